This is an optimization exercise on Yosys and OpenROAD, whose aim is small area, a short achievable clock period and few clock cycles per item, not a production implementation.
RTL that was checked went through simulation tests only; none was proved equivalent to the original.
Order is by start time. A run may have started before the one above it ended, and the first run may already hold edits.
Some runs may be left out. An edit can pass the tests and still lose a function that they never use.
No functional check of the RTL was part of runs 2 to 6, 13 to 15 and 27 to 34.

## flow/design.v

```verilog
`timescale 1ns / 1ps
`default_nettype none
package rybb_pkg;
  localparam int unsigned BLOCK_SAMPLES_DEF = 64;
  localparam int unsigned SUM_W = 18;
  localparam logic signed [SUM_W-1:0] W_Y_R  = 18'sd77;
  localparam logic signed [SUM_W-1:0] W_Y_G  = 18'sd150;
  localparam logic signed [SUM_W-1:0] W_Y_B  = 18'sd29;
  localparam logic signed [SUM_W-1:0] W_CB_R = -18'sd43;
  localparam logic signed [SUM_W-1:0] W_CB_G = -18'sd85;
  localparam logic signed [SUM_W-1:0] W_CB_B = 18'sd128;
  localparam logic signed [SUM_W-1:0] W_CR_R = 18'sd128;
  localparam logic signed [SUM_W-1:0] W_CR_G = -18'sd107;
  localparam logic signed [SUM_W-1:0] W_CR_B = -18'sd21;
  localparam logic signed [SUM_W-1:0] CHROMA_BIAS = 18'sd128;
  localparam logic signed [SUM_W-1:0] BYTE_MAX    = 18'sd255;
  localparam logic [7:0]              BIAS_BYTE   = 8'd128;
  localparam int unsigned WORD_W = 24;
  typedef enum logic [0:0] {
    KIND_PIXEL = 1'b0,
    KIND_PULL  = 1'b1
  } kind_e;
  typedef enum logic [1:0] {
    BT_Y  = 2'd0,
    BT_CB = 2'd1,
    BT_CR = 2'd2
  } block_type_e;
  typedef enum logic [2:0] {
    PEND_NONE = 3'b000,
    PEND_CR   = 3'b100,
    PEND_CBCR = 3'b110,
    PEND_ALL  = 3'b111
  } pending_e;
  function automatic logic [7:0] clamp_component(input logic signed [SUM_W-1:0] sum,
                                                 input logic add_bias);
    logic signed [SUM_W-1:0] sh;
    sh = (sum >>> 8) + (add_bias ? CHROMA_BIAS : 18'sd0);
    if (sh < 18'sd0) begin
      clamp_component = 8'd0;
    end else if (sh > BYTE_MAX) begin
      clamp_component = 8'hFF;
    end else begin
      clamp_component = sh[7:0];
    end
  endfunction
endpackage
`default_nettype wire
`timescale 1ns / 1ps
`default_nettype none
module rybb_ram #(
  parameter int unsigned WIDTH = 8,
  parameter int unsigned DEPTH = 64
) (
  input  wire logic                     clk_i,
  input  wire logic                     we_i,
  input  wire logic [$clog2(DEPTH)-1:0] waddr_i,
  input  wire logic [WIDTH-1:0]         wdata_i,
  input  wire logic                     re_i,
  input  wire logic [$clog2(DEPTH)-1:0] raddr_i,
  output logic      [WIDTH-1:0]         rdata_o
);
  logic [WIDTH-1:0] mem [DEPTH];
  logic [WIDTH-1:0] rdata_q;
  always_ff @(posedge clk_i) begin
    if (we_i) begin
      mem[waddr_i] <= wdata_i;
    end
    if (re_i) begin
      rdata_q <= mem[raddr_i];
    end
  end
  assign rdata_o = rdata_q;
endmodule
`default_nettype wire
`timescale 1ns / 1ps
`default_nettype none
module rgb_to_ycbcr_block_builder_unit #(
  parameter int unsigned BLOCK_SAMPLES = rybb_pkg::BLOCK_SAMPLES_DEF
) (
  input  wire logic              clk_i,
  input  wire logic              rst_ni,
  input  wire logic              in_vld_i,
  output logic                   in_stall_o,
  input  wire logic              kind_i,
  input  wire logic [7:0]        red_i,
  input  wire logic [7:0]        green_i,
  input  wire logic [7:0]        blue_i,
  output logic                   out_vld_o,
  input  wire logic              out_stall_i,
  output logic                   pixel_taken_o,
  output logic                   sample_valid_o,
  output logic signed [8:0]      sample_o,
  output logic        [1:0]      block_type_o,
  output logic        [5:0]      element_index_o,
  output logic                   last_of_block_o
);
  localparam int unsigned IDX_W = $clog2(BLOCK_SAMPLES);
  localparam logic [IDX_W-1:0] LAST_IDX = IDX_W'(BLOCK_SAMPLES - 1);
  localparam int unsigned SW = rybb_pkg::SUM_W;
  typedef struct packed {
    logic                      taken;
    logic                      sval;
    rybb_pkg::block_type_e     phase;
    logic [IDX_W-1:0]          idx;
    logic                      last;
    logic [7:0]                r;
    logic [7:0]                g;
    logic [7:0]                b;
  } stage_a_t;
  typedef struct packed {
    logic                      taken;
    logic                      sval;
    rybb_pkg::block_type_e     phase;
    logic [IDX_W-1:0]          idx;
    logic                      last;
    logic signed [8:0]         smp;
    logic signed [SW-1:0]      y_sum;
    logic signed [SW-1:0]      cb_sum;
    logic signed [SW-1:0]      cr_sum;
  } stage_b_t;
  logic [IDX_W-1:0]        fill_q, fill_d;
  rybb_pkg::pending_e      pending_q, pending_d;
  rybb_pkg::block_type_e   phase_q, phase_d;
  logic [IDX_W-1:0]        emit_idx_q, emit_idx_d;
  logic a_v_q, b_v_q, out_v_q;
  stage_a_t a_q, a_d;
  stage_b_t b_q, b_d;
  logic out_open, b_adv, a_adv, accept;
  logic busy;
  assign out_open   = !out_v_q || !out_stall_i;
  assign b_adv      = !b_v_q || out_open;
  assign a_adv      = !a_v_q || b_adv;
  assign in_stall_o = !a_adv;
  assign accept     = in_vld_i && a_adv;
  assign busy       = (pending_q != rybb_pkg::PEND_NONE);
  logic                                ram_we, ram_re;
  logic [IDX_W-1:0]                    ram_waddr;
  logic [rybb_pkg::WORD_W-1:0]         ram_wdata, ram_rdata;
  logic [IDX_W-1:0]                    b_waddr_q;
  always_comb begin
    fill_d     = fill_q;
    pending_d  = pending_q;
    phase_d    = phase_q;
    emit_idx_d = emit_idx_q;
    ram_re     = 1'b0;
    a_d       = '0;
    a_d.phase = rybb_pkg::BT_Y;
    a_d.r     = red_i;
    a_d.g     = green_i;
    a_d.b     = blue_i;
    a_d.idx   = fill_q;
    if (accept) begin
      if (rybb_pkg::kind_e'(kind_i) == rybb_pkg::KIND_PIXEL) begin
        if (!busy) begin
          a_d.taken = 1'b1;
          if (fill_q == LAST_IDX) begin
            fill_d     = '0;
            pending_d  = rybb_pkg::PEND_ALL;
            phase_d    = rybb_pkg::BT_Y;
            emit_idx_d = '0;
          end else begin
            fill_d = fill_q + 1'b1;
          end
        end
      end else if (busy) begin
        ram_re     = 1'b1;
        a_d.sval   = 1'b1;
        a_d.phase  = phase_q;
        a_d.idx    = emit_idx_q;
        a_d.last   = (emit_idx_q == LAST_IDX);
        if (emit_idx_q == LAST_IDX) begin
          emit_idx_d = '0;
          unique case (phase_q)
            rybb_pkg::BT_Y: begin
              phase_d   = rybb_pkg::BT_CB;
              pending_d = rybb_pkg::PEND_CBCR;
            end
            rybb_pkg::BT_CB: begin
              phase_d   = rybb_pkg::BT_CR;
              pending_d = rybb_pkg::PEND_CR;
            end
            default: begin
              phase_d   = rybb_pkg::BT_Y;
              pending_d = rybb_pkg::PEND_NONE;
            end
          endcase
        end else begin
          emit_idx_d = emit_idx_q + 1'b1;
        end
      end
    end
  end
  logic signed [SW-1:0] r_s, g_s, b_s;
  logic [7:0]           pick;
  assign r_s = $signed({{(SW-8){1'b0}}, a_q.r});
  assign g_s = $signed({{(SW-8){1'b0}}, a_q.g});
  assign b_s = $signed({{(SW-8){1'b0}}, a_q.b});
  always_comb begin
    unique case (a_q.phase)
      rybb_pkg::BT_Y:  pick = ram_rdata[7:0];
      rybb_pkg::BT_CB: pick = ram_rdata[15:8];
      default:         pick = ram_rdata[23:16];
    endcase
    b_d        = '0;
    b_d.taken  = a_q.taken;
    b_d.sval   = a_q.sval;
    b_d.phase  = a_q.phase;
    b_d.idx    = a_q.idx;
    b_d.last   = a_q.last;
    b_d.y_sum  = rybb_pkg::W_Y_R * r_s + rybb_pkg::W_Y_G * g_s + rybb_pkg::W_Y_B * b_s;
    b_d.cb_sum = rybb_pkg::W_CB_R * r_s + rybb_pkg::W_CB_G * g_s + rybb_pkg::W_CB_B * b_s;
    b_d.cr_sum = rybb_pkg::W_CR_R * r_s + rybb_pkg::W_CR_G * g_s + rybb_pkg::W_CR_B * b_s;
    if (a_q.phase == rybb_pkg::BT_Y) begin
      b_d.smp = $signed({1'b0, pick});
    end else begin
      b_d.smp = $signed({pick[7], pick});
    end
  end
  logic [7:0] y_byte, cb_byte, cr_byte;
  assign y_byte  = rybb_pkg::clamp_component(b_q.y_sum, 1'b0);
  assign cb_byte = 8'(rybb_pkg::clamp_component(b_q.cb_sum, 1'b1) - rybb_pkg::BIAS_BYTE);
  assign cr_byte = 8'(rybb_pkg::clamp_component(b_q.cr_sum, 1'b1) - rybb_pkg::BIAS_BYTE);
  assign ram_we    = b_v_q && out_open && b_q.taken;
  assign ram_waddr = b_waddr_q;
  assign ram_wdata = {cr_byte, cb_byte, y_byte};
  logic [IDX_W+5:0] idx_ext;
  assign idx_ext = {6'b0, b_q.idx};
  logic              taken_q, sval_q, last_q;
  logic signed [8:0] smp_q;
  logic [1:0]        btype_q;
  logic [5:0]        eidx_q;
  always_ff @(posedge clk_i or negedge rst_ni) begin
    if (!rst_ni) begin
      fill_q     <= '0;
      pending_q  <= rybb_pkg::PEND_NONE;
      phase_q    <= rybb_pkg::BT_Y;
      emit_idx_q <= '0;
      a_v_q      <= 1'b0;
      b_v_q      <= 1'b0;
      out_v_q    <= 1'b0;
    end else begin
      fill_q     <= fill_d;
      pending_q  <= pending_d;
      phase_q    <= phase_d;
      emit_idx_q <= emit_idx_d;
      if (a_adv)    a_v_q   <= in_vld_i;
      if (b_adv)    b_v_q   <= a_v_q;
      if (out_open) out_v_q <= b_v_q;
    end
  end
  always_ff @(posedge clk_i) begin
    if (accept) begin
      a_q <= a_d;
    end
    if (b_adv && a_v_q) begin
      b_q       <= b_d;
      b_waddr_q <= a_q.idx;
    end
    if (out_open && b_v_q) begin
      taken_q <= b_q.taken;
      sval_q  <= b_q.sval;
      smp_q   <= b_q.sval ? b_q.smp : 9'sd0;
      btype_q <= b_q.sval ? b_q.phase : rybb_pkg::BT_Y;
      eidx_q  <= b_q.sval ? idx_ext[5:0] : 6'd0;
      last_q  <= b_q.sval && b_q.last;
    end
  end
  rybb_ram #(
    .WIDTH (rybb_pkg::WORD_W),
    .DEPTH (BLOCK_SAMPLES)
  ) u_store (
    .clk_i   (clk_i),
    .we_i    (ram_we),
    .waddr_i (ram_waddr),
    .wdata_i (ram_wdata),
    .re_i    (ram_re),
    .raddr_i (emit_idx_q),
    .rdata_o (ram_rdata)
  );
  assign out_vld_o       = out_v_q;
  assign pixel_taken_o   = taken_q;
  assign sample_valid_o  = sval_q;
  assign sample_o        = smp_q;
  assign block_type_o    = btype_q;
  assign element_index_o = eidx_q;
  assign last_of_block_o = last_q;
endmodule
`default_nettype wire
```

## flow/run.sh

```bash
#!/bin/bash
# synth_recipe.tcl (not shown) runs the flow's synth.tcl, then flattens the netlist and writes it again
# the make line also repeats each setting of config.mk as NAME=value (left out here)
make -C /OpenROAD-flow-scripts/flow DESIGN_CONFIG=/design/flow/config.mk WORK_HOME=/design/flow/orfs CLKGATE_MAP_FILE= SYNTH_SCRIPT=/design/flow/synth_recipe.tcl finish
```

## flow/config.mk

```make
export PLATFORM = sky130hd
export DESIGN_NAME = rgb_to_ycbcr_block_builder_unit
export DESIGN_NICKNAME = rgb_to_ycbcr_block_builder_unit
export VERILOG_FILES = /design/flow/design.v
export SDC_FILE = /design/flow/constraint.sdc
export NUM_CORES = 4
export LEC_CHECK = 0
export CAP_MARGIN = 20
export CORE_MARGIN = 2
export CORE_UTILIZATION = 40
export SLEW_MARGIN = 20
```

## flow/constraint.sdc

```tcl
create_clock -name core_clock -period 7.0 [get_ports {clk_i}]
set_input_delay 1.4000 -clock core_clock [delete_from_list [all_inputs] [get_ports {clk_i}]]
set_output_delay 1.4000 -clock core_clock [all_outputs]
set_load 0.01 [all_outputs]
```

==> metrics.md, run 1 <==
| Metric | Value |
|---|---|
| Average vias per placed instance | `5.57` |
| Setup TNS | `0 ns` |
| Skew-Pair Late Insertion Delay | `0.81 ns` |
| Fillers | `15034` |
| CP Data Required Time | `7.55 ns` |
| Starting DRT DRC Count | `3592` |
| Status | `timing/DRC/antenna clean` |
| Clock tree buffer depth | `3` |
| Final period util | `94.3%` |
| Max-Cap Viols | `0` |
| Vert. Die Dim | `429 um` |
| Simple-gate share of the synthesized area | `2.01%` |
| Num rows | `155` |
| # DRC | `0` |
| Number of global-route vias before repair | `36387` |
| Skew final | `0.0477 ns` |
| CP max FO | `6` |
| Final Routed Wirelength | `179000 um` |
| CTS Root Cell | `clkbuf_16` |
| FMAX | `151 MHz` |
| Startpoint types | `flip-flop` |
| H-tree Lvls | `4` |
| Most common cell after layout, fill and taps aside | `edfxtp_1` |
| Largest family of logic cells by synthesized area | `multiplexers` |
| Util after Layout | `45.8%` |
| Synthesis warning total | `2` |
| CTS buffer count | `171` |
| Placer Congestion | `0.832` |
| Slew @ Worst Pin | `1.07 ns` |
| Synth async-reset ratio | `1.19%` |
| Final HPWL DP | `106000 um` |
| Antenna Nets Post-Route | `0` |
| Share of layout cells above drive strength 1 | `20.2%` |
| Synth Flop Type | `edfxtp_1` |
| Setup CP Type | `reg2reg` |
| Final Hold Viols | `0` |
| Reg clk slew, reported paths | `0.07 ns` |
| #FFs+latches synth | `1684` |
| Routed WL per cell | `27.8 um` |
| Leading area contributor after synthesis | `edfxtp_1` |
| Synth unique cells | `59` |
| Max-slew headroom | `28.8%` |
| Antenna violations before repair | `7` |
| Area Overhead vs Synth | `13.5%` |
| TritonRoute pass-1 iters | `5` |
| CTS tree | `done` |
| TritonCTS Sinks | `1684` |
| Fin nets | `4351` |
| Mux cell area share after synthesis | `14.0%` |
| Port bufs | `50` |
| Crit path DAT | `7.16 ns` |
| Routed via count | `35858` |
| Die area | `184000 sq um` |
| Mapped Area | `72300 sq um` |
| Post-synthesis adder-cell area fraction | `8.04%` |
| Die X | `429 um` |
| XOR/XNOR Fraction of Synth Area | `0.473%` |
| Seq/Total Area, Yosys | `69.8%` |
| Initial Utilization | `40.4%` |
| Crit path capture type | `flip-flop` |
| Cells after synthesis | `3741` |
| Slew Limit Fails | `0` |
| Syn Nets | `4142` |
| RSZ-0062 raised after global routing | `false` |
| GRT Total Usage | `19.4%` |
| Most frequent cells in the layout | `edfxtp_1, mux4_2, inv_1` |
| Synth top area share | `69.2%` |
| Synth top area cells | `edfxtp_1, mux4_2, fa_1, ha_1, mux2i_1` |
| Largest net degree at the start of global routing | `128` |
| Post-layout min period | `6.60 ns` |
| Compound-gate portion of the synthesized area | `3.16%` |
| Syn_area_per_cell | `19.3 sq um` |
| Top-level I/O count | `51` |
| Core area | `179000 sq um` |
| EDFF count, synth | `1664` |
| Hold/Removal Path Class | `reg2reg` |
| Final setup viols | `0` |
| Total grt overflow | `0` |
| Global-route wire length before repair | `259000 um` |
==> metrics by stage <==
step                instance area, sq um  std cells  setup WS (ns)  hold slack [ns]
finish                             82000       6441          0.396            0.418
floorplan                          72300       3741          0.597            0.400
global placement                   76500       6127          0.389            0.401
detailed placement                 76600       6130          0.363            0.405
global route                       82000       6438         0.0303            0.418
CTS                                82000       6435          0.358            0.413
==> per-layer routing <==
layer / GRT usage [%] / share of wire, %
met5: 0 / 0
met4: 4.21 / 1.8
met3: 3.49 / 7.0
met2: 31.7 / 49
met1: 27.4 / 42
==> state kept, by name, indices dropped and copies added, names as in the netlist, 2 cells and up <==
name and count:
smp_q 9, btype_q 2, b_q 49, phase_q 2, u_store.rdata_q 24, pending_q 3, eidx_q 6, fill_q 6
u_store.mem 1536, a_q 35, emit_idx_q 6
==> kinds of logic after synthesis <==
logic type,after synthesis
DFF,1684
xor gates and xnor gates,39
and+or+nand+nor,315
adders and majority gates,372
muxes,559
buffers and inverters,452
AOI/OAI and AO/OA,320
==> final timing paths <==
kind / start / slack (ns) / endpoint / cells past startpoint
min in group asynchronous: rst_ni / 1.13 / b_v_q$_DFFE_PN0P_ / 1
hold reg to reg: a_q[25]$_DFFE_PP_ / 0.42 / b_q[64]$_DFFE_PP_ / 0
hold / removal: a_q[25]$_DFFE_PP_ / 0.42 / b_q[64]$_DFFE_PP_ / 0
setup / recovery: a_q[11]$_DFFE_PP_ / 0.40 / b_q[52]$_DFFE_PP_ / 24
setup reg to reg: a_q[11]$_DFFE_PP_ / 0.40 / b_q[52]$_DFFE_PP_ / 24
max in group asynchronous: rst_ni / 5.17 / emit_idx_q[1]$_DFFE_PN0P_ / 1
==> cells in the mapped netlist, types with 9 or more instances <==
| master | count |
|---|---|
| xor2_1 | 12 |
| xnor2_1 | 27 |
| clkbuf_1 | 91 |
| mux2i_1 | 199 |
| a21oi_1 | 31 |
| mux4_2 | 360 |
| nor3_1 | 15 |
| o21ai_1 | 14 |
| or2_2 | 9 |
| a22oi_1 | 43 |
| nor2_1 | 107 |
| dfrtp_1 | 20 |
| nand3_1 | 20 |
| edfxtp_1 | 1664 |
| and2_1 | 28 |
| a221oi_1 | 92 |
| ha_1 | 218 |
| a21o_1 | 16 |
| inv_1 | 300 |
| buf_2 | 43 |
| o21ai_0 | 65 |
| o21a_1 | 17 |
| fa_1 | 154 |
| nand2_1 | 91 |
==> layout make-up <==
| class | instances | area, sq um | area share [%] |
|---|---|---|---|
| Sequential cell | 1684 | 50500 | 61.5 |
| Timing Repair Buffer | 186 | 1650 | 2.01 |
| Tap cell | 2355 | 2950 | 3.59 |
| Multi-Input combinational cell | 1605 | 20400 | 24.9 |
| Antenna cell | 4 | 10.0 | 0.0122 |
| Clock inverter | 85 | 870 | 1.06 |
| Clock buffer | 220 | 4540 | 5.53 |
| Inverter | 302 | 1140 | 1.39 |
==> critical path, stage by stage, from the launching register on <==
cell	delay (ns)
edfxtp_1	0.50
inv_1	0.11
ha_1	0.30
inv_1	0.13
ha_1	0.25
ha_1	0.28
inv_1	0.04
fa_1	0.47
inv_1	0.04
ha_1	0.31
a21oi_2	0.15
xor2_1	0.20
fa_1	0.47
fa_1	0.51
fa_1	0.50
fa_1	0.49
inv_1	0.04
ha_1	0.31
and2_1	0.17
a221o_1	0.31
a41oi_1	0.17
buf_4	0.17
a211o_1	0.17
a21oi_1	0.10
a21o_1	0.18
==> what timing repair did <==
| item | CTS | global route |
|---|---|---|
| setup endpoints to repair | 0 | 2 |
| setup buffers | 0 | 1 |
| hold buffers | 0 | 0 |
| gates resized for setup | 0 | 1 |
Testbench counts, summed over its fixed seeds: cycles 38,767, items 32,768.
Power of run 1 is not shown: the default activity estimate is doubtful for this run.
==> run 2, diff against run 1 <==
==> flow/design.v (replaced) <==
`timescale 1ns / 1ps
`default_nettype none
package rybb_pkg;
  localparam int unsigned BLOCK_SAMPLES_DEF = 64;
  localparam logic [1:0] TOK_NONE   = 2'd0;   
  localparam logic [1:0] TOK_TAKEN  = 2'd1;   
  localparam logic [1:0] TOK_SAMPLE = 2'd2;   
endpackage
`default_nettype wire
`timescale 1ns / 1ps
`default_nettype none
module rybb_conv (
  input  wire logic       clk_i,
  input  wire logic [7:0] r_i,
  input  wire logic [7:0] g_i,
  input  wire logic [7:0] b_i,
  output logic      [7:0] y_o,
  output logic      [7:0] cb_o,
  output logic      [7:0] cr_o
);
  logic [7:0] r0, g0, b0;
  always_ff @(posedge clk_i) begin
    r0 <= r_i;
    g0 <= g_i;
    b0 <= b_i;
  end
  logic [7:0] g1;
  logic [8:0] d11, d21;
  logic [9:0] e1;
  always_ff @(posedge clk_i) begin
    g1  <= g0;
    d11 <= {1'b0, r0} - {1'b0, g0};
    d21 <= {1'b0, b0} - {1'b0, g0};
    e1  <= {2'b0, r0} + {2'b0, b0} - {1'b0, g0, 1'b0};
  end
  wire ty_0 = e1[0] ^ ~e1[3];
  wire ty_1 = e1[0] & ~e1[3];
  wire ty_2 = e1[1] ^ ~e1[4] ^ e1[6];
  wire ty_3 = (e1[1] & ~e1[4]) | (e1[1] & e1[6]) | (~e1[4] & e1[6]);
  wire ty_4 = e1[2] ^ ~e1[5] ^ e1[7];
  wire ty_5 = (e1[2] & ~e1[5]) | (e1[2] & e1[7]) | (~e1[5] & e1[7]);
  wire ty_6 = e1[3] ^ ~e1[6] ^ e1[8];
  wire ty_7 = (e1[3] & ~e1[6]) | (e1[3] & e1[8]) | (~e1[6] & e1[8]);
  wire ty_8 = e1[4] ^ ~e1[7] ^ ~e1[9];
  wire ty_9 = (e1[4] & ~e1[7]) | (e1[4] & ~e1[9]) | (~e1[7] & ~e1[9]);
  wire ty_10 = d11[4] ^ d11[5];
  wire ty_11 = d11[4] & d11[5];
  wire ty_12 = e1[5] ^ ~e1[8] ^ d11[5];
  wire ty_13 = (e1[5] & ~e1[8]) | (e1[5] & d11[5]) | (~e1[8] & d11[5]);
  wire ty_14 = d11[6] ^ 1'b1;
  wire ty_15 = d11[6] & 1'b1;
  wire ty_16 = e1[6] ^ e1[9] ^ d11[6];
  wire ty_17 = (e1[6] & e1[9]) | (e1[6] & d11[6]) | (e1[9] & d11[6]);
  wire ty_18 = ty_0 ^ e1[5];
  wire ty_19 = ty_0 & e1[5];
  wire ty_20 = ty_2 ^ d11[1] ^ d11[2];
  wire ty_21 = (ty_2 & d11[1]) | (ty_2 & d11[2]) | (d11[1] & d11[2]);
  wire ty_22 = ty_4 ^ d11[2] ^ d11[3];
  wire ty_23 = (ty_4 & d11[2]) | (ty_4 & d11[3]) | (d11[2] & d11[3]);
  wire ty_24 = ty_6 ^ d11[3] ^ d11[4];
  wire ty_25 = (ty_6 & d11[3]) | (ty_6 & d11[4]) | (d11[3] & d11[4]);
  wire ty_26 = ty_8 ^ ty_10 ^ 1'b1;
  wire ty_27 = (ty_8 & ty_10) | (ty_8 & 1'b1) | (ty_10 & 1'b1);
  wire ty_28 = ty_12 ^ ty_14 ^ ty_9;
  wire ty_29 = (ty_12 & ty_14) | (ty_12 & ty_9) | (ty_14 & ty_9);
  wire ty_30 = ty_16 ^ d11[7] ^ ty_13;
  wire ty_31 = (ty_16 & d11[7]) | (ty_16 & ty_13) | (d11[7] & ty_13);
  wire ty_32 = e1[7] ^ d11[7] ^ ~d11[8];
  wire ty_33 = (e1[7] & d11[7]) | (e1[7] & ~d11[8]) | (d11[7] & ~d11[8]);
  wire ty_34 = ~e1[0] ^ e1[2];
  wire ty_35 = ~e1[0] & e1[2];
  wire ty_36 = ~e1[1] ^ e1[3];
  wire ty_37 = ~e1[1] & e1[3];
  wire ty_38 = ~e1[2] ^ e1[4] ^ d11[0];
  wire ty_39 = (~e1[2] & e1[4]) | (~e1[2] & d11[0]) | (e1[4] & d11[0]);
  wire ty_40 = ty_18 ^ d11[0] ^ d11[1];
  wire ty_41 = (ty_18 & d11[0]) | (ty_18 & d11[1]) | (d11[0] & d11[1]);
  wire ty_42 = ty_20 ^ ty_1 ^ ty_19;
  wire ty_43 = (ty_20 & ty_1) | (ty_20 & ty_19) | (ty_1 & ty_19);
  wire ty_44 = ty_22 ^ ty_3 ^ ty_21;
  wire ty_45 = (ty_22 & ty_3) | (ty_22 & ty_21) | (ty_3 & ty_21);
  wire ty_46 = ty_24 ^ ty_5 ^ ty_23;
  wire ty_47 = (ty_24 & ty_5) | (ty_24 & ty_23) | (ty_5 & ty_23);
  wire ty_48 = ty_26 ^ ty_7 ^ ty_25;
  wire ty_49 = (ty_26 & ty_7) | (ty_26 & ty_25) | (ty_7 & ty_25);
  wire ty_50 = ty_28 ^ ty_11 ^ ty_27;
  wire ty_51 = (ty_28 & ty_11) | (ty_28 & ty_27) | (ty_11 & ty_27);
  wire ty_52 = ty_30 ^ ty_15 ^ ty_29;
  wire ty_53 = (ty_30 & ty_15) | (ty_30 & ty_29) | (ty_15 & ty_29);
  wire ty_54 = ty_32 ^ ty_17 ^ ty_31;
  wire ty_55 = (ty_32 & ty_17) | (ty_32 & ty_31) | (ty_17 & ty_31);
  wire ty_56 = e1[8] ^ ~d11[8] ^ ty_33;
  wire ty_57 = (e1[8] & ~d11[8]) | (e1[8] & ty_33) | (~d11[8] & ty_33);
  wire [15:0] ty_a = {1'b1, ~e1[9], ty_56, ty_54, ty_52, ty_50, ty_48, ty_46, ty_44, ty_42, ty_40, ty_38, ty_36, ty_34, e1[1], e1[0]};
  wire [15:0] ty_b = {1'b0, ty_57, ty_55, ty_53, ty_51, ty_49, ty_47, ty_45, ty_43, ty_41, ty_39, ty_37, ty_35, 1'b1, 1'b0, 1'b0};
  wire tb_0 = ~d11[0] ^ ~d11[2];
  wire tb_1 = ~d11[0] & ~d11[2];
  wire tb_2 = ~d11[1] ^ ~d11[3];
  wire tb_3 = ~d11[1] & ~d11[3];
  wire tb_4 = d21[0] ^ ~d11[2] ^ ~d11[4];
  wire tb_5 = (d21[0] & ~d11[2]) | (d21[0] & ~d11[4]) | (~d11[2] & ~d11[4]);
  wire tb_6 = d21[1] ^ ~d11[3] ^ ~d11[5];
  wire tb_7 = (d21[1] & ~d11[3]) | (d21[1] & ~d11[5]) | (~d11[3] & ~d11[5]);
  wire tb_8 = ~d11[7] ^ d11[8];
  wire tb_9 = ~d11[7] & d11[8];
  wire tb_10 = d21[2] ^ ~d11[4] ^ ~d11[6];
  wire tb_11 = (d21[2] & ~d11[4]) | (d21[2] & ~d11[6]) | (~d11[4] & ~d11[6]);
  wire tb_12 = d21[3] ^ ~d11[5];
  wire tb_13 = d21[3] & ~d11[5];
  wire tb_14 = ~d11[0] ^ ~d11[2];
  wire tb_15 = ~d11[0] & ~d11[2];
  wire tb_16 = ~d11[1] ^ ~d11[3];
  wire tb_17 = ~d11[1] & ~d11[3];
  wire tb_18 = tb_0 ^ ~d11[4] ^ ~d11[5];
  wire tb_19 = (tb_0 & ~d11[4]) | (tb_0 & ~d11[5]) | (~d11[4] & ~d11[5]);
  wire tb_20 = tb_2 ^ ~d11[5] ^ ~d11[6];
  wire tb_21 = (tb_2 & ~d11[5]) | (tb_2 & ~d11[6]) | (~d11[5] & ~d11[6]);
  wire tb_22 = tb_4 ^ ~d11[6] ^ ~d11[7];
  wire tb_23 = (tb_4 & ~d11[6]) | (tb_4 & ~d11[7]) | (~d11[6] & ~d11[7]);
  wire tb_24 = tb_6 ^ tb_8 ^ 1'b1;
  wire tb_25 = (tb_6 & tb_8) | (tb_6 & 1'b1) | (tb_8 & 1'b1);
  wire tb_26 = tb_10 ^ d11[8] ^ tb_7;
  wire tb_27 = (tb_10 & d11[8]) | (tb_10 & tb_7) | (d11[8] & tb_7);
  wire tb_28 = tb_12 ^ ~d11[7] ^ 1'b1;
  wire tb_29 = (tb_12 & ~d11[7]) | (tb_12 & 1'b1) | (~d11[7] & 1'b1);
  wire tb_30 = d21[4] ^ ~d11[6] ^ d11[8];
  wire tb_31 = (d21[4] & ~d11[6]) | (d21[4] & d11[8]) | (~d11[6] & d11[8]);
  wire tb_32 = d21[5] ^ ~d11[7];
  wire tb_33 = d21[5] & ~d11[7];
  wire tb_34 = ~d11[0] ^ ~d11[1];
  wire tb_35 = ~d11[0] & ~d11[1];
  wire tb_36 = ~d11[1] ^ ~d11[2];
  wire tb_37 = ~d11[1] & ~d11[2];
  wire tb_38 = tb_14 ^ ~d11[3] ^ 1'b1;
  wire tb_39 = (tb_14 & ~d11[3]) | (tb_14 & 1'b1) | (~d11[3] & 1'b1);
  wire tb_40 = tb_16 ^ ~d11[4] ^ tb_15;
  wire tb_41 = (tb_16 & ~d11[4]) | (tb_16 & tb_15) | (~d11[4] & tb_15);
  wire tb_42 = tb_18 ^ 1'b1 ^ tb_17;
  wire tb_43 = (tb_18 & 1'b1) | (tb_18 & tb_17) | (1'b1 & tb_17);
  wire tb_44 = tb_20 ^ tb_1 ^ tb_19;
  wire tb_45 = (tb_20 & tb_1) | (tb_20 & tb_19) | (tb_1 & tb_19);
  wire tb_46 = tb_22 ^ tb_3 ^ tb_21;
  wire tb_47 = (tb_22 & tb_3) | (tb_22 & tb_21) | (tb_3 & tb_21);
  wire tb_48 = tb_24 ^ tb_5 ^ tb_23;
  wire tb_49 = (tb_24 & tb_5) | (tb_24 & tb_23) | (tb_5 & tb_23);
  wire tb_50 = tb_26 ^ tb_9 ^ tb_25;
  wire tb_51 = (tb_26 & tb_9) | (tb_26 & tb_25) | (tb_9 & tb_25);
  wire tb_52 = tb_28 ^ tb_11 ^ tb_27;
  wire tb_53 = (tb_28 & tb_11) | (tb_28 & tb_27) | (tb_11 & tb_27);
  wire tb_54 = tb_30 ^ tb_13 ^ tb_29;
  wire tb_55 = (tb_30 & tb_13) | (tb_30 & tb_29) | (tb_13 & tb_29);
  wire tb_56 = tb_32 ^ 1'b1 ^ tb_31;
  wire tb_57 = (tb_32 & 1'b1) | (tb_32 & tb_31) | (1'b1 & tb_31);
  wire tb_58 = d21[6] ^ d11[8] ^ tb_33;
  wire tb_59 = (d21[6] & d11[8]) | (d21[6] & tb_33) | (d11[8] & tb_33);
  wire tb_60 = d21[7] ^ 1'b1;
  wire tb_61 = d21[7] & 1'b1;
  wire [15:0] tb_a = {~d21[8], tb_60, tb_58, tb_56, tb_54, tb_52, tb_50, tb_48, tb_46, tb_44, tb_42, tb_40, tb_38, tb_36, tb_34, ~d11[0]};
  wire [15:0] tb_b = {tb_61, tb_59, tb_57, tb_55, tb_53, tb_51, tb_49, tb_47, tb_45, tb_43, tb_41, tb_39, tb_37, tb_35, 1'b1, 1'b1};
  wire tr_0 = d11[1] ^ ~d21[4];
  wire tr_1 = d11[1] & ~d21[4];
  wire tr_2 = d11[2] ^ ~d21[5];
  wire tr_3 = d11[2] & ~d21[5];
  wire tr_4 = ~d21[0] ^ ~d21[2];
  wire tr_5 = ~d21[0] & ~d21[2];
  wire tr_6 = ~d21[1] ^ ~d21[3];
  wire tr_7 = ~d21[1] & ~d21[3];
  wire tr_8 = ~d21[2] ^ ~d21[4];
  wire tr_9 = ~d21[2] & ~d21[4];
  wire tr_10 = d11[0] ^ ~d21[3] ^ ~d21[5];
  wire tr_11 = (d11[0] & ~d21[3]) | (d11[0] & ~d21[5]) | (~d21[3] & ~d21[5]);
  wire tr_12 = tr_0 ^ ~d21[6] ^ d21[8];
  wire tr_13 = (tr_0 & ~d21[6]) | (tr_0 & d21[8]) | (~d21[6] & d21[8]);
  wire tr_14 = tr_2 ^ ~d21[7] ^ 1'b1;
  wire tr_15 = (tr_2 & ~d21[7]) | (tr_2 & 1'b1) | (~d21[7] & 1'b1);
  wire tr_16 = d11[3] ^ ~d21[6] ^ d21[8];
  wire tr_17 = (d11[3] & ~d21[6]) | (d11[3] & d21[8]) | (~d21[6] & d21[8]);
  wire tr_18 = d11[4] ^ ~d21[7];
  wire tr_19 = d11[4] & ~d21[7];
  wire tr_20 = ~d21[0] ^ ~d21[2];
  wire tr_21 = ~d21[0] & ~d21[2];
  wire tr_22 = ~d21[1] ^ ~d21[3];
  wire tr_23 = ~d21[1] & ~d21[3];
  wire tr_24 = tr_4 ^ ~d21[4] ^ 1'b1;
  wire tr_25 = (tr_4 & ~d21[4]) | (tr_4 & 1'b1) | (~d21[4] & 1'b1);
  wire tr_26 = tr_6 ^ ~d21[5] ^ tr_5;
  wire tr_27 = (tr_6 & ~d21[5]) | (tr_6 & tr_5) | (~d21[5] & tr_5);
  wire tr_28 = tr_8 ^ ~d21[6] ^ tr_7;
  wire tr_29 = (tr_8 & ~d21[6]) | (tr_8 & tr_7) | (~d21[6] & tr_7);
  wire tr_30 = tr_10 ^ ~d21[7] ^ tr_9;
  wire tr_31 = (tr_10 & ~d21[7]) | (tr_10 & tr_9) | (~d21[7] & tr_9);
  wire tr_32 = tr_12 ^ 1'b1 ^ tr_11;
  wire tr_33 = (tr_12 & 1'b1) | (tr_12 & tr_11) | (1'b1 & tr_11);
  wire tr_34 = tr_14 ^ tr_1 ^ tr_13;
  wire tr_35 = (tr_14 & tr_1) | (tr_14 & tr_13) | (tr_1 & tr_13);
  wire tr_36 = tr_16 ^ tr_3 ^ tr_15;
  wire tr_37 = (tr_16 & tr_3) | (tr_16 & tr_15) | (tr_3 & tr_15);
  wire tr_38 = tr_18 ^ 1'b1 ^ tr_17;
  wire tr_39 = (tr_18 & 1'b1) | (tr_18 & tr_17) | (1'b1 & tr_17);
  wire tr_40 = d11[5] ^ d21[8] ^ tr_19;
  wire tr_41 = (d11[5] & d21[8]) | (d11[5] & tr_19) | (d21[8] & tr_19);
  wire tr_42 = d11[6] ^ 1'b1;
  wire tr_43 = d11[6] & 1'b1;
  wire tr_44 = d11[7] ^ 1'b1;
  wire tr_45 = d11[7] & 1'b1;
  wire [15:0] tr_a = {~d11[8], tr_44, tr_42, tr_40, tr_38, tr_36, tr_34, tr_32, tr_30, tr_28, tr_26, tr_24, tr_22, tr_20, ~d21[1], ~d21[0]};
  wire [15:0] tr_b = {tr_45, tr_43, tr_41, tr_39, tr_37, tr_35, tr_33, tr_31, tr_29, tr_27, tr_25, tr_23, tr_21, 1'b1, 1'b0, 1'b1};
  function automatic logic [2:0] lo_gp(input logic [7:0] a, input logic [7:0] b);
    logic [4:0] lo, hi;
    lo = {1'b0, a[3:0]} + {1'b0, b[3:0]};
    hi = {1'b0, a[7:4]} + {1'b0, b[7:4]};
    lo_gp = {hi[4], &(a[7:4] ^ b[7:4]), lo[4]};
  endfunction
  logic [7:0] g2, ya2, yb2, ba2, bb2, ra2, rb2;
  logic [2:0] ygp2, bgp2, rgp2;
  always_ff @(posedge clk_i) begin
    g2   <= g1;
    ya2  <= ty_a[15:8];
    yb2  <= ty_b[15:8];
    ygp2 <= lo_gp(ty_a[7:0], ty_b[7:0]);
    ba2  <= tb_a[15:8];
    bb2  <= tb_b[15:8];
    bgp2 <= lo_gp(tb_a[7:0], tb_b[7:0]);
    ra2  <= tr_a[15:8];
    rb2  <= tr_b[15:8];
    rgp2 <= lo_gp(tr_a[7:0], tr_b[7:0]);
  end
  logic yc, bc, rc;
  assign yc = ygp2[2] | (ygp2[1] & ygp2[0]);
  assign bc = bgp2[2] | (bgp2[1] & bgp2[0]);
  assign rc = rgp2[2] | (rgp2[1] & rgp2[0]);
  assign y_o  = g2 + ya2 + yb2 + {7'b0, yc};
  assign cb_o = ba2 + bb2 + {7'b0, bc};
  assign cr_o = ra2 + rb2 + {7'b0, rc};
endmodule
`default_nettype wire
`timescale 1ns / 1ps
`default_nettype none
module rgb_to_ycbcr_block_builder_unit (
  input  wire logic              clk_i,
  input  wire logic              rst_ni,
  input  wire logic              in_vld_i,
  output logic                   in_stall_o,
  input  wire logic              kind_i,
  input  wire logic [7:0]        red_i,
  input  wire logic [7:0]        green_i,
  input  wire logic [7:0]        blue_i,
  output logic                   out_vld_o,
  input  wire logic              out_stall_i,
  output logic                   pixel_taken_o,
  output logic                   sample_valid_o,
  output logic signed [8:0]      sample_o,
  output logic        [1:0]      block_type_o,
  output logic        [5:0]      element_index_o,
  output logic                   last_of_block_o
);
  localparam int unsigned FD = 8;      
  localparam int unsigned FW = 3;      
  localparam int unsigned TQ = 3;      
  logic       stall_q;
  logic       pend_q;
  logic [7:0] cnt_q;
  logic [5:0] wph_q;      
  logic       accept, take_px, take_pl;
  logic [1:0] tok;
  assign accept  = in_vld_i && !stall_q;
  assign take_px = accept && !kind_i && !pend_q;
  assign take_pl = accept &&  kind_i &&  pend_q;
  assign tok     = take_px ? rybb_pkg::TOK_TAKEN :
                   take_pl ? rybb_pkg::TOK_SAMPLE : rybb_pkg::TOK_NONE;
  logic       pend_d;
  logic [7:0] cnt_d;
  logic [5:0] wph_d;
  always_comb begin
    pend_d = pend_q;
    cnt_d  = cnt_q;
    if (take_px) begin
      if (cnt_q[5:0] == 6'd63) begin
        pend_d = 1'b1;
        cnt_d  = '0;
      end else begin
        cnt_d  = cnt_q + 8'd1;
      end
    end else if (take_pl) begin
      if (cnt_q == 8'd191) begin
        pend_d = 1'b0;
        cnt_d  = '0;
      end else begin
        cnt_d  = cnt_q + 8'd1;
      end
    end
    wph_d = take_px ? 6'd0 : wph_q + 6'd1;
  end
  always_ff @(posedge clk_i or negedge rst_ni) begin
    if (!rst_ni) begin
      pend_q <= 1'b0;
      cnt_q  <= '0;
    end else begin
      pend_q <= pend_d;
      cnt_q  <= cnt_d;
    end
  end
  always_ff @(posedge clk_i) begin
    wph_q <= wph_d;
  end
  logic [7:0] y_c, cb_c, cr_c;
  rybb_conv u_conv (
    .clk_i (clk_i),
    .r_i   (red_i),
    .g_i   (green_i),
    .b_i   (blue_i),
    .y_o   (y_c),
    .cb_o  (cb_c),
    .cr_o  (cr_c)
  );
  logic [2:0] wr_q;      
  logic [2:0] wlast_q;   
  always_ff @(posedge clk_i or negedge rst_ni) begin
    if (!rst_ni) begin
      wr_q <= '0;
    end else begin
      wr_q <= {wr_q[1:0], take_px};
    end
  end
  always_ff @(posedge clk_i) begin
    wlast_q <= {wlast_q[1:0], cnt_q[5:0] == 6'd63};
  end
  logic [23:0] ring_q [64];
  always_ff @(posedge clk_i) begin
    ring_q[0] <= wr_q[2] ? {cr_c, cb_c, y_c} : ring_q[63];
    for (int i = 1; i < 64; i++) ring_q[i] <= ring_q[i-1];
  end
  logic          rd_act_q;    
  logic [5:0]    pos_q;       
  logic [7:0]    rn_q;        
  logic [FW:0]   fcnt_q;      
  logic          rd;
  logic [23:0]   tap;
  logic [7:0]    rd_byte;
  assign rd  = rd_act_q && (pos_q[2:0] == 3'd7) && (fcnt_q != (FW+1)'(FD));
  assign tap = ring_q[{pos_q[5:3], 3'd7}];
  always_comb begin
    unique case (rn_q[7:6])
      2'd0:    rd_byte = tap[7:0];
      2'd1:    rd_byte = tap[15:8];
      default: rd_byte = tap[23:16];
    endcase
  end
  logic rd_act_d;
  always_comb begin
    rd_act_d = rd_act_q;
    if (wr_q[2] && wlast_q[2])       rd_act_d = 1'b1;
    else if (rd && rn_q == 8'd191)   rd_act_d = 1'b0;
  end
  always_ff @(posedge clk_i or negedge rst_ni) begin
    if (!rst_ni) rd_act_q <= 1'b0;
    else         rd_act_q <= rd_act_d;
  end
  always_ff @(posedge clk_i) begin
    if (wr_q[2] && wlast_q[2]) begin
      pos_q <= 6'd63;
      rn_q  <= '0;
    end else if (rd) begin
      rn_q  <= rn_q + 8'd1;
    end else begin
      pos_q <= pos_q + 6'd1;
    end
  end
  logic [7:0]    fifo_q [FD];
  logic [FW-1:0] fwp_q, frp_q;
  logic          fpop;
  always_ff @(posedge clk_i) begin
    if (rd) fifo_q[fwp_q] <= rd_byte;
  end
  always_ff @(posedge clk_i or negedge rst_ni) begin
    if (!rst_ni) begin
      fwp_q  <= '0;
      frp_q  <= '0;
      fcnt_q <= '0;
    end else begin
      if (rd)   fwp_q <= fwp_q + 1'b1;
      if (fpop) frp_q <= frp_q + 1'b1;
      fcnt_q <= fcnt_q + (FW+1)'(rd) - (FW+1)'(fpop);
    end
  end
  logic [1:0] tq_cls_q [TQ];
  logic [7:0] tq_cnt_q [TQ];
  logic [1:0] hp_q, wp_q, tp, ne_q;
  logic [7:0] oc_q;
  logic       open, tok_avail, consume, extend, push_new, retire;
  logic [1:0] head_cls;
  logic [7:0] head_cnt;
  logic [7:0] oc_after;
  logic [1:0] ne_d;
  function automatic logic [1:0] qinc(input logic [1:0] p);
    qinc = (p == 2'(TQ - 1)) ? 2'd0 : p + 2'd1;
  endfunction
  assign tp        = (wp_q == 2'd0) ? 2'(TQ - 1) : wp_q - 2'd1;
  assign head_cls  = tq_cls_q[hp_q];
  assign head_cnt  = tq_cnt_q[hp_q];
  assign tok_avail = (ne_q != 2'd0) && (oc_q != head_cnt) &&
                     ((head_cls != rybb_pkg::TOK_SAMPLE) || (fcnt_q != '0));
  assign open      = !out_v_q || !out_stall_i;
  assign consume   = open && tok_avail;
  assign extend    = accept && (ne_q != 2'd0) && (tq_cls_q[tp] == tok) && (tq_cnt_q[tp] != 8'd255);
  assign push_new  = accept && !extend;
  assign oc_after  = oc_q + 8'(consume);
  assign retire    = (ne_q != 2'd0) &&
                     (oc_after == head_cnt + 8'(extend && (ne_q == 2'd1))) &&
                     ((ne_q != 2'd1) || push_new);
  assign ne_d      = ne_q + 2'(push_new) - 2'(retire);
  assign fpop      = consume && (head_cls == rybb_pkg::TOK_SAMPLE);
  always_ff @(posedge clk_i or negedge rst_ni) begin
    if (!rst_ni) begin
      hp_q <= '0;
      wp_q <= '0;
      ne_q <= '0;
      oc_q <= '0;
    end else begin
      if (retire) begin
        hp_q <= qinc(hp_q);
        oc_q <= '0;
      end else begin
        oc_q <= oc_after;
      end
      if (push_new) wp_q <= qinc(wp_q);
      ne_q <= ne_d;
    end
  end
  always_ff @(posedge clk_i) begin
    if (push_new) begin
      tq_cls_q[wp_q] <= tok;
      tq_cnt_q[wp_q] <= 8'd1;
    end else if (extend) begin
      tq_cnt_q[tp] <= tq_cnt_q[tp] + 8'd1;
    end
  end
  always_ff @(posedge clk_i or negedge rst_ni) begin
    if (!rst_ni) begin
      stall_q <= 1'b0;
    end else begin
      stall_q <= (ne_d == 2'(TQ)) ||
                 (!pend_d && rd_act_d) ||
                 (!pend_d && (cnt_d[5:0] != 6'd0) && (wph_d != 6'd0));
    end
  end
  logic       out_v_q;
  logic [7:0] ocnt_q;
  logic       taken_q, sval_q, last_q;
  logic [8:0] smp_q;
  logic [1:0] btype_q;
  logic [5:0] eidx_q;
  logic [7:0] fhead;
  logic       is_smp;
  assign fhead  = fifo_q[frp_q];
  assign is_smp = (head_cls == rybb_pkg::TOK_SAMPLE);
  always_ff @(posedge clk_i or negedge rst_ni) begin
    if (!rst_ni) begin
      out_v_q <= 1'b0;
      ocnt_q  <= '0;
    end else begin
      if (open) out_v_q <= tok_avail;
      if (fpop) ocnt_q <= (ocnt_q == 8'd191) ? 8'd0 : ocnt_q + 8'd1;
    end
  end
  always_ff @(posedge clk_i) begin
    if (open) begin
      taken_q <= (head_cls == rybb_pkg::TOK_TAKEN);
      sval_q  <= is_smp;
      smp_q   <= is_smp ? {(ocnt_q[7:6] != 2'd0) && fhead[7], fhead} : 9'd0;
      btype_q <= is_smp ? ocnt_q[7:6] : 2'd0;
      eidx_q  <= is_smp ? ocnt_q[5:0] : 6'd0;
      last_q  <= is_smp && (ocnt_q[5:0] == 6'd63);
    end
  end
  assign in_stall_o      = stall_q;
  assign out_vld_o       = out_v_q;
  assign pixel_taken_o   = taken_q;
  assign sample_valid_o  = sval_q;
  assign sample_o        = smp_q;
  assign block_type_o    = btype_q;
  assign element_index_o = eidx_q;
  assign last_of_block_o = last_q;
endmodule
`default_nettype wire
==> run 2 against run 1 <==
Compared with the run above:
- final cell count is 25% lower
- fmax rose by 19%
- critical path depth fell by 3
- global-route usage down 7.7 points
- non-clock buffer count down 121
- synthesized cell count fell by 20%
==> metrics.md, run 2 <==
| Metric | Value |
|---|---|
| Buf+Inv Stages, Crit Path | `2` |
| CTS Hold Bufs | `0` |
| Total grt overflow | `0` |
| Global-route wire length before repair | `112000 um` |
| Synth cell count leaders | `dfxtp_1, inv_1, ha_1` |
| CP Data Required Time | `7.67 ns` |
| RSZ-0062 raised after global routing | `false` |
| Synth unique cells | `66` |
| Setup CP Type | `reg2reg` |
| Cells after synthesis | `3006` |
| Die X | `349 um` |
| Routed via count | `20161` |
| Critical-path top delay cell | `dfrtp_1` |
| Port bufs | `50` |
| Synthesis warning total | `3` |
| Post-layout min period | `5.57 ns` |
| CP max FO | `23` |
| Largest Register | `ring_q` |
| Most common cell after layout, fill and taps aside | `dfxtp_1` |
| Hold Path Cell Cnt | `0` |
| Syn Nets | `3220` |
| # DRC | `0` |
| Slew Limit Fails | `0` |
| CTS Root Cell | `clkbuf_16` |
| Setup bufs post-CTS | `0` |
| Largest regs | `ring_q (1536), fifo_q (64), tq_cnt_q (24)` |
| Antenna Nets Post-Route | `0` |
| Synth top area share | `70.6%` |
| R2R cell count | `21` |
| Most frequent cells in the layout | `dfxtp_1, clkbuf_16, inv_1` |
| Synth Flop Type | `dfxtp_1` |
| Fin nets | `3399` |
| Routed WL per cell | `14.3 um` |
| Top-level I/O count | `51` |
| TritonCTS Sinks | `1843` |
| Setup TNS | `0 ns` |
| Critical path's top delay family | `simple AND/OR/NAND/NOR gates` |
| Max-Cap Viols | `0` |
| #FFs+latches synth | `1843` |
| Clock tree buffer depth | `3` |
| Max FFs per register | `1536` |
| Num rows | `126` |
| Max-slew headroom | `27.2%` |
| Status | `timing/DRC/antenna clean` |
| Final Routed Wirelength | `69100 um` |
| Count leader, synth | `dfxtp_1` |
| Area Overhead vs Synth | `16.3%` |
| FMAX | `180 MHz` |
| Leading area contributor after synthesis | `dfxtp_1` |
| Initial Utilization | `40.4%` |
| Syn_area_per_cell | `15.9 sq um` |
| Share of layout cells above drive strength 1 | `11.3%` |
| Largest net degree at the start of global routing | `48` |
| Reg clk slew, reported paths | `0.07 ns` |
| Peak per-stage delay on the critical path | `1.00 ns` |
| Setup ws final | `1.43 ns` |
| Place WS | `1.39 ns` |
| Hold/Removal Path Class | `reg2reg` |
| Crit path capture type | `flip-flop` |
| Antenna Cells | `0` |
| Die area | `122000 sq um` |
| TritonRoute pass-1 iters | `6` |
| Skew-Pair Late Insertion Delay | `0.76 ns` |
| Final period util | `79.5%` |
| Final Hold Viols | `0` |
| CTS resizes | `0` |
| Number of global-route vias before repair | `20701` |
| Crit path DAT | `6.24 ns` |
| CP Depth | `21` |
| EDFF count, synth | `114` |
| GRT Total Usage | `11.8%` |
| Slew @ Worst Pin | `1.08 ns` |
| Vert. Die Dim | `349 um` |
| Core area | `118000 sq um` |
| Starting DRT DRC Count | `902` |
| CTS buffer count | `165` |
| Synth top area cells | `dfxtp_1, edfxtp_1, ha_1, fa_1, dfrtp_1` |
| Final setup viols | `0` |
| Antenna violations before repair | `2` |
| Placer Congestion | `0.763` |
| H-tree Lvls | `4` |
| Skew final | `0.0202 ns` |
| Average vias per placed instance | `4.16` |
| Startpoint types | `flip-flop` |
| CP cell instances | `nor2_1 > a21oi_1 > nand2_1 > o21a_1 > ha_1 > ha_1 > nand2_1 > nor2_1 > xnor2_1 > mux2_2 > nor2_1 > nor4_2 > nor4b_2 > buf_4 > ha_1 > inv_1 > ha_1 > xnor2_1 > xnor2_1 > nand2_1 > o21ai_0` |
| CP most frequent cell | `ha_1` |
| Mapped Area | `47700 sq um` |
| Final HPWL DP | `42600 um` |
| Synth async-reset ratio | `2.55%` |
| CTS tree | `done` |
| Seq/Total Area, Yosys | `80.3%` |
run 2: worst paths after layout:
path,startpoint,to,slack (ns)
min,ring_q[9][8]$_DFF_P_,ring_q[10][8]$_DFF_P_,0.32
max,hp_q[1]$_DFFE_PN0P_,stall_q$_DFF_PN0_,1.43
max in group asynchronous,rst_ni,wr_q[2]$_DFF_PN0_,5.78
min in group asynchronous,rst_ni,oc_q[1]$_DFF_PN0_,0.74
min reg2reg,ring_q[9][8]$_DFF_P_,ring_q[10][8]$_DFF_P_,0.32
max reg2reg,hp_q[1]$_DFFE_PN0P_,stall_q$_DFF_PN0_,1.43
run 2: layout make-up:
cell class | instances | area, sq um
well taps | 1536 | 1920
flip-flops and latches | 1843 | 38300
clock buffers | 226 | 4610
repair buffers | 65 | 608
inverters | 160 | 601
fillers | 10030 | 62700
clock inverters | 66 | 847
multi-input cells | 950 | 8560
run 2: worst reg2reg max path, cell delays in order, from the launching register on:
cell and delay [ns]:
dfrtp_1 1.00, nor2_1 0.11, a21oi_1 0.58, nand2_1 0.46, o21a_1 0.33, ha_1 0.23, ha_1 0.23, nand2_1 0.07
nor2_1 0.05, xnor2_1 0.48, mux2_2 0.40, nor2_1 0.11, nor4_2 0.07, nor4b_2 0.25, buf_4 0.23, ha_1 0.25
inv_1 0.05, ha_1 0.14, xnor2_1 0.13, xnor2_1 0.17, nand2_1 0.09, o21ai_0 0.07
run 2: cell families after synthesis:
kind of cell / share of synthesized area, %
flip-flops: 80.3
AND/OR/NAND/NOR: 3.21
AO/OA/AOI/OAI: 2.83
buffers and inverters: 1.80
adder cells (fa/ha/maj): 5.86
multiplexers: 4.09
XOR/XNOR: 1.91
run 2: through the flow:
stage / hold slack, ns / util, % / instance area (sq um) / instances
2_1_floorplan: 0.310 / - / 47700 / 3006
6_report: 0.316 / 46.9 / 55400 / 4846
4_1_cts: 0.315 / 46.9 / 55400 / 4846
3_3_place_gp: 0.310 / 42.3 / 50000 / 4554
5_1_grt: 0.323 / 46.9 / 55400 / 4846
3_5_place_dp: 0.312 / 42.3 / 50000 / 4554
run 2: per-layer routing:
metal | up-vias | track usage [%] | share of wire (%)
met5 | - | 0 | 0
li1 | 10212 | - | -
met3 | 124 | 2.62 | 3.6
met4 | 0 | 4.59 | 2.1
met2 | 261 | 17.3 | 42
met1 | 9564 | 16.8 | 52
Power of run 2 is not shown: the default activity estimate is doubtful for this run.
==> run 3, diff against run 2 <==
--- a/flow/design.v
+++ b/flow/design.v
@@ -26,2 +26,6 @@
   end
+  logic [9:0] e_m, e_s, e_c;
+  assign e_m = ~{1'b0, g0, 1'b0};
+  assign e_s = {2'b0, r0} ^ {2'b0, b0} ^ e_m;
+  assign e_c = ({2'b0, r0} & {2'b0, b0}) | ({2'b0, r0} & e_m) | ({2'b0, b0} & e_m);
   logic [7:0] g1;
@@ -33,3 +37,3 @@
     d21 <= {1'b0, b0} - {1'b0, g0};
-    e1  <= {2'b0, r0} + {2'b0, b0} - {1'b0, g0, 1'b0};
+    e1  <= e_s + {e_c[8:0], 1'b1};
   end
@@ -208,6 +212,9 @@
   function automatic logic [2:0] lo_gp(input logic [7:0] a, input logic [7:0] b);
-    logic [4:0] lo, hi;
-    lo = {1'b0, a[3:0]} + {1'b0, b[3:0]};
-    hi = {1'b0, a[7:4]} + {1'b0, b[7:4]};
-    lo_gp = {hi[4], &(a[7:4] ^ b[7:4]), lo[4]};
+    logic [7:0] g, p;
+    logic lo, hi;
+    g  = a & b;
+    p  = a | b;
+    lo = g[3] | (p[3] & g[2]) | (p[3] & p[2] & g[1]) | (p[3] & p[2] & p[1] & g[0]);
+    hi = g[7] | (p[7] & g[6]) | (p[7] & p[6] & g[5]) | (p[7] & p[6] & p[5] & g[4]);
+    lo_gp = {hi, &p[7:4], lo};
   endfunction
@@ -387,16 +394,10 @@
   logic [7:0] tq_cnt_q [TQ];
-  logic [1:0] hp_q, wp_q, tp, ne_q;
-  logic [7:0] oc_q;
+  logic [2:0] tq_v_q;           
+  logic [1:0] tcls_q;           
+  logic       h0_q, h1_q;       
   logic       open, tok_avail, consume, extend, push_new, retire;
+  logic [2:0] inc;              
   logic [1:0] head_cls;
-  logic [7:0] head_cnt;
-  logic [7:0] oc_after;
-  logic [1:0] ne_d;
-  function automatic logic [1:0] qinc(input logic [1:0] p);
-    qinc = (p == 2'(TQ - 1)) ? 2'd0 : p + 2'd1;
-  endfunction
-  assign tp        = (wp_q == 2'd0) ? 2'(TQ - 1) : wp_q - 2'd1;
-  assign head_cls  = tq_cls_q[hp_q];
-  assign head_cnt  = tq_cnt_q[hp_q];
-  assign tok_avail = (ne_q != 2'd0) && (oc_q != head_cnt) &&
+  assign head_cls  = tq_cls_q[0];
+  assign tok_avail = tq_v_q[0] && !h0_q &&
                      ((head_cls != rybb_pkg::TOK_SAMPLE) || (fcnt_q != '0));
@@ -404,25 +405,31 @@
   assign consume   = open && tok_avail;
-  assign extend    = accept && (ne_q != 2'd0) && (tq_cls_q[tp] == tok) && (tq_cnt_q[tp] != 8'd255);
+  assign extend    = accept && tq_v_q[0] && (tcls_q == tok) && (tok != rybb_pkg::TOK_NONE);
   assign push_new  = accept && !extend;
-  assign oc_after  = oc_q + 8'(consume);
-  assign retire    = (ne_q != 2'd0) &&
-                     (oc_after == head_cnt + 8'(extend && (ne_q == 2'd1))) &&
-                     ((ne_q != 2'd1) || push_new);
-  assign ne_d      = ne_q + 2'(push_new) - 2'(retire);
+  assign inc       = {3{extend}} & (tq_v_q & ~{1'b0, tq_v_q[2:1]});
+  assign retire    = tq_v_q[0] && !inc[0] && (h0_q || (h1_q && consume)) &&
+                     (tq_v_q[1] || push_new);
   assign fpop      = consume && (head_cls == rybb_pkg::TOK_SAMPLE);
-  always_ff @(posedge clk_i or negedge rst_ni) begin
-    if (!rst_ni) begin
-      hp_q <= '0;
-      wp_q <= '0;
-      ne_q <= '0;
-      oc_q <= '0;
-    end else begin
-      if (retire) begin
-        hp_q <= qinc(hp_q);
-        oc_q <= '0;
+  logic [7:0] cnt_g [TQ];
+  always_comb begin
+    for (int i = 0; i < TQ; i++) cnt_g[i] = tq_cnt_q[i] + 8'(inc[i]);
+    cnt_g[0] = tq_cnt_q[0] + 8'(inc[0]) - 8'(consume);
+  end
+  logic [2:0] v_s, slot;
+  assign v_s  = retire ? {1'b0, tq_v_q[2:1]} : tq_v_q;
+  assign slot = {3{push_new}} & (~v_s & {v_s[1:0], 1'b1});
+  logic [1:0] tq_cls_d [TQ];
+  logic [7:0] tq_cnt_d [TQ];
+  always_comb begin
+    for (int i = 0; i < TQ; i++) begin
+      if (retire && (i < TQ - 1)) begin
+        tq_cls_d[i] = tq_cls_q[i+1];
+        tq_cnt_d[i] = cnt_g[i+1];
       end else begin
-        oc_q <= oc_after;
+        tq_cls_d[i] = tq_cls_q[i];
+        tq_cnt_d[i] = cnt_g[i];
+      end
+      if (slot[i]) begin
+        tq_cls_d[i] = tok;
+        tq_cnt_d[i] = 8'd1;
       end
-      if (push_new) wp_q <= qinc(wp_q);
-      ne_q <= ne_d;
     end
@@ -430,7 +437,18 @@
   always_ff @(posedge clk_i) begin
-    if (push_new) begin
-      tq_cls_q[wp_q] <= tok;
-      tq_cnt_q[wp_q] <= 8'd1;
-    end else if (extend) begin
-      tq_cnt_q[tp] <= tq_cnt_q[tp] + 8'd1;
+    for (int i = 0; i < TQ; i++) begin
+      tq_cls_q[i] <= tq_cls_d[i];
+      tq_cnt_q[i] <= tq_cnt_d[i];
+    end
+  end
+  always_ff @(posedge clk_i or negedge rst_ni) begin
+    if (!rst_ni) begin
+      tq_v_q <= '0;
+      tcls_q <= rybb_pkg::TOK_NONE;
+      h0_q   <= 1'b0;
+      h1_q   <= 1'b0;
+    end else begin
+      tq_v_q <= v_s | slot;
+      if (push_new) tcls_q <= tok;
+      h0_q   <= (tq_cnt_d[0] == 8'd0);
+      h1_q   <= (tq_cnt_d[0] == 8'd1);
     end
@@ -441,3 +459,3 @@
     end else begin
-      stall_q <= (ne_d == 2'(TQ)) ||
+      stall_q <= tq_v_q[2] || (tq_v_q[1] && push_new) ||
                  (!pend_d && rd_act_d) ||
--- a/flow/config.mk
+++ b/flow/config.mk
@@ -10,2 +10,3 @@
 export CORE_UTILIZATION = 40
+export SETUP_SLACK_MARGIN = 4.2
 export SLEW_MARGIN = 20
==> run 3 against run 2 <==
Compared with the run above:
- still clean
- critical path depth decreased by 4
- die area decreased by 1.2%
- sequential cell count decreased by 7
- sequential share of layout area decreased by 0.92 points
- cell area increased by 0.27%
- clock skew increased by 0.025 ns
- via count increased by 2.1%
- utilization increased by 0.76 points
==> metrics.md, run 3 <==
| Metric | Value |
|---|---|
| Status | `timing/DRC/antenna clean` |
| Hold Path Cell Cnt | `0` |
| Number of global-route vias before repair | `20950` |
| Final Hold Viols | `0` |
| Final HPWL DP | `44100 um` |
| Min-Delay Endpoint | `ring_q[3][8]$_DFF_P_` |
| Area Overhead vs Synth | `18.0%` |
| Core area | `117000 sq um` |
| Die area | `121000 sq um` |
| Cells after synthesis | `3017` |
| XOR/XNOR Fraction of Synth Area | `1.39%` |
| Synth async-reset ratio | `2.18%` |
| RSZ-0062 raised after global routing | `true` |
| TritonRoute pass-1 iters | `5` |
| Seq/Total Area, Yosys | `80.4%` |
| Synth top area cells | `dfxtp_1, edfxtp_1, fa_1, ha_1, dfrtp_1` |
| Critical-path top delay cell | `fa_2` |
| Port bufs | `50` |
| GRT Total Usage | `12.0%` |
| Compound-gate portion of the synthesized area | `3.62%` |
| Slew @ Worst Pin | `0.965 ns` |
| GR Util met3 | `2.86%` |
| Worst R2R End | `h1_q$_DFF_PN0_` |
| Skew-Pair Late Insertion Delay | `0.74 ns` |
| CTS Hold Bufs | `0` |
| Syn_area_per_cell | `15.6 sq um` |
| CP Data Required Time | `7.64 ns` |
| Max-slew headroom | `35.7%` |
| Post-layout min period | `3.33 ns` |
| H-tree Lvls | `4` |
| Mapped Area | `47100 sq um` |
| EDFF count, synth | `90` |
| CP most frequent cell | `buf_6` |
| Placed insts | `4557` |
| Reg-to-reg startpoint | `tq_cls_q[0][1]$_DFFE_PP_` |
| Met2 Resource Use GR | `17.8%` |
| Fillers | `9889` |
| Antenna Nets Post-Route | `0` |
| Clock tree buffer depth | `3` |
| R2R cell count | `17` |
| Top-level I/O count | `51` |
| Crit path DAT | `3.97 ns` |
| #FFs+latches synth | `1836` |
| Initial Utilization | `40.4%` |
| Hold/Removal Path Class | `reg2reg` |
| CP cell instances | `buf_8 > and2_4 > a311oi_2 > ha_1 > inv_2 > ha_4 > fa_2 > a211oi_2 > o21bai_1 > a21oi_1 > xnor2_1 > buf_4 > buf_6 > buf_6 > buf_6 > nand4bb_4 > a221oi_2` |
| Largest family of logic cells by synthesized area | `adder cells` |
| GR Util met1 | `16.9%` |
| Reg clk slew, reported paths | `0.06 ns` |
| CTS buffer count | `164` |
| Simple-gate share of the synthesized area | `3.48%` |
| Final period util | `47.6%` |
| Antenna violations before repair | `0` |
| Crit path capture type | `flip-flop` |
| Post-synthesis adder-cell area fraction | `5.84%` |
| Max-Cap Viols | `0` |
| Global-route wire length before repair | `113000 um` |
| Worst Hold Launch | `ring_q[2][8]$_DFF_P_` |
| Skew final | `0.0456 ns` |
| Setup TNS | `0 ns` |
| Routed via count | `20584` |
| Leading area contributor after synthesis | `dfxtp_1` |
| # DRC | `0` |
| Largest regs | `ring_q (1536), fifo_q (64), tq_cnt_q (24)` |
| Most common cell after layout, fill and taps aside | `dfxtp_1` |
| Largest Register | `ring_q` |
| Mux cell area share after synthesis | `3.35%` |
| Synthesis warning total | `8` |
| Reg2reg setup slack | `3.79 ns` |
| TritonCTS Sinks | `1836` |
| Share of layout cells above drive strength 1 | `14.9%` |
| CTS tree | `done` |
| Synth cell count leaders | `dfxtp_1, inv_1, ha_1` |
| Critical path's top delay family | `compound AO/OA/AOI/OAI gates` |
| Starting DRT DRC Count | `919` |
| Setup CP Type | `in2reg` |
| Startpoint types | `input port` |
| Most frequent cells in the layout | `dfxtp_1, inv_1, clkbuf_16` |
| CP max FO | `2` |
| Slew Limit Fails | `0` |
| CTS Root Cell | `clkbuf_16` |
| Average vias per placed instance | `4.21` |
| Synth Flop Type | `dfxtp_1` |
| Total grt overflow | `0` |
| FMAX | `300 MHz` |
| Buf+Inv Stages, Crit Path | `6` |
| Finished Layout Cells | `4889` |
| Synth unique cells | `79` |
| Synth top area share | `72.5%` |
| Final setup viols | `0` |
| Die X | `347 um` |
| Peak per-stage delay on the critical path | `0.35 ns` |
| Count leader, synth | `dfxtp_1` |
| Final Routed Wirelength | `70500 um` |
| Placer Congestion | `0.766` |
| Max FFs per register | `1536` |
| Num rows | `125` |
| Syn Nets | `3216` |
| Fin nets | `3428` |
| Routed WL per cell | `14.4 um` |
| Layer with the highest usage | `met2` |
| Vert. Die Dim | `347 um` |
| Largest net degree at the start of global routing | `41` |
run 3: changes by cell type after synthesis, moves of 15 or more:
cell      before   now
inv_1        160   188
a21oi_1       86    62
dfxtp_1     1682  1706
edfxtp_1     114    90
mux2i_1       49    25
ha_1         121    99
xor2_1        46    31
run 3: how the worst max path moves through the flow:
stage	start	to	slack, ns	cells after the start
2_1_floorplan	out_stall_i	h0_q$_DFF_PN0_	3.11	12
3_3_place_gp	in_vld_i	h0_q$_DFF_PN0_	2.35	12
3_5_place_dp	in_vld_i	h0_q$_DFF_PN0_	2.27	12
4_1_cts	out_stall_i	h0_q$_DFF_PN0_	3.59	13
5_1_grt	out_stall_i	h1_q$_DFF_PN0_	3.51	17
6_report	out_stall_i	h1_q$_DFF_PN0_	3.67	17
run 3: logic make-up (layout without fill, tap and decap cells):
group | count (synthesis) | count (layout)
AO/OA/AOI/OAI | 251 | 251
XOR/XNOR | 75 | 75
adder cells (fa/ha/maj) | 179 | 179
buffers and inverters | 237 | 584
flip-flops | 1836 | 1836
multiplexers | 107 | 107
other | 0 | 1
AND/OR/NAND/NOR | 332 | 332
run 3: worst reg2reg max path: stages (launching register included):
cell and delay, ns:
edfxtp_1 0.48, nand2b_4 0.13, clkinvlp_4 0.10, a311oi_2 0.27
ha_1 0.19, inv_2 0.05, ha_4 0.15, fa_2 0.35
a211oi_2 0.18, o21bai_1 0.09, a21oi_1 0.15, xnor2_1 0.10
buf_4 0.14, buf_6 0.10, buf_6 0.10, buf_6 0.10
nand4bb_4 0.19, a221oi_2 0.24
run 3: cell type report:
class / count / area [sq um] / area share (%)
repair buffers: 94 / 826 / 1.49
clock inverters: 56 / 759 / 1.37
diodes: 1 / 2.50 / 0.00450
flip-flops and latches: 1836 / 37900 / 68.1
inverters: 189 / 717 / 1.29
well taps: 1524 / 1910 / 3.43
clock buffers: 245 / 4800 / 8.63
multi-input cells: 944 / 8690 / 15.6
run 3: layer usage:
layer,part of all wire [%],wire length [um]
met3,4.1,2880
met5,0,0
met4,2.5,1770
met2,42,29800
met1,51,36100
run 3: what timing repair did:
item	4_1_cts	5_1_grt
pin swaps	21	19
hold endpoints to repair	0	0
setup buffers	18	12
endpoints found under the setup margin	180	101
resized for setup	115	44
run 3: metrics by stage:
step / util, % / setup slack (ns) / hold slack (ns) / instance area, sq um
after detailed placement: 42.6 / 2.27 / 0.312 / 49600
after CTS: 47.6 / 3.59 / 0.301 / 55400
after global placement: 42.6 / 2.35 / 0.310 / 49600
after floorplan: - / 3.11 / 0.310 / 47300
final: 47.7 / 3.67 / 0.307 / 55600
after global routing: 47.7 / 3.51 / 0.304 / 55600
Power of run 3 is not shown: the default activity estimate is doubtful for this run.
==> run 4, diff against run 3 <==
--- a/flow/config.mk
+++ b/flow/config.mk
@@ -10,3 +10,2 @@
 export CORE_UTILIZATION = 40
-export SETUP_SLACK_MARGIN = 4.2
 export SLEW_MARGIN = 20
==> run 4 against run 3 <==
Compared with the run above:
- still clean
- synthesized cell count unchanged
- cell area down 1.1%
- sequential cell count stayed put
- clock-buffer cell count did not move
- final cell count is 0.61% lower
- first-iteration DRC count rose by 5.3%
- die area did not move
- non-clock buffer count down 28
- wire length shrank 0.15%
- critical path depth is 4 lower
- global-route usage is 0.062 points higher
- utilization shrank 0.51 points
- critical path type unchanged
- highest routed layer unchanged
==> metrics.md, run 4 <==
| Metric | Value |
|---|---|
| Crit path DAT | `4.71 ns` |
| Met2 Resource Use GR | `17.7%` |
| Clock tree buffer depth | `3` |
| FMAX | `245 MHz` |
| CTS Root Cell | `clkbuf_16` |
| Seq/Total Area, Yosys | `80.4%` |
| Count leader, synth | `dfxtp_1` |
| Final period util | `58.3%` |
| Syn_area_per_cell | `15.6 sq um` |
| Number of global-route vias before repair | `20857` |
| Initial Utilization | `40.4%` |
| Cells after synthesis | `3017` |
| Critical-path top delay cell | `or4b_1` |
| Area Overhead vs Synth | `16.7%` |
| RSZ-0062 raised after global routing | `false` |
| Fin nets | `3400` |
| Routed WL per cell | `14.5 um` |
| R2R cell count | `13` |
| Vert. Die Dim | `347 um` |
| Synth async-reset ratio | `2.18%` |
| Global-route wire length before repair | `114000 um` |
| Max-Cap Viols | `0` |
| #FFs+latches synth | `1836` |
| Synthesis warning total | `8` |
| Mapped Area | `47100 sq um` |
| Min-Delay Endpoint | `ring_q[59][8]$_DFF_P_` |
| Final Hold Viols | `0` |
| Max-slew headroom | `27.2%` |
| Skew final | `0.0266 ns` |
| Antenna Cells | `0` |
| Hold Path Cell Cnt | `0` |
| Synth cell count leaders | `dfxtp_1, inv_1, ha_1` |
| Buf+Inv Stages, Crit Path | `1` |
| Synth top area cells | `dfxtp_1, edfxtp_1, fa_1, ha_1, dfrtp_1` |
| Average vias per placed instance | `4.20` |
| Reg clk slew, reported paths | `0.06 ns` |
| Hold/Removal Path Class | `reg2reg` |
| Largest Register | `ring_q` |
| Port bufs | `50` |
| Num rows | `125` |
| Slew @ Worst Pin | `1.09 ns` |
| Starting DRT DRC Count | `968` |
| Setup bufs post-CTS | `0` |
| Reg2reg setup slack | `3.07 ns` |
| Leading area contributor after synthesis | `dfxtp_1` |
| Startpoint types | `input port` |
| GR Util met3 | `2.72%` |
| Critical path's top delay family | `simple AND/OR/NAND/NOR gates` |
| Status | `timing/DRC/antenna clean` |
| CTS Hold Bufs | `0` |
| Most frequent cells in the layout | `dfxtp_1, inv_1, clkbuf_16` |
| TritonCTS Sinks | `1836` |
| CP cell instances | `clkdlybuf4s50_1 > nor4b_2 > nand2b_1 > nand3_1 > nor2b_1 > ha_1 > fa_1 > a211oi_2 > o21bai_1 > a21oi_1 > xnor2_1 > or4b_1 > a2111oi_2` |
| Routed via count | `20412` |
| Peak per-stage delay on the critical path | `0.54 ns` |
| Setup CP Type | `in2reg` |
| Syn Nets | `3216` |
| Layer with the highest usage | `met2` |
| Core area | `117000 sq um` |
| Worst R2R End | `h0_q$_DFF_PN0_` |
| Placer Congestion | `0.764` |
| Antenna violations before repair | `1` |
| CTS buffer count | `164` |
| Crit path capture type | `flip-flop` |
| Worst Hold Launch | `ring_q[58][8]$_DFF_P_` |
| Skew-Pair Late Insertion Delay | `0.74 ns` |
| Largest net degree at the start of global routing | `41` |
| Die area | `121000 sq um` |
| # DRC | `0` |
| CP max FO | `6` |
| Top-level I/O count | `51` |
| Die X | `347 um` |
| EDFF count, synth | `90` |
| Slew Limit Fails | `0` |
| CTS resizes | `0` |
| CP Data Required Time | `7.63 ns` |
| H-tree Lvls | `4` |
| Synth Flop Type | `dfxtp_1` |
| CTS tree | `done` |
| Reg-to-reg startpoint | `tq_cls_q[0][1]$_DFFE_PP_` |
| Final Routed Wirelength | `70400 um` |
| Setup TNS | `0 ns` |
| Antenna Nets Post-Route | `0` |
| Post-layout min period | `4.08 ns` |
| Total grt overflow | `0` |
| Most common cell after layout, fill and taps aside | `dfxtp_1` |
| Share of layout cells above drive strength 1 | `11.5%` |
| GRT Total Usage | `12.0%` |
| GR Util met1 | `17.2%` |
| Final setup viols | `0` |
| Largest regs | `ring_q (1536), fifo_q (64), tq_cnt_q (24)` |
| Synth top area share | `72.5%` |
| TritonRoute pass-1 iters | `5` |
| Max FFs per register | `1536` |
| Synth unique cells | `79` |
| Final HPWL DP | `44100 um` |
run 4: through the flow:
step                util, %  worst slack [ns]  hold WS, ns  area [sq um]  instances
finish                 47.2              2.92        0.306         55000       4859
global route           47.2              2.70        0.312         55000       4859
CTS                    47.2              3.00        0.302         55000       4858
detailed placement     42.4              2.21        0.312         49400       4558
global placement       42.4              2.28        0.310         49400       4558
floorplan                 -              2.99        0.310         47100       3017
run 4: worst reg2reg max path, delay by kind of cell, from the launching register on:
family	cells	cell delay (ns)
AOI/OAI and AO/OA	5	1.20
xor gates and xnor gates	1	0.12
adders and majority gates	3	0.83
and+or+nand+nor	2	0.93
buffers and inverters	2	0.30
DFF	1	0.44
run 4: logic make-up (layout without fill, tap and decap cells):
logic type / count (synthesis) / in the layout / share of synthesized area [%]
muxes: 107 / 107 / 3.35
adders and majority gates: 179 / 179 / 5.84
and+or+nand+nor: 332 / 332 / 3.48
AOI/OAI and AO/OA: 251 / 251 / 3.62
xor gates and xnor gates: 75 / 75 / 1.39
DFF: 1836 / 1836 / 80.4
buffers and inverters: 237 / 555 / 1.95
run 4: layout make-up:
| cell class | count | area, sq um |
|---|---|---|
| fill | 9881 | 61500 |
| sequential | 1836 | 37900 |
| multi-input combinational | 944 | 8340 |
| clock buffer | 245 | 4890 |
| tap | 1524 | 1910 |
| inverter | 189 | 709 |
| timing repair buffer | 66 | 636 |
| clock inverter | 55 | 629 |
run 4: worst max-delay path by stage:
| stage | from | end | slack (ns) | cells past startpoint |
|---|---|---|---|---|
| 2_1_floorplan | out_stall_i | h0_q$_DFF_PN0_ | 2.99 | 12 |
| 3_3_place_gp | kind_i | h0_q$_DFF_PN0_ | 2.28 | 13 |
| 3_5_place_dp | kind_i | h0_q$_DFF_PN0_ | 2.21 | 13 |
| 4_1_cts | kind_i | h0_q$_DFF_PN0_ | 3.00 | 13 |
| 5_1_grt | tq_cls_q[0][1]$_DFFE_PP_ | h0_q$_DFF_PN0_ | 2.70 | 13 |
| 6_report | kind_i | h0_q$_DFF_PN0_ | 2.92 | 13 |
run 4: metal layers:
| metal | routed length (um) | part of all wire (%) |
|---|---|---|
| met1 | 36500 | 52 |
| met2 | 29600 | 42 |
| met3 | 2630 | 3.7 |
| met4 | 1610 | 2.3 |
| met5 | 0 | 0 |
Power of run 4 is not shown: the default activity estimate is doubtful for this run.
==> run 5, diff against run 4 <==
--- a/flow/design.v
+++ b/flow/design.v
@@ -412,5 +412,9 @@
   logic [7:0] cnt_g [TQ];
+  logic [7:0] cnt0_p, cnt0_m;
+  assign cnt0_p = tq_cnt_q[0] + 8'd1;
+  assign cnt0_m = tq_cnt_q[0] - 8'd1;
   always_comb begin
-    for (int i = 0; i < TQ; i++) cnt_g[i] = tq_cnt_q[i] + 8'(inc[i]);
-    cnt_g[0] = tq_cnt_q[0] + 8'(inc[0]) - 8'(consume);
+    for (int i = 0; i < TQ; i++) cnt_g[i] = inc[i] ? tq_cnt_q[i] + 8'd1 : tq_cnt_q[i];
+    if (consume) cnt_g[0] = inc[0] ? tq_cnt_q[0] : cnt0_m;
+    else         cnt_g[0] = inc[0] ? cnt0_p : tq_cnt_q[0];
   end
--- a/flow/config.mk
+++ b/flow/config.mk
@@ -10,2 +10,3 @@
 export CORE_UTILIZATION = 40
+export SETUP_SLACK_MARGIN = 4.4
 export SLEW_MARGIN = 20
==> run 5 against run 4 <==
Compared with the run above:
- register-to-register slack better by 1.3 ns
- first-iteration DRC count is 5.2% higher
- utilization up 1.2 points
- sequential cell count unchanged
- wire length is 3.1% higher
- still clean
- cell area increased by 0.89%
- critical endpoint unchanged
- sequential share of layout area down 0.55 points
- critical path depth fell by 2
- die area is 1.5% lower
- clock skew shrank 0.0093 ns
==> metrics.md, run 5 <==
| Metric | Value |
|---|---|
| Cells after synthesis | `2966` |
| CP most frequent cell | `buf_4` |
| Largest net degree at the start of global routing | `41` |
| Setup CP Type | `in2reg` |
| Skew final | `0.0173 ns` |
| Top-level I/O count | `51` |
| RSZ-0062 raised after global routing | `true` |
| CP max FO | `6` |
| Place WS | `2.71 ns` |
| Seq/Total Area, Yosys | `81.6%` |
| Util after Layout | `48.4%` |
| Area Overhead vs Synth | `19.6%` |
| TritonCTS Sinks | `1836` |
| Starting DRT DRC Count | `1018` |
| Synth async-reset ratio | `2.18%` |
| Synthesis warning total | `8` |
| Synth cell count leaders | `dfxtp_1, inv_1, ha_1` |
| Count leader, synth | `dfxtp_1` |
| Critical path's top delay family | `buffers and inverters` |
| Fin nets | `3419` |
| CTS buffer count | `166` |
| Final period util | `39.0%` |
| Synth Flop Type | `dfxtp_1` |
| Synth unique cells | `71` |
| Final Hold Viols | `0` |
| Final setup viols | `0` |
| Core area | `115000 sq um` |
| Port bufs | `50` |
| Max-Cap Viols | `0` |
| GRT Total Usage | `12.5%` |
| Vert. Die Dim | `344 um` |
| Most common cell after layout, fill and taps aside | `dfxtp_1` |
| Number of global-route vias before repair | `20770` |
| CTS Root Cell | `clkbuf_16` |
| Total grt overflow | `0` |
| Fillers | `9585` |
| Status | `timing/DRC/antenna clean` |
| Routed WL per cell | `14.9 um` |
| Reg clk slew, reported paths | `0.06 ns` |
| Critical-path top delay cell | `a41oi_2` |
| Die area | `119000 sq um` |
| Clock tree buffer depth | `3` |
| Global-route wire length before repair | `114000 um` |
| Final Routed Wirelength | `72500 um` |
| Placer Congestion | `0.753` |
| Syn Nets | `3156` |
| Crit path DAT | `3.35 ns` |
| Final HPWL DP | `41700 um` |
| CP Data Required Time | `7.62 ns` |
| Leading area contributor after synthesis | `dfxtp_1` |
| CP cell instances | `buf_8 > nor4b_4 > buf_4 > o2111ai_4 > buf_4 > buf_4 > nor2_1 > xor2_1 > nand2_1 > a41oi_2 > nor4b_2` |
| Crit path capture type | `flip-flop` |
| Antenna Cells | `0` |
| TritonRoute pass-1 iters | `4` |
| Syn_area_per_cell | `15.6 sq um` |
| Skew-Pair Late Insertion Delay | `0.75 ns` |
| EDFF count, synth | `90` |
| Routed via count | `20769` |
| Post-layout min period | `2.73 ns` |
| # DRC | `0` |
| Mapped Area | `46400 sq um` |
| Die X | `344 um` |
| Max FFs per register | `1536` |
| Largest Register | `ring_q` |
| Slew @ Worst Pin | `0.952 ns` |
| CTS tree | `done` |
| Largest regs | `ring_q (1536), fifo_q (64), tq_cnt_q (24)` |
| Setup TNS | `0 ns` |
| Most frequent cells in the layout | `dfxtp_1, clkbuf_16, inv_1` |
| Peak per-stage delay on the critical path | `0.34 ns` |
| CTS Hold Bufs | `0` |
| Synth top area share | `73.7%` |
| Post-DP Area | `48900 sq um` |
| Startpoint types | `input port` |
| Share of layout cells above drive strength 1 | `17.1%` |
| Synth top area cells | `dfxtp_1, edfxtp_1, fa_1, ha_1, dfrtp_1` |
| Slew Limit Fails | `0` |
| FMAX | `366 MHz` |
| Finished Cell Area | `55500 sq um` |
| H-tree Lvls | `4` |
| Buf+Inv Stages, Crit Path | `4` |
| Setup ws final | `4.27 ns` |
| Max-slew headroom | `36.5%` |
| Average vias per placed instance | `4.25` |
| #FFs+latches synth | `1836` |
| Antenna Nets Post-Route | `0` |
| Num rows | `124` |
| Antenna violations before repair | `1` |
| Initial Utilization | `40.4%` |
| Hold/Removal Path Class | `reg2reg` |
==> run 5: layer usage <==
metal	GRT usage, %	routed length, um	vias to the layer above
met5	0	0	-
met4	4.51	1500	0
met2	18.7	31500	303
li1	-	-	10306
met3	2.79	2600	121
met1	17.6	36900	10039
==> run 5: path summary, 6_finish.rpt <==
path | start | cells after the start | slack, ns | to
min in group asynchronous | rst_ni | 1 | 0.79 | h1_q$_DFF_PN0_
max in group asynchronous | rst_ni | 1 | 5.53 | tq_v_q[0]$_DFF_PN0_
setup / recovery | kind_i | 11 | 4.27 | h0_q$_DFF_PN0_
hold / removal | ring_q[27][8]$_DFF_P_ | 0 | 0.31 | ring_q[28][8]$_DFF_P_
setup reg to reg | fcnt_q[3]$_DFF_PN0_ | 12 | 4.39 | fcnt_q[1]$_DFF_PN0_
hold reg to reg | ring_q[27][8]$_DFF_P_ | 0 | 0.31 | ring_q[28][8]$_DFF_P_
==> run 5: final cells by class <==
type / instances / area [sq um] / share of cell area (%)
Timing Repair Buffer: 143 / 1170 / 2.11
Clock buffer: 253 / 4930 / 8.88
Tap cell: 1512 / 1890 / 3.41
Inverter: 176 / 679 / 1.22
Multi-Input combinational cell: 906 / 8290 / 14.9
Clock inverter: 57 / 622 / 1.12
Sequential cell: 1836 / 37900 / 68.3
==> run 5: cells by family (layout without fill, tap and decap cells) <==
group	Yosys count	in the layout	synth area share, %
flops	1836	1836	81.6
simple gates	333	334	3.70
compound gates	272	272	4.01
buf+inv	225	629	1.88
fa+ha+maj	168	168	5.63
xor+xnor	81	81	1.53
mux	51	51	1.60
==> run 5: through the flow <==
| step | hold WS (ns) | instances |
|---|---|---|
| floorplan | 0.310 | 2966 |
| global placement | 0.310 | 4494 |
| detailed placement | 0.312 | 4494 |
| CTS | 0.310 | 4853 |
| global route | 0.302 | 4883 |
| finish | 0.310 | 4883 |
==> run 5: worst register-to-register path: stages (launching register included) <==
cell and delay [ns]:
dfrtp_1 0.38, inv_1 0.06, ha_2 0.16, or3b_4 0.39, o2111ai_4 0.35, buf_6 0.16
nor2_4 0.04, ha_4 0.21, inv_2 0.06, ha_4 0.12, inv_2 0.03, fa_2 0.50
inv_1 0.04
==> run 5: what timing repair did <==
action                     in CTS  in global routing
setup endpoints to repair     161                104
pin swaps                      31                 48
cloned                          1                  0
setup buffers                  48                 30
resized for setup             180                 80
Power of run 5 is not shown: the default activity estimate is doubtful for this run.
==> run 6, diff against run 5 <==
--- a/flow/config.mk
+++ b/flow/config.mk
@@ -10,2 +10,4 @@
 export CORE_UTILIZATION = 40
+export CTS_BUF_LIST = sky130_fd_sc_hd__clkbuf_4 sky130_fd_sc_hd__clkbuf_8
+export CTS_CLUSTER_SIZE = 30
 export SETUP_SLACK_MARGIN = 4.4
==> run 6 against run 5 <==
Compared with the run above:
- sequential share of layout area fell by 0.50 points
- first-iteration DRC count fell by 7.1%
- cell area up 0.76%
- hold slack worse by 0.051 ns
- synthesized area is the same
- critical path type is now reg2out
==> metrics.md, run 6 <==
| Metric | Value |
|---|---|
| Status | `timing/DRC/antenna clean` |
| Count leader, synth | `dfxtp_1` |
| Crit path DAT | `1.45 ns` |
| Final period util | `40.7%` |
| Fillers | `9643` |
| #FFs+latches synth | `1836` |
| Total grt overflow | `0` |
| EDFF count, synth | `90` |
| Synth top area share | `73.7%` |
| Slew Limit Fails | `0` |
| Hold/Removal Path Class | `reg2reg` |
| Reg clk slew, reported paths | `0.06 ns` |
| Final Hold Viols | `0` |
| Starting DRT DRC Count | `946` |
| Vert. Die Dim | `344 um` |
| Mux cell area share after synthesis | `1.60%` |
| Largest family of logic cells by synthesized area | `adder cells` |
| Placed insts | `4494` |
| Die area | `119000 sq um` |
| GRT Total Usage | `12.6%` |
| Slew @ Worst Pin | `0.959 ns` |
| CP Data Required Time | `5.60 ns` |
| H-tree Lvls | `5` |
| Average vias per placed instance | `4.24` |
| Final Routed Wirelength | `73200 um` |
| Setup TNS | `0 ns` |
| Synth async-reset ratio | `2.18%` |
| Synth top area cells | `dfxtp_1, edfxtp_1, fa_1, ha_1, dfrtp_1` |
| CP max FO | `2` |
| Synth cell count leaders | `dfxtp_1, inv_1, ha_1` |
| TritonRoute pass-1 iters | `5` |
| FMAX | `351 MHz` |
| Post-synthesis adder-cell area fraction | `5.63%` |
| Global-route wire length before repair | `116000 um` |
| CTS Hold Bufs | `0` |
| Largest regs | `ring_q (1536), fifo_q (64), tq_cnt_q (24)` |
| Synth unique cells | `71` |
| Clock tree buffer depth | `4` |
| # DRC | `0` |
| Skew-Pair Late Insertion Delay | `0.91 ns` |
| RSZ-0062 raised after global routing | `true` |
| Compound-gate portion of the synthesized area | `4.01%` |
| Cells after synthesis | `2966` |
| Setup ws final | `4.15 ns` |
| Antenna Nets Post-Route | `0` |
| Max-Cap Viols | `0` |
| Mapped Area | `46400 sq um` |
| Critical-path top delay cell | `dfrtp_2` |
| Syn_area_per_cell | `15.6 sq um` |
| Placer Congestion | `0.753` |
| Startpoint types | `flip-flop` |
| CTS Root Cell | `clkbuf_8` |
| Place WS | `2.71 ns` |
| Setup CP Type | `reg2out` |
| Buf+Inv Stages, Crit Path | `1` |
| R2R cell count | `12` |
| Synthesis warning total | `8` |
| Area Overhead vs Synth | `20.5%` |
| Post-layout min period | `2.85 ns` |
| CP cell instances | `buf_6` |
| Final HPWL DP | `41700 um` |
| Syn Nets | `3156` |
| Fin nets | `3529` |
| Max FFs per register | `1536` |
| Hold Path Cell Cnt | `0` |
| Core area | `115000 sq um` |
| Die X | `344 um` |
| Leading area contributor after synthesis | `dfxtp_1` |
| Max-slew headroom | `36.1%` |
| Final setup viols | `0` |
| Largest Register | `ring_q` |
| Top-level I/O count | `51` |
| Simple-gate share of the synthesized area | `3.70%` |
| Most common cell after layout, fill and taps aside | `dfxtp_1` |
| Crit path capture type | `output port` |
| Seq/Total Area, Yosys | `81.6%` |
| TritonCTS Sinks | `1836` |
| Most frequent cells in the layout | `dfxtp_1, clkbuf_8, inv_1` |
| CP Depth | `1` |
| Largest net degree at the start of global routing | `41` |
| CTS tree | `done` |
| Number of global-route vias before repair | `21766` |
| Util after Layout | `48.7%` |
| Synth Flop Type | `dfxtp_1` |
| Initial Utilization | `40.4%` |
| CTS buffer count | `292` |
| Num rows | `124` |
| Peak per-stage delay on the critical path | `0.41 ns` |
| Routed via count | `21425` |
| Skew final | `0.0755 ns` |
| Share of layout cells above drive strength 1 | `22.3%` |
| Port bufs | `50` |
| XOR/XNOR Fraction of Synth Area | `1.53%` |
| Routed WL per cell | `14.5 um` |
| Finished Layout Cells | `5057` |
| Critical path's top delay family | `flip-flops` |
| Antenna violations before repair | `2` |
-- run 6: cell types whose count changed in the layout (fill, tap and decap cells not counted), sizes merged --
cell / previous run / this run
buf: 117 / 100
bufinv: 7 / 6
clkbuf: 255 / 466
clkinv: 34 / 20
diode: 0 / 1
dlygate4sd2: 0 / 1
inv: 183 / 176
-- run 6: cell families (layout without fill, tap and decap cells) --
group	Yosys count	after routing
flops	1836	1836
simple gates	333	334
compound gates	272	272
buf+inv	225	802
fa+ha+maj	168	168
xor+xnor	81	81
mux	51	51
other cells	0	1
-- run 6: per-stage QoR --
step / hold WS (ns) / area (sq um)
2_1_floorplan: 0.310 / 46600
3_3_place_gp: 0.310 / 48900
3_5_place_dp: 0.312 / 48900
4_1_cts: 0.258 / 55500
5_1_grt: 0.262 / 55900
6_report: 0.259 / 55900
-- run 6: final timing paths --
path	endpoint	start	slack, ns
max	out_vld_o	out_v_q$_DFFE_PN0N_	4.15
min	ring_q[35][2]$_DFF_P_	ring_q[34][2]$_DFF_P_	0.26
max reg2reg	fcnt_q[1]$_DFF_PN0_	fcnt_q[2]$_DFF_PN0_	4.42
min reg2reg	ring_q[35][2]$_DFF_P_	ring_q[34][2]$_DFF_P_	0.26
max in group asynchronous	frp_q[0]$_DFFE_PN0P_	rst_ni	5.68
min in group asynchronous	h0_q$_DFF_PN0_	rst_ni	0.63
-- run 6: layer usage --
| layer | wire [um] | vias to the layer above | global-route usage [%] |
|---|---|---|---|
| li1 | - | 10573 | - |
| met1 | 36700 | 10368 | 17.4 |
| met2 | 32300 | 358 | 18.8 |
| met3 | 2740 | 126 | 3.05 |
| met4 | 1500 | 0 | 5.52 |
| met5 | 0 | - | 0 |
-- run 6: area by class of cell --
type / instances / area (sq um) / area share [%]
sequential: 1836 / 37900 / 67.8
antenna: 1 / 2.50 / 0.00448
clock inverter: 35 / 353 / 0.631
tap: 1512 / 1890 / 3.38
inverter: 176 / 686 / 1.23
clock buffer: 464 / 5820 / 10.4
timing repair buffer: 127 / 1010 / 1.81
multi-input combinational: 906 / 8230 / 14.7
-- run 6: repair_timing --
action,CTS,global route
setup buffers,41,21
pin swaps,36,38
gates cloned,1,0
gates resized for setup,178,63
setup endpoints to repair,155,99
Power of run 6 is not shown: the default activity estimate is doubtful for this run.
==> run 7, diff against run 6 <==
--- a/flow/design.v
+++ b/flow/design.v
@@ -21,7 +21,5 @@
   logic [7:0] r0, g0, b0;
-  always_ff @(posedge clk_i) begin
-    r0 <= r_i;
-    g0 <= g_i;
-    b0 <= b_i;
-  end
+  assign r0 = r_i;
+  assign g0 = g_i;
+  assign b0 = b_i;
   logic [9:0] e_m, e_s, e_c;
@@ -266,2 +264,5 @@
   localparam int unsigned TQ = 3;      
+  localparam logic [1:0] T_NONE   = rybb_pkg::TOK_NONE;
+  localparam logic [1:0] T_TAKEN  = rybb_pkg::TOK_TAKEN;
+  localparam logic [1:0] T_SAMPLE = rybb_pkg::TOK_SAMPLE;
   logic       stall_q;
@@ -275,7 +276,9 @@
   assign take_pl = accept &&  kind_i &&  pend_q;
-  assign tok     = take_px ? rybb_pkg::TOK_TAKEN :
-                   take_pl ? rybb_pkg::TOK_SAMPLE : rybb_pkg::TOK_NONE;
+  assign tok     = take_px ? T_TAKEN : take_pl ? T_SAMPLE : T_NONE;
+  logic cnt_last_px, cnt_last_pl;
+  assign cnt_last_px = (cnt_q[5:0] == 6'd63);
+  assign cnt_last_pl = (cnt_q == 8'd191);
   logic       pend_d;
-  logic [7:0] cnt_d;
-  logic [5:0] wph_d;
+  logic [7:0] cnt_d, cnt_inc;
+  assign cnt_inc = cnt_q + 8'd1;
   always_comb begin
@@ -284,17 +287,8 @@
     if (take_px) begin
-      if (cnt_q[5:0] == 6'd63) begin
-        pend_d = 1'b1;
-        cnt_d  = '0;
-      end else begin
-        cnt_d  = cnt_q + 8'd1;
-      end
+      pend_d = cnt_last_px;
+      cnt_d  = cnt_last_px ? 8'd0 : cnt_inc;
     end else if (take_pl) begin
-      if (cnt_q == 8'd191) begin
-        pend_d = 1'b0;
-        cnt_d  = '0;
-      end else begin
-        cnt_d  = cnt_q + 8'd1;
-      end
+      pend_d = !cnt_last_pl;
+      cnt_d  = cnt_last_pl ? 8'd0 : cnt_inc;
     end
-    wph_d = take_px ? 6'd0 : wph_q + 6'd1;
   end
@@ -310,3 +304,3 @@
   always_ff @(posedge clk_i) begin
-    wph_q <= wph_d;
+    wph_q <= take_px ? 6'd0 : wph_q + 6'd1;
   end
@@ -322,4 +316,4 @@
   );
-  logic [2:0] wr_q;      
-  logic [2:0] wlast_q;   
+  logic [1:0] wr_q;      
+  logic [1:0] wlast_q;   
   always_ff @(posedge clk_i or negedge rst_ni) begin
@@ -328,3 +322,3 @@
     end else begin
-      wr_q <= {wr_q[1:0], take_px};
+      wr_q <= {wr_q[0], take_px};
     end
@@ -332,3 +326,3 @@
   always_ff @(posedge clk_i) begin
-    wlast_q <= {wlast_q[1:0], cnt_q[5:0] == 6'd63};
+    wlast_q <= {wlast_q[0], cnt_last_px};
   end
@@ -336,3 +330,3 @@
   always_ff @(posedge clk_i) begin
-    ring_q[0] <= wr_q[2] ? {cr_c, cb_c, y_c} : ring_q[63];
+    ring_q[0] <= wr_q[1] ? {cr_c, cb_c, y_c} : ring_q[63];
     for (int i = 1; i < 64; i++) ring_q[i] <= ring_q[i-1];
@@ -342,7 +336,7 @@
   logic [7:0]    rn_q;        
-  logic [FW:0]   fcnt_q;      
-  logic          rd;
+  logic [FD-1:0] fth_q;
+  logic          rd, fpop;
   logic [23:0]   tap;
   logic [7:0]    rd_byte;
-  assign rd  = rd_act_q && (pos_q[2:0] == 3'd7) && (fcnt_q != (FW+1)'(FD));
+  assign rd  = rd_act_q && (pos_q[2:0] == 3'd7) && !fth_q[FD-1];
   assign tap = ring_q[{pos_q[5:3], 3'd7}];
@@ -358,3 +352,3 @@
     rd_act_d = rd_act_q;
-    if (wr_q[2] && wlast_q[2])       rd_act_d = 1'b1;
+    if (wr_q[1] && wlast_q[1])       rd_act_d = 1'b1;
     else if (rd && rn_q == 8'd191)   rd_act_d = 1'b0;
@@ -366,3 +360,3 @@
   always_ff @(posedge clk_i) begin
-    if (wr_q[2] && wlast_q[2]) begin
+    if (wr_q[1] && wlast_q[1]) begin
       pos_q <= 6'd63;
@@ -377,3 +371,2 @@
   logic [FW-1:0] fwp_q, frp_q;
-  logic          fpop;
   always_ff @(posedge clk_i) begin
@@ -383,5 +376,5 @@
     if (!rst_ni) begin
-      fwp_q  <= '0;
-      frp_q  <= '0;
-      fcnt_q <= '0;
+      fwp_q <= '0;
+      frp_q <= '0;
+      fth_q <= '0;
     end else begin
@@ -389,3 +382,4 @@
       if (fpop) frp_q <= frp_q + 1'b1;
-      fcnt_q <= fcnt_q + (FW+1)'(rd) - (FW+1)'(fpop);
+      if (rd && !fpop)      fth_q <= {fth_q[FD-2:0], 1'b1};
+      else if (fpop && !rd) fth_q <= {1'b0, fth_q[FD-1:1]};
     end
@@ -396,17 +390,55 @@
   logic [1:0] tcls_q;           
-  logic       h0_q, h1_q;       
-  logic       open, tok_avail, consume, extend, push_new, retire;
-  logic [2:0] inc;              
+  logic       h0_q, h1_q, h2_q, e1one_q;
+  logic       open, tok_avail, consume;
   logic [1:0] head_cls;
   assign head_cls  = tq_cls_q[0];
-  assign tok_avail = tq_v_q[0] && !h0_q &&
-                     ((head_cls != rybb_pkg::TOK_SAMPLE) || (fcnt_q != '0));
+  assign tok_avail = tq_v_q[0] && !h0_q && ((head_cls != T_SAMPLE) || fth_q[0]);
   assign open      = !out_v_q || !out_stall_i;
   assign consume   = open && tok_avail;
-  assign extend    = accept && tq_v_q[0] && (tcls_q == tok) && (tok != rybb_pkg::TOK_NONE);
-  assign push_new  = accept && !extend;
-  assign inc       = {3{extend}} & (tq_v_q & ~{1'b0, tq_v_q[2:1]});
-  assign retire    = tq_v_q[0] && !inc[0] && (h0_q || (h1_q && consume)) &&
-                     (tq_v_q[1] || push_new);
-  assign fpop      = consume && (head_cls == rybb_pkg::TOK_SAMPLE);
+  assign fpop      = consume && (head_cls == T_SAMPLE);
+  logic px_ext, pl_ext, extend, push_new;
+  assign px_ext   = tq_v_q[0] && !pend_q && (tcls_q == T_TAKEN);
+  assign pl_ext   = tq_v_q[0] &&  pend_q && (tcls_q == T_SAMPLE);
+  assign extend   = accept && (kind_i ? pl_ext : px_ext);
+  assign push_new = accept && !(kind_i ? pl_ext : px_ext);
+  typedef struct packed {
+    logic       retire;
+    logic [2:0] v;
+    logic [2:0] slot;
+    logic [2:0] inc;
+    logic       h0, h1;
+  } tq_step_t;
+  function automatic tq_step_t tq_step(input logic ext, input logic pnew, input logic cons,
+                                       input logic [2:0] v, input logic h0, input logic h1,
+                                       input logic h2, input logic e1one);
+    tq_step_t st;
+    logic [2:0] v_s;
+    st.inc    = {3{ext}} & (v & ~{1'b0, v[2:1]});
+    st.retire = v[0] && !st.inc[0] && (h0 || (h1 && cons)) && (v[1] || pnew);
+    v_s       = st.retire ? {1'b0, v[2:1]} : v;
+    st.slot   = {3{pnew}} & (~v_s & {v_s[1:0], 1'b1});
+    st.v      = v_s | st.slot;
+    if (st.retire) begin
+      st.h0 = 1'b0;
+      st.h1 = v[1] ? (e1one && !st.inc[1]) : 1'b1;
+    end else if (st.slot[0]) begin
+      st.h0 = 1'b0;
+      st.h1 = 1'b1;
+    end else begin
+      st.h0 = !st.inc[0] && (h0 || (h1 && cons));
+      st.h1 = (h1 && (st.inc[0] == cons)) || (h0 && st.inc[0] && !cons) ||
+              (h2 && cons && !st.inc[0]);
+    end
+    tq_step = st;
+  endfunction
+  tq_step_t st_n0, st_n1, st_x0, st_x1, st_p0, st_p1, st;
+  assign st_n0 = tq_step(1'b0, 1'b0, 1'b0, tq_v_q, h0_q, h1_q, h2_q, e1one_q);
+  assign st_n1 = tq_step(1'b0, 1'b0, 1'b1, tq_v_q, h0_q, h1_q, h2_q, e1one_q);
+  assign st_x0 = tq_step(1'b1, 1'b0, 1'b0, tq_v_q, h0_q, h1_q, h2_q, e1one_q);
+  assign st_x1 = tq_step(1'b1, 1'b0, 1'b1, tq_v_q, h0_q, h1_q, h2_q, e1one_q);
+  assign st_p0 = tq_step(1'b0, 1'b1, 1'b0, tq_v_q, h0_q, h1_q, h2_q, e1one_q);
+  assign st_p1 = tq_step(1'b0, 1'b1, 1'b1, tq_v_q, h0_q, h1_q, h2_q, e1one_q);
+  assign st    = extend   ? (consume ? st_x1 : st_x0) :
+                 push_new ? (consume ? st_p1 : st_p0) :
+                            (consume ? st_n1 : st_n0);
   logic [7:0] cnt_g [TQ];
@@ -416,9 +448,6 @@
   always_comb begin
-    for (int i = 0; i < TQ; i++) cnt_g[i] = inc[i] ? tq_cnt_q[i] + 8'd1 : tq_cnt_q[i];
-    if (consume) cnt_g[0] = inc[0] ? tq_cnt_q[0] : cnt0_m;
-    else         cnt_g[0] = inc[0] ? cnt0_p : tq_cnt_q[0];
-  end
-  logic [2:0] v_s, slot;
-  assign v_s  = retire ? {1'b0, tq_v_q[2:1]} : tq_v_q;
-  assign slot = {3{push_new}} & (~v_s & {v_s[1:0], 1'b1});
+    for (int i = 0; i < TQ; i++) cnt_g[i] = st.inc[i] ? tq_cnt_q[i] + 8'd1 : tq_cnt_q[i];
+    if (consume) cnt_g[0] = st.inc[0] ? tq_cnt_q[0] : cnt0_m;
+    else         cnt_g[0] = st.inc[0] ? cnt0_p : tq_cnt_q[0];
+  end
   logic [1:0] tq_cls_d [TQ];
@@ -427,3 +456,3 @@
     for (int i = 0; i < TQ; i++) begin
-      if (retire && (i < TQ - 1)) begin
+      if (st.retire && (i < TQ - 1)) begin
         tq_cls_d[i] = tq_cls_q[i+1];
@@ -434,3 +463,3 @@
       end
-      if (slot[i]) begin
+      if (st.slot[i]) begin
         tq_cls_d[i] = tok;
@@ -448,21 +477,31 @@
     if (!rst_ni) begin
-      tq_v_q <= '0;
-      tcls_q <= rybb_pkg::TOK_NONE;
-      h0_q   <= 1'b0;
-      h1_q   <= 1'b0;
+      tq_v_q  <= '0;
+      tcls_q  <= T_NONE;
+      h0_q    <= 1'b0;
+      h1_q    <= 1'b0;
+      h2_q    <= 1'b0;
+      e1one_q <= 1'b0;
     end else begin
-      tq_v_q <= v_s | slot;
+      tq_v_q  <= st.v;
       if (push_new) tcls_q <= tok;
-      h0_q   <= (tq_cnt_d[0] == 8'd0);
-      h1_q   <= (tq_cnt_d[0] == 8'd1);
+      h0_q    <= st.h0;
+      h1_q    <= st.h1;
+      h2_q    <= (tq_cnt_d[0] == 8'd2);
+      e1one_q <= (tq_cnt_d[1] == 8'd1);
     end
   end
+  logic st_none, st_pix, st_pull;
+  always_comb begin
+    st_none = tq_v_q[2] ||
+              (!pend_q && rd_act_d) ||
+              (!pend_q && (cnt_q[5:0] != 6'd0) && (wph_q != 6'd63));
+    st_pix  = tq_v_q[2] || (tq_v_q[1] && !px_ext) ||
+              (!pend_q && !cnt_last_px && rd_act_d);
+    st_pull = tq_v_q[2] || (tq_v_q[1] && !pl_ext) ||
+              (pend_q ? (cnt_last_pl && rd_act_d)
+                      : (rd_act_d || ((cnt_q[5:0] != 6'd0) && (wph_q != 6'd63))));
+  end
   always_ff @(posedge clk_i or negedge rst_ni) begin
-    if (!rst_ni) begin
-      stall_q <= 1'b0;
-    end else begin
-      stall_q <= tq_v_q[2] || (tq_v_q[1] && push_new) ||
-                 (!pend_d && rd_act_d) ||
-                 (!pend_d && (cnt_d[5:0] != 6'd0) && (wph_d != 6'd0));
-    end
+    if (!rst_ni) stall_q <= 1'b0;
+    else         stall_q <= !accept ? st_none : kind_i ? st_pull : st_pix;
   end
@@ -477,3 +516,3 @@
   assign fhead  = fifo_q[frp_q];
-  assign is_smp = (head_cls == rybb_pkg::TOK_SAMPLE);
+  assign is_smp = (head_cls == T_SAMPLE);
   always_ff @(posedge clk_i or negedge rst_ni) begin
@@ -489,3 +528,3 @@
     if (open) begin
-      taken_q <= (head_cls == rybb_pkg::TOK_TAKEN);
+      taken_q <= (head_cls == T_TAKEN);
       sval_q  <= is_smp;
--- a/flow/config.mk
+++ b/flow/config.mk
@@ -10,4 +10,4 @@
 export CORE_UTILIZATION = 40
-export CTS_BUF_LIST = sky130_fd_sc_hd__clkbuf_4 sky130_fd_sc_hd__clkbuf_8
-export CTS_CLUSTER_SIZE = 30
+export CTS_CLUSTER_DIAMETER = 80
+export CTS_CLUSTER_SIZE = 24
 export SETUP_SLACK_MARGIN = 4.4
==> run 7 against run 6 <==
Compared with the run above:
- synthesized area decreased by 0.38%
- largest cell class unchanged
- clock skew down 0.054 ns
- clock-buffer cell count is 364 lower
- cell area shrank 6.2%
- die area shrank 0.37%
- sequential share of layout area rose by 3.7 points
==> metrics.md, run 7 <==
| Metric | Value |
|---|---|
| Num rows | `124` |
| Top-level I/O count | `51` |
| Reg clk slew, reported paths | `0.09 ns` |
| Worst Hold Launch | `ring_q[12][21]$_DFF_P_` |
| Routed WL per cell | `15.0 um` |
| CTS Hold Bufs | `0` |
| Buf+Inv Stages, Crit Path | `3` |
| EDFF count, synth | `90` |
| Reg2reg setup slack | `4.28 ns` |
| GR Util met1 | `18.0%` |
| Status | `timing/DRC/antenna clean` |
| Initial Utilization | `40.3%` |
| Synth async-reset ratio | `2.48%` |
| Util after Layout | `45.8%` |
| Met2 Resource Use GR | `17.6%` |
| Slew Limit Fails | `0` |
| Final setup viols | `0` |
| FMAX | `347 MHz` |
| Die X | `344 um` |
| GRT Total Usage | `12.0%` |
| Die area | `118000 sq um` |
| Worst R2R End | `e1one_q$_DFF_PN0_` |
| Final period util | `41.1%` |
| Number of global-route vias before repair | `19750` |
| Share of layout cells above drive strength 1 | `13.4%` |
| TritonCTS Sinks | `1816` |
| Synth unique cells | `71` |
| Core area | `115000 sq um` |
| CTS Root Cell | `clkbuf_16` |
| Port bufs | `50` |
| Synth cell count leaders | `dfxtp_1, inv_1, nand2_1` |
| Synth top area share | `72.9%` |
| Final Hold Viols | `0` |
| Routed via count | `20339` |
| Synth top area cells | `dfxtp_1, edfxtp_1, fa_1, dfrtp_1, ha_1` |
| CTS tree | `done` |
| CP most frequent cell | `buf_4` |
| Finished Layout Cells | `4713` |
| Startpoint types | `input port` |
| Seq/Total Area, Yosys | `81.1%` |
| Layer with the highest usage | `met1` |
| Count leader, synth | `dfxtp_1` |
| Largest regs | `ring_q (1536), fifo_q (64), tq_cnt_q (24)` |
| Synthesis warning total | `8` |
| Post-layout min period | `2.88 ns` |
| Reg-to-reg startpoint | `pend_q$_DFFE_PN0P_` |
| H-tree Lvls | `3` |
| Final Routed Wirelength | `70800 um` |
| Most frequent cells in the layout | `dfxtp_1, inv_1, nand2_1` |
| Finished Cell Area | `52500 sq um` |
| Final HPWL DP | `42500 um` |
| Setup CP Type | `in2reg` |
| Antenna violations before repair | `0` |
| Largest Register | `ring_q` |
| Slew @ Worst Pin | `1.00 ns` |
| Setup TNS | `0 ns` |
| Skew-Pair Late Insertion Delay | `0.67 ns` |
| Antenna Nets Post-Route | `0` |
| Critical-path top delay cell | `or4b_4` |
| Clock tree buffer depth | `3` |
| Post-DP Area | `48800 sq um` |
| CP max FO | `4` |
| CP Data Required Time | `7.58 ns` |
| Max-Cap Viols | `0` |
| CP Depth | `10` |
| Mapped Area | `46200 sq um` |
| R2R cell count | `9` |
| Max FFs per register | `1536` |
| Placed insts | `4533` |
| Syn Nets | `3195` |
| Hold Path Cell Cnt | `0` |
| Syn_area_per_cell | `15.3 sq um` |
| Global-route wire length before repair | `111000 um` |
| Area Overhead vs Synth | `13.6%` |
| Crit path capture type | `flip-flop` |
| RSZ-0062 raised after global routing | `true` |
| Average vias per placed instance | `4.32` |
| Fin nets | `3363` |
| Leading area contributor after synthesis | `dfxtp_1` |
| Fillers | `10050` |
| Total grt overflow | `0` |
| TritonRoute pass-1 iters | `4` |
| Most common cell after layout, fill and taps aside | `dfxtp_1` |
| Crit path DAT | `3.46 ns` |
| Cells after synthesis | `3010` |
| Max-slew headroom | `33.2%` |
| CP cell instances | `buf_12 > or4b_4 > buf_4 > buf_4 > a2111oi_2 > xnor2_1 > nand2_1 > nor2_1 > o21bai_1 > nor4_2` |
| Hold/Removal Path Class | `reg2reg` |
| Antenna Cells | `0` |
| # DRC | `0` |
| Peak per-stage delay on the critical path | `0.50 ns` |
| CTS buffer count | `88` |
| Vert. Die Dim | `344 um` |
| GR Util met3 | `2.29%` |
| Largest net degree at the start of global routing | `46` |
| Min-Delay Endpoint | `ring_q[13][21]$_DFF_P_` |
| Synth Flop Type | `dfxtp_1` |
| Skew final | `0.0217 ns` |
| Placer Congestion | `0.776` |
| Critical path's top delay family | `simple AND/OR/NAND/NOR gates` |
| #FFs+latches synth | `1816` |
| Starting DRT DRC Count | `1129` |
[run 7: changes by cell type after synthesis, moves of 6 or more]
cell | previous run | this run
a21o_1 | 29 | 16
and3_1 | 16 | 8
clkbuf_1 | 33 | 50
dfxtp_1 | 1706 | 1681
mux2i_1 | 12 | 18
nand2_1 | 89 | 114
nand3_1 | 20 | 27
nand4_1 | 34 | 40
o21ai_0 | 51 | 72
o31ai_1 | 3 | 9
xnor2_1 | 41 | 50
xor2_1 | 40 | 30
[run 7: metal layers]
| metal | wire (um) | vias up |
|---|---|---|
| met5 | 0 | - |
| met2 | 29500 | 270 |
| li1 | - | 10172 |
| met3 | 2730 | 111 |
| met4 | 1610 | 0 |
| met1 | 36900 | 9786 |
[run 7: logic make-up (layout without fill, tap and decap cells)]
logic type                 after synthesis  count (layout)  synth area share [%]
AOI/OAI and AO/OA                      293             294                  4.24
and+or+nand+nor                        371             371                  4.02
adders and majority gates              163             163                  5.50
xor gates and xnor gates                80              80                  1.52
muxes                                   55              55                  1.69
buffers and inverters                  232             422                  1.89
DFF                                   1816            1816                  81.1
[run 7: layout make-up]
class | instances | area [sq um] | area share [%]
clock buffer | 100 | 2370 | 4.52
clock inverter | 13 | 161 | 0.308
inverter | 175 | 723 | 1.38
multi-input combinational | 963 | 8650 | 16.5
sequential | 1816 | 37500 | 71.5
tap | 1512 | 1890 | 3.61
timing repair buffer | 133 | 1130 | 2.16
timing repair inverter | 1 | 5.00 | 0.00954
[run 7: metrics by stage]
| step | setup WS (ns) | hold WS, ns |
|---|---|---|
| 6_report | 4.12 | 0.316 |
| 5_1_grt | 4.04 | 0.329 |
| 4_1_cts | 4.12 | 0.316 |
| 3_5_place_dp | 2.54 | 0.312 |
| 3_3_place_gp | 2.60 | 0.309 |
| 2_1_floorplan | 3.53 | 0.310 |
[run 7: worst max-delay path by stage]
stage,startpoint,end,slack (ns)
2_1_floorplan,kind_i,e1one_q$_DFF_PN0_,3.53
3_3_place_gp,kind_i,e1one_q$_DFF_PN0_,2.60
3_5_place_dp,kind_i,e1one_q$_DFF_PN0_,2.54
4_1_cts,kind_i,e1one_q$_DFF_PN0_,4.12
5_1_grt,kind_i,e1one_q$_DFF_PN0_,4.04
6_report,kind_i,e1one_q$_DFF_PN0_,4.12
[run 7: timing repair]
action,4_1_cts,5_1_grt
endpoints found under the hold margin,0,0
cloned,2,0
setup endpoints to repair,196,123
resized for setup,243,87
pin swaps,32,36
setup buffers,41,24
Testbench counts for the RTL of run 7, summed over its fixed seeds: cycles 38,999, items 32,768.
Power of run 7 is not shown: the default activity estimate is doubtful for this run.
==> run 8, diff against run 7 <==
--- a/flow/config.mk
+++ b/flow/config.mk
@@ -10,4 +10,4 @@
 export CORE_UTILIZATION = 40
-export CTS_CLUSTER_DIAMETER = 80
-export CTS_CLUSTER_SIZE = 24
+export CTS_CLUSTER_DIAMETER = 100
+export CTS_CLUSTER_SIZE = 30
 export SETUP_SLACK_MARGIN = 4.4
==> run 8 against run 7 <==
Compared with the run above:
- largest cell class unchanged
- sequential cell count did not move
- setup slack got worse by 0.0030 ns
- synthesized area did not move
- clock skew rose by 0.0015 ns
==> metrics.md, run 8 <==
| Metric | Value |
|---|---|
| Status | `timing/DRC/antenna clean` |
| Critical-path top delay cell | `or4b_4` |
| Area Overhead vs Synth | `12.6%` |
| Reg clk slew, reported paths | `0.10 ns` |
| Synthesis warning total | `8` |
| Starting DRT DRC Count | `1145` |
| Max-slew headroom | `33.0%` |
| Vert. Die Dim | `344 um` |
| Antenna Nets Post-Route | `0` |
| Num rows | `124` |
| Final setup viols | `0` |
| Crit path DAT | `3.44 ns` |
| Syn_area_per_cell | `15.3 sq um` |
| Final period util | `41.2%` |
| CP Data Required Time | `7.56 ns` |
| Peak per-stage delay on the critical path | `0.52 ns` |
| Cells after synthesis | `3010` |
| Max-Cap Viols | `0` |
| # DRC | `0` |
| Largest regs | `ring_q (1536), fifo_q (64), tq_cnt_q (24)` |
| Largest net degree at the start of global routing | `46` |
| Most common cell after layout, fill and taps aside | `dfxtp_1` |
| Crit path capture type | `flip-flop` |
| Largest Register | `ring_q` |
| H-tree Lvls | `3` |
| Routed via count | `20181` |
| Setup CP Type | `in2reg` |
| Synth top area cells | `dfxtp_1, edfxtp_1, fa_1, dfrtp_1, ha_1` |
| Antenna Cells | `0` |
| Syn Nets | `3195` |
| Antenna violations before repair | `0` |
| Setup TNS | `0 ns` |
| Met2 Resource Use GR | `17.8%` |
| Final Routed Wirelength | `70800 um` |
| CTS tree | `done` |
| Skew-Pair Late Insertion Delay | `0.65 ns` |
| Hold/Removal Path Class | `reg2reg` |
| CP most frequent cell | `buf_6` |
| Synth top area share | `72.9%` |
| Final HPWL DP | `42500 um` |
| Synth Flop Type | `dfxtp_1` |
| CTS Root Cell | `clkbuf_16` |
| Slew Limit Fails | `0` |
| Clock tree buffer depth | `3` |
| Mapped Area | `46200 sq um` |
| Fillers | `10069` |
| CTS Hold Bufs | `0` |
| Startpoint types | `input port` |
| TritonCTS Sinks | `1816` |
| CP max FO | `7` |
| GR Util met3 | `2.09%` |
| Layer with the highest usage | `met1` |
| Share of layout cells above drive strength 1 | `13.1%` |
| Die area | `118000 sq um` |
| Top-level I/O count | `51` |
| Initial Utilization | `40.3%` |
| Leading area contributor after synthesis | `dfxtp_1` |
| CTS buffer count | `72` |
| Max FFs per register | `1536` |
| GRT Total Usage | `12.0%` |
| Synth cell count leaders | `dfxtp_1, inv_1, nand2_1` |
| GR Util met1 | `18.0%` |
| Total grt overflow | `0` |
| Skew final | `0.0232 ns` |
| Fin nets | `3346` |
| Seq/Total Area, Yosys | `81.1%` |
| Average vias per placed instance | `4.30` |
| Final Hold Viols | `0` |
| Global-route wire length before repair | `110000 um` |
| Die X | `344 um` |
| Number of global-route vias before repair | `19649` |
| Placer Congestion | `0.776` |
| #FFs+latches synth | `1816` |
| Slew @ Worst Pin | `1.00 ns` |
| Most frequent cells in the layout | `dfxtp_1, inv_1, nand2_1` |
| Core area | `115000 sq um` |
| CP cell instances | `buf_12 > or4b_4 > a2111oi_4 > buf_6 > buf_6 > xnor2_4 > nor2_1 > a211o_1 > nand4bb_1 > nor4_2` |
| Post-layout min period | `2.88 ns` |
| Synth async-reset ratio | `2.48%` |
| Port bufs | `50` |
| TritonRoute pass-1 iters | `5` |
| Synth unique cells | `71` |
| RSZ-0062 raised after global routing | `true` |
| EDFF count, synth | `90` |
| Routed WL per cell | `15.1 um` |
| FMAX | `347 MHz` |
| Count leader, synth | `dfxtp_1` |
[run 8: cell counts after synthesis]
Identical to the previous run, type by type.
[run 8: what timing repair did]
item	4_1_cts	5_1_grt
setup buffers	45	19
resized for setup	248	82
gates cloned	2	0
hold endpoints to repair	0	0
pin swaps	32	39
endpoints found under the setup margin	198	133
[run 8: critical path, delay by kind of cell]
kind                      cells  cell delay (ns)
and+or+nand+nor               4             0.94
AOI/OAI and AO/OA             2             0.58
buffers and inverters         3             0.41
xor gates and xnor gates      1             0.11
[run 8: final timing paths]
kind                       slack, ns                      from  depth (start not counted)               endpoint
setup reg to reg                4.21  tq_cls_q[0][0]$_DFFE_PP_                          7         h2_q$_DFF_PN0_
hold reg to reg                 0.32     ring_q[26][8]$_DFF_P_                          0  ring_q[27][8]$_DFF_P_
max in group asynchronous       5.69                    rst_ni                          2      wr_q[1]$_DFF_PN0_
min in group asynchronous       0.85                    rst_ni                          2       h0_q$_DFFE_PN0P_
setup / recovery                4.12                    kind_i                         10         h2_q$_DFF_PN0_
hold / removal                  0.32     ring_q[26][8]$_DFF_P_                          0  ring_q[27][8]$_DFF_P_
[run 8: logic make-up after synthesis]
family / Yosys count / share of synthesized area (%)
flops: 1816 / 81.1
compound gates: 293 / 4.24
mux: 55 / 1.69
xor+xnor: 80 / 1.52
fa+ha+maj: 163 / 5.50
simple gates: 371 / 4.02
buf+inv: 232 / 1.89
[run 8: cell type report]
cell class,count,area [sq um],area share (%)
Inverter,175,718,1.38
Timing Repair inverter,1,5.00,0.00963
Clock buffer,82,1910,3.68
Timing Repair Buffer,132,1080,2.08
Clock inverter,12,160,0.308
Sequential cell,1816,37500,72.1
Tap cell,1512,1890,3.64
Multi-Input combinational cell,963,8720,16.8
[run 8: per-layer routing]
layer / share of wire (%) / up-vias / wire length [um]
li1: - / 10124 / -
met5: 0 / - / 0
met3: 3.5 / 85 / 2490
met1: 53 / 9744 / 37300
met2: 42 / 228 / 29800
met4: 1.7 / 0 / 1200
[run 8: per-stage QoR]
stage / hold WS [ns] / cell area [sq um] / setup slack [ns] / utilization, % / std cells
global route: 0.323 / 52000 / 4.08 / 45.4 / 4693
finish: 0.320 / 52000 / 4.12 / 45.4 / 4693
detailed placement: 0.312 / 48800 / 2.54 / 42.6 / 4533
floorplan: 0.310 / 46500 / 3.53 / - / 3010
global placement: 0.309 / 48800 / 2.60 / 42.6 / 4533
CTS: 0.315 / 51500 / 4.09 / 45.0 / 4674
Power of run 8 is not shown: the default activity estimate is doubtful for this run.
==> run 9, diff against run 8 <==
--- a/flow/design.v
+++ b/flow/design.v
@@ -21,5 +21,7 @@
   logic [7:0] r0, g0, b0;
-  assign r0 = r_i;
-  assign g0 = g_i;
-  assign b0 = b_i;
+  always_ff @(posedge clk_i) begin
+    r0 <= r_i;
+    g0 <= g_i;
+    b0 <= b_i;
+  end
   logic [9:0] e_m, e_s, e_c;
@@ -236,5 +238,7 @@
   assign rc = rgp2[2] | (rgp2[1] & rgp2[0]);
-  assign y_o  = g2 + ya2 + yb2 + {7'b0, yc};
-  assign cb_o = ba2 + bb2 + {7'b0, bc};
-  assign cr_o = ra2 + rb2 + {7'b0, rc};
+  always_ff @(posedge clk_i) begin
+    y_o  <= g2 + ya2 + yb2 + {7'b0, yc};
+    cb_o <= ba2 + bb2 + {7'b0, bc};
+    cr_o <= ra2 + rb2 + {7'b0, rc};
+  end
 endmodule
@@ -316,4 +320,4 @@
   );
-  logic [1:0] wr_q;      
-  logic [1:0] wlast_q;   
+  logic [3:0] wr_q;      
+  logic [3:0] wlast_q;   
   always_ff @(posedge clk_i or negedge rst_ni) begin
@@ -322,3 +326,3 @@
     end else begin
-      wr_q <= {wr_q[0], take_px};
+      wr_q <= {wr_q[2:0], take_px};
     end
@@ -326,3 +330,3 @@
   always_ff @(posedge clk_i) begin
-    wlast_q <= {wlast_q[0], cnt_last_px};
+    wlast_q <= {wlast_q[2:0], cnt_last_px};
   end
@@ -330,3 +334,3 @@
   always_ff @(posedge clk_i) begin
-    ring_q[0] <= wr_q[1] ? {cr_c, cb_c, y_c} : ring_q[63];
+    ring_q[0] <= wr_q[3] ? {cr_c, cb_c, y_c} : ring_q[63];
     for (int i = 1; i < 64; i++) ring_q[i] <= ring_q[i-1];
@@ -352,3 +356,3 @@
     rd_act_d = rd_act_q;
-    if (wr_q[1] && wlast_q[1])       rd_act_d = 1'b1;
+    if (wr_q[3] && wlast_q[3])       rd_act_d = 1'b1;
     else if (rd && rn_q == 8'd191)   rd_act_d = 1'b0;
@@ -360,3 +364,3 @@
   always_ff @(posedge clk_i) begin
-    if (wr_q[1] && wlast_q[1]) begin
+    if (wr_q[3] && wlast_q[3]) begin
       pos_q <= 6'd63;
@@ -391,2 +395,6 @@
   logic       h0_q, h1_q, h2_q, e1one_q;
+  assign h0_q    = (tq_cnt_q[0] == 8'd0);
+  assign h1_q    = (tq_cnt_q[0] == 8'd1);
+  assign h2_q    = (tq_cnt_q[0] == 8'd2);
+  assign e1one_q = (tq_cnt_q[1] == 8'd1);
   logic       open, tok_avail, consume;
@@ -479,6 +487,2 @@
       tcls_q  <= T_NONE;
-      h0_q    <= 1'b0;
-      h1_q    <= 1'b0;
-      h2_q    <= 1'b0;
-      e1one_q <= 1'b0;
     end else begin
@@ -486,6 +490,2 @@
       if (push_new) tcls_q <= tok;
-      h0_q    <= st.h0;
-      h1_q    <= st.h1;
-      h2_q    <= (tq_cnt_d[0] == 8'd2);
-      e1one_q <= (tq_cnt_d[1] == 8'd1);
     end
==> run 9 against run 8 <==
Compared with the run above:
- first-iteration DRC count up 9.2%
- via count increased by 1.1%
- sequential share of layout area up 0.55 points
- non-clock buffer count is 15 lower
- hold slack worse by 0.012 ns
- still clean on timing, DRC and antenna
- clock-buffer cell count rose by 5
- clock skew up 0.010 ns
- critical endpoint is now tq_cnt_q[0][7]$_SDFFE_PP0P_
==> metrics.md, run 9 <==
| Metric | Value |
|---|---|
| Status | `timing/DRC/antenna clean` |
| Final Routed Wirelength | `72200 um` |
| Skew-Pair Late Insertion Delay | `0.67 ns` |
| Largest regs | `ring_q (1536), fifo_q (64), tq_cnt_q (24)` |
| Synth top area cells | `dfxtp_1, edfxtp_1, fa_1, ha_1, dfrtp_1` |
| Most frequent cells in the layout | `dfxtp_1, inv_1, nand2_1` |
| CTS Root Cell | `clkbuf_16` |
| CTS buffer count | `73` |
| Die area | `122000 sq um` |
| Clock tree buffer depth | `3` |
| Startpoint types | `input port` |
| Number of global-route vias before repair | `20005` |
| Starting DRT DRC Count | `1250` |
| Fin nets | `3389` |
| Core area | `118000 sq um` |
| Average vias per placed instance | `4.29` |
| Final setup viols | `0` |
| Max-slew headroom | `35.2%` |
| Post-layout min period | `2.65 ns` |
| TritonCTS Sinks | `1864` |
| Most common cell after layout, fill and taps aside | `dfxtp_1` |
| Critical path's top delay family | `simple AND/OR/NAND/NOR gates` |
| Placer Congestion | `0.775` |
| Setup CP Type | `in2reg` |
| GR Util met3 | `1.90%` |
| FMAX | `377 MHz` |
| GR Util met1 | `17.5%` |
| CP max FO | `6` |
| Crit path DAT | `3.23 ns` |
| Top-level I/O count | `51` |
| Routed via count | `20409` |
| Reg clk slew, reported paths | `0.11 ns` |
| GRT Total Usage | `11.9%` |
| Syn_area_per_cell | `15.5 sq um` |
| # DRC | `0` |
| Leading area contributor after synthesis | `dfxtp_1` |
| Synth Flop Type | `dfxtp_1` |
| Count leader, synth | `dfxtp_1` |
| Num rows | `126` |
| Vert. Die Dim | `349 um` |
| Buf+Inv Stages, Crit Path | `5` |
| Synth cell count leaders | `dfxtp_1, inv_1, nand2_1` |
| Synth top area share | `72.8%` |
| Max-Cap Viols | `0` |
| Total grt overflow | `0` |
| Peak per-stage delay on the critical path | `0.60 ns` |
| Share of layout cells above drive strength 1 | `11.5%` |
| Final HPWL DP | `45500 um` |
| Slew @ Worst Pin | `0.972 ns` |
| Synth async-reset ratio | `2.31%` |
| EDFF count, synth | `90` |
| Cells after synthesis | `3064` |
| CP most frequent cell | `buf_6` |
| Routed WL per cell | `15.2 um` |
| TritonRoute pass-1 iters | `5` |
| Critical-path top delay cell | `or4b_4` |
| Synth unique cells | `78` |
| Antenna violations before repair | `0` |
| RSZ-0062 raised after global routing | `true` |
| CP cell instances | `buf_6 > or4b_4 > buf_6 > a211oi_4 > nor4_4 > buf_6 > buf_4 > buf_4 > nor3_2 > nor3_1` |
| Mapped Area | `47600 sq um` |
| Synthesis warning total | `8` |
| Final Hold Viols | `0` |
| Syn Nets | `3251` |
| Largest Register | `ring_q` |
| Initial Utilization | `40.3%` |
| Largest net degree at the start of global routing | `51` |
| Crit path capture type | `flip-flop` |
| Layer with the highest usage | `met2` |
| Skew final | `0.0333 ns` |
| Hold/Removal Path Class | `reg2reg` |
| Setup TNS | `0 ns` |
| Antenna Nets Post-Route | `0` |
| H-tree Lvls | `3` |
| Max FFs per register | `1536` |
| CTS tree | `done` |
| Met2 Resource Use GR | `18.0%` |
| Global-route wire length before repair | `112000 um` |
| Area Overhead vs Synth | `11.2%` |
| CP Data Required Time | `7.57 ns` |
| #FFs+latches synth | `1864` |
| Seq/Total Area, Yosys | `80.7%` |
| Port bufs | `50` |
| Final period util | `37.9%` |
| Slew Limit Fails | `0` |
| Die X | `349 um` |
==> run 9: cell count changes after synthesis, moves of 11 or more <==
cell / change
mux4_2: +11
a22oi_1: -69
mux2i_1: +23
dfxtp_1: +50
mux2_2: +38
nor2_1: +24
clkbuf_1: -21
nand4_1: -27
==> run 9: worst reg2reg max path, cell delays in order (launching register included) <==
cell and delay, ns:
dfxtp_2 0.34, inv_2 0.04, fa_1 0.53, inv_1 0.05
fa_1 0.52, fa_1 0.45, maj3_2 0.33, maj3_2 0.30
==> run 9: area by class of cell <==
| cell class | instances | area, sq um |
|---|---|---|
| antenna | 2 | 5.00 |
| clock buffer | 87 | 1940 |
| clock inverter | 8 | 136 |
| fill | 10292 | 65200 |
| inverter | 165 | 632 |
| multi-input combinational | 981 | 8770 |
| sequential | 1864 | 38500 |
| tap | 1536 | 1920 |
| timing repair buffer | 117 | 1040 |
==> run 9: final timing paths <==
path / from / endpoint / slack (ns) / depth (start not counted)
worst min register to register: ring_q[3][8]$_DFF_P_ / ring_q[4][8]$_DFF_P_ / 0.31 / 0
worst min-delay path: ring_q[3][8]$_DFF_P_ / ring_q[4][8]$_DFF_P_ / 0.31 / 0
worst max-delay path: kind_i / tq_cnt_q[0][7]$_SDFFE_PP0P_ / 4.35 / 10
min in group asynchronous: rst_ni / ocnt_q[3]$_DFFE_PN0P_ / 0.73 / 1
worst max register to register: u_conv.e1[1]$_DFF_P_ / u_conv.ygp2[2]$_DFF_P_ / 4.35 / 7
max in group asynchronous: rst_ni / wr_q[3]$_DFF_PN0_ / 5.81 / 1
==> run 9: cells by family (layout without fill, tap and decap cells) <==
logic type | after synthesis | count (layout) | synth area share, %
flops | 1864 | 1864 | 80.7
simple gates | 378 | 379 | 3.86
compound gates | 239 | 239 | 3.38
buf+inv | 220 | 377 | 1.79
fa+ha+maj | 167 | 167 | 5.43
mux | 126 | 126 | 3.51
xor+xnor | 70 | 70 | 1.29
other cells | 0 | 2 | 0
==> run 9: per-layer routing <==
metal  up-vias  wire [um]
li1      10231          -
met1      9814      37400
met2       272      30900
met3        92       2230
met4         0       1640
met5         -          0
==> run 9: timing repair <==
| action | CTS | global route |
|---|---|---|
| hold buffers | 0 | 0 |
| resized for setup | 157 | 63 |
| endpoints found under the hold margin | 0 | 0 |
| setup buffers | 20 | 32 |
| gates cloned | 1 | 1 |
| pin swaps | 12 | 25 |
| setup endpoints to repair | 176 | 117 |
==> run 9: through the flow <==
step                util, %  hold WS, ns  area, sq um  setup WS, ns  instances
global route           44.8        0.314        52900          4.26       4758
CTS                    44.4        0.314        52400          4.27       4725
detailed placement     42.4        0.312        50000          3.08       4609
finish                 44.8        0.307        52900          4.35       4760
global placement       42.4        0.310        50000          3.13       4609
floorplan                 -        0.310        47800          3.92       3064
Testbench counts for the RTL of run 9, summed over its fixed seeds: cycles 39,080, items 32,768.
Power of run 9 is not shown: the default activity estimate is doubtful for this run.
==> run 10, diff against run 9 <==
--- a/flow/config.mk
+++ b/flow/config.mk
@@ -9,3 +9,3 @@
 export CORE_MARGIN = 2
-export CORE_UTILIZATION = 40
+export CORE_UTILIZATION = 65
 export CTS_CLUSTER_DIAMETER = 100
==> run 10 against run 9 <==
Compared with the run above:
- still clean on timing, DRC and antenna
- clock-buffer cell count shrank 5
- clock skew fell by 0.0038 ns
- fmax rose by 1.0%
- critical path type unchanged
- critical endpoint is now tq_cnt_q[0][1]$_SDFFE_PP0P_
- largest cell class unchanged
==> metrics.md, run 10 <==
| Metric | Value |
|---|---|
| Synthesis warning total | `8` |
| H-tree Lvls | `3` |
| CP cell instances | `buf_8 > or4b_4 > a2111oi_4 > buf_4 > mux2_4 > o21ai_2 > nor2_1` |
| Synth unique cells | `78` |
| Syn Nets | `3251` |
| Largest Register | `ring_q` |
| CTS tree | `done` |
| Most common cell after layout, fill and taps aside | `dfxtp_1` |
| Buf+Inv Stages, Crit Path | `2` |
| Final HPWL DP | `47700 um` |
| CP max FO | `4` |
| Hold_ws | `0.320 ns` |
| CTS buffer count | `72` |
| #FFs+latches synth | `1864` |
| Reg clk slew, reported paths | `0.10 ns` |
| Cells after synthesis | `3064` |
| Skew-Pair Late Insertion Delay | `0.66 ns` |
| Peak per-stage delay on the critical path | `0.53 ns` |
| Die X | `275 um` |
| Hold/Removal Path Class | `reg2reg` |
| Synth cell count leaders | `dfxtp_1, inv_1, nand2_1` |
| Antenna violations before repair | `3` |
| Leading area contributor after synthesis | `dfxtp_1` |
| CTS Root Cell | `clkbuf_16` |
| Largest net degree at the start of global routing | `44` |
| Synth top area cells | `dfxtp_1, edfxtp_1, fa_1, ha_1, dfrtp_1` |
| Skew final | `0.0295 ns` |
| Slew @ Worst Pin | `0.894 ns` |
| Port bufs | `50` |
| Synth Flop Type | `dfxtp_1` |
| Max-slew headroom | `40.2%` |
| Synth top area share | `72.8%` |
| Core area | `72700 sq um` |
| Num rows | `99` |
| Setup CP Type | `in2reg` |
| Util after Layout | `71.5%` |
| Max-Cap Viols | `0` |
| TritonRoute pass-1 iters | `4` |
| Share of layout cells above drive strength 1 | `11.3%` |
| GRT Total Usage | `20.4%` |
| Largest regs | `ring_q (1536), fifo_q (64), tq_cnt_q (24)` |
| Synth async-reset ratio | `2.31%` |
| Crit path capture type | `flip-flop` |
| FMAX | `380 MHz` |
| Die area | `75400 sq um` |
| Mapped Area | `47600 sq um` |
| Clock tree buffer depth | `3` |
| Setup TNS | `0 ns` |
| Top-level I/O count | `51` |
| Final period util | `37.5%` |
| Fin nets | `3387` |
| Routed via count | `20699` |
| Count leader, synth | `dfxtp_1` |
| Syn_area_per_cell | `15.5 sq um` |
| CTS Hold Bufs | `0` |
| Slew Limit Fails | `0` |
| Max FFs per register | `1536` |
| Critical path's top delay family | `simple AND/OR/NAND/NOR gates` |
| Area Overhead vs Synth | `9.29%` |
| Average vias per placed instance | `4.96` |
| Placer Congestion | `0.818` |
| CP Data Required Time | `7.54 ns` |
| Seq/Total Area, Yosys | `80.7%` |
| Post-layout min period | `2.63 ns` |
| Critical-path top delay cell | `or4b_4` |
| Final Routed Wirelength | `75400 um` |
| Antenna Nets Post-Route | `0` |
| # DRC | `0` |
| Most frequent cells in the layout | `dfxtp_1, inv_1, nand2_1` |
| Vert. Die Dim | `275 um` |
| EDFF count, synth | `90` |
| RSZ-0062 raised after global routing | `true` |
| Global-route wire length before repair | `118000 um` |
| Startpoint types | `input port` |
| TritonCTS Sinks | `1864` |
| Starting DRT DRC Count | `1045` |
| Total grt overflow | `0` |
| Final setup viols | `0` |
| Crit path DAT | `3.16 ns` |
| Routed WL per cell | `18.0 um` |
| Final Hold Viols | `0` |
| Status | `timing/DRC/antenna clean` |
| Initial Utilization | `65.5%` |
| Number of global-route vias before repair | `21383` |
-- run 10: layer usage --
layer,vias up,global-route usage (%),part of all wire [%]
li1,10222,-,-
met1,10132,28.8,49
met2,229,33.0,46
met3,116,3.33,2.7
met4,0,5.69,2.6
met5,-,0,0
-- run 10: path summary, 6_finish.rpt --
path                                              from                           to  slack (ns)  depth (start not counted)
worst max-delay path                            kind_i  tq_cnt_q[0][1]$_SDFFE_PP0P_        4.37                          7
worst min-delay path            ring_q[59][18]$_DFF_P_       ring_q[60][18]$_DFF_P_        0.32                          0
worst max register to register    u_conv.e1[1]$_DFF_P_       u_conv.ygp2[2]$_DFF_P_        4.40                          7
worst min register to register  ring_q[59][18]$_DFF_P_       ring_q[60][18]$_DFF_P_        0.32                          0
max in group asynchronous                       rst_ni          out_v_q$_DFFE_PN0P_        5.82                          1
min in group asynchronous                       rst_ni        ocnt_q[0]$_DFFE_PN0P_        0.72                          1
-- run 10: final cells by class --
cell class	instances	area, sq um
diodes	1	2.50
repair buffers	115	975
clock buffers	82	1860
flip-flops and latches	1864	38500
well taps	959	1200
multi-input cells	982	8770
clock inverters	8	114
fillers	4727	20700
inverters	165	628
-- run 10: kinds of logic after synthesis --
group | Yosys count | synth area share, %
flip-flops | 1864 | 80.7
AND/OR/NAND/NOR | 378 | 3.86
AO/OA/AOI/OAI | 239 | 3.38
buffers and inverters | 220 | 1.79
adder cells (fa/ha/maj) | 167 | 5.43
multiplexers | 126 | 3.51
XOR/XNOR | 70 | 1.29
-- run 10: per-stage QoR --
step	instance area, sq um	std cells	setup WS [ns]
floorplan	47800	3064	3.92
global placement	49300	4037	3.05
detailed placement	49300	4037	2.98
CTS	51700	4158	4.36
global route	52000	4175	4.29
finish	52000	4176	4.37
-- run 10: repair_timing --
action,in CTS,in global routing
endpoints found under the setup margin,170,109
setup buffers,30,16
cloned,1,1
resized for setup,160,50
pin swaps,17,13
Power of run 10 is not shown: the default activity estimate is doubtful for this run.
==> run 11, diff against run 10 <==
--- a/flow/config.mk
+++ b/flow/config.mk
@@ -12,3 +12,3 @@
 export CTS_CLUSTER_SIZE = 30
-export SETUP_SLACK_MARGIN = 4.4
+export SETUP_SLACK_MARGIN = 4.2
 export SLEW_MARGIN = 20
==> run 11 against run 10 <==
Compared with the run above:
- fmax down 6.0%
- synthesized area unchanged
- die area unchanged
==> metrics.md, run 11 <==
| Metric | Value |
|---|---|
| Status | `timing/DRC/antenna clean` |
| Cells after synthesis | `3064` |
| Max FFs per register | `1536` |
| CTS tree | `done` |
| Critical path origin | `u_conv.e1[1]$_DFF_P_` |
| Synth Flop Type | `dfxtp_1` |
| Initial Utilization | `65.5%` |
| RSZ-0062 raised after global routing | `true` |
| Largest Register | `ring_q` |
| Crit path capture type | `flip-flop` |
| Reg clk slew, reported paths | `0.11 ns` |
| Synth top area share | `72.8%` |
| Average vias per placed instance | `4.91` |
| Final Routed Wirelength | `73000 um` |
| EDFF count, synth | `90` |
| Number of global-route vias before repair | `20936` |
| Synth top area cells | `dfxtp_1, edfxtp_1, fa_1, ha_1, dfrtp_1` |
| CP Data Required Time | `7.53 ns` |
| GRT Total Usage | `19.7%` |
| Synth unique cells | `78` |
| Synth cell count leaders | `dfxtp_1, inv_1, nand2_1` |
| Most frequent cells in the layout | `dfxtp_1, inv_1, nand2_1` |
| Vert. Die Dim | `275 um` |
| Slew Limit Fails | `0` |
| Antenna Cells | `0` |
| Antenna violations before repair | `1` |
| CTS buffer count | `72` |
| Hold/Removal Path Class | `reg2reg` |
| Slew @ Worst Pin | `0.783 ns` |
| Seq/Total Area, Yosys | `80.7%` |
| Crit path DAT | `3.32 ns` |
| Placer Congestion | `0.827` |
| Met2 WL post-DR | `32800 um` |
| Reg-to-reg startpoint | `u_conv.e1[1]$_DFF_P_` |
| FMAX | `358 MHz` |
| Startpoint types | `flip-flop` |
| Fillers | `4751` |
| Placed insts | `4033` |
| M1 WL | `36600 um` |
| CTS Root Cell | `clkbuf_16` |
| Antenna Nets Post-Route | `0` |
| Hold_ws | `0.317 ns` |
| Synth async-reset ratio | `2.31%` |
| Final period util | `39.9%` |
| Uppermost layer routed | `met4` |
| Routed via count | `20359` |
| Largest net degree at the start of global routing | `47` |
| CP max FO | `2` |
| Max-slew headroom | `47.8%` |
| Die X | `275 um` |
| Synthesis warning total | `8` |
| # DRC | `0` |
| Setup TNS | `0 ns` |
| Final HPWL DP | `47200 um` |
| Num rows | `99` |
| Syn_area_per_cell | `15.5 sq um` |
| Count leader, synth | `dfxtp_1` |
| Skew-Pair Late Insertion Delay | `0.66 ns` |
| Worst Hold Launch | `ring_q[29][8]$_DFF_P_` |
| Share of layout cells above drive strength 1 | `8.47%` |
| TritonCTS Sinks | `1864` |
| Top-level I/O count | `51` |
| Finished Layout Cells | `4148` |
| Starting DRT DRC Count | `1013` |
| Post-layout min period | `2.79 ns` |
| Skew final | `0.0288 ns` |
| Final setup viols | `0` |
| Setup CP Type | `reg2reg` |
| Core area | `72700 sq um` |
| H-tree Lvls | `3` |
| Fin nets | `3360` |
| Total grt overflow | `0` |
| Global-route wire length before repair | `114000 um` |
| Met3 routed WL | `2040 um` |
| Mapped Area | `47600 sq um` |
| Die area | `75400 sq um` |
| Largest regs | `ring_q (1536), fifo_q (64), tq_cnt_q (24)` |
| #FFs+latches synth | `1864` |
| Max-Cap Viols | `0` |
| Area Overhead vs Synth | `8.45%` |
| Routed WL per cell | `17.6 um` |
| TritonRoute pass-1 iters | `4` |
| Final Hold Viols | `0` |
| Clock tree buffer depth | `3` |
| Leading area contributor after synthesis | `dfxtp_1` |
| CTS Hold Bufs | `0` |
| Syn Nets | `3251` |
| Most common cell after layout, fill and taps aside | `dfxtp_1` |
| Port bufs | `50` |
-- run 11: cell counts after synthesis --
Identical to the previous run, type by type.
-- run 11: logic make-up after synthesis --
logic type                 after synthesis  synth area share [%]
xor gates and xnor gates                70                  1.29
DFF                                   1864                  80.7
and+or+nand+nor                        378                  3.86
AOI/OAI and AO/OA                      239                  3.38
adders and majority gates              167                  5.43
muxes                                  126                  3.51
buffers and inverters                  220                  1.79
-- run 11: what timing repair did --
| item | CTS | global route |
|---|---|---|
| endpoints found under the setup margin | 153 | 65 |
| gates cloned | 1 | 0 |
| resized for setup | 52 | 26 |
| setup buffers | 19 | 5 |
| pin swaps | 9 | 4 |
-- run 11: area by class of cell --
class	count	area (sq um)	share of cell area (%)
clock buffers	84	1890	3.66
multi-input cells	981	8520	16.5
repair buffers	89	821	1.59
inverters	165	623	1.21
clock inverters	6	110	0.213
flip-flops and latches	1864	38500	74.5
well taps	959	1200	2.32
-- run 11: worst max-delay path: stages, from the launching register on --
cell     delay, ns
dfxtp_1       0.33
inv_1         0.07
fa_1          0.55
inv_1         0.06
fa_1          0.51
fa_1          0.44
maj3_1        0.37
maj3_1        0.35
-- run 11: path summary, 6_finish.rpt --
path                       slack (ns)  cells past startpoint                      to
max in group asynchronous        5.79                      1     out_v_q$_DFFE_PN0P_
hold / removal                   0.32                      0   ring_q[30][8]$_DFF_P_
setup reg to reg                 4.21                      7  u_conv.ygp2[2]$_DFF_P_
hold reg to reg                  0.32                      0   ring_q[30][8]$_DFF_P_
setup / recovery                 4.21                      7  u_conv.ygp2[2]$_DFF_P_
min in group asynchronous        0.74                      1   ocnt_q[7]$_DFFE_PN0P_
-- run 11: metal layers --
metal	GRT usage, %	up-vias
met2	31.2	243
li1	-	10147
met4	5.08	0
met5	0	-
met1	28.8	9874
met3	2.92	95
-- run 11: through the flow --
| stage | area [sq um] | setup slack (ns) | utilization [%] |
|---|---|---|---|
| 6_report | 51600 | 4.21 | 71.0 |
| 5_1_grt | 51600 | 4.13 | 71.0 |
| 4_1_cts | 51500 | 4.10 | 70.9 |
| 3_5_place_dp | 49300 | 3.02 | 67.8 |
| 3_3_place_gp | 49300 | 3.09 | 67.8 |
| 2_1_floorplan | 47700 | 3.92 | - |
Power of run 11 is not shown: the default activity estimate is doubtful for this run.
==> run 12, diff against run 11 <==
--- a/flow/config.mk
+++ b/flow/config.mk
@@ -12,3 +12,3 @@
 export CTS_CLUSTER_SIZE = 30
-export SETUP_SLACK_MARGIN = 4.2
+export SETUP_SLACK_MARGIN = 4.7
 export SLEW_MARGIN = 20
==> run 12 against run 11 <==
Compared with the run above:
- wire length is 4.4% higher
- setup slack better by 0.16 ns
- register-to-register slack gained 0.16 ns
- die area stayed put
- cell area up 3.1%
- critical path type unchanged
- first-iteration DRC count is 8.1% higher
==> metrics.md, run 12 <==
| Metric | Value |
|---|---|
| Synth unique cells | `78` |
| Fin nets | `3435` |
| Synth cell count leaders | `dfxtp_1, inv_1, nand2_1` |
| #FFs+latches synth | `1864` |
| Register Area | `38500 sq um` |
| Seq/Total Area, Yosys | `80.7%` |
| Syn Nets | `3251` |
| Syn_area_per_cell | `15.5 sq um` |
| Clock tree buffer depth | `3` |
| Synth top area cells | `dfxtp_1, edfxtp_1, fa_1, ha_1, dfrtp_1` |
| Largest net degree at the start of global routing | `44` |
| Met2 WL post-DR | `35200 um` |
| Average vias per placed instance | `4.99` |
| Count leader, synth | `dfxtp_1` |
| Die X | `275 um` |
| Uppermost layer routed | `met4` |
| Post-DP Area | `49400 sq um` |
| Post-layout min period | `2.64 ns` |
| Synth Flop Type | `dfxtp_1` |
| Core area | `72700 sq um` |
| Largest Register | `ring_q` |
| Most frequent cells in the layout | `dfxtp_1, inv_1, nand2_1` |
| EDFF count, synth | `90` |
| Max FFs per register | `1536` |
| CTS buffer count | `72` |
| Crit path DAT | `3.20 ns` |
| # DRC | `0` |
| RSZ-0062 raised after global routing | `true` |
| Routed via count | `21089` |
| Skew-Pair Late Insertion Delay | `0.66 ns` |
| Starting DRT DRC Count | `1095` |
| Min-Delay Endpoint | `ring_q[5][17]$_DFF_P_` |
| Synthesis warning total | `8` |
| Reg2reg setup slack | `4.36 ns` |
| Final setup viols | `0` |
| Routed WL per cell | `18.0 um` |
| Num rows | `99` |
| Final period util | `37.7%` |
| Skew final | `0.0311 ns` |
| Cells after synthesis | `3064` |
| Global-route wire length before repair | `118000 um` |
| Max-Cap Viols | `0` |
| Mapped Area | `47600 sq um` |
| Final HPWL DP | `47500 um` |
| Vert. Die Dim | `275 um` |
| TritonRoute pass-1 iters | `5` |
| GRT Total Usage | `20.3%` |
| Startpoint types | `flip-flop` |
| Reg-to-reg startpoint | `u_conv.e1[6]$_DFF_P_` |
| Antenna violations before repair | `2` |
| Slew @ Worst Pin | `0.793 ns` |
| Initial Utilization | `65.5%` |
| TritonCTS Sinks | `1864` |
| Number of global-route vias before repair | `21459` |
| Synth async-reset ratio | `2.31%` |
| Setup TNS | `0 ns` |
| Final Routed Wirelength | `76200 um` |
| Hold/Removal Path Class | `reg2reg` |
| Total grt overflow | `0` |
| Most common cell after layout, fill and taps aside | `dfxtp_1` |
| H-tree Lvls | `3` |
| Status | `timing/DRC/antenna clean` |
| Crit path capture type | `flip-flop` |
| Antenna Nets Post-Route | `0` |
| Share of layout cells above drive strength 1 | `15.7%` |
| Antenna Cells | `0` |
| FMAX | `379 MHz` |
| Reg clk slew, reported paths | `0.11 ns` |
| CP max FO | `2` |
| Port bufs | `50` |
| Multi-input logic area | `9400 sq um` |
| CTS Root Cell | `clkbuf_16` |
| CP Data Required Time | `7.56 ns` |
| R2R cell count | `7` |
| Leading area contributor after synthesis | `dfxtp_1` |
| Hold Path Cell Cnt | `0` |
| Placer Congestion | `0.832` |
| Synth top area share | `72.8%` |
| M1 WL | `37000 um` |
| Fillers | `4572` |
| Largest regs | `ring_q (1536), fifo_q (64), tq_cnt_q (24)` |
| Worst R2R End | `u_conv.ygp2[2]$_DFF_P_` |
| Finished Cell Area | `53200 sq um` |
| Die area | `75400 sq um` |
| Top-level I/O count | `51` |
| Max-slew headroom | `47.1%` |
| Final Hold Viols | `0` |
| Area Overhead vs Synth | `11.8%` |
| Met3 routed WL | `2220 um` |
| Setup CP Type | `reg2reg` |
| Worst Hold Launch | `ring_q[4][17]$_DFF_P_` |
| Slew Limit Fails | `0` |
| CTS tree | `done` |
## run 12: changes by cell type in the layout (fill, tap and decap cells not counted), sizes merged
cell | previous run | this run
clkinv | 3 | 4
dlygate4sd2 | 19 | 1
nand4 | 14 | 15
clkdlybuf4s50 | 25 | 24
clkdlybuf4s15 | 3 | 0
inv | 167 | 165
buf | 41 | 137
clkinvlp | 1 | 3
## run 12: how the worst max path moves through the flow
stage                    startpoint  slack [ns]                   endpoint  depth (start not counted)
2_1_floorplan                kind_i        3.92  tq_cnt_q[1][5]$_SDFF_PP0_                          6
3_3_place_gp                 kind_i        3.03   tq_cls_q[0][0]$_DFFE_PP_                          6
3_5_place_dp                 kind_i        2.97   tq_cls_q[0][0]$_DFFE_PP_                          6
4_1_cts         out_v_q$_DFFE_PN0P_        4.34                  out_vld_o                          1
5_1_grt        u_conv.e1[6]$_DFF_P_        4.30     u_conv.ygp2[2]$_DFF_P_                          7
6_report       u_conv.e1[6]$_DFF_P_        4.36     u_conv.ygp2[2]$_DFF_P_                          7
## run 12: worst max-delay path, cell delays in order (launching register included)
cell	delay (ns)
dfxtp_4	0.37
inv_2	0.04
fa_1	0.54
inv_2	0.04
fa_1	0.52
fa_1	0.44
maj3_2	0.31
maj3_2	0.29
## run 12: cells by family (layout without fill, tap and decap cells)
logic type | count (synthesis) | count (layout) | share of synthesized area [%]
AO/OA/AOI/OAI | 239 | 239 | 3.38
XOR/XNOR | 70 | 70 | 1.29
adder cells (fa/ha/maj) | 167 | 167 | 5.43
buffers and inverters | 220 | 419 | 1.79
flip-flops | 1864 | 1864 | 80.7
multiplexers | 126 | 126 | 3.51
AND/OR/NAND/NOR | 378 | 380 | 3.86
## run 12: layout make-up
type	count	share of cell area, %
sequential	1864	72.4
multi-input combinational	982	17.7
clock buffer	84	3.51
timing repair buffer	163	2.78
tap	959	2.26
inverter	165	1.22
clock inverter	7	0.219
## run 12: layer usage
metal	vias to the layer above	global-route usage, %
li1	10317	-
met4	0	5.21
met1	10369	29.0
met5	-	0
met3	110	2.74
met2	293	33.0
## run 12: repair_timing
| action | in CTS | in global routing |
|---|---|---|
| cloned | 4 | 1 |
| pin swaps | 77 | 39 |
| hold buffers | 0 | 0 |
| gates resized for setup | 292 | 73 |
| setup buffers | 75 | 20 |
| setup endpoints to repair | 215 | 147 |
## run 12: through the flow
stage	worst slack (ns)	hold WS [ns]	std cells	util [%]
2_1_floorplan	3.92	0.310	3064	-
3_3_place_gp	3.03	0.310	4033	68.0
3_5_place_dp	2.97	0.312	4033	68.0
4_1_cts	4.34	0.314	4203	72.5
5_1_grt	4.30	0.322	4224	73.2
6_report	4.36	0.317	4224	73.2
Power of run 12 is not shown: the default activity estimate is doubtful for this run.
==> run 13, diff against run 12 <==
--- a/flow/design.v
+++ b/flow/design.v
@@ -394,11 +394,13 @@
   logic [1:0] tcls_q;           
-  logic       h0_q, h1_q, h2_q, e1one_q;
-  assign h0_q    = (tq_cnt_q[0] == 8'd0);
-  assign h1_q    = (tq_cnt_q[0] == 8'd1);
-  assign h2_q    = (tq_cnt_q[0] == 8'd2);
-  assign e1one_q = (tq_cnt_q[1] == 8'd1);
+  logic       acc_q;            
+  logic [1:0] tok_q;            
   logic       open, tok_avail, consume;
   logic [1:0] head_cls;
-  assign head_cls  = tq_cls_q[0];
-  assign tok_avail = tq_v_q[0] && !h0_q && ((head_cls != T_SAMPLE) || fth_q[0]);
+  logic       h0, h1, h2, e1one;
+  assign h0       = (tq_cnt_q[0] == 8'd0);
+  assign h1       = (tq_cnt_q[0] == 8'd1);
+  assign h2       = (tq_cnt_q[0] == 8'd2);
+  assign e1one    = (tq_cnt_q[1] == 8'd1);
+  assign head_cls = tq_cls_q[0];
+  assign tok_avail = tq_v_q[0] && !h0 && ((head_cls != T_SAMPLE) || fth_q[0]);
   assign open      = !out_v_q || !out_stall_i;
@@ -406,7 +408,14 @@
   assign fpop      = consume && (head_cls == T_SAMPLE);
-  logic px_ext, pl_ext, extend, push_new;
-  assign px_ext   = tq_v_q[0] && !pend_q && (tcls_q == T_TAKEN);
-  assign pl_ext   = tq_v_q[0] &&  pend_q && (tcls_q == T_SAMPLE);
-  assign extend   = accept && (kind_i ? pl_ext : px_ext);
-  assign push_new = accept && !(kind_i ? pl_ext : px_ext);
+  always_ff @(posedge clk_i or negedge rst_ni) begin
+    if (!rst_ni) begin
+      acc_q <= 1'b0;
+      tok_q <= T_NONE;
+    end else begin
+      acc_q <= accept;
+      tok_q <= tok;
+    end
+  end
+  logic extend, push_new;
+  assign extend   = acc_q && tq_v_q[0] && (tcls_q == tok_q) && (tok_q != T_NONE);
+  assign push_new = acc_q && !extend;
   typedef struct packed {
@@ -416,7 +425,5 @@
     logic [2:0] inc;
-    logic       h0, h1;
   } tq_step_t;
   function automatic tq_step_t tq_step(input logic ext, input logic pnew, input logic cons,
-                                       input logic [2:0] v, input logic h0, input logic h1,
-                                       input logic h2, input logic e1one);
+                                       input logic [2:0] v, input logic hz, input logic ho);
     tq_step_t st;
@@ -424,3 +431,3 @@
     st.inc    = {3{ext}} & (v & ~{1'b0, v[2:1]});
-    st.retire = v[0] && !st.inc[0] && (h0 || (h1 && cons)) && (v[1] || pnew);
+    st.retire = v[0] && !st.inc[0] && (hz || (ho && cons)) && (v[1] || pnew);
     v_s       = st.retire ? {1'b0, v[2:1]} : v;
@@ -428,25 +435,8 @@
     st.v      = v_s | st.slot;
-    if (st.retire) begin
-      st.h0 = 1'b0;
-      st.h1 = v[1] ? (e1one && !st.inc[1]) : 1'b1;
-    end else if (st.slot[0]) begin
-      st.h0 = 1'b0;
-      st.h1 = 1'b1;
-    end else begin
-      st.h0 = !st.inc[0] && (h0 || (h1 && cons));
-      st.h1 = (h1 && (st.inc[0] == cons)) || (h0 && st.inc[0] && !cons) ||
-              (h2 && cons && !st.inc[0]);
-    end
     tq_step = st;
   endfunction
-  tq_step_t st_n0, st_n1, st_x0, st_x1, st_p0, st_p1, st;
-  assign st_n0 = tq_step(1'b0, 1'b0, 1'b0, tq_v_q, h0_q, h1_q, h2_q, e1one_q);
-  assign st_n1 = tq_step(1'b0, 1'b0, 1'b1, tq_v_q, h0_q, h1_q, h2_q, e1one_q);
-  assign st_x0 = tq_step(1'b1, 1'b0, 1'b0, tq_v_q, h0_q, h1_q, h2_q, e1one_q);
-  assign st_x1 = tq_step(1'b1, 1'b0, 1'b1, tq_v_q, h0_q, h1_q, h2_q, e1one_q);
-  assign st_p0 = tq_step(1'b0, 1'b1, 1'b0, tq_v_q, h0_q, h1_q, h2_q, e1one_q);
-  assign st_p1 = tq_step(1'b0, 1'b1, 1'b1, tq_v_q, h0_q, h1_q, h2_q, e1one_q);
-  assign st    = extend   ? (consume ? st_x1 : st_x0) :
-                 push_new ? (consume ? st_p1 : st_p0) :
-                            (consume ? st_n1 : st_n0);
+  tq_step_t st_c0, st_c1, st;
+  assign st_c0 = tq_step(extend, push_new, 1'b0, tq_v_q, h0, h1);
+  assign st_c1 = tq_step(extend, push_new, 1'b1, tq_v_q, h0, h1);
+  assign st    = consume ? st_c1 : st_c0;
   logic [7:0] cnt_g [TQ];
@@ -472,3 +462,3 @@
       if (st.slot[i]) begin
-        tq_cls_d[i] = tok;
+        tq_cls_d[i] = tok_q;
         tq_cnt_d[i] = 8'd1;
@@ -485,17 +475,25 @@
     if (!rst_ni) begin
-      tq_v_q  <= '0;
-      tcls_q  <= T_NONE;
+      tq_v_q <= '0;
+      tcls_q <= T_NONE;
     end else begin
-      tq_v_q  <= st.v;
-      if (push_new) tcls_q <= tok;
+      tq_v_q <= st.v;
+      if (push_new) tcls_q <= tok_q;
     end
   end
+  logic [1:0] tcls_n;      
+  logic       px_new, pl_new;
+  assign tcls_n = push_new ? tok_q : tcls_q;
+  assign px_new = pend_q  || !((tq_v_q[0] || acc_q) && (tcls_n == T_TAKEN));
+  assign pl_new = !pend_q || !((tq_v_q[0] || acc_q) && (tcls_n == T_SAMPLE));
+  function automatic logic tq_full(input logic [2:0] v, input logic pnow, input logic pnext);
+    tq_full = v[2] || (v[1] && (pnow || pnext)) || (v[0] && pnow && pnext);
+  endfunction
   logic st_none, st_pix, st_pull;
   always_comb begin
-    st_none = tq_v_q[2] ||
+    st_none = tq_full(tq_v_q, push_new, 1'b0) ||
               (!pend_q && rd_act_d) ||
               (!pend_q && (cnt_q[5:0] != 6'd0) && (wph_q != 6'd63));
-    st_pix  = tq_v_q[2] || (tq_v_q[1] && !px_ext) ||
+    st_pix  = tq_full(tq_v_q, push_new, px_new) ||
               (!pend_q && !cnt_last_px && rd_act_d);
-    st_pull = tq_v_q[2] || (tq_v_q[1] && !pl_ext) ||
+    st_pull = tq_full(tq_v_q, push_new, pl_new) ||
               (pend_q ? (cnt_last_pl && rd_act_d)
--- a/flow/config.mk
+++ b/flow/config.mk
@@ -12,3 +12,3 @@
 export CTS_CLUSTER_SIZE = 30
-export SETUP_SLACK_MARGIN = 4.7
+export SETUP_SLACK_MARGIN = 4.4
 export SLEW_MARGIN = 20
==> run 13 against run 12 <==
Compared with the run above:
- non-clock buffer count down 71
- still clean
- utilization is 2.2 points lower
- synthesized cell count is 0.65% lower
- first-iteration DRC count shrank 2.6%
- cell area shrank 3.0%
==> metrics.md, run 13 <==
| Metric | Value |
|---|---|
| Status | `timing/DRC/antenna clean` |
| TritonRoute pass-1 iters | `5` |
| Most frequent cells in the layout | `dfxtp_1, inv_1, nand2_1` |
| CTS tree | `done` |
| Share of layout cells above drive strength 1 | `9.88%` |
| Fillers | `4718` |
| TritonCTS Sinks | `1866` |
| Post-layout min period | `2.61 ns` |
| Synth Flop Type | `dfxtp_1` |
| Syn_area_per_cell | `15.6 sq um` |
| Slew @ Worst Pin | `0.770 ns` |
| Final period util | `37.2%` |
| Antenna violations before repair | `3` |
| Antenna Nets Post-Route | `0` |
| Synth unique cells | `76` |
| Slew Limit Fails | `0` |
| Most common cell after layout, fill and taps aside | `dfxtp_1` |
| Count leader, synth | `dfxtp_1` |
| Average vias per placed instance | `4.94` |
| CTS Hold Bufs | `0` |
| Critical path's top delay family | `flip-flops` |
| CP max FO | `2` |
| EDFF count, synth | `90` |
| Critical-path top delay cell | `dfrtp_1` |
| GR Util met1 | `28.7%` |
| Layer with the highest usage | `met2` |
| Max-Cap Viols | `0` |
| Routed via count | `20430` |
| Global-route wire length before repair | `112000 um` |
| Max-slew headroom | `48.7%` |
| FMAX | `384 MHz` |
| Clock tree buffer depth | `3` |
| GR Util met3 | `2.96%` |
| Largest regs | `ring_q (1536), fifo_q (64), tq_cnt_q (24)` |
| Largest Register | `ring_q` |
| Core area | `72700 sq um` |
| Reg clk slew, reported paths | `0.12 ns` |
| CTS buffer count | `72` |
| Multi-input logic area | `8530 sq um` |
| Skew-Pair Late Insertion Delay | `0.67 ns` |
| Met2 Resource Use GR | `29.9%` |
| CP cell instances | `buf_2` |
| Largest net degree at the start of global routing | `46` |
| Final Hold Viols | `0` |
| Synthesis warning total | `8` |
| Skew final | `0.0311 ns` |
| Max FFs per register | `1536` |
| RSZ-0062 raised after global routing | `true` |
| Total grt overflow | `0` |
| Setup CP Type | `reg2out` |
| Synth async-reset ratio | `2.41%` |
| Synth top area cells | `dfxtp_1, edfxtp_1, fa_1, dfrtp_1, ha_1` |
| Cells after synthesis | `3044` |
| Num rows | `99` |
| Placer Congestion | `0.787` |
| H-tree Lvls | `3` |
| Top-level I/O count | `51` |
| Register Area | `38500 sq um` |
| Crit path DAT | `1.21 ns` |
| Startpoint types | `flip-flop` |
| Die X | `275 um` |
| Leading area contributor after synthesis | `dfxtp_1` |
| Starting DRT DRC Count | `1067` |
| Mapped Area | `47600 sq um` |
| GRT Total Usage | `19.3%` |
| #FFs+latches synth | `1866` |
| Synth top area share | `72.8%` |
| Antenna Cells | `0` |
| CP Data Required Time | `5.60 ns` |
| CTS Root Cell | `clkbuf_16` |
| Syn Nets | `3231` |
| # DRC | `0` |
| Port bufs | `50` |
| Number of global-route vias before repair | `20685` |
| Fin nets | `3349` |
| Hold/Removal Path Class | `reg2reg` |
| Final setup viols | `0` |
| Final HPWL DP | `47100 um` |
| Buf+Inv Stages, Crit Path | `1` |
| Area Overhead vs Synth | `8.43%` |
| Seq/Total Area, Yosys | `80.9%` |
| Crit path capture type | `output port` |
| Setup TNS | `0 ns` |
| Vert. Die Dim | `275 um` |
| Die area | `75400 sq um` |
| Synth cell count leaders | `dfxtp_1, inv_1, nand2_1` |
| Routed WL per cell | `17.4 um` |
| Final Routed Wirelength | `72000 um` |
| Initial Utilization | `65.5%` |
| Peak per-stage delay on the critical path | `0.40 ns` |
[run 13: metal layers]
metal | routed length [um] | vias to the layer above
met1 | 36600 | 10011
met4 | 1650 | 0
li1 | - | 10087
met2 | 31600 | 237
met3 | 2080 | 95
met5 | 0 | -
[run 13: what timing repair did]
action	CTS	global route
setup buffers	23	7
hold endpoints to repair	0	0
cloned	2	0
gates resized for setup	142	29
pin swaps	6	10
setup endpoints to repair	159	72
[run 13: path summary, 6_finish.rpt]
path,start,end,slack (ns),cells past startpoint
setup / recovery,stall_q$_DFF_PN0_,in_stall_o,4.39,1
min in group asynchronous,rst_ni,ocnt_q[1]$_DFFE_PN0P_,0.73,1
max in group asynchronous,rst_ni,out_v_q$_DFFE_PN0P_,5.78,1
setup reg to reg,u_conv.d11[4]$_DFF_P_,u_conv.bgp2[1]$_DFF_P_,4.41,8
hold reg to reg,ring_q[29][15]$_DFF_P_,ring_q[30][15]$_DFF_P_,0.32,0
hold / removal,ring_q[29][15]$_DFF_P_,ring_q[30][15]$_DFF_P_,0.32,0
[run 13: kinds of logic (layout without fill, tap and decap cells)]
kind of cell	count (synthesis)	in the layout	share of synthesized area, %
flip-flops	1866	1866	80.9
AND/OR/NAND/NOR	360	361	3.59
AO/OA/AOI/OAI	239	240	3.37
buffers and inverters	217	348	1.82
adder cells (fa/ha/maj)	163	163	5.35
multiplexers	116	116	3.49
XOR/XNOR	83	83	1.53
[run 13: final cells by class]
cell class / count / share of cell area, %
clock buffer: 79 / 3.54
clock inverter: 10 / 0.315
inverter: 167 / 1.23
multi-input combinational: 963 / 16.5
sequential: 1866 / 74.6
tap: 959 / 2.33
timing repair buffer: 92 / 1.43
[run 13: stage by stage]
| stage | instances | cell area (sq um) | setup WS (ns) | hold slack [ns] | utilization [%] |
|---|---|---|---|---|---|
| floorplan | 3044 | 47700 | 4.07 | 0.310 | - |
| global placement | 4015 | 49200 | 2.67 | 0.310 | 67.7 |
| detailed placement | 4015 | 49200 | 2.56 | 0.312 | 67.7 |
| CTS | 4129 | 51500 | 4.33 | 0.320 | 70.8 |
| global route | 4136 | 51600 | 4.31 | 0.331 | 71.0 |
| finish | 4136 | 51600 | 4.39 | 0.320 | 71.0 |
Power of run 13 is not shown: the default activity estimate is doubtful for this run.
==> run 14, diff against run 13 <==
--- a/flow/design.v
+++ b/flow/design.v
@@ -211,13 +211,20 @@
   wire [15:0] tr_b = {tr_45, tr_43, tr_41, tr_39, tr_37, tr_35, tr_33, tr_31, tr_29, tr_27, tr_25, tr_23, tr_21, 1'b1, 1'b0, 1'b1};
-  function automatic logic [2:0] lo_gp(input logic [7:0] a, input logic [7:0] b);
+  function automatic logic [6:0] lo_gp(input logic [7:0] a, input logic [7:0] b);
     logic [7:0] g, p;
-    logic lo, hi;
-    g  = a & b;
-    p  = a | b;
-    lo = g[3] | (p[3] & g[2]) | (p[3] & p[2] & g[1]) | (p[3] & p[2] & p[1] & g[0]);
-    hi = g[7] | (p[7] & g[6]) | (p[7] & p[6] & g[5]) | (p[7] & p[6] & p[5] & g[4]);
-    lo_gp = {hi, &p[7:4], lo};
+    g = a & b;
+    p = a | b;
+    lo_gp = {g[7] | (p[7] & g[6]), p[7] & p[6],
+             g[5] | (p[5] & g[4]), p[5] & p[4],
+             g[3] | (p[3] & g[2]), p[3] & p[2],
+             g[1] | (p[1] & g[0])};
+  endfunction
+  function automatic logic lo_carry(input logic [6:0] gp);
+    logic g10, g30, g50;
+    g10 = gp[0];
+    g30 = gp[2] | (gp[1] & g10);
+    g50 = gp[4] | (gp[3] & g30);
+    lo_carry = gp[6] | (gp[5] & g50);
   endfunction
   logic [7:0] g2, ya2, yb2, ba2, bb2, ra2, rb2;
-  logic [2:0] ygp2, bgp2, rgp2;
+  logic [6:0] ygp2, bgp2, rgp2;
   always_ff @(posedge clk_i) begin
@@ -235,5 +242,5 @@
   logic yc, bc, rc;
-  assign yc = ygp2[2] | (ygp2[1] & ygp2[0]);
-  assign bc = bgp2[2] | (bgp2[1] & bgp2[0]);
-  assign rc = rgp2[2] | (rgp2[1] & rgp2[0]);
+  assign yc = lo_carry(ygp2);
+  assign bc = lo_carry(bgp2);
+  assign rc = lo_carry(rgp2);
   always_ff @(posedge clk_i) begin
@@ -398,7 +405,5 @@
   logic [1:0] head_cls;
-  logic       h0, h1, h2, e1one;
+  logic       h0, h1;
   assign h0       = (tq_cnt_q[0] == 8'd0);
   assign h1       = (tq_cnt_q[0] == 8'd1);
-  assign h2       = (tq_cnt_q[0] == 8'd2);
-  assign e1one    = (tq_cnt_q[1] == 8'd1);
   assign head_cls = tq_cls_q[0];
@@ -501,5 +506,4 @@
   end
-  always_ff @(posedge clk_i or negedge rst_ni) begin
-    if (!rst_ni) stall_q <= 1'b0;
-    else         stall_q <= !accept ? st_none : kind_i ? st_pull : st_pix;
+  always_ff @(posedge clk_i) begin
+    stall_q <= !accept ? st_none : kind_i ? st_pull : st_pix;
   end
==> run 14 against run 13 <==
Compared with the run above:
- critical path depth unchanged
- hold slack lost 0.00084 ns
- fmax increased by 0.86%
- clock skew grew 0.0019 ns
- non-clock buffer count down 2
- via count up 0.97%
==> metrics.md, run 14 <==
| Metric | Value |
|---|---|
| Initial Utilization | `65.6%` |
| Routed via count | `20629` |
| Global-route wire length before repair | `115000 um` |
| Synth unique cells | `73` |
| Hold Path Cell Cnt | `0` |
| Syn_area_per_cell | `15.5 sq um` |
| Starting DRT DRC Count | `1219` |
| Synth top area share | `72.9%` |
| Worst Hold Launch | `ring_q[45][13]$_DFF_P_` |
| R2R cell count | `7` |
| Largest Register | `ring_q` |
| Mapped Area | `47900 sq um` |
| Clock tree buffer depth | `3` |
| Finished Layout Cells | `4185` |
| Leading area contributor after synthesis | `dfxtp_1` |
| Most frequent cells in the layout | `dfxtp_1, inv_1, nand2_1` |
| Final Routed Wirelength | `73700 um` |
| Area Overhead vs Synth | `8.59%` |
| Slew @ Worst Pin | `1.06 ns` |
| Worst R2R End | `u_conv.bgp2[6]$_DFF_P_` |
| CP Data Required Time | `5.60 ns` |
| Reg-to-reg startpoint | `u_conv.d11[4]$_DFF_P_` |
| Min-Delay Endpoint | `ring_q[46][13]$_DFF_P_` |
| Placer Congestion | `0.804` |
| Fin nets | `3387` |
| Synthesis warning total | `8` |
| Most common cell after layout, fill and taps aside | `dfxtp_1` |
| Largest net degree at the start of global routing | `45` |
| CTS tree | `done` |
| Setup CP Type | `reg2out` |
| H-tree Lvls | `3` |
| Share of layout cells above drive strength 1 | `9.67%` |
| Antenna Nets Post-Route | `0` |
| Port bufs | `50` |
| Max-slew headroom | `29.2%` |
| FMAX | `387 MHz` |
| Synth async-reset ratio | `2.35%` |
| EDFF count, synth | `90` |
| Seq/Total Area, Yosys | `80.8%` |
| Reg2reg setup slack | `4.49 ns` |
| Top-level I/O count | `51` |
| Peak per-stage delay on the critical path | `0.43 ns` |
| Buf+Inv Stages, Crit Path | `1` |
| Skew final | `0.0330 ns` |
| Die area | `75800 sq um` |
| Routed WL per cell | `17.6 um` |
| Crit path capture type | `output port` |
| Core area | `73000 sq um` |
| Largest regs | `ring_q (1536), fifo_q (64), tq_cnt_q (24)` |
| Total grt overflow | `0` |
| CTS buffer count | `73` |
| Average vias per placed instance | `4.93` |
| Hold/Removal Path Class | `reg2reg` |
| Max FFs per register | `1536` |
| Antenna violations before repair | `2` |
| Final period util | `36.9%` |
| CP max FO | `2` |
| Cells after synthesis | `3086` |
| Max-Cap Viols | `0` |
| CP cell instances | `buf_6` |
| Setup TNS | `0 ns` |
| GRT Total Usage | `19.8%` |
| Synth Flop Type | `dfxtp_1` |
| # DRC | `0` |
| Die X | `275 um` |
| TritonCTS Sinks | `1876` |
| Critical path's top delay family | `flip-flops` |
| Vert. Die Dim | `275 um` |
| Reg clk slew, reported paths | `0.11 ns` |
| Crit path DAT | `1.18 ns` |
| CTS Hold Bufs | `0` |
| Placed insts | `4053` |
| TritonRoute pass-1 iters | `5` |
| #FFs+latches synth | `1876` |
| Count leader, synth | `dfxtp_1` |
| Final HPWL DP | `47300 um` |
| Slew Limit Fails | `0` |
| CTS Root Cell | `clkbuf_16` |
| Startpoint types | `flip-flop` |
| Skew-Pair Late Insertion Delay | `0.67 ns` |
| Syn Nets | `3272` |
| Final Hold Viols | `0` |
| Fillers | `4738` |
| Post-layout min period | `2.58 ns` |
| Num rows | `99` |
| Synth cell count leaders | `dfxtp_1, inv_1, nand2_1` |
| Critical-path top delay cell | `dfrtp_2` |
| Final setup viols | `0` |
| Number of global-route vias before repair | `20881` |
| Status | `timing/DRC/antenna clean` |
| RSZ-0062 raised after global routing | `true` |
| Synth top area cells | `dfxtp_1, edfxtp_1, fa_1, dfrtp_1, ha_1` |
## run 14: cell count changes after synthesis, sizes merged, moves of 6 or more
| cell | change |
|---|---|
| dfxtp | +11 |
| nor2 | +6 |
| nand2b | +6 |
| o21ai | +11 |
| inv | +17 |
| mux2i | +8 |
| nor2b | -10 |
| nor3 | +9 |
## run 14: stage by stage
stage / hold WS (ns) / util, % / setup WS (ns) / cell area, sq um
after global placement: 0.310 / 67.8 / 3.03 / 49400
after detailed placement: 0.312 / 67.8 / 2.96 / 49400
after global routing: 0.326 / 71.2 / 4.35 / 52000
final: 0.319 / 71.2 / 4.42 / 52000
after CTS: 0.324 / 71.0 / 4.37 / 51800
after floorplan: 0.310 / - / 4.15 / 47900
## run 14: kinds of logic after synthesis
family	Yosys count	synth area share, %
flip-flops	1876	80.8
AND/OR/NAND/NOR	364	3.64
adder cells (fa/ha/maj)	161	5.27
multiplexers	118	3.47
buffers and inverters	236	1.98
AO/OA/AOI/OAI	253	3.40
XOR/XNOR	78	1.43
## run 14: area by class of cell
| cell class | instances | area [sq um] | area share, % |
|---|---|---|---|
| Clock buffer | 89 | 1910 | 3.67 |
| Inverter | 183 | 706 | 1.36 |
| Tap cell | 959 | 1200 | 2.31 |
| Multi-Input combinational cell | 977 | 8520 | 16.4 |
| Timing Repair Buffer | 90 | 744 | 1.43 |
| Antenna cell | 1 | 2.50 | 0.00482 |
| Sequential cell | 1876 | 38700 | 74.5 |
| Clock inverter | 10 | 168 | 0.323 |
## run 14: worst max path at each step
stage	from	to	slack, ns	cells past startpoint
2_1_floorplan	out_stall_i	tq_cls_q[1][0]$_DFFE_PP_	4.15	7
6_report	out_v_q$_DFFE_PN0P_	out_vld_o	4.42	1
4_1_cts	out_v_q$_DFFE_PN0P_	out_vld_o	4.37	1
5_1_grt	out_v_q$_DFFE_PN0P_	out_vld_o	4.35	1
3_3_place_gp	out_stall_i	tq_cls_q[2][0]$_DFFE_PP_	3.03	7
3_5_place_dp	out_stall_i	tq_cls_q[2][1]$_DFFE_PP_	2.96	7
## run 14: metal layers
layer / share of wire [%] / up-vias / global-route usage [%]
met4: 2.1 / 0 / 4.88
li1: - / 10194 / -
met3: 2.9 / 103 / 2.68
met5: 0 / - / 0
met2: 47 / 284 / 32.9
met1: 48 / 10048 / 27.9
## run 14: repair_timing
action / 4_1_cts / 5_1_grt
setup buffers: 21 / 8
setup endpoints to repair: 173 / 91
pin swaps: 3 / 16
resized for setup: 153 / 33
gates cloned: 1 / 2
Power of run 14 is not shown: the default activity estimate is doubtful for this run.
==> run 15, diff against run 14 <==
--- a/flow/design.v
+++ b/flow/design.v
@@ -30,3 +30,7 @@
   assign e_c = ({2'b0, r0} & {2'b0, b0}) | ({2'b0, r0} & e_m) | ({2'b0, b0} & e_m);
-  logic [7:0] g1;
+  logic [10:0] q_m, q_s, q_c;
+  assign q_m = ~{3'b0, g0};
+  assign q_s = {3'b0, r0} ^ {g0, 3'b0} ^ q_m;
+  assign q_c = ({3'b0, r0} & {g0, 3'b0}) | ({3'b0, r0} & q_m) | ({g0, 3'b0} & q_m);
+  logic [10:0] q1;
   logic [8:0] d11, d21;
@@ -34,3 +38,3 @@
   always_ff @(posedge clk_i) begin
-    g1  <= g0;
+    q1  <= q_s + {q_c[9:0], 1'b1};
     d11 <= {1'b0, r0} - {1'b0, g0};
@@ -49,18 +53,18 @@
   wire ty_9 = (e1[4] & ~e1[7]) | (e1[4] & ~e1[9]) | (~e1[7] & ~e1[9]);
-  wire ty_10 = d11[4] ^ d11[5];
-  wire ty_11 = d11[4] & d11[5];
-  wire ty_12 = e1[5] ^ ~e1[8] ^ d11[5];
-  wire ty_13 = (e1[5] & ~e1[8]) | (e1[5] & d11[5]) | (~e1[8] & d11[5]);
+  wire ty_10 = q1[4] ^ d11[5];
+  wire ty_11 = q1[4] & d11[5];
+  wire ty_12 = e1[5] ^ ~e1[8] ^ q1[5];
+  wire ty_13 = (e1[5] & ~e1[8]) | (e1[5] & q1[5]) | (~e1[8] & q1[5]);
   wire ty_14 = d11[6] ^ 1'b1;
   wire ty_15 = d11[6] & 1'b1;
-  wire ty_16 = e1[6] ^ e1[9] ^ d11[6];
-  wire ty_17 = (e1[6] & e1[9]) | (e1[6] & d11[6]) | (e1[9] & d11[6]);
+  wire ty_16 = e1[6] ^ e1[9] ^ q1[6];
+  wire ty_17 = (e1[6] & e1[9]) | (e1[6] & q1[6]) | (e1[9] & q1[6]);
   wire ty_18 = ty_0 ^ e1[5];
   wire ty_19 = ty_0 & e1[5];
-  wire ty_20 = ty_2 ^ d11[1] ^ d11[2];
-  wire ty_21 = (ty_2 & d11[1]) | (ty_2 & d11[2]) | (d11[1] & d11[2]);
-  wire ty_22 = ty_4 ^ d11[2] ^ d11[3];
-  wire ty_23 = (ty_4 & d11[2]) | (ty_4 & d11[3]) | (d11[2] & d11[3]);
-  wire ty_24 = ty_6 ^ d11[3] ^ d11[4];
-  wire ty_25 = (ty_6 & d11[3]) | (ty_6 & d11[4]) | (d11[3] & d11[4]);
+  wire ty_20 = ty_2 ^ q1[1] ^ d11[2];
+  wire ty_21 = (ty_2 & q1[1]) | (ty_2 & d11[2]) | (q1[1] & d11[2]);
+  wire ty_22 = ty_4 ^ q1[2] ^ d11[3];
+  wire ty_23 = (ty_4 & q1[2]) | (ty_4 & d11[3]) | (q1[2] & d11[3]);
+  wire ty_24 = ty_6 ^ q1[3] ^ d11[4];
+  wire ty_25 = (ty_6 & q1[3]) | (ty_6 & d11[4]) | (q1[3] & d11[4]);
   wire ty_26 = ty_8 ^ ty_10 ^ 1'b1;
@@ -71,30 +75,36 @@
   wire ty_31 = (ty_16 & d11[7]) | (ty_16 & ty_13) | (d11[7] & ty_13);
-  wire ty_32 = e1[7] ^ d11[7] ^ ~d11[8];
-  wire ty_33 = (e1[7] & d11[7]) | (e1[7] & ~d11[8]) | (d11[7] & ~d11[8]);
-  wire ty_34 = ~e1[0] ^ e1[2];
-  wire ty_35 = ~e1[0] & e1[2];
-  wire ty_36 = ~e1[1] ^ e1[3];
-  wire ty_37 = ~e1[1] & e1[3];
-  wire ty_38 = ~e1[2] ^ e1[4] ^ d11[0];
-  wire ty_39 = (~e1[2] & e1[4]) | (~e1[2] & d11[0]) | (e1[4] & d11[0]);
-  wire ty_40 = ty_18 ^ d11[0] ^ d11[1];
-  wire ty_41 = (ty_18 & d11[0]) | (ty_18 & d11[1]) | (d11[0] & d11[1]);
-  wire ty_42 = ty_20 ^ ty_1 ^ ty_19;
-  wire ty_43 = (ty_20 & ty_1) | (ty_20 & ty_19) | (ty_1 & ty_19);
-  wire ty_44 = ty_22 ^ ty_3 ^ ty_21;
-  wire ty_45 = (ty_22 & ty_3) | (ty_22 & ty_21) | (ty_3 & ty_21);
-  wire ty_46 = ty_24 ^ ty_5 ^ ty_23;
-  wire ty_47 = (ty_24 & ty_5) | (ty_24 & ty_23) | (ty_5 & ty_23);
-  wire ty_48 = ty_26 ^ ty_7 ^ ty_25;
-  wire ty_49 = (ty_26 & ty_7) | (ty_26 & ty_25) | (ty_7 & ty_25);
-  wire ty_50 = ty_28 ^ ty_11 ^ ty_27;
-  wire ty_51 = (ty_28 & ty_11) | (ty_28 & ty_27) | (ty_11 & ty_27);
-  wire ty_52 = ty_30 ^ ty_15 ^ ty_29;
-  wire ty_53 = (ty_30 & ty_15) | (ty_30 & ty_29) | (ty_15 & ty_29);
-  wire ty_54 = ty_32 ^ ty_17 ^ ty_31;
-  wire ty_55 = (ty_32 & ty_17) | (ty_32 & ty_31) | (ty_17 & ty_31);
-  wire ty_56 = e1[8] ^ ~d11[8] ^ ty_33;
-  wire ty_57 = (e1[8] & ~d11[8]) | (e1[8] & ty_33) | (~d11[8] & ty_33);
-  wire [15:0] ty_a = {1'b1, ~e1[9], ty_56, ty_54, ty_52, ty_50, ty_48, ty_46, ty_44, ty_42, ty_40, ty_38, ty_36, ty_34, e1[1], e1[0]};
-  wire [15:0] ty_b = {1'b0, ty_57, ty_55, ty_53, ty_51, ty_49, ty_47, ty_45, ty_43, ty_41, ty_39, ty_37, ty_35, 1'b1, 1'b0, 1'b0};
+  wire ty_32 = e1[7] ^ q1[7] ^ ~d11[8];
+  wire ty_33 = (e1[7] & q1[7]) | (e1[7] & ~d11[8]) | (q1[7] & ~d11[8]);
+  wire ty_34 = e1[8] ^ q1[8];
+  wire ty_35 = e1[8] & q1[8];
+  wire ty_36 = ~e1[0] ^ e1[2];
+  wire ty_37 = ~e1[0] & e1[2];
+  wire ty_38 = ~e1[1] ^ e1[3];
+  wire ty_39 = ~e1[1] & e1[3];
+  wire ty_40 = ~e1[2] ^ e1[4] ^ d11[0];
+  wire ty_41 = (~e1[2] & e1[4]) | (~e1[2] & d11[0]) | (e1[4] & d11[0]);
+  wire ty_42 = ty_18 ^ q1[0] ^ d11[1];
+  wire ty_43 = (ty_18 & q1[0]) | (ty_18 & d11[1]) | (q1[0] & d11[1]);
+  wire ty_44 = ty_20 ^ ty_1 ^ ty_19;
+  wire ty_45 = (ty_20 & ty_1) | (ty_20 & ty_19) | (ty_1 & ty_19);
+  wire ty_46 = ty_22 ^ ty_3 ^ ty_21;
+  wire ty_47 = (ty_22 & ty_3) | (ty_22 & ty_21) | (ty_3 & ty_21);
+  wire ty_48 = ty_24 ^ ty_5 ^ ty_23;
+  wire ty_49 = (ty_24 & ty_5) | (ty_24 & ty_23) | (ty_5 & ty_23);
+  wire ty_50 = ty_26 ^ ty_7 ^ ty_25;
+  wire ty_51 = (ty_26 & ty_7) | (ty_26 & ty_25) | (ty_7 & ty_25);
+  wire ty_52 = ty_28 ^ ty_11 ^ ty_27;
+  wire ty_53 = (ty_28 & ty_11) | (ty_28 & ty_27) | (ty_11 & ty_27);
+  wire ty_54 = ty_30 ^ ty_15 ^ ty_29;
+  wire ty_55 = (ty_30 & ty_15) | (ty_30 & ty_29) | (ty_15 & ty_29);
+  wire ty_56 = ty_32 ^ ty_17 ^ ty_31;
+  wire ty_57 = (ty_32 & ty_17) | (ty_32 & ty_31) | (ty_17 & ty_31);
+  wire ty_58 = ty_34 ^ 1'b1 ^ ty_33;
+  wire ty_59 = (ty_34 & 1'b1) | (ty_34 & ty_33) | (1'b1 & ty_33);
+  wire ty_60 = ~e1[9] ^ q1[9] ^ ty_35;
+  wire ty_61 = (~e1[9] & q1[9]) | (~e1[9] & ty_35) | (q1[9] & ty_35);
+  wire ty_62 = q1[10] ^ 1'b1;
+  wire ty_63 = q1[10] & 1'b1;
+  wire [15:0] ty_a = {ty_62, ty_60, ty_58, ty_56, ty_54, ty_52, ty_50, ty_48, ty_46, ty_44, ty_42, ty_40, ty_38, ty_36, e1[1], e1[0]};
+  wire [15:0] ty_b = {ty_61, ty_59, ty_57, ty_55, ty_53, ty_51, ty_49, ty_47, ty_45, ty_43, ty_41, ty_39, ty_37, 1'b1, 1'b0, 1'b0};
   wire tb_0 = ~d11[0] ^ ~d11[2];
@@ -227,6 +237,5 @@
   endfunction
-  logic [7:0] g2, ya2, yb2, ba2, bb2, ra2, rb2;
+  logic [7:0] ya2, yb2, ba2, bb2, ra2, rb2;
   logic [6:0] ygp2, bgp2, rgp2;
   always_ff @(posedge clk_i) begin
-    g2   <= g1;
     ya2  <= ty_a[15:8];
@@ -245,7 +254,5 @@
   assign rc = lo_carry(rgp2);
-  always_ff @(posedge clk_i) begin
-    y_o  <= g2 + ya2 + yb2 + {7'b0, yc};
-    cb_o <= ba2 + bb2 + {7'b0, bc};
-    cr_o <= ra2 + rb2 + {7'b0, rc};
-  end
+  assign y_o  = ya2 + yb2 + {7'b0, yc};
+  assign cb_o = ba2 + bb2 + {7'b0, bc};
+  assign cr_o = ra2 + rb2 + {7'b0, rc};
 endmodule
@@ -327,4 +334,4 @@
   );
-  logic [3:0] wr_q;      
-  logic [3:0] wlast_q;   
+  logic [2:0] wr_q;      
+  logic [2:0] wlast_q;   
   always_ff @(posedge clk_i or negedge rst_ni) begin
@@ -333,3 +340,3 @@
     end else begin
-      wr_q <= {wr_q[2:0], take_px};
+      wr_q <= {wr_q[1:0], take_px};
     end
@@ -337,3 +344,3 @@
   always_ff @(posedge clk_i) begin
-    wlast_q <= {wlast_q[2:0], cnt_last_px};
+    wlast_q <= {wlast_q[1:0], cnt_last_px};
   end
@@ -341,3 +348,3 @@
   always_ff @(posedge clk_i) begin
-    ring_q[0] <= wr_q[3] ? {cr_c, cb_c, y_c} : ring_q[63];
+    ring_q[0] <= wr_q[2] ? {cr_c, cb_c, y_c} : ring_q[63];
     for (int i = 1; i < 64; i++) ring_q[i] <= ring_q[i-1];
@@ -363,3 +370,3 @@
     rd_act_d = rd_act_q;
-    if (wr_q[3] && wlast_q[3])       rd_act_d = 1'b1;
+    if (wr_q[2] && wlast_q[2])       rd_act_d = 1'b1;
     else if (rd && rn_q == 8'd191)   rd_act_d = 1'b0;
@@ -371,3 +378,3 @@
   always_ff @(posedge clk_i) begin
-    if (wr_q[3] && wlast_q[3]) begin
+    if (wr_q[2] && wlast_q[2]) begin
       pos_q <= 6'd63;
==> run 15 against run 14 <==
Compared with the run above:
- sequential share of layout area fell by 1.5 points
- clock skew fell by 0.0073 ns
- setup slack got worse by 0.0088 ns
- fmax fell by 0.34%
- final cell count rose by 1.6%
- utilization rose by 0.30 points
- register-to-register slack got worse by 0.05 ns
- first-iteration DRC count fell by 10%
- via count rose by 3.2%
- critical path type unchanged
- largest cell class unchanged
==> metrics.md, run 15 <==
| Metric | Value |
|---|---|
| Status | `timing/DRC/antenna clean` |
| GRT Total Usage | `20.3%` |
| CTS tree | `done` |
| Final period util | `37.0%` |
| TritonRoute pass-1 iters | `7` |
| Final HPWL DP | `50000 um` |
| FMAX | `386 MHz` |
| Count leader, synth | `dfxtp_1` |
| Skew-Pair Late Insertion Delay | `0.66 ns` |
| Post-layout min period | `2.59 ns` |
| Post-DP Area | `49500 sq um` |
| Slew @ Worst Pin | `0.808 ns` |
| Crit path DAT | `1.19 ns` |
| Critical path's top delay family | `flip-flops` |
| TritonCTS Sinks | `1846` |
| Most common cell after layout, fill and taps aside | `dfxtp_1` |
| Fillers | `4734` |
| Synth Flop Type | `dfxtp_1` |
| Routed WL per cell | `17.8 um` |
| Antenna violations before repair | `3` |
| CTS buffer count | `71` |
| Most frequent cells in the layout | `dfxtp_1, inv_1, nor2_1` |
| Antenna Nets Post-Route | `0` |
| Average vias per placed instance | `5.01` |
| Fin nets | `3470` |
| Clock tree buffer depth | `3` |
| Setup TNS | `0 ns` |
| Finished Cell Area | `52200 sq um` |
| Util after Layout | `71.5%` |
| Global-route wire length before repair | `118000 um` |
| Multi-input logic area | `9260 sq um` |
| CP Data Required Time | `5.60 ns` |
| Syn Nets | `3347` |
| Slew Limit Fails | `0` |
| CP max FO | `1` |
| Synth top area share | `71.7%` |
| Routed via count | `21292` |
| Crit path capture type | `output port` |
| Place WS | `3.15 ns` |
| Placer Congestion | `0.824` |
| Die X | `275 um` |
| Largest regs | `ring_q (1536), fifo_q (64), tq_cnt_q (24)` |
| Seq/Total Area, Yosys | `79.6%` |
| Synthesis warning total | `8` |
| Final Routed Wirelength | `75600 um` |
| Port bufs | `50` |
| Max-Cap Viols | `0` |
| Mapped Area | `47800 sq um` |
| Vert. Die Dim | `275 um` |
| Cells after synthesis | `3150` |
| Skew final | `0.0257 ns` |
| Synth async-reset ratio | `2.33%` |
| Register Area | `38100 sq um` |
| Synth cell count leaders | `dfxtp_1, inv_1, nor2_1` |
| Startpoint types | `flip-flop` |
| #FFs+latches synth | `1846` |
| Area Overhead vs Synth | `9.08%` |
| Largest net degree at the start of global routing | `56` |
| Peak per-stage delay on the critical path | `0.39 ns` |
| Total grt overflow | `0` |
| CP cell instances | `buf_2` |
| Hold/Removal Path Class | `reg2reg` |
| Reg clk slew, reported paths | `0.11 ns` |
| Num rows | `99` |
| Number of global-route vias before repair | `21755` |
| Largest Register | `ring_q` |
| Synth unique cells | `84` |
| Critical-path top delay cell | `edfxtp_1` |
| Starting DRT DRC Count | `1096` |
| Initial Utilization | `65.6%` |
| Syn_area_per_cell | `15.2 sq um` |
| CTS Root Cell | `clkbuf_16` |
| EDFF count, synth | `90` |
| # DRC | `0` |
| Die area | `75800 sq um` |
| Buf+Inv Stages, Crit Path | `1` |
| Final Hold Viols | `0` |
| Setup ws final | `4.41 ns` |
| CTS Hold Bufs | `0` |
| Max-slew headroom | `45.7%` |
| Share of layout cells above drive strength 1 | `10.8%` |
| Leading area contributor after synthesis | `dfxtp_1` |
| Synth top area cells | `dfxtp_1, edfxtp_1, fa_1, ha_1, dfrtp_1` |
| Core area | `73000 sq um` |
| Top-level I/O count | `51` |
| RSZ-0062 raised after global routing | `true` |
| Final setup viols | `0` |
| Max FFs per register | `1536` |
| H-tree Lvls | `3` |
| Setup CP Type | `reg2out` |
[run 15: cell types whose count changed after synthesis, sizes merged, moves of 6 or more]
cell and change:
or3 +9, a22oi +6, a21o -9, dfxtp -29, nor2b +7, a22o +8, inv +12, nor2 +22
a32oi -6, ha +10, clkbuf +7, nand2b -9, a21oi -14
[run 15: cell type report]
class | count | share of cell area, %
flip-flops and latches | 1846 | 73.0
multi-input cells | 1055 | 17.7
diodes | 1 | 0.00479
well taps | 959 | 2.30
clock buffers | 84 | 3.56
clock inverters | 8 | 0.297
repair buffers | 104 | 1.64
inverters | 195 | 1.41
[run 15: stage by stage]
stage | hold slack, ns | std cells
finish | 0.323 | 4252
floorplan | 0.310 | 3150
global route | 0.330 | 4251
detailed placement | 0.312 | 4118
global placement | 0.310 | 4118
CTS | 0.324 | 4229
[run 15: worst paths after layout]
kind | from | slack (ns) | cells past startpoint | endpoint
min in group asynchronous | rst_ni | 0.72 | 1 | tq_v_q[1]$_DFF_PN0_
min | ring_q[11][16]$_DFF_P_ | 0.32 | 0 | ring_q[12][16]$_DFF_P_
max reg2reg | u_conv.g0[1]$_DFF_P_ | 4.44 | 10 | u_conv.q1[10]$_DFF_P_
max in group asynchronous | rst_ni | 5.86 | 1 | frp_q[0]$_DFFE_PN0P_
min reg2reg | ring_q[11][16]$_DFF_P_ | 0.32 | 0 | ring_q[12][16]$_DFF_P_
max | eidx_q[1]$_SDFFCE_PN0P_ | 4.41 | 1 | element_index_o[1]
[run 15: what timing repair did]
action                                  CTS  global route
setup buffers                            17            22
pin swaps                                15            25
gates cloned                              2             0
gates resized for setup                 160            62
endpoints found under the setup margin  177           111
[run 15: logic make-up after synthesis]
family                   count (synthesis)  synth area share (%)
AO/OA/AOI/OAI                          263                  3.71
XOR/XNOR                                80                  1.46
adder cells (fa/ha/maj)                171                  5.55
buffers and inverters                  251                  2.03
flip-flops                            1846                  79.6
multiplexers                           118                  3.41
AND/OR/NAND/NOR                        421                  4.25
[run 15: worst register-to-register path, cell delays in order (launching register included)]
cell	delay, ns
dfxtp_4	0.38
inv_4	0.07
ha_2	0.17
inv_1	0.05
fa_1	0.52
o21bai_2	0.11
a21oi_4	0.18
o21ai_2	0.09
or4_4	0.43
a2111o_1	0.38
o211ai_1	0.09
[run 15: layer usage]
layer  track usage (%)  up-vias  wire length (um)
li1                  -    10477                 -
met1              28.7    10375             36200
met2              33.5      316             35400
met3              2.20      124              2300
met4              5.96        0              1760
met5                 0        -                 0
Power of run 15 is not shown: the default activity estimate is doubtful for this run.
==> run 16, diff against run 15 <==
--- a/flow/design.v
+++ b/flow/design.v
@@ -30,7 +30,3 @@
   assign e_c = ({2'b0, r0} & {2'b0, b0}) | ({2'b0, r0} & e_m) | ({2'b0, b0} & e_m);
-  logic [10:0] q_m, q_s, q_c;
-  assign q_m = ~{3'b0, g0};
-  assign q_s = {3'b0, r0} ^ {g0, 3'b0} ^ q_m;
-  assign q_c = ({3'b0, r0} & {g0, 3'b0}) | ({3'b0, r0} & q_m) | ({g0, 3'b0} & q_m);
-  logic [10:0] q1;
+  logic [7:0] g1;
   logic [8:0] d11, d21;
@@ -38,3 +34,3 @@
   always_ff @(posedge clk_i) begin
-    q1  <= q_s + {q_c[9:0], 1'b1};
+    g1  <= g0;
     d11 <= {1'b0, r0} - {1'b0, g0};
@@ -53,18 +49,18 @@
   wire ty_9 = (e1[4] & ~e1[7]) | (e1[4] & ~e1[9]) | (~e1[7] & ~e1[9]);
-  wire ty_10 = q1[4] ^ d11[5];
-  wire ty_11 = q1[4] & d11[5];
-  wire ty_12 = e1[5] ^ ~e1[8] ^ q1[5];
-  wire ty_13 = (e1[5] & ~e1[8]) | (e1[5] & q1[5]) | (~e1[8] & q1[5]);
+  wire ty_10 = d11[4] ^ d11[5];
+  wire ty_11 = d11[4] & d11[5];
+  wire ty_12 = e1[5] ^ ~e1[8] ^ d11[5];
+  wire ty_13 = (e1[5] & ~e1[8]) | (e1[5] & d11[5]) | (~e1[8] & d11[5]);
   wire ty_14 = d11[6] ^ 1'b1;
   wire ty_15 = d11[6] & 1'b1;
-  wire ty_16 = e1[6] ^ e1[9] ^ q1[6];
-  wire ty_17 = (e1[6] & e1[9]) | (e1[6] & q1[6]) | (e1[9] & q1[6]);
+  wire ty_16 = e1[6] ^ e1[9] ^ d11[6];
+  wire ty_17 = (e1[6] & e1[9]) | (e1[6] & d11[6]) | (e1[9] & d11[6]);
   wire ty_18 = ty_0 ^ e1[5];
   wire ty_19 = ty_0 & e1[5];
-  wire ty_20 = ty_2 ^ q1[1] ^ d11[2];
-  wire ty_21 = (ty_2 & q1[1]) | (ty_2 & d11[2]) | (q1[1] & d11[2]);
-  wire ty_22 = ty_4 ^ q1[2] ^ d11[3];
-  wire ty_23 = (ty_4 & q1[2]) | (ty_4 & d11[3]) | (q1[2] & d11[3]);
-  wire ty_24 = ty_6 ^ q1[3] ^ d11[4];
-  wire ty_25 = (ty_6 & q1[3]) | (ty_6 & d11[4]) | (q1[3] & d11[4]);
+  wire ty_20 = ty_2 ^ d11[1] ^ d11[2];
+  wire ty_21 = (ty_2 & d11[1]) | (ty_2 & d11[2]) | (d11[1] & d11[2]);
+  wire ty_22 = ty_4 ^ d11[2] ^ d11[3];
+  wire ty_23 = (ty_4 & d11[2]) | (ty_4 & d11[3]) | (d11[2] & d11[3]);
+  wire ty_24 = ty_6 ^ d11[3] ^ d11[4];
+  wire ty_25 = (ty_6 & d11[3]) | (ty_6 & d11[4]) | (d11[3] & d11[4]);
   wire ty_26 = ty_8 ^ ty_10 ^ 1'b1;
@@ -75,36 +71,30 @@
   wire ty_31 = (ty_16 & d11[7]) | (ty_16 & ty_13) | (d11[7] & ty_13);
-  wire ty_32 = e1[7] ^ q1[7] ^ ~d11[8];
-  wire ty_33 = (e1[7] & q1[7]) | (e1[7] & ~d11[8]) | (q1[7] & ~d11[8]);
-  wire ty_34 = e1[8] ^ q1[8];
-  wire ty_35 = e1[8] & q1[8];
-  wire ty_36 = ~e1[0] ^ e1[2];
-  wire ty_37 = ~e1[0] & e1[2];
-  wire ty_38 = ~e1[1] ^ e1[3];
-  wire ty_39 = ~e1[1] & e1[3];
-  wire ty_40 = ~e1[2] ^ e1[4] ^ d11[0];
-  wire ty_41 = (~e1[2] & e1[4]) | (~e1[2] & d11[0]) | (e1[4] & d11[0]);
-  wire ty_42 = ty_18 ^ q1[0] ^ d11[1];
-  wire ty_43 = (ty_18 & q1[0]) | (ty_18 & d11[1]) | (q1[0] & d11[1]);
-  wire ty_44 = ty_20 ^ ty_1 ^ ty_19;
-  wire ty_45 = (ty_20 & ty_1) | (ty_20 & ty_19) | (ty_1 & ty_19);
-  wire ty_46 = ty_22 ^ ty_3 ^ ty_21;
-  wire ty_47 = (ty_22 & ty_3) | (ty_22 & ty_21) | (ty_3 & ty_21);
-  wire ty_48 = ty_24 ^ ty_5 ^ ty_23;
-  wire ty_49 = (ty_24 & ty_5) | (ty_24 & ty_23) | (ty_5 & ty_23);
-  wire ty_50 = ty_26 ^ ty_7 ^ ty_25;
-  wire ty_51 = (ty_26 & ty_7) | (ty_26 & ty_25) | (ty_7 & ty_25);
-  wire ty_52 = ty_28 ^ ty_11 ^ ty_27;
-  wire ty_53 = (ty_28 & ty_11) | (ty_28 & ty_27) | (ty_11 & ty_27);
-  wire ty_54 = ty_30 ^ ty_15 ^ ty_29;
-  wire ty_55 = (ty_30 & ty_15) | (ty_30 & ty_29) | (ty_15 & ty_29);
-  wire ty_56 = ty_32 ^ ty_17 ^ ty_31;
-  wire ty_57 = (ty_32 & ty_17) | (ty_32 & ty_31) | (ty_17 & ty_31);
-  wire ty_58 = ty_34 ^ 1'b1 ^ ty_33;
-  wire ty_59 = (ty_34 & 1'b1) | (ty_34 & ty_33) | (1'b1 & ty_33);
-  wire ty_60 = ~e1[9] ^ q1[9] ^ ty_35;
-  wire ty_61 = (~e1[9] & q1[9]) | (~e1[9] & ty_35) | (q1[9] & ty_35);
-  wire ty_62 = q1[10] ^ 1'b1;
-  wire ty_63 = q1[10] & 1'b1;
-  wire [15:0] ty_a = {ty_62, ty_60, ty_58, ty_56, ty_54, ty_52, ty_50, ty_48, ty_46, ty_44, ty_42, ty_40, ty_38, ty_36, e1[1], e1[0]};
-  wire [15:0] ty_b = {ty_61, ty_59, ty_57, ty_55, ty_53, ty_51, ty_49, ty_47, ty_45, ty_43, ty_41, ty_39, ty_37, 1'b1, 1'b0, 1'b0};
+  wire ty_32 = e1[7] ^ d11[7] ^ ~d11[8];
+  wire ty_33 = (e1[7] & d11[7]) | (e1[7] & ~d11[8]) | (d11[7] & ~d11[8]);
+  wire ty_34 = ~e1[0] ^ e1[2];
+  wire ty_35 = ~e1[0] & e1[2];
+  wire ty_36 = ~e1[1] ^ e1[3];
+  wire ty_37 = ~e1[1] & e1[3];
+  wire ty_38 = ~e1[2] ^ e1[4] ^ d11[0];
+  wire ty_39 = (~e1[2] & e1[4]) | (~e1[2] & d11[0]) | (e1[4] & d11[0]);
+  wire ty_40 = ty_18 ^ d11[0] ^ d11[1];
+  wire ty_41 = (ty_18 & d11[0]) | (ty_18 & d11[1]) | (d11[0] & d11[1]);
+  wire ty_42 = ty_20 ^ ty_1 ^ ty_19;
+  wire ty_43 = (ty_20 & ty_1) | (ty_20 & ty_19) | (ty_1 & ty_19);
+  wire ty_44 = ty_22 ^ ty_3 ^ ty_21;
+  wire ty_45 = (ty_22 & ty_3) | (ty_22 & ty_21) | (ty_3 & ty_21);
+  wire ty_46 = ty_24 ^ ty_5 ^ ty_23;
+  wire ty_47 = (ty_24 & ty_5) | (ty_24 & ty_23) | (ty_5 & ty_23);
+  wire ty_48 = ty_26 ^ ty_7 ^ ty_25;
+  wire ty_49 = (ty_26 & ty_7) | (ty_26 & ty_25) | (ty_7 & ty_25);
+  wire ty_50 = ty_28 ^ ty_11 ^ ty_27;
+  wire ty_51 = (ty_28 & ty_11) | (ty_28 & ty_27) | (ty_11 & ty_27);
+  wire ty_52 = ty_30 ^ ty_15 ^ ty_29;
+  wire ty_53 = (ty_30 & ty_15) | (ty_30 & ty_29) | (ty_15 & ty_29);
+  wire ty_54 = ty_32 ^ ty_17 ^ ty_31;
+  wire ty_55 = (ty_32 & ty_17) | (ty_32 & ty_31) | (ty_17 & ty_31);
+  wire ty_56 = e1[8] ^ ~d11[8] ^ ty_33;
+  wire ty_57 = (e1[8] & ~d11[8]) | (e1[8] & ty_33) | (~d11[8] & ty_33);
+  wire [15:0] ty_a = {1'b1, ~e1[9], ty_56, ty_54, ty_52, ty_50, ty_48, ty_46, ty_44, ty_42, ty_40, ty_38, ty_36, ty_34, e1[1], e1[0]};
+  wire [15:0] ty_b = {1'b0, ty_57, ty_55, ty_53, ty_51, ty_49, ty_47, ty_45, ty_43, ty_41, ty_39, ty_37, ty_35, 1'b1, 1'b0, 1'b0};
   wire tb_0 = ~d11[0] ^ ~d11[2];
@@ -221,21 +211,15 @@
   wire [15:0] tr_b = {tr_45, tr_43, tr_41, tr_39, tr_37, tr_35, tr_33, tr_31, tr_29, tr_27, tr_25, tr_23, tr_21, 1'b1, 1'b0, 1'b1};
-  function automatic logic [6:0] lo_gp(input logic [7:0] a, input logic [7:0] b);
+  function automatic logic [2:0] lo_gp(input logic [7:0] a, input logic [7:0] b);
     logic [7:0] g, p;
-    g = a & b;
-    p = a | b;
-    lo_gp = {g[7] | (p[7] & g[6]), p[7] & p[6],
-             g[5] | (p[5] & g[4]), p[5] & p[4],
-             g[3] | (p[3] & g[2]), p[3] & p[2],
-             g[1] | (p[1] & g[0])};
+    logic lo, hi;
+    g  = a & b;
+    p  = a | b;
+    lo = g[3] | (p[3] & g[2]) | (p[3] & p[2] & g[1]) | (p[3] & p[2] & p[1] & g[0]);
+    hi = g[7] | (p[7] & g[6]) | (p[7] & p[6] & g[5]) | (p[7] & p[6] & p[5] & g[4]);
+    lo_gp = {hi, &p[7:4], lo};
   endfunction
-  function automatic logic lo_carry(input logic [6:0] gp);
-    logic g10, g30, g50;
-    g10 = gp[0];
-    g30 = gp[2] | (gp[1] & g10);
-    g50 = gp[4] | (gp[3] & g30);
-    lo_carry = gp[6] | (gp[5] & g50);
-  endfunction
-  logic [7:0] ya2, yb2, ba2, bb2, ra2, rb2;
-  logic [6:0] ygp2, bgp2, rgp2;
+  logic [7:0] g2, ya2, yb2, ba2, bb2, ra2, rb2;
+  logic [2:0] ygp2, bgp2, rgp2;
   always_ff @(posedge clk_i) begin
+    g2   <= g1;
     ya2  <= ty_a[15:8];
@@ -251,8 +235,10 @@
   logic yc, bc, rc;
-  assign yc = lo_carry(ygp2);
-  assign bc = lo_carry(bgp2);
-  assign rc = lo_carry(rgp2);
-  assign y_o  = ya2 + yb2 + {7'b0, yc};
-  assign cb_o = ba2 + bb2 + {7'b0, bc};
-  assign cr_o = ra2 + rb2 + {7'b0, rc};
+  assign yc = ygp2[2] | (ygp2[1] & ygp2[0]);
+  assign bc = bgp2[2] | (bgp2[1] & bgp2[0]);
+  assign rc = rgp2[2] | (rgp2[1] & rgp2[0]);
+  always_ff @(posedge clk_i) begin
+    y_o  <= g2 + ya2 + yb2 + {7'b0, yc};
+    cb_o <= ba2 + bb2 + {7'b0, bc};
+    cr_o <= ra2 + rb2 + {7'b0, rc};
+  end
 endmodule
@@ -334,4 +320,4 @@
   );
-  logic [2:0] wr_q;      
-  logic [2:0] wlast_q;   
+  logic [3:0] wr_q;      
+  logic [3:0] wlast_q;   
   always_ff @(posedge clk_i or negedge rst_ni) begin
@@ -340,3 +326,3 @@
     end else begin
-      wr_q <= {wr_q[1:0], take_px};
+      wr_q <= {wr_q[2:0], take_px};
     end
@@ -344,3 +330,3 @@
   always_ff @(posedge clk_i) begin
-    wlast_q <= {wlast_q[1:0], cnt_last_px};
+    wlast_q <= {wlast_q[2:0], cnt_last_px};
   end
@@ -348,3 +334,3 @@
   always_ff @(posedge clk_i) begin
-    ring_q[0] <= wr_q[2] ? {cr_c, cb_c, y_c} : ring_q[63];
+    ring_q[0] <= wr_q[3] ? {cr_c, cb_c, y_c} : ring_q[63];
     for (int i = 1; i < 64; i++) ring_q[i] <= ring_q[i-1];
@@ -370,3 +356,3 @@
     rd_act_d = rd_act_q;
-    if (wr_q[2] && wlast_q[2])       rd_act_d = 1'b1;
+    if (wr_q[3] && wlast_q[3])       rd_act_d = 1'b1;
     else if (rd && rn_q == 8'd191)   rd_act_d = 1'b0;
@@ -378,3 +364,3 @@
   always_ff @(posedge clk_i) begin
-    if (wr_q[2] && wlast_q[2]) begin
+    if (wr_q[3] && wlast_q[3]) begin
       pos_q <= 6'd63;
==> run 16 against run 15 <==
Compared with the run above:
- setup slack better by 0.0086 ns
- final cell count down 2.0%
- synthesized area about the same
- clock skew up 0.00076 ns
- die area about the same
- wire length down 1.5%
- cell area down 0.57%
- sequential share of layout area up 1.2 points
- hold slack worse by 0.0032 ns
==> metrics.md, run 16 <==
| Metric | Value |
|---|---|
| CTS tree | `done` |
| Share of layout cells above drive strength 1 | `9.35%` |
| Startpoint types | `flip-flop` |
| EDFF count, synth | `90` |
| Count leader, synth | `dfxtp_1` |
| CTS Hold Bufs | `0` |
| TritonCTS Sinks | `1866` |
| Clock tree buffer depth | `3` |
| Fillers | `4757` |
| Peak per-stage delay on the critical path | `0.38 ns` |
| Number of global-route vias before repair | `21160` |
| # DRC | `0` |
| GRT Total Usage | `20.2%` |
| Post-layout min period | `2.58 ns` |
| Post-DP Area | `49400 sq um` |
| Critical-path top delay cell | `edfxtp_1` |
| Largest net degree at the start of global routing | `47` |
| Final period util | `36.9%` |
| Max FFs per register | `1536` |
| Global-route wire length before repair | `117000 um` |
| Skew-Pair Late Insertion Delay | `0.65 ns` |
| Starting DRT DRC Count | `1202` |
| Register Area | `38500 sq um` |
| Final setup viols | `0` |
| Syn_area_per_cell | `15.5 sq um` |
| Core area | `73000 sq um` |
| FMAX | `387 MHz` |
| Most common cell after layout, fill and taps aside | `dfxtp_1` |
| Synth async-reset ratio | `2.36%` |
| Fin nets | `3374` |
| Setup ws final | `4.42 ns` |
| Setup TNS | `0 ns` |
| Synth unique cells | `91` |
| Leading area contributor after synthesis | `dfxtp_1` |
| Synthesis warning total | `8` |
| Crit path DAT | `1.18 ns` |
| Cells after synthesis | `3088` |
| Max-slew headroom | `40.0%` |
| Port bufs | `50` |
| Max-Cap Viols | `0` |
| Largest Register | `ring_q` |
| CP cell instances | `buf_2` |
| Die area | `75800 sq um` |
| Placed insts | `4050` |
| Final Hold Viols | `0` |
| Initial Utilization | `65.6%` |
| Buf+Inv Stages, Crit Path | `1` |
| Mapped Area | `47800 sq um` |
| Slew @ Worst Pin | `0.895 ns` |
| Average vias per placed instance | `4.96` |
| Synth Flop Type | `dfxtp_1` |
| Synth top area share | `72.5%` |
| Final Routed Wirelength | `74500 um` |
| Setup CP Type | `reg2out` |
| Place WS | `2.97 ns` |
| Area Overhead vs Synth | `8.49%` |
| Num rows | `99` |
| Skew final | `0.0264 ns` |
| TritonRoute pass-1 iters | `5` |
| Antenna violations before repair | `7` |
| Seq/Total Area, Yosys | `80.4%` |
| Crit path capture type | `output port` |
| Final HPWL DP | `48700 um` |
| Finished Cell Area | `51900 sq um` |
| Die X | `275 um` |
| CTS buffer count | `73` |
| Top-level I/O count | `51` |
| Routed WL per cell | `17.9 um` |
| CP Data Required Time | `5.60 ns` |
| Status | `timing/DRC/antenna clean` |
| H-tree Lvls | `3` |
| Largest regs | `ring_q (1536), fifo_q (64), tq_cnt_q (24)` |
| #FFs+latches synth | `1866` |
| Most frequent cells in the layout | `dfxtp_1, inv_1, nor2_1` |
| Synth top area cells | `dfxtp_1, edfxtp_1, fa_1, ha_1, dfrtp_1` |
| Syn Nets | `3275` |
| RSZ-0062 raised after global routing | `true` |
| CTS Root Cell | `clkbuf_16` |
| Reg clk slew, reported paths | `0.10 ns` |
| Hold/Removal Path Class | `reg2reg` |
| Routed via count | `20686` |
| Slew Limit Fails | `0` |
| Critical path's top delay family | `flip-flops` |
| Antenna Cells | `0` |
| Multi-input logic area | `8740 sq um` |
| Synth cell count leaders | `dfxtp_1, inv_1, nor2_1` |
| Total grt overflow | `0` |
| Finished Layout Cells | `4167` |
| Placer Congestion | `0.810` |
| Vert. Die Dim | `275 um` |
| CP max FO | `1` |
| Antenna Nets Post-Route | `0` |
## run 16: path summary, 6_finish.rpt
kind,start,end,slack (ns),cells past startpoint
worst max-delay path,smp_q[1]$_SDFFCE_PN0P_,sample_o[1],4.42,1
worst min-delay path,ring_q[2][20]$_DFF_P_,ring_q[3][20]$_DFF_P_,0.32,0
worst max register to register,u_conv.d21[1]$_DFF_P_,u_conv.rgp2[2]$_DFF_P_,4.48,6
worst min register to register,ring_q[2][20]$_DFF_P_,ring_q[3][20]$_DFF_P_,0.32,0
max in group asynchronous,rst_ni,out_v_q$_DFFE_PN0P_,5.76,1
min in group asynchronous,rst_ni,tq_v_q[2]$_DFF_PN0_,0.75,1
## run 16: routing by layer
metal  vias to the layer above  global-route usage (%)  routed length [um]
met3                       120                    3.07                2610
met5                         -                       0                   0
met1                     10008                    28.5               35500
met2                       317                    32.7               34400
li1                      10241                       -                   -
met4                         0                    6.00                1940
## run 16: what timing repair did
action	CTS	global route
resized for setup	155	28
setup buffers	13	6
cloned	2	0
endpoints found under the setup margin	181	96
pin swaps	4	7
## run 16: cell type report
type	count	share of cell area, %
well taps	959	2.31
clock buffers	85	3.61
repair buffers	79	1.39
flip-flops and latches	1866	74.2
multi-input cells	994	16.8
clock inverters	11	0.354
inverters	173	1.27
## run 16: through the flow
stage | util (%) | hold slack, ns
6_report | 71.1 | 0.320
5_1_grt | 71.1 | 0.321
4_1_cts | 71.0 | 0.316
3_5_place_dp | 67.7 | 0.312
3_3_place_gp | 67.7 | 0.310
2_1_floorplan | - | 0.310
## run 16: cells by family (layout without fill, tap and decap cells)
| family | count (synthesis) | in the layout | share of synthesized area, % |
|---|---|---|---|
| DFF | 1866 | 1866 | 80.4 |
| and+or+nand+nor | 381 | 382 | 3.85 |
| AOI/OAI and AO/OA | 253 | 253 | 3.66 |
| buffers and inverters | 229 | 348 | 1.93 |
| adders and majority gates | 166 | 166 | 5.38 |
| muxes | 114 | 114 | 3.30 |
| xor gates and xnor gates | 79 | 79 | 1.45 |
Testbench counts for the RTL of run 16, summed over its fixed seeds: cycles 39,032, items 32,768.
Power of run 16 is not shown: the default activity estimate is doubtful for this run.
==> run 17, diff against run 16 <==
--- a/flow/config.mk
+++ b/flow/config.mk
@@ -9,3 +9,3 @@
 export CORE_MARGIN = 2
-export CORE_UTILIZATION = 65
+export CORE_UTILIZATION = 70
 export CTS_CLUSTER_DIAMETER = 100
==> run 17 against run 16 <==
Compared with the run above:
- still clean on timing, DRC and antenna
- synthesized cell count is the same
- cell area about the same
- non-clock buffer count increased by 19
- clock skew decreased by 0.0019 ns
- critical path type unchanged
- critical endpoint is now sample_o[3]
==> metrics.md, run 17 <==
| Metric | Value |
|---|---|
| Status | `timing/DRC/antenna clean` |
| Skew final | `0.0246 ns` |
| Startpoint types | `flip-flop` |
| Syn_area_per_cell | `15.5 sq um` |
| # DRC | `0` |
| Slew Limit Fails | `0` |
| Vert. Die Dim | `265 um` |
| Crit path DAT | `1.19 ns` |
| Largest Register | `ring_q` |
| Worst R2R End | `fifo_q[1][1]$_DFFE_PP_` |
| Die X | `265 um` |
| Slew @ Worst Pin | `0.793 ns` |
| Hold/Removal Path Class | `reg2reg` |
| Num rows | `95` |
| Die area | `70400 sq um` |
| Synth Flop Type | `dfxtp_1` |
| Largest regs | `ring_q (1536), fifo_q (64), tq_cnt_q (24)` |
| CTS Hold Bufs | `0` |
| Max-slew headroom | `47.1%` |
| Crit path capture type | `output port` |
| Post-DP Area | `49400 sq um` |
| Cells after synthesis | `3088` |
| Most frequent cells in the layout | `dfxtp_1, inv_1, nor2_1` |
| Reg2reg setup slack | `4.49 ns` |
| Starting DRT DRC Count | `1380` |
| Total grt overflow | `0` |
| CP Data Required Time | `5.60 ns` |
| CTS buffer count | `73` |
| Core area | `67400 sq um` |
| Reg clk slew, reported paths | `0.12 ns` |
| Synth unique cells | `91` |
| TritonCTS Sinks | `1866` |
| Critical-path top delay cell | `edfxtp_1` |
| Skew-Pair Late Insertion Delay | `0.66 ns` |
| Post-layout min period | `2.59 ns` |
| #FFs+latches synth | `1866` |
| Synth top area cells | `dfxtp_1, edfxtp_1, fa_1, ha_1, dfrtp_1` |
| FMAX | `386 MHz` |
| Count leader, synth | `dfxtp_1` |
| Multi-input logic area | `8720 sq um` |
| Final Hold Viols | `0` |
| Initial Utilization | `71.0%` |
| Largest net degree at the start of global routing | `46` |
| CTS Root Cell | `clkbuf_16` |
| Final setup viols | `0` |
| Mapped Area | `47800 sq um` |
| Buf+Inv Stages, Crit Path | `1` |
| Setup CP Type | `reg2out` |
| Critical path origin | `smp_q[3]$_SDFFCE_PN0P_` |
| CP max FO | `1` |
| Max-Cap Viols | `0` |
| Share of layout cells above drive strength 1 | `9.98%` |
| Final HPWL DP | `49700 um` |
| Routed WL per cell | `19.6 um` |
| Reg-to-reg startpoint | `pos_q[5]$_SDFFE_PP1N_` |
| Setup crit end | `sample_o[3]` |
| Placer Congestion | `0.854` |
| Final Routed Wirelength | `80200 um` |
| CP Depth | `1` |
| Register Area | `38500 sq um` |
| Top-level I/O count | `51` |
| Synth top area share | `72.5%` |
| Final period util | `37.0%` |
| H-tree Lvls | `3` |
| Area Overhead vs Synth | `8.53%` |
| RSZ-0062 raised after global routing | `true` |
| Seq/Total Area, Yosys | `80.4%` |
| Setup TNS | `0 ns` |
| Hold_ws | `0.320 ns` |
| Antenna violations before repair | `2` |
| Routed via count | `21186` |
| R2R cell count | `8` |
| TritonRoute pass-1 iters | `5` |
| Critical path's top delay family | `flip-flops` |
| Synthesis warning total | `8` |
| EDFF count, synth | `90` |
| Most common cell after layout, fill and taps aside | `dfxtp_1` |
| Number of global-route vias before repair | `22255` |
| Synth cell count leaders | `dfxtp_1, inv_1, nor2_1` |
| CTS tree | `done` |
| Finished Cell Area | `51900 sq um` |
| Average vias per placed instance | `5.17` |
| Antenna Nets Post-Route | `0` |
| CP cell instances | `buf_2` |
| Antenna Cells | `0` |
| Global-route wire length before repair | `125000 um` |
| Peak per-stage delay on the critical path | `0.39 ns` |
| Port bufs | `50` |
| Syn Nets | `3275` |
| Fin nets | `3392` |
| Leading area contributor after synthesis | `dfxtp_1` |
| Clock tree buffer depth | `3` |
| GRT Total Usage | `23.2%` |
| Max FFs per register | `1536` |
| Synth async-reset ratio | `2.36%` |
| Fillers | `3740` |
-- run 17: cell counts after synthesis --
No cell type changed its count.
-- run 17: timing repair --
action	CTS	global route
setup buffers	18	11
gates cloned	0	1
pin swaps	7	11
gates resized for setup	142	47
setup endpoints to repair	171	114
-- run 17: final cells by class --
class	count	share of cell area, %
Clock inverter	8	0.260
Sequential cell	1866	74.2
Tap cell	873	2.10
Timing Repair Buffer	98	1.64
Inverter	173	1.28
Multi-Input combinational cell	993	16.8
Clock buffer	87	3.72
-- run 17: through the flow --
step / util, % / setup WS [ns] / cells
3_5_place_dp: 73.2 / 2.99 / 3973
3_3_place_gp: 73.2 / 3.11 / 3973
5_1_grt: 77.0 / 4.35 / 4098
2_1_floorplan: - / 4.15 / 3088
6_report: 77.0 / 4.41 / 4098
4_1_cts: 76.7 / 4.36 / 4086
-- run 17: cell families (layout without fill, tap and decap cells) --
group | after synthesis | count (layout) | share of synthesized area (%)
AND/OR/NAND/NOR | 381 | 381 | 3.85
adder cells (fa/ha/maj) | 166 | 166 | 5.38
buffers and inverters | 229 | 366 | 1.93
flip-flops | 1866 | 1866 | 80.4
XOR/XNOR | 79 | 79 | 1.45
multiplexers | 114 | 114 | 3.30
AO/OA/AOI/OAI | 253 | 253 | 3.66
-- run 17: per-layer routing --
| layer | vias to the layer above | track usage (%) | wire length [um] |
|---|---|---|---|
| met5 | - | 0 | 0 |
| met4 | 0 | 6.81 | 2300 |
| met3 | 138 | 3.18 | 2860 |
| met2 | 398 | 39.3 | 39100 |
| met1 | 10367 | 31.6 | 36000 |
| li1 | 10283 | - | - |
-- run 17: worst min-delay path by stage --
stage                     cells after the start                   start  slack (ns)                     end
final                                         0  ring_q[46][11]$_DFF_P_        0.32  ring_q[47][11]$_DFF_P_
after global routing                          0  ring_q[21][18]$_DFF_P_        0.32  ring_q[22][18]$_DFF_P_
after CTS                                     0  ring_q[56][23]$_DFF_P_        0.31  ring_q[57][23]$_DFF_P_
after detailed placement                      0  ring_q[16][13]$_DFF_P_        0.31  ring_q[17][13]$_DFF_P_
after global placement                        0   ring_q[61][8]$_DFF_P_        0.31   ring_q[62][8]$_DFF_P_
after floorplan                               0    ring_q[9][0]$_DFF_P_        0.31   ring_q[10][0]$_DFF_P_
-- run 17: worst register-to-register path: cells and delay by family, from the launching register on --
kind / cells / cell delay [ns]
mux: 1 / 0.11
flops: 1 / 0.36
compound gates: 4 / 1.03
simple gates: 1 / 0.27
buf+inv: 2 / 0.50
Power of run 17 is not shown: the default activity estimate is doubtful for this run.
==> run 18, diff against run 17 <==
--- a/flow/config.mk
+++ b/flow/config.mk
@@ -9,6 +9,6 @@
 export CORE_MARGIN = 2
-export CORE_UTILIZATION = 70
+export CORE_UTILIZATION = 65
 export CTS_CLUSTER_DIAMETER = 100
 export CTS_CLUSTER_SIZE = 30
-export SETUP_SLACK_MARGIN = 4.4
+export SETUP_SLACK_MARGIN = 4.5
 export SLEW_MARGIN = 20
==> run 18 against run 17 <==
Compared with the run above:
- final cell count up 2.2%
- hold slack worse by 0.017 ns
- fmax increased by 0.44%
- non-clock buffer count is 3 higher
- via count fell by 1.2%
- global-route usage down 2.7 points
- critical endpoint is now sample_o[2]
- setup slack improved by 0.011 ns
- first-iteration DRC count shrank 17%
==> metrics.md, run 18 <==
| Metric | Value |
|---|---|
| Most frequent cells in the layout | `dfxtp_1, inv_1, nor2_1` |
| CP Data Required Time | `5.60 ns` |
| Die area | `75800 sq um` |
| Post-layout min period | `2.58 ns` |
| Routed WL per cell | `18.2 um` |
| Routed via count | `20931` |
| Fillers | `4678` |
| Synth top area share | `72.5%` |
| H-tree Lvls | `3` |
| Die X | `275 um` |
| Min-Delay Endpoint | `ring_q[31][10]$_DFF_P_` |
| Vert. Die Dim | `275 um` |
| Placer Congestion | `0.830` |
| Max-Cap Viols | `0` |
| Setup TNS | `0 ns` |
| Peak per-stage delay on the critical path | `0.37 ns` |
| Port bufs | `50` |
| Antenna Cells | `0` |
| Crit path capture type | `output port` |
| Fin nets | `3396` |
| Synthesis warning total | `8` |
| Syn Nets | `3275` |
| Mapped Area | `47800 sq um` |
| Largest net degree at the start of global routing | `45` |
| Startpoint types | `flip-flop` |
| Hold/Removal Path Class | `reg2reg` |
| CP max FO | `1` |
| Number of global-route vias before repair | `21327` |
| RSZ-0062 raised after global routing | `true` |
| EDFF count, synth | `90` |
| Max-slew headroom | `44.2%` |
| Clock tree buffer depth | `3` |
| Leading area contributor after synthesis | `dfxtp_1` |
| Global-route wire length before repair | `119000 um` |
| R2R cell count | `8` |
| Reg-to-reg startpoint | `u_conv.e1[1]$_DFF_P_` |
| Status | `timing/DRC/antenna clean` |
| Antenna violations before repair | `6` |
| Worst Hold Launch | `ring_q[30][10]$_DFF_P_` |
| Critical path's top delay family | `flip-flops` |
| TritonCTS Sinks | `1866` |
| Uppermost layer routed | `met5` |
| Synth async-reset ratio | `2.36%` |
| Final Hold Viols | `0` |
| Antenna Nets Post-Route | `0` |
| Slew @ Worst Pin | `0.837 ns` |
| Skew final | `0.0389 ns` |
| Count leader, synth | `dfxtp_1` |
| Synth top area cells | `dfxtp_1, edfxtp_1, fa_1, ha_1, dfrtp_1` |
| Register Area | `38500 sq um` |
| Synth unique cells | `91` |
| Met3 routed WL | `2710 um` |
| Crit path DAT | `1.18 ns` |
| Critical-path top delay cell | `edfxtp_1` |
| Initial Utilization | `65.6%` |
| #FFs+latches synth | `1866` |
| M1 WL | `36400 um` |
| Met2 WL post-DR | `35100 um` |
| Average vias per placed instance | `5.00` |
| CTS buffer count | `73` |
| Slew Limit Fails | `0` |
| TritonRoute pass-1 iters | `7` |
| Multi-input logic area | `8830 sq um` |
| GRT Total Usage | `20.5%` |
| CTS tree | `done` |
| Buf+Inv Stages, Crit Path | `1` |
| Top-level I/O count | `51` |
| Most common cell after layout, fill and taps aside | `dfxtp_1` |
| CTS Root Cell | `clkbuf_16` |
| Skew-Pair Late Insertion Delay | `0.66 ns` |
| Max FFs per register | `1536` |
| Cells after synthesis | `3088` |
| Total grt overflow | `0` |
| # DRC | `0` |
| Starting DRT DRC Count | `1140` |
| Area Overhead vs Synth | `9.27%` |
| Core area | `73000 sq um` |
| Final HPWL DP | `49100 um` |
| Largest regs | `ring_q (1536), fifo_q (64), tq_cnt_q (24)` |
| FMAX | `388 MHz` |
| Seq/Total Area, Yosys | `80.4%` |
| CP cell instances | `buf_2` |
| Num rows | `99` |
| Synth Flop Type | `dfxtp_1` |
| Hold Path Cell Cnt | `0` |
| Synth cell count leaders | `dfxtp_1, inv_1, nor2_1` |
| Reg clk slew, reported paths | `0.10 ns` |
| Final setup viols | `0` |
| Setup CP Type | `reg2out` |
| Share of layout cells above drive strength 1 | `10.7%` |
| Final Routed Wirelength | `76200 um` |
| Largest Register | `ring_q` |
| Syn_area_per_cell | `15.5 sq um` |
| Worst R2R End | `u_conv.ygp2[2]$_DFF_P_` |
| Reg2reg setup slack | `4.54 ns` |
| Final period util | `36.9%` |
run 18: cell families (layout without fill, tap and decap cells):
logic type      Yosys count  in the layout  synth area share (%)
mux                     114            114                  3.30
compound gates          253            253                  3.66
xor+xnor                 79             79                  1.45
simple gates            381            382                  3.85
buf+inv                 229            369                  1.93
flops                  1866           1866                  80.4
fa+ha+maj               166            166                  5.38
run 18: worst reg2reg max path, stage by stage (launching register included):
cell and delay (ns):
dfxtp_2 0.34, inv_2 0.04, fa_1 0.55, inv_2 0.04
fa_1 0.52, inv_1 0.05, fa_1 0.45, maj3_2 0.31
a21oi_2 0.11
run 18: layer usage:
| metal | global-route usage (%) | vias to the layer above |
|---|---|---|
| li1 | - | 10281 |
| met1 | 28.8 | 10216 |
| met2 | 33.4 | 313 |
| met3 | 3.31 | 119 |
| met4 | 5.90 | 2 |
| met5 | 0 | - |
run 18: worst max-delay path by stage:
stage                                       start                  endpoint  slack (ns)  depth (start not counted)
after global routing      eidx_q[2]$_SDFFCE_PN0P_        element_index_o[2]        4.36                          1
final                      smp_q[2]$_SDFFCE_PN0P_               sample_o[2]        4.42                          1
after floorplan                       out_stall_i  tq_cls_q[1][0]$_DFFE_PP_        4.15                          8
after detailed placement              out_stall_i  tq_cls_q[2][1]$_DFFE_PP_        2.92                          6
after global placement                out_stall_i  tq_cls_q[2][1]$_DFFE_PP_        3.06                          6
after CTS                  smp_q[1]$_SDFFCE_PN0P_               sample_o[1]        4.37                          1
run 18: layout make-up:
class | instances | area share [%]
repair buffers | 101 | 1.80
multi-input cells | 994 | 16.9
clock inverters | 8 | 0.335
flip-flops and latches | 1866 | 73.7
clock buffers | 87 | 3.68
inverters | 173 | 1.29
well taps | 959 | 2.30
run 18: repair_timing:
item                       in CTS  in global routing
resized for setup             169                 52
pin swaps                      11                 18
setup endpoints to repair     185                175
gates cloned                    2                  0
hold buffers                    0                  0
setup buffers                  20                 17
run 18: stage by stage:
step	utilization (%)	setup slack (ns)	hold slack, ns	cells	instance area [sq um]
4_1_cts	71.2	4.37	0.301	4171	51900
5_1_grt	71.6	4.36	0.295	4188	52300
3_5_place_dp	67.8	2.92	0.312	4054	49500
2_1_floorplan	-	4.15	0.310	3088	48000
6_report	71.6	4.42	0.303	4188	52300
3_3_place_gp	67.8	3.06	0.310	4054	49500
Power of run 18 is not shown: the default activity estimate is doubtful for this run.
==> run 19, diff against run 18 <==
--- a/flow/config.mk
+++ b/flow/config.mk
@@ -7,2 +7,3 @@
 export LEC_CHECK = 0
+export ABC_AREA = 1
 export CAP_MARGIN = 20
@@ -12,3 +13,3 @@
 export CTS_CLUSTER_SIZE = 30
-export SETUP_SLACK_MARGIN = 4.5
+export SETUP_SLACK_MARGIN = 4.4
 export SLEW_MARGIN = 20
==> run 19 against run 18 <==
Compared with the run above:
- still clean
- hold slack improved by 0.019 ns
- clock skew decreased by 0.014 ns
- via count increased by 5.6%
- wire length increased by 0.80%
- critical path type is now reg2reg
- largest cell class unchanged
==> metrics.md, run 19 <==
| Metric | Value |
|---|---|
| CP Data Required Time | `7.59 ns` |
| CP cell instances | `inv_4 > fa_1 > inv_2 > fa_1 > inv_2 > fa_1 > inv_1 > nand2_1 > o21a_1 > o21ai_2 > buf_4 > a21oi_2` |
| Routed WL per cell | `17.1 um` |
| H-tree Lvls | `3` |
| EDFF count, synth | `90` |
| Fin nets | `3697` |
| Count leader, synth | `dfxtp_1` |
| Crit path capture type | `flip-flop` |
| Core area | `72800 sq um` |
| Cells after synthesis | `3405` |
| Setup CP Type | `reg2reg` |
| Final HPWL DP | `50100 um` |
| Hold/Removal Path Class | `reg2reg` |
| Vert. Die Dim | `275 um` |
| Most frequent cells in the layout | `dfxtp_1, nand2_1, inv_1` |
| Placer Congestion | `0.795` |
| Synthesis warning total | `8` |
| Leading area contributor after synthesis | `dfxtp_1` |
| Global-route wire length before repair | `120000 um` |
| Top-level I/O count | `51` |
| Final period util | `37.0%` |
| Total grt overflow | `0` |
| # DRC | `0` |
| Port bufs | `50` |
| Area Overhead vs Synth | `8.16%` |
| Average vias per placed instance | `4.93` |
| Largest net degree at the start of global routing | `45` |
| #FFs+latches synth | `1866` |
| Die area | `75500 sq um` |
| Number of global-route vias before repair | `22216` |
| Synth top area cells | `dfxtp_1, edfxtp_1, fa_1, nand2_1, inv_1` |
| Critical-path top delay cell | `fa_1` |
| Post-layout min period | `2.59 ns` |
| Synth async-reset ratio | `2.36%` |
| Reg clk slew, reported paths | `0.11 ns` |
| Buf+Inv Stages, Crit Path | `5` |
| GRT Total Usage | `20.7%` |
| CP max FO | `2` |
| Synth Flop Type | `dfxtp_1` |
| Most common cell after layout, fill and taps aside | `dfxtp_1` |
| Max-Cap Viols | `0` |
| Slew Limit Fails | `0` |
| TritonRoute pass-1 iters | `5` |
| Antenna Nets Post-Route | `0` |
| CTS Root Cell | `clkbuf_16` |
| CTS Hold Bufs | `0` |
| Startpoint types | `flip-flop` |
| Mapped Area | `47700 sq um` |
| Syn Nets | `3592` |
| CTS tree | `done` |
| Routed via count | `22108` |
| Synth unique cells | `55` |
| Clock tree buffer depth | `3` |
| Final Routed Wirelength | `76800 um` |
| FMAX | `386 MHz` |
| Initial Utilization | `65.5%` |
| Num rows | `99` |
| Antenna violations before repair | `1` |
| Peak per-stage delay on the critical path | `0.51 ns` |
| Seq/Total Area, Yosys | `80.7%` |
| Critical path's top delay family | `adder cells` |
| Die X | `275 um` |
| Syn_area_per_cell | `14.0 sq um` |
| CP most frequent cell | `fa_1` |
| Slew @ Worst Pin | `0.904 ns` |
| Synth cell count leaders | `dfxtp_1, nand2_1, inv_1` |
| Largest regs | `ring_q (1536), fifo_q (64), tq_cnt_q (24)` |
| Skew-Pair Late Insertion Delay | `0.66 ns` |
| Final setup viols | `0` |
| Max FFs per register | `1536` |
| Crit path DAT | `3.19 ns` |
| Largest Register | `ring_q` |
| Setup TNS | `0 ns` |
| Synth top area share | `72.7%` |
| RSZ-0062 raised after global routing | `true` |
| Skew final | `0.0251 ns` |
| Util after Layout | `70.8%` |
| Share of layout cells above drive strength 1 | `6.66%` |
| CTS buffer count | `72` |
| TritonCTS Sinks | `1866` |
| Final Hold Viols | `0` |
| Antenna Cells | `0` |
| Starting DRT DRC Count | `1456` |
| Max-slew headroom | `39.7%` |
| Status | `timing/DRC/antenna clean` |
[run 19: cell types whose count changed after synthesis, moves of 38 or more]
cell / change
o21ai_0: +111
mux2i_1: -38
xnor2_1: -38
nand3_1: +62
nand2_1: +215
inv_1: +141
[run 19: through the flow]
stage / instance area (sq um) / hold WS [ns] / cells / worst slack, ns
6_report: 51600 / 0.322 / 4487 / 4.41
5_1_grt: 51600 / 0.324 / 4487 / 4.31
4_1_cts: 51400 / 0.325 / 4482 / 4.35
3_5_place_dp: 49300 / 0.312 / 4381 / 3.41
3_3_place_gp: 49300 / 0.310 / 4381 / 3.49
2_1_floorplan: 47700 / 0.310 / 3405 / 4.40
[run 19: repair_timing]
action	CTS	global route
endpoints found under the setup margin	181	166
gates cloned	1	0
pin swaps	9	9
resized for setup	132	34
setup buffers	8	5
[run 19: final timing paths]
path                                            start                     end  slack (ns)  cells after the start
worst max-delay path            u_conv.d11[4]$_DFF_P_  u_conv.bgp2[1]$_DFF_P_        4.41                     12
worst min-delay path            ring_q[24][6]$_DFF_P_   ring_q[25][6]$_DFF_P_        0.32                      0
worst max register to register  u_conv.d11[4]$_DFF_P_  u_conv.bgp2[1]$_DFF_P_        4.41                     12
worst min register to register  ring_q[24][6]$_DFF_P_   ring_q[25][6]$_DFF_P_        0.32                      0
max in group asynchronous                      rst_ni       wr_q[3]$_DFF_PN0_        5.73                      2
min in group asynchronous                      rst_ni    fth_q[6]$_DFFE_PN0P_        0.82                      2
[run 19: layout make-up]
cell class | count | area (sq um)
tap | 959 | 1200
sequential | 1866 | 38500
multi-input combinational | 1180 | 8050
clock inverter | 8 | 161
timing repair buffer | 75 | 586
fill | 4913 | 21300
inverter | 315 | 1200
clock buffer | 84 | 1870
[run 19: logic make-up after synthesis]
family / synth area share, %
mux: 0.139
simple gates: 5.63
compound gates: 4.09
fa+ha+maj: 5.25
buf+inv: 2.92
xor+xnor: 1.25
flops: 80.7
[run 19: layer usage]
layer / up-vias / wire length, um / track usage, % / part of all wire (%)
li1: 10974 / - / - / -
met1: 10610 / 36800 / 29.7 / 48
met2: 418 / 35400 / 33.3 / 46
met3: 106 / 2920 / 3.08 / 3.8
met4: 0 / 1680 / 5.39 / 2.2
met5: - / 0 / 0 / 0
Power of run 19 is not shown: the default activity estimate is doubtful for this run.
==> run 20, diff against run 19 <==
--- a/flow/config.mk
+++ b/flow/config.mk
@@ -7,3 +7,3 @@
 export LEC_CHECK = 0
-export ABC_AREA = 1
+export ABC_CLOCK_PERIOD_IN_PS = 2500
 export CAP_MARGIN = 20
==> run 20 against run 19 <==
Compared with the run above:
- hold slack lost 0.0022 ns
- cell area grew 0.64%
- register-to-register slack gained 0.07 ns
- synthesized area grew 0.34%
- fmax grew 0.37%
- first-iteration DRC count shrank 17%
- via count shrank 6.4%
- sequential share of layout area shrank 0.44 points
- final cell count shrank 7.1%
- clock-buffer cell count grew 1
- clock skew grew 0.0013 ns
- critical endpoint is now sample_o[1]
- largest cell class unchanged
==> metrics.md, run 20 <==
| Metric | Value |
|---|---|
| Status | `timing/DRC/antenna clean` |
| Skew-Pair Late Insertion Delay | `0.65 ns` |
| Slew Limit Fails | `0` |
| Critical-path top delay cell | `edfxtp_1` |
| Largest net degree at the start of global routing | `47` |
| Largest Register | `ring_q` |
| CTS tree | `done` |
| Vert. Die Dim | `275 um` |
| Cells after synthesis | `3088` |
| Place WS | `2.97 ns` |
| Setup CP Type | `reg2out` |
| Die X | `275 um` |
| Synth Flop Type | `dfxtp_1` |
| GRT Total Usage | `20.2%` |
| Slew @ Worst Pin | `0.895 ns` |
| Mapped Area | `47800 sq um` |
| Hold/Removal Path Class | `reg2reg` |
| Antenna Cells | `0` |
| Crit path DAT | `1.18 ns` |
| CP max FO | `1` |
| Synth cell count leaders | `dfxtp_1, inv_1, nor2_1` |
| Crit path capture type | `output port` |
| Synth top area share | `72.5%` |
| CTS Root Cell | `clkbuf_16` |
| Fillers | `4757` |
| FMAX | `387 MHz` |
| CP Data Required Time | `5.60 ns` |
| Startpoint types | `flip-flop` |
| Final setup viols | `0` |
| Final HPWL DP | `48700 um` |
| Total grt overflow | `0` |
| Reg clk slew, reported paths | `0.10 ns` |
| Most common cell after layout, fill and taps aside | `dfxtp_1` |
| Antenna violations before repair | `7` |
| # DRC | `0` |
| Syn Nets | `3275` |
| Top-level I/O count | `51` |
| Synth top area cells | `dfxtp_1, edfxtp_1, fa_1, ha_1, dfrtp_1` |
| TritonRoute pass-1 iters | `5` |
| CTS buffer count | `73` |
| Most frequent cells in the layout | `dfxtp_1, inv_1, nor2_1` |
| Seq/Total Area, Yosys | `80.4%` |
| Core area | `73000 sq um` |
| Routed WL per cell | `17.9 um` |
| Placer Congestion | `0.810` |
| Buf+Inv Stages, Crit Path | `1` |
| Skew final | `0.0264 ns` |
| Setup TNS | `0 ns` |
| Global-route wire length before repair | `117000 um` |
| Synth async-reset ratio | `2.36%` |
| CTS Hold Bufs | `0` |
| Syn_area_per_cell | `15.5 sq um` |
| Synthesis warning total | `8` |
| RSZ-0062 raised after global routing | `true` |
| Die area | `75800 sq um` |
| Final Hold Viols | `0` |
| TritonCTS Sinks | `1866` |
| Synth unique cells | `91` |
| CP cell instances | `buf_2` |
| EDFF count, synth | `90` |
| Share of layout cells above drive strength 1 | `9.35%` |
| Peak per-stage delay on the critical path | `0.38 ns` |
| Starting DRT DRC Count | `1202` |
| Area Overhead vs Synth | `8.49%` |
| Average vias per placed instance | `4.96` |
| Fin nets | `3374` |
| Max FFs per register | `1536` |
| Number of global-route vias before repair | `21160` |
| Max-slew headroom | `40.0%` |
| Num rows | `99` |
| Antenna Nets Post-Route | `0` |
| Port bufs | `50` |
| Setup ws final | `4.42 ns` |
| Largest regs | `ring_q (1536), fifo_q (64), tq_cnt_q (24)` |
| Critical path's top delay family | `flip-flops` |
| Hold_ws | `0.320 ns` |
| Initial Utilization | `65.6%` |
| Max-Cap Viols | `0` |
| Post-layout min period | `2.58 ns` |
| Routed via count | `20686` |
| Reg2reg setup slack | `4.48 ns` |
| Leading area contributor after synthesis | `dfxtp_1` |
| Clock tree buffer depth | `3` |
| Count leader, synth | `dfxtp_1` |
| Final period util | `36.9%` |
| H-tree Lvls | `3` |
| Final Routed Wirelength | `74500 um` |
| #FFs+latches synth | `1866` |
## run 20: changes by cell type after synthesis, sizes merged, moves of 30 or more
cell / change
inv: -143
mux2: +40
mux2i: +38
mux4: +30
nand2: -225
nand3: -69
o21ai: -110
xnor2: +38
## run 20: repair_timing
item,CTS,global route
endpoints found under the setup margin,181,96
setup buffers,13,6
gates resized for setup,155,28
cloned,2,0
pin swaps,4,7
## run 20: worst paths after layout
kind / startpoint / endpoint / cells past startpoint
worst max-delay path: smp_q[1]$_SDFFCE_PN0P_ / sample_o[1] / 1
worst min-delay path: ring_q[2][20]$_DFF_P_ / ring_q[3][20]$_DFF_P_ / 0
worst max register to register: u_conv.d21[1]$_DFF_P_ / u_conv.rgp2[2]$_DFF_P_ / 6
worst min register to register: ring_q[2][20]$_DFF_P_ / ring_q[3][20]$_DFF_P_ / 0
max in group asynchronous: rst_ni / out_v_q$_DFFE_PN0P_ / 1
min in group asynchronous: rst_ni / tq_v_q[2]$_DFF_PN0_ / 1
## run 20: cell type report
cell class	count	area, sq um	share of cell area, %
sequential	1866	38500	74.2
multi-input combinational	994	8740	16.8
clock buffer	85	1870	3.61
tap	959	1200	2.31
timing repair buffer	79	722	1.39
inverter	173	661	1.27
clock inverter	11	184	0.354
## run 20: routing by layer
layer  part of all wire (%)  vias to the layer above  GRT usage, %
met2                     46                      317          32.7
met3                    3.5                      120          3.07
li1                       -                    10241             -
met1                     48                    10008          28.5
met5                      0                        -             0
met4                    2.6                        0          6.00
## run 20: kinds of logic after synthesis
logic type | count (synthesis) | share of synthesized area [%]
adders and majority gates | 166 | 5.38
and+or+nand+nor | 381 | 3.85
AOI/OAI and AO/OA | 253 | 3.66
DFF | 1866 | 80.4
xor gates and xnor gates | 79 | 1.45
muxes | 114 | 3.30
buffers and inverters | 229 | 1.93
## run 20: stage by stage
| stage | area, sq um | cells | utilization (%) |
|---|---|---|---|
| floorplan | 47900 | 3088 | - |
| finish | 51900 | 4167 | 71.1 |
| global placement | 49400 | 4050 | 67.7 |
| CTS | 51800 | 4161 | 71.0 |
| global route | 51900 | 4167 | 71.1 |
| detailed placement | 49400 | 4050 | 67.7 |
Power of run 20 is not shown: the default activity estimate is doubtful for this run.
==> run 21, diff against run 20 <==
--- a/flow/config.mk
+++ b/flow/config.mk
@@ -7,4 +7,3 @@
 export LEC_CHECK = 0
-export ABC_CLOCK_PERIOD_IN_PS = 2500
-export CAP_MARGIN = 20
+export CAP_MARGIN = 5
 export CORE_MARGIN = 2
@@ -14,2 +13,2 @@
 export SETUP_SLACK_MARGIN = 4.4
-export SLEW_MARGIN = 20
+export SLEW_MARGIN = 5
==> run 21 against run 20 <==
Compared with the run above:
- synthesized area stayed put
- first-iteration DRC count shrank 1.6%
- fmax about the same
- critical path type unchanged
- clock-buffer cell count stayed put
- highest routed layer unchanged
- critical path depth unchanged
- largest cell class unchanged
==> metrics.md, run 21 <==
| Metric | Value |
|---|---|
| Status | `timing/DRC/antenna clean` |
| Die area | `75800 sq um` |
| Reg clk slew, reported paths | `0.10 ns` |
| Most frequent cells in the layout | `dfxtp_1, inv_1, nor2_1` |
| FMAX | `387 MHz` |
| GRT Total Usage | `20.2%` |
| RSZ-0062 raised after global routing | `true` |
| Synth Flop Type | `dfxtp_1` |
| Share of layout cells above drive strength 1 | `9.37%` |
| Slew @ Worst Pin | `1.12 ns` |
| Placer Congestion | `0.810` |
| H-tree Lvls | `3` |
| CTS buffer count | `73` |
| Final period util | `36.9%` |
| Skew-Pair Late Insertion Delay | `0.65 ns` |
| Critical path's top delay family | `flip-flops` |
| Syn_area_per_cell | `15.5 sq um` |
| Slew Limit Fails | `0` |
| Initial Utilization | `65.6%` |
| Setup TNS | `0 ns` |
| Multi-input logic area | `8730 sq um` |
| Average vias per placed instance | `4.97` |
| Synth top area share | `72.5%` |
| Register Area | `38500 sq um` |
| Crit path capture type | `output port` |
| Clock tree buffer depth | `3` |
| Top-level I/O count | `51` |
| CP max FO | `1` |
| Routed WL per cell | `17.9 um` |
| Synth unique cells | `91` |
| EDFF count, synth | `90` |
| Largest regs | `ring_q (1536), fifo_q (64), tq_cnt_q (24)` |
| Number of global-route vias before repair | `21160` |
| Vert. Die Dim | `275 um` |
| Synthesis warning total | `8` |
| Syn Nets | `3275` |
| Final Hold Viols | `0` |
| Area Overhead vs Synth | `8.52%` |
| Synth cell count leaders | `dfxtp_1, inv_1, nor2_1` |
| Reg2reg setup slack | `4.48 ns` |
| TritonCTS Sinks | `1866` |
| Max-Cap Viols | `0` |
| Total grt overflow | `0` |
| Global-route wire length before repair | `117000 um` |
| Port bufs | `50` |
| Antenna Cells | `0` |
| Fillers | `4756` |
| Post-layout min period | `2.58 ns` |
| Cells after synthesis | `3088` |
| Num rows | `99` |
| Max-slew headroom | `25.1%` |
| Hold/Removal Path Class | `reg2reg` |
| CTS tree | `done` |
| CP cell instances | `buf_2` |
| Max FFs per register | `1536` |
| Seq/Total Area, Yosys | `80.4%` |
| Final Routed Wirelength | `74500 um` |
| Final HPWL DP | `48700 um` |
| Synth top area cells | `dfxtp_1, edfxtp_1, fa_1, ha_1, dfrtp_1` |
| Fin nets | `3377` |
| Buf+Inv Stages, Crit Path | `1` |
| Antenna violations before repair | `7` |
| Die X | `275 um` |
| CP Data Required Time | `5.60 ns` |
| Setup CP Type | `reg2out` |
| Skew final | `0.0262 ns` |
| Synth async-reset ratio | `2.36%` |
| Count leader, synth | `dfxtp_1` |
| Largest Register | `ring_q` |
| TritonRoute pass-1 iters | `6` |
| Routed via count | `20718` |
| Core area | `73000 sq um` |
| Antenna Nets Post-Route | `0` |
| Most common cell after layout, fill and taps aside | `dfxtp_1` |
| CTS Root Cell | `clkbuf_16` |
| Startpoint types | `flip-flop` |
| Leading area contributor after synthesis | `dfxtp_1` |
| # DRC | `0` |
| #FFs+latches synth | `1866` |
| Mapped Area | `47800 sq um` |
| Largest net degree at the start of global routing | `47` |
| Peak per-stage delay on the critical path | `0.38 ns` |
| Crit path DAT | `1.18 ns` |
| Starting DRT DRC Count | `1183` |
| Critical-path top delay cell | `edfxtp_1` |
| Final setup viols | `0` |
-- run 21: cell count changes in the layout (fill, tap and decap cells not counted), sizes merged --
cell,change
buf,+3
-- run 21: path summary, 6_finish.rpt --
kind	start	endpoint	depth (start not counted)
setup reg to reg	u_conv.d21[1]$_DFF_P_	u_conv.rgp2[2]$_DFF_P_	6
max in group asynchronous	rst_ni	out_v_q$_DFFE_PN0P_	1
min in group asynchronous	rst_ni	tq_v_q[2]$_DFF_PN0_	1
hold reg to reg	ring_q[59][19]$_DFF_P_	ring_q[60][19]$_DFF_P_	0
hold / removal	ring_q[59][19]$_DFF_P_	ring_q[60][19]$_DFF_P_	0
setup / recovery	smp_q[1]$_SDFFCE_PN0P_	sample_o[1]	1
-- run 21: cells by family after synthesis --
kind of cell	after synthesis	synth area share, %
compound gates	253	3.66
xor+xnor	79	1.45
fa+ha+maj	166	5.38
buf+inv	229	1.93
flops	1866	80.4
mux	114	3.30
simple gates	381	3.85
-- run 21: what timing repair did --
action,CTS,global route
resized for setup,155,27
endpoints found under the setup margin,181,105
setup buffers,13,9
hold buffers,0,0
cloned,2,0
pin swaps,4,7
-- run 21: final cells by class --
type	instances	area share [%]
inverters	173	1.27
repair buffers	82	1.43
clock inverters	11	0.354
clock buffers	85	3.61
flip-flops and latches	1866	74.2
multi-input cells	994	16.8
well taps	959	2.31
-- run 21: layer usage --
metal / GRT usage [%] / vias up / part of all wire (%)
met4: 6.00 / 0 / 2.6
li1: - / 10247 / -
met5: 0 / - / 0
met2: 32.7 / 332 / 46
met3: 3.07 / 116 / 3.5
met1: 28.5 / 10023 / 48
-- run 21: per-stage QoR --
step,setup slack (ns),std cells,hold WS [ns],instance area (sq um),util [%]
after CTS,4.36,4161,0.316,51800,71.0
after floorplan,4.15,3088,0.310,47900,-
final,4.42,4170,0.320,51900,71.2
after global routing,4.31,4170,0.321,51900,71.2
after global placement,3.04,4050,0.310,49400,67.7
after detailed placement,2.97,4050,0.312,49400,67.7
Power of run 21 is not shown: the default activity estimate is doubtful for this run.
==> run 22, diff against run 21 <==
--- a/flow/config.mk
+++ b/flow/config.mk
@@ -7,3 +7,3 @@
 export LEC_CHECK = 0
-export CAP_MARGIN = 5
+export CAP_MARGIN = 20
 export CORE_MARGIN = 2
@@ -12,3 +12,5 @@
 export CTS_CLUSTER_SIZE = 30
+export GPL_ROUTABILITY_DRIVEN = 0
+export GPL_TIMING_DRIVEN = 1
 export SETUP_SLACK_MARGIN = 4.4
-export SLEW_MARGIN = 5
+export SLEW_MARGIN = 20
==> run 22 against run 21 <==
Compared with the run above:
- hold slack improved by 0.0061 ns
- critical endpoint is now out_vld_o
- die area unchanged
- register-to-register slack got worse by 0.04 ns
==> metrics.md, run 22 <==
| Metric | Value |
|---|---|
| Register Area | `38500 sq um` |
| Largest net degree at the start of global routing | `45` |
| Mux cell area share after synthesis | `3.30%` |
| Antenna Nets Post-Route | `0` |
| Cells after synthesis | `3088` |
| Peak per-stage delay on the critical path | `0.43 ns` |
| Num rows | `99` |
| Reg2reg setup slack | `4.44 ns` |
| Count leader, synth | `dfxtp_1` |
| Worst R2R End | `u_conv.bgp2[2]$_DFF_P_` |
| Clock tree buffer depth | `3` |
| TritonRoute pass-1 iters | `6` |
| Final Routed Wirelength | `72600 um` |
| H-tree Lvls | `3` |
| Post-layout min period | `2.59 ns` |
| CP cell instances | `buf_6` |
| Starting DRT DRC Count | `1381` |
| Total grt overflow | `0` |
| Routed WL per cell | `17.4 um` |
| CP Data Required Time | `5.60 ns` |
| Vert. Die Dim | `275 um` |
| Top-level I/O count | `51` |
| Crit path DAT | `1.19 ns` |
| Largest regs | `ring_q (1536), fifo_q (64), tq_cnt_q (24)` |
| Synth unique cells | `91` |
| Leading area contributor after synthesis | `dfxtp_1` |
| Area Overhead vs Synth | `8.15%` |
| Max-slew headroom | `40.1%` |
| Simple-gate share of the synthesized area | `3.85%` |
| Initial Utilization | `65.6%` |
| Max-Cap Viols | `0` |
| Number of global-route vias before repair | `21169` |
| Core area | `73000 sq um` |
| Startpoint types | `flip-flop` |
| Multi-input logic area | `8660 sq um` |
| Most common cell after layout, fill and taps aside | `dfxtp_1` |
| FMAX | `386 MHz` |
| Port bufs | `50` |
| Global-route wire length before repair | `114000 um` |
| Seq/Total Area, Yosys | `80.4%` |
| Synth Flop Type | `dfxtp_1` |
| Die X | `275 um` |
| Most frequent cells in the layout | `dfxtp_1, inv_1, nor2_1` |
| Worst Hold Launch | `ring_q[62][8]$_DFF_P_` |
| Mapped Area | `47800 sq um` |
| Routed via count | `20839` |
| Skew-Pair Late Insertion Delay | `0.65 ns` |
| GRT Total Usage | `19.6%` |
| CP max FO | `2` |
| Synth async-reset ratio | `2.36%` |
| Buf+Inv Stages, Crit Path | `1` |
| Critical path's top delay family | `flip-flops` |
| Synth top area cells | `dfxtp_1, edfxtp_1, fa_1, ha_1, dfrtp_1` |
| Critical path origin | `out_v_q$_DFFE_PN0P_` |
| RSZ-0062 raised after global routing | `true` |
| Syn_area_per_cell | `15.5 sq um` |
| CTS tree | `done` |
| Post-synthesis adder-cell area fraction | `5.38%` |
| Final period util | `37.0%` |
| Largest family of logic cells by synthesized area | `adder cells` |
| Final setup viols | `0` |
| #FFs+latches synth | `1866` |
| Share of layout cells above drive strength 1 | `9.01%` |
| XOR/XNOR Fraction of Synth Area | `1.45%` |
| Largest Register | `ring_q` |
| Slew Limit Fails | `0` |
| Slew @ Worst Pin | `0.897 ns` |
| Synth cell count leaders | `dfxtp_1, inv_1, nor2_1` |
| Min-Delay Endpoint | `ring_q[63][8]$_DFF_P_` |
| Critical-path top delay cell | `dfrtp_2` |
| CTS Hold Bufs | `0` |
| CTS buffer count | `72` |
| Crit path capture type | `output port` |
| Antenna violations before repair | `6` |
| EDFF count, synth | `90` |
| Fillers | `4825` |
| Max FFs per register | `1536` |
| Compound-gate portion of the synthesized area | `3.66%` |
| Die area | `75800 sq um` |
| Reg-to-reg startpoint | `u_conv.d11[3]$_DFF_P_` |
| Reg clk slew, reported paths | `0.12 ns` |
| Synth top area share | `72.5%` |
| R2R cell count | `7` |
| Average vias per placed instance | `5.00` |
| Synthesis warning total | `8` |
| Final Hold Viols | `0` |
| Skew final | `0.0194 ns` |
| Hold Path Cell Cnt | `0` |
| Final HPWL DP | `48500 um` |
| Hold/Removal Path Class | `reg2reg` |
| CTS Root Cell | `clkbuf_16` |
| Setup CP Type | `reg2out` |
| Fin nets | `3373` |
| Status | `timing/DRC/antenna clean` |
| Setup TNS | `0 ns` |
| Syn Nets | `3275` |
| # DRC | `0` |
| TritonCTS Sinks | `1866` |
## run 22: cell count changes in the layout (fill, tap and decap cells not counted), sizes merged
cell,delta
inv,-4
clkinvlp,+2
diode,+2
buf,-1
bufbuf,-1
clkbuf,+1
clkinv,-1
nand2,-1
## run 22: kinds of logic after synthesis
family	count (synthesis)
fa+ha+maj	166
simple gates	381
mux	114
flops	1866
buf+inv	229
compound gates	253
xor+xnor	79
## run 22: repair_timing
item | in CTS | in global routing
hold endpoints to repair | 0 | 0
setup buffers | 21 | 2
pin swaps | 6 | 6
endpoints found under the setup margin | 183 | 122
resized for setup | 139 | 29
## run 22: layer usage
layer	up-vias	wire [um]	GRT usage (%)
li1	10237	-	-
met1	10085	34800	27.9
met2	382	33500	32.0
met3	135	2500	2.66
met4	0	1800	5.36
met5	-	0	0
## run 22: worst max-delay path by stage
stage / to / slack [ns] / depth (start not counted)
6_report: out_vld_o / 4.41 / 1
4_1_cts: out_vld_o / 4.37 / 1
3_5_place_dp: tq_cls_q[2][1]$_DFFE_PP_ / 3.09 / 6
2_1_floorplan: tq_cls_q[1][0]$_DFFE_PP_ / 4.15 / 8
3_3_place_gp: tq_cls_q[2][0]$_DFFE_PP_ / 3.19 / 6
5_1_grt: u_conv.bgp2[1]$_DFF_P_ / 4.33 / 8
## run 22: cell type report
class / count / area share (%)
clock inverters: 8 / 0.218
multi-input cells: 993 / 16.7
inverters: 173 / 1.28
flip-flops and latches: 1866 / 74.4
repair buffers: 80 / 1.32
clock buffers: 86 / 3.67
well taps: 959 / 2.32
diodes: 2 / 0.00967
## run 22: through the flow
stage	worst slack, ns	cell area, sq um	hold WS [ns]	std cells	util, %
4_1_cts	4.37	51600	0.318	4163	70.8
3_5_place_dp	3.09	49400	0.312	4048	67.7
6_report	4.41	51700	0.326	4167	70.9
5_1_grt	4.33	51700	0.327	4165	70.9
2_1_floorplan	4.15	47900	0.310	3088	-
3_3_place_gp	3.19	49400	0.310	4047	67.7
Power of run 22 is not shown: the default activity estimate is doubtful for this run.
==> run 23, diff against run 22 <==
--- a/flow/config.mk
+++ b/flow/config.mk
@@ -10,6 +10,4 @@
 export CORE_UTILIZATION = 65
-export CTS_CLUSTER_DIAMETER = 100
-export CTS_CLUSTER_SIZE = 30
-export GPL_ROUTABILITY_DRIVEN = 0
-export GPL_TIMING_DRIVEN = 1
+export CTS_CLUSTER_DIAMETER = 90
+export CTS_CLUSTER_SIZE = 32
 export SETUP_SLACK_MARGIN = 4.4
==> run 23 against run 22 <==
Compared with the run above:
- clock-buffer cell count down 4
- hold slack worse by 0.012 ns
- setup slack better by 0.014 ns
- highest routed layer is now met5
- sequential cell count unchanged
- fmax up 0.54%
- largest cell class unchanged
- clock skew up 0.0083 ns
- critical path type unchanged
- synthesized area unchanged
- die area unchanged
==> metrics.md, run 23 <==
| Metric | Value |
|---|---|
| Synth async-reset ratio | `2.36%` |
| Leading area contributor after synthesis | `dfxtp_1` |
| Skew-Pair Late Insertion Delay | `0.65 ns` |
| Antenna violations before repair | `8` |
| CTS buffer count | `69` |
| Setup TNS | `0 ns` |
| Crit path capture type | `output port` |
| Slew Limit Fails | `0` |
| TritonCTS Sinks | `1866` |
| Critical-path top delay cell | `dfrtp_2` |
| Routed via count | `20674` |
| Die area | `75800 sq um` |
| Routed WL per cell | `17.9 um` |
| CP max FO | `2` |
| Average vias per placed instance | `4.96` |
| Critical path's top delay family | `flip-flops` |
| Top-level I/O count | `51` |
| CP Data Required Time | `5.60 ns` |
| Synth Flop Type | `dfxtp_1` |
| Fillers | `4765` |
| Post-layout min period | `2.58 ns` |
| Cells after synthesis | `3088` |
| Die X | `275 um` |
| Crit path DAT | `1.18 ns` |
| CP Depth | `1` |
| Hold/Removal Path Class | `reg2reg` |
| Final period util | `36.8%` |
| Synth cell count leaders | `dfxtp_1, inv_1, nor2_1` |
| Syn Nets | `3275` |
| GRT Total Usage | `20.2%` |
| RSZ-0062 raised after global routing | `true` |
| Max-Cap Viols | `0` |
| Status | `timing/DRC/antenna clean` |
| Slew @ Worst Pin | `1.21 ns` |
| Largest regs | `ring_q (1536), fifo_q (64), tq_cnt_q (24)` |
| Largest Register | `ring_q` |
| Number of global-route vias before repair | `20999` |
| Total grt overflow | `0` |
| Global-route wire length before repair | `116000 um` |
| TritonRoute pass-1 iters | `5` |
| #FFs+latches synth | `1866` |
| CTS Root Cell | `clkbuf_16` |
| Largest net degree at the start of global routing | `45` |
| Count leader, synth | `dfxtp_1` |
| Synth top area share | `72.5%` |
| Final Routed Wirelength | `74700 um` |
| Vert. Die Dim | `275 um` |
| Max-slew headroom | `19.4%` |
| Setup CP Type | `reg2out` |
| Final setup viols | `0` |
| Setup ws final | `4.42 ns` |
| Share of layout cells above drive strength 1 | `9.49%` |
| Fin nets | `3380` |
| Starting DRT DRC Count | `1127` |
| CP cell instances | `buf_6` |
| Finished Cell Area | `51900 sq um` |
| Place WS | `2.97 ns` |
| Antenna Nets Post-Route | `0` |
| Hold Path Cell Cnt | `0` |
| EDFF count, synth | `90` |
| Reg clk slew, reported paths | `0.11 ns` |
| Finished Layout Cells | `4172` |
| Most frequent cells in the layout | `dfxtp_1, inv_1, nor2_1` |
| Core area | `73000 sq um` |
| Initial Utilization | `65.6%` |
| Antenna Cells | `0` |
| Skew final | `0.0277 ns` |
| Buf+Inv Stages, Crit Path | `1` |
| Final HPWL DP | `48700 um` |
| Seq/Total Area, Yosys | `80.4%` |
| Synthesis warning total | `8` |
| Final Hold Viols | `0` |
| Synth top area cells | `dfxtp_1, edfxtp_1, fa_1, ha_1, dfrtp_1` |
| Area Overhead vs Synth | `8.58%` |
| Clock tree buffer depth | `3` |
| Most common cell after layout, fill and taps aside | `dfxtp_1` |
| FMAX | `388 MHz` |
| Mapped Area | `47800 sq um` |
| Post-DP Area | `49400 sq um` |
| Max FFs per register | `1536` |
| Startpoint types | `flip-flop` |
| Num rows | `99` |
| Peak per-stage delay on the critical path | `0.42 ns` |
| Synth unique cells | `91` |
| # DRC | `0` |
| Placer Congestion | `0.810` |
| R2R cell count | `6` |
| Syn_area_per_cell | `15.5 sq um` |
| Placed insts | `4050` |
| CTS tree | `done` |
| H-tree Lvls | `3` |
| Port bufs | `50` |
run 23: cell families (layout without fill, tap and decap cells):
kind of cell / count (synthesis) / after routing / share of synthesized area [%]
AOI/OAI and AO/OA: 253 / 253 / 3.66
buffers and inverters: 229 / 354 / 1.93
DFF: 1866 / 1866 / 80.4
and+or+nand+nor: 381 / 381 / 3.85
xor gates and xnor gates: 79 / 79 / 1.45
muxes: 114 / 114 / 3.30
adders and majority gates: 166 / 166 / 5.38
run 23: per-layer routing:
metal	GRT usage, %	share of wire [%]	vias up
met5	0	0.011	-
met4	5.60	2.7	2
met3	3.27	3.4	115
met2	32.9	46	299
met1	28.3	48	10006
li1	-	-	10252
run 23: worst paths after layout:
kind / slack (ns) / to / start
worst max-delay path: 4.42 / out_vld_o / out_v_q$_DFFE_PN0P_
worst min-delay path: 0.31 / ring_q[19][12]$_DFF_P_ / ring_q[18][12]$_DFF_P_
worst max register to register: 4.47 / u_conv.rgp2[2]$_DFF_P_ / u_conv.d21[1]$_DFF_P_
worst min register to register: 0.31 / ring_q[19][12]$_DFF_P_ / ring_q[18][12]$_DFF_P_
max in group asynchronous: 5.78 / out_v_q$_DFFE_PN0P_ / rst_ni
min in group asynchronous: 0.74 / tq_v_q[2]$_DFF_PN0_ / rst_ni
run 23: repair_timing:
action	CTS	global route
endpoints found under the setup margin	181	105
cloned	2	0
hold buffers	0	0
resized for setup	154	32
pin swaps	4	7
setup buffers	13	16
run 23: final cells by class:
| cell class | instances | area, sq um | area share [%] |
|---|---|---|---|
| sequential | 1866 | 38500 | 74.2 |
| multi-input combinational | 993 | 8750 | 16.8 |
| clock buffer | 82 | 1820 | 3.51 |
| tap | 959 | 1200 | 2.31 |
| timing repair buffer | 90 | 833 | 1.60 |
| inverter | 173 | 661 | 1.27 |
| clock inverter | 9 | 159 | 0.306 |
run 23: per-stage QoR:
| stage | util (%) | hold WS, ns |
|---|---|---|
| finish | 71.2 | 0.314 |
| global route | 71.2 | 0.319 |
| CTS | 70.9 | 0.312 |
| detailed placement | 67.7 | 0.312 |
| global placement | 67.7 | 0.310 |
| floorplan | - | 0.310 |
Power of run 23 is not shown: the default activity estimate is doubtful for this run.
==> run 24, diff against run 23 <==
--- a/flow/config.mk
+++ b/flow/config.mk
@@ -9,5 +9,6 @@
 export CORE_MARGIN = 2
-export CORE_UTILIZATION = 65
-export CTS_CLUSTER_DIAMETER = 90
-export CTS_CLUSTER_SIZE = 32
+export CORE_UTILIZATION = 60
+export CTS_CLUSTER_DIAMETER = 100
+export CTS_CLUSTER_SIZE = 30
+export PLACE_DENSITY = 0.7
 export SETUP_SLACK_MARGIN = 4.4
==> run 24 against run 23 <==
Compared with the run above:
- critical path depth did not move
- sequential cell count did not move
- die area rose by 8.2%
- highest routed layer is now met4
- register-to-register slack barely moved
- synthesized cell count did not move
- non-clock buffer count rose by 2
- clock-buffer cell count rose by 4
- wire length rose by 1.3%
- final cell count rose by 2.3%
- global-route usage fell by 1.4 points
==> metrics.md, run 24 <==
| Metric | Value |
|---|---|
| #FFs+latches synth | `1866` |
| Largest regs | `ring_q (1536), fifo_q (64), tq_cnt_q (24)` |
| # DRC | `0` |
| Synth async-reset ratio | `2.36%` |
| EDFF count, synth | `90` |
| Antenna Cells | `0` |
| Buf+Inv Stages, Crit Path | `1` |
| Register Area | `38500 sq um` |
| Most common cell after layout, fill and taps aside | `dfxtp_1` |
| Synthesis warning total | `8` |
| Global-route wire length before repair | `120000 um` |
| Fin nets | `3386` |
| Area Overhead vs Synth | `8.75%` |
| Hold/Removal Path Class | `reg2reg` |
| Synth Flop Type | `dfxtp_1` |
| Number of global-route vias before repair | `21796` |
| RSZ-0062 raised after global routing | `true` |
| Met2 WL post-DR | `35900 um` |
| Skew final | `0.0350 ns` |
| Die X | `286 um` |
| M1 WL | `35800 um` |
| CTS tree | `done` |
| Initial Utilization | `60.6%` |
| Largest Register | `ring_q` |
| Count leader, synth | `dfxtp_1` |
| Slew @ Worst Pin | `0.809 ns` |
| Reg clk slew, reported paths | `0.10 ns` |
| Critical-path top delay cell | `edfxtp_1` |
| Routed WL per cell | `17.7 um` |
| Leading area contributor after synthesis | `dfxtp_1` |
| Port bufs | `50` |
| Antenna Nets Post-Route | `0` |
| Met3 routed WL | `2270 um` |
| Max FFs per register | `1536` |
| Synth top area cells | `dfxtp_1, edfxtp_1, fa_1, ha_1, dfrtp_1` |
| Final setup viols | `0` |
| Top-level I/O count | `51` |
| Synth top area share | `72.5%` |
| Max-Cap Viols | `0` |
| GRT Total Usage | `18.8%` |
| Share of layout cells above drive strength 1 | `9.54%` |
| Clock tree buffer depth | `3` |
| Cells after synthesis | `3088` |
| Die area | `82000 sq um` |
| Final Routed Wirelength | `75600 um` |
| Startpoint types | `flip-flop` |
| CP Data Required Time | `5.60 ns` |
| Setup CP Type | `reg2out` |
| CP cell instances | `buf_2` |
| Routed via count | `20814` |
| Num rows | `103` |
| Starting DRT DRC Count | `945` |
| Final HPWL DP | `49400 um` |
| Skew-Pair Late Insertion Delay | `0.66 ns` |
| H-tree Lvls | `3` |
| Syn_area_per_cell | `15.5 sq um` |
| Status | `timing/DRC/antenna clean` |
| Multi-input logic area | `8720 sq um` |
| Post-layout min period | `2.67 ns` |
| Setup TNS | `0 ns` |
| Vert. Die Dim | `286 um` |
| Total grt overflow | `0` |
| Uppermost layer routed | `met4` |
| CTS buffer count | `72` |
| CP max FO | `1` |
| Synth cell count leaders | `dfxtp_1, inv_1, nor2_1` |
| Max-slew headroom | `46.0%` |
| CTS Root Cell | `clkbuf_16` |
| Crit path DAT | `1.27 ns` |
| Final period util | `38.2%` |
| Largest net degree at the start of global routing | `46` |
| Synth unique cells | `91` |
| Final Hold Viols | `0` |
| CTS Hold Bufs | `0` |
| Crit path capture type | `output port` |
| TritonCTS Sinks | `1866` |
| Peak per-stage delay on the critical path | `0.46 ns` |
| Slew Limit Fails | `0` |
| TritonRoute pass-1 iters | `4` |
| Placer Congestion | `0.767` |
| Fillers | `5489` |
| Average vias per placed instance | `4.88` |
| FMAX | `374 MHz` |
| Seq/Total Area, Yosys | `80.4%` |
| Syn Nets | `3275` |
| Core area | `79000 sq um` |
| Antenna violations before repair | `2` |
| Critical path's top delay family | `flip-flops` |
| Mapped Area | `47800 sq um` |
| Most frequent cells in the layout | `dfxtp_1, inv_1, nor2_1` |
## run 24: cell counts after synthesis
Identical to the previous run, type by type.
## run 24: cell families (layout without fill, tap and decap cells)
| family | Yosys count | in the layout | share of synthesized area (%) |
|---|---|---|---|
| flip-flops | 1866 | 1866 | 80.4 |
| adder cells (fa/ha/maj) | 166 | 166 | 5.38 |
| XOR/XNOR | 79 | 79 | 1.45 |
| multiplexers | 114 | 114 | 3.30 |
| AO/OA/AOI/OAI | 253 | 253 | 3.66 |
| buffers and inverters | 229 | 358 | 1.93 |
| AND/OR/NAND/NOR | 381 | 382 | 3.85 |
## run 24: final cells by class
class / count / share of cell area, %
flip-flops and latches: 1866 / 74.0
multi-input cells: 994 / 16.8
clock buffers: 86 / 3.65
well taps: 1050 / 2.53
repair buffers: 92 / 1.55
inverters: 173 / 1.28
clock inverters: 7 / 0.190
## run 24: worst reg2reg max path, stage by stage (launching register included)
cell and delay [ns]:
dfxtp_2 0.33, inv_1 0.06, fa_1 0.53, inv_1 0.05, fa_1 0.52, inv_1 0.05, fa_1 0.47, maj3_1 0.35
a21oi_1 0.14
## run 24: path summary, 6_finish.rpt
kind,slack (ns),cells past startpoint,endpoint,startpoint
setup / recovery,4.33,1,element_index_o[0],eidx_q[0]$_SDFFCE_PN0P_
hold / removal,0.32,0,ring_q[26][12]$_DFF_P_,ring_q[25][12]$_DFF_P_
setup reg to reg,4.46,8,u_conv.ygp2[2]$_DFF_P_,u_conv.e1[1]$_DFF_P_
hold reg to reg,0.32,0,ring_q[26][12]$_DFF_P_,ring_q[25][12]$_DFF_P_
max in group asynchronous,5.76,1,tq_v_q[0]$_DFF_PN0_,rst_ni
min in group asynchronous,0.76,1,ocnt_q[0]$_DFFE_PN0P_,rst_ni
## run 24: routing by layer
metal  up-vias  global-route usage, %
met2       299                   31.3
met3        90                   2.57
met1     10165                   26.1
met4         0                   5.30
li1      10260                      -
met5         -                      0
## run 24: per-stage QoR
step / area [sq um] / setup slack, ns / hold slack (ns) / utilization [%] / cells
after floorplan: 47900 / 4.15 / 0.310 / - / 3088
after global placement: 49500 / 3.08 / 0.310 / 62.7 / 4143
final: 52000 / 4.33 / 0.316 / 65.9 / 4268
after global routing: 52000 / 4.29 / 0.326 / 65.9 / 4268
after detailed placement: 49500 / 2.98 / 0.312 / 62.7 / 4143
after CTS: 51800 / 4.27 / 0.312 / 65.6 / 4257
## run 24: repair_timing
| item | in CTS | in global routing |
|---|---|---|
| gates resized for setup | 139 | 45 |
| setup buffers | 20 | 10 |
| cloned | 1 | 1 |
| pin swaps | 9 | 7 |
| setup endpoints to repair | 170 | 140 |
Power of run 24 is not shown: the default activity estimate is doubtful for this run.
==> run 25, diff against run 24 <==
--- a/flow/config.mk
+++ b/flow/config.mk
@@ -9,6 +9,6 @@
 export CORE_MARGIN = 2
-export CORE_UTILIZATION = 60
-export CTS_CLUSTER_DIAMETER = 100
-export CTS_CLUSTER_SIZE = 30
-export PLACE_DENSITY = 0.7
+export CORE_UTILIZATION = 65
+export CTS_BUF_LIST = sky130_fd_sc_hd__clkbuf_8
+export CTS_CLUSTER_DIAMETER = 60
+export CTS_CLUSTER_SIZE = 16
 export SETUP_SLACK_MARGIN = 4.4
==> run 25 against run 24 <==
Compared with the run above:
- sequential share of layout area about the same
- sequential cell count unchanged
- hold slack got worse by 0.010 ns
- die area decreased by 7.6%
- global-route usage increased by 1.5 points
- largest cell class unchanged
- utilization increased by 5.5 points
- via count increased by 0.86%
- synthesized cell count unchanged
- wire length decreased by 2.1%
- clock skew decreased by 0.0036 ns
- register-to-register slack improved by 0.02 ns
==> metrics.md, run 25 <==
| Metric | Value |
|---|---|
| Skew final | `0.0314 ns` |
| TritonCTS Sinks | `1866` |
| CTS Hold Bufs | `0` |
| Critical-path top delay cell | `edfxtp_1` |
| Most common cell after layout, fill and taps aside | `dfxtp_1` |
| CP Data Required Time | `5.60 ns` |
| Final Hold Viols | `0` |
| Final period util | `38.8%` |
| Count leader, synth | `dfxtp_1` |
| Buf+Inv Stages, Crit Path | `1` |
| Max-Cap Viols | `0` |
| Mapped Area | `47800 sq um` |
| Leading area contributor after synthesis | `dfxtp_1` |
| Largest net degree at the start of global routing | `47` |
| CTS buffer count | `137` |
| CP cell instances | `buf_2` |
| Reg-to-reg startpoint | `u_conv.d21[1]$_DFF_P_` |
| Status | `timing/DRC/antenna clean` |
| Placer Congestion | `0.810` |
| CTS tree | `done` |
| Peak per-stage delay on the critical path | `0.39 ns` |
| CTS Root Cell | `clkbuf_8` |
| Synth top area cells | `dfxtp_1, edfxtp_1, fa_1, ha_1, dfrtp_1` |
| Final setup viols | `0` |
| Vert. Die Dim | `275 um` |
| Largest Register | `ring_q` |
| Fin nets | `3438` |
| Skew-Pair Late Insertion Delay | `0.79 ns` |
| Total grt overflow | `0` |
| CP Depth | `1` |
| Top-level I/O count | `51` |
| Core area | `73000 sq um` |
| Max FFs per register | `1536` |
| Synth Flop Type | `dfxtp_1` |
| R2R cell count | `6` |
| RSZ-0062 raised after global routing | `true` |
| Antenna Nets Post-Route | `0` |
| Hold/Removal Path Class | `reg2reg` |
| Cells after synthesis | `3088` |
| TritonRoute pass-1 iters | `5` |
| Post-layout min period | `2.72 ns` |
| Slew Limit Fails | `0` |
| Port bufs | `50` |
| Critical path origin | `taken_q$_DFFE_PP_` |
| Routed WL per cell | `17.4 um` |
| Slew @ Worst Pin | `0.875 ns` |
| Synthesis warning total | `8` |
| Starting DRT DRC Count | `982` |
| GRT Total Usage | `20.3%` |
| Area Overhead vs Synth | `8.78%` |
| Synth unique cells | `91` |
| Routed via count | `20994` |
| Share of layout cells above drive strength 1 | `11.2%` |
| Util after Layout | `71.3%` |
| Most frequent cells in the layout | `dfxtp_1, inv_1, clkbuf_8` |
| Worst Hold Launch | `ring_q[59][16]$_DFF_P_` |
| Num rows | `99` |
| Final HPWL DP | `48700 um` |
| Syn_area_per_cell | `15.5 sq um` |
| Average vias per placed instance | `4.94` |
| Startpoint types | `flip-flop` |
| FMAX | `368 MHz` |
| Synth top area share | `72.5%` |
| Final Routed Wirelength | `74000 um` |
| Max-slew headroom | `41.4%` |
| Crit path capture type | `output port` |
| Crit path DAT | `1.32 ns` |
| Number of global-route vias before repair | `21755` |
| Antenna violations before repair | `8` |
| Hold Path Cell Cnt | `0` |
| Initial Utilization | `65.6%` |
| CP max FO | `1` |
| Syn Nets | `3275` |
| Largest regs | `ring_q (1536), fifo_q (64), tq_cnt_q (24)` |
| Synth cell count leaders | `dfxtp_1, inv_1, nor2_1` |
| H-tree Lvls | `4` |
| Critical path's top delay family | `flip-flops` |
| Setup CP Type | `reg2out` |
| Die area | `75800 sq um` |
| # DRC | `0` |
| EDFF count, synth | `90` |
| Synth async-reset ratio | `2.36%` |
| Setup TNS | `0 ns` |
| Seq/Total Area, Yosys | `80.4%` |
| Clock tree buffer depth | `3` |
| Reg clk slew, reported paths | `0.09 ns` |
| #FFs+latches synth | `1866` |
| Die X | `275 um` |
| Global-route wire length before repair | `117000 um` |
## run 25: final cells by class
class	count	area [sq um]
flip-flops and latches	1866	38500
fillers	4790	20900
multi-input cells	994	8700
clock buffers	137	1890
well taps	959	1200
repair buffers	79	732
inverters	173	661
clock inverters	39	337
diodes	2	5.00
## run 25: routing by layer
metal / part of all wire, % / track usage, % / up-vias
met5: 0 / 0 / -
met4: 2.8 / 7.87 / 0
met3: 3.8 / 3.67 / 134
met2: 46 / 32.4 / 368
met1: 48 / 28.1 / 10117
li1: - / - / 10375
## run 25: path summary, 6_finish.rpt
kind                                     endpoint  slack, ns
hold / removal             ring_q[60][16]$_DFF_P_       0.31
min in group asynchronous     tq_v_q[2]$_DFF_PN0_       0.61
hold reg to reg            ring_q[60][16]$_DFF_P_       0.31
setup reg to reg           u_conv.rgp2[2]$_DFF_P_       4.48
setup / recovery                    pixel_taken_o       4.28
max in group asynchronous     tq_v_q[1]$_DFF_PN0_       5.92
## run 25: timing repair
item                                    CTS  global route
setup buffers                            11             8
endpoints found under the setup margin  168            94
resized for setup                       149            27
pin swaps                                 4             6
cloned                                    2             0
## run 25: kinds of logic (layout without fill, tap and decap cells)
kind of cell	Yosys count	count (layout)	synth area share [%]
simple gates	381	382	3.85
fa+ha+maj	166	166	5.38
flops	1866	1866	80.4
compound gates	253	253	3.66
mux	114	114	3.30
other cells	0	2	0
xor+xnor	79	79	1.45
buf+inv	229	428	1.93
## run 25: worst reg2reg max path: stages (launching register included)
cell	delay, ns
dfxtp_2	0.38
inv_1	0.05
ha_1	0.33
fa_1	0.52
maj3_1	0.38
maj3_1	0.37
maj3_1	0.36
## run 25: stage by stage
step	hold slack, ns	instance area (sq um)	std cells	setup WS [ns]
finish	0.306	52000	4249	4.28
global route	0.306	52000	4249	4.19
CTS	0.299	51900	4239	4.19
detailed placement	0.312	49400	4050	2.97
global placement	0.310	49400	4050	3.04
floorplan	0.310	47900	3088	4.15
Power of run 25 is not shown: the default activity estimate is doubtful for this run.
==> run 26, diff against run 25 <==
--- a/flow/config.mk
+++ b/flow/config.mk
@@ -10,5 +10,5 @@
 export CORE_UTILIZATION = 65
-export CTS_BUF_LIST = sky130_fd_sc_hd__clkbuf_8
-export CTS_CLUSTER_DIAMETER = 60
-export CTS_CLUSTER_SIZE = 16
+export CTS_BUF_LIST = sky130_fd_sc_hd__clkbuf_8 sky130_fd_sc_hd__clkbuf_16
+export CTS_CLUSTER_DIAMETER = 100
+export CTS_CLUSTER_SIZE = 30
 export SETUP_SLACK_MARGIN = 4.4
==> run 26 against run 25 <==
Compared with the run above:
- synthesized area is the same
- synthesized cell count unchanged
- clock skew decreased by 0.0045 ns
- wire length increased by 0.53%
- non-clock buffer count did not move
- global-route usage decreased by 0.14 points
- final cell count down 1.9%
- clock-buffer cell count is 64 lower
- cell area fell by 0.27%
- fmax up 5.3%
- sequential share of layout area up 0.20 points
- critical endpoint is now sample_o[1]
==> metrics.md, run 26 <==
| Metric | Value |
|---|---|
| Final Hold Viols | `0` |
| Reg clk slew, reported paths | `0.10 ns` |
| Layer with the highest usage | `met2` |
| H-tree Lvls | `3` |
| Number of global-route vias before repair | `21160` |
| RSZ-0062 raised after global routing | `true` |
| Post-DP Area | `49400 sq um` |
| Syn_area_per_cell | `15.5 sq um` |
| Critical-path top delay cell | `edfxtp_1` |
| CTS Root Cell | `clkbuf_16` |
| Startpoint types | `flip-flop` |
| Final period util | `36.9%` |
| Synth async-reset ratio | `2.36%` |
| Syn Nets | `3275` |
| Skew-Pair Late Insertion Delay | `0.65 ns` |
| Status | `timing/DRC/antenna clean` |
| Slew @ Worst Pin | `0.895 ns` |
| Antenna Nets Post-Route | `0` |
| Vert. Die Dim | `275 um` |
| Crit path capture type | `output port` |
| Setup TNS | `0 ns` |
| CP Data Required Time | `5.60 ns` |
| CTS buffer count | `73` |
| Peak per-stage delay on the critical path | `0.38 ns` |
| Buf+Inv Stages, Crit Path | `1` |
| GR Util met3 | `3.07%` |
| Clock tree buffer depth | `3` |
| Slew Limit Fails | `0` |
| Starting DRT DRC Count | `1206` |
| Post-layout min period | `2.58 ns` |
| Met2 Resource Use GR | `32.7%` |
| Routed via count | `20657` |
| Synth cell count leaders | `dfxtp_1, inv_1, nor2_1` |
| Initial Utilization | `65.6%` |
| Final Routed Wirelength | `74400 um` |
| Antenna Cells | `0` |
| Crit path DAT | `1.18 ns` |
| Mapped Area | `47800 sq um` |
| Synth top area cells | `dfxtp_1, edfxtp_1, fa_1, ha_1, dfrtp_1` |
| Skew final | `0.0269 ns` |
| Synth unique cells | `91` |
| Most common cell after layout, fill and taps aside | `dfxtp_1` |
| Hold/Removal Path Class | `reg2reg` |
| Total grt overflow | `0` |
| Largest Register | `ring_q` |
| Setup CP Type | `reg2out` |
| Synth Flop Type | `dfxtp_1` |
| Global-route wire length before repair | `117000 um` |
| Fin nets | `3374` |
| Routed WL per cell | `17.9 um` |
| Share of layout cells above drive strength 1 | `9.35%` |
| #FFs+latches synth | `1866` |
| Synthesis warning total | `8` |
| Die area | `75800 sq um` |
| Most frequent cells in the layout | `dfxtp_1, inv_1, nor2_1` |
| Final setup viols | `0` |
| GR Util met1 | `28.5%` |
| Cells after synthesis | `3088` |
| Leading area contributor after synthesis | `dfxtp_1` |
| CP max FO | `1` |
| Area Overhead vs Synth | `8.49%` |
| Port bufs | `50` |
| TritonCTS Sinks | `1866` |
| Critical path's top delay family | `flip-flops` |
| CP cell instances | `buf_2` |
| Antenna violations before repair | `7` |
| TritonRoute pass-1 iters | `5` |
| Core area | `73000 sq um` |
| CTS tree | `done` |
| EDFF count, synth | `90` |
| # DRC | `0` |
| Finished Cell Area | `51900 sq um` |
| Count leader, synth | `dfxtp_1` |
| Fillers | `4757` |
| Average vias per placed instance | `4.96` |
| Max-slew headroom | `40.0%` |
| Top-level I/O count | `51` |
| Max FFs per register | `1536` |
| Final HPWL DP | `48700 um` |
| Largest net degree at the start of global routing | `47` |
| Placer Congestion | `0.810` |
| Largest regs | `ring_q (1536), fifo_q (64), tq_cnt_q (24)` |
| Synth top area share | `72.5%` |
| Num rows | `99` |
| Die X | `275 um` |
| FMAX | `387 MHz` |
| GRT Total Usage | `20.2%` |
| Max-Cap Viols | `0` |
| Seq/Total Area, Yosys | `80.4%` |
## run 26: cell counts after synthesis
No cell type changed its count.
## run 26: kinds of logic after synthesis
family                   synth area share [%]
flip-flops                               80.4
AND/OR/NAND/NOR                          3.85
AO/OA/AOI/OAI                            3.66
buffers and inverters                    1.93
adder cells (fa/ha/maj)                  5.38
multiplexers                             3.30
XOR/XNOR                                 1.45
## run 26: what timing repair did
action	4_1_cts	5_1_grt
endpoints found under the setup margin	181	96
hold buffers	0	0
gates cloned	2	0
pin swaps	4	7
endpoints found under the hold margin	0	0
setup buffers	13	6
resized for setup	155	28
## run 26: final timing paths
path,cells after the start,slack (ns),to,from
worst max-delay path,1,4.42,sample_o[1],smp_q[1]$_SDFFCE_PN0P_
worst min-delay path,0,0.32,ring_q[3][20]$_DFF_P_,ring_q[2][20]$_DFF_P_
worst max register to register,6,4.48,u_conv.rgp2[2]$_DFF_P_,u_conv.d21[1]$_DFF_P_
worst min register to register,0,0.32,ring_q[3][20]$_DFF_P_,ring_q[2][20]$_DFF_P_
max in group asynchronous,1,5.76,out_v_q$_DFFE_PN0P_,rst_ni
min in group asynchronous,1,0.75,tq_v_q[2]$_DFF_PN0_,rst_ni
## run 26: area by class of cell
type / count / area [sq um] / share of cell area, %
sequential: 1866 / 38500 / 74.2
multi-input combinational: 994 / 8740 / 16.8
clock buffer: 73 / 1830 / 3.52
tap: 959 / 1200 / 2.31
timing repair buffer: 79 / 722 / 1.39
inverter: 173 / 661 / 1.27
clock inverter: 23 / 229 / 0.441
## run 26: worst register-to-register path: stages (launching register included)
cell and delay (ns):
dfxtp_2 0.39, inv_1 0.06, ha_1 0.33, fa_1 0.53, maj3_1 0.39, maj3_1 0.37
maj3_1 0.36
## run 26: per-stage QoR
stage	util [%]	instances	setup slack, ns	hold slack (ns)
5_1_grt	71.1	4167	4.31	0.321
3_5_place_dp	67.7	4050	2.97	0.312
4_1_cts	71.0	4161	4.36	0.316
6_report	71.1	4167	4.42	0.319
2_1_floorplan	-	3088	4.15	0.310
3_3_place_gp	67.7	4050	3.04	0.310
## run 26: metal layers
| metal | wire, um | part of all wire, % |
|---|---|---|
| met5 | 0 | 0 |
| met4 | 1950 | 2.6 |
| met1 | 35300 | 47 |
| met2 | 34400 | 46 |
| met3 | 2770 | 3.7 |
Power of run 26 is not shown: the default activity estimate is doubtful for this run.
==> run 27, diff against run 26 <==
--- a/flow/design.v
+++ b/flow/design.v
@@ -21,7 +21,5 @@
   logic [7:0] r0, g0, b0;
-  always_ff @(posedge clk_i) begin
-    r0 <= r_i;
-    g0 <= g_i;
-    b0 <= b_i;
-  end
+  assign r0 = r_i;
+  assign g0 = g_i;
+  assign b0 = b_i;
   logic [9:0] e_m, e_s, e_c;
@@ -310,8 +308,9 @@
   end
-  logic [7:0] y_c, cb_c, cr_c;
+  logic [7:0]  y_c, cb_c, cr_c;
+  logic [23:0] ring_q [64];
   rybb_conv u_conv (
     .clk_i (clk_i),
-    .r_i   (red_i),
-    .g_i   (green_i),
-    .b_i   (blue_i),
+    .r_i   (ring_q[0][23:16]),
+    .g_i   (ring_q[0][15:8]),
+    .b_i   (ring_q[0][7:0]),
     .y_o   (y_c),
@@ -332,6 +331,6 @@
   end
-  logic [23:0] ring_q [64];
   always_ff @(posedge clk_i) begin
-    ring_q[0] <= wr_q[3] ? {cr_c, cb_c, y_c} : ring_q[63];
+    ring_q[0] <= take_px ? {red_i, green_i, blue_i} : ring_q[63];
     for (int i = 1; i < 64; i++) ring_q[i] <= ring_q[i-1];
+    ring_q[4] <= wr_q[3] ? {cr_c, cb_c, y_c} : ring_q[3];
   end
@@ -344,4 +343,4 @@
   logic [7:0]    rd_byte;
-  assign rd  = rd_act_q && (pos_q[2:0] == 3'd7) && !fth_q[FD-1];
-  assign tap = ring_q[{pos_q[5:3], 3'd7}];
+  assign rd  = rd_act_q && (pos_q[2:0] == 3'd3) && !fth_q[FD-1];
+  assign tap = ring_q[{pos_q[5:3], 3'd3}];
   always_comb begin
@@ -365,3 +364,3 @@
     if (wr_q[3] && wlast_q[3]) begin
-      pos_q <= 6'd63;
+      pos_q <= 6'd3;
       rn_q  <= '0;
--- a/flow/config.mk
+++ b/flow/config.mk
@@ -10,3 +10,2 @@
 export CORE_UTILIZATION = 65
-export CTS_BUF_LIST = sky130_fd_sc_hd__clkbuf_8 sky130_fd_sc_hd__clkbuf_16
 export CTS_CLUSTER_DIAMETER = 100
==> run 27 against run 26 <==
Compared with the run above:
- fmax shrank 2.7%
- synthesized area shrank 1.4%
- setup slack lost 0.073 ns
- still clean
- final cell count shrank 1.4%
==> metrics.md, run 27 <==
| Metric | Value |
|---|---|
| Status | `timing/DRC/antenna clean` |
| Finished Cell Area | `51100 sq um` |
| Critical-path top delay cell | `edfxtp_1` |
| Cells after synthesis | `3042` |
| Reg clk slew, reported paths | `0.11 ns` |
| Average vias per placed instance | `4.98` |
| TritonCTS Sinks | `1826` |
| Num rows | `98` |
| Routed WL per cell | `18.5 um` |
| Setup ws final | `4.34 ns` |
| Die area | `74800 sq um` |
| Post-DP Area | `48800 sq um` |
| Slew Limit Fails | `0` |
| Starting DRT DRC Count | `946` |
| Area Overhead vs Synth | `8.29%` |
| Max FFs per register | `1522` |
| Place WS | `2.91 ns` |
| CP Data Required Time | `5.60 ns` |
| Synth top area share | `71.8%` |
| GR Util met3 | `2.61%` |
| Initial Utilization | `65.8%` |
| Reg2reg setup slack | `4.44 ns` |
| Clock tree buffer depth | `3` |
| Synth unique cells | `80` |
| Placed insts | `4000` |
| Count leader, synth | `dfxtp_1` |
| Largest net degree at the start of global routing | `50` |
| Most frequent cells in the layout | `dfxtp_1, inv_1, nor2_1` |
| GR Util met1 | `29.1%` |
| Leading area contributor after synthesis | `dfxtp_1` |
| Core area | `71700 sq um` |
| Final period util | `37.9%` |
| Reg-to-reg startpoint | `u_conv.d11[0]$_DFF_P_` |
| Worst R2R End | `u_conv.bgp2[2]$_DFF_P_` |
| Global-route wire length before repair | `118000 um` |
| Critical path origin | `smp_q[4]$_SDFFCE_PN0P_` |
| Slew @ Worst Pin | `0.990 ns` |
| Largest regs | `ring_q (1522), fifo_q (64), tq_cnt_q (24)` |
| #FFs+latches synth | `1826` |
| TritonRoute pass-1 iters | `4` |
| Port bufs | `50` |
| Seq/Total Area, Yosys | `79.9%` |
| CTS Hold Bufs | `0` |
| GRT Total Usage | `20.8%` |
| H-tree Lvls | `3` |
| Die X | `273 um` |
| Synth cell count leaders | `dfxtp_1, inv_1, nor2_1` |
| Hold/Removal Path Class | `reg2reg` |
| Synth async-reset ratio | `2.41%` |
| Critical path's top delay family | `flip-flops` |
| Fin nets | `3324` |
| Antenna violations before repair | `0` |
| Final Hold Viols | `0` |
| Number of global-route vias before repair | `21280` |
| FMAX | `377 MHz` |
| Met2 Resource Use GR | `34.6%` |
| Max-Cap Viols | `0` |
| Finished Layout Cells | `4107` |
| Synthesis warning total | `14` |
| Skew-Pair Late Insertion Delay | `0.66 ns` |
| Synth Flop Type | `dfxtp_1` |
| Final setup viols | `0` |
| # DRC | `0` |
| Crit path capture type | `output port` |
| Vert. Die Dim | `273 um` |
| Mapped Area | `47200 sq um` |
| Final HPWL DP | `50800 um` |
| Total grt overflow | `0` |
| Startpoint types | `flip-flop` |
| CP Depth | `1` |
| Peak per-stage delay on the critical path | `0.43 ns` |
| CP cell instances | `buf_2` |
| Skew final | `0.0287 ns` |
| Buf+Inv Stages, Crit Path | `1` |
| Final Routed Wirelength | `76000 um` |
| Syn_area_per_cell | `15.5 sq um` |
| Most common cell after layout, fill and taps aside | `dfxtp_1` |
| Largest Register | `ring_q` |
| Layer with the highest usage | `met2` |
| RSZ-0062 raised after global routing | `true` |
| Share of layout cells above drive strength 1 | `10.4%` |
| Setup crit end | `sample_o[4]` |
| Max-slew headroom | `34.0%` |
| Antenna Nets Post-Route | `0` |
| Placer Congestion | `0.807` |
| Syn Nets | `3229` |
| R2R cell count | `11` |
| Synth top area cells | `dfxtp_1, edfxtp_1, fa_1, ha_1, dfrtp_1` |
| Setup TNS | `0 ns` |
| Setup CP Type | `reg2out` |
| Routed via count | `20459` |
| CTS tree | `done` |
| Crit path DAT | `1.26 ns` |
| Top-level I/O count | `51` |
| EDFF count, synth | `90` |
| CTS buffer count | `70` |
| Post-layout min period | `2.66 ns` |
| CP max FO | `1` |
| CTS Root Cell | `clkbuf_16` |
run 27: changes by cell type after synthesis, sizes merged, moves of 5 or more:
cell and change:
nor3 -5, mux4 +10, a21oi +17, nand2 -9, a211oi +7, mux2 +21, dfxtp -40, a221oi -12
nor2 -5
run 27: metrics by stage:
step | util (%) | hold WS [ns]
global route | 71.2 | 0.319
detailed placement | 68.0 | 0.312
global placement | 68.0 | 0.310
finish | 71.2 | 0.323
floorplan | - | 0.310
CTS | 71.0 | 0.315
run 27: logic make-up after synthesis:
| logic type | count (synthesis) | synth area share, % |
|---|---|---|
| muxes | 144 | 4.30 |
| and+or+nand+nor | 356 | 3.63 |
| adders and majority gates | 164 | 5.42 |
| AOI/OAI and AO/OA | 244 | 3.37 |
| DFF | 1826 | 79.9 |
| xor gates and xnor gates | 82 | 1.55 |
| buffers and inverters | 226 | 1.89 |
run 27: metal layers:
| metal | share of wire, % | up-vias |
|---|---|---|
| met3 | 2.8 | 114 |
| met2 | 47 | 266 |
| li1 | - | 10051 |
| met4 | 2.4 | 0 |
| met5 | 0 | - |
| met1 | 48 | 10028 |
run 27: how the worst min path moves through the flow:
stage | slack, ns | cells past startpoint | end | startpoint
CTS | 0.31 | 0 | ring_q[43][0]$_DFF_P_ | ring_q[42][0]$_DFF_P_
detailed placement | 0.31 | 0 | ring_q[62][19]$_DFF_P_ | ring_q[61][19]$_DFF_P_
global route | 0.32 | 0 | ring_q[43][0]$_DFF_P_ | ring_q[42][0]$_DFF_P_
finish | 0.32 | 0 | ring_q[15][23]$_DFF_P_ | ring_q[14][23]$_DFF_P_
global placement | 0.31 | 0 | ring_q[8][0]$_DFF_P_ | ring_q[7][0]$_DFF_P_
floorplan | 0.31 | 0 | ring_q[10][0]$_DFF_P_ | ring_q[9][0]$_DFF_P_
run 27: timing repair:
action	CTS	global route
setup buffers	9	3
gates resized for setup	148	29
cloned	2	1
pin swaps	5	16
endpoints found under the setup margin	147	142
run 27: area by class of cell:
| cell class | count | area [sq um] |
|---|---|---|
| sequential | 1826 | 37700 |
| fill | 4691 | 20600 |
| multi-input combinational | 993 | 8930 |
| clock buffer | 83 | 1820 |
| tap | 950 | 1190 |
| inverter | 172 | 657 |
| timing repair buffer | 74 | 631 |
| clock inverter | 7 | 138 |
| antenna | 2 | 5.00 |
Power of run 27 is not shown: the default activity estimate is doubtful for this run.
==> run 28, diff against run 27 <==
--- a/flow/config.mk
+++ b/flow/config.mk
@@ -12,3 +12,3 @@
 export CTS_CLUSTER_SIZE = 30
-export SETUP_SLACK_MARGIN = 4.4
+export SETUP_SLACK_MARGIN = 4.5
 export SLEW_MARGIN = 20
==> run 28 against run 27 <==
Compared with the run above:
- synthesized cell count is the same
- largest cell class unchanged
- critical endpoint unchanged
- clock skew shrank 0.0019 ns
- highest routed layer unchanged
- final cell count increased by 0.80%
- clock-buffer cell count grew 2
- critical path depth unchanged
==> metrics.md, run 28 <==
| Metric | Value |
|---|---|
| Syn_area_per_cell | `15.5 sq um` |
| Largest Register | `ring_q` |
| CTS buffer count | `71` |
| Slew Limit Fails | `0` |
| Antenna violations before repair | `1` |
| Mapped Area | `47200 sq um` |
| Setup ws final | `4.35 ns` |
| Share of layout cells above drive strength 1 | `12.7%` |
| CP cell instances | `buf_2` |
| CP max FO | `1` |
| Fillers | `4599` |
| CTS tree | `done` |
| Startpoint types | `flip-flop` |
| Slew @ Worst Pin | `0.932 ns` |
| Crit path DAT | `1.25 ns` |
| Synth unique cells | `80` |
| FMAX | `378 MHz` |
| Status | `timing/DRC/antenna clean` |
| Placer Congestion | `0.811` |
| Cells after synthesis | `3042` |
| Setup CP Type | `reg2out` |
| GRT Total Usage | `21.3%` |
| Post-DP Area | `48800 sq um` |
| Finished Cell Area | `51500 sq um` |
| Most common cell after layout, fill and taps aside | `dfxtp_1` |
| Util after Layout | `71.9%` |
| Met2 WL post-DR | `37100 um` |
| Average vias per placed instance | `5.00` |
| H-tree Lvls | `3` |
| EDFF count, synth | `90` |
| Skew final | `0.0269 ns` |
| Final Routed Wirelength | `77700 um` |
| Peak per-stage delay on the critical path | `0.44 ns` |
| Count leader, synth | `dfxtp_1` |
| Most frequent cells in the layout | `dfxtp_1, inv_1, nor2_1` |
| Synth top area cells | `dfxtp_1, edfxtp_1, fa_1, ha_1, dfrtp_1` |
| Starting DRT DRC Count | `1096` |
| TritonCTS Sinks | `1826` |
| M1 WL | `36800 um` |
| Antenna Cells | `0` |
| Die X | `273 um` |
| RSZ-0062 raised after global routing | `true` |
| Die area | `74800 sq um` |
| # DRC | `0` |
| Final setup viols | `0` |
| Reg clk slew, reported paths | `0.11 ns` |
| Place WS | `3.30 ns` |
| CP Data Required Time | `5.60 ns` |
| Global-route wire length before repair | `122000 um` |
| Vert. Die Dim | `273 um` |
| Syn Nets | `3229` |
| Number of global-route vias before repair | `21693` |
| Largest net degree at the start of global routing | `45` |
| Clock tree buffer depth | `3` |
| #FFs+latches synth | `1826` |
| Antenna Nets Post-Route | `0` |
| Seq/Total Area, Yosys | `79.9%` |
| Synth cell count leaders | `dfxtp_1, inv_1, nor2_1` |
| Leading area contributor after synthesis | `dfxtp_1` |
| CTS Root Cell | `clkbuf_16` |
| Critical path's top delay family | `flip-flops` |
| Final Hold Viols | `0` |
| Largest regs | `ring_q (1522), fifo_q (64), tq_cnt_q (24)` |
| Area Overhead vs Synth | `9.24%` |
| Final period util | `37.8%` |
| Initial Utilization | `65.8%` |
| Uppermost layer routed | `met4` |
| Core area | `71700 sq um` |
| Buf+Inv Stages, Crit Path | `1` |
| Synth async-reset ratio | `2.41%` |
| Setup TNS | `0 ns` |
| Synth Flop Type | `dfxtp_1` |
| Fin nets | `3360` |
| Routed WL per cell | `18.8 um` |
| Hold/Removal Path Class | `reg2reg` |
| Critical-path top delay cell | `edfxtp_1` |
| Synth top area share | `71.8%` |
| Crit path capture type | `output port` |
| Final HPWL DP | `50700 um` |
| Synthesis warning total | `14` |
| Met3 routed WL | `2060 um` |
| Post-layout min period | `2.65 ns` |
| Max-Cap Viols | `0` |
| Skew-Pair Late Insertion Delay | `0.65 ns` |
| Total grt overflow | `0` |
| TritonRoute pass-1 iters | `5` |
| Max FFs per register | `1522` |
| Port bufs | `50` |
| Top-level I/O count | `51` |
| Num rows | `98` |
| Routed via count | `20681` |
| Max-slew headroom | `37.9%` |
[run 28: cell counts after synthesis]
No cell type changed its count.
[run 28: layout make-up]
| type | count | area (sq um) | share of cell area (%) |
|---|---|---|---|
| sequential | 1826 | 37700 | 73.2 |
| multi-input combinational | 992 | 9030 | 17.5 |
| clock buffer | 85 | 1910 | 3.71 |
| tap | 950 | 1190 | 2.31 |
| timing repair buffer | 110 | 928 | 1.80 |
| inverter | 172 | 668 | 1.30 |
| clock inverter | 5 | 72.6 | 0.141 |
[run 28: what timing repair did]
action                                  4_1_cts  5_1_grt
endpoints found under the setup margin      190      129
gates resized for setup                     187       45
pin swaps                                    19       26
hold buffers                                  0        0
setup buffers                                24       21
cloned                                        3        0
[run 28: metal layers]
| metal | GRT usage [%] | up-vias |
|---|---|---|
| li1 | - | 10130 |
| met1 | 29.8 | 10207 |
| met2 | 35.8 | 238 |
| met3 | 2.80 | 106 |
| met4 | 5.15 | 0 |
| met5 | 0 | - |
[run 28: kinds of logic (layout without fill, tap and decap cells)]
family	after synthesis	count (layout)	synth area share [%]
flip-flops	1826	1826	79.9
AND/OR/NAND/NOR	356	358	3.63
AO/OA/AOI/OAI	244	244	3.37
buffers and inverters	226	372	1.89
adder cells (fa/ha/maj)	164	164	5.42
multiplexers	144	144	4.30
XOR/XNOR	82	82	1.55
[run 28: worst paths after layout]
path | from | to | slack [ns] | cells after the start
setup / recovery | smp_q[4]$_SDFFCE_PN0P_ | sample_o[4] | 4.35 | 1
hold / removal | ring_q[10][2]$_DFF_P_ | ring_q[11][2]$_DFF_P_ | 0.32 | 0
setup reg to reg | pos_q[3]$_SDFFE_PP0N_ | fifo_q[5][1]$_DFFE_PP_ | 4.49 | 6
hold reg to reg | ring_q[10][2]$_DFF_P_ | ring_q[11][2]$_DFF_P_ | 0.32 | 0
max in group asynchronous | rst_ni | tq_v_q[0]$_DFF_PN0_ | 5.81 | 1
min in group asynchronous | rst_ni | fth_q[4]$_DFFE_PN0P_ | 0.76 | 1
[run 28: through the flow]
step	hold slack, ns	cells
after floorplan	0.310	3042
after global placement	0.310	4002
after detailed placement	0.312	4002
after CTS	0.319	4119
after global routing	0.330	4140
final	0.319	4140
Power of run 28 is not shown: the default activity estimate is doubtful for this run.
==> run 29, diff against run 28 <==
--- a/flow/config.mk
+++ b/flow/config.mk
@@ -9,6 +9,6 @@
 export CORE_MARGIN = 2
-export CORE_UTILIZATION = 65
+export CORE_UTILIZATION = 60
 export CTS_CLUSTER_DIAMETER = 100
 export CTS_CLUSTER_SIZE = 30
-export SETUP_SLACK_MARGIN = 4.5
+export SETUP_SLACK_MARGIN = 4.4
 export SLEW_MARGIN = 20
==> run 29 against run 28 <==
Compared with the run above:
- utilization shrank 5.7 points
- final cell count increased by 1.8%
- critical path depth is the same
- global-route usage fell by 1.9 points
- sequential cell count stayed put
- wire length shrank 0.19%
- fmax hardly changed
==> metrics.md, run 29 <==
| Metric | Value |
|---|---|
| Final period util | `37.8%` |
| Setup CP Type | `reg2out` |
| Antenna violations before repair | `1` |
| Final HPWL DP | `50800 um` |
| Clock tree buffer depth | `3` |
| Syn_area_per_cell | `15.5 sq um` |
| M1 WL | `37100 um` |
| Critical path's top delay family | `flip-flops` |
| Crit path capture type | `output port` |
| Number of global-route vias before repair | `21296` |
| Met2 WL post-DR | `36800 um` |
| Starting DRT DRC Count | `980` |
| Port bufs | `50` |
| Largest net degree at the start of global routing | `45` |
| Hold/Removal Path Class | `reg2reg` |
| Mapped Area | `47200 sq um` |
| Routed WL per cell | `18.4 um` |
| CTS tree | `done` |
| Status | `timing/DRC/antenna clean` |
| Synthesis warning total | `14` |
| Fin nets | `3341` |
| Leading area contributor after synthesis | `dfxtp_1` |
| Uppermost layer routed | `met4` |
| Post-layout min period | `2.64 ns` |
| Met3 routed WL | `2020 um` |
| Seq/Total Area, Yosys | `79.9%` |
| Reg clk slew, reported paths | `0.11 ns` |
| Area Overhead vs Synth | `8.87%` |
| Skew-Pair Late Insertion Delay | `0.66 ns` |
| Initial Utilization | `60.8%` |
| Setup TNS | `0 ns` |
| Top-level I/O count | `51` |
| CP max FO | `1` |
| Largest regs | `ring_q (1522), fifo_q (64), tq_cnt_q (24)` |
| H-tree Lvls | `3` |
| Max-slew headroom | `38.8%` |
| Startpoint types | `flip-flop` |
| Multi-input logic area | `8890 sq um` |
| # DRC | `0` |
| Slew Limit Fails | `0` |
| Critical-path top delay cell | `edfxtp_1` |
| Synth unique cells | `80` |
| EDFF count, synth | `90` |
| Num rows | `102` |
| Vert. Die Dim | `284 um` |
| Register Area | `37700 sq um` |
| Routed via count | `20618` |
| Skew final | `0.0273 ns` |
| Peak per-stage delay on the critical path | `0.43 ns` |
| Max-Cap Viols | `0` |
| Fillers | `5528` |
| Placer Congestion | `0.830` |
| Final Hold Viols | `0` |
| Core area | `77600 sq um` |
| Cells after synthesis | `3042` |
| CTS Root Cell | `clkbuf_16` |
| Crit path DAT | `1.24 ns` |
| Most common cell after layout, fill and taps aside | `dfxtp_1` |
| Share of layout cells above drive strength 1 | `11.1%` |
| CP cell instances | `buf_2` |
| Most frequent cells in the layout | `dfxtp_1, inv_1, nor2_1` |
| Buf+Inv Stages, Crit Path | `1` |
| Total grt overflow | `0` |
| FMAX | `378 MHz` |
| Largest Register | `ring_q` |
| CTS buffer count | `71` |
| #FFs+latches synth | `1826` |
| Global-route wire length before repair | `121000 um` |
| Util after Layout | `66.2%` |
| Die area | `80900 sq um` |
| Slew @ Worst Pin | `0.914 ns` |
| Final Routed Wirelength | `77500 um` |
| GRT Total Usage | `19.4%` |
| CTS Hold Bufs | `0` |
| Final setup viols | `0` |
| Synth top area cells | `dfxtp_1, edfxtp_1, fa_1, ha_1, dfrtp_1` |
| Antenna Nets Post-Route | `0` |
| Synth top area share | `71.8%` |
| Synth async-reset ratio | `2.41%` |
| Synth Flop Type | `dfxtp_1` |
| Average vias per placed instance | `4.89` |
| CP Data Required Time | `5.60 ns` |
| Max FFs per register | `1522` |
| TritonCTS Sinks | `1826` |
| RSZ-0062 raised after global routing | `true` |
| Synth cell count leaders | `dfxtp_1, inv_1, nor2_1` |
| Count leader, synth | `dfxtp_1` |
| TritonRoute pass-1 iters | `5` |
| Syn Nets | `3229` |
| Die X | `284 um` |
==> run 29: cell counts after synthesis <==
Identical to the previous run, type by type.
==> run 29: logic make-up after synthesis <==
group / count (synthesis) / synth area share (%)
buf+inv: 226 / 1.89
flops: 1826 / 79.9
mux: 144 / 4.30
compound gates: 244 / 3.37
fa+ha+maj: 164 / 5.42
xor+xnor: 82 / 1.55
simple gates: 356 / 3.63
==> run 29: layout make-up <==
type	count	share of cell area [%]
diodes	1	0.00487
inverters	172	1.28
flip-flops and latches	1826	73.5
multi-input cells	992	17.3
clock buffers	82	3.58
repair buffers	91	1.54
clock inverters	11	0.290
well taps	1040	2.53
==> run 29: per-layer routing <==
layer  vias up  track usage, %
li1      10093               -
met1     10193            27.2
met2       236            32.2
met3        96            2.54
met4         0            5.11
met5         -               0
==> run 29: worst paths after layout <==
path / start / endpoint / slack, ns / depth (start not counted)
max: smp_q[5]$_SDFFCE_PN0P_ / sample_o[5] / 4.36 / 1
min: ring_q[62][23]$_DFF_P_ / ring_q[63][23]$_DFF_P_ / 0.32 / 0
max reg2reg: u_conv.d11[4]$_DFF_P_ / u_conv.bgp2[1]$_DFF_P_ / 4.45 / 8
min reg2reg: ring_q[62][23]$_DFF_P_ / ring_q[63][23]$_DFF_P_ / 0.32 / 0
max in group asynchronous: rst_ni / frp_q[0]$_DFFE_PN0P_ / 5.79 / 1
min in group asynchronous: rst_ni / cnt_q[1]$_DFFE_PN0P_ / 0.76 / 1
==> run 29: timing repair <==
action                                 4_1_cts  5_1_grt
setup endpoints to repair                  178      127
setup buffers                               16       13
gates resized for setup                    150       37
cloned                                       1        1
pin swaps                                    9       17
endpoints found under the hold margin        0        0
==> run 29: per-stage QoR <==
stage | worst slack [ns] | hold slack (ns) | area, sq um | cells
floorplan | 4.40 | 0.310 | 47300 | 3042
global placement | 2.85 | 0.309 | 48900 | 4090
detailed placement | 2.83 | 0.312 | 48900 | 4090
CTS | 4.29 | 0.319 | 51100 | 4200
global route | 4.29 | 0.329 | 51400 | 4214
finish | 4.36 | 0.321 | 51400 | 4215
Power of run 29 is not shown: the default activity estimate is doubtful for this run.
==> run 30, diff against run 29 <==
--- a/flow/config.mk
+++ b/flow/config.mk
@@ -9,6 +9,6 @@
 export CORE_MARGIN = 2
-export CORE_UTILIZATION = 60
+export CORE_UTILIZATION = 65
 export CTS_CLUSTER_DIAMETER = 100
 export CTS_CLUSTER_SIZE = 30
-export SETUP_SLACK_MARGIN = 4.4
+export SETUP_SLACK_MARGIN = 4.3
 export SLEW_MARGIN = 20
==> run 30 against run 29 <==
Compared with the run above:
- synthesized area is the same
- fmax grew 0.48%
- still clean on timing, DRC and antenna
- clock skew shrank 0.0079 ns
- cell area shrank 0.79%
- first-iteration DRC count grew 26%
- highest routed layer unchanged
==> metrics.md, run 30 <==
| Metric | Value |
|---|---|
| Status | `timing/DRC/antenna clean` |
| Antenna Nets Post-Route | `0` |
| Share of layout cells above drive strength 1 | `9.88%` |
| Hold/Removal Path Class | `reg2reg` |
| Synth async-reset ratio | `2.41%` |
| Die X | `273 um` |
| Largest net degree at the start of global routing | `45` |
| Synth cell count leaders | `dfxtp_1, inv_1, nor2_1` |
| Max-slew headroom | `36.2%` |
| Initial Utilization | `65.8%` |
| Final Hold Viols | `0` |
| CTS Root Cell | `clkbuf_16` |
| Crit path DAT | `1.23 ns` |
| Max FFs per register | `1522` |
| Crit path capture type | `output port` |
| CTS Hold Bufs | `0` |
| Post-synthesis adder-cell area fraction | `5.42%` |
| Final setup viols | `0` |
| CTS buffer count | `71` |
| Antenna Cells | `0` |
| Largest Register | `ring_q` |
| Cells after synthesis | `3042` |
| Synthesis warning total | `14` |
| Startpoint types | `flip-flop` |
| Largest regs | `ring_q (1522), fifo_q (64), tq_cnt_q (24)` |
| Simple-gate share of the synthesized area | `3.63%` |
| RSZ-0062 raised after global routing | `true` |
| Vert. Die Dim | `273 um` |
| GRT Total Usage | `20.7%` |
| Area Overhead vs Synth | `8.01%` |
| Setup CP Type | `reg2out` |
| Largest family of logic cells by synthesized area | `adder cells` |
| TritonRoute pass-1 iters | `5` |
| Post-layout min period | `2.63 ns` |
| Final Routed Wirelength | `75800 um` |
| Setup ws final | `4.37 ns` |
| FMAX | `380 MHz` |
| Number of global-route vias before repair | `21117` |
| TritonCTS Sinks | `1826` |
| CP cell instances | `buf_2` |
| Synth unique cells | `80` |
| Starting DRT DRC Count | `1236` |
| Core area | `71700 sq um` |
| Place WS | `3.01 ns` |
| Critical-path top delay cell | `edfxtp_1` |
| H-tree Lvls | `3` |
| Final period util | `37.6%` |
| Util after Layout | `71.0%` |
| Antenna violations before repair | `5` |
| Skew-Pair Late Insertion Delay | `0.64 ns` |
| Routed via count | `20497` |
| Fin nets | `3327` |
| Port bufs | `50` |
| Synth top area cells | `dfxtp_1, edfxtp_1, fa_1, ha_1, dfrtp_1` |
| Synth top area share | `71.8%` |
| Top-level I/O count | `51` |
| Skew final | `0.0194 ns` |
| Synth Flop Type | `dfxtp_1` |
| Mapped Area | `47200 sq um` |
| Global-route wire length before repair | `118000 um` |
| Finished Cell Area | `51000 sq um` |
| Max-Cap Viols | `0` |
| Leading area contributor after synthesis | `dfxtp_1` |
| Critical path's top delay family | `flip-flops` |
| # DRC | `0` |
| Routed WL per cell | `18.5 um` |
| CP Data Required Time | `5.60 ns` |
| Most common cell after layout, fill and taps aside | `dfxtp_1` |
| EDFF count, synth | `90` |
| CTS tree | `done` |
| Clock tree buffer depth | `3` |
| Total grt overflow | `0` |
| Average vias per placed instance | `4.99` |
| Slew @ Worst Pin | `0.957 ns` |
| Seq/Total Area, Yosys | `79.9%` |
| Num rows | `98` |
| Setup TNS | `0 ns` |
| Reg clk slew, reported paths | `0.10 ns` |
| Die area | `74800 sq um` |
| Compound-gate portion of the synthesized area | `3.37%` |
| Placer Congestion | `0.862` |
| #FFs+latches synth | `1826` |
| Buf+Inv Stages, Crit Path | `1` |
| Count leader, synth | `dfxtp_1` |
| CP max FO | `1` |
| Slew Limit Fails | `0` |
| Post-DP Area | `48800 sq um` |
| Most frequent cells in the layout | `dfxtp_1, inv_1, nor2_1` |
| Final HPWL DP | `50100 um` |
| Peak per-stage delay on the critical path | `0.43 ns` |
| Mux cell area share after synthesis | `4.30%` |
| XOR/XNOR Fraction of Synth Area | `1.55%` |
| Syn_area_per_cell | `15.5 sq um` |
| Syn Nets | `3229` |
-- run 30: per-stage QoR --
| stage | cells | hold WS, ns |
|---|---|---|
| after floorplan | 3042 | 0.310 |
| after global placement | 4001 | 0.310 |
| after detailed placement | 4001 | 0.312 |
| after global routing | 4108 | 0.326 |
| after CTS | 4100 | 0.321 |
| final | 4108 | 0.324 |
-- run 30: worst register-to-register path, stage by stage (launching register included) --
cell and delay [ns]:
dfxtp_1 0.33, inv_1 0.07, fa_1 0.55, inv_1 0.06, fa_1 0.53, inv_1 0.05, fa_1 0.46, maj3_1 0.34
a21oi_1 0.15
-- run 30: repair_timing --
| item | 4_1_cts | 5_1_grt |
|---|---|---|
| resized for setup | 98 | 52 |
| cloned | 0 | 1 |
| pin swaps | 1 | 9 |
| endpoints found under the setup margin | 155 | 100 |
| setup buffers | 8 | 7 |
-- run 30: cell type report --
class / instances / area (sq um)
Fill cell: 4717 / 20800
Tap cell: 950 / 1190
Inverter: 172 / 656
Timing Repair Buffer: 78 / 669
Clock buffer: 83 / 1820
Sequential cell: 1826 / 37700
Clock inverter: 8 / 87.6
Multi-Input combinational cell: 991 / 8820
-- run 30: final timing paths --
path / start / end / slack (ns) / depth (start not counted)
setup reg to reg: u_conv.e1[1]$_DFF_P_ / u_conv.ygp2[2]$_DFF_P_ / 4.40 / 8
hold / removal: ring_q[53][1]$_DFF_P_ / ring_q[54][1]$_DFF_P_ / 0.32 / 0
hold reg to reg: ring_q[53][1]$_DFF_P_ / ring_q[54][1]$_DFF_P_ / 0.32 / 0
setup / recovery: smp_q[4]$_SDFFCE_PN0P_ / sample_o[4] / 4.37 / 1
max in group asynchronous: rst_ni / frp_q[0]$_DFFE_PN0P_ / 5.81 / 1
min in group asynchronous: rst_ni / cnt_q[6]$_DFFE_PN0P_ / 0.76 / 1
-- run 30: layer usage --
| metal | global-route usage, % | vias to the layer above | wire length, um |
|---|---|---|---|
| met5 | 0 | - | 0 |
| met3 | 2.91 | 127 | 2570 |
| met1 | 29.1 | 9965 | 36000 |
| li1 | - | 10063 | - |
| met2 | 33.5 | 342 | 34900 |
| met4 | 6.59 | 0 | 2380 |
-- run 30: logic make-up after synthesis --
family | Yosys count
flops | 1826
simple gates | 356
compound gates | 244
buf+inv | 226
fa+ha+maj | 164
mux | 144
xor+xnor | 82
Power of run 30 is not shown: the default activity estimate is doubtful for this run.
==> run 31, diff against run 30 <==
--- a/flow/config.mk
+++ b/flow/config.mk
@@ -11,4 +11,4 @@
 export CTS_CLUSTER_DIAMETER = 100
-export CTS_CLUSTER_SIZE = 30
-export SETUP_SLACK_MARGIN = 4.3
+export CTS_CLUSTER_SIZE = 28
+export SETUP_SLACK_MARGIN = 4.4
 export SLEW_MARGIN = 20
==> run 31 against run 30 <==
Compared with the run above:
- still clean
- utilization up 0.37 points
- cell area up 0.52%
- global-route usage up 0.20 points
- wire length about the same
- register-to-register slack better by 0.05 ns
- sequential share of layout area down 0.35 points
- largest cell class unchanged
==> metrics.md, run 31 <==
| Metric | Value |
|---|---|
| Status | `timing/DRC/antenna clean` |
| Core area | `71700 sq um` |
| Synth unique cells | `80` |
| Number of global-route vias before repair | `21301` |
| Skew-Pair Late Insertion Delay | `0.65 ns` |
| Final setup viols | `0` |
| Total grt overflow | `0` |
| EDFF count, synth | `90` |
| TritonCTS Sinks | `1826` |
| Top-level I/O count | `51` |
| Critical-path top delay cell | `edfxtp_1` |
| Reg2reg setup slack | `4.45 ns` |
| FMAX | `379 MHz` |
| Synth async-reset ratio | `2.41%` |
| Met2 WL post-DR | `36200 um` |
| Post-synthesis adder-cell area fraction | `5.42%` |
| Buf+Inv Stages, Crit Path | `1` |
| Final Hold Viols | `0` |
| CP max FO | `1` |
| Area Overhead vs Synth | `8.57%` |
| RSZ-0062 raised after global routing | `true` |
| CP Data Required Time | `5.60 ns` |
| Global-route wire length before repair | `118000 um` |
| Mapped Area | `47200 sq um` |
| Setup TNS | `0 ns` |
| Slew Limit Fails | `0` |
| Count leader, synth | `dfxtp_1` |
| Max-Cap Viols | `0` |
| Fin nets | `3332` |
| Max-slew headroom | `33.4%` |
| Synth top area cells | `dfxtp_1, edfxtp_1, fa_1, ha_1, dfrtp_1` |
| Starting DRT DRC Count | `1033` |
| CTS tree | `done` |
| CTS buffer count | `75` |
| Synthesis warning total | `14` |
| Largest net degree at the start of global routing | `50` |
| Average vias per placed instance | `5.01` |
| Compound-gate portion of the synthesized area | `3.37%` |
| Port bufs | `50` |
| Antenna violations before repair | `2` |
| Cells after synthesis | `3042` |
| Routed via count | `20625` |
| Most frequent cells in the layout | `dfxtp_1, inv_1, nor2_1` |
| CP cell instances | `buf_2` |
| Crit path capture type | `output port` |
| Slew @ Worst Pin | `1.00 ns` |
| Largest Register | `ring_q` |
| Reg-to-reg startpoint | `u_conv.d11[2]$_DFF_P_` |
| Met3 routed WL | `2290 um` |
| GRT Total Usage | `20.9%` |
| # DRC | `0` |
| Syn_area_per_cell | `15.5 sq um` |
| Reg clk slew, reported paths | `0.11 ns` |
| H-tree Lvls | `3` |
| Uppermost layer routed | `met4` |
| M1 WL | `35800 um` |
| Initial Utilization | `65.8%` |
| Largest regs | `ring_q (1522), fifo_q (64), tq_cnt_q (24)` |
| Die X | `273 um` |
| Vert. Die Dim | `273 um` |
| Antenna Cells | `0` |
| CTS Root Cell | `clkbuf_16` |
| TritonRoute pass-1 iters | `5` |
| Critical path's top delay family | `flip-flops` |
| #FFs+latches synth | `1826` |
| Clock tree buffer depth | `3` |
| Die area | `74800 sq um` |
| Routed WL per cell | `18.4 um` |
| Num rows | `98` |
| CP Depth | `1` |
| Synth cell count leaders | `dfxtp_1, inv_1, nor2_1` |
| Hold/Removal Path Class | `reg2reg` |
| Final period util | `37.7%` |
| Skew final | `0.0255 ns` |
| Most common cell after layout, fill and taps aside | `dfxtp_1` |
| Placer Congestion | `0.807` |
| Startpoint types | `flip-flop` |
| Worst R2R End | `u_conv.bgp2[1]$_DFF_P_` |
| Max FFs per register | `1522` |
| Peak per-stage delay on the critical path | `0.43 ns` |
| Seq/Total Area, Yosys | `79.9%` |
| Crit path DAT | `1.24 ns` |
| Largest family of logic cells by synthesized area | `adder cells` |
| Synth top area share | `71.8%` |
| Mux cell area share after synthesis | `4.30%` |
| Critical path origin | `smp_q[4]$_SDFFCE_PN0P_` |
| Setup crit end | `sample_o[4]` |
| Setup CP Type | `reg2out` |
| Share of layout cells above drive strength 1 | `10.8%` |
| Final HPWL DP | `50800 um` |
| XOR/XNOR Fraction of Synth Area | `1.55%` |
| R2R cell count | `8` |
| Post-layout min period | `2.64 ns` |
| Leading area contributor after synthesis | `dfxtp_1` |
| Syn Nets | `3229` |
| Antenna Nets Post-Route | `0` |
| Synth Flop Type | `dfxtp_1` |
| Simple-gate share of the synthesized area | `3.63%` |
| Final Routed Wirelength | `75900 um` |
run 31: cell count changes in the layout (fill, tap and decap cells not counted), moves of 4 or more:
cell / delta
buf_2: +13
clkbuf_2: -11
dfxtp_1: -6
clkbuf_16: +5
a21oi_1: -4
run 31: repair_timing:
action / CTS / global route
resized for setup: 151 / 37
gates cloned: 1 / 0
endpoints found under the setup margin: 148 / 107
setup buffers: 8 / 9
pin swaps: 9 / 15
hold buffers: 0 / 0
run 31: logic make-up (layout without fill, tap and decap cells):
family,count (synthesis),after routing
XOR/XNOR,82,82
flip-flops,1826,1826
adder cells (fa/ha/maj),164,164
AND/OR/NAND/NOR,356,356
AO/OA/AOI/OAI,244,245
buffers and inverters,226,347
multiplexers,144,144
run 31: routing by layer:
metal	global-route usage [%]	up-vias
li1	-	10074
met5	0	-
met2	34.9	325
met4	4.86	0
met1	29.1	10128
met3	2.92	98
run 31: area by class of cell:
class                      count  area (sq um)
clock buffer                  89          1950
clock inverter                 7           113
fill                        4690         20500
inverter                     172           662
multi-input combinational    991          8910
sequential                  1826         37700
tap                          950          1190
timing repair buffer          79           662
run 31: metrics by stage:
stage | util, % | worst slack (ns) | hold WS, ns | instance area [sq um] | instances
2_1_floorplan | - | 4.40 | 0.310 | 47300 | 3042
3_3_place_gp | 68.0 | 2.95 | 0.310 | 48800 | 4000
3_5_place_dp | 68.0 | 2.91 | 0.312 | 48800 | 4000
4_1_cts | 71.1 | 4.30 | 0.320 | 51000 | 4105
5_1_grt | 71.4 | 4.30 | 0.328 | 51200 | 4114
6_report | 71.4 | 4.36 | 0.320 | 51200 | 4114
run 31: how the worst min path moves through the flow:
stage                                 startpoint                      to  depth (start not counted)
after floorplan             ring_q[9][0]$_DFF_P_   ring_q[10][0]$_DFF_P_                          0
after global routing      ring_q[50][21]$_DFF_P_  ring_q[51][21]$_DFF_P_                          0
after detailed placement  ring_q[61][19]$_DFF_P_  ring_q[62][19]$_DFF_P_                          0
final                      ring_q[5][21]$_DFF_P_   ring_q[6][21]$_DFF_P_                          0
after global placement      ring_q[7][0]$_DFF_P_    ring_q[8][0]$_DFF_P_                          0
after CTS                  ring_q[5][21]$_DFF_P_   ring_q[6][21]$_DFF_P_                          0
Power of run 31 is not shown: the default activity estimate is doubtful for this run.
==> run 32, diff against run 31 <==
--- a/flow/config.mk
+++ b/flow/config.mk
@@ -9,5 +9,5 @@
 export CORE_MARGIN = 2
-export CORE_UTILIZATION = 65
+export CORE_UTILIZATION = 70
 export CTS_CLUSTER_DIAMETER = 100
-export CTS_CLUSTER_SIZE = 28
+export CTS_CLUSTER_SIZE = 30
 export SETUP_SLACK_MARGIN = 4.4
==> run 32 against run 31 <==
Compared with the run above:
- sequential share of layout area up 0.16 points
- synthesized area unchanged
- clock-buffer cell count down 3
- fmax up 1.2%
- die area down 7.0%
- global-route usage up 2.5 points
- hold slack worse by 0.011 ns
- non-clock buffer count up 13
- first-iteration DRC count up 23%
- setup slack better by 0.031 ns
- via count up 0.87%
- critical endpoint is now sample_o[3]
==> metrics.md, run 32 <==
| Metric | Value |
|---|---|
| Status | `timing/DRC/antenna clean` |
| Buf+Inv Stages, Crit Path | `1` |
| CTS tree | `done` |
| Largest regs | `ring_q (1522), fifo_q (64), tq_cnt_q (24)` |
| Routed via count | `20805` |
| Clock tree buffer depth | `3` |
| Mapped Area | `47200 sq um` |
| Area Overhead vs Synth | `8.33%` |
| H-tree Lvls | `3` |
| Final setup viols | `0` |
| EDFF count, synth | `90` |
| Antenna violations before repair | `2` |
| Reg-to-reg startpoint | `pos_q[3]$_SDFFE_PP0N_` |
| Starting DRT DRC Count | `1273` |
| Critical-path top delay cell | `edfxtp_1` |
| Finished Layout Cells | `4046` |
| Final HPWL DP | `52800 um` |
| Reg2reg setup slack | `4.40 ns` |
| Slew @ Worst Pin | `0.921 ns` |
| Top-level I/O count | `51` |
| Port bufs | `50` |
| Synthesis warning total | `14` |
| Final Routed Wirelength | `80600 um` |
| Num rows | `95` |
| Slew Limit Fails | `0` |
| RSZ-0062 raised after global routing | `true` |
| Hold_ws | `0.309 ns` |
| Fin nets | `3341` |
| Min-Delay Endpoint | `ring_q[35][9]$_DFF_P_` |
| Number of global-route vias before repair | `21675` |
| CP Data Required Time | `5.60 ns` |
| Max FFs per register | `1522` |
| Most common cell after layout, fill and taps aside | `dfxtp_1` |
| TritonCTS Sinks | `1826` |
| Synth Flop Type | `dfxtp_1` |
| Worst Hold Launch | `ring_q[34][9]$_DFF_P_` |
| R2R cell count | `5` |
| CTS Root Cell | `clkbuf_16` |
| Average vias per placed instance | `5.14` |
| Leading area contributor after synthesis | `dfxtp_1` |
| Synth unique cells | `80` |
| Largest Register | `ring_q` |
| Most frequent cells in the layout | `dfxtp_1, inv_1, nor2_1` |
| Hold Path Cell Cnt | `0` |
| Worst R2R End | `fifo_q[7][3]$_DFFE_PP_` |
| Global-route wire length before repair | `123000 um` |
| Total grt overflow | `0` |
| Die X | `264 um` |
| Peak per-stage delay on the critical path | `0.41 ns` |
| Crit path capture type | `output port` |
| Initial Utilization | `70.5%` |
| Synth async-reset ratio | `2.41%` |
| Die area | `69500 sq um` |
| Seq/Total Area, Yosys | `79.9%` |
| TritonRoute pass-1 iters | `5` |
| CP max FO | `1` |
| Largest net degree at the start of global routing | `45` |
| Skew-Pair Late Insertion Delay | `0.65 ns` |
| CTS buffer count | `71` |
| Count leader, synth | `dfxtp_1` |
| Startpoint types | `flip-flop` |
| Hold/Removal Path Class | `reg2reg` |
| Skew final | `0.0262 ns` |
| Reg clk slew, reported paths | `0.11 ns` |
| Antenna Nets Post-Route | `0` |
| Share of layout cells above drive strength 1 | `11.0%` |
| Final Hold Viols | `0` |
| Setup CP Type | `reg2out` |
| Setup TNS | `0 ns` |
| # DRC | `0` |
| Placer Congestion | `0.834` |
| Post-layout min period | `2.61 ns` |
| Synth top area share | `71.8%` |
| GRT Total Usage | `23.4%` |
| CP cell instances | `buf_2` |
| Max-slew headroom | `38.6%` |
| Post-DP Area | `48700 sq um` |
| Syn_area_per_cell | `15.5 sq um` |
| Routed WL per cell | `19.9 um` |
| FMAX | `384 MHz` |
| Critical path's top delay family | `flip-flops` |
| Cells after synthesis | `3042` |
| Vert. Die Dim | `264 um` |
| Placed insts | `3924` |
| Synth cell count leaders | `dfxtp_1, inv_1, nor2_1` |
| #FFs+latches synth | `1826` |
| Synth top area cells | `dfxtp_1, edfxtp_1, fa_1, ha_1, dfrtp_1` |
| Finished Cell Area | `51100 sq um` |
| Max-Cap Viols | `0` |
| Crit path DAT | `1.21 ns` |
| Syn Nets | `3229` |
| Core area | `66900 sq um` |
| Final period util | `37.2%` |
## run 32: cell count changes in the layout (fill, tap and decap cells not counted), sizes merged
cell,before,now
bufinv,1,0
clkinv,1,2
clkbuf,89,87
diode,0,1
a21oi,76,75
clkinvlp,1,2
nand2,97,98
inv,176,173
dlymetal6s2s,0,1
buf,52,64
dlygate4sd2,2,1
## run 32: logic make-up (layout without fill, tap and decap cells)
family,Yosys count,after routing,share of synthesized area (%)
adders and majority gates,164,164,5.42
and+or+nand+nor,356,357,3.63
DFF,1826,1826,79.9
muxes,144,144,4.30
buffers and inverters,226,355,1.89
other,0,1,0
xor gates and xnor gates,82,82,1.55
AOI/OAI and AO/OA,244,244,3.37
## run 32: routing by layer
| metal | track usage [%] | share of wire, % | vias up |
|---|---|---|---|
| met5 | 0 | 0 | - |
| li1 | - | - | 10098 |
| met1 | 32.1 | 46 | 10206 |
| met4 | 7.04 | 2.7 | 0 |
| met3 | 2.83 | 3.0 | 134 |
| met2 | 39.5 | 49 | 367 |
## run 32: worst max path at each step
stage,start,endpoint,slack [ns],cells past startpoint
detailed placement,out_stall_i,tq_cnt_q[0][4]$_SDFFE_PP0P_,3.31,7
global placement,out_stall_i,tq_cnt_q[0][4]$_SDFFE_PP0P_,3.37,7
finish,smp_q[3]$_SDFFCE_PN0P_,sample_o[3],4.39,1
floorplan,out_stall_i,fth_q[5]$_DFFE_PN0P_,4.40,7
CTS,smp_q[3]$_SDFFCE_PN0P_,sample_o[3],4.35,1
global route,smp_q[3]$_SDFFCE_PN0P_,sample_o[3],4.34,1
## run 32: area by class of cell
type                       instances  area [sq um]
timing repair buffer              92           791
clock buffer                      86          1900
sequential                      1826         37700
clock inverter                     5          72.6
antenna                            1          2.50
inverter                         172           663
multi-input combinational        991          8860
fill                            3876         15800
tap                              873          1090
## run 32: per-stage QoR
step	util (%)	worst slack, ns
after CTS	76.0	4.35
final	76.4	4.39
after global placement	72.8	3.37
after floorplan	-	4.40
after detailed placement	72.8	3.31
after global routing	76.4	4.34
## run 32: repair_timing
item,in CTS,in global routing
setup buffers,12,16
gates cloned,1,1
pin swaps,8,14
hold buffers,0,0
setup endpoints to repair,165,129
gates resized for setup,141,46
Power of run 32 is not shown: the default activity estimate is doubtful for this run.
==> run 33, diff against run 32 <==
--- a/flow/config.mk
+++ b/flow/config.mk
@@ -9,5 +9,6 @@
 export CORE_MARGIN = 2
-export CORE_UTILIZATION = 70
+export CORE_UTILIZATION = 65
 export CTS_CLUSTER_DIAMETER = 100
 export CTS_CLUSTER_SIZE = 30
+export GPL_TIMING_DRIVEN = 1
 export SETUP_SLACK_MARGIN = 4.4
==> run 33 against run 32 <==
Compared with the run above:
- still clean
- global-route usage fell by 2.6 points
- first-iteration DRC count fell by 26%
- clock skew rose by 0.0025 ns
- wire length fell by 5.8%
- register-to-register slack improved by 0.04 ns
- sequential share of layout area barely moved
- via count fell by 1.7%
- die area rose by 7.6%
- cell area barely moved
- synthesized area did not move
- clock-buffer cell count fell by 3
- setup slack got worse by 0.049 ns
- critical path type unchanged
- highest routed layer unchanged
==> metrics.md, run 33 <==
| Metric | Value |
|---|---|
| Peak per-stage delay on the critical path | `0.43 ns` |
| Area Overhead vs Synth | `8.29%` |
| Largest Register | `ring_q` |
| Max-Cap Viols | `0` |
| Core area | `71700 sq um` |
| Simple-gate share of the synthesized area | `3.63%` |
| Layer with the highest usage | `met2` |
| Post-synthesis adder-cell area fraction | `5.42%` |
| Largest regs | `ring_q (1522), fifo_q (64), tq_cnt_q (24)` |
| Placer Congestion | `0.807` |
| Most common cell after layout, fill and taps aside | `dfxtp_1` |
| GR Util met1 | `29.1%` |
| Number of global-route vias before repair | `21280` |
| Max FFs per register | `1522` |
| Starting DRT DRC Count | `946` |
| Seq/Total Area, Yosys | `79.9%` |
| Final setup viols | `0` |
| Largest net degree at the start of global routing | `50` |
| Clock tree buffer depth | `3` |
| TritonRoute pass-1 iters | `4` |
| Vert. Die Dim | `273 um` |
| Reg clk slew, reported paths | `0.11 ns` |
| Synth top area cells | `dfxtp_1, edfxtp_1, fa_1, ha_1, dfrtp_1` |
| Slew @ Worst Pin | `0.990 ns` |
| TritonCTS Sinks | `1826` |
| CTS buffer count | `70` |
| Synth cell count leaders | `dfxtp_1, inv_1, nor2_1` |
| Setup CP Type | `reg2out` |
| Buf+Inv Stages, Crit Path | `1` |
| Slew Limit Fails | `0` |
| Max-slew headroom | `34.0%` |
| Leading area contributor after synthesis | `dfxtp_1` |
| Skew-Pair Late Insertion Delay | `0.66 ns` |
| CP max FO | `1` |
| Cells after synthesis | `3042` |
| Initial Utilization | `65.8%` |
| Average vias per placed instance | `4.98` |
| Top-level I/O count | `51` |
| Met2 Resource Use GR | `34.6%` |
| Synthesis warning total | `14` |
| CTS Hold Bufs | `0` |
| Final period util | `37.9%` |
| Routed WL per cell | `18.5 um` |
| Syn_area_per_cell | `15.5 sq um` |
| Mux cell area share after synthesis | `4.30%` |
| Syn Nets | `3229` |
| Largest family of logic cells by synthesized area | `adder cells` |
| H-tree Lvls | `3` |
| Synth Flop Type | `dfxtp_1` |
| Fillers | `4691` |
| Hold/Removal Path Class | `reg2reg` |
| CP cell instances | `buf_2` |
| Synth unique cells | `80` |
| FMAX | `377 MHz` |
| #FFs+latches synth | `1826` |
| Critical-path top delay cell | `edfxtp_1` |
| Mapped Area | `47200 sq um` |
| Synth top area share | `71.8%` |
| # DRC | `0` |
| CTS Root Cell | `clkbuf_16` |
| Status | `timing/DRC/antenna clean` |
| EDFF count, synth | `90` |
| Count leader, synth | `dfxtp_1` |
| Synth async-reset ratio | `2.41%` |
| Fin nets | `3324` |
| Routed via count | `20459` |
| Compound-gate portion of the synthesized area | `3.37%` |
| Global-route wire length before repair | `118000 um` |
| Critical path's top delay family | `flip-flops` |
| Most frequent cells in the layout | `dfxtp_1, inv_1, nor2_1` |
| Final Routed Wirelength | `76000 um` |
| Share of layout cells above drive strength 1 | `10.4%` |
| Num rows | `98` |
| Final HPWL DP | `50800 um` |
| Setup TNS | `0 ns` |
| Total grt overflow | `0` |
| GR Util met3 | `2.61%` |
| XOR/XNOR Fraction of Synth Area | `1.55%` |
| Die area | `74800 sq um` |
| Antenna Nets Post-Route | `0` |
| Port bufs | `50` |
| RSZ-0062 raised after global routing | `true` |
| Antenna violations before repair | `0` |
| Crit path DAT | `1.26 ns` |
| GRT Total Usage | `20.8%` |
| Die X | `273 um` |
| CTS tree | `done` |
| Final Hold Viols | `0` |
| Skew final | `0.0287 ns` |
| Post-layout min period | `2.66 ns` |
| Crit path capture type | `output port` |
| CP Data Required Time | `5.60 ns` |
| Startpoint types | `flip-flop` |
## run 33: cell counts after synthesis
No cell type changed its count.
## run 33: final cells by class
class	count	area (sq um)	share of cell area, %
multi-input combinational	993	8930	17.5
tap	950	1190	2.33
inverter	172	657	1.29
timing repair buffer	74	631	1.23
clock buffer	83	1820	3.56
clock inverter	7	138	0.269
antenna	2	5.00	0.00980
sequential	1826	37700	73.8
## run 33: what timing repair did
action                     4_1_cts  5_1_grt
setup buffers                    9        3
gates resized for setup        148       29
setup endpoints to repair      147      142
gates cloned                     2        1
pin swaps                        5       16
## run 33: cell families after synthesis
group	count (synthesis)
muxes	144
xor gates and xnor gates	82
and+or+nand+nor	356
DFF	1826
adders and majority gates	164
buffers and inverters	226
AOI/OAI and AO/OA	244
## run 33: stage by stage
| stage | hold WS (ns) | utilization [%] | area (sq um) | instances | worst slack, ns |
|---|---|---|---|---|---|
| after floorplan | 0.310 | - | 47300 | 3042 | 4.40 |
| after global placement | 0.310 | 68.0 | 48800 | 4000 | 2.95 |
| after detailed placement | 0.312 | 68.0 | 48800 | 4000 | 2.91 |
| after CTS | 0.315 | 71.0 | 50900 | 4101 | 4.28 |
| after global routing | 0.319 | 71.2 | 51100 | 4105 | 4.29 |
| final | 0.323 | 71.2 | 51100 | 4107 | 4.34 |
## run 33: metal layers
| layer | routed length, um | up-vias |
|---|---|---|
| met1 | 36500 | 10028 |
| met3 | 2150 | 114 |
| li1 | - | 10051 |
| met4 | 1810 | 0 |
| met2 | 35500 | 266 |
| met5 | 0 | - |
## run 33: path summary, 6_finish.rpt
path                                   startpoint                endpoint  slack [ns]  depth (start not counted)
setup / recovery           smp_q[4]$_SDFFCE_PN0P_             sample_o[4]        4.34                          1
setup reg to reg            u_conv.d11[0]$_DFF_P_  u_conv.bgp2[2]$_DFF_P_        4.44                         11
min in group asynchronous                  rst_ni     tcls_q[1]$_DFF_PN0_        0.74                          1
max in group asynchronous                  rst_ni    frp_q[0]$_DFFE_PN0P_        5.83                          1
hold / removal             ring_q[14][23]$_DFF_P_  ring_q[15][23]$_DFF_P_        0.32                          0
hold reg to reg            ring_q[14][23]$_DFF_P_  ring_q[15][23]$_DFF_P_        0.32                          0
Power of run 33 is not shown: the default activity estimate is doubtful for this run.
==> run 34, diff against run 33 <==
--- a/flow/design.v
+++ b/flow/design.v
@@ -332,3 +332,3 @@
   always_ff @(posedge clk_i) begin
-    ring_q[0] <= take_px ? {red_i, green_i, blue_i} : ring_q[63];
+    ring_q[0] <= (!stall_q && !pend_q) ? {red_i, green_i, blue_i} : ring_q[63];
     for (int i = 1; i < 64; i++) ring_q[i] <= ring_q[i-1];
--- a/flow/config.mk
+++ b/flow/config.mk
@@ -12,3 +12,2 @@
 export CTS_CLUSTER_SIZE = 30
-export GPL_TIMING_DRIVEN = 1
 export SETUP_SLACK_MARGIN = 4.4
==> run 34 against run 33 <==
Compared with the run above:
- still clean
- setup slack improved by 0.029 ns
- wire length rose by 6.9%
- synthesized cell count increased by 0.89%
- utilization increased by 0.32 points
- die area shrank 0.12%
==> metrics.md, run 34 <==
| Metric | Value |
|---|---|
| Status | `timing/DRC/antenna clean` |
| Final HPWL DP | `54400 um` |
| Reg2reg setup slack | `4.44 ns` |
| Setup CP Type | `reg2out` |
| Reg clk slew, reported paths | `0.11 ns` |
| Vert. Die Dim | `273 um` |
| Count leader, synth | `dfxtp_1` |
| Hold Path Cell Cnt | `0` |
| Starting DRT DRC Count | `1294` |
| Share of layout cells above drive strength 1 | `10.8%` |
| Max FFs per register | `1522` |
| Synth async-reset ratio | `2.41%` |
| Critical path origin | `out_v_q$_DFFE_PN0P_` |
| Clock tree buffer depth | `3` |
| Final Hold Viols | `0` |
| Area Overhead vs Synth | `8.72%` |
| Critical-path top delay cell | `dfrtp_2` |
| Max-Cap Viols | `0` |
| Setup crit end | `out_vld_o` |
| RSZ-0062 raised after global routing | `true` |
| Largest family of logic cells by synthesized area | `adder cells` |
| Largest net degree at the start of global routing | `64` |
| Crit path capture type | `output port` |
| Routed WL per cell | `19.6 um` |
| Seq/Total Area, Yosys | `80.0%` |
| Peak per-stage delay on the critical path | `0.45 ns` |
| Initial Utilization | `65.8%` |
| Max-slew headroom | `33.1%` |
| Die X | `273 um` |
| Most frequent cells in the layout | `dfxtp_1, inv_1, nand2_1` |
| Critical path's top delay family | `flip-flops` |
| Setup TNS | `0 ns` |
| GR Util met3 | `3.00%` |
| Cells after synthesis | `3069` |
| Crit path DAT | `1.23 ns` |
| Skew-Pair Late Insertion Delay | `0.67 ns` |
| Global-route wire length before repair | `125000 um` |
| Die area | `74700 sq um` |
| CP Depth | `1` |
| Hold/Removal Path Class | `reg2reg` |
| GRT Total Usage | `22.1%` |
| XOR/XNOR Fraction of Synth Area | `1.52%` |
| Most common cell after layout, fill and taps aside | `dfxtp_1` |
| TritonCTS Sinks | `1826` |
| Slew Limit Fails | `0` |
| Final setup viols | `0` |
| Synthesis warning total | `14` |
| Synth top area share | `71.9%` |
| Fillers | `4691` |
| Startpoint types | `flip-flop` |
| EDFF count, synth | `90` |
| Number of global-route vias before repair | `21521` |
| FMAX | `381 MHz` |
| TritonRoute pass-1 iters | `5` |
| Placer Congestion | `0.810` |
| Buf+Inv Stages, Crit Path | `1` |
| Top-level I/O count | `51` |
| Core area | `71600 sq um` |
| Layer with the highest usage | `met2` |
| Hold_ws | `0.314 ns` |
| Mapped Area | `47100 sq um` |
| Reg-to-reg startpoint | `u_conv.d11[2]$_DFF_P_` |
| GR Util met1 | `32.1%` |
| Met2 Resource Use GR | `35.7%` |
| Synth Flop Type | `dfxtp_1` |
| Simple-gate share of the synthesized area | `3.61%` |
| R2R cell count | `8` |
| Total grt overflow | `0` |
| CP max FO | `3` |
| Post-synthesis adder-cell area fraction | `5.40%` |
| Compound-gate portion of the synthesized area | `3.84%` |
| Synth unique cells | `76` |
| Final period util | `37.5%` |
| Worst R2R End | `u_conv.bgp2[1]$_DFF_P_` |
| Largest Register | `ring_q` |
| CTS buffer count | `70` |
| Fin nets | `3359` |
| Mux cell area share after synthesis | `3.84%` |
| Slew @ Worst Pin | `1.00 ns` |
| Num rows | `98` |
| Largest regs | `ring_q (1522), fifo_q (64), tq_cnt_q (24)` |
| Antenna Nets Post-Route | `0` |
| Leading area contributor after synthesis | `dfxtp_1` |
| #FFs+latches synth | `1826` |
| Worst Hold Launch | `ring_q[56][20]$_DFF_P_` |
| Average vias per placed instance | `5.07` |
| Syn Nets | `3256` |
| Synth cell count leaders | `dfxtp_1, inv_1, nand2_1` |
| # DRC | `0` |
| Post-layout min period | `2.63 ns` |
| Port bufs | `50` |
| CP cell instances | `buf_6` |
| Skew final | `0.0394 ns` |
| Final Routed Wirelength | `81200 um` |
| H-tree Lvls | `3` |
| CTS tree | `done` |
| Syn_area_per_cell | `15.4 sq um` |
| Routed via count | `20966` |
| Antenna violations before repair | `2` |
| Synth top area cells | `dfxtp_1, edfxtp_1, fa_1, ha_1, dfrtp_1` |
| CP Data Required Time | `5.60 ns` |
| CTS Root Cell | `clkbuf_16` |
## run 34: repair_timing
action / CTS / global route
setup endpoints to repair: 154 / 89
hold buffers: 0 / 0
resized for setup: 166 / 44
gates cloned: 2 / 1
setup buffers: 18 / 6
pin swaps: 10 / 11
hold endpoints to repair: 0 / 0
## run 34: cell type report
| class | instances | area, sq um | area share [%] |
|---|---|---|---|
| diodes | 1 | 2.50 | 0.00488 |
| clock buffers | 83 | 1840 | 3.60 |
| clock inverters | 5 | 95.1 | 0.186 |
| inverters | 167 | 637 | 1.24 |
| multi-input cells | 1022 | 9010 | 17.6 |
| flip-flops and latches | 1826 | 37700 | 73.6 |
| well taps | 950 | 1190 | 2.32 |
| repair buffers | 85 | 726 | 1.42 |
## run 34: per-layer routing
| metal | vias to the layer above | wire length [um] |
|---|---|---|
| met5 | - | 0 |
| li1 | 10199 | - |
| met1 | 10362 | 39000 |
| met4 | 0 | 1700 |
| met3 | 92 | 2700 |
| met2 | 313 | 37800 |
## run 34: worst min path at each step
stage | slack [ns] | end
after floorplan | 0.31 | ring_q[10][0]$_DFF_P_
after global placement | 0.31 | ring_q[33][5]$_DFF_P_
after detailed placement | 0.31 | ring_q[21][16]$_DFF_P_
after CTS | 0.31 | ring_q[57][20]$_DFF_P_
after global routing | 0.32 | ring_q[57][20]$_DFF_P_
final | 0.31 | ring_q[57][20]$_DFF_P_
## run 34: through the flow
stage | util, % | setup WS [ns] | cell area, sq um | cells
floorplan | - | 4.19 | 47200 | 3069
global placement | 68.1 | 3.17 | 48800 | 4023
detailed placement | 68.1 | 3.11 | 48800 | 4023
CTS | 71.3 | 4.27 | 51000 | 4131
global route | 71.5 | 4.32 | 51200 | 4138
finish | 71.5 | 4.37 | 51200 | 4139
## run 34: cell families after synthesis
family | count (synthesis)
flip-flops | 1826
multiplexers | 141
adder cells (fa/ha/maj) | 163
XOR/XNOR | 82
buffers and inverters | 223
AO/OA/AOI/OAI | 278
AND/OR/NAND/NOR | 356
Power of run 34 is not shown: the default activity estimate is doubtful for this run.

## afterwards: timing with drivers on the ports
The flow's constraints put no driver on any port. The routed layouts listed below were extracted and timed again, unchanged, in two steps.
Step 1 sets driving cells, clkbuf_16 on the clock port and buf_2 on the other inputs (assumed; they add their load-dependent delay and slew).
Step 2 moves the port delays by t, midway between the first and last clock arrival at a register: inputs arrive t later, outputs are due t later. That takes back most of the time a late clock gives input paths.
a / b / c = no drivers / after step 1 / after step 2; a / b = the first two.
run | t, ns | setup WS [ns] | worst setup path at the end | cell pins on the clock port's net
run 1 | 0.863 | 0.396 / 0.396 / 0.396 | register to register | 1
run 2 | 0.814 | 1.432 / 1.432 / 1.345 | input to register | 1
run 3 | 0.782 | 3.668 / 3.668 / 2.885 | input to register | 1
run 4 | 0.792 | 2.917 / 2.938 / 2.146 | input to register | 1
run 5 | 0.800 | 4.270 / 4.247 / 3.493 | input to register | 1
run 6 | 0.936 | 4.149 / 4.090 / 3.481 | input to register | 1
run 7 | 0.724 | 4.121 / 4.141 / 3.417 | input to register | 1
run 8 | 0.705 | 4.118 / 4.137 / 3.432 | input to register | 1
run 9 | 0.719 | 4.345 / 4.290 / 3.662 | input to register | 1
run 10 | 0.714 | 4.372 / 4.324 / 3.684 | input to register | 1
run 11 | 0.708 | 4.205 / 4.200 / 3.576 | input to register | 1
run 12 | 0.713 | 4.362 / 4.323 / 3.712 | input to register | 1
run 13 | 0.718 | 4.395 / 4.326 / 3.835 | input to register | 1
run 14 | 0.713 | 4.417 / 4.353 / 3.825 | input to register | 1
run 15 | 0.712 | 4.408 / 4.340 / 3.877 | input to register | 1
run 16 | 0.712 | 4.417 / 4.350 / 3.840 | input to register | 1
run 17 | 0.712 | 4.409 / 4.341 / 3.857 | input to register | 1
run 18 | 0.715 | 4.420 / 4.354 / 3.912 | input to register | 1
run 19 | 0.716 | 4.407 / 4.356 / 3.778 | input to register | 1
run 20 | 0.712 | 4.417 / 4.350 / 3.840 | input to register | 1
run 21 | 0.714 | 4.416 / 4.348 / 3.847 | input to register | 1
run 22 | 0.706 | 4.407 / 4.345 / 3.841 | input to register | 1
run 23 | 0.705 | 4.421 / 4.356 / 3.800 | input to register | 1
run 24 | 0.705 | 4.329 / 4.262 / 3.963 | input to register | 1
run 25 | 0.841 | 4.281 / 4.213 / 3.737 | input to register | 1
run 26 | 0.711 | 4.417 / 4.350 / 3.843 | input to register | 1
run 27 | 0.713 | 4.344 / 4.279 / 3.820 | input to register | 1
run 28 | 0.696 | 4.354 / 4.290 / 3.917 | input to register | 1
run 29 | 0.712 | 4.355 / 4.291 / 3.773 | input to register | 1
run 30 | 0.699 | 4.368 / 4.301 / 3.823 | input to register | 1
run 31 | 0.707 | 4.362 / 4.292 / 3.821 | input to register | 1
run 32 | 0.694 | 4.393 / 4.327 / 3.773 | input to register | 1
run 33 | 0.713 | 4.344 / 4.279 / 3.820 | input to register | 1
run 34 | 0.716 | 4.373 / 4.306 / 3.810 | input to register | 1
After both steps every run listed still meets setup and hold. The setup slack of run 3, which loses most, moves by 0.000 ns with the drivers and by -0.783 ns with both steps.
